This design comes from an exercise in tuning for small area and a short achievable clock period on the open sky130 flow, not from production work. At most, simulation tests tie the RTL to the original design; equivalence was not proved. Runs are listed by start time; runs that overlapped did not see each other's results, and the first one shown may already differ from the original design. Some runs may be left out. An edit can pass the tests and still lose a function that they never use. The RTL of runs 2, 3, 11, 16, 19, 26, 31 and 32 was laid out without a check of its function. In runs 11 to 36 the design's own scripts or RTL, not TritonCTS, make the clock network. The clock port is modelled as an ideal driver, which makes a skipped or thinned clock tree look cheaper than it is; a real chip needs a root buffer or a tree. No activity file was given, so power comes from the tool's default toggle rates.

## flow/config.mk

```make
export PLATFORM = sky130hd
export DESIGN_NAME = simple_fixed_2
export DESIGN_NICKNAME = simple_fixed_2
export VERILOG_FILES = /design/flow/design.v
export SDC_FILE = /design/flow/constraint.sdc
export NUM_CORES = 4
export LEC_CHECK = 0
export CAP_MARGIN = 20
export CORE_MARGIN = 2
export CORE_UTILIZATION = 30
export SETUP_SLACK_MARGIN = 0.3
export SLEW_MARGIN = 20
```

## flow/constraint.sdc

```tcl
create_clock -name core_clock -period 6.0 [get_ports {clk}]
set_input_delay 1.2000 -clock core_clock [delete_from_list [all_inputs] [get_ports {clk}]]
set_output_delay 1.2000 -clock core_clock [all_outputs]
set_load 0.01 [all_outputs]
```

## flow/design.v

```verilog
package spu_pkg;
    localparam logic [0:10] OP_SHLH    = 11'b00001011111;
    localparam logic [0:10] OP_SHL     = 11'b00001011011;
    localparam logic [0:10] OP_ROTH    = 11'b00001011100;
    localparam logic [0:10] OP_ROT     = 11'b00001011000;
    localparam logic [0:10] OP_ROTHM   = 11'b00001011101;
    localparam logic [0:10] OP_ROTM    = 11'b00001011001;
    localparam logic [0:10] OP_ROTMAH  = 11'b00001011110;
    localparam logic [0:10] OP_ROTMA   = 11'b00001011010;
    localparam logic [0:10] OP_SHLHI   = 11'b00001111111;
    localparam logic [0:10] OP_SHLI    = 11'b00001111011;
    localparam logic [0:10] OP_ROTHI   = 11'b00001111100;
    localparam logic [0:10] OP_ROTI    = 11'b00001111000;
    localparam logic [0:10] OP_ROTHMI  = 11'b00001111101;
    localparam logic [0:10] OP_ROTMI   = 11'b00001111001;
    localparam logic [0:10] OP_ROTMAHI = 11'b00001111110;
    localparam logic [0:10] OP_ROTMAI  = 11'b00001111010;
    typedef enum logic [2:0] {
        FMT_RR  = 3'd0,
        FMT_RI7 = 3'd2
    } fmt_e;
    localparam int HW_W = 16;
    localparam int WD_W = 32;
    localparam int HW_N = 8;
    localparam int WD_N = 4;
    typedef enum logic [1:0] {
        SH_SHL,
        SH_ROT,
        SH_ROTM,
        SH_ROTMA
    } sh_kind_e;
    typedef struct packed {
        logic [0:10]  op;
        logic [2:0]   fmt;
        logic [6:0]   rt_addr;
        logic [0:127] ra;
        logic [0:127] rb;
        logic [5:0]   icnt;
        logic         we;
    } s1_t;
    typedef struct packed {
        logic [0:127] rt;
        logic [6:0]   addr;
        logic         we;
    } wb_t;
endpackage
module sf2_shifter
(
    input  logic [31:0] data,
    input  logic [5:0]  cnt,
    input  logic        wide,
    input  spu_pkg::sh_kind_e kind,
    output logic [31:0] res
);
    logic [5:0]         amt;
    logic               over;
    logic [15:0]        h;
    logic [31:0]        hh;
    logic [63:0]        ww;
    logic signed [15:0] sh;
    logic signed [31:0] sw;
    always_comb begin
        h = data[15:0];
        if (kind == spu_pkg::SH_ROTM || kind == spu_pkg::SH_ROTMA)
            amt = wide ? 6'd0 - cnt : {1'b0, 5'd0 - cnt[4:0]};
        else
            amt = wide ? cnt : {1'b0, cnt[4:0]};
        over = wide ? amt[5] : amt[4];
        hh = {h, h} << amt[3:0];
        ww = {data, data} << amt[4:0];
        sh = $signed(h) >>> amt[3:0];
        sw = $signed(data) >>> amt[4:0];
        res = '0;
        unique case (kind)
            spu_pkg::SH_SHL: begin
                if (!over)
                    res = wide ? data << amt[4:0]
                               : {16'h0, h << amt[3:0]};
            end
            spu_pkg::SH_ROT: begin
                res = wide ? ww[63:32] : {16'h0, hh[31:16]};
            end
            spu_pkg::SH_ROTM: begin
                if (!over)
                    res = wide ? data >> amt[4:0]
                               : {16'h0, h >> amt[3:0]};
            end
            spu_pkg::SH_ROTMA: begin
                if (wide)
                    res = over ? {32{data[31]}} : sw;
                else
                    res = {16'h0, over ? {16{h[15]}} : sh};
            end
            default: res = '0;
        endcase
    end
endmodule
module simple_fixed_2
(
    input  logic         clk,
    input  logic         reset,
    input  logic [0:10]  op,
    input  logic [2:0]   format,
    input  logic [6:0]   rt_addr,
    input  logic [0:127] ra,
    input  logic [0:127] rb,
    input  logic [0:17]  imm,
    input  logic         reg_write,
    output logic [0:127] rt_wb,
    output logic [6:0]   rt_addr_wb,
    output logic         reg_write_wb
);
    spu_pkg::s1_t      s1;
    spu_pkg::wb_t      s2, s3, s2_d;
    logic     rr, ri, ok, wide;
    spu_pkg::sh_kind_e kind;
    logic [31:0]     h_res [spu_pkg::HW_N];
    logic [31:0]     w_res [spu_pkg::WD_N];
    logic [0:127]    res_h, res_w;
    logic [spu_pkg::HW_N-1:0] unused_h;
    logic            unused_ok;
    always_comb begin
        rr = s1.fmt == spu_pkg::FMT_RR;
        ri = s1.fmt == spu_pkg::FMT_RI7;
        ok   = 1'b0;
        wide = 1'b0;
        kind = spu_pkg::SH_SHL;
        unique case (1'b1)
            rr && s1.op == spu_pkg::OP_SHLH:    begin ok = 1'b1; kind = spu_pkg::SH_SHL; end
            rr && s1.op == spu_pkg::OP_ROTH:    begin ok = 1'b1; kind = spu_pkg::SH_ROT; end
            rr && s1.op == spu_pkg::OP_ROTHM:   begin ok = 1'b1; kind = spu_pkg::SH_ROTM; end
            rr && s1.op == spu_pkg::OP_ROTMAH:  begin ok = 1'b1; kind = spu_pkg::SH_ROTMA; end
            rr && s1.op == spu_pkg::OP_SHL:     begin ok = 1'b1; wide = 1'b1; kind = spu_pkg::SH_SHL; end
            rr && s1.op == spu_pkg::OP_ROT:     begin ok = 1'b1; wide = 1'b1; kind = spu_pkg::SH_ROT; end
            rr && s1.op == spu_pkg::OP_ROTM:    begin ok = 1'b1; wide = 1'b1; kind = spu_pkg::SH_ROTM; end
            rr && s1.op == spu_pkg::OP_ROTMA:   begin ok = 1'b1; wide = 1'b1; kind = spu_pkg::SH_ROTMA; end
            ri && s1.op == spu_pkg::OP_SHLHI:   begin ok = 1'b1; kind = spu_pkg::SH_SHL; end
            ri && s1.op == spu_pkg::OP_ROTHI:   begin ok = 1'b1; kind = spu_pkg::SH_ROT; end
            ri && s1.op == spu_pkg::OP_ROTHMI:  begin ok = 1'b1; kind = spu_pkg::SH_ROTM; end
            ri && s1.op == spu_pkg::OP_ROTMAHI: begin ok = 1'b1; kind = spu_pkg::SH_ROTMA; end
            ri && s1.op == spu_pkg::OP_SHLI:    begin ok = 1'b1; wide = 1'b1; kind = spu_pkg::SH_SHL; end
            ri && s1.op == spu_pkg::OP_ROTI:    begin ok = 1'b1; wide = 1'b1; kind = spu_pkg::SH_ROT; end
            ri && s1.op == spu_pkg::OP_ROTMI:   begin ok = 1'b1; wide = 1'b1; kind = spu_pkg::SH_ROTM; end
            ri && s1.op == spu_pkg::OP_ROTMAI:  begin ok = 1'b1; wide = 1'b1; kind = spu_pkg::SH_ROTMA; end
            default: ok = 1'b0;
        endcase
    end
    for (genvar i = 0; i < spu_pkg::HW_N; i++) begin : g_h
        logic [5:0] c;
        assign c = ri ? s1.icnt : {1'b0, s1.rb[spu_pkg::HW_W*i+11 +: 5]};
        sf2_shifter u_sh (
            .data ({16'h0, s1.ra[spu_pkg::HW_W*i +: spu_pkg::HW_W]}),
            .cnt  (c),
            .wide (1'b0),
            .kind (kind),
            .res  (h_res[i])
        );
        assign res_h[spu_pkg::HW_W*i +: spu_pkg::HW_W] = h_res[i][15:0];
        assign unused_h[i] = |h_res[i][31:16];
    end
    for (genvar j = 0; j < spu_pkg::WD_N; j++) begin : g_w
        logic [5:0] c;
        assign c = ri ? s1.icnt : s1.rb[spu_pkg::WD_W*j+26 +: 6];
        sf2_shifter u_sh (
            .data (s1.ra[spu_pkg::WD_W*j +: spu_pkg::WD_W]),
            .cnt  (c),
            .wide (1'b1),
            .kind (kind),
            .res  (w_res[j])
        );
        assign res_w[spu_pkg::WD_W*j +: spu_pkg::WD_W] = w_res[j];
    end
    assign unused_ok = ^{imm[0:11], s1.rb, unused_h};
    always_comb begin
        s2_d      = '0;
        s2_d.rt   = ok ? (wide ? res_w : res_h) : '0;
        s2_d.addr = s1.rt_addr;
        s2_d.we   = ok & s1.we;
    end
    always_ff @(posedge clk or negedge reset) begin
        if (!reset) begin
            s1 <= '0;
            s2 <= '0;
            s3 <= '0;
        end else begin
            s1.op      <= op;
            s1.fmt     <= format;
            s1.rt_addr <= rt_addr;
            s1.ra      <= ra;
            s1.rb      <= rb;
            s1.icnt    <= imm[12:17];
            s1.we      <= reg_write;
            s2         <= s2_d;
            s3         <= s2;
        end
    end
    assign rt_wb        = s3.rt;
    assign rt_addr_wb   = s3.addr;
    assign reg_write_wb = s3.we;
endmodule
```

## flow/run.sh

```bash
#!/bin/bash
# synth_recipe.tcl (not shown) runs the flow's synth.tcl, then flattens the netlist and writes it again
# the make line also repeats each setting of config.mk as NAME=value (left out here)
make -C /OpenROAD-flow-scripts/flow DESIGN_CONFIG=/design/flow/config.mk WORK_HOME=/design/flow/orfs CLKGATE_MAP_FILE= SYNTH_SCRIPT=/design/flow/synth_recipe.tcl finish
```

==> run notes, run 1 <==
Clocking:
- The buffer type at the clock tree root is clkbuf_16.
- The CTS buffer count is 54.
- The later pin in the worst-skew pair is clocked with a latency of 0.69 ns.
- After clock tree synthesis, the clock-pin slew on the worst setup and hold paths is 0.07 ns.
- The tree built by TritonCTS fans out to 472 sinks.
- The number of buffers added for setup after CTS is 0.
- After clock tree synthesis, the flow added hold-fix buffers numbering 0.
- The maximum clock path buffer count is 3.
- The CTS tree is built.
- The maximum level of the CTS H-tree is 2.

STA:
- The post-route minimum period is 5.72 ns.
- For the final database, setup skew stands at 0.0259 ns.
- The setup slack after layout is 0.276 ns.
- Setup repair after global routing could not meet its margin everywhere.
- The period utilization is 0.954.
- At the pin with the least slew margin, the transition time is 1.20 ns.
- The number of endpoints with negative hold slack in the final report came to 0.
- Derived from the worst setup path, the maximum achievable clock frequency is 175 MHz.
- The relative slew slack is 0.176.
- The total negative slack is 0 ns.
- The number of slew-limit violations in the final report came to 0.
- The number of setup violations in the final report is 0.

Synth:
- For this run, the leading register cell type out of synthesis is dfrtp_1.
- Synthesis produced 6,332 cells.
- The fraction of the yosys area taken by sequential cells is 0.250.
- The yosys synthesis warning count is 4.
- The total of flip-flops plus latches after synthesis is 472.
- Dividing the synthesized area by the synthesized cell count gives 7.47 sq um.
- Summing every instance area after synthesis gives 47,300 sq um.
- The number of different library cells used by synthesis comes to 121.
- The count of flip-flops with a built-in enable after synthesis is 0.
- For this run, asynchronously set or reset flops after synthesis account for 1.00.

Power and ir drop:
- The static leakage is 22.9 nW.
- In this run the power density over the cells is 207 nW/um^2.
- The worst-case IR drop observed on VDD is 219 uV.
- The power consumption is 11.7 mW.

Global route:
- The first global-routing pass estimated 425,000 microns of wire.
- The pin count of the biggest net entering global routing is 132.
- The initial antenna violation count is 14.
- The number of global-route vias before repair was 54,200.
- After global routing the overflow that remains totals 0.
- For this run, the total global-route usage over all layers was measured as 0.359.

Layout:
- The leading cell type in the layout, fill and taps excluded is nand2_1.
- In the final layout, the share of cells above drive strength 1 is 0.134.
- In the layout the commonest cells are nand2_1, a21oi_1, o21ai_0, nor2_1, dfrtp_1.
- The layout has 16,700 filler cells.
- Compared with the post-synthesis result, the final layout area differs by 20.0%.
- For this run, the post-layout net count is 6,901.

Placement:
- The estimated wirelength of the detail-placed design is 229,000 microns.
- The worst slack at placement is 0.536 ns.
- The congestion estimate from routability-driven global placement came to 1.04.
- The number of input and output port buffers inserted is 337.

Detailed routing:
- The total wire length after detailed routing is 304,000 microns.
- The ratio of routed vias to standard cells is 6.66.
- The count of vias placed by the detailed router is 57,900.
- The DRC violation total after the first TritonRoute iteration is 8,648.
- The first detailed-routing pass ran for 8 iterations.
- The wire length per cell after detailed routing is 34.9 microns.
- The number of nets with antenna violations after detailed routing is 0.
- The number of DRC violations after detailed routing is 0.

Floorplan:
- The initial core utilization is 0.303.
- The total I/O pin count is 434.
- The die covers 161,000 sq um.
- The standard-cell row count is 145.
- The die width is 401 microns.
- The chip height is 401 microns.
- The standard cell core area is 156,000 sq um.

Setup path:
- The critical path goes through nor4bb_4 > buf_4 > a21o_1 > inv_1 > ha_1 > nor3_1 > buf_4 > or2_1 > a21o_1 > mux2i_1 > mux2i_1 > mux2i_1 > a2111oi_0 > o32ai_1 > buf_4.
- At the worst endpoint, the required time is 6.58 ns.
- Data on the critical path arrives at its endpoint at 6.30 ns.
- The largest driver fanout on the critical path is 10.
- On the critical path, the stage with the largest delay is an instance of a2111oi_0.
- The delay of the slowest critical-path stage is 1.07 ns.
- STA classifies the critical path startpoint as a flip-flop.
- The critical path in this run is classified as reg -> reg.
- The sort of element at the end of the critical path is a flip-flop.

Hold path:
- The path class of the lowest-slack min-delay path is reg -> reg.

Status:
- The run finished with no timing, DRC or antenna violations.

Job:
- The count of maximum capacitance violations is 0.
## worst max-delay path, delay by kind of cell (launching register included)
| kind | cells | cell delay, ns |
|---|---|---|
| compound gates | 4 | 1.86 |
| fa+ha+maj | 1 | 0.28 |
| buf+inv | 4 | 0.73 |
| flops | 1 | 0.50 |
| mux | 3 | 0.79 |
| simple gates | 3 | 1.43 |
## metal layers
metal / vias to the layer above / wire, microns / global-route usage
met4: 10 / 16300 / 0.158
met5: - / 66 / 0
met2: 4036 / 127000 / 0.531
met1: 28500 / 127000 / 0.495
li1: 24600 / - / -
met3: 747 / 33300 / 0.0854
## synthesized netlist by cell type (all sizes together), types with 96 or more instances
cell | number | share of area
nand2 | 796 | 0.064
a21oi | 648 | 0.072
o21ai | 611 | 0.065
nor2 | 544 | 0.044
dfrtp | 472 | 0.25
mux2i | 459 | 0.097
clkbuf | 319 | 0.025
buf | 279 | 0.031
nand3 | 211 | 0.023
nor3 | 188 | 0.020
o22ai | 162 | 0.021
a211oi | 132 | 0.021
o211ai | 127 | 0.020
a31oi | 96 | 0.013
## what timing repair did
action,in CTS,in global routing
hold endpoints to repair,0,0
gates resized for setup,0,3
endpoints found under the setup margin,0,3
## layout make-up
| type | instances | area, sq um | area share |
|---|---|---|---|
| Multi-Input combinational cell | 5221 | 33200 | 0.584 |
| Sequential cell | 472 | 11800 | 0.208 |
| Timing Repair Buffer | 804 | 7110 | 0.125 |
| Tap cell | 2058 | 2570 | 0.0453 |
| Clock buffer | 73 | 1570 | 0.0277 |
| Clock inverter | 28 | 393 | 0.00692 |
| Inverter | 42 | 158 | 0.00278 |
| Antenna cell | 1 | 2.50 | 0.0000441 |
## worst paths after layout
check	from	cells after the start	end	slack (ns)
worst max register to register	s1[270]	15	s2[26]	0.28
worst min-delay path	s2[23]	0	s3[23]	0.33
worst min register to register	s2[23]	0	s3[23]	0.33
min in group asynchronous	reset	1	s1[237]	0.51
worst max-delay path	s1[270]	15	s2[26]	0.28
max in group asynchronous	reset	2	s1[174]	4.31
## registers in the layout, summed over array words and instances, names as in the netlist
name	cells
s3	136
s1	200
s2	136
## report_power, final
part           leakage [nW]  total (mW)  internal [mW]  switching [mW]
Sequential             6.10        3.44           3.26           0.181
Combinational          15.8        4.69           1.45            3.24
Clock                 0.970        3.61           2.12            1.50
## logic make-up (layout without fill, tap and decap cells)
kind of cell    count (synthesis)  count (layout)  share of synthesized area
simple gates                 1989            1990                      0.186
other cells                     0               1                          0
buf+inv                       640             947                     0.0599
xor+xnor                       51              51                     0.0117
compound gates               2611            2611                      0.366
fa+ha+maj                       8               8                    0.00212
mux                           561             561                      0.125
flops                         472             472                      0.250
## per-stage QoR
step                std cells  instance area (sq um)  utilization  hold WS (ns)
floorplan                6332                  47300            -         0.331
global placement         8595                  54800        0.350         0.333
detailed placement       8595                  54800        0.350         0.335
CTS                      8696                  56700        0.363         0.335
global route             8698                  56800        0.363         0.339
finish                   8699                  56800        0.363         0.332
==> run 2, diff against run 1 <==
==> flow/design.v (replaced) <==
package spu_pkg;
    typedef enum logic [2:0] {
        FMT_RR  = 3'd0,
        FMT_RI7 = 3'd2
    } fmt_e;
    localparam logic [1:0] SH_SHL_OP   = 2'b11;
    localparam logic [1:0] SH_ROT_OP   = 2'b00;
    localparam logic [1:0] SH_ROTM_OP  = 2'b01;
    localparam logic [1:0] SH_ROTMA_OP = 2'b10;
endpackage
module sf2_shifter #(
    parameter int LO = 0,
    parameter int HI = 3
) (
    input  logic [15:0] x,
    input  logic [3:0]  amt,
    output logic [15:0] y
);
    logic [15:0] lv [LO:HI+1];
    assign lv[LO] = x;
    for (genvar l = LO; l <= HI; l++) begin : g_l
        assign lv[l+1] = amt[l] ? {lv[l][15-(1<<l):0], lv[l][15:16-(1<<l)]} : lv[l];
    end
    assign y = lv[HI+1];
endmodule
module simple_fixed_2
(
    input  logic         clk,
    input  logic         reset,
    input  logic [0:10]  op,
    input  logic [2:0]   format,
    input  logic [6:0]   rt_addr,
    input  logic [0:127] ra,
    input  logic [0:127] rb,
    input  logic [0:17]  imm,
    input  logic         reg_write,
    output logic [0:127] rt_wb,
    output logic [6:0]   rt_addr_wb,
    output logic         reg_write_wb
);
    localparam int SA = 2;   
    logic ok0, ri_fmt;
    assign ri_fmt = op[5] ? (format == spu_pkg::FMT_RI7) : (format == spu_pkg::FMT_RR);
    assign ok0 = (op[0:4] == 5'b00001) && op[6] && op[7] && ri_fmt;
    logic         r1_ok, r1_we;
    logic [6:0]   r1_addr;
    logic         r1_ri, r1_wide;
    logic [1:0]   r1_kind;
    logic [0:127] r1_ra;
    logic [5:0]   r1_cw [4];
    logic [4:0]   r1_cu [4];
    logic [5:0]   r1_imm;
    always_ff @(posedge clk or negedge reset) begin
        if (!reset) begin
            r1_ok   <= 1'b0;
            r1_we   <= 1'b0;
            r1_addr <= '0;
        end else begin
            r1_ok   <= ok0;
            r1_we   <= reg_write;
            r1_addr <= rt_addr;
        end
    end
    always_ff @(posedge clk) begin
        r1_ri   <= op[5];
        r1_wide <= !op[8];
        r1_kind <= op[9:10];
        r1_ra   <= ra;
        r1_imm  <= imm[12:17];
        for (int j = 0; j < 4; j++) begin
            r1_cw[j] <= rb[32*j+26 +: 6];
            r1_cu[j] <= rb[32*j+11 +: 5];
        end
    end
    logic         r2_ok, r2_we;
    logic [6:0]   r2_addr;
    logic         r2_wide;
    logic [1:0]   r2_kind;
    logic [15:0]  r2_hu [4];
    logic [15:0]  r2_hl [4];
    logic [5:0]   r2_cl [4];
    logic [4:0]   r2_cu [4];
    logic [1:0]   r2_sg [4];
    logic [5:0]   a_cl [4];
    logic [4:0]   a_cu [4];
    logic [15:0]  a_hu [4];
    logic [15:0]  a_hl [4];
    for (genvar j = 0; j < 4; j++) begin : g_a
        logic [31:0] x;
        assign x = r1_ra[32*j +: 32];
        assign a_cl[j] = r1_ri ? r1_imm : r1_cw[j];
        assign a_cu[j] = r1_ri ? r1_imm[4:0] : (r1_wide ? r1_cw[j][4:0] : r1_cu[j]);
        sf2_shifter #(.LO(0), .HI(SA-1)) u_u (.x(x[31:16]), .amt(a_cu[j][3:0]), .y(a_hu[j]));
        sf2_shifter #(.LO(0), .HI(SA-1)) u_l (.x(x[15:0]),  .amt(a_cl[j][3:0]), .y(a_hl[j]));
    end
    always_ff @(posedge clk or negedge reset) begin
        if (!reset) begin
            r2_ok   <= 1'b0;
            r2_we   <= 1'b0;
            r2_addr <= '0;
        end else begin
            r2_ok   <= r1_ok;
            r2_we   <= r1_ok & r1_we;
            r2_addr <= r1_addr;
        end
    end
    always_ff @(posedge clk) begin
        r2_wide <= r1_wide;
        r2_kind <= r1_kind;
        for (int j = 0; j < 4; j++) begin
            r2_hu[j] <= a_hu[j];
            r2_hl[j] <= a_hl[j];
            r2_cl[j] <= a_cl[j];
            r2_cu[j] <= a_cu[j];
            r2_sg[j] <= {r1_ra[32*j], r1_wide ? r1_ra[32*j] : r1_ra[32*j+16]};
        end
    end
    logic [0:127] b_rt;
    logic         shl, rot, arith;
    assign shl   = r2_kind == spu_pkg::SH_SHL_OP;
    assign rot   = r2_kind == spu_pkg::SH_ROT_OP;
    assign arith = r2_kind == spu_pkg::SH_ROTMA_OP;
    function automatic logic [15:0] therm(input logic [3:0] c);
        logic [15:0] t;
        t = 16'hFFFF;
        for (int l = 0; l < 4; l++)
            for (int k = 0; k < 16; k++)
                if (((k >> l) & 1) == 1)
                    t[k] = t[k] | !c[l];
                else
                    t[k] = t[k] & !c[l];
        therm = t;
    endfunction
    for (genvar j = 0; j < 4; j++) begin : g_b
        logic [15:0] hu, hl, ou, ol, gu, gl, t;
        logic [4:0]  cu, cl;
        logic        c5, zu, zl, zw, fu, fl;
        logic        au, bu, ccu, al, bl, ccl;
        sf2_shifter #(.LO(SA), .HI(3)) u_u (.x(r2_hu[j]), .amt(r2_cu[j][3:0]), .y(hu));
        sf2_shifter #(.LO(SA), .HI(3)) u_l (.x(r2_hl[j]), .amt(r2_cl[j][3:0]), .y(hl));
        assign cu = r2_cu[j];
        assign cl = r2_cl[j][4:0];
        assign c5 = r2_cl[j][5];
        assign zu = cu == 5'd0;
        assign zl = cl == 5'd0;
        assign zw = zl && !c5;
        assign fu = r2_ok && arith && r2_sg[j][1];
        assign fl = r2_ok && arith && r2_sg[j][0];
        always_comb begin
            if (rot) begin
                au = 1'b1; bu = 1'b0; ccu = 1'b0;
                al = 1'b1; bl = 1'b0; ccl = 1'b0;
            end else if (r2_wide) begin
                au  = shl ? !c5 && !cl[4] : zw;
                bu  = shl && !c5 && cl[4];
                ccu = !shl && c5 && cl[4];
                al  = shl ? 1'b0 : zw || (c5 && cl[4]);
                bl  = shl && !c5 && !cl[4];
                ccl = !shl && c5;
            end else begin
                au  = !shl && zu;
                bu  = shl && !cu[4];
                ccu = !shl && cu[4];
                al  = !shl && zl;
                bl  = shl && !cl[4];
                ccl = !shl && cl[4];
            end
            au = au && r2_ok; bu = bu && r2_ok; ccu = ccu && r2_ok;
            al = al && r2_ok; bl = bl && r2_ok; ccl = ccl && r2_ok;
        end
        assign gu = therm(cu[3:0]);
        assign gl = therm(cl[3:0]);
        assign t  = r2_wide ? gl ^ {16{cl[4]}} : 16'hFFFF;
        for (genvar k = 0; k < 16; k++) begin : g_k
            logic ku, kl;
            assign ku = au || (gu[k] ? bu : ccu);
            assign kl = al || (gl[k] ? bl : ccl);
            assign ou[k] = ku ? (t[k] ? hu[k] : hl[k]) : fu;
            assign ol[k] = kl ? (t[k] ? hl[k] : hu[k]) : fl;
        end
        assign b_rt[32*j +: 32] = {ou, ol};
    end
    logic [0:127] r3_rt;
    logic [6:0]   r3_addr;
    logic         r3_we;
    always_ff @(posedge clk or negedge reset) begin
        if (!reset) begin
            r3_rt   <= '0;
            r3_addr <= '0;
            r3_we   <= 1'b0;
        end else begin
            r3_rt   <= b_rt;
            r3_addr <= r2_addr;
            r3_we   <= r2_we;
        end
    end
    assign rt_wb        = r3_rt;
    assign rt_addr_wb   = r3_addr;
    assign reg_write_wb = r3_we;
endmodule
--- a/flow/config.mk
+++ b/flow/config.mk
@@ -8,5 +8,5 @@
 export CAP_MARGIN = 20
 export CORE_MARGIN = 2
 export CORE_UTILIZATION = 30
-export SETUP_SLACK_MARGIN = 0.3
+export SETUP_SLACK_MARGIN = 3.6
 export SLEW_MARGIN = 20
==> run 2 against run 1 <==
Against the previous run:
- register-to-register slack gained 3.3 ns
- largest power group is now sequential cells
- non-clock buffer count shrank 412
- clock-buffer cell count shrank 9
- total power shrank 21%
- critical path depth shrank 9
- combinational power shrank 65%
- critical endpoint is now r3_rt[31]
- first-iteration DRC count shrank 86%
- clock skew shrank 0.0069 ns
- synthesized cell count shrank 67%
- sequential power grew 14%
==> run notes, run 2 <==
Global route:
- The number of global-route vias before repair is 17,800.
- The initial antenna violation count came to 4.
- The pin count of the biggest net entering global routing is 63.
- The total overflow left after global routing is 0.
- In the global route stage, overall resource usage came out at 0.174.
- The first global-routing pass estimated 111,000 microns of wire.

Setup path:
- The critical register-to-register path endpoint is r3_rt[31].
- The delay of the slowest critical-path stage is 0.61 ns.
- The data arrival time of the worst path is 2.89 ns.
- The worst register-to-register path has a setup slack of 3.60 ns.
- The largest individual stage delay along the critical path comes from the cell or4_4.
- The critical path startpoint category is a flip-flop.
- The kind of cell with the highest combined delay along the critical path is compound AO/OA/AOI/OAI gates.
- Together, buffers and inverters on the worst path number 1.
- Walking the worst path, the cells encountered are buf_4 > or4_4 > o21ai_4 > a21oi_4 > o21ai_0 > mux2i_2.
- The classification of the worst setup path is reg -> reg.
- The sort of element at the end of the critical path is a flip-flop.
- The number of cell instances on the worst register-to-register path is 6.
- At the worst endpoint, the required time is 6.49 ns.
- Of all nets on the critical path, the largest fanout is 38.
- The beginning of the worst register-to-register path is r2_cl[0][3].

Placement:
- During placement, the flow inserted port buffers numbering 337.
- Detailed placement ended at an HPWL of 55,600 microns.
- The routability congestion estimate is 0.863.

Synth:
- The count of mapped cells out of synthesis is 2,089.
- The most frequently used cell type in the post-synthesis netlist is mux2i_1.
- The share of synthesized area in the top cell type comes to 0.299.
- The commonest cells after synthesis are mux2i_1, dfxtp_1, dfrtp_1.
- For this run, the number of Yosys warnings is 25.
- Yosys mapped a number of flops with a built-in enable equal to 0.
- After synthesis, the mean cell area works out to 11.7 sq um.
- The count of distinct cell types in the synthesized netlist is 59.
- The most common flop cell mapped by yosys is dfxtp_1.
- For this run, asynchronously set or reset flops after synthesis account for 0.297.
- The total standard cell area after synthesis is 24,400 sq um.
- The fraction of the yosys area taken by sequential cells is 0.457.
- After synthesis the netlist holds a flip-flop and latch count of 519.
- By area the synthesized netlist is led by dfxtp_1, mux2i_1, dfrtp_1, mux4_2, o21ai_0.
- The biggest area contributor in the post-synthesis netlist is dfxtp_1.

Detailed routing:
- The detailed router put a total of 33,700 microns of wire on met1.
- For this block, the initial DRC count from the detailed router was 1,249.
- After detailed routing, the met3 layer carries 4240 microns of wire.
- The count of vias placed by the detailed router is 17,800.
- The length of routed met2 wiring is 35,600 microns.
- Using the TritonRoute via totals, the vias-per-cell ratio works out to 5.11.
- The detailed router used layers up to and including met5.
- Summed over all layers, the routed wires come to 75,500 microns.
- The total iterations of the first detailed-routing run is 5.
- The detail route stage leaves a number of antenna-violating nets equal to 0.
- The wire length per cell after detailed routing is 21.6 microns.
- After detailed routing, the number of remaining DRC violations is 0.

Power and ir drop:
- Summed over all cells, the static leakage comes to 13.5 nW.
- The part of the power in registers is 0.423.
- The share of total power dissipated in the clock network is 0.397.
- Of the total power, the share spent switching nets is 0.277.
- The combinational group share of total power is 0.180.
- The total internal power is 6.69 mW.
- After layout, the design draws a total of 9.26 mW.
- Power spread over the standard cell area amounts to 302 nW/um^2.
- The peak supply drop is 220 uV.
- The analysis attributes to net switching a power of 2.57 mW.

Clocking:
- The CTS buffer count is 56.
- The clock latency reported for the late side of the worst-skew pair is 0.61 ns.
- After clock tree synthesis, the clock-pin slew on the worst setup and hold paths is 0.07 ns.
- The tree is rooted in a clkbuf_16.
- In this run the number of H-tree levels came out at 2.
- The CTS tree is built.
- CTS saw 519 sinks.
- The maximum clock path buffer count is 3.

Hold path:
- The worst hold path passes through 0 cells.
- The path with the worst hold slack has its endpoint at r2_kind[0].
- The path class of the lowest-slack min-delay path is reg -> reg.
- The worst hold path begins at r1_kind[0].

Status:
- The flow ran to the end and the layout has no timing, DRC or antenna violations.

Layout:
- The synthesis-to-layout area growth is 25.4%.
- Once layout is complete, the utilization of the core stands at 0.381.
- In the layout the commonest cells are mux2i_1, dfxtp_1, clkdlybuf4s50_1, dfrtp_1, o21ai_0.
- The repair_antennas step left the layout with diodes totalling 0.
- For this run, the post-layout net count is 2,679.
- The largest registers in the layout are r1_ra: 128 flops, r3_rt: 128 flops.
- Leaving out fill and tap cells, the most frequent cell in the layout is mux2i_1.
- Of the cells placed in the final design, the portion with a size suffix greater than 1 is 0.214.

STA:
- For the pin with the worst max-slew slack, the measured transition is 0.767 ns.
- The number of slew-limit violations in the final report is 0.
- The peak clock frequency supported by timing is 417 MHz.
- The number of endpoints with negative hold slack in the final report is 0.
- The final worst hold slack is 0.326 ns.
- Setup total negative slack on the finished layout was measured at 0 ns.
- The final setup skew is 0.0190 ns.
- Counting I/O delays and the setup requirement, the final critical path takes 2.40 ns.
- Setup violations remaining at the end of the flow were counted as 0.
- In this run the tightest slew margin relative to its limit is 0.474.
- Dividing the final minimum period by the clock period gives 0.400.
- Setup repair after global routing could not meet its margin everywhere.

Floorplan:
- The floorplan step set the die height to 289 microns.
- From left edge to right edge, the die measures 289 microns.
- After floorplanning, the core was divided into 104 placement rows.
- The initial core utilization is 0.303.
- The total die area is 83,800 sq um.
- The total I/O pin count is 434.
- The floorplan step defined a core boundary enclosing 80,500 sq um.

Job:
- The tool flagged a number of max-cap violations equal to 0.
==> run 2: changes by cell type after synthesis, sizes merged, moves of 192 or more <==
cell    before  now
a21oi      648   38
buf        279   74
clkbuf     319   87
dfrtp      472  154
dfxtp        0  365
nand2      796  137
nand3      211   19
nor2       544   46
o21ai      611  158
==> run 2: area by class of cell <==
| cell class | count | area [sq um] |
|---|---|---|
| repair buffers | 392 | 3200 |
| fillers | 7667 | 49900 |
| clock inverters | 42 | 488 |
| well taps | 1060 | 1330 |
| clock buffers | 64 | 1500 |
| multi-input cells | 1369 | 12800 |
| inverters | 43 | 173 |
| flip-flops and latches | 519 | 11200 |
==> run 2: how the worst max path moves through the flow <==
stage                 from            to  depth (start not counted)
2_1_floorplan      r1_wide  r2_hu[0][14]                          7
3_3_place_gp    r2_kind[0]     r3_rt[96]                          6
3_5_place_dp    r2_kind[0]     r3_rt[98]                          6
4_1_cts          r3_rt[85]     rt_wb[85]                          1
5_1_grt        r2_cl[0][3]     r3_rt[31]                          6
6_report       r2_cl[0][3]     r3_rt[31]                          6
==> run 2: what timing repair did <==
action	CTS	global route
pin swaps	6	4
endpoints found under the setup margin	319	93
setup buffers	7	7
hold buffers	0	0
cloned	1	2
resized for setup	596	26
hold endpoints to repair	0	0
==> run 2: worst reg2reg max path, delay by kind of cell (launching register included) <==
family | cells | cell delay, ns
AO/OA/AOI/OAI | 3 | 0.76
AND/OR/NAND/NOR | 1 | 0.64
buffers and inverters | 1 | 0.25
flip-flops | 1 | 0.30
multiplexers | 1 | 0.33
==> run 2: kinds of logic (layout without fill, tap and decap cells) <==
logic type / count (synthesis) / count (layout) / share of synthesized area
multiplexers: 697 / 697 / 0.352
flip-flops: 519 / 519 / 0.457
AO/OA/AOI/OAI: 314 / 317 / 0.0783
AND/OR/NAND/NOR: 301 / 301 / 0.0586
buffers and inverters: 204 / 541 / 0.0354
XOR/XNOR: 54 / 54 / 0.0194
==> run 2: routing by layer <==
layer  vias to the layer above  GRT usage
li1                       8252          -
met1                      8894      0.235
met2                       579      0.287
met3                       109     0.0303
met4                         4     0.0436
met5                         -          0
==> run 2: power groups by stage <==
| stage | Sequential [mW] | Clock, mW | Combinational [mW] |
|---|---|---|---|
| 5_1_grt | 3.95 | 3.91 | 1.78 |
| 3_3_place_gp | 3.97 | 0 | 1.63 |
| 4_1_cts | 3.92 | 3.78 | 1.65 |
| 3_5_place_dp | 3.99 | 0 | 1.65 |
| 2_1_floorplan | 3.90 | 0 | 1.12 |
| 6_report | 3.92 | 3.67 | 1.66 |
==> run 2: per-stage QoR <==
step	cells	setup slack, ns	instance area, sq um
final	3489	3.60	30600
after global routing	3489	3.53	30600
after CTS	3480	3.55	30400
after detailed placement	3366	2.56	28800
after global placement	3366	2.68	28800
after floorplan	2089	3.97	24400
==> run 3, diff against run 2 <==
--- a/flow/config.mk
+++ b/flow/config.mk
@@ -8,5 +8,5 @@
 export CAP_MARGIN = 20
 export CORE_MARGIN = 2
 export CORE_UTILIZATION = 30
-export SETUP_SLACK_MARGIN = 3.6
+export SETUP_SLACK_MARGIN = 4.0
 export SLEW_MARGIN = 20
==> run 3 against run 2 <==
Against the previous run:
- cell area is 11% higher
- clock power hardly changed
- synthesized area stayed put
- combinational power is 16% higher
- first-iteration DRC count is 11% higher
- highest routed layer unchanged
- still clean
- sequential share of layout area is 3.6 points lower
- largest power group unchanged
- non-clock buffer count is 154 higher
- critical path depth is 5 lower
==> run notes, run 3 <==
Clocking:
- The clock latency reported for the late side of the worst-skew pair is 0.61 ns.
- Hold repair after CTS inserted 0 buffers.
- The tree is rooted in a clkbuf_16.
- The clock drives 519 sinks.
- The CTS buffer count is 57.
- The maximum level of the CTS H-tree is 2.
- The maximum clock path buffer count is 3.
- TritonCTS built the clock tree.
- The clock-pin slew of the registers on the worst-case setup and hold paths is 0.07 ns.

Global route:
- The number of global-route vias before repair was 19,100.
- The met2 usage is 0.318.
- The total track usage is 0.190.
- For met3 alone, demand over resource in global routing was 0.0350.
- The first-pass GRT wire length is 121,000 microns.
- The global routing usage on met1 is 0.250.
- Entering global routing, the biggest net connects 78 pins.
- In this run the most used layer during global routing was met2.
- The initial antenna violation count is 5.
- Global routing finished with a remaining overflow of 0.

Power and ir drop:
- IR analysis of the VDD net gives a maximum drop of 217 uV.
- The power density over the cells is 278 nW/um^2.
- In this run the static leakage power is 15.0 nW.

Detailed routing:
- Using the TritonRoute via totals, the vias-per-cell ratio works out to 5.21.
- The number of nets with antenna violations after detailed routing is 0.
- After detailed routing, the average wire length per cell comes to 22.8 microns.
- After detailed routing, the total wire length is 83,300 microns.
- For this run, design rule violations remaining after detail routing come to 0.
- The total iterations of the first detailed-routing run is 7.
- For this block, the initial DRC count from the detailed router was 1,382.
- The count of vias placed by the detailed router is 19,000.

STA:
- Setup repair after global routing could not meet its margin everywhere.
- Based on the critical path, the design can be clocked at up to 416 MHz.
- The number of endpoints with negative hold slack in the final report is 0.
- At the pin with the least slew margin, the transition time is 0.880 ns.
- The period utilization is 0.401.
- For the finished layout, the period the worst path requires is 2.41 ns.
- The number of slew-limit violations in the final report is 0.
- The number of setup violations in the final report is 0.
- Adding up every negative setup slack in the final design gives 0 ns.
- In this run the tightest slew margin relative to its limit is 0.412.
- The setup slack after layout is 3.59 ns.
- The final setup skew is 0.0326 ns.

Setup path:
- In this run the register-to-register setup slack is 3.77 ns.
- The delay of the slowest critical-path stage is 0.45 ns.
- The largest individual stage delay along the critical path comes from the cell dfrtp_1.
- The critical path is of the reg -> out type.
- Together, buffers and inverters on the worst path number 1.
- The worst register-to-register path begins at r2_cl[3][3].
- In this run the critical register-to-register path is captured at r3_rt[110].
- STA classifies the critical path endpoint as a primary output.
- The critical path startpoint category is a flip-flop.
- Grouping stages by cell kind, the critical path spends the most delay in flip-flops.
- The signal on the critical path passes through buf_6.
- The number of cell instances on the worst register-to-register path is 8.
- For the worst setup path, the data required time is 4.80 ns.
- In this run the worst path has a maximum fanout of 1.
- The data arrival time of the worst path is 1.21 ns.

Synth:
- The yosys synthesis warning count is 25.
- The count of distinct cell types in the synthesized netlist is 59.
- For this run, asynchronously set or reset flops after synthesis account for 0.297.
- The fraction of the yosys area taken by sequential cells is 0.457.
- Counting flops with a built-in enable in the synthesized netlist gives 0.
- The share of synthesized area in the top cell type comes to 0.299.
- In the synthesized netlist, the cells that appear most often are mux2i_1, dfxtp_1, dfrtp_1.
- The synthesized area per cell is 11.7 sq um.
- The synthesized netlist occupies a cell area of 24,400 sq um.
- Counting flops and latches in the post-synthesis netlist gives 519.
- The most common flop cell mapped by yosys is dfxtp_1.
- By instance count, the leading cell after synthesis is mux2i_1.
- The count of mapped cells out of synthesis is 2,089.
- The biggest area contributor in the post-synthesis netlist is dfxtp_1.
- By area the synthesized netlist is led by dfxtp_1, mux2i_1, dfrtp_1, mux4_2, o21ai_0.

Hold path:
- Along the worst hold path, the cell count comes to 0.
- In this run the most critical hold path is launched from r1_kind[0].
- For hold timing, the worst endpoint is r2_kind[0].
- The path class of the lowest-slack min-delay path is reg -> reg.

Floorplan:
- Row generation in the floorplan step produced 104 rows.
- The initial utilization of the core area, before any placement, comes to 0.303.
- The total die area is 83,800 sq um.
- The chip height is 289 microns.
- 434 I/O pins were placed.
- From left edge to right edge, the die measures 289 microns.
- The standard cell core area is 80,500 sq um.

Layout:
- The top cell types in the final layout, fill and taps aside, are mux2i_1, dfxtp_1, clkdlybuf4s50_1, dfrtp_1, mux4_2.
- In the final layout, the registers with the most flip-flops are r1_ra: 128 flops, r3_rt: 128 flops.
- The share of post-route cells with drive strength above 1 is 0.323.
- For this run, the post-layout net count is 2,838.
- The utilization of the core after routing is 0.424.
- Fill cells in the final layout number 7,352.
- The synthesis-to-layout area growth is 39.8%.
- The library cell used most frequently in the layout, excluding fill and tap cells, is mux2i_1.

Placement:
- At the placement stage, the worst setup path has a slack of 2.33 ns.
- The number of input and output port buffers inserted is 337.
- Once detailed placement completed, the half-perimeter wirelength came to 55,600 microns.
- At the end of routability-driven placement, the weighted congestion stood at 0.856.

Status:
- The flow ran to the end and the layout has no timing, DRC or antenna violations.

Job:
- Max-cap violations in this run came to 0.
==> run 3: what timing repair did <==
item	in CTS	in global routing
pin swaps	41	37
setup buffers	108	46
cloned	24	2
resized for setup	907	195
endpoints found under the hold margin	0	0
endpoints found under the setup margin	412	314
==> run 3: kinds of logic after synthesis <==
group | count (synthesis) | share of synthesized area
AO/OA/AOI/OAI | 314 | 0.0783
flip-flops | 519 | 0.457
multiplexers | 697 | 0.352
AND/OR/NAND/NOR | 301 | 0.0586
XOR/XNOR | 54 | 0.0194
buffers and inverters | 204 | 0.0354
==> run 3: worst max-delay path by stage <==
stage	start	to	slack, ns	depth (start not counted)
floorplan	r2_cl[0][0]	r3_rt[24]	4.02	8
global placement	r2_wide	r3_rt[93]	2.44	6
detailed placement	r2_wide	r3_rt[87]	2.33	6
CTS	r3_rt[85]	rt_wb[85]	3.55	1
global route	r3_rt[85]	rt_wb[85]	3.56	1
finish	r3_rt[85]	rt_wb[85]	3.59	1
==> run 3: layer usage <==
| metal | up-vias | wire [microns] |
|---|---|---|
| met2 | 833 | 39800 |
| met1 | 9376 | 34900 |
| li1 | 8597 | - |
| met4 | 8 | 2500 |
| met3 | 186 | 6050 |
| met5 | - | 49 |
==> run 3: stage by stage <==
step	total power, mW	instance area [sq um]	std cells	hold WS [ns]
detailed placement	5.63	28800	3361	0.318
global placement	5.59	28800	3361	0.318
CTS	9.51	33000	3599	0.329
global route	9.89	34200	3647	0.334
finish	9.50	34200	3648	0.325
floorplan	5.02	24400	2089	0.310
==> run 3: report_power, final <==
| group | total [mW] | internal (mW) | switching [mW] |
|---|---|---|---|
| Sequential | 3.94 | 3.71 | 0.231 |
| Combinational | 1.92 | 0.984 | 0.940 |
| Clock | 3.64 | 2.17 | 1.47 |
| Total | 9.50 | 6.86 | 2.64 |
==> run 3: layout make-up <==
class	instances	area [sq um]	share of cell area
inverter	43	186	0.00546
timing repair inverter	3	25.0	0.000732
multi-input combinational	1370	13700	0.402
sequential	519	11200	0.329
antenna	1	2.50	0.0000732
clock inverter	32	399	0.0117
clock buffer	74	1580	0.0463
tap	1060	1330	0.0388
timing repair buffer	546	5670	0.166
==> run 4, diff against run 3 <==
==> flow/design.v (replaced) <==
package spu_pkg;
    typedef enum logic [2:0] {
        FMT_RR  = 3'd0,
        FMT_RI7 = 3'd2
    } fmt_e;
    localparam logic [1:0] SH_SHL_OP   = 2'b11;
    localparam logic [1:0] SH_ROT_OP   = 2'b00;
    localparam logic [1:0] SH_ROTM_OP  = 2'b01;
    localparam logic [1:0] SH_ROTMA_OP = 2'b10;
endpackage
module sf2_shifter #(
    parameter int LO = 0,
    parameter int HI = 3
) (
    input  logic [15:0] x,
    input  logic [3:0]  amt,
    output logic [15:0] y
);
    logic [15:0] lv [LO:HI+1];
    assign lv[LO] = x;
    for (genvar l = LO; l <= HI; l++) begin : g_l
        assign lv[l+1] = amt[l] ? {lv[l][15-(1<<l):0], lv[l][15:16-(1<<l)]} : lv[l];
    end
    assign y = lv[HI+1];
endmodule
module simple_fixed_2
(
    input  logic         clk,
    input  logic         reset,
    input  logic [0:10]  op,
    input  logic [2:0]   format,
    input  logic [6:0]   rt_addr,
    input  logic [0:127] ra,
    input  logic [0:127] rb,
    input  logic [0:17]  imm,
    input  logic         reg_write,
    output logic [0:127] rt_wb,
    output logic [6:0]   rt_addr_wb,
    output logic         reg_write_wb
);
    localparam int S0 = 2;   
    logic ok0, ri_fmt, ri0, wide0;
    assign ri_fmt = op[5] ? (format == spu_pkg::FMT_RI7) : (format == spu_pkg::FMT_RR);
    assign ok0   = (op[0:4] == 5'b00001) && op[6] && op[7] && ri_fmt;
    assign ri0   = op[5];
    assign wide0 = !op[8];
    logic [5:0]  s_cl [4];
    logic [4:0]  s_cu [4];
    logic [15:0] s_hu [4];
    logic [15:0] s_hl [4];
    logic [1:0]  s_sg [4];
    for (genvar j = 0; j < 4; j++) begin : g_s
        logic [31:0] x, b;
        assign x = ra[32*j +: 32];
        assign b = rb[32*j +: 32];
        assign s_cl[j] = ri0 ? imm[12:17] : b[5:0];
        assign s_cu[j] = ri0 ? imm[13:17] : (wide0 ? b[4:0] : b[20:16]);
        assign s_sg[j] = {x[31], wide0 ? x[31] : x[15]};
        sf2_shifter #(.LO(0), .HI(S0-1)) u_u (.x(x[31:16]), .amt(s_cu[j][3:0]), .y(s_hu[j]));
        sf2_shifter #(.LO(0), .HI(S0-1)) u_l (.x(x[15:0]),  .amt(s_cl[j][3:0]), .y(s_hl[j]));
    end
    logic         r1_ok, r1_we;
    logic [6:0]   r1_addr;
    logic         r1_wide;
    logic [1:0]   r1_kind;
    logic [15:0]  r1_hu [4];
    logic [15:0]  r1_hl [4];
    logic [5:0]   r1_cl [4];
    logic [4:0]   r1_cu [4];
    logic [1:0]   r1_sg [4];
    always_ff @(posedge clk or negedge reset) begin
        if (!reset) begin
            r1_ok   <= 1'b0;
            r1_we   <= 1'b0;
            r1_addr <= '0;
        end else begin
            r1_ok   <= ok0;
            r1_we   <= reg_write;
            r1_addr <= rt_addr;
        end
    end
    always_ff @(posedge clk) begin
        r1_wide <= wide0;
        r1_kind <= op[9:10];
        for (int j = 0; j < 4; j++) begin
            r1_hu[j] <= s_hu[j];
            r1_hl[j] <= s_hl[j];
            r1_cl[j] <= s_cl[j];
            r1_cu[j] <= s_cu[j];
            r1_sg[j] <= s_sg[j];
        end
    end
    logic [0:127] a_rt;
    logic         shl, rot, arith;
    assign shl   = r1_kind == spu_pkg::SH_SHL_OP;
    assign rot   = r1_kind == spu_pkg::SH_ROT_OP;
    assign arith = r1_kind == spu_pkg::SH_ROTMA_OP;
    function automatic logic [15:0] therm(input logic [3:0] c);
        logic [15:0] t;
        t = 16'hFFFF;
        for (int l = 0; l < 4; l++)
            for (int k = 0; k < 16; k++)
                if (((k >> l) & 1) == 1)
                    t[k] = t[k] | !c[l];
                else
                    t[k] = t[k] & !c[l];
        therm = t;
    endfunction
    for (genvar j = 0; j < 4; j++) begin : g_a
        logic [15:0] hu, hl, ou, ol, gu, gl, t;
        logic [4:0]  cu, cl;
        logic        c5, zu, zl, zw, fu, fl;
        logic        au, bu, ccu, al, bl, ccl;
        sf2_shifter #(.LO(S0), .HI(3)) u_u (.x(r1_hu[j]), .amt(r1_cu[j][3:0]), .y(hu));
        sf2_shifter #(.LO(S0), .HI(3)) u_l (.x(r1_hl[j]), .amt(r1_cl[j][3:0]), .y(hl));
        assign cu = r1_cu[j];
        assign cl = r1_cl[j][4:0];
        assign c5 = r1_cl[j][5];
        assign zu = cu == 5'd0;
        assign zl = cl == 5'd0;
        assign zw = zl && !c5;
        assign fu = r1_ok && arith && r1_sg[j][1];
        assign fl = r1_ok && arith && r1_sg[j][0];
        always_comb begin
            if (rot) begin
                au = 1'b1; bu = 1'b0; ccu = 1'b0;
                al = 1'b1; bl = 1'b0; ccl = 1'b0;
            end else if (r1_wide) begin
                au  = shl ? !c5 && !cl[4] : zw;
                bu  = shl && !c5 && cl[4];
                ccu = !shl && c5 && cl[4];
                al  = shl ? 1'b0 : zw || (c5 && cl[4]);
                bl  = shl && !c5 && !cl[4];
                ccl = !shl && c5;
            end else begin
                au  = !shl && zu;
                bu  = shl && !cu[4];
                ccu = !shl && cu[4];
                al  = !shl && zl;
                bl  = shl && !cl[4];
                ccl = !shl && cl[4];
            end
            au = au && r1_ok; bu = bu && r1_ok; ccu = ccu && r1_ok;
            al = al && r1_ok; bl = bl && r1_ok; ccl = ccl && r1_ok;
        end
        assign gu = therm(cu[3:0]);
        assign gl = therm(cl[3:0]);
        assign t  = r1_wide ? gl ^ {16{cl[4]}} : 16'hFFFF;
        for (genvar k = 0; k < 16; k++) begin : g_k
            logic ku, kl;
            assign ku = au || (gu[k] ? bu : ccu);
            assign kl = al || (gl[k] ? bl : ccl);
            assign ou[k] = ku ? (t[k] ? hu[k] : hl[k]) : fu;
            assign ol[k] = kl ? (t[k] ? hl[k] : hu[k]) : fl;
        end
        assign a_rt[32*j +: 32] = {ou, ol};
    end
    logic [0:127] r2_rt, r3_rt;
    logic [6:0]   r2_addr, r3_addr;
    logic         r2_we, r3_we;
    always_ff @(posedge clk or negedge reset) begin
        if (!reset) begin
            r2_rt   <= '0;
            r2_addr <= '0;
            r2_we   <= 1'b0;
            r3_rt   <= '0;
            r3_addr <= '0;
            r3_we   <= 1'b0;
        end else begin
            r2_rt   <= a_rt;
            r2_addr <= r1_addr;
            r2_we   <= r1_ok & r1_we;
            r3_rt   <= r2_rt;
            r3_addr <= r2_addr;
            r3_we   <= r2_we;
        end
    end
    assign rt_wb        = r3_rt;
    assign rt_addr_wb   = r3_addr;
    assign reg_write_wb = r3_we;
endmodule
--- a/flow/config.mk
+++ b/flow/config.mk
@@ -8,5 +8,5 @@
 export CAP_MARGIN = 20
 export CORE_MARGIN = 2
 export CORE_UTILIZATION = 30
-export SETUP_SLACK_MARGIN = 4.0
+export SETUP_SLACK_MARGIN = 3.6
 export SLEW_MARGIN = 20
==> run 4 against run 3 <==
Against the previous run:
- still clean on timing, DRC and antenna
- maximum frequency increased by 0.25%
- global-route usage down 1.6 points
- sequential share of layout area grew 2.4 points
- combinational power fell by 15%
- flip-flop and latch count shrank 55
- clock-buffer cell count shrank 8
- clock power fell by 11%
- register-to-register slack worse by 0.16 ns
- cell area down 11%
- sequential power decreased by 12%
- hold slack better by 0.013 ns
- die area decreased by 0.71%
- critical endpoint is now rt_wb[95]
==> run notes, run 4 <==
Clocking:
- The maximum clock path buffer count is 3.
- The clock latency reported for the late side of the worst-skew pair is 0.60 ns.
- The number of hold buffers added after CTS was 0.
- Clock-pin slew was measured on the worst setup and hold paths at 0.07 ns.
- The count of clock tree sinks is 464.
- The number of clock buffers added by TritonCTS is 51.
- TritonCTS built the clock tree.
- The H-tree was split into 2 levels.
- The buffer type at the clock tree root is clkbuf_16.

Synth:
- A synthesized cell averages 12.3 sq um.
- The yosys synthesis warning count is 23.
- The top cell type by total area after synthesis is dfrtp_1.
- Counting instances in the post-synthesis netlist gives the leading cell types as mux2i_1, dfrtp_1, dfxtp_1.
- The portion of synthesized cell area occupied by the leading cell type is 0.290.
- By area the synthesized netlist is led by dfrtp_1, mux2i_1, dfxtp_1, mux4_2, nand2_1.
- The count of flip-flops with a built-in enable after synthesis is 0.
- The count of mapped cells out of synthesis is 1,976.
- The netlist uses 63 different library cells.
- In the synthesized netlist the async set-or-reset flop fraction comes to 0.606.
- The total of flip-flops plus latches after synthesis is 464.
- The share of the Yosys chip area taken by registers is 0.441.
- The total standard cell area after synthesis is 24,300 sq um.
- The most used flip-flop cell after synthesis is dfrtp_1.
- Yosys instantiated no cell more often than mux2i_1.

STA:
- The number of endpoints with negative hold slack in the final report is 0.
- The peak clock frequency supported by timing is 417 MHz.
- For the pin with the worst max-slew slack, the measured transition is 0.973 ns.
- The relative slew slack is 0.352.
- The number of slew-limit violations in the final report is 0.
- Hold timing on the final database bottoms out at a slack of 0.338 ns.
- In the final timing run, aggregate negative setup slack is 0 ns.
- The post-route minimum period is 2.40 ns.
- The period utilization is 0.400.
- On the final layout, the worst clock skew is 0.0290 ns.
- Setup repair after global routing could not meet its margin everywhere.
- The number of setup violations in the final report is 0.

Setup path:
- The cell with the largest stage delay on the worst path is dfrtp_2.
- The worst setup path is captured at a primary output.
- The classification of the worst setup path is reg -> out.
- The critical path goes through buf_6.
- At the worst endpoint, the required time is 4.80 ns.
- The data arrival time of the worst path is 1.20 ns.
- Together, buffers and inverters on the worst path number 1.
- Of all nets on the critical path, the largest fanout is 1.
- On the worst path, the slowest cell contributes a delay of 0.47 ns.
- On the critical path the largest part of the delay comes from flip-flops.
- The critical path startpoint category is a flip-flop.

Detailed routing:
- The ratio of routed vias to standard cells is 5.04.
- The detailed router placed 17,100 vias in this run.
- The DRC violation total after the first TritonRoute iteration is 1,073.
- In this run the remaining antenna-violating nets after routing total 0.
- After detailed routing, the average wire length per cell comes to 21.8 microns.
- The total wire length after detailed routing is 74,100 microns.
- After detailed routing, the number of remaining DRC violations is 0.
- The total iterations of the first detailed-routing run is 5.

Placement:
- The number of input and output port buffers inserted is 337.
- The routability congestion estimate is 0.869.
- The estimated wirelength of the detail-placed design is 55,200 microns.

Layout:
- The synthesis-to-layout area growth is 24.9%.
- In the final layout, the registers with the most flip-flops are r2_rt: 128 flops, r3_rt: 128 flops.
- After filler insertion, the fill cell instance count of the layout stands at 7,647.
- In the final layout, the share of cells above drive strength 1 is 0.252.
- The final-stage net count is 2,592.
- Leaving out fill and tap cells, the most frequent cells in the layout are mux2i_1, dfrtp_1, clkdlybuf4s50_1, dfxtp_1, buf_2.
- The leading cell type in the layout, fill and taps excluded is mux2i_1.
- The multi-input combinational cells in the finished layout cover a total of 12,800 sq um.
- Across the whole layout, storage elements account for 10,700 sq um.

Floorplan:
- The total I/O pin count is 434.
- After floorplanning, the core was sized to cover 80,300 sq um.
- The initial utilization of the core area, before any placement, comes to 0.302.
- The floorplan has 104 rows.
- The floorplan step set the die width to 288 microns.
- The floorplan step defined a die boundary enclosing 83,200 sq um.
- The chip height is 288 microns.

Global route:
- The first global-routing pass estimated 110,000 microns of wire.
- After global routing the overflow that remains totals 0.
- The total track usage is 0.174.
- The pin count of the biggest net entering global routing is 150.
- The number of global-route vias before repair is 17,600.
- The initial antenna violation count was 9.

Power and ir drop:
- The worst-case IR drop observed on VDD is 145 uV.
- The static leakage is 14.2 nW.
- The power density over the cells is 275 nW/um^2.

Status:
- The run finished with no timing, DRC or antenna violations.

Hold path:
- The min-delay analysis places its worst path in the category reg -> reg.

Job:
- The count of maximum capacitance violations is 0.
[run 4: changes by cell type after synthesis, sizes merged, moves of 11 or more]
cell / before / now
buf: 74 / 120
dfrtp: 154 / 281
dfxtp: 365 / 183
clkbuf: 87 / 27
nor3: 25 / 14
nor2: 46 / 100
o21ai: 158 / 56
o211ai: 32 / 14
a211oi: 24 / 68
[run 4: cell type report]
type / count / share of cell area
Multi-Input combinational cell: 1329 / 0.423
Sequential cell: 464 / 0.353
Timing Repair Buffer: 412 / 0.117
Clock buffer: 66 / 0.0463
Tap cell: 1060 / 0.0438
Clock inverter: 28 / 0.0115
Inverter: 36 / 0.00479
Antenna cell: 3 / 0.000248
[run 4: cell families after synthesis]
group / count (synthesis) / synth area share
multiplexers: 700 / 0.355
flip-flops: 464 / 0.441
AND/OR/NAND/NOR: 350 / 0.0707
AO/OA/AOI/OAI: 232 / 0.0736
buffers and inverters: 183 / 0.0426
XOR/XNOR: 47 / 0.0177
[run 4: metal layers]
metal / GRT usage / vias to the layer above / part of all wire
li1: - / 7908 / -
met1: 0.231 / 8601 / 0.43
met2: 0.291 / 510 / 0.48
met3: 0.0291 / 114 / 0.059
met4: 0.0548 / 8 / 0.029
met5: 0 / - / 0.00070
[run 4: worst paths after layout]
| check | slack, ns | startpoint | to | cells after the start |
|---|---|---|---|---|
| min | 0.34 | r2_rt[52] | r3_rt[52] | 0 |
| max reg2reg | 3.61 | r1_ok | r2_rt[76] | 5 |
| min in group asynchronous | 0.51 | reset | r3_rt[28] | 1 |
| min reg2reg | 0.34 | r2_rt[52] | r3_rt[52] | 0 |
| max in group asynchronous | 4.16 | reset | r1_ok | 2 |
| max | 3.60 | r3_rt[95] | rt_wb[95] | 1 |
[run 4: where the power goes]
group,total [mW],switching (mW),internal [mW]
Sequential,3.45,0.165,3.28
Combinational,1.64,0.838,0.800
Clock,3.24,1.29,1.96
[run 4: repair_timing]
item	CTS	global route
gates cloned	1	0
setup buffers	44	3
pin swaps	11	1
endpoints found under the setup margin	418	98
resized for setup	598	17
[run 4: per-stage QoR]
stage          utilization  instance area [sq um]  setup WS (ns)  cells  power (mW)
4_1_cts              0.377                  30200           3.48   3392        8.43
6_report             0.377                  30300           3.60   3398        8.33
5_1_grt              0.377                  30300           3.54   3395        8.70
3_5_place_dp         0.353                  28400           2.09   3253        5.11
3_3_place_gp         0.353                  28400           2.14   3253        5.08
2_1_floorplan            -                  24400           3.52   1976        4.55
==> run 5, diff against run 4 <==
--- a/flow/config.mk
+++ b/flow/config.mk
@@ -7,6 +7,6 @@
 export LEC_CHECK = 0
 export CAP_MARGIN = 20
 export CORE_MARGIN = 2
-export CORE_UTILIZATION = 30
+export CORE_UTILIZATION = 60
 export SETUP_SLACK_MARGIN = 3.6
 export SLEW_MARGIN = 20
==> run 5 against run 4 <==
Against the previous run:
- clock skew fell by 0.0095 ns
- hold slack improved by 0.0046 ns
- sequential power barely moved
- synthesized cell count did not move
- clock power barely moved
- critical path type is now in -> reg
- non-clock buffer count fell by 30
- routed wire length fell by 14%
- largest power group unchanged
- still clean on timing, DRC and antenna
- first-iteration DRC count rose by 13%
==> run notes, run 5 <==
Global route:
- Global routing finished with a remaining overflow of 0.
- For this run, the total global-route usage over all layers was measured as 0.302.
- The number of global-route vias before repair is 16,900.
- The initial antenna violation count is 8.
- Entering global routing, the biggest net connects 120 pins.
- The first-pass GRT wire length is 96,600 microns.

Setup path:
- The data arrival time of the worst path is 2.83 ns.
- Of all nets on the critical path, the largest fanout is 17.
- The critical register-to-register path endpoint is r2_rt[91].
- Together, buffers and inverters on the worst path number 2.
- The slowest stage of the critical path is the clkdlybuf4s50_1 cell.
- The data required time of the critical path is 6.44 ns.
- Among the stages of the critical path, the cell type that occurs most often is mux2i_1.
- By startpoint and endpoint, the worst setup path is classified as in -> reg.
- The signal on the critical path passes through clkdlybuf4s50_1 > mux2_2 > o21ai_4 > buf_12 > mux2i_1 > mux2i_1.
- The worst register-to-register path has a setup slack of 3.65 ns.
- The number of cell instances on the worst register-to-register path is 4.
- The sort of element at the end of the critical path is a flip-flop.
- The delay of the slowest critical-path stage is 0.48 ns.
- STA classifies the critical path startpoint as an input pin.
- The beginning of the worst register-to-register path is r1_kind[1].
- The cell family contributing the most delay on the critical path is multiplexers.

Status:
- The run finished with no timing, DRC or antenna violations.

Synth:
- The multiplexer share of the synthesized area is 0.355.
- The yosys synthesis warning count is 23.
- The simple logic cell fraction of the synthesized area is 0.0707.
- The top cell type by total area after synthesis is dfrtp_1.
- A synthesized cell averages 12.3 sq um.
- The async set-or-reset flop fraction in the synthesized netlist is 0.606.
- The arithmetic-cell share of the synthesized area counting full adders, half adders and majority gates is 0.
- The synthesized design contains 464 register bits.
- Of the synthesized area, sequential elements account for 0.441.
- The most frequently used cell type in the post-synthesis netlist is mux2i_1.
- The most common flop cell mapped by yosys is dfrtp_1.
- In the synthesized netlist, the cells that appear most often are mux2i_1, dfrtp_1, dfxtp_1.
- The area fraction in compound gates after synthesis is 0.0736.
- Ranked by total cell area, the synthesized netlist is headed by dfrtp_1, mux2i_1, dfxtp_1, mux4_2, nand2_1.
- The synthesized-area fraction occupied by xor and xnor cells is 0.0177.
- The largest family of logic cells by synthesized area is multiplexers.
- Yosys mapped the design onto 63 distinct sky130hd cell types.
- The count of mapped cells out of synthesis is 1,976.
- The count of flip-flops with a built-in enable after synthesis is 0.
- Of the post-synthesis cell area, the dominant cell type holds 0.290.
- Summing every instance area after synthesis gives 24,300 sq um.

Placement:
- The number of input and output port buffers inserted is 337.
- The routability congestion estimate is 0.905.
- In this run, placement finished with an instance count of 2,714.
- The cell area reported after detailed placement is 27,700 sq um.
- The estimated wirelength of the detail-placed design is 46,400 microns.

Clocking:
- TritonCTS built the clock tree.
- The H-tree was split into 2 levels.
- Clock tree synthesis found a total of 464 sinks.
- The buffer type at the clock tree root is clkbuf_16.
- Clock tree synthesis inserted a total of 47 buffers.
- The clock-pin slew of the registers on the worst-case setup and hold paths is 0.06 ns.
- The maximum clock path buffer count is 3.
- At the later pin of the worst-skew pair, clock insertion delay measures 0.59 ns.

STA:
- Setup repair after global routing could not meet its margin everywhere.
- The number of setup violations in the final report is 0.
- Static timing analysis puts the maximum clock frequency at 418 MHz.
- Headroom to the max-slew limit came out at 0.409.
- The final worst hold slack is 0.343 ns.
- At the pin with the least slew margin, the transition time is 0.887 ns.
- For the final routed database, the setup TNS stands at 0 ns.
- The number of slew-limit violations in the final report is 0.
- Between clock sinks in the finished design, the worst skew comes to 0.0195 ns.
- In the finished design, the share of the clock period the worst path needs comes to 0.399.
- The routed design could run at a clock period as short as 2.39 ns.
- The number of endpoints with negative hold slack in the final report is 0.

Detailed routing:
- The wire length per cell after detailed routing is 22.6 microns.
- The routed layout has 17,100 vias.
- In this run the remaining antenna-violating nets after routing total 0.
- The DRC violation total after the first TritonRoute iteration is 1,215.
- After detailed routing, the number of remaining DRC violations is 0.
- The first detailed-routing pass ran for 7 iterations.
- Using the TritonRoute via totals, the vias-per-cell ratio works out to 6.05.
- The total wire length after detailed routing is 63,800 microns.

Layout:
- The final-stage net count is 2,558.
- The cell area after layout is 29,400 sq um.
- From synthesis to final layout, the design area changed by 21.3%.
- The leading cell type in the layout, fill and taps excluded is mux2i_1.
- Of the cells placed in the final design, the portion with a size suffix greater than 1 is 0.228.
- The largest registers in the layout are r2_rt: 128 flops, r3_rt: 128 flops.
- The number of cells in the finished layout apart from fillers is 2,826.
- In the layout the commonest cells are mux2i_1, dfrtp_1, clkdlybuf4s50_1, dfxtp_1, mux4_2.

Floorplan:
- The die width is 205 microns.
- The region available for standard cell placement spans 39,800 sq um.
- The initial utilization of the core area, before any placement, comes to 0.609.
- The total I/O pin count is 434.
- The total die area is 42,100 sq um.
- Measured along the y axis, the die boundary spans 205 microns.
- In this run the core area contains 73 standard-cell rows.

Hold path:
- The min-delay analysis places its worst path in the category reg -> reg.
- In this run the most critical hold path is launched from r2_rt[115].
- The number of stages on the worst hold path is 0.
- The worst hold path terminates at r3_rt[115].

Power and ir drop:
- The fraction of power spent switching nets is 0.266.
- Summed over all nets, the switching power comes to 2.21 mW.
- The power density over the cells is 282 nW/um^2.
- The part of the power in registers is 0.416.
- The peak supply drop is 286 uV.
- The combinational group share of total power is 0.191.
- The proportion of power drawn by the clock network is 0.393.
- The internal portion of the total power is 6.10 mW.
- The static leakage is 14.0 nW.

Job:
- The count of maximum capacitance violations is 0.
==> run 5: cell types whose count changed in the layout (fill, tap and decap cells not counted), moves of 3 or more <==
| cell | previous run | this run |
|---|---|---|
| clkdlybuf4s15_1 | 0 | 23 |
| clkinv_2 | 9 | 6 |
| clkbuf_2 | 1 | 47 |
| buf_6 | 5 | 2 |
| buf_12 | 18 | 13 |
| nand2_2 | 23 | 18 |
| inv_6 | 5 | 1 |
| nand2_1 | 110 | 115 |
| buf_2 | 132 | 63 |
| clkdlybuf4s15_2 | 2 | 5 |
| buf_4 | 55 | 30 |
==> run 5: worst max-delay path by stage <==
stage                               to        start  slack (ns)  cells after the start
after floorplan           r1_hu[2][10]        op[8]        3.52                      7
after global placement     r1_hu[0][1]      imm[16]        2.11                      5
after detailed placement  r1_hu[0][13]      imm[16]        2.10                      5
after CTS                    r2_rt[61]   r1_kind[0]        3.59                      5
after global routing         r2_rt[61]  r1_cl[1][3]        3.54                      6
final                      r1_hu[3][6]      rb[126]        3.61                      6
==> run 5: layer usage <==
metal	vias to the layer above	wire, microns	track usage	part of all wire
li1	7838	-	-	-
met1	8429	25400	0.385	0.40
met2	687	31200	0.500	0.49
met3	148	4770	0.0716	0.075
met4	8	2420	0.122	0.038
met5	-	57	0	0.00089
==> run 5: final cells by class <==
class	count	area (sq um)
Clock buffer	64	1400
Timing Repair Buffer	382	3350
Inverter	36	141
Antenna cell	3	7.51
Tap cell	525	657
Sequential cell	464	10700
Clock inverter	23	363
Fill cell	2778	10400
Multi-Input combinational cell	1329	12800
==> run 5: cells by family (layout without fill, tap and decap cells) <==
group | count (synthesis) | in the layout
multiplexers | 700 | 700
AND/OR/NAND/NOR | 350 | 350
XOR/XNOR | 47 | 47
buffers and inverters | 183 | 505
other | 0 | 3
AO/OA/AOI/OAI | 232 | 232
flip-flops | 464 | 464
==> run 5: repair_timing <==
action                     in CTS  in global routing
hold buffers                    0                  0
pin swaps                       8                  2
setup endpoints to repair     405                156
setup buffers                  20                  2
gates resized for setup       423                 87
==> run 5: power by group through the flow <==
stage / combinational (mW) / clock [mW] / sequential [mW]
2_1_floorplan: 1.12 / 0 / 3.43
6_report: 1.59 / 3.26 / 3.45
4_1_cts: 1.58 / 3.31 / 3.45
5_1_grt: 1.69 / 3.44 / 3.47
3_3_place_gp: 1.53 / 0 / 3.49
3_5_place_dp: 1.55 / 0 / 3.51
==> run 5: through the flow <==
stage	setup slack, ns	util	power (mW)
floorplan	3.52	-	4.55
finish	3.61	0.739	8.31
global placement	2.11	0.694	5.02
detailed placement	2.10	0.694	5.06
CTS	3.59	0.747	8.33
global route	3.54	0.739	8.61
==> run 6, diff against run 5 <==
--- a/flow/config.mk
+++ b/flow/config.mk
@@ -8,5 +8,7 @@
 export CAP_MARGIN = 20
 export CORE_MARGIN = 2
 export CORE_UTILIZATION = 60
+export CTS_BUF_LIST = sky130_fd_sc_hd__clkbuf_8
+export CTS_CLUSTER_SIZE = 25
 export SETUP_SLACK_MARGIN = 3.6
 export SLEW_MARGIN = 20
==> run 6 against run 5 <==
Against the previous run:
- sequential power hardly changed
- critical path type is now reg -> out
- sequential share of layout area is 0.32 points higher
- first-iteration DRC count is 6.4% higher
- still clean on timing, DRC and antenna
- critical path depth is 5 lower
- clock skew is 0.013 ns higher
==> run notes, run 6 <==
Setup path:
- Among all stages on the critical path, the largest delay is contributed by dfrtp_1.
- The launch point of the critical path is r3_rt[92].
- The data required time of the critical path is 4.80 ns.
- The critical path is of the reg -> out type.
- The worst setup path is captured at a primary output.
- The worst register-to-register path begins at r1_cu[3][3].
- Along the worst path, the maximum fanout reaches 1.
- In this run the number of cells on the critical path is 1.
- The worst register-to-register path ends at r2_rt[104].
- The most critical setup path has its endpoint at rt_wb[92].
- Together, buffers and inverters on the worst path number 1.
- The cell family contributing the most delay on the critical path is flip-flops.
- The number of cell instances on the worst register-to-register path is 6.
- The largest single stage delay on the critical path is 0.43 ns.
- The critical path startpoint category is a flip-flop.
- Traced cell by cell, the critical path runs through buf_6.
- The data arrival time of the worst path is 1.25 ns.
- In this run the register-to-register setup slack is 3.65 ns.

Placement:
- The worst slack at placement is 2.10 ns.
- The routability congestion estimate is 0.905.
- During placement, the flow inserted port buffers numbering 337.
- The estimated wirelength of the detail-placed design is 46,400 microns.

Synth:
- The count of distinct cell types in the synthesized netlist is 63.
- The total of flip-flops plus latches after synthesis is 464.
- Yosys instantiated no cell more often than mux2i_1.
- Ranked by total cell area, the synthesized netlist is headed by dfrtp_1, mux2i_1, dfxtp_1, mux4_2, nand2_1.
- Of the synthesized area, sequential elements account for 0.441.
- The count of mapped cells out of synthesis is 1,976.
- Counting instances in the post-synthesis netlist gives the leading cell types as mux2i_1, dfrtp_1, dfxtp_1.
- Of the post-synthesis cell area, the dominant cell type holds 0.290.
- The synthesized design contains 0 enable-type register cells.
- The async set-or-reset flop fraction in the synthesized netlist is 0.606.
- The total standard cell area after synthesis is 24,300 sq um.
- For this run, the leading register cell type out of synthesis is dfrtp_1.
- dfrtp_1 takes more of the synthesized area than any other cell.
- After synthesis, the mean cell area works out to 12.3 sq um.
- During synthesis, Yosys emitted a total of 23 warnings.

Global route:
- The total track usage is 0.302.
- The total grt overflow is 0.
- The first-pass GRT wire length is 96,300 microns.
- The number of global-route vias before repair was 17,000.
- Entering global routing, the biggest net connects 120 pins.
- The initial antenna violation count was 5.

Clocking:
- The clock latency reported for the late side of the worst-skew pair is 0.66 ns.
- The maximum level of the CTS H-tree is 3.
- In this run the clock root is driven by a clkbuf_8.
- The clock-pin slew of the registers on the worst-case setup and hold paths is 0.07 ns.
- The CTS tree is built.
- The clock net in this run drives a total of 464 sinks.
- The clock passes through at most 3 buffers.
- TritonCTS created 73 clock buffers.

Layout:
- In the layout the commonest cells are mux2i_1, dfrtp_1, clkdlybuf4s50_1, dfxtp_1, mux4_2.
- The final-stage net count is 2,582.
- The storage element area is 10,700 sq um.
- The share of post-route cells with drive strength above 1 is 0.246.
- Summing all multi-input logic gate instances after layout gives 12,800 sq um.
- The synthesis-to-layout area growth is 20.2%.
- The fill cell instance count of the final layout is 2,830.
- The largest registers in the layout are r2_rt: 128 flops, r3_rt: 128 flops.
- Leaving out fill and tap cells, the most frequent cell in the layout is mux2i_1.

STA:
- The number of endpoints with negative hold slack in the final report was 0.
- Of the available clock period, the critical path in the final layout requires 0.408.
- Setup repair after global routing could not meet its margin everywhere.
- Clock skew on the completed layout was measured at 0.0324 ns.
- The number of slew-limit violations in the final report is 0.
- Setup slack on the critical path of the routed design comes to 3.55 ns.
- The total negative slack is 0 ns.
- The actual slew at the worst max-slew pin is 0.838 ns.
- The peak clock frequency supported by timing is 409 MHz.
- The smallest clock period supported by the final layout is computed as 2.45 ns.
- The relative slew slack is 0.441.
- Final hold analysis gives a worst-case slack of 0.331 ns.
- The number of setup violations in the final report is 0.

Power and ir drop:
- The total internal power is 5.61 mW.
- The net switching power is 2.23 mW.
- Summed over all cells, the static leakage comes to 14.1 nW.
- The share of total power dissipated in combinational logic is 0.202.
- Of the total power, the share spent switching nets is 0.284.
- VDD sags by at most 187 uV.
- The part of the power in registers is 0.440.
- The power density over the cells is 269 nW/um^2.
- The share of total power dissipated in the clock network is 0.358.

Detailed routing:
- The final route contains 17,300 vias.
- The number of DRC violations after detailed routing is 0.
- The first detailed-routing pass took 5 iterations.
- The DRC violation total after the first TritonRoute iteration is 1,293.
- The ratio of routed vias to standard cells is 6.01.
- The number of nets with antenna violations after detailed routing is 0.
- After detailed routing, the average wire length per cell comes to 22.0 microns.
- The total wire length after detailed routing is 63,200 microns.

Hold path:
- The path class of the lowest-slack min-delay path is reg -> reg.

Job:
- The tool flagged a number of max-cap violations equal to 0.

Floorplan:
- The total I/O pin count is 434.
- The total die area is 42,100 sq um.
- The initial core utilization is 0.609.
- The die is 205 microns tall.
- The die width is 205 microns.
- The standard-cell row count is 73.
- The floorplan step defined a core boundary enclosing 39,800 sq um.

Status:
- The flow ran to the end and the layout has no timing, DRC or antenna violations.
run 6: timing repair:
item | in CTS | in global routing
gates resized for setup | 615 | 18
hold buffers | 0 | 0
gates cloned | 0 | 0
pin swaps | 8 | 2
setup buffers | 20 | 0
setup endpoints to repair | 402 | 136
run 6: kinds of logic (layout without fill, tap and decap cells):
group | count (synthesis) | count (layout) | synth area share
AOI/OAI and AO/OA | 232 | 232 | 0.0736
xor gates and xnor gates | 47 | 47 | 0.0177
buffers and inverters | 183 | 552 | 0.0426
DFF | 464 | 464 | 0.441
muxes | 700 | 700 | 0.355
other | 0 | 2 | 0
and+or+nand+nor | 350 | 350 | 0.0707
run 6: power groups by stage:
stage               sequential, mW  combinational [mW]  clock [mW]
finish                        3.45                1.58        2.81
CTS                           3.45                1.58        2.87
global placement              3.49                1.53           0
global route                  3.47                1.69        3.02
floorplan                     3.43                1.12           0
detailed placement            3.51                1.55           0
run 6: routing by layer:
metal	track usage	vias to the layer above	share of wire
li1	-	7901	-
met1	0.385	8596	0.40
met2	0.503	648	0.50
met3	0.0725	126	0.074
met4	0.109	4	0.030
met5	0	-	0.00044
run 6: worst min-delay path by stage:
stage | from | to | slack, ns | cells after the start
after floorplan | r1_addr[0] | r2_addr[0] | 0.33 | 0
after global placement | r2_we | r3_we | 0.33 | 0
after detailed placement | r2_rt[112] | r3_rt[112] | 0.33 | 0
after CTS | r2_rt[58] | r3_rt[58] | 0.34 | 0
after global routing | r2_rt[58] | r3_rt[58] | 0.34 | 0
final | r2_rt[90] | r3_rt[90] | 0.33 | 0
run 6: area by class of cell:
class	instances	area share
antenna	2	0.000172
clock buffer	86	0.0406
clock inverter	50	0.0129
inverter	36	0.00463
multi-input combinational	1329	0.438
sequential	464	0.367
tap	525	0.0225
timing repair buffer	380	0.114
run 6: metrics by stage:
step	util	cell area (sq um)	instances	total power, mW
final	0.733	29200	2872	7.84
after CTS	0.731	29100	2870	7.89
after global routing	0.733	29200	2871	8.18
after floorplan	-	24400	1976	4.55
after detailed placement	0.694	27700	2714	5.06
after global placement	0.694	27700	2714	5.02
==> run 7, diff against run 6 <==
--- a/flow/config.mk
+++ b/flow/config.mk
@@ -8,7 +8,8 @@
 export CAP_MARGIN = 20
 export CORE_MARGIN = 2
 export CORE_UTILIZATION = 60
-export CTS_BUF_LIST = sky130_fd_sc_hd__clkbuf_8
-export CTS_CLUSTER_SIZE = 25
+export CTS_BUF_LIST = sky130_fd_sc_hd__clkbuf_4 sky130_fd_sc_hd__clkbuf_8 sky130_fd_sc_hd__clkbuf_16
+export CTS_CLUSTER_DIAMETER = 60
+export CTS_CLUSTER_SIZE = 40
 export SETUP_SLACK_MARGIN = 3.6
 export SLEW_MARGIN = 20
==> run 7 against run 6 <==
Against the previous run:
- total power down 4.9%
- highest routed layer unchanged
- cell area is 1.6% lower
- worst setup slack improved by 0.051 ns
- critical path depth grew 5
- cell count fell by 2.7%
- critical endpoint is now r1_hu[0][0]
- register-to-register slack improved by 0.02 ns
- global-route usage is 0.75 points lower
- synthesized cell count did not move
- via count is 1.9% lower
- sequential power barely moved
- combinational power about the same
- synthesized area stayed put
- still clean on timing, DRC and antenna
- critical path type is now in -> reg
==> run notes, run 7 <==
Synth:
- The total of flip-flops plus latches after synthesis is 464.
- Dividing the synthesized area by the synthesized cell count gives 12.3 sq um.
- For this run, the leading register cell type out of synthesis is dfrtp_1.
- The most frequently used cell type in the post-synthesis netlist is mux2i_1.
- The count of distinct cell types in the synthesized netlist is 63.
- Counting instances in the post-synthesis netlist gives the leading cell types as mux2i_1, dfrtp_1, dfxtp_1.
- The count of flip-flops with a built-in enable after synthesis is 0.
- Sorting the synthesized cells by area gives the leading types as dfrtp_1, mux2i_1, dfxtp_1, mux4_2, nand2_1.
- For this run, the register share of the synthesized area comes to 0.441.
- The cell count after synthesis came out at 1,976.
- The cell area that synthesis handed to floorplanning was 24,300 sq um.
- The Yosys step of the flow raised 23 warnings.
- The async set-or-reset flop fraction in the synthesized netlist is 0.606.
- Of the post-synthesis cell area, the dominant cell type holds 0.290.
- The top cell type by total area after synthesis is dfrtp_1.

Placement:
- The number of input and output port buffers inserted is 337.
- The congestion estimate from routability-driven global placement came to 0.905.
- The estimated wirelength of the detail-placed design is 46,400 microns.

Floorplan:
- After floorplanning, the core was sized to cover 39,800 sq um.
- The standard-cell row count is 73.
- The total I/O pin count is 434.
- The initial core utilization is 0.609.
- The chip height is 205 microns.
- The die width is 205 microns.
- The total die area is 42,100 sq um.

Setup path:
- STA classifies the critical path startpoint as an input pin.
- Among all stages on the critical path, the largest delay is contributed by clkdlybuf4s50_1.
- The number of cell instances on the worst register-to-register path is 4.
- The largest driver fanout on the critical path is 17.
- The worst setup path is captured at a flip-flop.
- On the worst path, the slowest cell contributes a delay of 0.55 ns.
- The critical register-to-register path endpoint is r2_rt[82].
- The cell that appears most often on the critical path is mux2i_1.
- The data required time of the critical path is 6.49 ns.
- The classification of the worst setup path is in -> reg.
- For the worst setup path, the data arrival time is 2.89 ns.
- The worst register-to-register path begins at r1_kind[1].
- The setup check on the worst reg-to-reg path leaves a slack of 3.67 ns.
- Broken down by cell family, the worst path's largest delay share belongs to multiplexers.
- The combined buffer and inverter count along the critical path is 2.
- Traced cell by cell, the critical path runs through clkdlybuf4s50_1 > mux2_4 > o21ai_4 > buf_12 > mux2i_1 > mux2i_1.

Global route:
- The first-pass GRT wire length is 95,000 microns.
- Summed over all layers, the global routing overflow is 0.
- The number of global-route vias before repair is 16,500.
- The pin count of the biggest net entering global routing is 120.
- For this run, the total global-route usage over all layers was measured as 0.294.
- The initial antenna violation count is 5.

Detailed routing:
- For this run, the detailed router's first-pass iteration total came to 7.
- Once detail routing completed, the nets flagged for antenna violations numbered 0.
- After detailed routing, the number of remaining DRC violations is 0.
- Wires add up to 62,600 microns.
- In the routed layout, each cell is associated on average with a via count of 6.06.
- The count of vias placed by the detailed router is 16,900.
- The first routing iteration left 1,216 violations.
- After detailed routing, the average wire length per cell comes to 22.4 microns.

Power and ir drop:
- IR analysis of the VDD net gives a maximum drop of 254 uV.
- The static leakage is 13.8 nW.
- The net switching power is 2.21 mW.
- The part of the power in registers is 0.462.
- Dividing total power by cell area gives a power density of 260 nW/um^2.
- The fraction of power spent switching nets is 0.296.
- The combinational group share of total power is 0.212.
- The total internal power is 5.25 mW.
- The proportion of power drawn by the clock network is 0.326.

STA:
- At the pin with the least slew margin, the transition time is 0.870 ns.
- The peak clock frequency supported by timing is 417 MHz.
- The post-route minimum period is 2.40 ns.
- The final setup skew is 0.0227 ns.
- Headroom to the max-slew limit came out at 0.419.
- The number of endpoints with negative hold slack in the final report is 0.
- The number of slew-limit violations in the final report is 0.
- Dividing the final minimum period by the clock period gives 0.399.
- Setup repair after global routing could not meet its margin everywhere.
- The total negative slack is 0 ns.
- The number of setup violations in the final report is 0.

Clocking:
- The clock passes through at most 3 buffers.
- The root buffer cell chosen for the clock tree is clkbuf_16.
- Clock latency on the worst-skew pair, taken at its later pin, is 0.61 ns.
- The maximum level of the CTS H-tree is 1.
- The number of clock buffers added by TritonCTS is 31.
- The CTS tree is built.
- The hold buffer count at CTS is 0.
- The clock-pin slew of the registers on the worst-case setup and hold paths is 0.09 ns.
- The count of clock tree sinks is 464.

Layout:
- In the final layout, the share of cells above drive strength 1 is 0.231.
- Leaving out fill and tap cells, the most frequent cells in the layout are mux2i_1, dfrtp_1, clkdlybuf4s50_1, dfxtp_1, buf_2.
- Once layout is complete, the utilization of the core stands at 0.721.
- The filler cells instantiated in the layout total 2,864.
- From synthesis to final layout, the design area changed by 18.3%.
- The final-stage net count is 2,542.
- The largest registers in the layout are r2_rt: 128 flops, r3_rt: 128 flops.
- The leading cell type in the layout, fill and taps excluded is mux2i_1.

Hold path:
- For hold timing, the worst endpoint is r3_rt[46].
- The worst hold path begins at r2_rt[46].
- The min-delay analysis places its worst path in the category reg -> reg.
- The number of stages on the worst hold path is 0.

Status:
- The flow ran to the end and the layout has no timing, DRC or antenna violations.

Job:
- The tool flagged a number of max-cap violations equal to 0.
==> run 7: repair_timing <==
action / in CTS / in global routing
endpoints found under the setup margin: 405 / 78
gates resized for setup: 587 / 16
pin swaps: 8 / 3
cloned: 0 / 0
setup buffers: 20 / 2
==> run 7: worst reg2reg max path, cell delays in order (launching register included) <==
cell and delay [ns]:
dfxtp_1 0.63, nand2_1 0.18, nor2_4 0.44, nand2_1 0.54, mux2i_1 0.42
==> run 7: worst max-delay path by stage <==
stage / from / to / slack, ns / depth (start not counted)
after floorplan: op[8] / r1_hu[2][10] / 3.52 / 7
after global placement: imm[16] / r1_hu[0][1] / 2.11 / 5
after detailed placement: imm[16] / r1_hu[0][13] / 2.10 / 5
after CTS: r1_kind[0] / r2_rt[61] / 3.58 / 5
after global routing: r1_cl[1][3] / r2_rt[61] / 3.57 / 6
final: rb[30] / r1_hu[0][0] / 3.60 / 6
==> run 7: power groups by stage <==
| stage | Clock (mW) | Sequential, mW | Combinational, mW |
|---|---|---|---|
| floorplan | 0 | 3.43 | 1.12 |
| global placement | 0 | 3.49 | 1.53 |
| detailed placement | 0 | 3.51 | 1.55 |
| CTS | 2.47 | 3.44 | 1.58 |
| global route | 2.59 | 3.47 | 1.69 |
| finish | 2.43 | 3.45 | 1.58 |
==> run 7: cell type report <==
cell class              instances  area, sq um  share of cell area
well taps                     525          657              0.0229
diodes                          1         2.50           0.0000872
inverters                      36          139             0.00484
repair buffers                382         3240               0.113
multi-input cells            1329        12800               0.445
clock buffers                  32          790              0.0275
clock inverters                25          384              0.0134
flip-flops and latches        464        10700               0.373
==> run 7: through the flow <==
stage	cell area (sq um)	total power [mW]	hold slack, ns	setup slack, ns	cells
6_report	28700	7.46	0.343	3.60	2794
5_1_grt	28700	7.75	0.351	3.57	2794
4_1_cts	28600	7.49	0.341	3.58	2791
3_5_place_dp	27700	5.06	0.335	2.10	2714
3_3_place_gp	27700	5.02	0.332	2.11	2714
2_1_floorplan	24400	4.55	0.331	3.52	1976
==> run 7: cell families (layout without fill, tap and decap cells) <==
group / count (synthesis) / count (layout) / synth area share
compound gates: 232 / 232 / 0.0736
xor+xnor: 47 / 47 / 0.0177
buf+inv: 183 / 475 / 0.0426
flops: 464 / 464 / 0.441
mux: 700 / 700 / 0.355
other cells: 0 / 1 / 0
simple gates: 350 / 350 / 0.0707
==> run 7: layer usage <==
layer,GRT usage,part of all wire,up-vias
met5,0,0.00070,-
met4,0.0938,0.031,6
met3,0.0472,0.069,109
met2,0.498,0.50,622
met1,0.390,0.40,8412
li1,-,-,7794
==> run 8, diff against run 7 <==
==> flow/flow/run.sh (new file) <==
#!/bin/bash
# Standard ORFS layout, with plain buf_1 cells as the port buffers.
set -euo pipefail
bash standard.sh "BUFFER_PORTS_ARGS=-buffer_cell sky130_fd_sc_hd__buf_1" finish > standard.log 2>&1
==> flow/standard.sh (new file) <==
#!/bin/bash
# synth_recipe.tcl (not shown) runs the flow's synth.tcl, then flattens the netlist and writes it again
# the make line also repeats each setting of config.mk as NAME=value (left out here)
make -C /OpenROAD-flow-scripts/flow DESIGN_CONFIG=/design/flow/config.mk WORK_HOME=/design/flow/orfs CLKGATE_MAP_FILE= SYNTH_SCRIPT=/design/flow/synth_recipe.tcl "${@:-finish}"
removed: flow/run.sh
==> run 8 against run 7 <==
Against the previous run:
- clock-buffer cell count shrank 1
- largest cell class unchanged
- cell area down 4.9%
- flip-flop and latch count unchanged
- synthesized cell count did not move
- first-iteration DRC count is 0.99% lower
- utilization fell by 3.5 points
- total power down 4.4%
- critical endpoint is now rt_wb[52]
- global-route usage down 0.43 points
==> run notes, run 8 <==
STA:
- The number of setup violations in the final report is 0.
- The period utilization is 0.401.
- Setup repair after global routing could not meet its margin everywhere.
- Setup total negative slack on the finished layout was measured at 0 ns.
- The number of slew-limit violations in the final report came to 0.
- The final setup skew is 0.0179 ns.
- For the pin with the worst max-slew slack, the measured transition is 0.979 ns.
- The peak clock frequency supported by timing is 416 MHz.
- In this run the tightest slew margin relative to its limit is 0.347.
- The number of endpoints with negative hold slack in the final report came to 0.
- The post-route minimum period is 2.40 ns.

Setup path:
- Walking the worst path, the cells encountered are clkbuf_2.
- The classification of the worst setup path is reg -> out.
- The data arrival time of the worst path is 1.20 ns.
- The combined buffer and inverter count along the critical path is 1.
- The data required time of the critical path is 4.80 ns.
- Along the worst path, the maximum fanout reaches 1.
- STA classifies the critical path endpoint as a primary output.
- The kind of cell with the highest combined delay along the critical path is flip-flops.
- In this design, the stage delay of the slowest critical-path cell is 0.44 ns.
- STA classifies the critical path startpoint as a flip-flop.
- The cell with the largest stage delay on the worst path is dfrtp_1.

Floorplan:
- For this configuration, the core starts out at a cell density of 0.609.
- Row generation in the floorplan step produced 73 rows.
- The total I/O pin count is 434.
- The total die area is 42,100 sq um.
- The die is 205 microns tall.
- In this run the standard cell core region covers 39,800 sq um.
- The die width is 205 microns.

Clocking:
- The CTS tree is built.
- The clock net in this run drives a total of 464 sinks.
- CTS built an H-tree with a depth of 1.
- The later pin in the worst-skew pair is clocked with a latency of 0.60 ns.
- The hold buffer count at CTS is 0.
- The clock passes through at most 3 buffers.
- The buffer type at the clock tree root is clkbuf_16.
- The CTS buffer count is 27.
- Clock-pin slew was measured on the worst setup and hold paths at 0.10 ns.

Detailed routing:
- For this block, the routed nets add up to 61,700 microns of wire.
- The count of vias placed by the detailed router is 16,900.
- The first TritonRoute pass finished after 5 iterations.
- After detailed routing, the number of remaining DRC violations is 0.
- The wire length per cell after detailed routing is 22.0 microns.
- The number of nets with antenna violations after detailed routing is 0.
- For this block, the initial DRC count from the detailed router was 1,204.
- The ratio of routed vias to standard cells is 6.04.

Synth:
- After synthesis the netlist holds a flip-flop and latch count of 464.
- The top cell type by total area after synthesis is dfrtp_1.
- After synthesis, the share of flip-flops with an asynchronous set or reset is 0.606.
- The synthesized area per cell is 12.3 sq um.
- The portion of synthesized cell area occupied by the leading cell type is 0.290.
- Of the synthesized area, sequential elements account for 0.441.
- The total standard cell area after synthesis is 24,300 sq um.
- The yosys synthesis warning count is 23.
- Yosys attributes the largest share of cell area to dfrtp_1, mux2i_1, dfxtp_1, mux4_2, nand2_1.
- Yosys mapped a number of flops with a built-in enable equal to 0.
- The most frequently used cell type in the post-synthesis netlist is mux2i_1.
- The count of mapped cells out of synthesis is 1,976.
- In this run, distinct cell masters in the synthesized netlist total 63.
- Sorting the synthesized cells by how often they occur yields mux2i_1, dfrtp_1, dfxtp_1.
- Among all flip-flop cells after synthesis, the most frequent one is dfrtp_1.

Power and ir drop:
- The combinational group share of total power is 0.210.
- The total internal power is 4.98 mW.
- Power spread over the standard cell area amounts to 261 nW/um^2.
- The power consumption is 7.13 mW.
- The share of total power dissipated in the clock network is 0.306.
- Of the total power, the share spent switching nets is 0.303.
- The static leakage is 12.7 nW.
- VDD sags by at most 225 uV.
- The analysis attributes to net switching a power of 2.16 mW.
- The share of total power dissipated in sequential elements is 0.484.

Global route:
- The total grt overflow is 0.
- For this run, the total global-route usage over all layers was measured as 0.290.
- The initial antenna violation count is 5.
- The first global-routing pass estimated 93,200 microns of wire.
- The pin count of the biggest net entering global routing is 163.
- The number of global-route vias before repair is 16,200.

Layout:
- In the layout the commonest cells are mux2i_1, buf_1, dfrtp_1, dfxtp_1, mux4_2.
- In the final layout, flip-flops and latches occupy 10,700 sq um.
- The final-stage net count is 2,552.
- The leading cell type in the layout, fill and taps excluded is mux2i_1.
- Counting the fill cells in the layout gives 3,047.
- The share of post-route cells with drive strength above 1 is 0.175.
- Once layout is complete, the utilization of the core stands at 0.685.
- The multi-input gate area in the final layout is 12,800 sq um.
- The largest registers in the layout are r2_rt: 128 flops, r3_rt: 128 flops.
- The area growth from synthesis to layout is 12.5%.

Status:
- The flow ran to the end and the layout has no timing, DRC or antenna violations.

Placement:
- The routability congestion estimate is 0.871.
- The estimated wirelength of the detail-placed design is 45,600 microns.
- In this run the tool buffered the top-level ports with 337 buffer cells.

Job:
- The count of maximum capacitance violations is 0.

Hold path:
- The min-delay analysis places its worst path in the category reg -> reg.
==> run 8: cell counts after synthesis <==
Identical to the previous run, type by type.
==> run 8: final timing paths <==
kind | startpoint | end | slack (ns) | cells after the start
max | r3_rt[52] | rt_wb[52] | 3.60 | 1
min | r2_rt[109] | r3_rt[109] | 0.35 | 0
max reg2reg | r1_cu[2][3] | r2_rt[78] | 3.71 | 6
min reg2reg | r2_rt[109] | r3_rt[109] | 0.35 | 0
max in group asynchronous | reset | r1_ok | 3.97 | 2
min in group asynchronous | reset | r3_addr[5] | 0.63 | 1
==> run 8: what timing repair did <==
action                     4_1_cts  5_1_grt
pin swaps                        7        6
setup buffers                   21       15
setup endpoints to repair      272       73
gates resized for setup         44       13
==> run 8: kinds of logic after synthesis <==
logic type | share of synthesized area
compound gates | 0.0736
xor+xnor | 0.0177
flops | 0.441
buf+inv | 0.0426
mux | 0.355
simple gates | 0.0707
==> run 8: metal layers <==
layer	up-vias	routed length (microns)	global-route usage
met5	-	13	0
met4	2	1950	0.0925
met3	100	3930	0.0406
met2	602	30100	0.478
met1	8428	25700	0.399
li1	7798	-	-
==> run 8: power groups by stage <==
stage          combinational [mW]  clock [mW]  sequential, mW
2_1_floorplan                1.12           0            3.43
3_3_place_gp                 1.43           0            3.49
3_5_place_dp                 1.45           0            3.51
4_1_cts                      1.48        2.23            3.45
5_1_grt                      1.60        2.35            3.47
6_report                     1.50        2.19            3.45
==> run 8: per-stage QoR <==
stage,area (sq um),worst slack [ns],hold WS (ns),std cells
after floorplan,24400,3.52,0.331,1976
after detailed placement,25600,2.08,0.335,2714
final,27300,3.60,0.351,2801
after global placement,25600,2.15,0.331,2714
after CTS,27100,3.59,0.351,2784
after global routing,27300,3.58,0.357,2801
==> run 8: area by class of cell <==
cell class,count,share of cell area
multi-input combinational,1329,0.469
sequential,464,0.392
timing repair buffer,396,0.0721
clock buffer,31,0.0274
tap,525,0.0241
clock inverter,18,0.0105
inverter,36,0.00495
antenna,2,0.000183
==> run 9, diff against run 8 <==
==> flow/flow/run.sh (replaced) <==
#!/bin/bash
# Standard ORFS layout with plain buf_1 port buffers, own CTS settings.
set -euo pipefail
bash standard.sh "BUFFER_PORTS_ARGS=-buffer_cell sky130_fd_sc_hd__buf_1" "CTS_ARGS=-sink_clustering_enable -repair_clock_nets -sink_clustering_size 30 -sink_clustering_max_diameter 120 -buf_list sky130_fd_sc_hd__clkbuf_16 -sink_clustering_levels 1" finish > standard.log 2>&1
--- a/flow/config.mk
+++ b/flow/config.mk
@@ -8,8 +8,5 @@
 export CAP_MARGIN = 20
 export CORE_MARGIN = 2
 export CORE_UTILIZATION = 60
-export CTS_BUF_LIST = sky130_fd_sc_hd__clkbuf_4 sky130_fd_sc_hd__clkbuf_8 sky130_fd_sc_hd__clkbuf_16
-export CTS_CLUSTER_DIAMETER = 60
-export CTS_CLUSTER_SIZE = 40
 export SETUP_SLACK_MARGIN = 3.6
 export SLEW_MARGIN = 20
==> run 9 against run 8 <==
Against the previous run:
- still clean on timing, DRC and antenna
- cell area decreased by 1.9%
- cell count decreased by 0.61%
- worst setup slack improved by 0.034 ns
- via count decreased by 0.99%
==> run notes, run 9 <==
Synth:
- Among all cell types in the netlist, the one instantiated most often is mux2i_1.
- The synthesized-area fraction occupied by xor and xnor cells is 0.0177.
- The netlist uses 63 different library cells.
- The total of flip-flops plus latches after synthesis is 464.
- The portion of synthesized cell area occupied by the leading cell type is 0.290.
- The largest family of logic cells by synthesized area is multiplexers.
- The area fraction in compound gates after synthesis came to 0.0736.
- The total standard cell area after synthesis is 24,300 sq um.
- Of the synthesized area, sequential elements account for 0.441.
- Yosys printed 23 warnings.
- The async set-or-reset flop fraction in the synthesized netlist is 0.606.
- Of all cell types, the one taking the most synthesized area is dfrtp_1.
- Ranked by instance count, the synthesized netlist is headed by mux2i_1, dfrtp_1, dfxtp_1.
- The arithmetic-cell share of the synthesized area counting full adders, half adders and majority gates is 0.
- Synthesis produced a netlist whose cell count is 1,976.
- By area the synthesized netlist is led by dfrtp_1, mux2i_1, dfxtp_1, mux4_2, nand2_1.
- Averaged over all synthesized cells, the footprint is 12.3 sq um.
- Of the total synthesized cell area, the portion taken by AND, OR, NAND and NOR gates is 0.0707.
- Counting flops with a built-in enable in the synthesized netlist gives 0.
- The multiplexer share of the synthesized area is 0.355.
- The most common flop cell mapped by yosys is dfrtp_1.

Global route:
- The pin count of the biggest net entering global routing is 163.
- The first global-routing pass estimated 92,200 microns of wire.
- The total grt overflow is 0.
- For this run, the total global-route usage over all layers was measured as 0.287.
- The number of global-route vias before repair is 16,000.
- The initial antenna violation count is 5.

STA:
- The number of slew-limit violations in the final report is 0.
- The clock period could shrink to 2.37 ns.
- Setup repair after global routing could not meet its margin everywhere.
- The number of setup violations in the final report is 0.
- Static timing analysis puts the maximum clock frequency at 422 MHz.
- The actual slew at the worst max-slew pin is 0.977 ns.
- The number of endpoints with negative hold slack in the final report is 0.
- For the final routed database, the setup TNS stands at 0 ns.
- Across the routed clock network, the largest skew measured is 0.0312 ns.
- Headroom to the max-slew limit came out at 0.348.
- The period utilization is 0.395.

Setup path:
- The largest individual stage delay along the critical path comes from the cell dfrtp_1.
- STA classifies the critical path endpoint as a primary output.
- At the worst endpoint, the required time is 4.80 ns.
- Grouping stages by cell kind, the critical path spends the most delay in flip-flops.
- The delay of the slowest critical-path stage is 0.45 ns.
- The data arrival time of the worst path is 1.17 ns.
- The critical path startpoint category is a flip-flop.
- The setup path with the least slack is of type reg -> out.
- The largest driver fanout on the critical path is 1.
- Together, buffers and inverters on the worst path number 1.
- The critical path goes through clkbuf_2.

Clocking:
- For the worst-skew pair, the clock arrives at the later sink with an insertion delay of 0.57 ns.
- The hold buffer count at CTS is 0.
- TritonCTS built the clock tree.
- The clock-pin slew of the registers on the worst-case setup and hold paths is 0.12 ns.
- The count of clock tree sinks is 464.
- The CTS buffer count is 19.
- The clock passes through at most 3 buffers.
- In this run the number of H-tree levels came out at 1.
- The buffer type at the clock tree root is clkbuf_16.

Layout:
- In the final layout, the registers with the most flip-flops are r2_rt: 128 flops, r3_rt: 128 flops.
- The sequential cells in the finished layout cover a total of 10,700 sq um.
- For this run, the number of standard cells in the final layout without fillers is 2,784.
- From synthesis to final layout, the design area changed by 10.4%.
- For this run, the post-layout net count is 2,543.
- Fill cells in the final layout number 3,120.
- In the final layout, the multi-input gates occupy 12,800 sq um.
- In the layout the commonest cells are mux2i_1, buf_1, dfrtp_1, dfxtp_1, mux4_2.
- The leading cell type in the layout, fill and taps excluded is mux2i_1.
- Of the cells placed in the final design, the portion with a size suffix greater than 1 is 0.161.

Detailed routing:
- For this block, the via count after detailed routing is 16,800.
- The number of nets with antenna violations after detailed routing is 0.
- Wires add up to 61,300 microns.
- After detailed routing, the number of remaining DRC violations is 0.
- In the routed layout, each cell is associated on average with a via count of 6.02.
- The total iterations of the first detailed-routing run is 6.
- The DRC violation total after the first TritonRoute iteration is 1,226.
- The wire length per cell after detailed routing is 22.0 microns.

Floorplan:
- The die is 205 microns wide.
- The total area inside the core boundary comes to 39,800 sq um.
- The floorplan has 73 rows.
- The total I/O pin count is 434.
- The die covers 42,100 sq um.
- The initial core utilization is 0.609.
- From bottom edge to top edge, the die measures 205 microns.

Hold path:
- The min-delay analysis places its worst path in the category reg -> reg.

Power and ir drop:
- IR analysis of the VDD net gives a maximum drop of 200 uV.
- The power density over the cells is 241 nW/um^2.
- The static leakage is 12.5 nW.
- The power consumption is 6.46 mW.

Placement:
- The routability congestion estimate is 0.871.
- The number of input and output port buffers inserted is 337.
- The number of cells in the design after placement is 2,714.
- The HPWL after detailed placement is 45,600 microns.

Status:
- The flow ran to the end and the layout has no timing, DRC or antenna violations.

Job:
- The count of maximum capacitance violations is 0.
## run 9: metal layers
metal,share of wire,vias to the layer above,track usage
met5,0.00021,-,0
met4,0.029,2,0.0902
met3,0.059,94,0.0375
met2,0.49,575,0.473
met1,0.42,8339,0.398
li1,-,7753,-
## run 9: cell type report
type,instances,share of cell area
clock buffer,19,0.0177
sequential,464,0.400
tap,525,0.0245
inverter,36,0.00504
timing repair buffer,395,0.0731
multi-input combinational,1329,0.477
clock inverter,14,0.00243
antenna,2,0.000187
## run 9: through the flow
step / hold slack (ns) / instance area, sq um / worst slack (ns) / util
floorplan: 0.331 / 24400 / 3.52 / -
global placement: 0.331 / 25600 / 2.15 / 0.642
detailed placement: 0.335 / 25600 / 2.08 / 0.642
CTS: 0.358 / 26600 / 3.49 / 0.668
global route: 0.362 / 26800 / 3.59 / 0.673
finish: 0.356 / 26800 / 3.63 / 0.673
## run 9: repair_timing
action,CTS,global route
cloned,0,0
setup buffers,22,13
pin swaps,9,3
setup endpoints to repair,269,92
gates resized for setup,35,17
## run 9: path summary, 6_finish.rpt
| kind | startpoint | end | cells past startpoint | slack [ns] |
|---|---|---|---|---|
| worst max-delay path | r3_rt[52] | rt_wb[52] | 1 | 3.63 |
| max in group asynchronous | reset | r1_ok | 2 | 3.95 |
| worst min-delay path | r2_rt[12] | r3_rt[12] | 0 | 0.36 |
| min in group asynchronous | reset | r2_rt[119] | 1 | 0.67 |
| worst max register to register | r1_cl[1][3] | r2_rt[61] | 6 | 3.71 |
| worst min register to register | r2_rt[12] | r3_rt[12] | 0 | 0.36 |
## run 9: cell families (layout without fill, tap and decap cells)
family | after synthesis | count (layout)
mux | 700 | 700
flops | 464 | 464
simple gates | 350 | 350
compound gates | 232 | 232
buf+inv | 183 | 464
xor+xnor | 47 | 47
other cells | 0 | 2
## run 9: report_power, final
part / internal, mW / total, mW / switching [mW]
Sequential: 3.28 / 3.45 / 0.175
Combinational: 0.707 / 1.50 / 0.790
Clock: 0.593 / 1.51 / 0.920
==> run 10, diff against run 9 <==
==> flow/flow/run.sh (replaced) <==
#!/bin/bash
# Standard ORFS layout with plain buf_1 port buffers, own CTS settings.
set -euo pipefail
bash standard.sh "BUFFER_PORTS_ARGS=-buffer_cell sky130_fd_sc_hd__buf_1" "CTS_ARGS=-sink_clustering_enable -repair_clock_nets -sink_clustering_size 32 -sink_clustering_max_diameter 200 -buf_list sky130_fd_sc_hd__clkbuf_16" finish > standard.log 2>&1
==> run 10 against run 9 <==
Against the previous run:
- cell count is the same
- combinational power is essentially flat
- maximum frequency is essentially flat
- routed wire length shrank 0.42%
- synthesized cell count is the same
- utilization is essentially flat
- sequential power is essentially flat
- worst setup slack lost 0.0014 ns
- die area is the same
- largest power group unchanged
==> run notes, run 10 <==
Global route:
- Across every metal layer, demand over resource in global routing totals 0.287.
- The number of global-route vias before repair was 16,100.
- The pin count of the biggest net entering global routing is 163.
- After global routing the overflow that remains totals 0.
- The first global-routing pass estimated 92,100 microns of wire.
- The initial antenna violation count came to 5.

Synth:
- After synthesis, the largest family of logic cells by area is multiplexers.
- The synthesized-area fraction occupied by xor and xnor cells is 0.0177.
- After synthesis, the most frequently instantiated cells are mux2i_1, dfrtp_1, dfxtp_1.
- Of the total synthesized cell area, the portion taken by AND, OR, NAND and NOR gates is 0.0707.
- The count of mapped cells out of synthesis is 1,976.
- The synthesized netlist occupies a cell area of 24,300 sq um.
- The total of flip-flops plus latches after synthesis is 464.
- The count of flip-flops with a built-in enable after synthesis is 0.
- The async set-or-reset flop fraction in the synthesized netlist is 0.606.
- Of the post-synthesis cell area, the dominant cell type holds 0.290.
- The synthesized design spends more area on one cell type than any other, namely dfrtp_1.
- In the post-synthesis netlist, the cell with the most instances is mux2i_1.
- The fraction of the yosys area taken by sequential cells is 0.441.
- The portion of synthesized area spent on multiplexers is 0.355.
- For this run, the leading register cell type out of synthesis is dfrtp_1.
- The yosys synthesis warning count is 23.
- Yosys mapped the design onto 63 distinct sky130hd cell types.
- The arithmetic-cell share of the synthesized area counting full adders, half adders and majority gates is 0.
- The synthesized area per cell is 12.3 sq um.
- By area the synthesized netlist is led by dfrtp_1, mux2i_1, dfxtp_1, mux4_2, nand2_1.
- The area fraction in compound gates after synthesis was 0.0736.

Job:
- The tool flagged a number of max-cap violations equal to 0.

Power and ir drop:
- The power density over the cells is 240 nW/um^2.
- The internal power of the cells totals 4.58 mW.
- The part of the power in registers is 0.536.
- The power consumption is 6.44 mW.
- IR analysis of the VDD net gives a maximum drop of 226 uV.
- The combinational group share of total power is 0.233.
- In this run the power spent charging and discharging nets is 1.87 mW.
- The proportion of power drawn by the clock network is 0.232.
- Summed over all cells, the static leakage comes to 12.4 nW.
- The fraction of power spent switching nets is 0.290.

Floorplan:
- The initial utilization of the core area, before any placement, comes to 0.609.
- The floorplan has 73 rows.
- The standard cell core area is 39,800 sq um.
- The die width is 205 microns.
- In this run the count of I/O pins placed on the die edge is 434.
- The total die area is 42,100 sq um.
- The chip height is 205 microns.

STA:
- Derived from the worst setup path, the maximum achievable clock frequency is 422 MHz.
- The number of setup violations in the final report is 0.
- The post-route minimum period is 2.37 ns.
- The number of slew-limit violations in the final report came to 0.
- The relative slew slack is 0.360.
- Of the available clock period, the critical path in the final layout requires 0.395.
- On the final layout, the worst clock skew is 0.0510 ns.
- Setup repair after global routing left no endpoint under its margin.
- The number of endpoints with negative hold slack in the final report is 0.
- Once routing completed, OpenROAD measured the worst setup slack at 3.63 ns.
- At the pin with the least slew margin, the transition time is 0.960 ns.
- Adding up every negative setup slack in the final design gives 0 ns.

Layout:
- The net count of the finished layout is 2,543.
- The utilization of the core after routing is 0.673.
- In the layout the commonest cells are mux2i_1, buf_1, dfrtp_1, dfxtp_1, mux4_2.
- The count of cells in the finished layout, fillers not included, comes to 2,784.
- The leading cell type in the layout, fill and taps excluded is mux2i_1.
- In the final layout, the registers with the most flip-flops are r2_rt: 128 flops, r3_rt: 128 flops.
- In the final layout, the share of cells above drive strength 1 is 0.163.
- Counting the fill cells in the layout gives 3,111.
- Compared with the post-synthesis result, the final layout area differs by 10.4%.

Detailed routing:
- The first detailed-routing pass ran for 5 iterations.
- The DRC violation total after the first TritonRoute iteration is 1,241.
- After detailed routing, the number of vias per cell comes to 6.02.
- The detailed router placed 16,800 vias in this run.
- After detailed routing, the average wire length per cell comes to 21.9 microns.
- The routed design has 61,000 microns of wire.
- The number of nets with antenna violations after detailed routing is 0.
- The number of DRC violations after detailed routing is 0.

Setup path:
- The worst setup path is captured at a flip-flop.
- The cell family contributing the most delay on the critical path is multiplexers.
- For the worst setup path, the data required time is 6.45 ns.
- The largest driver fanout on the critical path is 23.
- The classification of the worst setup path is in -> reg.
- The data arrival time of the worst path is 2.82 ns.
- The combined buffer and inverter count along the critical path is 3.
- The delay of the slowest critical-path stage is 0.33 ns.
- The signal on the critical path passes through clkbuf_8 > buf_4 > mux2_4 > o21ai_4 > buf_12 > mux2i_2 > mux2i_1.
- STA classifies the critical path startpoint as an input pin.
- For this design, the slowest cell found on the critical path is mux2_4.

Placement:
- The worst slack at placement is 2.08 ns.
- The number of cells in the design after placement is 2,714.
- The routability congestion estimate is 0.871.
- Port buffering added 337 buffers.
- The estimated wirelength of the detail-placed design is 45,600 microns.

Clocking:
- The clock latency reported for the late side of the worst-skew pair is 0.57 ns.
- Counting along the longest clock path gives a buffer depth of 3.
- The maximum level of the CTS H-tree is 1.
- The tree is rooted in a clkbuf_16.
- The clock-pin slew of the registers on the worst-case setup and hold paths is 0.11 ns.
- CTS saw 464 sinks.
- TritonCTS built the clock tree.
- Buffers inserted during clock tree synthesis total 18.

Status:
- The flow ran to the end and the layout has no timing, DRC or antenna violations.

Hold path:
- The path class of the lowest-slack min-delay path is reg -> reg.
[run 10: cell count changes in the layout (fill, tap and decap cells not counted), sizes merged]
cell / delta
buf: +4
clkbuf: -3
inv: -1
[run 10: logic make-up (layout without fill, tap and decap cells)]
kind of cell           count (synthesis)  after routing
multiplexers                         700            700
flip-flops                           464            464
AND/OR/NAND/NOR                      350            350
AO/OA/AOI/OAI                        232            232
buffers and inverters                183            464
XOR/XNOR                              47             47
other                                  0              2
[run 10: worst reg2reg max path, cell delays in order, from the launching register on]
cell and delay [ns]:
dfrtp_4 0.64, nand2_1 0.15, nor2_4 0.43, nand2_1 0.50, mux2i_1 0.42
[run 10: path summary, 6_finish.rpt]
path / from / to / cells after the start / slack [ns]
max in group asynchronous: reset / r1_ok / 2 / 3.96
min in group asynchronous: reset / r2_rt[119] / 1 / 0.67
max: op[8] / r1_hu[0][1] / 7 / 3.63
max reg2reg: r1_ok / r2_rt[15] / 4 / 3.73
min: r2_rt[70] / r3_rt[70] / 0 / 0.34
min reg2reg: r2_rt[70] / r3_rt[70] / 0 / 0.34
[run 10: power by group through the flow]
stage,Combinational [mW],Clock [mW],Sequential (mW)
3_5_place_dp,1.45,0,3.51
6_report,1.50,1.49,3.45
2_1_floorplan,1.12,0,3.43
4_1_cts,1.49,1.54,3.45
5_1_grt,1.60,1.65,3.47
3_3_place_gp,1.43,0,3.49
[run 10: final cells by class]
cell class                      instances  area (sq um)  share of cell area
Timing Repair Buffer                  396          1960              0.0732
Tap cell                              525           657              0.0245
Clock inverter                         13          61.3             0.00229
Inverter                               36           135             0.00504
Clock buffer                           19           475              0.0177
Antenna cell                            2          5.00            0.000187
Multi-Input combinational cell       1329         12800               0.477
Sequential cell                       464         10700               0.400
[run 10: metrics by stage]
stage | hold slack [ns] | cell area (sq um)
global placement | 0.331 | 25600
floorplan | 0.331 | 24400
detailed placement | 0.335 | 25600
finish | 0.336 | 26800
global route | 0.343 | 26800
CTS | 0.337 | 26600
[run 10: what timing repair did]
action,CTS,global route
resized for setup,40,14
setup buffers,27,9
setup endpoints to repair,269,77
pin swaps,10,2
hold buffers,0,0
endpoints found under the hold margin,0,0
[run 10: metal layers]
metal  track usage  routed length (microns)
met5             0                       11
met4        0.0953                     1840
met3        0.0340                     3760
met2         0.471                    29800
met1         0.397                    25600
==> run 11, diff against run 10 <==
--- a/flow/design.v
+++ b/flow/design.v
@@ -20,6 +20,23 @@
     assign lv[LO] = x;
     for (genvar l = LO; l <= HI; l++) begin : g_l
         assign lv[l+1] = amt[l] ? {lv[l][15-(1<<l):0], lv[l][15:16-(1<<l)]} : lv[l];
+    end
+    assign y = lv[HI+1];
+endmodule
+module sf2_rot2 #(
+    parameter int LO = 0,
+    parameter int HI = 3
+) (
+    input  logic [15:0] x,
+    input  logic [3:0]  amt,
+    input  logic [3:0]  amtn,
+    output logic [15:0] y
+);
+    logic [15:0] lv [LO:HI+1];
+    assign lv[LO] = x;
+    for (genvar l = LO; l <= HI; l++) begin : g_l
+        assign lv[l+1] = ({16{amt[l]}} & {lv[l][15-(1<<l):0], lv[l][15:16-(1<<l)]})
+                       | ({16{amtn[l]}} & lv[l]);
     end
     assign y = lv[HI+1];
 endmodule
@@ -68,6 +85,8 @@
     logic [5:0]   r1_cl [4];
     logic [4:0]   r1_cu [4];
     logic [1:0]   r1_sg [4];
+    logic [3:0]   r1_cun [4];   
+    logic [3:0]   r1_cln [4];
     always_ff @(posedge clk or negedge reset) begin
         if (!reset) begin
             r1_ok   <= 1'b0;
@@ -88,6 +107,8 @@
             r1_cl[j] <= s_cl[j];
             r1_cu[j] <= s_cu[j];
             r1_sg[j] <= s_sg[j];
+            r1_cun[j] <= ~s_cu[j][3:0];
+            r1_cln[j] <= ~s_cl[j][3:0];
         end
     end
     logic [0:127] a_rt;
@@ -111,8 +132,8 @@
         logic [4:0]  cu, cl;
         logic        c5, zu, zl, zw, fu, fl;
         logic        au, bu, ccu, al, bl, ccl;
-        sf2_shifter #(.LO(S0), .HI(3)) u_u (.x(r1_hu[j]), .amt(r1_cu[j][3:0]), .y(hu));
-        sf2_shifter #(.LO(S0), .HI(3)) u_l (.x(r1_hl[j]), .amt(r1_cl[j][3:0]), .y(hl));
+        sf2_rot2 #(.LO(S0), .HI(3)) u_u (.x(r1_hu[j]), .amt(r1_cu[j][3:0]), .amtn(r1_cun[j]), .y(hu));
+        sf2_rot2 #(.LO(S0), .HI(3)) u_l (.x(r1_hl[j]), .amt(r1_cl[j][3:0]), .amtn(r1_cln[j]), .y(hl));
         assign cu = r1_cu[j];
         assign cl = r1_cl[j][4:0];
         assign c5 = r1_cl[j][5];
==> flow/flow/run.sh (replaced) <==
#!/bin/bash
# Standard ORFS layout with plain buf_1 port buffers and a two-level clock
# tree built by flow/mycts.tcl in place of the flow's clock tree synthesis.
set -euo pipefail
bash standard.sh "BUFFER_PORTS_ARGS=-buffer_cell sky130_fd_sc_hd__buf_1" "PRE_CTS_TCL=$PWD/flow/mycts.tcl" finish > standard.log 2>&1
==> flow/flow/mycts.tcl (new file) <==
# Two-level clock tree: one root clkbuf_16 at the middle of the flip-flops,
# driving one clkbuf_16 per group of flip-flops; groups are equal-count
# cells of a columns x rows split of the flip-flops by position.
proc my_two_level_cts {} {
  set ncol 4
  set nrow 4
  if {[info exists ::env(MYCTS_COLS)]} { set ncol $::env(MYCTS_COLS) }
  if {[info exists ::env(MYCTS_ROWS)]} { set nrow $::env(MYCTS_ROWS) }
  set db [ord::get_db]
  set block [ord::get_db_block]
  set clk [$block findNet clk]
  set buf [$db findMaster sky130_fd_sc_hd__clkbuf_16]
  set sinks {}
  foreach it [$clk getITerms] {
    set b [[$it getInst] getBBox]
    lappend sinks [list $it [expr {([$b xMin] + [$b xMax]) / 2}] [expr {([$b yMin] + [$b yMax]) / 2}]]
  }
  set n [llength $sinks]
  puts "mycts: $n sinks, $ncol x $nrow groups"
  set sx 0; set sy 0
  foreach s $sinks { incr sx [lindex $s 1]; incr sy [lindex $s 2] }
  set cx [expr {$sx / $n}]; set cy [expr {$sy / $n}]
  # root buffer
  set root [odb::dbInst_create $block $buf clkbuf_root]
  $root setLocation $cx $cy
  $root setPlacementStatus PLACED
  set rnet [odb::dbNet_create $block clknet_root]
  $rnet setSigType CLOCK
  # split into columns by x, each column into rows by y
  set byx [lsort -integer -index 1 $sinks]
  set g 0
  for {set c 0} {$c < $ncol} {incr c} {
    set lo [expr {$c * $n / $ncol}]
    set hi [expr {($c + 1) * $n / $ncol - 1}]
    set col [lsort -integer -index 2 [lrange $byx $lo $hi]]
    set m [llength $col]
    for {set r 0} {$r < $nrow} {incr r} {
      set grp [lrange $col [expr {$r * $m / $nrow}] [expr {($r + 1) * $m / $nrow - 1}]]
      set gx 0; set gy 0
      foreach s $grp { incr gx [lindex $s 1]; incr gy [lindex $s 2] }
      set k [llength $grp]
      set leaf [odb::dbInst_create $block $buf clkbuf_leaf_$g]
      $leaf setLocation [expr {$gx / $k}] [expr {$gy / $k}]
      $leaf setPlacementStatus PLACED
      set lnet [odb::dbNet_create $block clknet_leaf_$g]
      $lnet setSigType CLOCK
      [$leaf findITerm A] connect $rnet
      [$leaf findITerm X] connect $lnet
      foreach s $grp {
        set it [lindex $s 0]
        $it disconnect
        $it connect $lnet
      }
      incr g
    }
  }
  [$root findITerm A] connect $clk
  [$root findITerm X] connect $rnet
  puts "mycts: $g leaf buffers"
}

my_two_level_cts
# the tree is built; make the flow's own clock tree step a no-op
rename clock_tree_synthesis orfs_clock_tree_synthesis
proc clock_tree_synthesis {args} { puts "clock tree built by flow/mycts.tcl" }
--- a/flow/config.mk
+++ b/flow/config.mk
@@ -8,5 +8,5 @@
 export CAP_MARGIN = 20
 export CORE_MARGIN = 2
 export CORE_UTILIZATION = 60
-export SETUP_SLACK_MARGIN = 3.6
+export SETUP_SLACK_MARGIN = 3.8
 export SLEW_MARGIN = 20
==> run 11 against run 10 <==
Against the previous run:
- still clean
- total power rose by 3.0%
- routed wire length grew 8.5%
- critical path depth is 6 lower
- cell count rose by 7.3%
- clock skew down 0.032 ns
- combinational power grew 11%
- synthesized area is 3.2% lower
- hold slack better by 0.018 ns
- utilization grew 5.5 points
- largest cell class unchanged
==> run notes, run 11 <==
Layout:
- The share of post-route cells with drive strength above 1 is 0.242.
- The synthesis-to-layout area growth is 19.7%.
- The fill cell instance count of the final layout is 2,694.
- The finished cells cover 28,100 sq um.
- The leading cell type in the layout, fill and taps excluded is mux2i_1.
- The final antenna diode count is 0.
- In the final layout, the registers with the most flip-flops are r2_rt: 128 flops, r3_rt: 128 flops.
- The utilization of the core after routing is 0.728.
- The storage element area is 11,100 sq um.
- The library cells used most frequently in the layout, excluding fill and tap cells, are mux2i_1, dfrtp_1, buf_1, dfxtp_1, a22o_1.
- The final-stage net count is 2,769.
- The multi-input combinational cells in the finished layout cover a total of 12,800 sq um.
- For this run, the number of standard cells in the final layout without fillers is 2,987.

STA:
- The number of setup violations in the final report is 0.
- The setup slack after layout is 3.63 ns.
- The worst path in the final design needs a cycle of 2.37 ns, including I/O delays and setup.
- The number of endpoints with negative hold slack in the final report came to 0.
- The final worst hold slack is 0.354 ns.
- For the final database, setup skew stands at 0.0188 ns.
- The actual slew at the worst max-slew pin is 0.921 ns.
- Setup repair after global routing could not meet its margin everywhere.
- After routing, the total negative slack on setup checks comes to 0 ns.
- The peak clock frequency supported by timing is 422 MHz.
- The period utilization is 0.395.
- The relative slew slack is 0.386.
- The number of slew-limit violations in the final report is 0.

Synth:
- The total standard cell area after synthesis is 23,500 sq um.
- The async set-or-reset flop fraction in the synthesized netlist is 0.585.
- In the synthesized netlist, the number of instances is 2,173.
- The share of the Yosys chip area taken by registers is 0.469.
- The count of flip-flops with a built-in enable after synthesis is 0.
- Of all cell types, the one taking the most synthesized area is dfrtp_1.
- The count of distinct cell types in the synthesized netlist is 61.
- The yosys synthesis warning count is 27.
- The most used flip-flop cell after synthesis is dfrtp_1.
- Of the post-synthesis cell area, the dominant cell type holds 0.299.
- After synthesis, the cell types taking the most area are dfrtp_1, mux2i_1, dfxtp_1, mux2_2, a22o_1.
- Ranked by instance count, the synthesized netlist is headed by mux2i_1, dfrtp_1, dfxtp_1.
- The synthesized area per cell is 10.8 sq um.
- The most common cell in the synthesized netlist is mux2i_1.
- The total of flip-flops plus latches after synthesis is 480.

Setup path:
- The largest driver fanout on the critical path is 1.
- STA classifies the critical path startpoint as a flip-flop.
- Following the worst setup path forward leads to its endpoint at rt_wb[88].
- The sort of element at the end of the critical path is a primary output.
- In this run the number of cells on the critical path is 1.
- The classification of the worst setup path is reg -> out.
- The internal reg-to-reg setup slack is 3.81 ns.
- STA puts the critical path data required time at 4.80 ns.
- Traced cell by cell, the critical path runs through clkbuf_2.
- The cell with the largest stage delay on the worst path is dfrtp_1.
- The data arrival time of the worst path is 1.17 ns.
- The kind of cell with the highest combined delay along the critical path is flip-flops.
- The delay of the slowest critical-path stage is 0.45 ns.
- The number of cell instances on the worst register-to-register path is 5.
- The number of buffers and inverters on the critical path is 1.
- In this run the worst setup path begins at r3_rt[88].
- The beginning of the worst register-to-register path is r1_kind[1].
- The worst register-to-register path ends at r2_rt[13].

Global route:
- Entering global routing, the biggest net connects 162 pins.
- The number of global-route vias before repair is 17,400.
- After global routing the overflow that remains totals 0.
- The initial antenna violation count is 1.
- The first-pass GRT wire length is 99,800 microns.
- The total track usage is 0.310.

Clocking:
- For the worst-skew pair, the clock arrives at the later sink with an insertion delay of 0.55 ns.
- Buffers inserted to repair hold after CTS numbered 0.
- The clock-pin slew of the registers on the worst-case setup and hold paths is 0.11 ns.

Detailed routing:
- For this block, the initial DRC count from the detailed router was 1,370.
- Summed over all layers, the routed wires come to 66,200 microns.
- The number of DRC violations after detailed routing is 0.
- After detailed routing, the average wire length per cell comes to 22.2 microns.
- Detailed routing inserted a total of 18,300 vias.
- The number of nets with antenna violations after detailed routing is 0.
- The ratio of routed vias to standard cells is 6.14.
- The total iterations of the first detailed-routing run is 6.

Placement:
- The congestion estimate from routability-driven global placement came to 0.906.
- The number of input and output port buffers inserted is 337.
- Prior to clock tree synthesis, the placed netlist has a worst setup slack of 2.36 ns.
- The cell area reported after detailed placement is 25,000 sq um.
- The number of cells in the design after placement is 2,876.
- The HPWL after detailed placement is 45,600 microns.

Power and ir drop:
- Summing internal, switching and leakage power gives 6.63 mW.
- The peak supply drop is 163 uV.
- For this design the static power due to leakage is 13.0 nW.
- In this run the power density over the cells is 236 nW/um^2.

Hold path:
- The min-delay analysis places its worst path in the category reg -> reg.

Floorplan:
- The core region is 38,600 sq um.
- The die width is 202 microns.
- Pin placement for this block handled 434 I/O pins.
- The chip height is 202 microns.
- The standard-cell row count is 72.
- The floorplan step defined a die boundary enclosing 40,800 sq um.
- The initial core utilization is 0.608.

Job:
- The count of maximum capacitance violations is 0.

Status:
- The run finished with no timing, DRC or antenna violations.
## run 11: changes by cell type in the layout (fill, tap and decap cells not counted), moves of 15 or more
cell	previous run	this run
mux2i_1	543	327
a22o_1	0	131
a22oi_1	0	125
mux4_2	124	0
buf_1	333	210
clkbuf_2	0	117
mux2_2	22	119
mux2i_2	5	73
mux2i_4	4	41
buf_4	38	69
a211oi_2	25	2
a211oi_1	39	54
nand2_1	112	127
## run 11: layout make-up
class | instances | share of cell area
Timing Repair Buffer | 453 | 0.105
Multi-Input combinational cell | 1465 | 0.456
Tap cell | 518 | 0.0230
Sequential cell | 480 | 0.393
Inverter | 52 | 0.00810
Timing Repair inverter | 2 | 0.000400
Buffer | 17 | 0.0151
## run 11: worst min-delay path by stage
stage / startpoint / to / slack, ns / cells past startpoint
after floorplan: r1_addr[0] / r2_addr[0] / 0.33 / 0
after global placement: r2_addr[2] / r3_addr[2] / 0.33 / 0
after detailed placement: r1_addr[4] / r2_addr[4] / 0.33 / 0
after CTS: r1_addr[4] / r2_addr[4] / 0.33 / 0
after global routing: r2_rt[94] / r3_rt[94] / 0.36 / 0
final: r2_rt[39] / r3_rt[39] / 0.35 / 0
## run 11: worst register-to-register path: stages, from the launching register on
cell and delay, ns:
dfxtp_2 0.55, nand2_1 0.30, a31o_2 0.37, a221oi_4 0.44, o211a_1 0.23, mux2i_1 0.22
## run 11: cells by family after synthesis
kind of cell	share of synthesized area
AO/OA/AOI/OAI	0.162
multiplexers	0.247
XOR/XNOR	0.0175
buffers and inverters	0.0400
flip-flops	0.469
AND/OR/NAND/NOR	0.0653
## run 11: metal layers
metal	up-vias	share of wire	track usage
met5	-	0.00018	0
met2	675	0.49	0.528
li1	8524	-	-
met4	2	0.040	0.102
met3	132	0.059	0.0400
met1	9013	0.41	0.413
## run 11: repair_timing
| action | in CTS | in global routing |
|---|---|---|
| gates cloned | 13 | 1 |
| setup buffers | 61 | 19 |
| endpoints found under the setup margin | 319 | 265 |
| gates resized for setup | 265 | 176 |
| pin swaps | 19 | 10 |
## run 11: power breakdown
| group | switching [mW] | internal (mW) | total, mW |
|---|---|---|---|
| registers | 0.183 | 3.39 | 3.57 |
| clock network | 0.895 | 0.505 | 1.40 |
| logic | 0.879 | 0.782 | 1.66 |
| total | 1.96 | 4.68 | 6.63 |
==> run 12, diff against run 11 <==
--- a/flow/design.v
+++ b/flow/design.v
@@ -55,7 +55,7 @@
     output logic [6:0]   rt_addr_wb,
     output logic         reg_write_wb
 );
-    localparam int S0 = 2;   
+    localparam int S0 = 1;   
     logic ok0, ri_fmt, ri0, wide0;
     assign ri_fmt = op[5] ? (format == spu_pkg::FMT_RI7) : (format == spu_pkg::FMT_RR);
     assign ok0   = (op[0:4] == 5'b00001) && op[6] && op[7] && ri_fmt;
==> run 12 against run 11 <==
Against the previous run:
- via count is 11% higher
- critical path depth stayed put
- sequential power is 1% higher
- largest power group unchanged
- critical endpoint is now rt_wb[93]
- still clean
==> run notes, run 12 <==
Detailed routing:
- After detailed routing, the total wire length is 70,400 microns.
- The ratio of routed vias to standard cells is 6.29.
- The DRC violation total after the first TritonRoute iteration is 2,054.
- The length of routed met2 wiring is 34,400 microns.
- The met3 routed wirelength is 4810 microns.
- The wire length per cell after detailed routing is 21.7 microns.
- For this run, design rule violations remaining after detail routing come to 0.
- Routed signal wires occupy layers up through met5.
- The met1 layer wirelength in the final routing is 28,600 microns.
- The count of vias placed by the detailed router is 20,400.
- The total iterations of the first detailed-routing run is 6.
- The detail route stage leaves a number of antenna-violating nets equal to 0.

Global route:
- The number of global-route vias before repair is 18,800.
- The total track usage is 0.327.
- The initial antenna violation count is 2.
- The pin count of the biggest net entering global routing is 127.
- The first global-routing pass estimated 106,000 microns of wire.
- The total overflow left after global routing is 0.

Hold path:
- The worst hold path begins at r2_rt[86].
- The path class of the lowest-slack min-delay path is reg -> reg.
- Along the worst hold path, the cell count comes to 0.
- For hold timing, the worst endpoint is r3_rt[86].

Setup path:
- In this run the critical register-to-register path is captured at r2_rt[40].
- Data arrives at the worst endpoint at 1.15 ns.
- On the critical path, the stage with the largest delay is an instance of dfrtp_1.
- Walking the worst path, the cells encountered are clkbuf_2.
- STA classifies the critical path startpoint as a flip-flop.
- On the worst path, the slowest cell contributes a delay of 0.43 ns.
- The worst setup path is captured at a primary output.
- Along the worst path, the maximum fanout reaches 1.
- On the critical path the largest part of the delay comes from flip-flops.
- The number of buffers and inverters on the critical path is 1.
- The internal reg-to-reg setup slack is 3.84 ns.
- The data required time of the critical path is 4.80 ns.
- The beginning of the worst register-to-register path is r1_cu[1][1].
- The critical path in this run is classified as reg -> out.
- The worst register-to-register path has a depth of 6.

Floorplan:
- The standard cell core area is 38,700 sq um.
- The total I/O pin count is 434.
- The initial core utilization is 0.609.
- The die width is 202 microns.
- The die is 202 microns tall.
- The die covers 40,900 sq um.
- The standard-cell row count is 72.

Clocking:
- Clock-pin slew was measured on the worst setup and hold paths at 0.11 ns.
- At the later pin of the worst-skew pair, clock insertion delay measures 0.56 ns.

STA:
- Setup violations remaining at the end of the flow were counted as 0.
- Setup repair after global routing could not meet its margin everywhere.
- For the final routed database, the setup TNS stands at 0 ns.
- The number of slew-limit violations in the final report is 0.
- Timing would allow up to 425 MHz.
- The post-route minimum period is 2.35 ns.
- The final worst hold slack is 0.352 ns.
- The period utilization is 0.392.
- The actual slew at the worst max-slew pin is 0.819 ns.
- Between clock sinks in the finished design, the worst skew comes to 0.0180 ns.
- The number of endpoints with negative hold slack in the final report is 0.
- The worst pin sits at a relative slew slack of 0.454.

Synth:
- The yosys synthesis warning count is 27.
- Of the post-synthesis cell area, the dominant cell type holds 0.298.
- Counting flops with a built-in enable in the synthesized netlist gives 0.
- The top cell type by total area after synthesis is dfrtp_1.
- In the synthesized netlist, the cells that appear most often are nand2_1, dfrtp_1, o22ai_1.
- The total standard cell area after synthesis is 23,600 sq um.
- After technology mapping, the gate count stands at 2,457.
- Of all flip-flops after synthesis, the portion carrying an async set or reset was 0.576.
- Ranked by total cell area, the synthesized netlist is headed by dfrtp_1, dfxtp_1, mux2_2, mux2i_1, o22ai_1.
- The total of flip-flops plus latches after synthesis is 488.
- The most frequently used cell type in the post-synthesis netlist is nand2_1.
- Each instance of the synthesized netlist takes up on average 9.60 sq um.
- The count of distinct cell types in the synthesized netlist is 50.
- The most common flop cell mapped by yosys is dfrtp_1.
- For this run, the register share of the synthesized area comes to 0.474.

Layout:
- The top cell types in the final layout, fill and taps aside, are nand2_1, dfrtp_1, o22ai_1, buf_1, mux2_2.
- Relative to the synthesized area, the layout overhead comes to 15.6%.
- The share of post-route cells with drive strength above 1 is 0.216.
- The number of cells in the finished layout apart from fillers is 3,237.
- The largest registers in the layout are r2_rt: 128 flops, r3_rt: 128 flops.
- The leading cell type in the layout, fill and taps excluded is nand2_1.
- The final-stage net count is 3,017.

Placement:
- The number of placed instances, taps included, is 3,155.
- The estimated wirelength of the detail-placed design is 49,100 microns.
- The number of input and output port buffers inserted is 337.
- The routability congestion estimate is 0.938.

Status:
- The run finished with no timing, DRC or antenna violations.

Power and ir drop:
- The peak supply drop is 216 uV.
- The power density over the cells is 242 nW/um^2.
- The static leakage is 11.7 nW.

Job:
- The tool flagged a number of max-cap violations equal to 0.
run 12: cell types whose count changed in the layout (fill, tap and decap cells not counted), moves of 37 or more:
| cell | change |
|---|---|
| nor2_1 | +57 |
| mux2_2 | +70 |
| mux2i_1 | -165 |
| nand2_2 | +38 |
| a211oi_1 | -45 |
| buf_4 | -38 |
| a22o_1 | -131 |
| mux2i_4 | -37 |
| nand2_1 | +242 |
| mux2i_2 | -69 |
| o211ai_1 | +74 |
| o22ai_1 | +255 |
run 12: cells by family after synthesis:
| family | share of synthesized area |
|---|---|
| and+or+nand+nor | 0.122 |
| xor gates and xnor gates | 0.0174 |
| buffers and inverters | 0.0408 |
| muxes | 0.168 |
| AOI/OAI and AO/OA | 0.178 |
| DFF | 0.474 |
run 12: worst max path at each step:
stage               from  cells past startpoint           end
2_1_floorplan      op[5]                      4  r1_hl[0][10]
3_3_place_gp       op[5]                      4   r1_hl[1][5]
3_5_place_dp       op[5]                      4   r1_hl[1][7]
4_1_cts            op[5]                      6  r1_hl[1][15]
5_1_grt        r3_rt[93]                      1     rt_wb[93]
6_report       r3_rt[93]                      1     rt_wb[93]
run 12: stage by stage:
step	total power, mW	area [sq um]	worst slack, ns	utilization
after floorplan	4.62	23800	3.69	-
after global placement	4.99	25000	2.56	0.645
after detailed placement	5.03	25000	2.51	0.646
after CTS	6.24	26900	3.54	0.695
after global routing	6.87	27300	3.62	0.704
final	6.59	27300	3.65	0.704
run 12: report_power, final:
part | internal (mW) | switching (mW)
sequential | 3.41 | 0.199
clock | 0.506 | 0.922
combinational | 0.653 | 0.894
total | 4.57 | 2.01
run 12: repair_timing:
item	4_1_cts	5_1_grt
pin swaps	48	3
hold buffers	0	0
setup endpoints to repair	551	263
setup buffers	44	4
gates cloned	14	1
resized for setup	195	174
run 12: cell type report:
cell class                 count  area, sq um
fill                        2915        11500
inverter                      62          272
tap                          518          648
multi-input combinational   1736        12100
buffer                        17          425
sequential                   488        11200
timing repair inverter         7         72.6
timing repair buffer         407         2510
antenna                        2         5.00
run 12: routing by layer:
metal,global-route usage,vias to the layer above
met5,0,-
li1,-,9353
met3,0.0274,136
met1,0.446,9940
met4,0.104,4
met2,0.554,936
==> run 13, diff against run 12 <==
==> flow/flow/mycts.tcl (replaced) <==
# Two-level clock tree. The flip-flops are split by position into 2 x 2
# quadrants of equal count, and each quadrant into cols x rows groups of
# equal count. The clock port drives one clkbuf_16 per quadrant, at the
# middle of its flip-flops; each of these drives one clkbuf_16 per group,
# at the middle of the group's flip-flops, which drives the group's clock pins.
proc my_split {items idx parts} {
  set s [lsort -integer -index $idx $items]
  set n [llength $s]
  set out {}
  for {set i 0} {$i < $parts} {incr i} {
    lappend out [lrange $s [expr {$i * $n / $parts}] [expr {($i + 1) * $n / $parts - 1}]]
  }
  return $out
}

proc my_middle {items} {
  set sx 0; set sy 0
  foreach s $items { incr sx [lindex $s 1]; incr sy [lindex $s 2] }
  set n [llength $items]
  return [list [expr {$sx / $n}] [expr {$sy / $n}]]
}

proc my_buffer {name xy innet} {
  set block [ord::get_db_block]
  set b [odb::dbInst_create $block [[ord::get_db] findMaster sky130_fd_sc_hd__clkbuf_16] $name]
  $b setLocation [lindex $xy 0] [lindex $xy 1]
  $b setPlacementStatus PLACED
  set net [odb::dbNet_create $block net_$name]
  $net setSigType CLOCK
  [$b findITerm A] connect $innet
  [$b findITerm X] connect $net
  return $net
}

proc my_two_level_cts {cols rows} {
  set block [ord::get_db_block]
  set clk [$block findNet clk]
  set sinks {}
  foreach it [$clk getITerms] {
    set b [[$it getInst] getBBox]
    lappend sinks [list $it [expr {([$b xMin] + [$b xMax]) / 2}] [expr {([$b yMin] + [$b yMax]) / 2}]]
  }
  foreach s $sinks { [lindex $s 0] disconnect }
  puts "mycts: [llength $sinks] sinks, 4 quadrants of $cols x $rows groups"
  set q 0
  foreach half [my_split $sinks 1 2] {
    foreach quad [my_split $half 2 2] {
      set qnet [my_buffer clkbuf_q$q [my_middle $quad] $clk]
      set g 0
      foreach col [my_split $quad 1 $cols] {
        foreach grp [my_split $col 2 $rows] {
          set lnet [my_buffer clkbuf_q${q}_$g [my_middle $grp] $qnet]
          foreach s $grp { [lindex $s 0] connect $lnet }
          incr g
        }
      }
      incr q
    }
  }
}

my_two_level_cts 2 3
# the tree is built; make the flow's own clock tree step a no-op
rename clock_tree_synthesis orfs_clock_tree_synthesis
proc clock_tree_synthesis {args} { puts "clock tree built by flow/mycts.tcl" }
--- a/flow/config.mk
+++ b/flow/config.mk
@@ -8,5 +8,5 @@
 export CAP_MARGIN = 20
 export CORE_MARGIN = 2
 export CORE_UTILIZATION = 60
-export SETUP_SLACK_MARGIN = 3.8
+export SETUP_SLACK_MARGIN = 3.9
 export SLEW_MARGIN = 20
==> run 13 against run 12 <==
Against the previous run:
- cell count up 1.5%
- worst setup slack better by 0.21 ns
- routed wire length grew 2.4%
- combinational power rose by 3%
- via count up 1.5%
- utilization up 1.5 points
- synthesized area did not move
- flip-flop and latch count is the same
- clock power increased by 27%
- sequential power barely moved
- synthesized cell count stayed put
- highest routed layer unchanged
==> run notes, run 13 <==
Floorplan:
- The total die area is 40,900 sq um.
- The initial core utilization is 0.609.
- The chip height is 202 microns.
- After floorplanning, the core was divided into 72 placement rows.
- The total I/O pin count is 434.
- The die width is 202 microns.
- The standard cell core area is 38,700 sq um.

Setup path:
- The launch point of the critical path is r1_cl[0][1].
- STA classifies the critical path endpoint as a flip-flop.
- The classification of the worst setup path is reg -> reg.
- The largest individual stage delay along the critical path comes from the cell or4_4.
- For this run, the slowest stage of the critical path takes 0.58 ns.
- The critical path startpoint category is a flip-flop.
- The cell family contributing the most delay on the critical path is simple AND/OR/NAND/NOR gates.
- Traced cell by cell, the critical path runs through or4_4 > nor3_4 > o311ai_4 > buf_12 > o211ai_1 > mux2i_1.
- The data required time of the critical path is 6.23 ns.
- Of all nets on the critical path, the largest fanout is 16.
- At the worst endpoint, the arrival time is 2.37 ns.
- The beginning of the worst register-to-register path is r1_cl[0][1].
- Together, buffers and inverters on the worst path number 1.

Power and ir drop:
- The total internal power is 4.92 mW.
- Of the total power, registers draw 0.514.
- The peak supply drop is 201 uV.
- For this design the total switching power over the nets is 2.08 mW.
- In this run the power density over the cells is 251 nW/um^2.
- The fraction of power spent switching nets is 0.297.
- The proportion of power drawn by the clock network is 0.259.
- The combinational group share of total power is 0.227.
- The static leakage is 11.7 nW.

STA:
- The number of slew-limit violations in the final report is 0.
- The relative slew slack is 0.483.
- Setup violations remaining at the end of the flow were counted as 0.
- The number of endpoints with negative hold slack in the final report is 0.
- Setup repair after global routing could not meet its margin everywhere.
- The peak clock frequency supported by timing is 467 MHz.
- The period utilization is 0.357.
- Summed over all failing endpoints, the final setup total negative slack is 0 ns.
- The routed design could run at a clock period as short as 2.14 ns.
- For the final database, setup skew stands at 0.0167 ns.
- The actual slew at the worst max-slew pin is 0.775 ns.
- The final worst hold slack is 0.351 ns.

Detailed routing:
- In this run, the number of DRC markers left after iteration 0 of detailed routing was 2,179.
- The total wire length after detailed routing is 72,100 microns.
- The number of nets with antenna violations after detailed routing is 0.
- The total iterations of the first detailed-routing run is 6.
- In the routed layout, each cell is associated on average with a via count of 6.30.
- Detailed routing inserted a total of 20,700 vias.
- The number of DRC violations after detailed routing is 0.
- After detailed routing, the average wire length per cell comes to 22.0 microns.

Synth:
- Counting flops and latches in the post-synthesis netlist gives 488.
- The fraction of the yosys area taken by sequential cells is 0.474.
- For this run, the leading register cell type out of synthesis is dfrtp_1.
- Synthesis produced 2,457 cells.
- The total standard cell area after synthesis is 23,600 sq um.
- Sorting the synthesized cells by area gives the leading types as dfrtp_1, dfxtp_1, mux2_2, mux2i_1, o22ai_1.
- The commonest cells after synthesis are nand2_1, dfrtp_1, o22ai_1.
- The portion of synthesized cell area occupied by the leading cell type is 0.298.
- The count of distinct cell types in the synthesized netlist is 50.
- The yosys synthesis warning count is 27.
- The count of flip-flops with a built-in enable after synthesis is 0.
- The async set-or-reset flop fraction in the synthesized netlist is 0.576.
- In this run the mean area of a mapped cell was 9.60 sq um.
- Yosys instantiated no cell more often than nand2_1.
- The top cell type by total area after synthesis is dfrtp_1.

Placement:
- The placed instances occupy a cell area of 25,000 sq um.
- In this run the tool buffered the top-level ports with 337 buffer cells.
- Once placement completed, the tool counted placed cells totaling 3,155.
- The routability congestion estimate is 0.929.
- Detailed placement finished with a half-perimeter wire length of 49,500 microns.

Layout:
- The finished cells cover 27,900 sq um.
- The top cell types in the final layout, fill and taps aside, are nand2_1, buf_1, dfrtp_1, o22ai_1, mux2_2.
- Relative to the synthesized area, the layout overhead comes to 18.2%.
- In the final layout, the share of cells above drive strength 1 is 0.192.
- The final-stage net count is 3,061.
- In the final layout, the registers with the most flip-flops are r2_rt: 128 flops, r3_rt: 128 flops.
- The leading cell type in the layout, fill and taps excluded is nand2_1.
- The number of cells in the finished layout apart from fillers is 3,284.

Hold path:
- The worst hold path startpoint is r2_rt[90].
- The worst hold path belongs to the class reg -> reg.

Status:
- The run finished with no timing, DRC or antenna violations.

Clocking:
- The clock-pin slew of the registers on the worst-case setup and hold paths is 0.08 ns.
- The clock reaches the later pin of the worst-skew pair after 0.36 ns.
- Buffers inserted to repair hold after CTS numbered 0.

Global route:
- Entering global routing, the biggest net connects 78 pins.
- The first global-routing pass estimated 108,000 microns of wire.
- For this run the aggregate overflow at the end of global routing stands at 0.
- The number of global-route vias before repair is 19,600.
- The initial antenna violation count is 7.
- For this run, the total global-route usage over all layers was measured as 0.334.

Job:
- The tool flagged a number of max-cap violations equal to 0.
[run 13: changes by cell type in the layout (fill, tap and decap cells not counted), sizes merged]
cell and change:
buf +123, clkinv -3, diode +3, o21ai +1, o31ai +1, inv +2
bufbuf +2, clkbuf -82
[run 13: metal layers]
layer,up-vias,global-route usage,part of all wire,wire (microns)
met5,-,0,0.00031,22
met4,4,0.132,0.047,3420
met3,215,0.0566,0.088,6350
met2,1070,0.552,0.47,34000
met1,9923,0.440,0.39,28300
li1,9464,-,-,-
[run 13: cell type report]
type,count,area [sq um]
Sequential cell,488,11300
Antenna cell,5,12.5
Timing Repair Buffer,439,2750
Multi-Input combinational cell,1738,12200
Fill cell,2853,10900
Tap cell,518,648
Timing Repair inverter,6,56.3
Buffer,28,701
Inverter,62,256
[run 13: timing repair]
item                       CTS  global route
pin swaps                   27            17
setup buffers               58            17
gates cloned                17             4
setup endpoints to repair  502           174
gates resized for setup    201            85
[run 13: power groups by stage]
stage	Sequential (mW)	Clock, mW	Combinational, mW
finish	3.60	1.81	1.59
global route	3.62	1.94	1.71
CTS	3.67	1.43	1.50
detailed placement	3.66	0	1.37
global placement	3.66	0	1.33
floorplan	3.54	0	1.09
[run 13: worst register-to-register path, cell delays in order, from the launching register on]
cell      delay, ns
dfxtp_4        0.42
or4_4          0.58
nor3_4         0.23
o311ai_4       0.14
buf_12         0.19
o211ai_1       0.13
mux2i_1        0.34
[run 13: worst paths after layout]
path / cells after the start / endpoint / slack, ns
min reg2reg: 0 / r3_rt[90] / 0.35
max: 6 / r2_rt[25] / 3.86
min in group asynchronous: 1 / r2_rt[10] / 0.73
min: 0 / r3_rt[90] / 0.35
max in group asynchronous: 3 / r3_rt[78] / 4.32
max reg2reg: 6 / r2_rt[25] / 3.86
[run 13: per-stage QoR]
stage               power, mW  utilization  worst slack (ns)
global route             7.27        0.719              3.84
floorplan                4.63            -              3.69
CTS                      6.61        0.707              3.52
detailed placement       5.03        0.646              2.38
finish                   7.00        0.719              3.86
global placement         4.98        0.645              2.43
[run 13: cell families (layout without fill, tap and decap cells)]
family,Yosys count,after routing,share of synthesized area
and+or+nand+nor,694,694,0.122
AOI/OAI and AO/OA,626,628,0.178
muxes,370,370,0.168
other,0,5,0
xor gates and xnor gates,46,46,0.0174
DFF,488,488,0.474
buffers and inverters,233,535,0.0408
==> run 14, diff against run 13 <==
--- a/flow/config.mk
+++ b/flow/config.mk
@@ -8,5 +8,5 @@
 export CAP_MARGIN = 20
 export CORE_MARGIN = 2
 export CORE_UTILIZATION = 60
-export SETUP_SLACK_MARGIN = 3.9
+export SETUP_SLACK_MARGIN = 3.8
 export SLEW_MARGIN = 20
==> run 14 against run 13 <==
Against the previous run:
- register-to-register slack worse by 0.03 ns
- die area stayed put
- critical path depth is 5 lower
- flip-flop and latch count stayed put
- still clean on timing, DRC and antenna
- largest cell class unchanged
- utilization is 1.1 points lower
- combinational power is 3% lower
- global-route usage is 0.29 points lower
- cell area is 1.5% lower
==> run notes, run 14 <==
Setup path:
- The number of gates on the worst path with buffers counted is 1.
- The sort of element at the end of the critical path is a primary output.
- The cell family contributing the most delay on the critical path is flip-flops.
- Data arrives at the worst endpoint at 0.98 ns.
- The worst setup path endpoint is rt_wb[93].
- Walking the worst path, the cells encountered are clkbuf_2.
- For this run, the slowest stage of the critical path takes 0.45 ns.
- The worst setup path is of the reg -> out kind.
- Together, buffers and inverters on the worst path number 1.
- Measured in cells, the most critical reg-to-reg path has a length of 5.
- The beginning of the worst register-to-register path is r1_cl[3][1].
- The internal reg-to-reg setup slack is 3.83 ns.
- The worst register-to-register path ends at r2_rt[111].
- Data on the critical path is required at its endpoint by 4.80 ns.
- Of all nets on the critical path, the largest fanout is 1.
- STA classifies the critical path startpoint as a flip-flop.
- The launch point of the critical path is r3_rt[93].
- The largest individual stage delay along the critical path comes from the cell dfrtp_1.

Detailed routing:
- Before antenna repair, the detailed router went through 6 iterations.
- Wires add up to 70,800 microns.
- The count of vias placed by the detailed router is 20,400.
- Signal routing reaches up to met5.
- The first routing iteration left 1,939 violations.
- The detail route stage leaves a number of antenna-violating nets equal to 0.
- In the detailed route, the total length drawn on met3 is 5090 microns.
- The number of DRC violations after detailed routing is 0.
- The ratio of routed vias to standard cells is 6.28.
- The met1 layer wirelength in the final routing is 28,600 microns.
- The wire length per cell after detailed routing is 21.8 microns.
- The length of routed met2 wiring is 34,300 microns.

STA:
- Of the available clock period, the critical path in the final layout requires 0.363.
- Setup repair after global routing left no endpoint under its margin.
- Static timing analysis puts the maximum clock frequency at 459 MHz.
- On the final layout, the worst clock skew is 0.0209 ns.
- The post-route minimum period is 2.18 ns.
- The relative slew slack is 0.445.
- In the final timing run, aggregate negative setup slack is 0 ns.
- The number of slew-limit violations in the final report is 0.
- At the pin with the least slew margin, the transition time is 0.832 ns.
- The number of endpoints with negative hold slack in the final report is 0.
- The number of setup violations in the final report is 0.

Synth:
- In this run the cell area of the synthesized design comes to 23,600 sq um.
- The portion of synthesized cell area occupied by the leading cell type is 0.298.
- The count of mapped cells out of synthesis is 2,457.
- In this run, synthesis produced a sequential element count of 488.
- Ranked by total cell area, the synthesized netlist is headed by dfrtp_1, dfxtp_1, mux2_2, mux2i_1, o22ai_1.
- For this run, the leading register cell type out of synthesis is dfrtp_1.
- By count the netlist is led by nand2_1, dfrtp_1, o22ai_1.
- The synthesized area per cell is 9.60 sq um.
- The count of flip-flops with a built-in enable after synthesis is 0.
- The async set-or-reset flop fraction in the synthesized netlist is 0.576.
- The top cell type by total area after synthesis is dfrtp_1.
- The number of different library cells used by synthesis comes to 50.
- The share of the Yosys chip area taken by registers is 0.474.
- Yosys printed 27 warnings.
- Yosys instantiated no cell more often than nand2_1.

Layout:
- In the final layout, the registers with the most flip-flops are r2_rt: 128 flops, r3_rt: 128 flops.
- For this run, the number of standard cells in the final layout without fillers is 3,255.
- Of the cells placed in the final design, the portion with a size suffix greater than 1 is 0.180.
- The library cells used most frequently in the layout, excluding fill and tap cells, are nand2_1, buf_1, dfrtp_1, o22ai_1, mux2_2.
- The layout has 2,889 filler cells.
- The area growth from synthesis to layout is 16.4%.
- Leaving out fill and tap cells, the most frequent cell in the layout is nand2_1.
- The final-stage net count is 3,034.

Floorplan:
- The initial core utilization is 0.609.
- The floorplan step defined a core boundary enclosing 38,700 sq um.
- From bottom edge to top edge, the die measures 202 microns.
- For this design the top-level I/O count stands at 434.
- The total die area is 40,900 sq um.
- The standard-cell row count is 72.
- The die width is 202 microns.

Clocking:
- After clock tree synthesis, the flow added hold-fix buffers numbering 0.
- The clock latency reported for the late side of the worst-skew pair is 0.36 ns.
- Clock-pin slew was measured on the worst setup and hold paths at 0.09 ns.

Global route:
- The number of global-route vias before repair is 18,900.
- In the global route stage, overall resource usage came out at 0.331.
- The first-pass GRT wire length is 107,000 microns.
- Entering global routing, the biggest net connects 127 pins.
- The initial antenna violation count was 2.
- The total grt overflow is 0.

Placement:
- The number of input and output port buffers inserted is 337.
- The estimated wirelength of the detail-placed design is 49,100 microns.
- The congestion estimate from routability-driven global placement came to 0.938.
- After detailed placement, the design holds a cell count of 3,155.

Hold path:
- The worst hold path passes through 0 cells.
- The path class of the tightest hold or removal check is reg -> reg.

Power and ir drop:
- In this run the static leakage power is 11.5 nW.
- The peak supply drop is 214 uV.
- The power density over the cells is 254 nW/um^2.

Job:
- The count of maximum capacitance violations is 0.

Status:
- The run finished with no timing, DRC or antenna violations.
[run 14: changes by cell type in the layout (fill, tap and decap cells not counted), moves of 4 or more]
cell,change
dfxtp_4,-5
clkbuf_2,-20
nand2_2,+19
nand2_1,-21
clkbuf_16,-4
buf_6,-4
buf_4,-10
buf_1,+21
[run 14: how the worst min path moves through the flow]
stage | from | to | slack (ns)
floorplan | r1_addr[0] | r2_addr[0] | 0.33
global placement | r1_addr[0] | r2_addr[0] | 0.33
detailed placement | r2_rt[124] | r3_rt[124] | 0.33
CTS | r2_rt[124] | r3_rt[124] | 0.33
global route | r2_addr[5] | r3_addr[5] | 0.34
finish | r2_addr[5] | r3_addr[5] | 0.34
[run 14: layer usage]
metal / vias to the layer above / track usage
met5: - / 0
met4: 2 / 0.118
met3: 162 / 0.0390
met2: 989 / 0.556
met1: 9876 / 0.445
li1: 9402 / -
[run 14: layout make-up]
class	count	area [sq um]	share of cell area
Antenna cell	3	7.51	0.000274
Buffer	28	701	0.0255
Inverter	62	272	0.00989
Multi-Input combinational cell	1736	12100	0.442
Sequential cell	488	11200	0.410
Tap cell	518	648	0.0236
Timing Repair Buffer	413	2350	0.0858
Timing Repair inverter	7	72.6	0.00264
[run 14: cell families after synthesis]
kind of cell	Yosys count	share of synthesized area
flops	488	0.474
mux	370	0.168
simple gates	694	0.122
compound gates	626	0.178
xor+xnor	46	0.0174
buf+inv	233	0.0408
[run 14: repair_timing]
action,in CTS,in global routing
resized for setup,218,39
gates cloned,14,0
setup endpoints to repair,551,121
pin swaps,48,3
endpoints found under the hold margin,0,0
setup buffers,45,10
[run 14: report_power, final]
| group | leakage [nW] | internal [mW] | total [mW] | switching [mW] |
|---|---|---|---|---|
| Sequential | 5.62 | 3.41 | 3.61 | 0.198 |
| Clock | 0.345 | 0.837 | 1.82 | 0.983 |
| Combinational | 5.50 | 0.653 | 1.55 | 0.899 |
[run 14: stage by stage]
stage,total power [mW],setup slack (ns),hold slack [ns],instance area [sq um],util
3_3_place_gp,4.99,2.56,0.331,25000,0.645
3_5_place_dp,5.03,2.51,0.335,25000,0.646
2_1_floorplan,4.62,3.69,0.331,23800,-
4_1_cts,6.60,3.54,0.335,27200,0.703
5_1_grt,7.26,3.80,0.344,27400,0.708
6_report,6.98,3.82,0.340,27400,0.708
==> run 15, diff against run 14 <==
--- a/flow/config.mk
+++ b/flow/config.mk
@@ -8,5 +8,5 @@
 export CAP_MARGIN = 20
 export CORE_MARGIN = 2
 export CORE_UTILIZATION = 60
-export SETUP_SLACK_MARGIN = 3.8
+export SETUP_SLACK_MARGIN = 4.0
 export SLEW_MARGIN = 20
==> run 15 against run 14 <==
Against the previous run:
- flip-flop and latch count did not move
- still clean on timing, DRC and antenna
- critical path depth did not move
- cell count rose by 2.8%
- sequential power is essentially flat
- combinational power rose by 13%
- synthesized area stayed put
- worst setup slack improved by 0.023 ns
- die area unchanged
- clock power about the same
- maximum frequency is 1.1% higher
==> run notes, run 15 <==
Global route:
- The first global-routing pass estimated 113,000 microns of wire.
- The total track usage is 0.350.
- The initial antenna violation count is 9.
- The pin count of the biggest net entering global routing is 79.
- The number of global-route vias before repair is 20,100.
- After global routing the overflow that remains totals 0.

Setup path:
- The classification of the worst setup path is reg -> out.
- Data on the critical path is required at its endpoint by 4.80 ns.
- The worst setup path is launched from a flip-flop.
- Grouping stages by cell kind, the critical path spends the most delay in flip-flops.
- For this design, the slowest cell found on the critical path is dfrtp_1.
- The internal reg-to-reg setup slack is 3.86 ns.
- Walking the worst path, the cells encountered are clkbuf_2.
- STA classifies the critical path endpoint as a primary output.
- The data arrival time of the worst path is 0.96 ns.
- The combined buffer and inverter count along the critical path is 1.
- In this design, the stage delay of the slowest critical-path cell is 0.43 ns.
- In this run the worst path has a maximum fanout of 1.

Floorplan:
- The total I/O pin count is 434.
- The total die area is 40,900 sq um.
- In this run the vertical extent of the chip is 202 microns.
- The die is 202 microns wide.
- The initial utilization of the core area, before any placement, comes to 0.609.
- The core region is 38,700 sq um.
- The standard-cell row count is 72.

Layout:
- The share of post-route cells with drive strength above 1 is 0.273.
- After the flow finishes, the layout carries non-filler instances totaling 3,346.
- The synthesis-to-layout area growth is 24.5%.
- The largest registers in the layout are r2_rt: 128 flops, r3_rt: 128 flops.
- The leading cell type in the layout, fill and taps excluded is nand2_1.
- In the layout the commonest cells are nand2_1, dfrtp_1, o22ai_1, buf_1, dfxtp_1.
- The final-stage net count is 3,118.

Power and ir drop:
- Overall power consumption after layout is estimated at 7.19 mW.
- Across the VDD grid, the largest voltage drop is 250 uV.
- Of the total power, combinational logic draws 0.243.
- The proportion of power drawn by the clock network is 0.257.
- The analysis attributes to net switching a power of 2.19 mW.
- Of the total power, registers draw 0.500.
- Summed over all cells, the static leakage comes to 12.8 nW.
- The total internal power is 5.00 mW.
- Of the total power, the share spent switching nets is 0.304.
- The power density over the cells is 245 nW/um^2.

STA:
- The number of slew-limit violations in the final report is 0.
- The worst path needs 2.16 ns of the cycle, external delays included.
- The number of endpoints with negative hold slack in the final report is 0.
- The period utilization is 0.359.
- Setup repair after global routing could not meet its margin everywhere.
- The actual slew at the worst max-slew pin is 0.567 ns.
- Between clock sinks in the finished design, the worst skew comes to 0.0219 ns.
- For this run, the top clock speed supported by timing is 464 MHz.
- The worst pin sits at a relative slew slack of 0.621.
- Summed over all failing endpoints, the final setup total negative slack is 0 ns.
- Across all setup checks in the final design, the least slack found is 3.84 ns.
- The number of setup violations in the final report is 0.

Synth:
- The synthesized netlist occupies a cell area of 23,600 sq um.
- Among all cell types in the netlist, the one instantiated most often is nand2_1.
- The top cell type by total area after synthesis is dfrtp_1.
- The average instance in the mapped netlist occupies 9.60 sq um.
- The total of flip-flops plus latches after synthesis is 488.
- Counting instances in the post-synthesis netlist gives the leading cell types as nand2_1, dfrtp_1, o22ai_1.
- The async set-or-reset flop fraction in the synthesized netlist is 0.576.
- The synthesized netlist contains 50 unique library cells.
- In the synthesized netlist the dominant register cell turns out to be dfrtp_1.
- During synthesis, Yosys emitted a total of 27 warnings.
- The count of mapped cells out of synthesis is 2,457.
- Ranked by total cell area, the synthesized netlist is headed by dfrtp_1, dfxtp_1, mux2_2, mux2i_1, o22ai_1.
- The share of the Yosys chip area taken by registers is 0.474.
- Yosys mapped a number of flops with a built-in enable equal to 0.
- Of the post-synthesis cell area, the dominant cell type holds 0.298.

Status:
- The flow ran to the end and the layout has no timing, DRC or antenna violations.

Job:
- Across the run, the number of max-cap violations was 0.

Detailed routing:
- The count of nets left with antenna violations once routing finished came out at 0.
- The detailed router finished its first iteration with 2,548 violations.
- The total wire length after detailed routing is 77,600 microns.
- The count of vias placed by the detailed router is 21,500.
- After detailed routing, the average wire length per cell comes to 23.2 microns.
- The total iterations of the first detailed-routing run is 7.
- For this run, design rule violations remaining after detail routing come to 0.
- The ratio of routed vias to standard cells is 6.43.

Placement:
- The worst slack at placement is 2.57 ns.
- The estimated wirelength of the detail-placed design is 48,500 microns.
- Routability-driven placement finished with a final weighted congestion of 0.936.
- The number of cells in the design after placement is 3,160.
- The count of buffers added on input and output ports is 337.

Clocking:
- After clock tree synthesis, the clock-pin slew on the worst setup and hold paths is 0.09 ns.
- For the worst-skew pair, the clock arrives at the later sink with an insertion delay of 0.36 ns.
- Buffers inserted to repair hold after CTS numbered 0.

Hold path:
- The path class of the lowest-slack min-delay path is reg -> reg.
==> run 15: cell count changes in the layout (fill, tap and decap cells not counted), sizes merged <==
| cell | previous run | this run |
|---|---|---|
| a211o | 1 | 2 |
| buf | 407 | 360 |
| bufbuf | 1 | 3 |
| clkbuf | 33 | 159 |
| clkinv | 11 | 8 |
| diode | 3 | 10 |
| inv | 57 | 59 |
| o311ai | 8 | 9 |
| o31ai | 9 | 11 |
==> run 15: per-stage QoR <==
step	area, sq um	util	hold slack (ns)
finish	29400	0.758	0.351
global route	29300	0.758	0.357
CTS	27900	0.721	0.335
detailed placement	25000	0.647	0.335
global placement	25000	0.646	0.331
floorplan	23900	-	0.331
==> run 15: per-layer routing <==
layer,share of wire,vias to the layer above,routed length (microns),track usage
li1,-,9600,-,-
met1,0.39,10400,30000,0.460
met5,0.00061,-,47,0
met4,0.045,6,3500,0.130
met2,0.48,1289,37400,0.585
met3,0.086,260,6650,0.0585
==> run 15: what timing repair did <==
| item | CTS | global route |
|---|---|---|
| gates cloned | 24 | 7 |
| resized for setup | 277 | 297 |
| endpoints found under the setup margin | 563 | 379 |
| pin swaps | 47 | 37 |
| setup buffers | 74 | 43 |
==> run 15: final timing paths <==
| check | cells past startpoint | end | from |
|---|---|---|---|
| setup reg to reg | 7 | r2_rt[11] | r1_cl[0][1] |
| hold reg to reg | 0 | r3_rt[6] | r2_rt[6] |
| min in group asynchronous | 1 | r3_rt[38] | reset |
| max in group asynchronous | 2 | r3_rt[75] | reset |
| setup / recovery | 1 | rt_wb[101] | r3_rt[101] |
| hold / removal | 0 | r3_rt[6] | r2_rt[6] |
==> run 15: cells by family (layout without fill, tap and decap cells) <==
family | after synthesis | count (layout) | share of synthesized area
multiplexers | 370 | 370 | 0.168
buffers and inverters | 233 | 590 | 0.0408
AO/OA/AOI/OAI | 626 | 630 | 0.178
AND/OR/NAND/NOR | 694 | 694 | 0.122
other | 0 | 10 | 0
flip-flops | 488 | 488 | 0.474
XOR/XNOR | 46 | 46 | 0.0174
==> run 15: area by class of cell <==
type	count	area, sq um
multi-input combinational	1740	12900
inverter	62	264
buffer	28	701
antenna	10	25.0
sequential	488	11300
timing repair buffer	494	3540
fill	2585	9380
tap	518	648
timing repair inverter	6	61.3
==> run 15: power groups by stage <==
stage	Sequential, mW	Combinational [mW]	Clock, mW
floorplan	3.54	1.09	0
global placement	3.65	1.33	0
detailed placement	3.66	1.37	0
CTS	3.66	1.56	1.43
global route	3.61	1.86	1.97
finish	3.59	1.75	1.85
==> run 16, diff against run 15 <==
--- a/flow/design.v
+++ b/flow/design.v
@@ -55,7 +55,7 @@
     output logic [6:0]   rt_addr_wb,
     output logic         reg_write_wb
 );
-    localparam int S0 = 1;   
+    localparam int S0 = 0;   
     logic ok0, ri_fmt, ri0, wide0;
     assign ri_fmt = op[5] ? (format == spu_pkg::FMT_RI7) : (format == spu_pkg::FMT_RR);
     assign ok0   = (op[0:4] == 5'b00001) && op[6] && op[7] && ri_fmt;
@@ -73,8 +73,8 @@
         assign s_cl[j] = ri0 ? imm[12:17] : b[5:0];
         assign s_cu[j] = ri0 ? imm[13:17] : (wide0 ? b[4:0] : b[20:16]);
         assign s_sg[j] = {x[31], wide0 ? x[31] : x[15]};
-        sf2_shifter #(.LO(0), .HI(S0-1)) u_u (.x(x[31:16]), .amt(s_cu[j][3:0]), .y(s_hu[j]));
-        sf2_shifter #(.LO(0), .HI(S0-1)) u_l (.x(x[15:0]),  .amt(s_cl[j][3:0]), .y(s_hl[j]));
+        assign s_hu[j] = x[31:16];
+        assign s_hl[j] = x[15:0];
     end
     logic         r1_ok, r1_we;
     logic [6:0]   r1_addr;
--- a/flow/config.mk
+++ b/flow/config.mk
@@ -8,5 +8,5 @@
 export CAP_MARGIN = 20
 export CORE_MARGIN = 2
 export CORE_UTILIZATION = 60
-export SETUP_SLACK_MARGIN = 4.0
+export SETUP_SLACK_MARGIN = 3.8
 export SLEW_MARGIN = 20
==> run 16 against run 15 <==
Against the previous run:
- clock power hardly changed
- register-to-register slack worse by 0.19 ns
- still clean on timing, DRC and antenna
- critical endpoint is now r2_rt[47]
- largest power group unchanged
- largest cell class unchanged
- synthesized cell count is 0.98% lower
==> run notes, run 16 <==
STA:
- The post-route minimum period is 2.33 ns.
- The actual slew at the worst max-slew pin is 0.775 ns.
- Setup repair after global routing could not meet its margin everywhere.
- The number of endpoints with negative hold slack in the final report was 0.
- The peak clock frequency supported by timing is 430 MHz.
- The total negative slack is 0 ns.
- The final worst hold slack is 0.344 ns.
- The final setup skew is 0.0262 ns.
- The number of slew-limit violations in the final report is 0.
- In this run the tightest slew margin relative to its limit is 0.473.
- The setup slack after layout is 3.67 ns.
- Setup violations remaining at the end of the flow were counted as 0.
- The period utilization is 0.388.

Detailed routing:
- After detailed routing, the total wire length is 69,900 microns.
- After detailed routing, the average wire length per cell comes to 22.1 microns.
- In this run the remaining antenna-violating nets after routing total 0.
- The ratio of routed vias to standard cells is 6.42.
- The DRC violation total after the first TritonRoute iteration is 2,089.
- After detailed routing, the number of remaining DRC violations is 0.
- For this run, the detailed router's first-pass iteration total came to 6.
- The count of vias placed by the detailed router is 20,300.

Job:
- The count of maximum capacitance violations is 0.

Setup path:
- The classification of the worst setup path is reg -> reg.
- Walking the worst path, the cells encountered are nand2_1 > nor2_2 > nand2_1 > mux2i_1.
- In this run the worst path has a maximum fanout of 19.
- For the worst setup path, the data arrival time is 2.54 ns.
- For the worst setup path, the data required time is 6.22 ns.
- The largest individual stage delay along the critical path comes from the cell dfrtp_4.
- In this design, the stage delay of the slowest critical-path cell is 0.66 ns.
- STA classifies the critical path endpoint as a flip-flop.
- The most frequent cell on the critical path is nand2_1.
- The critical path startpoint category is a flip-flop.

Synth:
- Ranked by instance count, the synthesized netlist is headed by nand2_1, dfrtp_1, mux2i_1.
- The count of flip-flops with a built-in enable after synthesis is 0.
- In the synthesized netlist the dominant register cell turns out to be dfrtp_1.
- The most frequently used cell type in the post-synthesis netlist is nand2_1.
- In this run, distinct cell masters in the synthesized netlist total 47.
- The Yosys step of the flow raised 27 warnings.
- The top cell type by total area after synthesis is dfrtp_1.
- The total standard cell area after synthesis is 24,000 sq um.
- By area the synthesized netlist is led by dfrtp_1, dfxtp_1, mux2i_1, a22o_1, a22oi_1.
- Counting flops with an async set or reset pin after synthesis yields a share of 0.571.
- Each instance of the synthesized netlist takes up on average 9.85 sq um.
- The total of flip-flops plus latches after synthesis is 492.
- The fraction of the yosys area taken by sequential cells is 0.470.
- The count of mapped cells out of synthesis is 2,433.
- The portion of synthesized cell area occupied by the leading cell type is 0.294.

Layout:
- After the last flow step, the layout net total stands at 2,935.
- The fill cell instance count of the final layout is 3,072.
- Compared with the post-synthesis result, the final layout area differs by 12.3%.
- Of the cells placed in the final design, the portion with a size suffix greater than 1 is 0.0827.
- The library cell used most frequently in the layout, excluding fill and tap cells, is buf_1.
- Across the whole layout, storage elements account for 11,300 sq um.
- In the layout the commonest cells are buf_1, nand2_1, dfrtp_1, mux2i_1.
- The multi-input gate area in the final layout is 12,000 sq um.
- In the final layout, the registers with the most flip-flops are r2_rt: 128 flops, r3_rt: 128 flops.

Power and ir drop:
- The static leakage is 12.5 nW.
- The power density over the cells is 256 nW/um^2.
- The peak supply drop is 250 uV.

Floorplan:
- For this configuration, the core starts out at a cell density of 0.606.
- The die width is 204 microns.
- The die covers 41,500 sq um.
- The core region is 39,500 sq um.
- The chip height is 204 microns.
- The total I/O pin count is 434.
- The standard-cell row count is 73.

Global route:
- Across every metal layer, demand over resource in global routing totals 0.317.
- The initial antenna violation count is 5.
- Entering global routing, the biggest net connects 78 pins.
- The number of global-route vias before repair is 18,300.
- The total grt overflow is 0.
- The first global-routing pass estimated 104,000 microns of wire.

Hold path:
- The tightest min-delay check is of the reg -> reg type.

Placement:
- The worst slack at placement is 2.44 ns.
- The number of input and output port buffers inserted is 337.
- The HPWL after detailed placement is 48,800 microns.
- The routability congestion estimate is 0.943.

Clocking:
- The clock-pin slew of the registers on the worst-case setup and hold paths is 0.09 ns.
- Clock latency on the worst-skew pair, taken at its later pin, is 0.36 ns.

Status:
- The flow ran to the end and the layout has no timing, DRC or antenna violations.
==> run 16: cell families (layout without fill, tap and decap cells) <==
logic type,after synthesis,in the layout,synth area share
flops,492,492,0.470
mux,280,280,0.117
compound gates,762,765,0.244
simple gates,552,555,0.0993
xor+xnor,59,59,0.0216
buf+inv,288,484,0.0481
other cells,0,6,0
==> run 16: worst paths after layout <==
kind | depth (start not counted) | endpoint | slack (ns) | startpoint
setup / recovery | 4 | r2_rt[47] | 3.67 | r1_ok
hold / removal | 0 | r3_rt[126] | 0.34 | r2_rt[126]
setup reg to reg | 4 | r2_rt[47] | 3.67 | r1_ok
hold reg to reg | 0 | r3_rt[126] | 0.34 | r2_rt[126]
max in group asynchronous | 2 | r3_rt[1] | 4.23 | reset
min in group asynchronous | 1 | r3_rt[27] | 0.85 | reset
==> run 16: per-layer routing <==
layer / share of wire / wire (microns) / GRT usage
met5: 0 / 0 / 0
met4: 0.043 / 2980 / 0.118
met3: 0.080 / 5580 / 0.0379
met2: 0.46 / 32100 / 0.499
met1: 0.42 / 29200 / 0.452
==> run 16: through the flow <==
stage	instances	area (sq um)	utilization	total power, mW
global placement	3084	25100	0.634	5.00
detailed placement	3084	25100	0.635	5.04
CTS	3131	26400	0.668	6.52
global route	3165	26900	0.680	7.18
finish	3166	26900	0.680	6.90
floorplan	2433	24000	-	4.65
==> run 16: worst max-delay path, delay by kind of cell (launching register included) <==
family / cells / cell delay, ns
flops: 1 / 0.66
mux: 1 / 0.45
simple gates: 3 / 1.05
==> run 16: layout make-up <==
type                            instances  area share
Inverter                               62     0.00865
Antenna cell                            6    0.000558
Buffer                                 28      0.0260
Multi-Input combinational cell       1659       0.448
Timing Repair Buffer                  394      0.0711
Tap cell                              525      0.0244
Sequential cell                       492       0.421
==> run 16: power breakdown <==
part           total, mW  leakage (nW)  internal, mW  switching, mW
registers           3.57          5.66          3.40          0.167
logic               1.51          6.51         0.613          0.898
clock network       1.82         0.345         0.837          0.980
total               6.90          12.5          4.85           2.04
==> run 16: what timing repair did <==
action,CTS,global route
gates cloned,6,2
pin swaps,8,7
gates resized for setup,104,67
hold buffers,0,0
setup buffers,13,27
setup endpoints to repair,438,118
==> run 17, diff against run 16 <==
--- a/flow/design.v
+++ b/flow/design.v
@@ -55,7 +55,7 @@
     output logic [6:0]   rt_addr_wb,
     output logic         reg_write_wb
 );
-    localparam int S0 = 0;   
+    localparam int S0 = 1;   
     logic ok0, ri_fmt, ri0, wide0;
     assign ri_fmt = op[5] ? (format == spu_pkg::FMT_RI7) : (format == spu_pkg::FMT_RR);
     assign ok0   = (op[0:4] == 5'b00001) && op[6] && op[7] && ri_fmt;
@@ -73,8 +73,8 @@
         assign s_cl[j] = ri0 ? imm[12:17] : b[5:0];
         assign s_cu[j] = ri0 ? imm[13:17] : (wide0 ? b[4:0] : b[20:16]);
         assign s_sg[j] = {x[31], wide0 ? x[31] : x[15]};
-        assign s_hu[j] = x[31:16];
-        assign s_hl[j] = x[15:0];
+        sf2_shifter #(.LO(0), .HI(S0-1)) u_u (.x(x[31:16]), .amt(s_cu[j][3:0]), .y(s_hu[j]));
+        sf2_shifter #(.LO(0), .HI(S0-1)) u_l (.x(x[15:0]),  .amt(s_cl[j][3:0]), .y(s_hl[j]));
     end
     logic         r1_ok, r1_we;
     logic [6:0]   r1_addr;
==> flow/flow/run.sh (replaced) <==
#!/bin/bash
# The standard ORFS layout with three changes:
#  - synthesis maps the logic with the ABC script flow/abc.script: the
#    standard synthesis script with only the ABC script replaced;
#  - plain buf_1 cells as the port buffers;
#  - a two-level clock tree built by flow/mycts.tcl in place of the flow's
#    clock tree synthesis.
set -euo pipefail
W=$PWD
sed 's#^source $::env(SCRIPTS_DIR)/synth_preamble.tcl#&\nlset abc_args 1 '"$W"'/flow/abc.script#' \
  "$FLOW_HOME/scripts/synth.tcl" > "$W/synth_abc.tcl"
sed 's#source $::env(SCRIPTS_DIR)/synth.tcl#source '"$W"'/synth_abc.tcl#' \
  "$W/synth_recipe.tcl" > "$W/synth_top.tcl"
grep -q "abc.script" "$W/synth_abc.tcl"
grep -q "synth_abc.tcl" "$W/synth_top.tcl"
bash standard.sh "SYNTH_SCRIPT=$W/synth_top.tcl" \
  "BUFFER_PORTS_ARGS=-buffer_cell sky130_fd_sc_hd__buf_1" \
  "PRE_CTS_TCL=$W/flow/mycts.tcl" finish > standard.log 2>&1
==> flow/flow/abc.script (new file) <==
strash
dch -f
amap
topo
stime -c
==> run 17 against run 16 <==
Against the previous run:
- sequential power hardly changed
- highest routed layer unchanged
- maximum frequency is 2.2% lower
- critical endpoint is now r2_rt[64]
- synthesized cell count is 9.9% lower
- routed wire length is 13% higher
- synthesized area is 7.6% lower
- sequential share of layout area is 3.6 points lower
- cell count is 1.5% higher
- via count is 11% higher
- critical path type unchanged
- global-route usage is 5.5 points higher
==> run notes, run 17 <==
Status:
- The run finished with no timing, DRC or antenna violations.

Synth:
- The count of mapped cells out of synthesis is 2,193.
- The yosys synthesis warning count is 27.
- The most frequently used cell type in the post-synthesis netlist is o22a_1.
- Dividing the synthesized area by the synthesized cell count gives 10.1 sq um.
- Counting flops with an async set or reset pin after synthesis yields a share of 0.576.
- The top cell type by total area after synthesis is dfrtp_1.
- The most common flop cell mapped by yosys is dfrtp_1.
- After synthesis, the cell types taking the most area are dfrtp_1, o22a_1, dfxtp_1, clkinv_1, o221ai_1.
- The count of flip-flops with a built-in enable after synthesis is 0.
- The count of distinct cell types in the synthesized netlist is 32.
- The fraction of the yosys area taken by sequential cells is 0.505.
- The synthesized netlist occupies a cell area of 22,100 sq um.
- The synthesized design contains 488 register bits.
- The commonest cells after synthesis are o22a_1, clkinv_1, dfrtp_1.
- The portion of synthesized cell area occupied by the leading cell type is 0.318.

Power and ir drop:
- The combinational group share of total power is 0.244.
- The proportion of power drawn by the clock network is 0.257.
- The total internal power is 4.95 mW.
- VDD sags by at most 207 uV.
- The static leakage is 11.4 nW.
- The analysis attributes to net switching a power of 2.21 mW.
- The power density over the cells is 245 nW/um^2.
- Of the total power, the share spent switching nets is 0.309.
- The share of total power dissipated in sequential elements is 0.499.

Layout:
- After the flow finishes, the layout carries non-filler instances totaling 3,213.
- The utilization of the core after routing is 0.803.
- In the final layout, the registers with the most flip-flops are r2_rt: 128 flops, r3_rt: 128 flops.
- Leaving out fill and tap cells, the most frequent cell in the layout is o22a_1.
- The final-stage net count is 3,042.
- The share of post-route cells with drive strength above 1 is 0.224.
- Compared with the post-synthesis result, the final layout area differs by 32.2%.
- The library cells used most frequently in the layout, excluding fill and tap cells, are o22a_1, buf_1, dfrtp_1, clkinv_1, dfxtp_1.

Clocking:
- After clock tree synthesis, the clock-pin slew on the worst setup and hold paths is 0.10 ns.
- The clock latency reported for the late side of the worst-skew pair is 0.36 ns.

Setup path:
- The beginning of the worst register-to-register path is r1_ok.
- The data arrival time of the worst path is 2.59 ns.
- The internal reg-to-reg setup slack is 3.62 ns.
- The worst setup path is captured at a flip-flop.
- The critical path startpoint category is a flip-flop.
- Of all nets on the critical path, the largest fanout is 16.
- The classification of the worst setup path is reg -> reg.
- Counting cells, the worst reg-to-reg path comes to 4.
- STA puts the critical path data required time at 6.21 ns.
- The critical register-to-register path endpoint is r2_rt[64].

Detailed routing:
- Across all layers, the routed design uses 22,500 vias.
- The first detailed-routing pass took 7 iterations.
- The DRC violation total after the first TritonRoute iteration is 2,683.
- The wire length per cell after detailed routing is 24.7 microns.
- The total wire length after detailed routing is 79,300 microns.
- The ratio of routed vias to standard cells is 7.01.
- The number of DRC violations after detailed routing is 0.
- Once detail routing completed, the nets flagged for antenna violations numbered 0.

Global route:
- The pin count of the biggest net entering global routing is 150.
- After global routing the overflow that remains totals 0.
- In the global route stage, overall resource usage came out at 0.372.
- The initial antenna violation count was 2.
- The first-pass GRT wire length is 113,000 microns.
- The number of global-route vias before repair was 20,200.

Placement:
- Counting tap cells, the placed design contains a total of 3,003 instances.
- The estimated wirelength of the detail-placed design is 48,700 microns.
- The congestion estimate from routability-driven global placement came to 0.929.
- Input and output buffers added on the ports amount to 337.

Hold path:
- The path with the worst hold slack has its endpoint at r3_rt[13].
- The path class of the lowest-slack min-delay path is reg -> reg.
- The worst hold path startpoint is r2_rt[13].
- Counting instances, the worst hold path has a depth of 0.

STA:
- The number of endpoints with negative hold slack in the final report came to 0.
- In the finished design, the share of the clock period the worst path needs comes to 0.396.
- Setup repair after global routing could not meet its margin everywhere.
- The number of slew-limit violations in the final report came to 0.
- The total negative slack is 0 ns.
- The number of setup violations in the final report is 0.
- The actual slew at the worst max-slew pin is 0.872 ns.
- The final setup skew is 0.0216 ns.
- Based on the critical path, the design can be clocked at up to 421 MHz.
- Measured against its own limit, the worst slew margin works out to 0.419.
- Counting I/O delays and the setup requirement, the final critical path takes 2.38 ns.

Floorplan:
- The total die area is 38,400 sq um.
- The total area inside the core boundary comes to 36,400 sq um.
- The floorplan has 70 rows.
- The initial core utilization is 0.607.
- Measured along the x axis, the die boundary spans 196 microns.
- 434 I/O pins were placed.
- From bottom edge to top edge, the die measures 196 microns.

Job:
- The tool flagged a number of max-cap violations equal to 0.
run 17: changes by cell type after synthesis, moves of 50 or more:
cell	change
xnor2_1	-53
clkinv_1	+370
o22a_1	+512
o221ai_1	+139
a22oi_1	-120
o22ai_1	+107
clkbuf_1	-180
inv_1	-62
nor2_1	+50
nand2_1	-252
mux2i_1	-276
a22o_1	-256
run 17: what timing repair did:
action | in CTS | in global routing
setup buffers | 99 | 58
cloned | 17 | 5
hold buffers | 0 | 0
resized for setup | 334 | 253
setup endpoints to repair | 324 | 127
pin swaps | 50 | 50
run 17: worst max-delay path by stage:
stage	startpoint	end	slack, ns	depth (start not counted)
after floorplan	op[8]	r1_hu[0][0]	3.63	5
after CTS	op[8]	r1_hu[1][10]	3.54	8
after global routing	r1_cl[3][3]	r2_rt[109]	3.52	8
after global placement	op[8]	r1_hu[1][8]	2.46	7
final	r1_ok	r2_rt[64]	3.62	4
after detailed placement	op[8]	r1_hu[1][8]	2.38	7
run 17: power groups by stage:
stage | clock network [mW] | logic [mW] | registers [mW]
floorplan | 0 | 1.01 | 3.58
global placement | 0 | 1.37 | 3.63
detailed placement | 0 | 1.40 | 3.63
CTS | 1.43 | 1.59 | 3.63
global route | 1.95 | 1.85 | 3.59
finish | 1.84 | 1.75 | 3.57
run 17: metal layers:
layer	part of all wire	GRT usage	vias to the layer above	wire, microns
li1	-	-	9734	-
met2	0.46	0.602	1523	36600
met4	0.068	0.187	0	5430
met1	0.37	0.484	10800	29100
met5	0	0	-	0
met3	0.10	0.0667	424	8160
run 17: worst max-delay path, cell delays in order, from the launching register on:
cell,delay (ns)
dfrtp_2,0.45
clkinv_8,0.07
nor2_2,0.60
nand3_2,0.52
o32ai_1,0.58
run 17: cells by family (layout without fill, tap and decap cells):
kind of cell | Yosys count | after routing | share of synthesized area
simple gates | 279 | 283 | 0.0537
compound gates | 1056 | 1058 | 0.379
flops | 488 | 488 | 0.505
buf+inv | 370 | 913 | 0.0627
other cells | 0 | 3 | 0
run 17: layout make-up:
type	instances	area, sq um
Multi-Input combinational cell	1341	11900
Sequential cell	488	11300
Fill cell	2203	7160
Timing Repair Buffer	499	2980
Inverter	370	1730
Buffer	28	701
Tap cell	468	586
Timing Repair inverter	16	133
Antenna cell	3	7.51
run 17: through the flow:
| stage | cell area (sq um) | hold slack, ns | total power [mW] | worst slack (ns) |
|---|---|---|---|---|
| 2_1_floorplan | 22500 | 0.331 | 4.59 | 3.63 |
| 3_3_place_gp | 24400 | 0.331 | 5.00 | 2.46 |
| 3_5_place_dp | 24400 | 0.335 | 5.03 | 2.38 |
| 4_1_cts | 27600 | 0.335 | 6.65 | 3.54 |
| 5_1_grt | 29300 | 0.351 | 7.39 | 3.52 |
| 6_report | 29300 | 0.348 | 7.16 | 3.62 |
==> run 18, diff against run 17 <==
==> flow/flow/abc.script (replaced) <==
&get -n
&st
&dch
&nf -R 1000
&put
topo
stime -c
buffer -c
upsize -c
dnsize -c
==> run 18 against run 17 <==
Against the previous run:
- still clean on timing, DRC and antenna
- die area rose by 3.6%
- register-to-register slack improved by 0.13 ns
- clock skew shrank 0.0021 ns
- hold slack about the same
- cell count fell by 3.9%
- combinational power fell by 14%
- total power fell by 3.2%
- routed wire length shrank 13%
- utilization is 7.8 points lower
- sequential power up 1%
- maximum frequency is 5.8% higher
- critical endpoint is now r2_rt[46]
- largest cell class unchanged
==> run notes, run 18 <==
Placement:
- The routability congestion estimate is 0.920.
- The cell area reported after detailed placement is 24,600 sq um.
- The worst slack at placement is 2.48 ns.
- Buffers placed on the I/O ports in this run total 337.
- The number of cells in the design after placement is 2,959.
- Summed over all nets, the half-perimeter wirelength after detailed placement is 47,000 microns.

Synth:
- After synthesis the cells add up to 22,900 sq um.
- The count of distinct cell types in the synthesized netlist is 55.
- Counting flops with a built-in enable in the synthesized netlist gives 0.
- The most common flop cell mapped by yosys is dfrtp_1.
- The share of synthesized area in the top cell type comes to 0.306.
- The most frequently used cell type in the post-synthesis netlist is dfrtp_1.
- The fraction of the yosys area taken by sequential cells is 0.487.
- The total of flip-flops plus latches after synthesis is 488.
- In the post-synthesis netlist, the biggest area contributors are dfrtp_1, dfxtp_1, mux2i_1, mux2_2, a22o_1.
- The yosys synthesis warning count is 27.
- Ranked by instance count, the synthesized netlist is headed by dfrtp_1, dfxtp_1, nor2_1.
- In this run the mean area of a mapped cell was 10.1 sq um.
- The count of mapped cells out of synthesis is 2,273.
- The async set-or-reset flop fraction in the synthesized netlist is 0.576.
- The top cell type by total area after synthesis is dfrtp_1.

STA:
- The post-route minimum period is 2.25 ns.
- The number of endpoints with negative hold slack in the final report is 0.
- Setup repair after global routing could not meet its margin everywhere.
- The final setup skew is 0.0195 ns.
- The relative slew slack is 0.537.
- For this run, the top clock speed supported by timing is 445 MHz.
- The number of slew-limit violations in the final report is 0.
- Setup slack closes at 3.75 ns.
- The number of setup violations in the final report is 0.
- The actual slew at the worst max-slew pin is 0.693 ns.
- The period utilization is 0.374.
- The total negative slack is 0 ns.

Layout:
- In the layout the commonest cells are buf_1, dfrtp_1, dfxtp_1, nor2_1, mux2i_1.
- Once layout is done, the placed cells without fillers occupy 27,300 sq um.
- The synthesis-to-layout area growth is 19.2%.
- For this run, the number of standard cells in the final layout without fillers is 3,088.
- For this run, the post-layout net count is 2,872.
- The leading cell type in the layout, fill and taps excluded is buf_1.
- The share of post-route cells with drive strength above 1 is 0.176.
- The largest registers in the layout are r2_rt: 128 flops, r3_rt: 128 flops.

Global route:
- The total grt overflow is 0.
- The number of global-route vias before repair is 17,700.
- The pin count of the biggest net entering global routing is 80.
- The total track usage is 0.327.
- The initial antenna violation count is 5.
- The first global-routing pass estimated 101,000 microns of wire.

Power and ir drop:
- The proportion of power drawn by the clock network is 0.261.
- The power density over the cells is 254 nW/um^2.
- The peak supply drop is 247 uV.
- The share of total power dissipated in sequential elements is 0.521.
- The static leakage is 12.5 nW.
- The fraction of power spent switching nets is 0.290.
- The combinational group share of total power is 0.218.
- The internal portion of the total power is 4.92 mW.
- The net switching power is 2.01 mW.

Setup path:
- For the worst setup path, the data arrival time is 2.48 ns.
- Of all nets on the critical path, the largest fanout is 16.
- The sort of element at the end of the critical path is a flip-flop.
- For the worst setup path, the data required time is 6.24 ns.
- The critical path startpoint category is a flip-flop.
- The critical path in this run is classified as reg -> reg.

Floorplan:
- Measured along the x axis, the die boundary spans 200 microns.
- The total I/O pin count is 434.
- The total die area is 39,800 sq um.
- The initial utilization of the core area, before any placement, comes to 0.609.
- The floorplan step set the die height to 200 microns.
- The standard-cell row count is 71.
- The standard cell core area is 37,700 sq um.

Status:
- The flow ran to the end and the layout has no timing, DRC or antenna violations.

Job:
- The count of maximum capacitance violations is 0.

Detailed routing:
- The number of DRC violations after detailed routing is 0.
- The total wire length after detailed routing is 68,800 microns.
- The detailed router placed 19,600 vias in this run.
- In this run the remaining antenna-violating nets after routing total 0.
- Before antenna repair, the detailed router went through 6 iterations.
- After the first detailed-routing iteration, the DRC count stood at 1,778.
- The ratio of routed vias to standard cells is 6.35.
- The wire length per cell after detailed routing is 22.3 microns.

Hold path:
- The min-delay analysis places its worst path in the category reg -> reg.

Clocking:
- The clock latency reported for the late side of the worst-skew pair is 0.35 ns.
- The clock-pin slew of the registers on the worst-case setup and hold paths is 0.08 ns.
==> run 18: per-layer routing <==
metal	up-vias	track usage	share of wire
met5	-	0	0
met1	9528	0.435	0.40
met2	921	0.549	0.48
met3	163	0.0419	0.077
li1	8993	-	-
met4	0	0.122	0.044
==> run 18: timing repair <==
item | in CTS | in global routing
pin swaps | 23 | 11
hold buffers | 0 | 0
gates cloned | 12 | 3
setup endpoints to repair | 552 | 106
gates resized for setup | 155 | 108
setup buffers | 54 | 27
==> run 18: critical path, stage by stage (launching register included) <==
cell and delay, ns:
dfxtp_4 0.38, or2_4 0.24, or3_4 0.37, buf_4 0.16, a211oi_2 0.25, a21oi_2 0.11, a21oi_4 0.15, buf_12 0.16
nor2_1 0.07, mux2i_1 0.24
==> run 18: power groups by stage <==
stage          clock network [mW]  logic (mW)  registers (mW)
6_report                     1.81        1.51            3.61
2_1_floorplan                   0        1.05            3.56
4_1_cts                      1.43        1.45            3.68
3_5_place_dp                    0        1.33            3.67
5_1_grt                      1.95        1.61            3.64
3_3_place_gp                    0        1.30            3.67
==> run 18: final timing paths <==
path / from / endpoint / slack, ns / cells after the start
min: r2_rt[89] / r3_rt[89] / 0.35 / 0
min reg2reg: r2_rt[89] / r3_rt[89] / 0.35 / 0
max: r1_cl[1][2] / r2_rt[46] / 3.75 / 9
max in group asynchronous: reset / r3_addr[0] / 4.29 / 2
max reg2reg: r1_cl[1][2] / r2_rt[46] / 3.75 / 9
min in group asynchronous: reset / r3_rt[64] / 0.83 / 1
==> run 18: metrics by stage <==
stage	power (mW)	hold WS [ns]	util
2_1_floorplan	4.61	0.331	-
5_1_grt	7.20	0.355	0.726
3_5_place_dp	5.00	0.335	0.654
6_report	6.93	0.348	0.726
3_3_place_gp	4.97	0.332	0.654
4_1_cts	6.55	0.335	0.707
==> run 18: cell families (layout without fill, tap and decap cells) <==
kind of cell           count (synthesis)  in the layout  share of synthesized area
buffers and inverters                244            536                     0.0419
AND/OR/NAND/NOR                      410            412                     0.0784
flip-flops                           488            488                      0.487
XOR/XNOR                              32             32                     0.0122
multiplexers                         313            313                      0.145
other                                  0              5                          0
AO/OA/AOI/OAI                        786            791                      0.236
==> run 18: cell type report <==
class	instances	area [sq um]
Antenna cell	5	12.5
Sequential cell	488	11200
Multi-Input combinational cell	1548	12000
Tap cell	511	639
Inverter	64	268
Buffer	28	701
Fill cell	2752	10300
Timing Repair inverter	1	5.00
Timing Repair Buffer	443	2510
==> run 19, diff against run 18 <==
--- a/flow/design.v
+++ b/flow/design.v
@@ -20,23 +20,6 @@
     assign lv[LO] = x;
     for (genvar l = LO; l <= HI; l++) begin : g_l
         assign lv[l+1] = amt[l] ? {lv[l][15-(1<<l):0], lv[l][15:16-(1<<l)]} : lv[l];
-    end
-    assign y = lv[HI+1];
-endmodule
-module sf2_rot2 #(
-    parameter int LO = 0,
-    parameter int HI = 3
-) (
-    input  logic [15:0] x,
-    input  logic [3:0]  amt,
-    input  logic [3:0]  amtn,
-    output logic [15:0] y
-);
-    logic [15:0] lv [LO:HI+1];
-    assign lv[LO] = x;
-    for (genvar l = LO; l <= HI; l++) begin : g_l
-        assign lv[l+1] = ({16{amt[l]}} & {lv[l][15-(1<<l):0], lv[l][15:16-(1<<l)]})
-                       | ({16{amtn[l]}} & lv[l]);
     end
     assign y = lv[HI+1];
 endmodule
@@ -85,8 +68,6 @@
     logic [5:0]   r1_cl [4];
     logic [4:0]   r1_cu [4];
     logic [1:0]   r1_sg [4];
-    logic [3:0]   r1_cun [4];   
-    logic [3:0]   r1_cln [4];
     always_ff @(posedge clk or negedge reset) begin
         if (!reset) begin
             r1_ok   <= 1'b0;
@@ -107,8 +88,6 @@
             r1_cl[j] <= s_cl[j];
             r1_cu[j] <= s_cu[j];
             r1_sg[j] <= s_sg[j];
-            r1_cun[j] <= ~s_cu[j][3:0];
-            r1_cln[j] <= ~s_cl[j][3:0];
         end
     end
     logic [0:127] a_rt;
@@ -132,8 +111,8 @@
         logic [4:0]  cu, cl;
         logic        c5, zu, zl, zw, fu, fl;
         logic        au, bu, ccu, al, bl, ccl;
-        sf2_rot2 #(.LO(S0), .HI(3)) u_u (.x(r1_hu[j]), .amt(r1_cu[j][3:0]), .amtn(r1_cun[j]), .y(hu));
-        sf2_rot2 #(.LO(S0), .HI(3)) u_l (.x(r1_hl[j]), .amt(r1_cl[j][3:0]), .amtn(r1_cln[j]), .y(hl));
+        sf2_shifter #(.LO(S0), .HI(3)) u_u (.x(r1_hu[j]), .amt(r1_cu[j][3:0]), .y(hu));
+        sf2_shifter #(.LO(S0), .HI(3)) u_l (.x(r1_hl[j]), .amt(r1_cl[j][3:0]), .y(hl));
         assign cu = r1_cu[j];
         assign cl = r1_cl[j][4:0];
         assign c5 = r1_cl[j][5];
==> flow/flow/run.sh (replaced) <==
#!/bin/bash
# Standard ORFS layout with plain buf_1 port buffers and a two-level clock
# tree built by flow/mycts.tcl in place of the flow's clock tree synthesis.
set -euo pipefail
bash standard.sh "BUFFER_PORTS_ARGS=-buffer_cell sky130_fd_sc_hd__buf_1" "PRE_CTS_TCL=$PWD/flow/mycts.tcl" finish > standard.log 2>&1
removed: flow/flow/abc.script
==> run 19 against run 18 <==
Against the previous run:
- still clean
- cell area is 0.69% higher
- clock power barely moved
- total power shrank 1.7%
- sequential power down 6.4%
- critical endpoint is now r2_rt[52]
- largest power group unchanged
==> run notes, run 19 <==
Setup path:
- Data on the critical path is required at its endpoint by 6.24 ns.
- The critical path goes through buf_4 > or4_4 > nor3_4 > o311ai_4 > buf_12 > o211ai_1 > mux2i_2.
- The sort of element at the end of the critical path is a flip-flop.
- The worst setup path is of the reg -> reg kind.
- In this run the worst path has a maximum fanout of 33.
- The largest single stage delay on the critical path is 0.48 ns.
- The worst setup path is launched from a flip-flop.
- The cell with the largest stage delay on the worst path is or4_4.
- The data arrival time of the worst path is 2.42 ns.

Layout:
- For this run, the number of standard cells in the final layout without fillers is 3,220.
- The largest registers in the layout are r2_rt: 128 flops, r3_rt: 128 flops.
- Leaving out fill and tap cells, the most frequent cells in the layout are buf_1, nand2_1, mux2i_1, dfrtp_1, o22ai_1.
- In the final design database the tool counted 3,001 nets.
- The area growth from synthesis to layout is 16.6%.
- The share of post-route cells with drive strength above 1 is 0.187.
- The leading cell type in the layout, fill and taps excluded is buf_1.

Power and ir drop:
- In this run the static leakage power is 12.2 nW.
- The peak supply drop is 202 uV.
- The power density over the cells is 247 nW/um^2.

Floorplan:
- The initial utilization of the core area, before any placement, comes to 0.610.
- The die width is 202 microns.
- In this run the core area contains 72 standard-cell rows.
- The total die area is 41,000 sq um.
- From bottom edge to top edge, the die measures 202 microns.
- The standard cell core area is 38,700 sq um.
- The total I/O pin count is 434.

Detailed routing:
- The met3 routed wirelength is 5200 microns.
- The total wire length after detailed routing is 70,000 microns.
- In this run, the number of DRC markers left after iteration 0 of detailed routing was 1,774.
- The first detailed-routing pass ran for 5 iterations.
- The uppermost metal layer occupied by signal nets is met5.
- Across all layers, the routed design uses 20,100 vias.
- The number of nets with antenna violations after detailed routing is 0.
- The length of routed met2 wiring is 33,900 microns.
- The wire length per cell after detailed routing is 21.7 microns.
- The number of DRC violations after detailed routing is 0.
- For this block, wires on met1 add up to 28,100 microns.
- After detailed routing, the number of vias per cell comes to 6.25.

Synth:
- The arithmetic-cell share of the synthesized area counting full adders, half adders and majority gates is 0.
- The yosys synthesis warning count is 23.
- The simple logic cell fraction of the synthesized area is 0.128.
- The share of the Yosys chip area taken by registers is 0.453.
- The portion of synthesized cell area occupied by the leading cell type is 0.298.
- The largest family of logic cells by synthesized area is multiplexers.
- After synthesis, the most frequently instantiated cells are nand2_1, mux2i_1, dfrtp_1.
- The count of flip-flops with a built-in enable after synthesis is 0.
- The synthesized area per cell is 9.77 sq um.
- The async set-or-reset flop fraction in the synthesized netlist is 0.606.
- In the synthesized netlist the dominant register cell turns out to be dfrtp_1.
- Synthesis produced a netlist whose cell count is 2,417.
- By instance count, the leading cell after synthesis is nand2_1.
- Of all cell types, the one taking the most synthesized area is dfrtp_1.
- Yosys attributes the largest share of cell area to dfrtp_1, dfxtp_1, mux2i_1, mux2_2, o22ai_1.
- The area fraction in compound gates after synthesis was 0.127.
- The count of distinct cell types in the synthesized netlist is 47.
- The synthesized-area fraction occupied by xor and xnor cells is 0.0171.
- The synthesized netlist occupies a cell area of 23,600 sq um.
- After synthesis the netlist holds a flip-flop and latch count of 464.
- Of the post-synthesis cell area, the part taken by muxes is 0.237.

Placement:
- In this run the tool buffered the top-level ports with 337 buffer cells.
- Routability-driven placement finished with a final weighted congestion of 0.950.
- Before CTS, the worst setup slack after placement is 2.56 ns.
- The number of placed instances, taps included, is 3,120.
- Detailed placement finished with a half-perimeter wire length of 48,300 microns.

Status:
- The run finished with no timing, DRC or antenna violations.

STA:
- Setup repair after global routing could not meet its margin everywhere.
- Counting I/O delays and the setup requirement, the final critical path takes 2.18 ns.
- The number of endpoints with negative hold slack in the final report came to 0.
- In this run the tightest slew margin relative to its limit is 0.492.
- The number of slew-limit violations in the final report came to 0.
- The number of setup violations in the final report is 0.
- The peak clock frequency supported by timing is 459 MHz.
- The actual slew at the worst max-slew pin is 0.762 ns.
- Dividing the final minimum period by the clock period gives 0.363.
- The total negative slack is 0 ns.
- Setup slack on the critical path of the routed design comes to 3.82 ns.
- Between clock sinks in the finished design, the worst skew comes to 0.0175 ns.

Hold path:
- The path class of the lowest-slack min-delay path is reg -> reg.

Clocking:
- The clock latency reported for the late side of the worst-skew pair is 0.36 ns.
- The hold buffer count at CTS is 0.
- Clock-pin slew was measured on the worst setup and hold paths at 0.08 ns.

Global route:
- The first-pass GRT wire length is 106,000 microns.
- The number of global-route vias before repair is 18,900.
- The pin count of the biggest net entering global routing is 73.
- The total track usage is 0.328.
- The total grt overflow is 0.
- The initial antenna violation count is 7.

Job:
- The tool flagged a number of max-cap violations equal to 0.
## run 19: cell types whose count changed in the layout (fill, tap and decap cells not counted), sizes merged, moves of 24 or more
cell and change:
mux2 +53, o211ai +67, a22oi -122, nand2 +282, dfxtp -24, mux2i +150, a211oi -61, a22o -149
o21ai -27, inv -26, a21oi -116, o22ai +122
## run 19: final cells by class
| class | count | area [sq um] |
|---|---|---|
| fillers | 2921 | 11200 |
| flip-flops and latches | 464 | 10700 |
| repair buffers | 424 | 2510 |
| repair inverters | 7 | 57.6 |
| inverters | 35 | 159 |
| multi-input cells | 1743 | 12700 |
| well taps | 518 | 648 |
| plain buffers | 28 | 701 |
| diodes | 1 | 2.50 |
## run 19: logic make-up after synthesis
kind of cell           count (synthesis)
AND/OR/NAND/NOR                      714
multiplexers                         524
flip-flops                           464
AO/OA/AOI/OAI                        459
buffers and inverters                210
XOR/XNOR                              46
## run 19: through the flow
stage          hold WS, ns  utilization  total power, mW  instance area (sq um)
2_1_floorplan        0.331            -             4.48                  23800
3_3_place_gp         0.331        0.647             4.85                  25000
3_5_place_dp         0.335        0.647             4.89                  25000
4_1_cts              0.335        0.706             6.44                  27300
5_1_grt              0.354        0.711             7.08                  27500
6_report             0.350        0.711             6.81                  27500
## run 19: report_power, final
| group | leakage, nW | switching [mW] | internal [mW] | total (mW) |
|---|---|---|---|---|
| logic | 6.43 | 0.964 | 0.685 | 1.65 |
| clock network | 0.345 | 0.950 | 0.835 | 1.79 |
| registers | 5.42 | 0.142 | 3.23 | 3.38 |
| total | 12.2 | 2.06 | 4.75 | 6.81 |
## run 19: layer usage
metal / GRT usage / vias up
li1: - / 9179
met1: 0.435 / 9736
met2: 0.558 / 1020
met3: 0.0405 / 175
met4: 0.110 / 12
met5: 0 / -
## run 19: worst paths after layout
check                       startpoint    endpoint  slack (ns)  cells past startpoint
max                        r1_cl[1][2]   r2_rt[52]        3.82                      7
min                           r2_rt[7]    r3_rt[7]        0.35                      0
max reg2reg                r1_cl[1][2]   r2_rt[52]        3.82                      7
min reg2reg                   r2_rt[7]    r3_rt[7]        0.35                      0
max in group asynchronous        reset  r2_rt[113]        4.29                      2
min in group asynchronous        reset  r3_rt[117]        0.82                      1
## run 19: timing repair
action,in CTS,in global routing
gates cloned,17,0
setup endpoints to repair,536,120
resized for setup,193,34
setup buffers,47,7
pin swaps,90,1
## run 19: worst max-delay path: cells and delay by family, from the launching register on
family / cells / cell delay, ns
AOI/OAI and AO/OA: 2 / 0.28
and+or+nand+nor: 2 / 0.71
muxes: 1 / 0.33
buffers and inverters: 2 / 0.44
DFF: 1 / 0.31
==> run 20, diff against run 19 <==
--- a/flow/design.v
+++ b/flow/design.v
@@ -20,6 +20,23 @@
     assign lv[LO] = x;
     for (genvar l = LO; l <= HI; l++) begin : g_l
         assign lv[l+1] = amt[l] ? {lv[l][15-(1<<l):0], lv[l][15:16-(1<<l)]} : lv[l];
+    end
+    assign y = lv[HI+1];
+endmodule
+module sf2_rot2 #(
+    parameter int LO = 0,
+    parameter int HI = 3
+) (
+    input  logic [15:0] x,
+    input  logic [3:0]  amt,
+    input  logic [3:0]  amtn,
+    output logic [15:0] y
+);
+    logic [15:0] lv [LO:HI+1];
+    assign lv[LO] = x;
+    for (genvar l = LO; l <= HI; l++) begin : g_l
+        assign lv[l+1] = ({16{amt[l]}} & {lv[l][15-(1<<l):0], lv[l][15:16-(1<<l)]})
+                       | ({16{amtn[l]}} & lv[l]);
     end
     assign y = lv[HI+1];
 endmodule
@@ -68,6 +85,8 @@
     logic [5:0]   r1_cl [4];
     logic [4:0]   r1_cu [4];
     logic [1:0]   r1_sg [4];
+    logic [3:0]   r1_cun [4];   
+    logic [3:0]   r1_cln [4];
     always_ff @(posedge clk or negedge reset) begin
         if (!reset) begin
             r1_ok   <= 1'b0;
@@ -88,6 +107,8 @@
             r1_cl[j] <= s_cl[j];
             r1_cu[j] <= s_cu[j];
             r1_sg[j] <= s_sg[j];
+            r1_cun[j] <= ~s_cu[j][3:0];
+            r1_cln[j] <= ~s_cl[j][3:0];
         end
     end
     logic [0:127] a_rt;
@@ -111,8 +132,8 @@
         logic [4:0]  cu, cl;
         logic        c5, zu, zl, zw, fu, fl;
         logic        au, bu, ccu, al, bl, ccl;
-        sf2_shifter #(.LO(S0), .HI(3)) u_u (.x(r1_hu[j]), .amt(r1_cu[j][3:0]), .y(hu));
-        sf2_shifter #(.LO(S0), .HI(3)) u_l (.x(r1_hl[j]), .amt(r1_cl[j][3:0]), .y(hl));
+        sf2_rot2 #(.LO(S0), .HI(3)) u_u (.x(r1_hu[j]), .amt(r1_cu[j][3:0]), .amtn(r1_cun[j]), .y(hu));
+        sf2_rot2 #(.LO(S0), .HI(3)) u_l (.x(r1_hl[j]), .amt(r1_cl[j][3:0]), .amtn(r1_cln[j]), .y(hl));
         assign cu = r1_cu[j];
         assign cl = r1_cl[j][4:0];
         assign c5 = r1_cl[j][5];
--- a/flow/config.mk
+++ b/flow/config.mk
@@ -7,6 +7,6 @@
 export LEC_CHECK = 0
 export CAP_MARGIN = 20
 export CORE_MARGIN = 2
-export CORE_UTILIZATION = 60
+export CORE_UTILIZATION = 70
 export SETUP_SLACK_MARGIN = 3.8
 export SLEW_MARGIN = 20
==> run 20 against run 19 <==
Against the previous run:
- flip-flop and latch count increased by 24
- first-iteration DRC count is 53% higher
- total power up 3.4%
- combinational power decreased by 2%
- highest routed layer is now met4
- largest power group unchanged
- critical path depth decreased by 1
- cell count down 0.78%
- synthesized area fell by 0.14%
- routed wire length up 9.0%
- die area decreased by 14%
- sequential share of layout area rose by 1.9 points
- still clean on timing, DRC and antenna
==> run notes, run 20 <==
Layout:
- The leading cell type in the layout, fill and taps excluded is nand2_1.
- The storage element area is 11,200 sq um.
- In the final layout, the share of cells above drive strength 1 is 0.174.
- The multi-input gate area in the final layout is 12,100 sq um.
- Once layout is complete, the cells apart from fillers number 3,195.
- The utilization of the core after routing is 0.822.
- After filler insertion, the fill cell instance count of the layout stands at 1,883.
- In the final layout, the registers with the most flip-flops are r2_rt: 128 flops, r3_rt: 128 flops.
- Summing all non-filler instances in the final layout gives an area of 27,400 sq um.
- The final-stage net count is 3,041.
- Relative to the synthesized area, the layout overhead comes to 16.3%.
- Leaving out fill and tap cells, the most frequent cells in the layout are nand2_1, buf_1, dfrtp_1, o22ai_1, dfxtp_1.

Detailed routing:
- The wire length per cell after detailed routing is 23.9 microns.
- For this run, design rule violations remaining after detail routing come to 0.
- The ratio of routed vias to standard cells is 6.80.
- The count of vias placed by the detailed router is 21,700.
- The total iterations of the first detailed-routing run is 6.
- The number of nets with antenna violations after detailed routing is 0.
- The total wire length after detailed routing is 76,300 microns.
- The DRC violation total after the first TritonRoute iteration is 2,716.

Power and ir drop:
- For this design the ratio of total power to cell area is 257 nW/um^2.
- Of the total power, combinational logic draws 0.228.
- The part of the power in registers is 0.514.
- Power comes to 7.04 mW.
- The share of total power dissipated in the clock network is 0.258.
- The total internal power is 4.91 mW.
- Summed over all nets, the switching power comes to 2.13 mW.
- VDD sags by at most 230 uV.
- Of the total power, the share spent switching nets is 0.303.
- The static leakage is 11.5 nW.

Synth:
- Counting distinct cell types in the post-synthesis netlist gives 50.
- For this run, the leading register cell type out of synthesis is dfrtp_1.
- Yosys attributes the largest share of cell area to dfrtp_1, dfxtp_1, mux2_2, mux2i_1, o22ai_1.
- The async set-or-reset flop fraction in the synthesized netlist is 0.576.
- The synthesized design contains 0 enable-type register cells.
- Ranked by instance count, the synthesized netlist is headed by nand2_1, dfrtp_1, o22ai_1.
- The average instance in the mapped netlist occupies 9.60 sq um.
- For this run, the number of Yosys warnings is 27.
- The fraction of the yosys area taken by sequential cells is 0.474.
- The synthesized design spends more area on one cell type than any other, namely dfrtp_1.
- The most frequently used cell type in the post-synthesis netlist is nand2_1.
- The count of mapped cells out of synthesis is 2,457.
- The synthesized netlist occupies a cell area of 23,600 sq um.
- The total of flip-flops plus latches after synthesis is 488.
- Of the post-synthesis cell area, the dominant cell type holds 0.298.

STA:
- The total negative slack is 0 ns.
- The setup slack after layout is 3.78 ns.
- The number of endpoints with negative hold slack in the final report is 0.
- For the pin with the worst max-slew slack, the measured transition is 0.798 ns.
- On the final layout, the worst clock skew is 0.0161 ns.
- The number of setup violations in the final report is 0.
- The number of slew-limit violations in the final report is 0.
- Across all hold checks on the routed design, the worst slack comes to 0.352 ns.
- Setup repair after global routing could not meet its margin everywhere.
- The peak clock frequency supported by timing is 450 MHz.
- The relative slew slack is 0.468.
- For the finished layout, the period the worst path requires is 2.22 ns.
- The period utilization is 0.370.

Setup path:
- The critical path is of the in -> reg type.
- The largest single stage delay on the critical path is 0.36 ns.
- At the worst endpoint, the required time is 6.22 ns.
- In this run the worst setup path begins at op[5].
- The number of cells on the worst reg-to-reg path is 7.
- The slowest stage of the critical path is the mux2i_4 cell.
- The worst register-to-register path has a setup slack of 3.80 ns.
- The beginning of the worst register-to-register path is r1_cl[3][1].
- The most numerous cell type found on the critical path is buf_12.
- Traced cell by cell, the critical path runs through clkbuf_16 > buf_12 > mux2i_4 > buf_12 > buf_16 > mux2_4.
- The data arrival time of the worst path is 2.44 ns.
- The endpoint identified for the worst register-to-register timing path is r2_rt[127].
- Of all nets on the critical path, the largest fanout is 8.
- The worst setup path is launched from an input pin.
- STA classifies the critical path endpoint as a flip-flop.

Status:
- The run finished with no timing, DRC or antenna violations.

Global route:
- The initial antenna violation count is 3.
- In the global route stage, met3 resource usage came out at 0.0749.
- The number of global-route vias before repair came to 20,700.
- The total grt overflow is 0.
- The most used routing layer is met2.
- The global routing usage on met1 is 0.519.
- Entering global routing, the biggest net connects 95 pins.
- Across every metal layer, demand over resource in global routing totals 0.416.
- For this run, global-route usage on met2 was measured as 0.690.
- The first-pass GRT wire length is 116,000 microns.

Floorplan:
- During I/O placement, the number of pins put on the boundary was 434.
- The standard-cell row count is 67.
- The initial core utilization is 0.707.
- The die covers 35,200 sq um.
- The chip height is 188 microns.
- From left edge to right edge, the die measures 188 microns.
- The standard cell core area is 33,400 sq um.

Job:
- Across the run, the number of max-cap violations was 0.

Clocking:
- The clock latency reported for the late side of the worst-skew pair is 0.35 ns.
- The clock-pin slew of the registers on the worst-case setup and hold paths is 0.08 ns.

Hold path:
- The destination of the worst hold path is r3_rt[27].
- The path class of the lowest-slack min-delay path is reg -> reg.
- The worst hold path was traced through 0 stages.
- The startpoint identified for the worst hold timing path is r2_rt[27].

Placement:
- Summed over all nets, the half-perimeter wirelength after detailed placement is 48,200 microns.
- Including well taps, the total number of placed cells is 3,083.
- Port buffering added 337 buffers.
- After detailed placement, the total cell area comes to 24,900 sq um.
- OpenSTA, run right after detailed placement, puts the worst setup slack at 2.61 ns.
- The routability congestion estimate is 0.944.
==> run 20: cell count changes after synthesis, sizes merged, moves of 17 or more <==
cell / change
mux2i: -146
a22oi: +128
nand2: +29
inv: +27
dfxtp: +24
buf: -19
o211ai: +17
==> run 20: logic make-up after synthesis <==
family	Yosys count	synth area share
AOI/OAI and AO/OA	626	0.178
xor gates and xnor gates	46	0.0174
buffers and inverters	233	0.0408
DFF	488	0.474
muxes	370	0.168
and+or+nand+nor	694	0.122
==> run 20: how the worst max path moves through the flow <==
stage | cells past startpoint | slack, ns | to
floorplan | 4 | 3.69 | r1_hl[0][10]
global placement | 6 | 2.64 | r2_rt[49]
detailed placement | 6 | 2.61 | r2_rt[49]
CTS | 6 | 3.54 | r1_hl[0][10]
global route | 6 | 3.77 | r2_rt[103]
finish | 6 | 3.78 | r1_hl[1][13]
==> run 20: final cells by class <==
class | count | area share
buffer | 28 | 0.0256
timing repair inverter | 7 | 0.00319
timing repair buffer | 419 | 0.0883
inverter | 62 | 0.00990
multi-input combinational | 1737 | 0.442
tap | 448 | 0.0204
sequential | 488 | 0.410
antenna | 6 | 0.000548
==> run 20: worst max-delay path: cells and delay by family <==
family,cells,cell delay (ns)
multiplexers,2,0.67
buffers and inverters,4,0.57
==> run 20: power groups by stage <==
| stage | Sequential [mW] | Clock, mW | Combinational (mW) |
|---|---|---|---|
| after floorplan | 3.54 | 0 | 1.09 |
| after CTS | 3.67 | 1.43 | 1.52 |
| after global placement | 3.65 | 0 | 1.32 |
| after detailed placement | 3.66 | 0 | 1.37 |
| final | 3.62 | 1.82 | 1.61 |
| after global routing | 3.63 | 1.93 | 1.71 |
==> run 20: what timing repair did <==
item | 4_1_cts | 5_1_grt
endpoints found under the hold margin | 0 | 0
hold buffers | 0 | 0
endpoints found under the setup margin | 597 | 127
pin swaps | 47 | 4
gates cloned | 15 | 0
setup buffers | 54 | 9
resized for setup | 208 | 33
==> run 20: metal layers <==
metal / vias up / wire length [microns]
met1: 10400 / 27000
met4: 0 / 5250
met3: 375 / 7780
li1: 9406 / -
met2: 1568 / 36300
met5: - / 0
==> run 21, diff against run 20 <==
--- a/flow/design.v
+++ b/flow/design.v
@@ -61,7 +61,7 @@
     assign ok0   = (op[0:4] == 5'b00001) && op[6] && op[7] && ri_fmt;
     assign ri0   = op[5];
     assign wide0 = !op[8];
-    logic [5:0]  s_cl [4];
+    logic [4:0]  s_cl [4];
     logic [4:0]  s_cu [4];
     logic [15:0] s_hu [4];
     logic [15:0] s_hl [4];
@@ -70,8 +70,9 @@
         logic [31:0] x, b;
         assign x = ra[32*j +: 32];
         assign b = rb[32*j +: 32];
-        assign s_cl[j] = ri0 ? imm[12:17] : b[5:0];
-        assign s_cu[j] = ri0 ? imm[13:17] : (wide0 ? b[4:0] : b[20:16]);
+        assign s_cl[j] = ri0 ? imm[13:17] : b[4:0];
+        assign s_cu[j] = ri0 ? (wide0 ? {imm[12], imm[14:17]} : imm[13:17])
+                             : (wide0 ? {b[5], b[3:0]} : b[20:16]);
         assign s_sg[j] = {x[31], wide0 ? x[31] : x[15]};
         sf2_shifter #(.LO(0), .HI(S0-1)) u_u (.x(x[31:16]), .amt(s_cu[j][3:0]), .y(s_hu[j]));
         sf2_shifter #(.LO(0), .HI(S0-1)) u_l (.x(x[15:0]),  .amt(s_cl[j][3:0]), .y(s_hl[j]));
@@ -82,7 +83,7 @@
     logic [1:0]   r1_kind;
     logic [15:0]  r1_hu [4];
     logic [15:0]  r1_hl [4];
-    logic [5:0]   r1_cl [4];
+    logic [4:0]   r1_cl [4];
     logic [4:0]   r1_cu [4];
     logic [1:0]   r1_sg [4];
     logic [3:0]   r1_cun [4];   
@@ -135,13 +136,13 @@
         sf2_rot2 #(.LO(S0), .HI(3)) u_u (.x(r1_hu[j]), .amt(r1_cu[j][3:0]), .amtn(r1_cun[j]), .y(hu));
         sf2_rot2 #(.LO(S0), .HI(3)) u_l (.x(r1_hl[j]), .amt(r1_cl[j][3:0]), .amtn(r1_cln[j]), .y(hl));
         assign cu = r1_cu[j];
-        assign cl = r1_cl[j][4:0];
-        assign c5 = r1_cl[j][5];
+        assign cl = r1_cl[j];
+        assign c5 = r1_cu[j][4];   
         assign zu = cu == 5'd0;
         assign zl = cl == 5'd0;
         assign zw = zl && !c5;
-        assign fu = r1_ok && arith && r1_sg[j][1];
-        assign fl = r1_ok && arith && r1_sg[j][0];
+        assign fu = arith && r1_sg[j][1];
+        assign fl = arith && r1_sg[j][0];
         always_comb begin
             if (rot) begin
                 au = 1'b1; bu = 1'b0; ccu = 1'b0;
@@ -161,8 +162,6 @@
                 bl  = shl && !cl[4];
                 ccl = !shl && cl[4];
             end
-            au = au && r1_ok; bu = bu && r1_ok; ccu = ccu && r1_ok;
-            al = al && r1_ok; bl = bl && r1_ok; ccl = ccl && r1_ok;
         end
         assign gu = therm(cu[3:0]);
         assign gl = therm(cl[3:0]);
@@ -176,22 +175,24 @@
         end
         assign a_rt[32*j +: 32] = {ou, ol};
     end
-    logic [0:127] r2_rt, r3_rt;
+    logic [0:127] r2_rtn, r3_rt;
     logic [6:0]   r2_addr, r3_addr;
-    logic         r2_we, r3_we;
+    logic         r2_kill, r2_we, r3_we;
+    always_ff @(posedge clk)
+        r2_rtn <= ~a_rt;
     always_ff @(posedge clk or negedge reset) begin
         if (!reset) begin
-            r2_rt   <= '0;
+            r2_kill <= 1'b1;
             r2_addr <= '0;
             r2_we   <= 1'b0;
             r3_rt   <= '0;
             r3_addr <= '0;
             r3_we   <= 1'b0;
         end else begin
-            r2_rt   <= a_rt;
+            r2_kill <= !r1_ok;
             r2_addr <= r1_addr;
             r2_we   <= r1_ok & r1_we;
-            r3_rt   <= r2_rt;
+            r3_rt   <= ~(r2_rtn | {128{r2_kill}});
             r3_addr <= r2_addr;
             r3_we   <= r2_we;
         end
--- a/flow/config.mk
+++ b/flow/config.mk
@@ -7,6 +7,6 @@
 export LEC_CHECK = 0
 export CAP_MARGIN = 20
 export CORE_MARGIN = 2
-export CORE_UTILIZATION = 70
+export CORE_UTILIZATION = 60
 export SETUP_SLACK_MARGIN = 3.8
 export SLEW_MARGIN = 20
==> run 21 against run 20 <==
Against the previous run:
- still clean
- critical path depth is the same
- die area grew 15%
- synthesized cell count grew 4.9%
- critical path type is now reg -> reg
==> run notes, run 21 <==
Status:
- The flow ran to the end and the layout has no timing, DRC or antenna violations.

Setup path:
- The internal reg-to-reg setup slack is 3.79 ns.
- Walking the worst path, the cells encountered are buf_6 > or4_4 > a211oi_4 > nor3_4 > o211ai_1 > mux2i_1.
- Among cell families on the critical path, the largest total delay comes from simple AND/OR/NAND/NOR gates.
- The beginning of the worst register-to-register path is r1_cl[0][2].
- STA puts the critical path data required time at 6.23 ns.
- The classification of the worst setup path is reg -> reg.
- In this run the critical register-to-register path is captured at r2_rtn[7].
- The delay of the slowest critical-path stage is 0.56 ns.
- The most critical setup path has its endpoint at r2_rtn[7].
- At the worst endpoint, the arrival time is 2.44 ns.
- The sort of element at the end of the critical path is a flip-flop.
- The most critical setup path has its startpoint at r1_cl[0][2].
- The critical path startpoint category is a flip-flop.
- Together, buffers and inverters on the worst path number 1.
- Among all stages on the critical path, the largest delay is contributed by or4_4.
- The number of cell instances on the worst register-to-register path is 6.
- Of all nets on the critical path, the largest fanout is 14.
- The critical path runs through a total of 6 cells.

Power and ir drop:
- The proportion of power drawn by the clock network is 0.242.
- The share of total power dissipated in combinational logic is 0.252.
- The part of the power in registers is 0.506.
- The static leakage is 11.6 nW.
- Cell internal power was estimated by the tool at 5.13 mW.
- Total power for the finished layout comes to 7.43 mW.
- The worst-case IR drop observed on VDD is 246 uV.
- The fraction of power spent switching nets is 0.309.
- The power density over the cells is 274 nW/um^2.
- Summed over all nets, the switching power comes to 2.29 mW.

Detailed routing:
- The number of DRC violations after detailed routing is 0.
- The total iterations of the first detailed-routing run is 7.
- The DRC violation total after the first TritonRoute iteration is 1,863.
- Once detail routing completed, the nets flagged for antenna violations numbered 0.
- The total wire length after detailed routing is 69,500 microns.
- The wire length per cell after detailed routing is 20.6 microns.
- In the routed layout, each cell is associated on average with a via count of 6.16.
- The final route contains 20,800 vias.

STA:
- The final worst hold slack is 0.352 ns.
- The period utilization is 0.368.
- Setup repair after global routing could not meet its margin everywhere.
- The final setup skew is 0.0272 ns.
- The actual slew at the worst max-slew pin is 0.776 ns.
- Setup violations remaining at the end of the flow were counted as 0.
- Setup total negative slack on the finished layout was measured at 0 ns.
- The relative slew slack is 0.476.
- The routed design could run at a clock period as short as 2.21 ns.
- The peak clock frequency supported by timing is 453 MHz.
- The number of endpoints with negative hold slack in the final report is 0.
- The number of slew-limit violations in the final report is 0.

Synth:
- Of all flip-flops after synthesis, the portion carrying an async set or reset was 0.318.
- The total standard cell area after synthesis is 23,400 sq um.
- By instance count, the leading cell after synthesis is nand2_1.
- The most common flop cell mapped by yosys is dfxtp_1.
- The count of mapped cells out of synthesis is 2,577.
- Synthesis instantiated 54 different standard cells from the library.
- Of the synthesized area, sequential elements account for 0.449.
- The share of synthesized area in the top cell type comes to 0.284.
- Of all cell types, the one taking the most synthesized area is dfxtp_1.
- The count of flip-flops with a built-in enable after synthesis is 0.
- In the synthesized netlist, the cells that appear most often are nand2_1, dfxtp_1, mux2i_1.
- The total of flip-flops plus latches after synthesis is 485.
- In the post-synthesis netlist, the biggest area contributors are dfxtp_1, dfrtp_1, mux2i_1, o22ai_1, nand2_1.
- The average instance in the mapped netlist occupies 9.07 sq um.
- The Yosys step of the flow raised 27 warnings.

Floorplan:
- The total I/O pin count is 434.
- The floorplan has 72 rows.
- The standard cell core area is 38,600 sq um.
- The initial core utilization is 0.606.
- The floorplan step set the die height to 201 microns.
- The die width is 201 microns.
- The total die area is 40,500 sq um.

Layout:
- Relative to the synthesized area, the layout overhead comes to 15.8%.
- The largest registers in the layout are r2_rtn: 128 flops, r3_rt: 128 flops.
- The multi-input gate area in the final layout is 12,400 sq um.
- The cell area after layout is 27,100 sq um.
- In the layout the commonest cells are nand2_1, buf_1, dfxtp_1, mux2i_1, nor2_1.
- In the final layout, flip-flops and latches occupy 10,500 sq um.
- The count of cells in the finished layout, fillers not included, comes to 3,375.
- The final-stage net count is 3,155.
- The share of post-route cells with drive strength above 1 is 0.123.
- Leaving out fill and tap cells, the most frequent cell in the layout is nand2_1.
- The layout has 3,063 filler cells.

Placement:
- The number of input and output port buffers inserted is 337.
- In this run, placement finished with an instance count of 3,252.
- The estimated wirelength of the detail-placed design is 48,800 microns.
- At the end of routability-driven placement, the weighted congestion stood at 0.921.
- Once placement finished, the instance area stood at 24,800 sq um.

Global route:
- The pin count of the biggest net entering global routing is 102.
- The total grt overflow is 0.
- The first global-routing pass estimated 105,000 microns of wire.
- The number of global-route vias before repair is 19,200.
- The total track usage is 0.325.
- The initial antenna violation count is 5.

Clocking:
- After clock tree synthesis, the flow added hold-fix buffers numbering 0.
- Clock-pin slew was measured on the worst setup and hold paths at 0.08 ns.
- The clock latency reported for the late side of the worst-skew pair is 0.36 ns.

Job:
- The count of maximum capacitance violations is 0.

Hold path:
- The path class of the lowest-slack min-delay path is reg -> reg.
==> run 21: cell types whose count changed in the layout (fill, tap and decap cells not counted), moves of 13 or more <==
cell | previous run | this run
mux2_2 | 173 | 34
dfxtp_1 | 181 | 312
nor2_1 | 153 | 281
dfrtp_1 | 280 | 153
mux2i_1 | 165 | 286
buf_4 | 37 | 64
nand2_2 | 47 | 28
o211ai_2 | 2 | 17
nand2_1 | 375 | 388
==> run 21: metrics by stage <==
| stage | utilization | setup WS [ns] |
|---|---|---|
| 2_1_floorplan | - | 3.57 |
| 3_3_place_gp | 0.642 | 2.62 |
| 3_5_place_dp | 0.642 | 2.55 |
| 4_1_cts | 0.694 | 3.52 |
| 5_1_grt | 0.702 | 3.77 |
| 6_report | 0.702 | 3.79 |
==> run 21: area by class of cell <==
type	count	area share
timing repair inverter	2	0.000555
antenna	2	0.000185
multi-input combinational	1847	0.459
tap	518	0.0239
buffer	28	0.0259
timing repair buffer	443	0.0935
inverter	50	0.00758
sequential	485	0.389
==> run 21: power groups by stage <==
stage / registers [mW] / clock network [mW] / logic, mW
finish: 3.76 / 1.80 / 1.87
global route: 3.79 / 1.94 / 2.02
CTS: 3.82 / 1.43 / 1.81
detailed placement: 3.82 / 0 / 1.67
global placement: 3.81 / 0 / 1.63
floorplan: 3.68 / 0 / 1.34
==> run 21: worst register-to-register path: cells and delay by family (launching register included) <==
kind	cells	cell delay, ns
AND/OR/NAND/NOR	2	0.69
AO/OA/AOI/OAI	2	0.56
multiplexers	1	0.36
flip-flops	1	0.33
buffers and inverters	1	0.15
==> run 21: per-layer routing <==
metal  share of wire  GRT usage  vias to the layer above
li1                -          -                     9747
met1            0.41      0.423                     9882
met2            0.47      0.545                      967
met3           0.078     0.0559                      173
met4           0.044      0.121                        6
met5         0.00059          0                        -
==> run 21: cell families after synthesis <==
logic type	count (synthesis)	synth area share
AOI/OAI and AO/OA	632	0.186
buffers and inverters	246	0.0455
muxes	364	0.160
xor gates and xnor gates	44	0.0168
and+or+nand+nor	806	0.143
DFF	485	0.449
==> run 21: worst min path at each step <==
stage	startpoint	to	slack, ns	depth (start not counted)
after global routing	r1_addr[5]	r2_addr[5]	0.36	0
after CTS	r1_addr[5]	r2_addr[5]	0.34	0
after detailed placement	r1_addr[5]	r2_addr[5]	0.34	0
after global placement	r1_addr[4]	r2_addr[4]	0.33	0
final	r1_addr[5]	r2_addr[5]	0.35	0
after floorplan	r1_addr[0]	r2_addr[0]	0.33	0
==> run 21: repair_timing <==
action / 4_1_cts / 5_1_grt
resized for setup: 143 / 39
pin swaps: 28 / 8
gates cloned: 12 / 0
setup endpoints to repair: 426 / 123
setup buffers: 63 / 18
==> run 22, diff against run 21 <==
--- a/flow/flow/mycts.tcl
+++ b/flow/flow/mycts.tcl
@@ -59,7 +59,7 @@
   }
 }
 
-my_two_level_cts 2 3
+my_two_level_cts 3 3
 # the tree is built; make the flow's own clock tree step a no-op
 rename clock_tree_synthesis orfs_clock_tree_synthesis
 proc clock_tree_synthesis {args} { puts "clock tree built by flow/mycts.tcl" }
==> run 22 against run 21 <==
Against the previous run:
- critical endpoint is now rt_wb[126]
- cell area grew 0.60%
- combinational power is essentially flat
- hold slack lost 0.0069 ns
- critical path depth shrank 5
- synthesized cell count is the same
- routed wire length grew 0.93%
- cell count is essentially flat
- synthesized area is the same
- first-iteration DRC count shrank 2.3%
- largest power group unchanged
- global-route usage grew 0.46 points
==> run notes, run 22 <==
Synth:
- The simple logic cell fraction of the synthesized area is 0.143.
- The Yosys step of the flow raised 27 warnings.
- The count of flip-flops with a built-in enable after synthesis is 0.
- The most frequently used cell type in the post-synthesis netlist is nand2_1.
- Of the total synthesized cell area, the portion taken by XOR and XNOR cells is 0.0168.
- The share of the Yosys chip area taken by registers is 0.449.
- The total of flip-flops plus latches after synthesis is 485.
- The total standard cell area after synthesis is 23,400 sq um.
- The top cell type by total area after synthesis is dfxtp_1.
- The count of distinct cell types in the synthesized netlist is 54.
- The arithmetic-cell share of the synthesized area counting full adders, half adders and majority gates is 0.
- The count of mapped cells out of synthesis is 2,577.
- Ranked by instance count, the synthesized netlist is headed by nand2_1, dfxtp_1, mux2i_1.
- After synthesis, the largest family of logic cells by area is compound AO/OA/AOI/OAI gates.
- The synthesized area per cell is 9.07 sq um.
- After synthesis, the share of flip-flops with an asynchronous set or reset is 0.318.
- The most common flop cell mapped by yosys is dfxtp_1.
- The area fraction in compound gates after synthesis is 0.186.
- The multiplexer share of the synthesized area is 0.160.
- The portion of synthesized cell area occupied by the leading cell type is 0.284.
- By area the synthesized netlist is led by dfxtp_1, dfrtp_1, mux2i_1, o22ai_1, nand2_1.

Power and ir drop:
- For this design the ratio of total power to cell area is 288 nW/um^2.
- VDD sags by at most 214 uV.
- In this run the static leakage power is 11.7 nW.

Layout:
- The share of post-route cells with drive strength above 1 is 0.119.
- The largest registers in the layout are r2_rtn: 128 flops, r3_rt: 128 flops.
- The final layout contains 3,154 nets.
- The layout has 3,091 filler cells.
- The leading cell type in the layout, fill and taps excluded is nand2_1.
- The storage element area is 10,500 sq um.
- The multi-input gate area in the final layout is 12,400 sq um.
- Compared with the post-synthesis result, the final layout area differs by 16.5%.
- In the layout the commonest cells are nand2_1, buf_1, dfxtp_1, mux2i_1, nor2_1.

STA:
- The post-route minimum period is 2.17 ns.
- Summed over all failing endpoints, the final setup total negative slack is 0 ns.
- On the final layout, the worst hold slack is 0.345 ns.
- Timing would allow up to 461 MHz.
- The actual slew at the worst max-slew pin is 0.736 ns.
- The relative slew slack is 0.503.
- The period utilization is 0.362.
- The number of endpoints with negative hold slack in the final report came to 0.
- The number of slew-limit violations in the final report is 0.
- Setup violations remaining at the end of the flow were counted as 0.
- Setup repair after global routing could not meet its margin everywhere.
- The final setup skew is 0.0211 ns.
- The setup slack after layout is 3.83 ns.

Global route:
- The initial antenna violation count came to 5.
- The first global-routing pass estimated 107,000 microns of wire.
- The total grt overflow is 0.
- The pin count of the biggest net entering global routing is 102.
- The total track usage is 0.330.
- The number of global-route vias before repair is 19,600.

Detailed routing:
- The total iterations of the first detailed-routing run is 5.
- After detailed routing, the total wire length is 70,100 microns.
- The final route contains 20,900 vias.
- The ratio of routed vias to standard cells is 6.19.
- In the routed design, unresolved DRC markers number 0.
- The wire length per cell after detailed routing is 20.8 microns.
- In this run, the number of DRC markers left after iteration 0 of detailed routing was 1,821.
- In this run the remaining antenna-violating nets after routing total 0.

Hold path:
- The tightest min-delay check is of the reg -> reg type.

Job:
- The count of maximum capacitance violations is 0.

Floorplan:
- The chip height is 201 microns.
- The initial core utilization is 0.606.
- The region available for standard cell placement spans 38,600 sq um.
- The floorplan has 72 rows.
- The floorplan step defined a die boundary enclosing 40,500 sq um.
- 434 I/O pins were placed.
- The die is 201 microns wide.

Setup path:
- In this run the worst path has a maximum fanout of 1.
- The critical path startpoint category is a flip-flop.
- The data required time of the critical path is 4.80 ns.
- The delay of the slowest critical-path stage is 0.42 ns.
- The critical path in this run is classified as reg -> out.
- The cell family contributing the most delay on the critical path is flip-flops.
- The signal on the critical path passes through buf_1.
- The worst setup path is captured at a primary output.
- The data arrival time of the worst path is 0.97 ns.
- The number of buffers and inverters on the critical path is 1.
- The cell with the largest stage delay on the worst path is dfrtp_1.

Placement:
- The estimated wirelength of the detail-placed design is 48,800 microns.
- OpenSTA, run right after detailed placement, puts the worst setup slack at 2.55 ns.
- The routability congestion estimate is 0.921.
- The number of input and output port buffers inserted is 337.

Status:
- The run finished with no timing, DRC or antenna violations.

Clocking:
- The hold buffer count at CTS is 0.
- Clock latency on the worst-skew pair, taken at its later pin, is 0.38 ns.
- After clock tree synthesis, the clock-pin slew on the worst setup and hold paths is 0.06 ns.
==> run 22: cell counts after synthesis <==
Identical to the previous run, type by type.
==> run 22: logic make-up (layout without fill, tap and decap cells) <==
kind of cell           Yosys count  in the layout
buffers and inverters          246            522
AND/OR/NAND/NOR                806            807
flip-flops                     485            485
multiplexers                   364            364
XOR/XNOR                        44             44
other                            0              2
AO/OA/AOI/OAI                  632            632
==> run 22: power by group <==
part / switching [mW] / internal, mW
logic: 1.10 / 0.761
registers: 0.231 / 3.53
clock network: 1.05 / 1.17
total: 2.39 / 5.47
==> run 22: final cells by class <==
type                    count  area share
multi-input cells        1847       0.455
flip-flops and latches    485       0.387
repair buffers            430      0.0890
plain buffers              40      0.0368
well taps                 518      0.0238
inverters                  50     0.00745
repair inverters            2    0.000551
diodes                      2    0.000184
==> run 22: per-layer routing <==
layer / vias to the layer above / global-route usage / share of wire / wire length, microns
met4: 4 / 0.133 / 0.046 / 3200
met5: - / 0 / 0.00039 / 27
met3: 195 / 0.0552 / 0.075 / 5240
li1: 9745 / - / - / -
met2: 965 / 0.552 / 0.47 / 33000
met1: 9990 / 0.426 / 0.41 / 28600
==> run 22: path summary, 6_finish.rpt <==
| kind | depth (start not counted) | end | start | slack, ns |
|---|---|---|---|---|
| worst max register to register | 6 | r2_rtn[6] | r1_cl[0][3] | 3.84 |
| max in group asynchronous | 2 | r3_rt[25] | reset | 4.28 |
| worst max-delay path | 1 | rt_wb[126] | r3_rt[126] | 3.83 |
| worst min-delay path | 0 | r2_addr[5] | r1_addr[5] | 0.34 |
| min in group asynchronous | 1 | r3_rt[84] | reset | 0.78 |
| worst min register to register | 0 | r2_addr[5] | r1_addr[5] | 0.34 |
==> run 22: what timing repair did <==
| item | CTS | global route |
|---|---|---|
| setup endpoints to repair | 426 | 123 |
| pin swaps | 27 | 6 |
| cloned | 11 | 0 |
| setup buffers | 65 | 4 |
| resized for setup | 131 | 37 |
==> run 22: stage by stage <==
step	instances	instance area, sq um	total power [mW]	util
after floorplan	2577	23700	5.03	-
after global placement	3251	24700	5.44	0.642
after detailed placement	3252	24800	5.48	0.642
after CTS	3368	27000	7.45	0.701
after global routing	3373	27200	8.17	0.706
final	3374	27200	7.85	0.706
==> run 23, diff against run 22 <==
--- a/flow/flow/mycts.tcl
+++ b/flow/flow/mycts.tcl
@@ -59,7 +59,7 @@
   }
 }
 
-my_two_level_cts 3 3
+my_two_level_cts 2 3
 # the tree is built; make the flow's own clock tree step a no-op
 rename clock_tree_synthesis orfs_clock_tree_synthesis
 proc clock_tree_synthesis {args} { puts "clock tree built by flow/mycts.tcl" }
--- a/flow/config.mk
+++ b/flow/config.mk
@@ -8,5 +8,5 @@
 export CAP_MARGIN = 20
 export CORE_MARGIN = 2
 export CORE_UTILIZATION = 60
-export SETUP_SLACK_MARGIN = 3.8
+export SETUP_SLACK_MARGIN = 3.9
 export SLEW_MARGIN = 20
==> run 23 against run 22 <==
Against the previous run:
- utilization up 1.2 points
- routed wire length rose by 3.8%
- die area unchanged
- clock skew is 0.0014 ns lower
- first-iteration DRC count grew 9.6%
- worst setup slack better by 0.035 ns
- register-to-register slack improved by 0.06 ns
- sequential share of layout area decreased by 0.56 points
- total power is 3.8% lower
- flip-flop and latch count unchanged
- global-route usage rose by 0.94 points
- largest power group unchanged
==> run notes, run 23 <==
STA:
- The final setup skew is 0.0197 ns.
- The number of setup violations in the final report is 0.
- The clock period could shrink to 2.14 ns.
- The peak clock frequency supported by timing is 468 MHz.
- The setup slack after layout is 3.86 ns.
- The relative slew slack is 0.581.
- The number of slew-limit violations in the final report came to 0.
- At the pin with the least slew margin, the transition time is 0.624 ns.
- Setup repair after global routing could not meet its margin everywhere.
- The number of endpoints with negative hold slack in the final report is 0.
- Of the available clock period, the critical path in the final layout requires 0.356.
- The total negative slack is 0 ns.

Job:
- Max-cap violations in this run came to 0.

Placement:
- Summing all placed instances gives a cell area of 24,800 sq um.
- Before CTS, the worst setup slack after placement is 2.43 ns.
- Detailed placement finished with a half-perimeter wire length of 49,500 microns.
- The routability congestion estimate is 0.911.
- The number of input and output port buffers inserted is 337.

Synth:
- Of the total synthesized cell area, the portion taken by full adders, half adders and majority gates is 0.
- Of the synthesized area, sequential elements account for 0.449.
- By count the netlist is led by nand2_1, dfxtp_1, mux2i_1.
- The synthesized design spends more area on one cell type than any other, namely dfxtp_1.
- In this run, distinct cell masters in the synthesized netlist total 54.
- The multiplexer share of the synthesized area is 0.160.
- Counting every instance in the synthesized netlist gives 2,577.
- Counting flops with a built-in enable in the synthesized netlist gives 0.
- The yosys synthesis warning count is 27.
- In the post-synthesis netlist, the biggest area contributors are dfxtp_1, dfrtp_1, mux2i_1, o22ai_1, nand2_1.
- The async set-or-reset flop fraction in the synthesized netlist is 0.318.
- The synthesized area per cell is 9.07 sq um.
- The simple logic cell fraction of the synthesized area is 0.143.
- The area fraction in compound gates after synthesis was 0.186.
- The synthesized-area fraction occupied by xor and xnor cells is 0.0168.
- Among all flip-flop cells after synthesis, the most frequent one is dfxtp_1.
- The most frequently used cell type in the post-synthesis netlist is nand2_1.
- After synthesis, the largest family of logic cells by area is compound AO/OA/AOI/OAI gates.
- Of the post-synthesis cell area, the dominant cell type holds 0.284.
- In this run, synthesis produced a sequential element count of 485.
- The total standard cell area after synthesis is 23,400 sq um.

Setup path:
- The worst setup path is of the reg -> out kind.
- The sort of element at the end of the critical path is a primary output.
- In this run the number of cells on the critical path is 1.
- The cell family contributing the most delay on the critical path is flip-flops.
- The combined buffer and inverter count along the critical path is 1.
- The delay of the slowest critical-path stage is 0.43 ns.
- The signal on the critical path passes through clkbuf_2.
- The data arrival time of the worst path is 0.94 ns.
- STA classifies the critical path startpoint as a flip-flop.
- The slowest stage of the critical path is the dfrtp_1 cell.
- Of all nets on the critical path, the largest fanout is 1.
- The number of cell instances on the worst register-to-register path is 8.
- The data required time of the critical path is 4.80 ns.

Detailed routing:
- Dividing the detail-routed wire length by the instance count gives 21.5 microns.
- The uppermost metal layer occupied by signal nets is met5.
- The number of nets with antenna violations after detailed routing is 0.
- The total iterations of the first detailed-routing run is 6.
- The DRC violation total after the first TritonRoute iteration is 1,995.
- Summed over all layers, the routed wires come to 72,800 microns.
- The number of DRC violations after detailed routing is 0.
- The routed design uses 5740 microns of met3 wire.
- The count of vias placed by the detailed router is 21,300.
- Summed over all nets, wire length on met2 after detailed routing comes to 34,700 microns.
- After detailed routing, the number of vias per cell comes to 6.28.
- In the final routing, the length of wire on met1 measures 29,300 microns.

Floorplan:
- The floorplan step defined a core boundary enclosing 38,600 sq um.
- In this run the count of I/O pins placed on the die edge is 434.
- The initial utilization of the core area, before any placement, comes to 0.606.
- The die covers 40,500 sq um.
- The die is 201 microns wide.
- The chip height is 201 microns.
- The floorplan has 72 rows.

Layout:
- The share of post-route cells with drive strength above 1 is 0.151.
- In the final design database the tool counted 3,166 nets.
- The top cell types in the final layout, fill and taps aside, are nand2_1, buf_1, dfxtp_1, nor2_1, mux2i_1.
- Relative to the synthesized area, the layout overhead comes to 18.5%.
- Once layout is done, the placed cells without fillers occupy 27,700 sq um.
- The library cell used most frequently in the layout, excluding fill and tap cells, is nand2_1.
- The largest registers in the layout are r2_rtn: 128 flops, r3_rt: 128 flops.

Global route:
- The initial antenna violation count is 6.
- The first global-routing pass estimated 110,000 microns of wire.
- The number of global-route vias before repair is 19,400.
- Across every metal layer, demand over resource in global routing totals 0.339.
- Entering global routing, the biggest net connects 97 pins.
- The total grt overflow is 0.

Power and ir drop:
- VDD sags by at most 190 uV.
- The power density over the cells is 273 nW/um^2.
- The static leakage is 11.9 nW.

Clocking:
- Clock-pin slew was measured on the worst setup and hold paths at 0.08 ns.
- The clock latency reported for the late side of the worst-skew pair is 0.36 ns.

Hold path:
- The number of stages on the worst hold path is 0.
- The path class of the lowest-slack min-delay path is reg -> reg.

Status:
- The run finished with no timing, DRC or antenna violations.
==> run 23: timing repair <==
item,CTS,global route
setup buffers,76,17
resized for setup,210,90
hold buffers,0,0
pin swaps,52,11
cloned,12,2
endpoints found under the hold margin,0,0
endpoints found under the setup margin,424,165
==> run 23: power by group <==
group	internal (mW)	total, mW	leakage (nW)	switching, mW
Clock	0.837	1.81	0.345	0.978
Sequential	3.53	3.76	4.88	0.231
Combinational	0.817	1.98	6.62	1.16
Total	5.18	7.55	11.9	2.37
==> run 23: final cells by class <==
| type | instances | area [sq um] |
|---|---|---|
| multi-input combinational | 1846 | 12700 |
| timing repair buffer | 456 | 2830 |
| timing repair inverter | 1 | 7.51 |
| tap | 518 | 648 |
| buffer | 28 | 701 |
| antenna | 3 | 7.51 |
| sequential | 485 | 10600 |
| inverter | 50 | 203 |
| fill | 2918 | 10900 |
==> run 23: through the flow <==
step	hold slack [ns]	cells	total power, mW	util
global placement	0.331	3248	5.46	0.643
global route	0.363	3386	7.84	0.718
finish	0.354	3387	7.55	0.718
detailed placement	0.339	3249	5.51	0.643
floorplan	0.331	2577	5.04	-
CTS	0.339	3365	7.11	0.705
==> run 23: routing by layer <==
metal	track usage	vias to the layer above
met1	0.451	10200
met3	0.0465	179
met4	0.123	4
met2	0.566	1089
li1	-	9777
met5	0	-
==> run 23: path summary, 6_finish.rpt <==
kind | startpoint | endpoint | slack, ns
setup / recovery | r3_rt[120] | rt_wb[120] | 3.86
hold / removal | r1_addr[3] | r2_addr[3] | 0.35
setup reg to reg | r1_cu[2][1] | r2_rtn[68] | 3.90
hold reg to reg | r1_addr[3] | r2_addr[3] | 0.35
max in group asynchronous | reset | r3_rt[66] | 4.31
min in group asynchronous | reset | r3_rt[57] | 0.83
==> run 23: cells by family after synthesis <==
kind of cell              Yosys count
xor gates and xnor gates           44
AOI/OAI and AO/OA                 632
and+or+nand+nor                   806
buffers and inverters             246
DFF                               485
muxes                             364
==> run 24, diff against run 23 <==
--- a/flow/flow/mycts.tcl
+++ b/flow/flow/mycts.tcl
@@ -1,7 +1,7 @@
 # Two-level clock tree. The flip-flops are split by position into 2 x 2
 # quadrants of equal count, and each quadrant into cols x rows groups of
 # equal count. The clock port drives one clkbuf_16 per quadrant, at the
-# middle of its flip-flops; each of these drives one clkbuf_16 per group,
+# middle of its flip-flops; each of these drives one leaf buffer per group,
 # at the middle of the group's flip-flops, which drives the group's clock pins.
 proc my_split {items idx parts} {
   set s [lsort -integer -index $idx $items]
@@ -20,9 +20,9 @@
   return [list [expr {$sx / $n}] [expr {$sy / $n}]]
 }
 
-proc my_buffer {name xy innet} {
+proc my_buffer {name xy innet {cell sky130_fd_sc_hd__clkbuf_16}} {
   set block [ord::get_db_block]
-  set b [odb::dbInst_create $block [[ord::get_db] findMaster sky130_fd_sc_hd__clkbuf_16] $name]
+  set b [odb::dbInst_create $block [[ord::get_db] findMaster $cell] $name]
   $b setLocation [lindex $xy 0] [lindex $xy 1]
   $b setPlacementStatus PLACED
   set net [odb::dbNet_create $block net_$name]
@@ -32,7 +32,7 @@
   return $net
 }
 
-proc my_two_level_cts {cols rows} {
+proc my_two_level_cts {cols rows {leaf sky130_fd_sc_hd__clkbuf_16}} {
   set block [ord::get_db_block]
   set clk [$block findNet clk]
   set sinks {}
@@ -49,7 +49,7 @@
       set g 0
       foreach col [my_split $quad 1 $cols] {
         foreach grp [my_split $col 2 $rows] {
-          set lnet [my_buffer clkbuf_q${q}_$g [my_middle $grp] $qnet]
+          set lnet [my_buffer clkbuf_q${q}_$g [my_middle $grp] $qnet $leaf]
           foreach s $grp { [lindex $s 0] connect $lnet }
           incr g
         }
@@ -59,7 +59,7 @@
   }
 }
 
-my_two_level_cts 2 3
+my_two_level_cts 3 3 sky130_fd_sc_hd__clkbuf_8
 # the tree is built; make the flow's own clock tree step a no-op
 rename clock_tree_synthesis orfs_clock_tree_synthesis
 proc clock_tree_synthesis {args} { puts "clock tree built by flow/mycts.tcl" }
==> run 24 against run 23 <==
Against the previous run:
- routed wire length increased by 0.51%
- sequential power about the same
- sequential share of layout area about the same
- still clean
- cell count increased by 0.89%
- cell area about the same
==> run notes, run 24 <==
Placement:
- The routability congestion estimate is 0.911.
- The estimated wirelength of the detail-placed design is 49,500 microns.
- The number of input and output port buffers inserted is 337.

Setup path:
- The signal on the critical path passes through buf_12 > or4_4 > a2111oi_4 > nor3_4 > buf_12 > o211ai_1 > mux2i_1.
- The combined buffer and inverter count along the critical path is 2.
- Among all stages on the critical path, the largest delay is contributed by or4_4.
- The worst setup path endpoint is r2_rtn[74].
- In this run the worst path has a maximum fanout of 7.
- Data on the critical path arrives at its endpoint at 2.44 ns.
- The delay of the slowest critical-path stage is 0.54 ns.
- The number of cell instances on the worst register-to-register path is 7.
- In this run the critical register-to-register path is captured at r2_rtn[74].
- STA puts the critical path data required time at 6.27 ns.
- The cell family contributing the most delay on the critical path is simple AND/OR/NAND/NOR gates.
- Counting buffers and inverters, the worst setup path is 7 cells deep.
- The sort of element at the end of the critical path is a flip-flop.
- The critical path is of the reg -> reg type.
- By instance count, the cell type seen most on the critical path is buf_12.
- In this run the worst setup path begins at r1_cu[2][1].
- The beginning of the worst register-to-register path is r1_cu[2][1].
- The worst setup path is launched from a flip-flop.
- Across all register-to-register paths, the minimum setup slack is 3.82 ns.

Global route:
- The total track usage is 0.339.
- The number of global-route vias before repair was 19,500.
- The pin count of the biggest net entering global routing is 97.
- For this run the aggregate overflow at the end of global routing stands at 0.
- The initial antenna violation count came to 6.
- The first-pass GRT wire length is 110,000 microns.

STA:
- Setup violations remaining at the end of the flow were counted as 0.
- In this run the tightest slew margin relative to its limit is 0.556.
- For the final database, setup skew stands at 0.0341 ns.
- For this run, the top clock speed supported by timing is 460 MHz.
- The total negative slack is 0 ns.
- The post-route minimum period is 2.18 ns.
- In the finished design, the share of the clock period the worst path needs comes to 0.363.
- The actual slew at the worst max-slew pin is 0.666 ns.
- The number of slew-limit violations in the final report is 0.
- Setup repair after global routing could not meet its margin everywhere.
- The number of endpoints with negative hold slack in the final report is 0.

Floorplan:
- Pin placement for this block handled 434 I/O pins.
- Row generation in the floorplan step produced 72 rows.
- The die is 201 microns wide.
- The die covers 40,500 sq um.
- The initial utilization of the core area, before any placement, comes to 0.606.
- From bottom edge to top edge, the die measures 201 microns.
- The standard cell core area is 38,600 sq um.

Synth:
- The share of synthesized area in the top cell type comes to 0.284.
- The commonest cells after synthesis are nand2_1, dfxtp_1, mux2i_1.
- The top cell type by total area after synthesis is dfxtp_1.
- Yosys mapped a number of flops with a built-in enable equal to 0.
- The most used flip-flop cell after synthesis is dfxtp_1.
- By area the synthesized netlist is led by dfxtp_1, dfrtp_1, mux2i_1, o22ai_1, nand2_1.
- The cell count after synthesis came out at 2,577.
- The most frequently used cell type in the post-synthesis netlist is nand2_1.
- The async set-or-reset flop fraction in the synthesized netlist is 0.318.
- The share of the Yosys chip area taken by registers is 0.449.
- Synthesis instantiated 54 different standard cells from the library.
- The synthesized design contains 485 register bits.
- The synthesized area per cell is 9.07 sq um.
- Summing every instance area after synthesis gives 23,400 sq um.
- For this run, the number of Yosys warnings is 27.

Clocking:
- The clock latency reported for the late side of the worst-skew pair is 0.37 ns.
- The hold buffer count at CTS is 0.
- Clock-pin slew was measured on the worst setup and hold paths at 0.08 ns.

Status:
- The flow ran to the end and the layout has no timing, DRC or antenna violations.

Detailed routing:
- The wire length per cell after detailed routing is 21.4 microns.
- The total wire length after detailed routing is 73,100 microns.
- The first TritonRoute pass finished after 7 iterations.
- The number of nets with antenna violations after detailed routing is 0.
- In this run, the number of DRC markers left after iteration 0 of detailed routing was 2,131.
- The ratio of routed vias to standard cells is 6.24.
- The count of vias placed by the detailed router is 21,300.
- In the routed design, unresolved DRC markers number 0.

Power and ir drop:
- Across the VDD grid, the largest voltage drop is 192 uV.
- The static leakage is 11.9 nW.
- The design draws 7.38 mW.
- Power spread over the standard cell area amounts to 267 nW/um^2.

Layout:
- In the final layout, the multi-input gates occupy 12,700 sq um.
- The share of post-route cells with drive strength above 1 is 0.160.
- The synthesis-to-layout area growth is 18.5%.
- The largest registers in the layout are r2_rtn: 128 flops, r3_rt: 128 flops.
- The library cell used most frequently in the layout, excluding fill and tap cells, is nand2_1.
- The layout has 2,919 filler cells.
- In the layout the commonest cells are nand2_1, buf_1, dfxtp_1, nor2_1, mux2i_1.
- The final-stage net count is 3,196.
- Summing all flip-flop and latch instances after layout gives 10,600 sq um.

Hold path:
- In this run the worst hold path is classified as reg -> reg.

Job:
- Max-cap violations in this run came to 0.
[run 24: changes by cell type in the layout (fill, tap and decap cells not counted), sizes merged]
cell    change
clkbuf     +16
buf        +12
nor3        +2
[run 24: area by class of cell]
| type | count | share of cell area |
|---|---|---|
| Sequential cell | 485 | 0.382 |
| Inverter | 50 | 0.00732 |
| Timing Repair inverter | 1 | 0.000271 |
| Antenna cell | 3 | 0.000271 |
| Timing Repair Buffer | 472 | 0.105 |
| Tap cell | 518 | 0.0234 |
| Multi-Input combinational cell | 1848 | 0.460 |
| Buffer | 40 | 0.0215 |
[run 24: where the power goes]
group          switching [mW]  total, mW  leakage (nW)  internal (mW)
Sequential              0.222       3.75          4.88           3.53
Clock                   0.983       1.65         0.308          0.663
Combinational            1.17       1.99          6.73          0.819
Total                    2.38       7.38          11.9           5.01
[run 24: kinds of logic after synthesis]
| family | after synthesis | share of synthesized area |
|---|---|---|
| muxes | 364 | 0.160 |
| buffers and inverters | 246 | 0.0455 |
| AOI/OAI and AO/OA | 632 | 0.186 |
| xor gates and xnor gates | 44 | 0.0168 |
| DFF | 485 | 0.449 |
| and+or+nand+nor | 806 | 0.143 |
[run 24: how the worst min path moves through the flow]
stage | start | end | cells after the start
2_1_floorplan | r1_addr[0] | r2_addr[0] | 0
3_3_place_gp | r2_addr[2] | r3_addr[2] | 0
3_5_place_dp | r2_addr[1] | r3_addr[1] | 0
4_1_cts | r2_addr[1] | r3_addr[1] | 0
5_1_grt | r2_addr[3] | r3_addr[3] | 0
6_report | r2_addr[6] | r3_addr[6] | 0
[run 24: per-layer routing]
layer,up-vias,global-route usage,share of wire
li1,9830,-,-
met1,10200,0.450,0.40
met2,1117,0.568,0.48
met3,167,0.0496,0.081
met4,4,0.118,0.038
met5,-,0,0.00031
[run 24: stage by stage]
step / std cells / utilization / setup slack (ns) / cell area [sq um] / hold slack, ns
after floorplan: 2577 / - / 3.57 / 23800 / 0.331
after global placement: 3248 / 0.643 / 2.50 / 24800 / 0.331
after detailed placement: 3249 / 0.643 / 2.43 / 24800 / 0.339
after CTS: 3375 / 0.701 / 3.56 / 27000 / 0.339
after global routing: 3416 / 0.718 / 3.79 / 27700 / 0.368
final: 3417 / 0.718 / 3.82 / 27700 / 0.356
[run 24: timing repair]
item                                   CTS  global route
setup buffers                           72            36
cloned                                  14             3
gates resized for setup                198           103
endpoints found under the hold margin    0             0
setup endpoints to repair              424           156
pin swaps                               48            21
==> run 25, diff against run 24 <==
==> flow/flow/run.sh (replaced) <==
#!/bin/bash
# The standard ORFS layout with three changes:
#  - synthesis maps the logic with the ABC script flow/abc.script: the
#    standard synthesis script with only the ABC script replaced;
#  - plain buf_1 cells as the port buffers;
#  - a two-level clock tree built by flow/mycts.tcl in place of the flow's
#    clock tree synthesis.
set -euo pipefail
W=$PWD
sed 's#^source $::env(SCRIPTS_DIR)/synth_preamble.tcl#&\nlset abc_args 1 '"$W"'/flow/abc.script#' \
  "$FLOW_HOME/scripts/synth.tcl" > "$W/synth_abc.tcl"
sed 's#source $::env(SCRIPTS_DIR)/synth.tcl#source '"$W"'/synth_abc.tcl#' \
  "$W/synth_recipe.tcl" > "$W/synth_top.tcl"
grep -q "abc.script" "$W/synth_abc.tcl"
grep -q "synth_abc.tcl" "$W/synth_top.tcl"
bash standard.sh "SYNTH_SCRIPT=$W/synth_top.tcl" \
  "BUFFER_PORTS_ARGS=-buffer_cell sky130_fd_sc_hd__buf_1" \
  "PRE_CTS_TCL=$W/flow/mycts.tcl" finish > standard.log 2>&1
==> flow/flow/abc.script (new file) <==
&get -n
&st
&dch
&nf
&st
&syn2
&if -g -K 6
&synch2
&nf
&st
&syn2
&if -g -K 6
&synch2
&nf
&st
&syn2
&if -g -K 6
&synch2
&nf
&st
&syn2
&if -g -K 6
&synch2
&nf
&st
&syn2
&if -g -K 6
&synch2
&nf
&put
--- a/flow/flow/mycts.tcl
+++ b/flow/flow/mycts.tcl
@@ -59,7 +59,7 @@
   }
 }
 
-my_two_level_cts 3 3 sky130_fd_sc_hd__clkbuf_8
+my_two_level_cts 2 3
 # the tree is built; make the flow's own clock tree step a no-op
 rename clock_tree_synthesis orfs_clock_tree_synthesis
 proc clock_tree_synthesis {args} { puts "clock tree built by flow/mycts.tcl" }
==> run 25 against run 24 <==
Against the previous run:
- die area decreased by 4.7%
- synthesized area fell by 4.8%
- synthesized cell count is 7.6% lower
- via count down 0.83%
- highest routed layer unchanged
- cell area is 0.83% lower
- clock power rose by 9%
- global-route usage grew 0.14 points
- total power increased by 1.1%
- largest cell class unchanged
==> run notes, run 25 <==
Floorplan:
- The standard-cell row count is 70.
- The floorplan step set the die height to 197 microns.
- The core region is 36,500 sq um.
- The total I/O pin count is 434.
- The initial utilization of the core area, before any placement, comes to 0.609.
- The total die area is 38,600 sq um.
- The die width is 197 microns.

Synth:
- Sorting the synthesized cells by area gives the leading types as dfxtp_1, dfrtp_1, mux2i_1, o22ai_1, nand2_1.
- Synthesis produced a netlist whose cell count is 2,381.
- In this run the cell area of the synthesized design comes to 22,200 sq um.
- The biggest area contributor in the post-synthesis netlist is dfxtp_1.
- The most frequently used cell type in the post-synthesis netlist is nand2_1.
- The count of distinct cell types in the synthesized netlist is 36.
- Counting instances in the post-synthesis netlist gives the leading cell types as nand2_1, dfxtp_1, mux2i_1.
- The portion of synthesized cell area occupied by the leading cell type is 0.298.
- The fraction of the yosys area taken by sequential cells is 0.471.
- Among all flip-flop cells after synthesis, the most frequent one is dfxtp_1.
- The count of flip-flops with a built-in enable after synthesis is 0.
- The synthesized design contains 485 register bits.
- Yosys printed 27 warnings.
- The async set-or-reset flop fraction in the synthesized netlist is 0.318.
- The synthesized area per cell is 9.34 sq um.

Setup path:
- The slowest stage of the critical path belongs to the cell dfrtp_1.
- The combined buffer and inverter count along the critical path is 1.
- The critical path goes through clkbuf_2.
- The delay of the slowest critical-path stage is 0.45 ns.
- Along the worst path, the maximum fanout reaches 1.
- The cell family contributing the most delay on the critical path is flip-flops.
- The worst setup path is captured at a primary output.
- Data on the critical path arrives at its endpoint at 0.98 ns.
- The critical path in this run is classified as reg -> out.
- The critical path startpoint category is a flip-flop.
- Data on the critical path is required at its endpoint by 4.80 ns.

Power and ir drop:
- The peak supply drop is 245 uV.
- The power density over the cells is 272 nW/um^2.
- For this design the static power due to leakage is 11.6 nW.

STA:
- The number of endpoints with negative hold slack in the final report was 0.
- The number of slew-limit violations in the final report was 0.
- Adding up every negative setup slack in the final design gives 0 ns.
- The peak clock frequency supported by timing is 459 MHz.
- At the pin with the least slew margin, the transition time is 0.659 ns.
- In the finished design, the share of the clock period the worst path needs comes to 0.363.
- The post-route minimum period is 2.18 ns.
- The final setup skew is 0.0190 ns.
- Setup violations remaining at the end of the flow were counted as 0.
- Setup repair after global routing could not meet its margin everywhere.
- Headroom to the max-slew limit came out at 0.561.

Detailed routing:
- The ratio of routed vias to standard cells is 6.36.
- The wire length per cell after detailed routing is 20.9 microns.
- The count of nets left with antenna violations once routing finished came out at 0.
- The number of DRC violations after detailed routing is 0.
- For this block, the initial DRC count from the detailed router was 2,014.
- The count of vias placed by the detailed router is 21,100.
- The total wire length after detailed routing is 69,300 microns.
- The total iterations of the first detailed-routing run is 6.

Clocking:
- The clock latency reported for the late side of the worst-skew pair is 0.35 ns.
- For this design, the CTS-stage hold fixing added 0 buffers.
- After clock tree synthesis, the clock-pin slew on the worst setup and hold paths is 0.09 ns.

Layout:
- Measured on the finished design, the core utilization comes to 0.752.
- The fill cell instance count of the final layout is 2,556.
- Compared with the post-synthesis result, the final layout area differs by 23.4%.
- In the final layout, the multi-input gates occupy 12,600 sq um.
- The storage element area is 10,600 sq um.
- The largest registers in the layout are r2_rtn: 128 flops, r3_rt: 128 flops.
- The library cell used most frequently in the layout, excluding fill and tap cells, is nand2_1.
- Leaving out fill and tap cells, the most frequent cells in the layout are nand2_1, buf_1, dfxtp_1, mux2i_1, nor2_1.
- The share of post-route cells with drive strength above 1 is 0.137.
- In the final design database the tool counted 3,150 nets.

Hold path:
- The path class of the lowest-slack min-delay path is reg -> reg.

Status:
- The run finished with no timing, DRC or antenna violations.

Job:
- The count of maximum capacitance violations is 0.

Global route:
- The first global-routing pass estimated 105,000 microns of wire.
- The number of global-route vias before repair came to 19,400.
- After global routing the overflow that remains totals 0.
- The pin count of the biggest net entering global routing is 84.
- The initial antenna violation count is 2.
- The total track usage is 0.340.

Placement:
- The congestion estimate from routability-driven global placement came to 0.944.
- Once detailed placement completed, the half-perimeter wirelength came to 46,900 microns.
- Buffers placed on the I/O ports in this run total 337.
-- run 25: stage by stage --
stage                     cell area [sq um]  setup slack, ns  hold WS [ns]  instances  total power, mW
after floorplan                       22700             3.74         0.331       2381             4.93
after detailed placement              24600             2.48         0.336       3195             5.46
after CTS                             27100             3.56         0.335       3304             7.07
final                                 27500             3.82         0.355       3322             7.47
after global placement                24600             2.52         0.332       3195             5.41
after global routing                  27500             3.75         0.363       3319             7.76
-- run 25: worst paths after layout --
| kind | from | end | slack (ns) | cells past startpoint |
|---|---|---|---|---|
| min in group asynchronous | reset | r2_addr[1] | 0.84 | 1 |
| max in group asynchronous | reset | r3_rt[20] | 4.29 | 2 |
| hold reg to reg | r1_addr[0] | r2_addr[0] | 0.35 | 0 |
| setup / recovery | r3_rt[88] | rt_wb[88] | 3.82 | 1 |
| hold / removal | r1_addr[0] | r2_addr[0] | 0.35 | 0 |
| setup reg to reg | r1_wide | r2_rtn[2] | 3.83 | 7 |
-- run 25: cell families (layout without fill, tap and decap cells) --
group / Yosys count / count (layout) / share of synthesized area
simple gates: 806 / 806 / 0.146
compound gates: 632 / 632 / 0.189
flops: 485 / 485 / 0.471
mux: 364 / 364 / 0.168
buf+inv: 50 / 519 / 0.00844
xor+xnor: 44 / 44 / 0.0173
other cells: 0 / 4 / 0
-- run 25: power breakdown --
group | switching (mW) | total [mW] | internal, mW
combinational | 1.12 | 1.91 | 0.793
sequential | 0.235 | 3.76 | 3.53
clock | 0.962 | 1.80 | 0.836
total | 2.31 | 7.47 | 5.16
-- run 25: worst reg2reg max path, cell delays in order, from the launching register on --
cell	delay, ns
dfxtp_4	0.40
or4_4	0.54
a2111oi_4	0.29
nor3_2	0.08
buf_4	0.19
buf_4	0.14
o211ai_1	0.12
mux2i_1	0.31
-- run 25: layout make-up --
cell class                 instances  share of cell area
antenna                            4            0.000365
buffer                            28              0.0255
inverter                          50             0.00797
multi-input combinational       1846               0.459
sequential                       485               0.385
tap                              468              0.0213
timing repair buffer             435              0.0979
timing repair inverter             6             0.00287
-- run 25: metal layers --
layer,part of all wire,wire [microns],vias to the layer above,GRT usage
met5,0.00014,10,-,0
met4,0.050,3480,2,0.146
met3,0.085,5890,231,0.0529
met2,0.47,32400,1163,0.568
met1,0.40,27500,10000,0.441
li1,-,-,9735,-
-- run 25: timing repair --
action / in CTS / in global routing
endpoints found under the setup margin: 407 / 169
setup buffers: 66 / 13
gates cloned: 15 / 1
pin swaps: 76 / 9
resized for setup: 253 / 82
==> run 26, diff against run 25 <==
==> flow/design.v (replaced) <==
package spu_pkg;
    typedef enum logic [2:0] {
        FMT_RR  = 3'd0,
        FMT_RI7 = 3'd2
    } fmt_e;
    localparam logic [1:0] SH_SHL_OP   = 2'b11;
    localparam logic [1:0] SH_ROT_OP   = 2'b00;
    localparam logic [1:0] SH_ROTM_OP  = 2'b01;
    localparam logic [1:0] SH_ROTMA_OP = 2'b10;
endpackage
module sf2_mxn (input logic a, b, s, sn, output logic y);
    assign y = !((a & s) | (b & sn));
endmodule
module sf2_mxp (input logic a_n, b_n, s, sn, output logic y);
    assign y = !((a_n | sn) & (b_n | s));
endmodule
module sf2_mx0n (input logic a, b, s, output logic y);
    assign y = !(s ? a : b);
endmodule
module sf2_fin (input logic sel_n, g, k1, k0, f1, f0, output logic y_n);
    logic keep, kf;
    assign keep = g ? k1 : k0;
    assign kf   = g ? f1 : f0;
    assign y_n  = !((!sel_n & keep) | kf);
endmodule
module simple_fixed_2
(
    input  logic         clk,
    input  logic         reset,
    input  logic [0:10]  op,
    input  logic [2:0]   format,
    input  logic [6:0]   rt_addr,
    input  logic [0:127] ra,
    input  logic [0:127] rb,
    input  logic [0:17]  imm,
    input  logic         reg_write,
    output logic [0:127] rt_wb,
    output logic [6:0]   rt_addr_wb,
    output logic         reg_write_wb
);
    logic ok0, ri_fmt, ri0, wide0;
    assign ri_fmt = op[5] ? (format == spu_pkg::FMT_RI7) : (format == spu_pkg::FMT_RR);
    assign ok0   = (op[0:4] == 5'b00001) && op[6] && op[7] && ri_fmt;
    assign ri0   = op[5];
    assign wide0 = !op[8];
    logic [4:0]  s_cl [4];
    logic [4:0]  s_cu [4];
    logic [15:0] s_hun [4];
    logic [15:0] s_hln [4];
    logic [1:0]  s_sg [4];
    for (genvar j = 0; j < 4; j++) begin : g_s
        logic [31:0] x, b;
        assign x = ra[32*j +: 32];
        assign b = rb[32*j +: 32];
        assign s_cl[j] = ri0 ? imm[13:17] : b[4:0];
        assign s_cu[j] = ri0 ? (wide0 ? {imm[12], imm[14:17]} : imm[13:17])
                             : (wide0 ? {b[5], b[3:0]} : b[20:16]);
        assign s_sg[j] = {x[31], wide0 ? x[31] : x[15]};
        for (genvar k = 0; k < 16; k++) begin : g_k
            sf2_mx0n u_u (.a(x[16 + (k+15)%16]), .b(x[16+k]), .s(s_cu[j][0]), .y(s_hun[j][k]));
            sf2_mx0n u_l (.a(x[(k+15)%16]),      .b(x[k]),    .s(s_cl[j][0]), .y(s_hln[j][k]));
        end
    end
    logic         r1_ok, r1_we;
    logic [6:0]   r1_addr;
    logic         r1_wide;
    logic [1:0]   r1_kind;
    logic [15:0]  r1_hun [4];
    logic [15:0]  r1_hln [4];
    logic [4:0]   r1_cl [4];
    logic [4:0]   r1_cu [4];
    logic [1:0]   r1_sg [4];
    always_ff @(posedge clk or negedge reset) begin
        if (!reset) begin
            r1_ok   <= 1'b0;
            r1_we   <= 1'b0;
            r1_addr <= '0;
        end else begin
            r1_ok   <= ok0;
            r1_we   <= reg_write;
            r1_addr <= rt_addr;
        end
    end
    always_ff @(posedge clk) begin
        r1_wide <= wide0;
        r1_kind <= op[9:10];
        for (int j = 0; j < 4; j++) begin
            r1_hun[j] <= s_hun[j];
            r1_hln[j] <= s_hln[j];
            r1_cl[j]  <= s_cl[j];
            r1_cu[j]  <= s_cu[j];
            r1_sg[j]  <= s_sg[j];
        end
    end
    logic [0:127] a_rtn;
    logic         shl, rot, arith;
    assign shl   = r1_kind == spu_pkg::SH_SHL_OP;
    assign rot   = r1_kind == spu_pkg::SH_ROT_OP;
    assign arith = r1_kind == spu_pkg::SH_ROTMA_OP;
    function automatic logic [15:0] therm(input logic [3:0] c);
        logic [15:0] t;
        t = 16'hFFFF;
        for (int l = 0; l < 4; l++)
            for (int k = 0; k < 16; k++)
                if (((k >> l) & 1) == 1)
                    t[k] = t[k] | !c[l];
                else
                    t[k] = t[k] & !c[l];
        therm = t;
    endfunction
    for (genvar j = 0; j < 4; j++) begin : g_a
        logic [15:0] u1, l1, u2n, l2n, hu, hl, gu, gl, t, tn, oun, oln;
        logic [3:0]  su, sun, sl, sln;
        logic [4:0]  cu, cl;
        logic        c5, zu, zl, zw, fu, fl;
        logic        au, bu, ccu, al, bl, ccl;
        logic        k1u, k0u, f1u, f0u, k1l, k0l, f1l, f0l;
        assign cu  = r1_cu[j];
        assign cl  = r1_cl[j];
        assign c5  = r1_cu[j][4];   
        assign su  = cu[3:0];
        assign sun = ~cu[3:0];
        assign sl  = cl[3:0];
        assign sln = ~cl[3:0];
        for (genvar k = 0; k < 16; k++) begin : g_r
            sf2_mxp u_u1 (.a_n(r1_hun[j][(k+14)%16]), .b_n(r1_hun[j][k]), .s(su[1]), .sn(sun[1]), .y(u1[k]));
            sf2_mxp u_l1 (.a_n(r1_hln[j][(k+14)%16]), .b_n(r1_hln[j][k]), .s(sl[1]), .sn(sln[1]), .y(l1[k]));
            sf2_mxn u_u2 (.a(u1[(k+12)%16]), .b(u1[k]), .s(su[2]), .sn(sun[2]), .y(u2n[k]));
            sf2_mxn u_l2 (.a(l1[(k+12)%16]), .b(l1[k]), .s(sl[2]), .sn(sln[2]), .y(l2n[k]));
            sf2_mxp u_u3 (.a_n(u2n[(k+8)%16]), .b_n(u2n[k]), .s(su[3]), .sn(sun[3]), .y(hu[k]));
            sf2_mxp u_l3 (.a_n(l2n[(k+8)%16]), .b_n(l2n[k]), .s(sl[3]), .sn(sln[3]), .y(hl[k]));
        end
        assign zu = cu == 5'd0;
        assign zl = cl == 5'd0;
        assign zw = zl && !c5;
        assign fu = arith && r1_sg[j][1];
        assign fl = arith && r1_sg[j][0];
        always_comb begin
            if (rot) begin
                au = 1'b1; bu = 1'b0; ccu = 1'b0;
                al = 1'b1; bl = 1'b0; ccl = 1'b0;
            end else if (r1_wide) begin
                au  = shl ? !c5 && !cl[4] : zw;
                bu  = shl && !c5 && cl[4];
                ccu = !shl && c5 && cl[4];
                al  = shl ? 1'b0 : zw || (c5 && cl[4]);
                bl  = shl && !c5 && !cl[4];
                ccl = !shl && c5;
            end else begin
                au  = !shl && zu;
                bu  = shl && !cu[4];
                ccu = !shl && cu[4];
                al  = !shl && zl;
                bl  = shl && !cl[4];
                ccl = !shl && cl[4];
            end
        end
        assign k1u = au || bu;
        assign k0u = au || ccu;
        assign f1u = fu && !k1u;
        assign f0u = fu && !k0u;
        assign k1l = al || bl;
        assign k0l = al || ccl;
        assign f1l = fl && !k1l;
        assign f0l = fl && !k0l;
        assign gu = therm(cu[3:0]);
        assign gl = therm(cl[3:0]);
        assign t  = r1_wide ? gl ^ {16{cl[4]}} : 16'hFFFF;
        assign tn = ~t;
        for (genvar k = 0; k < 16; k++) begin : g_k
            logic sun_k, sln_k;
            sf2_mxn u_tu (.a(hu[k]), .b(hl[k]), .s(t[k]), .sn(tn[k]), .y(sun_k));
            sf2_mxn u_tl (.a(hl[k]), .b(hu[k]), .s(t[k]), .sn(tn[k]), .y(sln_k));
            sf2_fin u_fu (.sel_n(sun_k), .g(gu[k]), .k1(k1u), .k0(k0u), .f1(f1u), .f0(f0u), .y_n(oun[k]));
            sf2_fin u_fl (.sel_n(sln_k), .g(gl[k]), .k1(k1l), .k0(k0l), .f1(f1l), .f0(f0l), .y_n(oln[k]));
        end
        assign a_rtn[32*j +: 32] = {oun, oln};
    end
    logic [0:127] r2_rtn, r3_rt;
    logic [6:0]   r2_addr, r3_addr;
    logic         r2_kill, r2_we, r3_we;
    always_ff @(posedge clk)
        r2_rtn <= a_rtn;
    always_ff @(posedge clk or negedge reset) begin
        if (!reset) begin
            r2_kill <= 1'b1;
            r2_addr <= '0;
            r2_we   <= 1'b0;
            r3_rt   <= '0;
            r3_addr <= '0;
            r3_we   <= 1'b0;
        end else begin
            r2_kill <= !r1_ok;
            r2_addr <= r1_addr;
            r2_we   <= r1_ok & r1_we;
            r3_rt   <= ~(r2_rtn | {128{r2_kill}});
            r3_addr <= r2_addr;
            r3_we   <= r2_we;
        end
    end
    assign rt_wb        = r3_rt;
    assign rt_addr_wb   = r3_addr;
    assign reg_write_wb = r3_we;
endmodule
--- a/flow/config.mk
+++ b/flow/config.mk
@@ -10,3 +10,4 @@
 export CORE_UTILIZATION = 60
 export SETUP_SLACK_MARGIN = 3.9
 export SLEW_MARGIN = 20
+export SYNTH_HIERARCHICAL = 1
==> run 26 against run 25 <==
Against the previous run:
- total power up 3.0%
- still clean
- sequential share of layout area down 3.2 points
- critical path depth up 6
- synthesized area down 0.62%
- via count up 5.9%
- worst setup slack worse by 0.12 ns
- clock power about the same
- cell area up 4.6%
- critical path type is now reg -> reg
- flip-flop and latch count down 24
- maximum frequency down 5.1%
==> run notes, run 26 <==
Detailed routing:
- For this run, the detailed router's first-pass iteration total came to 8.
- Dividing the detail-routed wire length by the instance count gives 23.2 microns.
- The count of vias placed by the detailed router is 22,400.
- The count of nets left with antenna violations once routing finished came out at 0.
- The ratio of routed vias to standard cells is 6.78.
- The total wire length after detailed routing is 76,800 microns.
- The number of DRC violations after detailed routing is 0.
- The DRC violation total after the first TritonRoute iteration is 2,361.

Floorplan:
- The total I/O pin count is 434.
- In this run the standard cell core region covers 36,400 sq um.
- The die width is 196 microns.
- The initial core utilization is 0.607.
- The total die area is 38,400 sq um.
- The chip height is 196 microns.
- The standard-cell row count is 70.

Setup path:
- The critical register-to-register path endpoint is r2_rtn[29].
- The internal reg-to-reg setup slack is 3.70 ns.
- The classification of the worst setup path is reg -> reg.
- Data arrives at the worst endpoint at 2.51 ns.
- The beginning of the worst register-to-register path is r1_cl[0][1].
- The critical path startpoint category is a flip-flop.
- The largest driver fanout on the critical path is 8.
- The number of cell instances on the worst register-to-register path is 7.
- For the worst setup path, the data required time is 6.22 ns.
- The sort of element at the end of the critical path is a flip-flop.

Layout:
- The fill cell instance count of the final layout is 2,391.
- Of the cells placed in the final design, the portion with a size suffix greater than 1 is 0.183.
- Registers take 10,100 sq um.
- The top cell types in the final layout, fill and taps aside, are buf_1, dfxtp_1, o22ai_1, nor2b_1, nor2_1.
- The cell area after layout is 28,700 sq um.
- The utilization of the core after routing is 0.788.
- In the final layout, the registers with the most flip-flops are r2_rtn: 128 flops, r3_rt: 128 flops.
- In the final layout, the multi-input gates occupy 13,800 sq um.
- Leaving out fill and tap cells, the most frequent cell in the layout is buf_1.
- The synthesis-to-layout area growth is 29.9%.
- The final-stage net count is 3,129.

STA:
- On the final layout, the worst clock skew is 0.0168 ns.
- Static timing analysis puts the maximum clock frequency at 435 MHz.
- The relative slew slack is 0.353.
- Setup repair after global routing could not meet its margin everywhere.
- The number of endpoints with negative hold slack in the final report is 0.
- The smallest clock period supported by the final layout is computed as 2.30 ns.
- Setup violations remaining at the end of the flow were counted as 0.
- The period utilization is 0.383.
- The actual slew at the worst max-slew pin is 0.970 ns.
- The total negative slack is 0 ns.
- The number of slew-limit violations in the final report is 0.

Power and ir drop:
- The peak supply drop is 219 uV.
- Power spread over the standard cell area amounts to 268 nW/um^2.
- The power consumption is 7.69 mW.
- In this run the static leakage power is 11.0 nW.

Global route:
- The first-pass GRT wire length is 110,000 microns.
- The number of global-route vias before repair is 20,300.
- For this run the aggregate overflow at the end of global routing stands at 0.
- The pin count of the biggest net entering global routing is 155.
- The initial antenna violation count is 7.
- Across every metal layer, demand over resource in global routing totals 0.358.

Hold path:
- The path class of the tightest hold or removal check is reg -> reg.
- The worst hold path passes through 0 cells.
- The worst hold path startpoint is r2_addr[2].
- The worst hold path terminates at r3_addr[2].

Synth:
- The total standard cell area after synthesis is 22,100 sq um.
- The synthesized design spends more area on one cell type than any other, namely dfxtp_1.
- After technology mapping, the gate count stands at 2,316.
- The count of distinct cell types in the synthesized netlist is 42.
- Sorting the synthesized cells by area gives the leading types as dfxtp_1, dfrtp_1, a22oi_1, nor2b_1, o22ai_1.
- The commonest cells after synthesis are dfxtp_1, nor2b_1, a22oi_1, o22ai_1, nor2_1.
- The fraction of the yosys area taken by sequential cells is 0.452.
- The portion of synthesized cell area occupied by the leading cell type is 0.278.
- The count of flip-flops with a built-in enable after synthesis is 0.
- Of all flip-flops after synthesis, the portion carrying an async set or reset was 0.334.
- The synthesized area per cell is 9.55 sq um.
- The synthesized design contains 461 register bits.
- The most common flop cell mapped by yosys is dfxtp_1.
- The most frequently used cell type in the post-synthesis netlist is dfxtp_1.
- The Yosys step of the flow raised 25 warnings.

Placement:
- The count of buffers added on input and output ports is 337.
- The routability congestion estimate is 0.909.
- The estimated wirelength of the detail-placed design is 46,400 microns.
- The cell area reported after detailed placement is 24,400 sq um.

Clocking:
- After clock tree synthesis, the flow added hold-fix buffers numbering 0.
- The clock-pin slew of the registers on the worst-case setup and hold paths is 0.09 ns.
- The clock latency reported for the late side of the worst-skew pair is 0.36 ns.

Status:
- The flow ran to the end and the layout has no timing, DRC or antenna violations.

Job:
- The count of maximum capacitance violations is 0.
run 26: cell types whose count changed after synthesis, moves of 80 or more:
cell / previous run / this run
a22oi_1: 128 / 256
mux2i_1: 292 / 132
nand2_1: 418 / 59
nand2b_1: 16 / 161
nor2_1: 285 / 187
nor2b_1: 2 / 277
o211ai_1: 92 / 12
o32ai_1: 0 / 128
run 26: repair_timing:
action | 4_1_cts | 5_1_grt
gates resized for setup | 215 | 252
setup buffers | 65 | 45
pin swaps | 31 | 31
setup endpoints to repair | 306 | 142
cloned | 12 | 5
run 26: logic make-up after synthesis:
kind of cell	Yosys count	synth area share
other	1	0.000170
xor gates and xnor gates	53	0.0210
and+or+nand+nor	804	0.197
buffers and inverters	59	0.0100
DFF	461	0.452
AOI/OAI and AO/OA	802	0.258
muxes	136	0.0618
run 26: cell type report:
type                       count  share of cell area
multi-input combinational   1815               0.482
sequential                   461               0.352
timing repair buffer         466               0.110
buffer                        28              0.0244
tap                          468              0.0204
inverter                      59              0.0104
antenna                        7            0.000610
run 26: stage by stage:
step                      instances  setup WS [ns]  hold slack, ns
after floorplan                2331           3.78           0.331
after global placement         3142           2.88           0.331
after detailed placement       3142           2.84           0.336
after CTS                      3247           3.64           0.336
after global routing           3303           3.67           0.361
final                          3304           3.70           0.352
run 26: Yosys stat by module (local to each module, per instance):
module | area, sq um | cells
simple_fixed_2 | 13800 | 1164
sf2_fin | 27.5 | 4
sf2_mx0n | 10.0 | 1
sf2_mxn | 7.51 | 1
sf2_mxp | 6.26 | 1
run 26: worst max path at each step:
stage,startpoint,to,slack [ns],depth (start not counted)
3_5_place_dp,op[5],r1_hun[0][4],2.84,5
4_1_cts,op[5],r1_hun[0][0],3.64,7
5_1_grt,r1_cu[1][1],r2_rtn[58],3.67,7
2_1_floorplan,rb[95],r1_hln[2][0],3.78,3
6_report,r1_cl[0][1],r2_rtn[29],3.70,7
3_3_place_gp,op[5],r1_hln[3][2],2.88,4
run 26: critical path, cell delays in order (launching register included):
cell,delay (ns)
dfxtp_4,0.37
buf_12,0.14
or4_4,0.60
buf_6,0.16
o21ai_4,0.30
o21a_4,0.30
nor2b_2,0.19
o32ai_2,0.08
run 26: layer usage:
| layer | routed length (microns) | share of wire | global-route usage |
|---|---|---|---|
| met1 | 28600 | 0.37 | 0.459 |
| met2 | 35700 | 0.46 | 0.597 |
| met3 | 7090 | 0.092 | 0.0495 |
| met4 | 5470 | 0.071 | 0.176 |
| met5 | 0 | 0 | 0 |
run 26: where the power goes:
part / internal, mW / switching [mW] / leakage (nW)
clock: 0.836 / 0.956 / 0.345
combinational: 0.990 / 1.30 / 5.95
sequential: 3.36 / 0.245 / 4.69
==> run 27, diff against run 26 <==
==> flow/design.v: back to that of run 21 <==
==> flow/flow/run.sh (replaced) <==
#!/bin/bash
# Standard ORFS layout with plain buf_1 port buffers and a two-level clock
# tree built by flow/mycts.tcl in place of the flow's clock tree synthesis.
set -euo pipefail
bash standard.sh "BUFFER_PORTS_ARGS=-buffer_cell sky130_fd_sc_hd__buf_1" "PRE_CTS_TCL=$PWD/flow/mycts.tcl" finish > standard.log 2>&1
--- a/flow/flow/mycts.tcl
+++ b/flow/flow/mycts.tcl
@@ -59,7 +59,7 @@
   }
 }
 
-my_two_level_cts 2 3
+my_two_level_cts 2 3 
 # the tree is built; make the flow's own clock tree step a no-op
 rename clock_tree_synthesis orfs_clock_tree_synthesis
 proc clock_tree_synthesis {args} { puts "clock tree built by flow/mycts.tcl" }
--- a/flow/config.mk
+++ b/flow/config.mk
@@ -8,6 +8,6 @@
 export CAP_MARGIN = 20
 export CORE_MARGIN = 2
 export CORE_UTILIZATION = 60
+export PLACE_DENSITY = 0.75
 export SETUP_SLACK_MARGIN = 3.9
 export SLEW_MARGIN = 20
-export SYNTH_HIERARCHICAL = 1
removed: flow/flow/abc.script
==> run 27 against run 26 <==
Against the previous run:
- still clean on timing, DRC and antenna
- clock power rose by 2%
- flip-flop and latch count increased by 24
- maximum frequency increased by 5.1%
- first-iteration DRC count is 2.2% lower
- critical path depth fell by 6
- clock skew rose by 0.016 ns
- utilization fell by 7.1 points
- die area grew 5.6%
- sequential power rose by 4%
- critical endpoint is now rt_wb[88]
- largest cell class unchanged
- largest power group unchanged
- highest routed layer is now met5
==> run notes, run 27 <==
Global route:
- The initial antenna violation count was 5.
- The total track usage is 0.346.
- The number of global-route vias before repair is 19,700.
- For this run the aggregate overflow at the end of global routing stands at 0.
- Entering global routing, the biggest net connects 72 pins.
- The first global-routing pass estimated 112,000 microns of wire.

Setup path:
- The largest driver fanout on the critical path is 1.
- Data on the critical path arrives at its endpoint at 0.99 ns.
- The number of cell instances on the worst register-to-register path is 7.
- The critical path goes through buf_2.
- STA classifies the critical path endpoint as a primary output.
- The cell with the largest stage delay on the worst path is dfrtp_1.
- The worst setup path is launched from a flip-flop.
- The cell family contributing the most delay on the critical path is flip-flops.
- In this run the number of cells on the critical path is 1.
- In this design, the stage delay of the slowest critical-path cell is 0.46 ns.
- The number of buffers and inverters on the critical path is 1.
- The data required time of the critical path is 4.80 ns.
- The setup path with the least slack is of type reg -> out.

Synth:
- The multiplexer share of the synthesized area is 0.160.
- In the post-synthesis netlist, the biggest area contributors are dfxtp_1, dfrtp_1, mux2i_1, o22ai_1, nand2_1.
- The area fraction in compound gates after synthesis is 0.186.
- Counting instances in the post-synthesis netlist gives the leading cell types as nand2_1, dfxtp_1, mux2i_1.
- The simple logic cell fraction of the synthesized area is 0.143.
- The most frequently used cell type in the post-synthesis netlist is nand2_1.
- The share of synthesized area in the top cell type comes to 0.284.
- The total standard cell area after synthesis is 23,400 sq um.
- Yosys printed 27 warnings.
- The biggest area contributor in the post-synthesis netlist is dfxtp_1.
- The count of flip-flops with a built-in enable after synthesis is 0.
- The total of flip-flops plus latches after synthesis is 485.
- For this run, asynchronously set or reset flops after synthesis account for 0.318.
- A synthesized cell averages 9.07 sq um.
- Of the total synthesized cell area, the portion taken by full adders, half adders and majority gates is 0.
- The fraction of the yosys area taken by sequential cells is 0.449.
- The synthesized-area fraction occupied by xor and xnor cells is 0.0168.
- After synthesis, the netlist uses 54 different library cells.
- The most common flop cell mapped by yosys is dfxtp_1.
- After technology mapping, the gate count stands at 2,577.
- The largest family of logic cells by synthesized area is compound AO/OA/AOI/OAI gates.

Status:
- The run finished with no timing, DRC or antenna violations.

STA:
- Setup violations remaining at the end of the flow were counted as 0.
- The peak clock frequency supported by timing is 457 MHz.
- The post-route minimum period is 2.19 ns.
- The number of endpoints with negative hold slack in the final report is 0.
- The final worst hold slack is 0.354 ns.
- After routing, the total negative slack on setup checks comes to 0 ns.
- Headroom to the max-slew limit came out at 0.496.
- For the pin with the worst max-slew slack, the measured transition is 0.747 ns.
- The number of slew-limit violations in the final report is 0.
- Clock skew on the completed layout was measured at 0.0325 ns.
- The setup slack after layout is 3.81 ns.
- Dividing the final minimum period by the clock period gives 0.364.
- Setup repair after global routing could not meet its margin everywhere.

Detailed routing:
- After detailed routing, the number of remaining DRC violations is 0.
- Dividing the detail-routed via count by the number of cells gives 6.31.
- The total iterations of the first detailed-routing run is 6.
- The routed layout has 21,300 vias.
- The number of nets with antenna violations after detailed routing is 0.
- The total wire length after detailed routing is 74,500 microns.
- The wire length per cell after detailed routing is 22.0 microns.
- For this block, the initial DRC count from the detailed router was 2,308.

Job:
- The count of maximum capacitance violations is 0.

Layout:
- At the end of the flow, the number of nets in the layout was 3,160.
- In the layout the commonest cells are nand2_1, buf_1, dfxtp_1, mux2i_1, nor2_1.
- The synthesis-to-layout area growth is 18.4%.
- Of the cells placed in the final design, the portion with a size suffix greater than 1 is 0.151.
- The leading cell type in the layout, fill and taps excluded is nand2_1.
- The largest registers in the layout are r2_rtn: 128 flops, r3_rt: 128 flops.
- In the final layout, the multi-input gates occupy 12,700 sq um.
- In the final layout, flip-flops and latches occupy 10,600 sq um.
- The fill cell instance count of the final layout is 2,918.
- The cell area after layout is 27,700 sq um.

Power and ir drop:
- The static leakage is 11.9 nW.
- The worst-case IR drop observed on VDD is 213 uV.
- The analysis attributes to net switching a power of 2.39 mW.
- The internal portion of the total power is 5.18 mW.
- The power consumption is 7.57 mW.
- Of the total power, the share spent switching nets is 0.316.
- The part of the power in registers is 0.496.
- Power spread over the standard cell area amounts to 274 nW/um^2.
- The combinational group share of total power is 0.262.
- The share of total power dissipated in the clock network is 0.241.

Clocking:
- For this design, the CTS-stage hold fixing added 0 buffers.
- Clock latency on the worst-skew pair, taken at its later pin, is 0.36 ns.
- Clock-pin slew was measured on the worst setup and hold paths at 0.08 ns.

Floorplan:
- The core region is 38,600 sq um.
- From left edge to right edge, the die measures 201 microns.
- The die covers 40,500 sq um.
- The floorplan step set the die height to 201 microns.
- The total I/O pin count is 434.
- The standard-cell row count is 72.
- The initial core utilization is 0.606.

Placement:
- The HPWL after detailed placement is 50,300 microns.
- Routability-driven placement finished with a final weighted congestion of 0.973.
- The worst slack at placement is 2.63 ns.
- The count of buffers added on input and output ports is 337.
- The cell area reported after detailed placement is 24,800 sq um.

Hold path:
- The number of stages on the worst hold path is 0.
- The path class of the lowest-slack min-delay path is reg -> reg.
run 27: final timing paths:
check | slack, ns | startpoint | to
setup / recovery | 3.81 | r3_rt[88] | rt_wb[88]
hold / removal | 0.35 | r2_we | r3_we
max in group asynchronous | 4.34 | reset | r1_addr[6]
min in group asynchronous | 0.80 | reset | r3_rt[118]
hold reg to reg | 0.35 | r2_we | r3_we
setup reg to reg | 3.87 | r1_cl[3][1] | r2_rtn[100]
run 27: cell families (layout without fill, tap and decap cells):
group                     after synthesis  in the layout
buffers and inverters                 246            528
and+or+nand+nor                       806            807
other                                   0              2
DFF                                   485            485
xor gates and xnor gates               44             44
muxes                                 364            364
AOI/OAI and AO/OA                     632            632
run 27: area by class of cell:
class	instances	area share
plain buffers	28	0.0253
multi-input cells	1847	0.460
diodes	2	0.000181
flip-flops and latches	485	0.381
repair inverters	1	0.000407
inverters	50	0.00787
well taps	518	0.0234
repair buffers	449	0.102
run 27: timing repair:
item                       4_1_cts  5_1_grt
setup endpoints to repair      432      187
setup buffers                   69       17
gates cloned                    11        3
hold endpoints to repair         0        0
pin swaps                       54       11
resized for setup              216       99
run 27: stage by stage:
step | util | cells
finish | 0.718 | 3380
global placement | 0.643 | 3250
floorplan | - | 2577
global route | 0.717 | 3379
CTS | 0.705 | 3358
detailed placement | 0.643 | 3250
run 27: power groups by stage:
stage	Sequential [mW]	Clock (mW)	Combinational, mW
floorplan	3.68	0	1.35
global placement	3.81	0	1.66
detailed placement	3.81	0	1.71
CTS	3.82	1.43	1.88
global route	3.79	1.95	2.13
finish	3.76	1.83	1.99
run 27: metal layers:
metal / GRT usage / part of all wire
met1: 0.465 / 0.40
met2: 0.558 / 0.46
met3: 0.0552 / 0.085
met4: 0.144 / 0.050
met5: 0 / 0.00019
==> run 28, diff against run 27 <==
--- a/flow/config.mk
+++ b/flow/config.mk
@@ -8,6 +8,6 @@
 export CAP_MARGIN = 20
 export CORE_MARGIN = 2
 export CORE_UTILIZATION = 60
-export PLACE_DENSITY = 0.75
+export PLACE_DENSITY = 0.5
 export SETUP_SLACK_MARGIN = 3.9
 export SLEW_MARGIN = 20
==> run 28 against run 27 <==
Against the previous run:
- still clean
- synthesized area unchanged
- routed wire length down 2.3%
- hold slack better by 0.00060 ns
- combinational power about the same
- cell area up 0.11%
- critical path type unchanged
==> run notes, run 28 <==
Setup path:
- The sort of element at the end of the critical path is a primary output.
- The cell with the largest stage delay on the worst path is dfrtp_1.
- The worst setup path is of the reg -> out kind.
- At the worst endpoint, the arrival time is 0.94 ns.
- The cell family contributing the most delay on the critical path is flip-flops.
- The delay of the slowest critical-path stage is 0.43 ns.
- STA classifies the critical path startpoint as a flip-flop.
- The beginning of the worst register-to-register path is r1_cu[2][1].
- The number of buffers and inverters on the critical path is 1.
- Data on the critical path is required at its endpoint by 4.80 ns.
- The launch point of the critical path is r3_rt[120].
- Walking the worst path, the cells encountered are clkbuf_2.
- In this run the worst path has a maximum fanout of 1.

STA:
- The relative slew slack is 0.581.
- The number of slew-limit violations in the final report is 0.
- The number of setup violations in the final report is 0.
- The final setup skew is 0.0197 ns.
- The routed design could run at a clock period as short as 2.14 ns.
- Setup repair after global routing could not meet its margin everywhere.
- The period utilization is 0.356.
- The peak clock frequency supported by timing is 468 MHz.
- The number of endpoints with negative hold slack in the final report came to 0.
- The actual slew at the worst max-slew pin is 0.624 ns.
- Summed over all failing endpoints, the final setup total negative slack is 0 ns.

Synth:
- Counting flops with a built-in enable in the synthesized netlist gives 0.
- In the synthesized netlist the async set-or-reset flop fraction comes to 0.318.
- The total of flip-flops plus latches after synthesis is 485.
- Of the synthesized area, sequential elements account for 0.449.
- By area the synthesized netlist is led by dfxtp_1, dfrtp_1, mux2i_1, o22ai_1, nand2_1.
- The portion of synthesized cell area occupied by the leading cell type is 0.284.
- The count of mapped cells out of synthesis is 2,577.
- The total standard cell area after synthesis is 23,400 sq um.
- The netlist uses 54 different library cells.
- The yosys synthesis warning count is 27.
- In the synthesized netlist the dominant register cell turns out to be dfxtp_1.
- The top cell type by total area after synthesis is dfxtp_1.
- A synthesized cell averages 9.07 sq um.
- By count the netlist is led by nand2_1, dfxtp_1, mux2i_1.
- In the post-synthesis netlist, the cell with the most instances is nand2_1.

Detailed routing:
- The first detailed-routing pass took 6 iterations.
- The uppermost metal layer occupied by signal nets is met5.
- The wire length per cell after detailed routing is 21.5 microns.
- The DRC violation total after the first TritonRoute iteration is 1,995.
- The number of nets with antenna violations after detailed routing is 0.
- The number of DRC violations after detailed routing is 0.
- The count of vias placed by the detailed router is 21,300.
- Detailed routing placed a total of 34,700 microns of wire on met2.
- The met1 layer wirelength in the final routing is 29,300 microns.
- After detailed routing, the number of vias per cell comes to 6.28.
- The routed design has 72,800 microns of wire.
- Wire segments on met3 add up to 5740 microns in the final route.

Layout:
- The library cells used most frequently in the layout, excluding fill and tap cells, are nand2_1, buf_1, dfxtp_1, nor2_1, mux2i_1.
- The synthesis-to-layout area growth is 18.5%.
- The largest registers in the layout are r2_rtn: 128 flops, r3_rt: 128 flops.
- The share of post-route cells with drive strength above 1 is 0.151.
- At the end of the flow, the number of nets in the layout was 3,166.
- The library cell used most frequently in the layout, excluding fill and tap cells, is nand2_1.
- The cell area after layout is 27,700 sq um.

Placement:
- The number of input and output port buffers inserted is 337.
- At the end of routability-driven placement, the weighted congestion stood at 0.911.
- After legalization and detailed placement, the total HPWL measured 49,500 microns.
- The cell area reported after detailed placement is 24,800 sq um.

Power and ir drop:
- Across the VDD grid, the largest voltage drop is 190 uV.
- The power density over the cells is 273 nW/um^2.
- The static leakage is 11.9 nW.

Global route:
- Global routing finished with a remaining overflow of 0.
- Entering global routing, the biggest net connects 97 pins.
- The first global-routing pass estimated 110,000 microns of wire.
- The initial antenna violation count came to 6.
- The number of global-route vias before repair came to 19,400.
- For this run, the total global-route usage over all layers was measured as 0.339.

Clocking:
- The clock reaches the later pin of the worst-skew pair after 0.36 ns.
- The clock-pin slew of the registers on the worst-case setup and hold paths is 0.08 ns.
- The number of hold buffers added after CTS was 0.

Hold path:
- The startpoint identified for the worst hold timing path is r1_addr[3].
- The path class of the lowest-slack min-delay path is reg -> reg.

Status:
- The run finished with no timing, DRC or antenna violations.

Job:
- The count of maximum capacitance violations is 0.

Floorplan:
- In this run the horizontal extent of the chip is 201 microns.
- The initial core utilization is 0.606.
- The floorplan step defined a die boundary enclosing 40,500 sq um.
- The floorplan has 72 rows.
- Pin placement for this block handled 434 I/O pins.
- The chip height is 201 microns.
- In this run the standard cell core region covers 38,600 sq um.
run 28: cell counts after synthesis:
Identical to the previous run, type by type.
run 28: path summary, 6_finish.rpt:
check / end / slack [ns] / cells past startpoint
min in group asynchronous: r3_rt[57] / 0.83 / 1
max in group asynchronous: r3_rt[66] / 4.31 / 2
worst max-delay path: rt_wb[120] / 3.86 / 1
worst max register to register: r2_rtn[68] / 3.90 / 8
worst min-delay path: r2_addr[3] / 0.35 / 0
worst min register to register: r2_addr[3] / 0.35 / 0
run 28: power by group:
| group | internal, mW | switching (mW) |
|---|---|---|
| Combinational | 0.817 | 1.16 |
| Sequential | 3.53 | 0.231 |
| Clock | 0.837 | 0.978 |
run 28: metal layers:
metal,global-route usage,vias to the layer above
met5,0,-
met4,0.123,4
met3,0.0465,179
met2,0.566,1089
met1,0.451,10200
li1,-,9777
run 28: cells by family after synthesis:
family | Yosys count | share of synthesized area
compound gates | 632 | 0.186
xor+xnor | 44 | 0.0168
mux | 364 | 0.160
buf+inv | 246 | 0.0455
simple gates | 806 | 0.143
flops | 485 | 0.449
run 28: repair_timing:
action / 4_1_cts / 5_1_grt
pin swaps: 52 / 11
cloned: 12 / 2
gates resized for setup: 210 / 90
setup buffers: 76 / 17
setup endpoints to repair: 424 / 165
run 28: area by class of cell:
type | instances | area (sq um)
Inverter | 50 | 203
Timing Repair Buffer | 456 | 2830
Multi-Input combinational cell | 1846 | 12700
Tap cell | 518 | 648
Buffer | 28 | 701
Sequential cell | 485 | 10600
Fill cell | 2918 | 10900
Timing Repair inverter | 1 | 7.51
Antenna cell | 3 | 7.51
run 28: stage by stage:
stage,cells,hold slack [ns],setup slack (ns),total power [mW],utilization
after floorplan,2577,0.331,3.57,5.04,-
after global placement,3248,0.331,2.50,5.46,0.643
after detailed placement,3249,0.339,2.43,5.51,0.643
after CTS,3365,0.339,3.56,7.11,0.705
after global routing,3386,0.363,3.83,7.84,0.718
final,3387,0.354,3.86,7.55,0.718
==> run 29, diff against run 28 <==
--- a/flow/config.mk
+++ b/flow/config.mk
@@ -8,6 +8,5 @@
 export CAP_MARGIN = 20
 export CORE_MARGIN = 2
 export CORE_UTILIZATION = 60
-export PLACE_DENSITY = 0.5
-export SETUP_SLACK_MARGIN = 3.9
+export SETUP_SLACK_MARGIN = 3.95
 export SLEW_MARGIN = 20
==> run 29 against run 28 <==
Against the previous run:
- still clean on timing, DRC and antenna
- synthesized area is the same
- maximum frequency shrank 3.6%
- highest routed layer is now met4
- combinational power grew 6%
- critical path depth grew 6
- critical endpoint is now r2_rtn[66]
- sequential share of layout area shrank 1.3 points
==> run notes, run 29 <==
Status:
- The flow ran to the end and the layout has no timing, DRC or antenna violations.

Hold path:
- The path class of the lowest-slack min-delay path is reg -> reg.
- In this run the most critical hold path is launched from r2_addr[2].

Synth:
- The most common flop cell mapped by yosys is dfxtp_1.
- The most frequently used cell type in the post-synthesis netlist is nand2_1.
- The count of flip-flops with a built-in enable after synthesis is 0.
- A synthesized cell averages 9.07 sq um.
- The fraction of the yosys area taken by sequential cells is 0.449.
- During synthesis, Yosys emitted a total of 27 warnings.
- The async set-or-reset flop fraction in the synthesized netlist is 0.318.
- By count the netlist is led by nand2_1, dfxtp_1, mux2i_1.
- In the synthesized netlist, the number of instances is 2,577.
- After synthesis, the cell types taking the most area are dfxtp_1, dfrtp_1, mux2i_1, o22ai_1, nand2_1.
- The total of flip-flops plus latches after synthesis is 485.
- The top cell type by total area after synthesis is dfxtp_1.
- The portion of synthesized cell area occupied by the leading cell type is 0.284.
- The count of distinct cell types in the synthesized netlist is 54.
- The total standard cell area after synthesis is 23,400 sq um.

Setup path:
- The classification of the worst setup path is reg -> reg.
- For the worst setup path, the data required time is 6.25 ns.
- Of all nets on the critical path, the largest fanout is 7.
- STA classifies the critical path startpoint as a flip-flop.
- The sort of element at the end of the critical path is a flip-flop.
- The beginning of the worst register-to-register path is r1_cu[2][0].
- The data arrival time of the worst path is 2.47 ns.
- The most critical setup path has its startpoint at r1_cu[2][0].
- The worst register-to-register path has a setup slack of 3.78 ns.

Detailed routing:
- After detailed routing, the wire length on met1 is 29,700 microns.
- The pre-antenna-repair detailed-routing pass consisted of 10 iterations.
- The uppermost metal layer occupied by signal nets is met4.
- The count of vias placed by the detailed router is 21,600.
- The first routing iteration left 2,320 violations.
- The number of DRC violations after detailed routing is 0.
- Summed over all nets, wire length on met3 after detailed routing comes to 6080 microns.
- Once detail routing completed, the nets flagged for antenna violations numbered 0.
- The length of routed met2 wiring is 35,600 microns.
- The ratio of routed vias to standard cells is 6.31.
- The total wire length after detailed routing is 75,100 microns.
- Dividing the detail-routed wire length by the instance count gives 21.9 microns.

Power and ir drop:
- Across the VDD grid, the largest voltage drop is 224 uV.
- The design draws 7.66 mW.
- Power spread over the standard cell area amounts to 267 nW/um^2.
- Of the total power, combinational logic draws 0.273.
- Summed over all nets, the switching power comes to 2.42 mW.
- Of the total power, the share spent switching nets is 0.316.
- Of the total power, the clock network draws 0.237.
- The total internal power is 5.24 mW.
- Of the total power, registers draw 0.489.
- Summed over all cells, the static leakage comes to 12.5 nW.

Global route:
- The first-pass GRT wire length is 110,000 microns.
- The total track usage is 0.339.
- The pin count of the biggest net entering global routing is 96.
- The initial antenna violation count is 1.
- The total grt overflow is 0.
- The number of global-route vias before repair came to 19,300.

STA:
- Measured against its own limit, the worst slew margin works out to 0.562.
- The actual slew at the worst max-slew pin is 0.655 ns.
- Of the available clock period, the critical path in the final layout requires 0.369.
- The setup slack after layout is 3.78 ns.
- Setup violations remaining at the end of the flow were counted as 0.
- Setup repair after global routing could not meet its margin everywhere.
- Setup total negative slack on the finished layout was measured at 0 ns.
- Derived from the worst setup path, the maximum achievable clock frequency is 451 MHz.
- The final setup skew is 0.0180 ns.
- The post-route minimum period is 2.22 ns.
- The number of endpoints with negative hold slack in the final report was 0.
- The number of slew-limit violations in the final report is 0.

Layout:
- In the final layout, the registers with the most flip-flops are r2_rtn: 128 flops, r3_rt: 128 flops.
- The leading cell type in the layout, fill and taps excluded is nand2_1.
- In the final layout, the share of cells above drive strength 1 is 0.206.
- Leaving out fill and tap cells, the most frequent cells in the layout are nand2_1, dfxtp_1, nor2_1, mux2i_1, o22ai_1.
- For this run, the share of the core covered by cells in the final layout is 0.744.
- The fill cell instance count of the final layout is 2,743.
- The synthesis-to-layout area growth is 22.7%.
- The net count of the finished layout is 3,203.

Floorplan:
- The initial utilization of the core area, before any placement, comes to 0.606.
- In this run the standard cell core region covers 38,600 sq um.
- The chip height is 201 microns.
- The total I/O pin count is 434.
- Measured along the x axis, the die boundary spans 201 microns.
- The standard-cell row count is 72.
- The die covers 40,500 sq um.

Placement:
- The worst slack at placement is 2.64 ns.
- Detailed placement ended at an HPWL of 49,100 microns.
- At the end of routability-driven placement, the weighted congestion stood at 0.928.
- The number of input and output port buffers inserted is 337.

Clocking:
- The clock-pin slew of the registers on the worst-case setup and hold paths is 0.08 ns.
- The hold buffer count at CTS is 0.
- The clock latency reported for the late side of the worst-skew pair is 0.36 ns.

Job:
- The tool flagged a number of max-cap violations equal to 0.
run 29: cell counts after synthesis:
No cell type changed its count.
run 29: kinds of logic (layout without fill, tap and decap cells):
kind of cell / Yosys count / in the layout / synth area share
xor+xnor: 44 / 44 / 0.0168
buf+inv: 246 / 570 / 0.0455
other cells: 0 / 1 / 0
compound gates: 632 / 632 / 0.186
mux: 364 / 364 / 0.160
simple gates: 806 / 808 / 0.143
flops: 485 / 485 / 0.449
run 29: worst paths after layout:
kind                            cells after the start    endpoint
max in group asynchronous                           2   r3_rt[71]
worst max register to register                      7  r2_rtn[66]
worst min-delay path                                0  r3_addr[2]
worst max-delay path                                7  r2_rtn[66]
worst min register to register                      0  r3_addr[2]
min in group asynchronous                           1   r3_rt[48]
run 29: layout make-up:
cell class | count | area (sq um) | share of cell area
diodes | 1 | 2.50 | 0.0000873
plain buffers | 28 | 701 | 0.0244
inverters | 50 | 208 | 0.00724
multi-input cells | 1848 | 13100 | 0.455
flip-flops and latches | 485 | 10600 | 0.368
well taps | 518 | 648 | 0.0226
repair buffers | 490 | 3480 | 0.121
repair inverters | 2 | 12.5 | 0.000436
run 29: through the flow:
step	area, sq um	std cells	hold slack [ns]
6_report	28700	3422	0.354
5_1_grt	28700	3421	0.372
4_1_cts	27700	3372	0.338
3_5_place_dp	24800	3249	0.336
3_3_place_gp	24800	3249	0.332
2_1_floorplan	23800	2577	0.331
run 29: repair_timing:
item	4_1_cts	5_1_grt
setup buffers	81	41
resized for setup	257	225
cloned	14	8
pin swaps	35	58
setup endpoints to repair	434	334
run 29: power by group through the flow:
stage | combinational (mW) | sequential, mW | clock, mW
after detailed placement | 1.69 | 3.82 | 0
after global placement | 1.64 | 3.81 | 0
after global routing | 2.23 | 3.78 | 1.95
after CTS | 1.91 | 3.83 | 1.43
final | 2.09 | 3.75 | 1.82
after floorplan | 1.35 | 3.68 | 0
run 29: routing by layer:
metal / track usage / vias to the layer above
met3: 0.0379 / 230
li1: - / 9843
met2: 0.572 / 1227
met4: 0.124 / 0
met1: 0.452 / 10300
met5: 0 / -
run 29: critical path, stage by stage, from the launching register on:
cell,delay [ns]
dfxtp_1,0.44
or4_4,0.58
a2111oi_4,0.35
nor3_4,0.09
buf_12,0.18
buf_6,0.12
o211ai_2,0.05
mux2i_1,0.30
==> run 30, diff against run 29 <==
--- a/flow/config.mk
+++ b/flow/config.mk
@@ -8,5 +8,5 @@
 export CAP_MARGIN = 20
 export CORE_MARGIN = 2
 export CORE_UTILIZATION = 60
-export SETUP_SLACK_MARGIN = 3.95
+export SETUP_SLACK_MARGIN = 3.85
 export SLEW_MARGIN = 20
==> run 30 against run 29 <==
Against the previous run:
- highest routed layer is now met5
- global-route usage is 1.4 points lower
- sequential share of layout area rose by 2.2 points
- critical path depth did not move
==> run notes, run 30 <==
Status:
- The flow ran to the end and the layout has no timing, DRC or antenna violations.

Global route:
- The initial antenna violation count is 4.
- The total track usage is 0.325.
- The number of global-route vias before repair is 19,100.
- For this run, global-route usage on met1 was measured as 0.437.
- For met2 alone, demand over resource in global routing was 0.537.
- The met3 capacity usage during global routing is 0.0505.
- Entering global routing, the biggest net connects 129 pins.
- Summed over all layers, the global routing overflow is 0.
- The first global-routing pass estimated 106,000 microns of wire.
- The most used routing layer is met2.

Clocking:
- After clock tree synthesis, the flow added hold-fix buffers numbering 0.
- Clock-pin slew was measured on the worst setup and hold paths at 0.08 ns.
- The clock latency reported for the late side of the worst-skew pair is 0.36 ns.

Setup path:
- Of all nets on the critical path, the largest fanout is 8.
- STA puts the critical path data required time at 6.28 ns.
- Counting cells, the worst reg-to-reg path comes to 7.
- The beginning of the worst register-to-register path is r1_wide.
- The critical path startpoint category is a flip-flop.
- The classification of the worst setup path is reg -> reg.
- The internal reg-to-reg setup slack is 3.84 ns.
- The data arrival time of the worst path is 2.45 ns.
- STA classifies the critical path endpoint as a flip-flop.
- The critical register-to-register path endpoint is r2_rtn[12].

STA:
- The final setup skew is 0.0255 ns.
- The number of setup violations in the final report is 0.
- The peak clock frequency supported by timing is 463 MHz.
- For the finished layout, the period the worst path requires is 2.16 ns.
- Dividing the final minimum period by the clock period gives 0.360.
- Hold timing on the final database bottoms out at a slack of 0.353 ns.
- Measured against its own limit, the worst slew margin works out to 0.549.
- The number of slew-limit violations in the final report is 0.
- The number of endpoints with negative hold slack in the final report was 0.
- Setup repair after global routing could not meet its margin everywhere.
- The total negative slack is 0 ns.
- For the pin with the worst max-slew slack, the measured transition is 0.676 ns.

Layout:
- The number of cells in the finished layout apart from fillers is 3,365.
- The cell area after layout is 27,000 sq um.
- The share of post-route cells with drive strength above 1 is 0.128.
- The top cell types in the final layout, fill and taps aside, are nand2_1, buf_1, dfxtp_1, nor2_1, mux2i_1.
- Leaving out fill and tap cells, the most frequent cell in the layout is nand2_1.
- The final-stage net count is 3,143.
- Counting the fill cells in the layout gives 3,047.
- The largest registers in the layout are r2_rtn: 128 flops, r3_rt: 128 flops.
- Relative to the synthesized area, the layout overhead comes to 15.6%.

Power and ir drop:
- The total internal power is 5.13 mW.
- The part of the power in registers is 0.506.
- The power density over the cells is 275 nW/um^2.
- The net switching power is 2.31 mW.
- The proportion of power drawn by the clock network is 0.242.
- Of the total power, the share spent switching nets is 0.310.
- The combinational group share of total power is 0.251.
- For this design the static power due to leakage is 11.5 nW.
- The peak supply drop is 239 uV.

Hold path:
- The path with the worst hold slack has its endpoint at r3_addr[1].
- The worst hold path begins at r2_addr[1].
- Counting instances, the worst hold path has a depth of 0.
- The path class of the tightest hold or removal check is reg -> reg.

Synth:
- In the post-synthesis netlist, the biggest area contributors are dfxtp_1, dfrtp_1, mux2i_1, o22ai_1, nand2_1.
- By area, the combinational part of the netlist is dominated by compound AO/OA/AOI/OAI gates.
- Among all flip-flop cells after synthesis, the most frequent one is dfxtp_1.
- After synthesis the cells add up to 23,400 sq um.
- The synthesized area per cell is 9.07 sq um.
- By count the netlist is led by nand2_1, dfxtp_1, mux2i_1.
- The arithmetic-cell share of the synthesized area counting full adders, half adders and majority gates is 0.
- Counting flops with a built-in enable in the synthesized netlist gives 0.
- The area fraction in compound gates after synthesis came to 0.186.
- The total of flip-flops plus latches after synthesis is 485.
- The top cell type by total area after synthesis is dfxtp_1.
- The fraction of the yosys area taken by sequential cells is 0.449.
- The most frequently used cell type in the post-synthesis netlist is nand2_1.
- Of the post-synthesis cell area, the dominant cell type holds 0.284.
- Of the post-synthesis cell area, the part taken by muxes is 0.160.
- The async set-or-reset flop fraction in the synthesized netlist is 0.318.
- Of the total synthesized cell area, the portion taken by XOR and XNOR cells is 0.0168.
- The yosys synthesis warning count is 27.
- Synthesis handed over a netlist of 2,577 instances.
- Of the total synthesized cell area, the portion taken by AND, OR, NAND and NOR gates is 0.143.
- The count of distinct cell types in the synthesized netlist is 54.

Placement:
- The number of input and output port buffers inserted is 337.
- Detailed placement ended at an HPWL of 48,300 microns.
- Routability-driven placement finished with a final weighted congestion of 0.960.
- The number of cells in the design after placement is 3,248.
- The cell area reported after detailed placement is 24,700 sq um.

Floorplan:
- The standard-cell row count is 72.
- The total I/O pin count is 434.
- The standard cell core area is 38,600 sq um.
- The die width is 201 microns.
- The initial core utilization is 0.606.
- The die covers 40,500 sq um.
- The chip height is 201 microns.

Detailed routing:
- The total iterations of the first detailed-routing run is 6.
- In this run the remaining antenna-violating nets after routing total 0.
- The final layout contains routed wiring with a total length of 69,000 microns.
- The DRC violation total after the first TritonRoute iteration is 1,845.
- The ratio of routed vias to standard cells is 6.14.
- After detailed routing, the average wire length per cell comes to 20.5 microns.
- The number of DRC violations after detailed routing is 0.
- The count of vias placed by the detailed router is 20,700.

Job:
- The count of maximum capacitance violations is 0.
[run 30: cell counts after synthesis]
Identical to the previous run, type by type.
[run 30: per-stage QoR]
| step | util | total power, mW | setup WS [ns] |
|---|---|---|---|
| after floorplan | - | 5.03 | 3.57 |
| after global placement | 0.641 | 5.44 | 2.63 |
| final | 0.701 | 7.43 | 3.84 |
| after detailed placement | 0.641 | 5.48 | 2.60 |
| after CTS | 0.690 | 7.04 | 3.52 |
| after global routing | 0.700 | 7.76 | 3.80 |
[run 30: how the worst max path moves through the flow]
stage,to,depth (start not counted),from,slack (ns)
floorplan,r1_hl[2][10],5,op[5],3.57
global placement,r1_hl[2][6],4,op[5],2.63
detailed placement,r1_hl[2][4],4,op[5],2.60
CTS,r1_hu[3][12],8,op[8],3.52
global route,r2_rtn[9],6,r1_cl[0][3],3.80
finish,r2_rtn[12],7,r1_wide,3.84
[run 30: final cells by class]
| cell class | count | area [sq um] | share of cell area |
|---|---|---|---|
| timing repair buffer | 431 | 2430 | 0.0898 |
| multi-input combinational | 1847 | 12500 | 0.461 |
| sequential | 485 | 10500 | 0.390 |
| antenna | 4 | 10.0 | 0.000371 |
| inverter | 50 | 205 | 0.00760 |
| buffer | 28 | 701 | 0.0259 |
| tap | 518 | 648 | 0.0240 |
| timing repair inverter | 2 | 16.3 | 0.000602 |
[run 30: worst max-delay path, cell delays in order, from the launching register on]
cell,delay (ns)
dfxtp_4,0.39
buf_12,0.14
or4_4,0.52
a2111oi_4,0.30
buf_4,0.20
nor3_4,0.06
o211ai_1,0.23
mux2i_1,0.24
[run 30: layer usage]
layer / share of wire / routed length (microns)
met1: 0.41 / 28500
met2: 0.47 / 32400
met3: 0.077 / 5300
met4: 0.040 / 2740
met5: 0.00033 / 23
[run 30: cells by family (layout without fill, tap and decap cells)]
kind of cell | after synthesis | after routing
flops | 485 | 485
buf+inv | 246 | 511
mux | 364 | 364
xor+xnor | 44 | 44
other cells | 0 | 4
simple gates | 806 | 807
compound gates | 632 | 632
[run 30: power groups by stage]
| stage | Combinational (mW) | Clock [mW] | Sequential (mW) |
|---|---|---|---|
| floorplan | 1.34 | 0 | 3.68 |
| global placement | 1.62 | 0 | 3.82 |
| detailed placement | 1.66 | 0 | 3.82 |
| CTS | 1.79 | 1.43 | 3.83 |
| global route | 2.02 | 1.95 | 3.79 |
| finish | 1.87 | 1.80 | 3.76 |
[run 30: repair_timing]
item,in CTS,in global routing
endpoints found under the hold margin,0,0
setup endpoints to repair,409,142
resized for setup,146,77
setup buffers,58,13
cloned,11,2
pin swaps,33,11
==> run 31, diff against run 30 <==
--- a/flow/design.v
+++ b/flow/design.v
@@ -86,6 +86,7 @@
     logic [4:0]   r1_cl [4];
     logic [4:0]   r1_cu [4];
     logic [1:0]   r1_sg [4];
+    logic [1:0]   r1_z [4];     
     logic [3:0]   r1_cun [4];   
     logic [3:0]   r1_cln [4];
     always_ff @(posedge clk or negedge reset) begin
@@ -108,6 +109,7 @@
             r1_cl[j] <= s_cl[j];
             r1_cu[j] <= s_cu[j];
             r1_sg[j] <= s_sg[j];
+            r1_z[j]  <= {s_cu[j] == 5'd0, s_cl[j] == 5'd0};
             r1_cun[j] <= ~s_cu[j][3:0];
             r1_cln[j] <= ~s_cl[j][3:0];
         end
@@ -138,8 +140,8 @@
         assign cu = r1_cu[j];
         assign cl = r1_cl[j];
         assign c5 = r1_cu[j][4];   
-        assign zu = cu == 5'd0;
-        assign zl = cl == 5'd0;
+        assign zu = r1_z[j][1];
+        assign zl = r1_z[j][0];
         assign zw = zl && !c5;
         assign fu = arith && r1_sg[j][1];
         assign fl = arith && r1_sg[j][0];
--- a/flow/config.mk
+++ b/flow/config.mk
@@ -8,5 +8,5 @@
 export CAP_MARGIN = 20
 export CORE_MARGIN = 2
 export CORE_UTILIZATION = 60
-export SETUP_SLACK_MARGIN = 3.85
+export SETUP_SLACK_MARGIN = 3.9
 export SLEW_MARGIN = 20
==> run 31 against run 30 <==
Against the previous run:
- combinational power increased by 5%
- clock skew increased by 0.0050 ns
- critical path depth increased by 1
- first-iteration DRC count increased by 23%
- die area increased by 0.69%
- hold slack improved by 0.0016 ns
- cell area increased by 3.0%
- utilization increased by 2.0 points
- worst setup slack got worse by 0.019 ns
- flip-flop and latch count increased by 8
- sequential share of layout area decreased by 0.62 points
- largest power group unchanged
- highest routed layer is now met4
==> run notes, run 31 <==
Layout:
- The library cell used most frequently in the layout, excluding fill and tap cells, is nor2_1.
- In the final layout, the registers with the most flip-flops are r2_rtn: 128 flops, r3_rt: 128 flops.
- Measured on the finished design, the core utilization comes to 0.720.
- In the layout the commonest cells are nor2_1, buf_1, dfxtp_1, nand2_1, mux2i_1.
- The final-stage net count is 3,165.
- The storage element area is 10,700 sq um.
- The filler cells instantiated in the layout total 2,909.
- The multi-input gate area in the final layout is 13,000 sq um.
- The share of post-route cells with drive strength above 1 is 0.159.
- Relative to the synthesized area, the layout overhead comes to 18.3%.

Floorplan:
- The die width is 202 microns.
- The initial utilization of the core area, before any placement, comes to 0.609.
- In this run the standard cell core region covers 38,600 sq um.
- The total die area is 40,800 sq um.
- The total I/O pin count is 434.
- The initialized floorplan defines 72 standard-cell rows.
- The chip height is 202 microns.

Global route:
- The first-pass GRT wire length is 108,000 microns.
- Entering global routing, the biggest net connects 98 pins.
- In the global route stage, overall resource usage came out at 0.330.
- The total overflow left after global routing is 0.
- The initial antenna violation count came to 1.
- The number of global-route vias before repair came to 19,400.

Synth:
- The count of flip-flops with a built-in enable after synthesis is 0.
- The synthesized area per cell is 9.12 sq um.
- The fraction of the yosys area taken by sequential cells is 0.452.
- Yosys printed 29 warnings.
- The synthesized design spends more area on one cell type than any other, namely dfxtp_1.
- Of the post-synthesis cell area, the dominant cell type holds 0.288.
- Ranked by instance count, the synthesized netlist is headed by nor2_1, dfxtp_1, nand2_1.
- The mapped netlist covers 23,500 sq um.
- The synthesized netlist contains 50 unique library cells.
- nor2_1 is the most common cell in the netlist.
- In the synthesized netlist the async set-or-reset flop fraction comes to 0.312.
- The most used flip-flop cell after synthesis is dfxtp_1.
- Sorting the synthesized cells by area gives the leading types as dfxtp_1, dfrtp_1, mux2i_1, o22ai_1, nor2_1.
- The total of flip-flops plus latches after synthesis is 493.
- Synthesis produced a netlist whose cell count is 2,579.

Power and ir drop:
- Of the total power, the share spent switching nets is 0.313.
- The proportion of power drawn by the clock network is 0.240.
- The peak supply drop is 240 uV.
- The combinational group share of total power is 0.258.
- The part of the power in registers is 0.501.
- The net switching power is 2.39 mW.
- In this run the power density over the cells is 274 nW/um^2.
- The internal power of the cells totals 5.23 mW.
- For this design the static power due to leakage is 11.9 nW.

Hold path:
- The min-delay analysis places its worst path in the category reg -> reg.

STA:
- The final setup skew is 0.0306 ns.
- The number of endpoints with negative hold slack in the final report is 0.
- Setup violations remaining at the end of the flow were counted as 0.
- Of the available clock period, the critical path in the final layout requires 0.364.
- Headroom to the max-slew limit came out at 0.495.
- Setup repair after global routing could not meet its margin everywhere.
- The post-route minimum period is 2.18 ns.
- The total negative slack is 0 ns.
- The peak clock frequency supported by timing is 458 MHz.
- The number of slew-limit violations in the final report was 0.
- The actual slew at the worst max-slew pin is 0.751 ns.

Detailed routing:
- The count of vias placed by the detailed router is 21,200.
- The number of DRC violations after detailed routing is 0.
- The number of nets with antenna violations after detailed routing is 0.
- The total wire length after detailed routing is 72,000 microns.
- The total iterations of the first detailed-routing run is 6.
- The DRC violation total after the first TritonRoute iteration is 2,269.
- Dividing the detail-routed wire length by the instance count gives 21.3 microns.
- The ratio of routed vias to standard cells is 6.27.

Clocking:
- The number of hold buffers added after CTS was 0.
- For the worst-skew pair, the clock arrives at the later sink with an insertion delay of 0.36 ns.
- After clock tree synthesis, the clock-pin slew on the worst setup and hold paths is 0.09 ns.

Setup path:
- The data required time of the critical path is 6.23 ns.
- The sort of element at the end of the critical path is a flip-flop.
- The classification of the worst setup path is reg -> reg.
- Data arrives at the worst endpoint at 2.42 ns.
- STA classifies the critical path startpoint as a flip-flop.
- The largest driver fanout on the critical path is 8.
- The internal reg-to-reg setup slack is 3.82 ns.

Status:
- The flow ran to the end and the layout has no timing, DRC or antenna violations.

Placement:
- After legalization and detailed placement, the total HPWL measured 48,700 microns.
- The routability congestion estimate is 0.939.
- During placement, the flow inserted port buffers numbering 337.

Job:
- Max-cap violations in this run came to 0.
[run 31: stage by stage]
step	power (mW)	instances	hold slack (ns)	setup slack [ns]	instance area (sq um)
after floorplan	5.08	2579	0.331	3.67	23900
after CTS	7.17	3369	0.338	3.66	27400
after detailed placement	5.56	3255	0.338	2.59	24900
after global routing	7.91	3384	0.361	3.82	27800
after global placement	5.51	3255	0.332	2.62	24900
final	7.62	3384	0.354	3.82	27800
[run 31: logic make-up (layout without fill, tap and decap cells)]
logic type,Yosys count,count (layout),share of synthesized area
AND/OR/NAND/NOR,814,814,0.143
AO/OA/AOI/OAI,613,614,0.178
other,0,1,0
multiplexers,380,380,0.167
flip-flops,493,493,0.452
XOR/XNOR,46,46,0.0171
buffers and inverters,228,510,0.0407
adder cells (fa/ha/maj),5,8,0.00234
[run 31: power by group through the flow]
stage | combinational (mW) | sequential [mW] | clock, mW
finish | 1.97 | 3.82 | 1.83
global route | 2.10 | 3.85 | 1.95
CTS | 1.85 | 3.88 | 1.43
detailed placement | 1.68 | 3.88 | 0
global placement | 1.64 | 3.87 | 0
floorplan | 1.34 | 3.74 | 0
[run 31: cell type report]
class	count	share of cell area
inverters	40	0.00634
diodes	1	0.0000899
repair buffers	442	0.0952
flip-flops and latches	493	0.384
plain buffers	28	0.0252
well taps	518	0.0233
multi-input cells	1862	0.466
[run 31: worst paths after layout]
check,from,to,cells after the start
max,r1_wide,r2_rtn[84],8
min,r1_addr[4],r2_addr[4],0
max reg2reg,r1_wide,r2_rtn[84],8
min reg2reg,r1_addr[4],r2_addr[4],0
max in group asynchronous,reset,r3_rt[1],2
min in group asynchronous,reset,r3_addr[6],1
[run 31: layer usage]
layer  GRT usage  part of all wire
met2       0.564              0.48
met4       0.114             0.042
met3      0.0364             0.073
met1       0.437              0.41
met5           0                 0
[run 31: timing repair]
action                     in CTS  in global routing
setup buffers                  78                 11
setup endpoints to repair     417                145
gates resized for setup       204                101
pin swaps                      22                 16
gates cloned                    8                  3
[run 31: critical path, cell delays in order (launching register included)]
cell and delay [ns]:
dfxtp_4 0.41, buf_6 0.13, buf_12 0.09, and2_4 0.13, mux2_4 0.30, maj3_4 0.34
buf_12 0.16, a211oi_4 0.17, mux2i_1 0.30
==> run 32, diff against run 31 <==
--- a/flow/config.mk
+++ b/flow/config.mk
@@ -8,5 +8,5 @@
 export CAP_MARGIN = 20
 export CORE_MARGIN = 2
 export CORE_UTILIZATION = 60
-export SETUP_SLACK_MARGIN = 3.9
+export SETUP_SLACK_MARGIN = 3.85
 export SLEW_MARGIN = 20
==> run 32 against run 31 <==
Against the previous run:
- still clean
- clock skew is 0.011 ns lower
- cell count shrank 0.33%
- utilization fell by 1.1 points
- critical path type unchanged
- highest routed layer unchanged
==> run notes, run 32 <==
Detailed routing:
- The number of DRC violations after detailed routing is 0.
- For this block, the via count after detailed routing is 21,000.
- The DRC violation total after the first TritonRoute iteration is 2,376.
- Dividing the detail-routed wire length by the instance count gives 20.8 microns.
- The final layout contains routed wiring with a total length of 70,200 microns.
- The number of nets with antenna violations after detailed routing is 0.
- The first detailed-routing pass took 6 iterations.
- The ratio of routed vias to standard cells is 6.23.

Global route:
- The first global-routing pass estimated 106,000 microns of wire.
- The total grt overflow is 0.
- Across every metal layer, demand over resource in global routing totals 0.325.
- The initial antenna violation count came to 5.
- The number of global-route vias before repair is 19,300.
- The pin count of the biggest net entering global routing is 155.

Synth:
- The count of distinct cell types in the synthesized netlist is 50.
- The synthesized area per cell is 9.12 sq um.
- The fraction of the yosys area taken by sequential cells is 0.452.
- The commonest cells after synthesis are nor2_1, dfxtp_1, nand2_1.
- For this run, the number of Yosys warnings is 29.
- The cell area that synthesis handed to floorplanning was 23,500 sq um.
- Of the post-synthesis cell area, the dominant cell type holds 0.288.
- The async set-or-reset flop fraction in the synthesized netlist is 0.312.
- The top cell type by total area after synthesis is dfxtp_1.
- The most frequently used cell type in the post-synthesis netlist is nor2_1.
- The most common flop cell mapped by yosys is dfxtp_1.
- Sorting the synthesized cells by area gives the leading types as dfxtp_1, dfrtp_1, mux2i_1, o22ai_1, nor2_1.
- The count of flip-flops with a built-in enable after synthesis is 0.
- Synthesis inferred 493 register bits.
- The count of mapped cells out of synthesis is 2,579.

Power and ir drop:
- The design draws 7.55 mW.
- Dividing total power by cell area gives a power density of 275 nW/um^2.
- VDD sags by at most 220 uV.
- The analysis attributes to cell leakage a power of 11.7 nW.

Clocking:
- After clock tree synthesis, the clock-pin slew on the worst setup and hold paths is 0.09 ns.
- Clock latency on the worst-skew pair, taken at its later pin, is 0.35 ns.
- The hold buffer count at CTS is 0.

Floorplan:
- The standard cell core area is 38,600 sq um.
- The die is 202 microns tall.
- Row generation in the floorplan step produced 72 rows.
- The die width is 202 microns.
- 434 I/O pins were placed.
- The initial core utilization is 0.609.
- The total die area is 40,800 sq um.

Hold path:
- In this run the most critical hold path is launched from r2_addr[6].
- In this run the worst hold path is classified as reg -> reg.

STA:
- The number of endpoints with negative hold slack in the final report came to 0.
- For the finished layout, the period the worst path requires is 2.19 ns.
- Setup total negative slack on the finished layout was measured at 0 ns.
- The number of setup violations in the final report is 0.
- The peak clock frequency supported by timing is 457 MHz.
- The period utilization is 0.365.
- At the pin with the least slew margin, the transition time is 0.806 ns.
- The setup slack after layout is 3.81 ns.
- Setup repair after global routing could not meet its margin everywhere.
- The number of slew-limit violations in the final report is 0.
- On the final layout, the worst clock skew is 0.0198 ns.
- Headroom to the max-slew limit came out at 0.462.

Setup path:
- The data arrival time of the worst path is 2.42 ns.
- Of all nets on the critical path, the largest fanout is 16.
- The critical path is of the reg -> reg type.
- The beginning of the worst register-to-register path is r1_wide.
- Data on the critical path is required at its endpoint by 6.23 ns.
- The sort of element at the end of the critical path is a flip-flop.
- The critical path startpoint category is a flip-flop.
- The most critical setup path has its startpoint at r1_wide.

Job:
- Across the run, the number of max-cap violations was 0.

Placement:
- Input and output buffers added on the ports amount to 337.
- Before CTS, the worst setup slack after placement is 2.65 ns.
- The cell area reported after detailed placement is 24,900 sq um.
- The routability congestion estimate is 0.942.
- After legalization and detailed placement, the total HPWL measured 48,300 microns.

Layout:
- The cell area after layout is 27,400 sq um.
- The largest registers in the layout are r2_rtn: 128 flops, r3_rt: 128 flops.
- Of the cells placed in the final design, the portion with a size suffix greater than 1 is 0.139.
- The library cells used most frequently in the layout, excluding fill and tap cells, are nor2_1, buf_1, dfxtp_1, nand2_1, mux2i_1.
- The library cell used most frequently in the layout, excluding fill and tap cells, is nor2_1.
- The final layout contains 3,149 nets.
- The synthesis-to-layout area growth is 16.6%.
- Once layout is complete, the utilization of the core stands at 0.710.

Status:
- The run finished with no timing, DRC or antenna violations.
[run 32: timing repair]
action,CTS,global route
hold endpoints to repair,0,0
resized for setup,170,49
setup endpoints to repair,333,130
pin swaps,44,6
cloned,10,1
setup buffers,65,8
[run 32: cell type report]
cell class,count,area [sq um]
well taps,518,648
repair buffers,428,2530
fillers,2990,11200
plain buffers,28,701
inverters,40,173
flip-flops and latches,493,10700
multi-input cells,1860,12700
diodes,6,15.0
[run 32: kinds of logic after synthesis]
group | synth area share
compound gates | 0.178
simple gates | 0.143
xor+xnor | 0.0171
flops | 0.452
fa+ha+maj | 0.00234
buf+inv | 0.0407
mux | 0.167
[run 32: where the power goes]
group | total (mW) | internal [mW] | switching, mW
Combinational | 1.91 | 0.786 | 1.12
Clock | 1.82 | 0.837 | 0.981
Sequential | 3.82 | 3.59 | 0.234
Total | 7.55 | 5.21 | 2.34
[run 32: worst max-delay path, cell delays in order, from the launching register on]
cell,delay [ns]
dfxtp_4,0.38
buf_4,0.14
and2_4,0.20
mux2_4,0.33
maj3_4,0.45
a211oi_2,0.21
mux2i_1,0.35
[run 32: metal layers]
metal / part of all wire / wire length (microns) / track usage
met5: 0 / 0 / 0
met4: 0.042 / 2980 / 0.130
met3: 0.085 / 5960 / 0.0505
met2: 0.47 / 32900 / 0.537
met1: 0.40 / 28300 / 0.429
[run 32: metrics by stage]
step | hold WS (ns) | std cells
floorplan | 0.331 | 2579
global placement | 0.332 | 3254
detailed placement | 0.336 | 3254
CTS | 0.336 | 3357
global route | 0.363 | 3371
finish | 0.350 | 3373
[run 32: final timing paths]
path,end,slack [ns],cells past startpoint
max,r2_rtn[23],3.81,6
min,r3_addr[6],0.35,0
max reg2reg,r2_rtn[23],3.81,6
min reg2reg,r3_addr[6],0.35,0
max in group asynchronous,r3_rt[8],4.36,2
min in group asynchronous,r3_rt[74],1.05,2
==> run 33, diff against run 32 <==
--- a/flow/design.v
+++ b/flow/design.v
@@ -86,7 +86,6 @@
     logic [4:0]   r1_cl [4];
     logic [4:0]   r1_cu [4];
     logic [1:0]   r1_sg [4];
-    logic [1:0]   r1_z [4];     
     logic [3:0]   r1_cun [4];   
     logic [3:0]   r1_cln [4];
     always_ff @(posedge clk or negedge reset) begin
@@ -109,7 +108,6 @@
             r1_cl[j] <= s_cl[j];
             r1_cu[j] <= s_cu[j];
             r1_sg[j] <= s_sg[j];
-            r1_z[j]  <= {s_cu[j] == 5'd0, s_cl[j] == 5'd0};
             r1_cun[j] <= ~s_cu[j][3:0];
             r1_cln[j] <= ~s_cl[j][3:0];
         end
@@ -140,8 +138,8 @@
         assign cu = r1_cu[j];
         assign cl = r1_cl[j];
         assign c5 = r1_cu[j][4];   
-        assign zu = r1_z[j][1];
-        assign zl = r1_z[j][0];
+        assign zu = cu == 5'd0;
+        assign zl = cl == 5'd0;
         assign zw = zl && !c5;
         assign fu = arith && r1_sg[j][1];
         assign fl = arith && r1_sg[j][0];
--- a/flow/flow/mycts.tcl
+++ b/flow/flow/mycts.tcl
@@ -59,7 +59,7 @@
   }
 }
 
-my_two_level_cts 2 3 
+my_two_level_cts 3 3 
 # the tree is built; make the flow's own clock tree step a no-op
 rename clock_tree_synthesis orfs_clock_tree_synthesis
 proc clock_tree_synthesis {args} { puts "clock tree built by flow/mycts.tcl" }
==> run 33 against run 32 <==
Against the previous run:
- still clean on timing, DRC and antenna
- total power increased by 4.5%
- clock power increased by 22%
- routed wire length about the same
- critical path depth increased by 1
- synthesized area decreased by 0.70%
- critical path type is now in -> reg
- highest routed layer is now met5
==> run notes, run 33 <==
Synth:
- The yosys synthesis warning count is 27.
- The total of flip-flops plus latches after synthesis is 485.
- The fraction of the yosys area taken by sequential cells is 0.449.
- The portion of synthesized cell area occupied by the leading cell type is 0.284.
- The synthesized area per cell is 9.07 sq um.
- The top cell type by total area after synthesis is dfxtp_1.
- In the synthesized netlist, the cells that appear most often are nand2_1, dfxtp_1, mux2i_1.
- Ranked by total cell area, the synthesized netlist is headed by dfxtp_1, dfrtp_1, mux2i_1, o22ai_1, nand2_1.
- The async set-or-reset flop fraction in the synthesized netlist is 0.318.
- nand2_1 is the most common cell in the netlist.
- The count of mapped cells out of synthesis is 2,577.
- The total standard cell area after synthesis is 23,400 sq um.
- The count of distinct cell types in the synthesized netlist is 54.
- Counting flops with a built-in enable in the synthesized netlist gives 0.
- The most used flip-flop cell after synthesis is dfxtp_1.

Layout:
- The largest registers in the layout are r2_rtn: 128 flops, r3_rt: 128 flops.
- Leaving out fill and tap cells, the most frequent cells in the layout are nand2_1, buf_1, dfxtp_1, mux2i_1, nor2_1.
- The synthesis-to-layout area growth is 17.9%.
- The share of post-route cells with drive strength above 1 is 0.132.
- The utilization of the core after routing is 0.714.
- For this run, the post-layout net count is 3,171.
- The library cell used most frequently in the layout, excluding fill and tap cells, is nand2_1.

STA:
- The number of endpoints with negative hold slack in the final report is 0.
- Measured against its own limit, the worst slew margin works out to 0.540.
- The peak clock frequency supported by timing is 458 MHz.
- Clock skew on the completed layout was measured at 0.0149 ns.
- Final hold analysis gives a worst-case slack of 0.348 ns.
- The number of slew-limit violations in the final report is 0.
- Setup repair after global routing could not meet its margin everywhere.
- After layout, the worst setup slack is 3.82 ns.
- Setup violations remaining at the end of the flow were counted as 0.
- Dividing the final minimum period by the clock period gives 0.364.
- Adding up every negative setup slack in the final design gives 0 ns.
- At the pin with the least slew margin, the transition time is 0.689 ns.
- The post-route minimum period is 2.18 ns.

Floorplan:
- The total I/O pin count is 434.
- The die covers 40,500 sq um.
- The region available for standard cell placement spans 38,600 sq um.
- The standard-cell row count is 72.
- For this configuration, the core starts out at a cell density of 0.606.
- The die width is 201 microns.
- The chip height is 201 microns.

Power and ir drop:
- The combinational group share of total power is 0.240.
- The fraction of power spent switching nets is 0.303.
- The internal portion of the total power is 5.49 mW.
- The net switching power is 2.39 mW.
- VDD sags by at most 224 uV.
- The share of total power dissipated in the clock network is 0.282.
- The part of the power in registers is 0.478.
- Summed over all cells, the static leakage comes to 11.8 nW.
- The power density over the cells is 286 nW/um^2.

Detailed routing:
- The ratio of routed vias to standard cells is 6.19.
- The DRC violation total after the first TritonRoute iteration is 1,833.
- The detail route stage leaves a number of antenna-violating nets equal to 0.
- Dividing the detail-routed wire length by the instance count gives 20.7 microns.
- The total iterations of the first detailed-routing run is 6.
- The count of vias placed by the detailed router is 21,000.
- In the routed design, unresolved DRC markers number 0.
- The routed design has 70,200 microns of wire.

Setup path:
- In this run the critical register-to-register path is launched from r1_cl[0][1].
- The sort of element at the end of the critical path is a flip-flop.
- The launch point of the critical path is op[8].
- The internal reg-to-reg setup slack is 3.83 ns.
- Measured in cells, the most critical reg-to-reg path has a length of 7.
- Of all nets on the critical path, the largest fanout is 8.
- Following the worst setup path forward leads to its endpoint at r1_hu[1][14].
- For the worst setup path, the data required time is 6.25 ns.
- The critical register-to-register path endpoint is r2_rtn[12].
- The classification of the worst setup path is in -> reg.
- At the worst endpoint, the arrival time is 2.44 ns.
- The critical path startpoint category is an input pin.

Hold path:
- The worst hold path begins at r2_addr[5].
- The number of stages on the worst hold path is 0.
- The path class of the lowest-slack min-delay path is reg -> reg.

Clocking:
- The clock latency reported for the late side of the worst-skew pair is 0.38 ns.
- Clock-pin slew was measured on the worst setup and hold paths at 0.06 ns.

Global route:
- Entering global routing, the biggest net connects 129 pins.
- The first-pass GRT wire length is 107,000 microns.
- The total grt overflow is 0.
- The total track usage is 0.330.
- The initial antenna violation count was 4.
- The number of global-route vias before repair is 19,200.

Placement:
- The count of buffers added on input and output ports is 337.
- The routability congestion estimate is 0.960.
- The estimated wirelength of the detail-placed design is 48,300 microns.
- The worst slack at placement is 2.60 ns.

Job:
- The count of maximum capacitance violations is 0.

Status:
- The flow ran to the end and the layout has no timing, DRC or antenna violations.
## run 33: changes by cell type in the layout (fill, tap and decap cells not counted), sizes merged, moves of 10 or more
cell    before  now
nor2       351  285
nand2      326  418
nand3       35   25
inv         40   50
mux2        89   72
nor3        26   15
a211o       13    0
o211ai      35   92
a211oi      58    9
buf        416  432
clkbuf      38   52
o21a         4   20
## run 33: through the flow
| step | cell area [sq um] | cells | power [mW] |
|---|---|---|---|
| 5_1_grt | 27500 | 3390 | 8.21 |
| 6_report | 27500 | 3392 | 7.88 |
| 3_5_place_dp | 24700 | 3248 | 5.48 |
| 4_1_cts | 27100 | 3369 | 7.46 |
| 3_3_place_gp | 24700 | 3248 | 5.44 |
| 2_1_floorplan | 23700 | 2577 | 5.03 |
## run 33: per-layer routing
layer	track usage	wire length, microns
met1	0.439	28800
met2	0.548	33200
met3	0.0505	5220
met4	0.114	2950
met5	0	24
## run 33: final cells by class
cell class / count / area [sq um]
diodes: 3 / 7.51
plain buffers: 40 / 1000
fillers: 2944 / 11000
inverters: 50 / 203
multi-input cells: 1847 / 12400
flip-flops and latches: 485 / 10500
well taps: 518 / 648
repair buffers: 446 / 2670
repair inverters: 3 / 18.8
## run 33: power by group through the flow
stage	clock [mW]	combinational, mW	sequential [mW]
floorplan	0	1.34	3.68
global placement	0	1.62	3.82
detailed placement	0	1.66	3.82
CTS	1.82	1.81	3.83
global route	2.38	2.04	3.80
finish	2.22	1.89	3.77
## run 33: how the worst min path moves through the flow
stage / to
final: r3_addr[5]
after global routing: r2_addr[3]
after CTS: r3_addr[1]
after detailed placement: r3_addr[5]
after global placement: r2_addr[4]
after floorplan: r2_addr[0]
## run 33: what timing repair did
action | CTS | global route
resized for setup | 130 | 80
hold buffers | 0 | 0
endpoints found under the setup margin | 409 | 154
setup buffers | 69 | 15
pin swaps | 22 | 18
cloned | 12 | 4
## run 33: critical path: stages
cell        delay (ns)
clkbuf_16         0.13
buf_12            0.13
mux2_4            0.30
o21ai_4           0.23
clkinvlp_4        0.25
nand2_1           0.11
nand2_1           0.07
## run 33: logic make-up (layout without fill, tap and decap cells)
kind of cell	Yosys count	in the layout	synth area share
simple gates	806	807	0.143
compound gates	632	632	0.186
flops	485	485	0.449
mux	364	364	0.160
buf+inv	246	539	0.0455
xor+xnor	44	44	0.0168
other cells	0	3	0
==> run 34, diff against run 33 <==
--- a/flow/flow/mycts.tcl
+++ b/flow/flow/mycts.tcl
@@ -59,7 +59,7 @@
   }
 }
 
-my_two_level_cts 3 3 
+my_two_level_cts 2 4 sky130_fd_sc_hd__clkbuf_8
 # the tree is built; make the flow's own clock tree step a no-op
 rename clock_tree_synthesis orfs_clock_tree_synthesis
 proc clock_tree_synthesis {args} { puts "clock tree built by flow/mycts.tcl" }
==> run 34 against run 33 <==
Against the previous run:
- critical path depth down 6
- routed wire length down 1.6%
- first-iteration DRC count up 12%
- via count down 0.94%
- critical path type is now reg -> out
- critical endpoint is now rt_wb[123]
==> run notes, run 34 <==
Floorplan:
- The initial core utilization is 0.606.
- From bottom edge to top edge, the die measures 201 microns.
- The total I/O pin count is 434.
- The total area inside the core boundary comes to 38,600 sq um.
- The total die area is 40,500 sq um.
- Row generation in the floorplan step produced 72 rows.
- The die width is 201 microns.

Synth:
- In the synthesized netlist, the cells that appear most often are nand2_1, dfxtp_1, mux2i_1.
- The async set-or-reset flop fraction in the synthesized netlist is 0.318.
- After synthesis, the share of cell area in mux cells is 0.160.
- In the post-synthesis netlist, the cell with the most instances is nand2_1.
- The largest family of logic cells by synthesized area is compound AO/OA/AOI/OAI gates.
- The portion of synthesized cell area occupied by the leading cell type is 0.284.
- The top cell type by total area after synthesis is dfxtp_1.
- The count of mapped cells out of synthesis is 2,577.
- The mapped netlist covers 23,400 sq um.
- The count of flip-flops with a built-in enable after synthesis is 0.
- Of the total synthesized cell area, the portion taken by XOR and XNOR cells is 0.0168.
- The arithmetic-cell share of the synthesized area counting full adders, half adders and majority gates is 0.
- Each instance of the synthesized netlist takes up on average 9.07 sq um.
- The count of distinct cell types in the synthesized netlist is 54.
- The Yosys step of the flow raised 27 warnings.
- Of the total synthesized cell area, the portion taken by AND, OR, NAND and NOR gates is 0.143.
- The area fraction in compound gates after synthesis is 0.186.
- For this run, the leading register cell type out of synthesis is dfxtp_1.
- The fraction of the yosys area taken by sequential cells is 0.449.
- Sorting the synthesized cells by area gives the leading types as dfxtp_1, dfrtp_1, mux2i_1, o22ai_1, nand2_1.
- After synthesis the netlist holds a flip-flop and latch count of 485.

Hold path:
- Along the worst hold path, the cell count comes to 0.
- The worst hold path startpoint is r2_addr[5].
- The path class of the lowest-slack min-delay path is reg -> reg.
- The destination of the worst hold path is r3_addr[5].

Global route:
- The total grt overflow is 0.
- The first global-routing pass estimated 106,000 microns of wire.
- The initial antenna violation count was 2.
- The pin count of the biggest net entering global routing is 129.
- The total track usage is 0.325.
- The number of global-route vias before repair is 19,100.

Placement:
- The estimated wirelength of the detail-placed design is 48,300 microns.
- The worst slack at placement is 2.60 ns.
- The congestion estimate from routability-driven global placement came to 0.960.
- The number of input and output port buffers inserted is 337.

Power and ir drop:
- The power consumption is 7.20 mW.
- The peak supply drop is 200 uV.
- The total internal power is 4.91 mW.
- The fraction of power spent switching nets is 0.319.
- The power density over the cells is 267 nW/um^2.
- The static leakage is 11.5 nW.
- In this run the power spent charging and discharging nets is 2.30 mW.
- Of the total power, the clock network draws 0.216.
- The combinational group share of total power is 0.261.
- The share of total power dissipated in sequential elements is 0.522.

STA:
- The total negative slack is 0 ns.
- At the pin with the least slew margin, the transition time is 0.660 ns.
- The relative slew slack is 0.560.
- The number of endpoints with negative hold slack in the final report was 0.
- The number of setup violations in the final report is 0.
- The number of slew-limit violations in the final report is 0.
- The peak clock frequency supported by timing is 464 MHz.
- The post-route minimum period is 2.16 ns.
- In the finished design, the share of the clock period the worst path needs comes to 0.359.
- For the final database, setup skew stands at 0.0286 ns.
- In the post-route analysis, the smallest setup slack over all paths is 3.84 ns.
- Setup repair after global routing could not meet its margin everywhere.

Layout:
- Leaving out fill and tap cells, the most frequent cell in the layout is nand2_1.
- The final-stage net count is 3,159.
- Relative to the synthesized area, the layout overhead comes to 15.5%.
- In the final layout, the registers with the most flip-flops are r2_rtn: 128 flops, r3_rt: 128 flops.
- Of the cells placed in the final design, the portion with a size suffix greater than 1 is 0.130.
- After filler insertion, the fill cell instance count of the layout stands at 3,038.
- The library cells used most frequently in the layout, excluding fill and tap cells, are nand2_1, buf_1, dfxtp_1, nor2_1, mux2i_1.

Detailed routing:
- Using the TritonRoute via totals, the vias-per-cell ratio works out to 6.15.
- For this run, the detailed router's first-pass iteration total came to 6.
- The DRC violation total after the first TritonRoute iteration is 2,056.
- The wire length per cell after detailed routing is 20.4 microns.
- The count of vias placed by the detailed router is 20,800.
- The final layout contains routed wiring with a total length of 69,000 microns.
- The detail route stage leaves a number of antenna-violating nets equal to 0.
- The number of DRC violations after detailed routing is 0.

Clocking:
- After clock tree synthesis, the clock-pin slew on the worst setup and hold paths is 0.11 ns.
- The clock latency reported for the late side of the worst-skew pair is 0.37 ns.
- In this run, post-CTS hold repair placed 0 buffers.

Setup path:
- The sort of element at the end of the critical path is a primary output.
- The cell with the largest stage delay on the worst path is dfrtp_1.
- The number of cell instances on the worst register-to-register path is 7.
- The beginning of the worst register-to-register path is r1_cl[0][1].
- By startpoint and endpoint, the worst setup path is classified as reg -> out.
- Setup slack on the worst reg-to-reg path comes out at 3.88 ns.
- The critical path startpoint category is a flip-flop.
- Data on the critical path is required at its endpoint by 4.80 ns.
- Walking the worst path, the cells encountered are clkbuf_2.
- For this run, the slowest stage of the critical path takes 0.44 ns.
- Together, buffers and inverters on the worst path number 1.
- The largest driver fanout on the critical path is 1.
- The data arrival time of the worst path is 0.96 ns.
- The critical register-to-register path endpoint is r2_rtn[12].
- On the critical path the largest part of the delay comes from flip-flops.

Job:
- Across the run, the number of max-cap violations was 0.

Status:
- The run finished with no timing, DRC or antenna violations.
-- run 34: what timing repair did --
item / CTS / global route
setup buffers: 68 / 9
gates cloned: 13 / 2
gates resized for setup: 146 / 70
pin swaps: 30 / 16
hold endpoints to repair: 0 / 0
setup endpoints to repair: 409 / 144
-- run 34: final cells by class --
cell class / instances / area [sq um] / share of cell area
multi-input combinational: 1847 / 12500 / 0.462
sequential: 485 / 10500 / 0.391
timing repair buffer: 439 / 2550 / 0.0946
tap: 518 / 648 / 0.0240
buffer: 36 / 541 / 0.0200
inverter: 50 / 205 / 0.00761
timing repair inverter: 2 / 16.3 / 0.000603
antenna: 5 / 12.5 / 0.000464
-- run 34: kinds of logic after synthesis --
kind of cell / Yosys count
mux: 364
simple gates: 806
xor+xnor: 44
flops: 485
compound gates: 632
buf+inv: 246
-- run 34: how the worst max path moves through the flow --
stage / start / end / slack, ns / cells past startpoint
2_1_floorplan: op[5] / r1_hl[2][10] / 3.57 / 5
3_3_place_gp: op[5] / r1_hl[2][6] / 2.63 / 4
3_5_place_dp: op[5] / r1_hl[2][4] / 2.60 / 4
4_1_cts: op[8] / r1_hu[3][12] / 3.52 / 8
5_1_grt: r1_wide / r2_rtn[43] / 3.81 / 7
6_report: r3_rt[123] / rt_wb[123] / 3.84 / 1
-- run 34: through the flow --
| step | cell area, sq um | std cells | utilization | hold WS [ns] |
|---|---|---|---|---|
| 2_1_floorplan | 23700 | 2577 | - | 0.331 |
| 3_3_place_gp | 24700 | 3248 | 0.641 | 0.331 |
| 3_5_place_dp | 24700 | 3248 | 0.641 | 0.337 |
| 4_1_cts | 26600 | 3365 | 0.690 | 0.337 |
| 5_1_grt | 27000 | 3378 | 0.700 | 0.362 |
| 6_report | 27000 | 3382 | 0.700 | 0.355 |
-- run 34: power groups by stage --
| stage | clock network, mW | registers (mW) | logic [mW] |
|---|---|---|---|
| floorplan | 0 | 3.68 | 1.34 |
| global placement | 0 | 3.82 | 1.62 |
| detailed placement | 0 | 3.82 | 1.66 |
| CTS | 1.17 | 3.83 | 1.81 |
| global route | 1.70 | 3.79 | 2.03 |
| finish | 1.56 | 3.76 | 1.88 |
-- run 34: metal layers --
| metal | part of all wire | track usage | wire, microns |
|---|---|---|---|
| met5 | 0 | 0 | 0 |
| met4 | 0.036 | 0.105 | 2460 |
| met3 | 0.079 | 0.0426 | 5450 |
| met2 | 0.47 | 0.542 | 32600 |
| met1 | 0.41 | 0.441 | 28500 |
==> run 35, diff against run 34 <==
--- a/flow/config.mk
+++ b/flow/config.mk
@@ -8,5 +8,5 @@
 export CAP_MARGIN = 20
 export CORE_MARGIN = 2
 export CORE_UTILIZATION = 60
-export SETUP_SLACK_MARGIN = 3.85
+export SETUP_SLACK_MARGIN = 3.9
 export SLEW_MARGIN = 20
==> run 35 against run 34 <==
Against the previous run:
- clock power is essentially flat
- sequential power is essentially flat
- global-route usage grew 1.2 points
- register-to-register slack lost 0.07 ns
- first-iteration DRC count shrank 3.0%
- largest power group unchanged
==> run notes, run 35 <==
STA:
- The actual slew at the worst max-slew pin is 0.632 ns.
- The clock arrives with 0.0379 ns of skew.
- The post-route minimum period is 2.19 ns.
- The peak clock frequency supported by timing is 457 MHz.
- The number of endpoints with negative hold slack in the final report is 0.
- For the final routed database, the setup TNS stands at 0 ns.
- Setup repair after global routing could not meet its margin everywhere.
- The number of slew-limit violations in the final report is 0.
- The relative slew slack is 0.579.
- The period utilization is 0.365.
- The number of setup violations in the final report is 0.

Clocking:
- The clock-pin slew of the registers on the worst-case setup and hold paths is 0.12 ns.
- Hold repair after CTS inserted 0 buffers.
- The later pin in the worst-skew pair is clocked with a latency of 0.36 ns.

Synth:
- The portion of synthesized cell area occupied by the leading cell type is 0.284.
- The count of distinct cell types in the synthesized netlist is 54.
- A synthesized cell averages 9.07 sq um.
- Of the synthesized area, sequential elements account for 0.449.
- The most frequently used cell type in the post-synthesis netlist is nand2_1.
- The most common flop cell mapped by yosys is dfxtp_1.
- Of the total synthesized cell area, the portion taken by AND, OR, NAND and NOR gates is 0.143.
- The largest family of logic cells by synthesized area is compound AO/OA/AOI/OAI gates.
- The count of mapped cells out of synthesis is 2,577.
- Of the total synthesized cell area, the portion taken by full adders, half adders and majority gates is 0.
- The count of flip-flops with a built-in enable after synthesis is 0.
- The top cell type by total area after synthesis is dfxtp_1.
- By count the netlist is led by nand2_1, dfxtp_1, mux2i_1.
- The total standard cell area after synthesis is 23,400 sq um.
- Of the total synthesized cell area, the portion taken by XOR and XNOR cells is 0.0168.
- After synthesis the netlist holds a flip-flop and latch count of 485.
- The Yosys step of the flow raised 27 warnings.
- The async set-or-reset flop fraction in the synthesized netlist is 0.318.
- In the post-synthesis netlist, the biggest area contributors are dfxtp_1, dfrtp_1, mux2i_1, o22ai_1, nand2_1.
- After synthesis, the share of cell area in mux cells is 0.160.
- The area fraction in compound gates after synthesis came to 0.186.

Global route:
- The total track usage is 0.337.
- The number of global-route vias before repair is 19,400.
- The first-pass GRT wire length is 109,000 microns.
- The initial antenna violation count is 5.
- The pin count of the biggest net entering global routing is 97.
- The total overflow left after global routing is 0.

Detailed routing:
- After detailed routing, the average wire length per cell comes to 21.4 microns.
- The ratio of routed vias to standard cells is 6.26.
- The number of nets with antenna violations after detailed routing is 0.
- The count of vias placed by the detailed router is 21,400.
- After detailed routing, the total wire length is 73,000 microns.
- The number of DRC violations after detailed routing is 0.
- After the first detailed-routing iteration, the DRC count stood at 1,995.
- The total iterations of the first detailed-routing run is 7.

Placement:
- Summed over all nets, the half-perimeter wirelength after detailed placement is 49,500 microns.
- The routability congestion estimate is 0.911.
- Once placement finished, the instance area stood at 24,800 sq um.
- During placement, the flow inserted port buffers numbering 337.

Layout:
- The cell area after layout is 27,600 sq um.
- The utilization of the core after routing is 0.717.
- The area growth from synthesis to layout is 18.3%.
- The fill cell instance count of the final layout is 2,915.
- In the final layout, the share of cells above drive strength 1 is 0.156.
- The final-stage net count is 3,188.
- In the final layout, the registers with the most flip-flops are r2_rtn: 128 flops, r3_rt: 128 flops.
- The top cell types in the final layout, fill and taps aside, are nand2_1, buf_1, dfxtp_1, nor2_1, mux2i_1.
- The leading cell type in the layout, fill and taps excluded is nand2_1.

Setup path:
- Of all nets on the critical path, the largest fanout is 8.
- Data arrives at the worst endpoint at 2.43 ns.
- The classification of the worst setup path is reg -> reg.
- STA classifies the critical path endpoint as a flip-flop.
- The critical path startpoint category is a flip-flop.
- Data on the critical path is required at its endpoint by 6.24 ns.

Floorplan:
- The region available for standard cell placement spans 38,600 sq um.
- The initial utilization of the core area, before any placement, comes to 0.606.
- The floorplan step defined a die boundary enclosing 40,500 sq um.
- The die is 201 microns wide.
- The floorplan has 72 rows.
- In this run the count of I/O pins placed on the die edge is 434.
- The chip height is 201 microns.

Status:
- The flow ran to the end and the layout has no timing, DRC or antenna violations.

Job:
- Max-cap violations in this run came to 0.

Power and ir drop:
- The power density over the cells is 264 nW/um^2.
- For this design the static power due to leakage is 11.9 nW.
- Across the VDD grid, the largest voltage drop is 176 uV.
- Summing internal, switching and leakage power gives 7.31 mW.

Hold path:
- The path class of the tightest hold or removal check is reg -> reg.
## run 35: cell counts after synthesis
No cell type changed its count.
## run 35: what timing repair did
action                                  4_1_cts  5_1_grt
gates resized for setup                     199       98
endpoints found under the setup margin      424      163
cloned                                       14        3
setup buffers                                73       31
pin swaps                                    48       16
## run 35: metal layers
metal / track usage / up-vias / part of all wire
met1: 0.448 / 10300 / 0.40
li1: - / 9818 / -
met2: 0.561 / 1089 / 0.47
met4: 0.122 / 4 / 0.043
met5: 0 / - / 0.00027
met3: 0.0497 / 189 / 0.085
## run 35: per-stage QoR
stage	hold WS (ns)	std cells	setup WS [ns]
after detailed placement	0.339	3249	2.43
final	0.358	3409	3.81
after global routing	0.373	3408	3.77
after floorplan	0.331	2577	3.57
after CTS	0.339	3372	3.55
after global placement	0.331	3248	2.50
## run 35: final timing paths
kind / start / endpoint / slack, ns / cells after the start
hold reg to reg: r2_addr[1] / r3_addr[1] / 0.36 / 0
max in group asynchronous: reset / r3_rt[65] / 4.32 / 2
min in group asynchronous: reset / r3_rt[57] / 0.83 / 1
hold / removal: r2_addr[1] / r3_addr[1] / 0.36 / 0
setup / recovery: r1_wide / r2_rtn[43] / 3.81 / 7
setup reg to reg: r1_wide / r2_rtn[43] / 3.81 / 7
## run 35: final cells by class
| type | instances | area, sq um | area share |
|---|---|---|---|
| diodes | 3 | 7.51 | 0.000272 |
| plain buffers | 36 | 541 | 0.0196 |
| inverters | 50 | 203 | 0.00734 |
| multi-input cells | 1848 | 12700 | 0.461 |
| flip-flops and latches | 485 | 10600 | 0.382 |
| well taps | 518 | 648 | 0.0235 |
| repair buffers | 468 | 2910 | 0.105 |
| repair inverters | 1 | 7.51 | 0.000272 |
## run 35: cells by family after synthesis
logic type,Yosys count
simple gates,806
compound gates,632
flops,485
mux,364
buf+inv,246
xor+xnor,44
## run 35: report_power, final
group / internal [mW] / switching [mW] / leakage, nW
registers: 3.53 / 0.223 / 4.88
clock network: 0.605 / 0.959 / 0.279
logic: 0.820 / 1.17 / 6.69
total: 4.95 / 2.35 / 11.9
## run 35: worst max-delay path: stages, from the launching register on
cell,delay [ns]
dfxtp_4,0.39
buf_6,0.13
or4_4,0.52
a2111oi_4,0.33
buf_4,0.19
nor3_4,0.07
o211ai_1,0.14
mux2i_1,0.29
==> run 36, diff against run 35 <==
--- a/flow/config.mk
+++ b/flow/config.mk
@@ -8,5 +8,5 @@
 export CAP_MARGIN = 20
 export CORE_MARGIN = 2
 export CORE_UTILIZATION = 60
-export SETUP_SLACK_MARGIN = 3.9
+export SETUP_SLACK_MARGIN = 3.8
 export SLEW_MARGIN = 20
==> run 36 against run 35 <==
Against the previous run:
- still clean
- global-route usage fell by 1.2 points
- via count fell by 2.7%
- sequential share of layout area rose by 0.98 points
- sequential power barely moved
- combinational power fell by 6%
- total power fell by 1.8%
- register-to-register slack got worse by 0.02 ns
- routed wire length fell by 4.9%
- cell area fell by 2.8%
- largest cell class unchanged
- largest power group unchanged
==> run notes, run 36 <==
Synth:
- The total standard cell area after synthesis is 23,400 sq um.
- Of the post-synthesis cell area, the dominant cell type holds 0.284.
- After synthesis, the cell types taking the most area are dfxtp_1, dfrtp_1, mux2i_1, o22ai_1, nand2_1.
- The count of flip-flops with a built-in enable after synthesis is 0.
- By instance count, the leading cell after synthesis is nand2_1.
- After synthesis, the share of flip-flops with an asynchronous set or reset is 0.318.
- Sorting the synthesized cells by how often they occur yields nand2_1, dfxtp_1, mux2i_1.
- The number of different library cells used by synthesis comes to 54.
- The yosys synthesis warning count is 27.
- Among all flip-flop cells after synthesis, the most frequent one is dfxtp_1.
- The synthesized design spends more area on one cell type than any other, namely dfxtp_1.
- Dividing the synthesized area by the synthesized cell count gives 9.07 sq um.
- The synthesized design contains 485 register bits.
- Of the synthesized area, sequential elements account for 0.449.
- The count of mapped cells out of synthesis is 2,577.

Layout:
- The multi-input combinational cells in the finished layout cover a total of 12,400 sq um.
- The synthesis-to-layout area growth is 15.0%.
- The leading cell type in the layout, fill and taps excluded is nand2_1.
- The largest registers in the layout are r2_rtn: 128 flops, r3_rt: 128 flops.
- The storage element area is 10,500 sq um.
- The utilization of the core after routing is 0.697.
- The final-stage net count is 3,157.
- The share of post-route cells with drive strength above 1 is 0.123.
- The number of cells in the finished layout apart from fillers is 3,378.
- In the layout the commonest cells are nand2_1, buf_1, dfxtp_1, mux2i_1, nor2_1.
- The layout has 3,121 filler cells.
- The cell area after layout is 26,900 sq um.

Setup path:
- By startpoint and endpoint, the worst setup path is classified as reg -> reg.
- The critical path startpoint category is a flip-flop.
- The worst setup path is captured at a flip-flop.
- The delay of the slowest critical-path stage is 0.52 ns.
- In this run the worst path has a maximum fanout of 7.
- For the worst setup path, the data required time is 6.22 ns.
- Walking the worst path, the cells encountered are buf_12 > or4_4 > a2111oi_4 > nor3_4 > o211ai_1 > mux2i_1.
- The combined buffer and inverter count along the critical path is 1.
- Broken down by cell family, the worst path's largest delay share belongs to simple AND/OR/NAND/NOR gates.
- Across all register-to-register paths, the minimum setup slack is 3.79 ns.
- The launch point of the critical path is r1_wide.
- The worst register-to-register path begins at r1_wide.
- Data arrives at the worst endpoint at 2.42 ns.
- The cell with the largest stage delay on the worst path is or4_4.

Floorplan:
- In this run the vertical extent of the chip is 201 microns.
- The die width is 201 microns.
- During I/O placement, the number of pins put on the boundary was 434.
- The standard cell core area is 38,600 sq um.
- The initial utilization of the core area, before any placement, comes to 0.606.
- The floorplan has 72 rows.
- The die covers 40,500 sq um.

Status:
- The flow ran to the end and the layout has no timing, DRC or antenna violations.

STA:
- The tightest hold path in the finished design has a slack of 0.355 ns.
- The number of setup violations in the final report is 0.
- The number of slew-limit violations in the final report came to 0.
- The period utilization is 0.368.
- Clock skew on the completed layout was measured at 0.0354 ns.
- The number of endpoints with negative hold slack in the final report is 0.
- Setup repair after global routing could not meet its margin everywhere.
- The setup slack after layout is 3.79 ns.
- The total negative slack is 0 ns.
- The peak clock frequency supported by timing is 453 MHz.
- The relative slew slack is 0.529.
- The post-route minimum period is 2.21 ns.
- At the pin with the least slew margin, the transition time is 0.704 ns.

Placement:
- Routability-driven placement finished with a final weighted congestion of 0.921.
- Including well taps, the total number of placed cells is 3,252.
- Summing all placed instances gives a cell area of 24,800 sq um.
- The worst slack at placement is 2.55 ns.
- The number of input and output port buffers inserted is 337.
- The estimated wirelength of the detail-placed design is 48,800 microns.

Detailed routing:
- Dividing the detail-routed via count by the number of cells gives 6.15.
- The number of nets with antenna violations after detailed routing is 0.
- The wire length per cell after detailed routing is 20.6 microns.
- The DRC violation total after the first TritonRoute iteration is 1,880.
- The pre-antenna-repair detailed-routing pass consisted of 5 iterations.
- The detailed router placed 20,800 vias in this run.
- The total wire length after detailed routing is 69,400 microns.
- In the routed design, unresolved DRC markers number 0.

Clocking:
- The clock-pin slew of the registers on the worst-case setup and hold paths is 0.11 ns.
- The clock latency reported for the late side of the worst-skew pair is 0.36 ns.
- Buffers inserted to repair hold after CTS numbered 0.

Global route:
- The initial antenna violation count is 5.
- The number of global-route vias before repair was 19,200.
- The first global-routing pass estimated 105,000 microns of wire.
- For this run the aggregate overflow at the end of global routing stands at 0.
- Entering global routing, the biggest net connects 102 pins.
- Across every metal layer, demand over resource in global routing totals 0.325.

Job:
- The tool flagged a number of max-cap violations equal to 0.

Power and ir drop:
- The power density over the cells is 267 nW/um^2.
- The peak supply drop is 198 uV.
- For this design the static power due to leakage is 11.5 nW.
- Overall power consumption after layout is estimated at 7.18 mW.

Hold path:
- The worst hold path belongs to the class reg -> reg.
- The worst hold path startpoint is r1_addr[5].
[run 36: cell counts after synthesis]
Identical to the previous run, type by type.
[run 36: power breakdown]
part	internal, mW	leakage [nW]	total (mW)	switching (mW)
logic	0.769	6.34	1.87	1.10
clock network	0.605	0.279	1.55	0.948
registers	3.53	4.88	3.76	0.230
[run 36: area by class of cell]
type,count,area share
repair buffers,437,0.0936
plain buffers,36,0.0201
inverters,50,0.00754
flip-flops and latches,485,0.392
well taps,518,0.0241
multi-input cells,1847,0.462
repair inverters,2,0.000559
diodes,3,0.000279
[run 36: per-layer routing]
layer	up-vias	wire length, microns	GRT usage	part of all wire
met5	-	25	0	0.00036
met4	4	3200	0.136	0.046
met3	187	5050	0.0517	0.073
met2	932	32300	0.531	0.46
met1	9911	28900	0.431	0.42
li1	9751	-	-	-
[run 36: logic make-up after synthesis]
kind of cell | Yosys count | synth area share
and+or+nand+nor | 806 | 0.143
muxes | 364 | 0.160
AOI/OAI and AO/OA | 632 | 0.186
buffers and inverters | 246 | 0.0455
DFF | 485 | 0.449
xor gates and xnor gates | 44 | 0.0168
[run 36: worst paths after layout]
kind,end,depth (start not counted)
worst max-delay path,r2_rtn[7],6
worst min-delay path,r2_addr[5],0
worst max register to register,r2_rtn[7],6
worst min register to register,r2_addr[5],0
max in group asynchronous,r3_rt[10],2
min in group asynchronous,r3_rt[82],1
[run 36: what timing repair did]
action                                  CTS  global route
cloned                                   12             1
endpoints found under the setup margin  426           125
pin swaps                                27             9
resized for setup                       137            46
setup buffers                            67             7
endpoints found under the hold margin     0             0

## port drivers added, routing unchanged
In the flow no input, the clock included, has a driving cell. The finished layouts below were timed again as built, in two steps. Step 1 (the two cells are an assumption about what drives the block):
set clk [get_ports {clk}]
set_driving_cell -lib_cell sky130_fd_sc_hd__clkbuf_16 $clk
set_driving_cell -lib_cell sky130_fd_sc_hd__buf_2 [delete_from_list [all_inputs] $clk]
Step 2, shift: input delay + t, output delay - t, t = (earliest + latest rising clock arrival at the registers) / 2. This alone moves slack from input paths to output paths. a / b / c = ideal / step 1 / step 2; a / b = the first two.
run	t (ns)	setup slack, ns	worst setup path at the end	latest minus earliest clock arrival (ns)
run 1	0.758	0.276 / 0.276 / 0.276	register to register	0.026 / 0.027
run 2	0.662	3.600 / 3.550 / 3.556	input to register	0.021 / 0.020
run 3	0.657	3.595 / 3.534 / 3.589	input to register	0.035 / 0.035
run 4	0.643	3.601 / 3.542 / 3.031	input to register	0.030 / 0.030
run 5	0.635	3.607 / 3.574 / 2.988	input to register	0.021 / 0.021
run 6	0.700	3.553 / 3.502 / 2.943	input to register	0.037 / 0.037
run 7	0.655	3.604 / 3.564 / 2.986	input to register	0.023 / 0.023
run 8	0.641	3.597 / 3.544 / 3.023	input to register	0.018 / 0.018
run 9	0.613	3.631 / 3.571 / 3.043	input to register	0.034 / 0.033
run 10	0.601	3.630 / 3.578 / 3.047	input to register	0.054 / 0.054
run 11	0.601	3.632 / 3.574 / 3.192	input to register	0.020 / 0.020
run 12	0.606	3.649 / 3.589 / 3.447	input to register	0.022 / 0.022
run 13	0.476	3.857 / 3.736 / 3.318	input to register	0.022 / 0.022
run 14	0.472	3.820 / 3.696 / 3.437	input to register	0.021 / 0.020
run 15	0.478	3.843 / 3.715 / 3.453	input to register	0.022 / 0.023
run 16	0.482	3.674 / 3.674 / 3.674	register to register	0.028 / 0.028
run 17	0.480	3.622 / 3.623 / 3.392	input to register	0.023 / 0.023
run 18	0.469	3.753 / 3.707 / 3.367	input to register	0.021 / 0.020
run 19	0.472	3.822 / 3.706 / 3.378	input to register	0.021 / 0.021
run 20	0.469	3.780 / 3.685 / 3.376	input to register	0.022 / 0.022
run 21	0.474	3.793 / 3.705 / 3.372	input to register	0.030 / 0.030
run 22	0.490	3.829 / 3.707 / 3.340	input to register	0.030 / 0.029
run 23	0.474	3.864 / 3.737 / 3.376	input to register	0.025 / 0.026
run 24	0.480	3.824 / 3.708 / 3.368	input to register	0.035 / 0.034
run 25	0.471	3.820 / 3.694 / 3.421	input to register	0.020 / 0.020
run 26	0.476	3.702 / 3.702 / 3.555	input to register	0.023 / 0.024
run 27	0.470	3.813 / 3.687 / 3.454	input to register	0.034 / 0.034
run 28	0.474	3.864 / 3.737 / 3.376	input to register	0.025 / 0.026
run 29	0.473	3.785 / 3.706 / 3.456	input to register	0.018 / 0.018
run 30	0.468	3.838 / 3.719 / 3.403	input to register	0.027 / 0.027
run 31	0.467	3.819 / 3.732 / 3.394	input to register	0.032 / 0.033
run 32	0.467	3.810 / 3.739 / 3.425	input to register	0.026 / 0.026
run 33	0.490	3.818 / 3.706 / 3.328	input to register	0.021 / 0.021
run 34	0.472	3.843 / 3.719 / 3.395	input to register	0.040 / 0.040
run 35	0.477	3.810 / 3.721 / 3.384	input to register	0.039 / 0.038
run 36	0.463	3.791 / 3.704 / 3.386	input to register	0.036 / 0.036
After both steps every run listed still meets setup and hold. The setup slack of run 5, which loses most, moves by -0.033 ns with the drivers and by -0.619 ns with both steps.
